This is an optimization exercise on Yosys and OpenROAD, whose aim is small area, a short achievable clock period and few clock cycles per item, not a production implementation.
At most, simulation tests tie the RTL to the original design; equivalence was not proved.
Order is by start time. A run may have started before the one above it ended, and the first run may already hold edits.
Some runs may be left out. An edit can pass the tests and still lose a function that they never use.
Function not checked in runs 3 to 5, 9, 18, 19 and 31: the RTL went through the layout flow alone.

### flow/config.mk
export PLATFORM = sky130hd
export DESIGN_NAME = rs_bm_decoder
export DESIGN_NICKNAME = rs_bm_decoder
export VERILOG_FILES = /design/flow/design.v
export SDC_FILE = /design/flow/constraint.sdc
export NUM_CORES = 4
export LEC_CHECK = 0
export CAP_MARGIN = 20
export CORE_MARGIN = 2
export CORE_UTILIZATION = 40
export SLEW_MARGIN = 20
### flow/constraint.sdc
create_clock -name core_clock -period 19.0 [get_ports {i_clock}]
set_input_delay 3.8000 -clock core_clock [delete_from_list [all_inputs] [get_ports {i_clock}]]
set_output_delay 3.8000 -clock core_clock [all_outputs]
set_load 0.01 [all_outputs]
### flow/design.v
`default_nettype none
package gf256_pkg;
    localparam int GF_WIDTH = 8;
    localparam logic [GF_WIDTH:0] GF_POLY = 9'h11D;   
    typedef logic [GF_WIDTH-1:0] gf_t;
    function automatic gf_t gf_mul(gf_t a, gf_t b);
        logic [2*GF_WIDTH-2:0] prod;
        prod = '0;
        for (int mi = 0; mi < GF_WIDTH; mi++)
        begin
            prod = prod ^ ({(2*GF_WIDTH-1){b[mi]}} & ({{(GF_WIDTH-1){1'b0}}, a} << mi));
        end
        for (int ri = 2*GF_WIDTH-2; ri >= GF_WIDTH; ri--)
        begin
            prod = prod ^ ({(2*GF_WIDTH-1){prod[ri]}} & ({{(GF_WIDTH-2){1'b0}}, GF_POLY} << (ri - GF_WIDTH)));
        end
        gf_mul = prod[GF_WIDTH-1:0];
    endfunction
    function automatic gf_t gf_inv(gf_t x);
        gf_t x2;
        gf_t x3;
        gf_t x4;
        gf_t x7;
        gf_t x8;
        gf_t x15;
        gf_t x30;
        gf_t x60;
        gf_t x120;
        gf_t x127;
        x2   = gf_mul(x, x);
        x3   = gf_mul(x, x2);
        x4   = gf_mul(x2, x2);
        x7   = gf_mul(x3, x4);
        x8   = gf_mul(x4, x4);
        x15  = gf_mul(x7, x8);
        x30  = gf_mul(x15, x15);
        x60  = gf_mul(x30, x30);
        x120 = gf_mul(x60, x60);
        x127 = gf_mul(x7, x120);
        gf_inv = gf_mul(x127, x127);
    endfunction
endpackage
`default_nettype wire
`default_nettype none
package rs_bm_pkg;
    localparam int NUM_SYND = 6;   
    localparam int T_CORR   = 3;
    localparam int DEG_W    = 3;
    typedef logic [NUM_SYND-1:0][7:0] synd_vec_t;
    typedef struct packed {
        logic [T_CORR:0][7:0]  sigma;   
        logic [DEG_W-1:0]          degree;   
        logic                      uncorrectable;
    } locator_t;
endpackage
`default_nettype wire
`timescale 1ns/100ps
`default_nettype none
module syndrome_loader (
    input  wire                       i_clock,
    input  wire                       i_arst_n,
    input  wire                       i_start,
    input  wire rs_bm_pkg::synd_vec_t i_synd,
    input  wire                       i_busy,
    output rs_bm_pkg::synd_vec_t      o_synd,
    output logic                      o_accept,
    output logic                      o_launch
);
    logic accept;
    assign o_accept = accept;
    assign accept = i_start && !i_busy && !o_launch;
    always_ff @(posedge i_clock or negedge i_arst_n)
    begin
        if (!i_arst_n)
        begin
            o_launch <= 1'b0;
        end
        else
        begin
            o_launch <= accept;   
        end
    end
    always_ff @(posedge i_clock)
    begin
        if (accept)
        begin
            o_synd <= i_synd;   
        end
    end
endmodule
`default_nettype wire
`timescale 1ns/100ps
`default_nettype none
module bm_iteration_engine (
    input  wire                       i_clock,
    input  wire                       i_arst_n,
    input  wire                       i_launch,
    input  wire rs_bm_pkg::synd_vec_t i_synd,
    output logic                      o_busy,
    output logic                      o_done,
    output rs_bm_pkg::locator_t       o_result
);
    localparam int STEP_W  = $clog2(rs_bm_pkg::NUM_SYND);
    localparam int SHIFT_W = $clog2(rs_bm_pkg::NUM_SYND + 2);
    localparam int POLY_W  = 8 * (rs_bm_pkg::NUM_SYND + 1);
    logic [POLY_W-1:0]           conn_q;        
    logic [POLY_W-1:0]           prev_q;        
    logic [7:0]                  disc_prev_q;   
    logic [rs_bm_pkg::DEG_W-1:0] len_q;         
    logic [SHIFT_W-1:0]          shift_q;       
    logic [STEP_W-1:0]           step_q;
    logic [7:0]                  disc;
    logic [7:0]                  scale;
    logic [7:0]                  disc_prev_inv;
    logic [POLY_W-1:0]           conn_next;
    logic                        len_update;
    logic [rs_bm_pkg::DEG_W-1:0] len_next;
    logic [8*rs_bm_pkg::NUM_SYND-1:0] synd_flat;
    logic [8*rs_bm_pkg::NUM_SYND-1:0] synd_tap;    
    logic [8*rs_bm_pkg::NUM_SYND-1:0] disc_term;   
    logic [POLY_W-1:0]                prev_shift;  
    logic [POLY_W-1:0]                upd_term;    
    assign synd_flat = i_synd;
    always_comb
    begin
        synd_tap = '0;
        for (int i = 0; i < rs_bm_pkg::NUM_SYND; i++)
        begin
            for (int j = 0; j < rs_bm_pkg::NUM_SYND; j++)
            begin
                if (i + j < rs_bm_pkg::NUM_SYND && step_q == STEP_W'(i + j))
                begin
                    synd_tap[8*i +: 8] = synd_flat[8*j +: 8];
                end
            end
        end
        prev_shift = '0;
        for (int k = 0; k <= rs_bm_pkg::NUM_SYND; k++)
        begin
            for (int j = 0; j <= rs_bm_pkg::NUM_SYND; j++)
            begin
                if (k >= j && shift_q == SHIFT_W'(k - j))
                begin
                    prev_shift[8*k +: 8] = prev_q[8*j +: 8];
                end
            end
        end
    end
    for (genvar i = 0; i < rs_bm_pkg::NUM_SYND; i++)
    begin : g_disc
        assign disc_term[8*i +: 8] = gf256_pkg::gf_mul(conn_q[8*i +: 8], synd_tap[8*i +: 8]);
    end
    assign disc_prev_inv = gf256_pkg::gf_inv(disc_prev_q);
    assign scale         = gf256_pkg::gf_mul(disc, disc_prev_inv);
    assign upd_term[7:0] = 8'h00;
    for (genvar k = 1; k <= rs_bm_pkg::NUM_SYND; k++)
    begin : g_upd
        assign upd_term[8*k +: 8] = gf256_pkg::gf_mul(scale, prev_shift[8*k +: 8]);
    end
    always_comb
    begin
        disc = '0;
        for (int i = 0; i < rs_bm_pkg::NUM_SYND; i++)
        begin
            disc = disc ^ disc_term[8*i +: 8];
        end
        conn_next = conn_q ^ upd_term;
        len_update = (disc != '0) && ({1'b0, len_q, 1'b0} <= {2'b0, step_q});
        len_next   = rs_bm_pkg::DEG_W'(step_q) + rs_bm_pkg::DEG_W'(1) - len_q;
    end
    always_ff @(posedge i_clock or negedge i_arst_n)
    begin
        if (!i_arst_n)
        begin
            o_busy  <= 1'b0;
            o_done  <= 1'b0;
            step_q  <= '0;
            len_q   <= '0;
            shift_q <= '0;
        end
        else
        begin
            o_done <= 1'b0;
            if (i_launch)
            begin
                o_busy  <= 1'b1;
                step_q  <= '0;
                len_q   <= '0;
                shift_q <= SHIFT_W'(1);
            end
            else if (o_busy)
            begin
                step_q <= step_q + STEP_W'(1);
                if (len_update)
                begin
                    len_q   <= len_next;
                    shift_q <= SHIFT_W'(1);
                end
                else
                begin
                    shift_q <= shift_q + SHIFT_W'(1);
                end
                if (step_q == STEP_W'(rs_bm_pkg::NUM_SYND - 1))
                begin
                    o_busy <= 1'b0;
                    o_done <= 1'b1;   
                end
            end
        end
    end
    always_ff @(posedge i_clock)
    begin
        if (i_launch)
        begin
            conn_q      <= POLY_W'(1);
            prev_q      <= POLY_W'(1);
            disc_prev_q <= 8'h01;
        end
        else if (o_busy)
        begin
            conn_q <= conn_next;
            if (len_update)
            begin
                prev_q      <= conn_q;   
                disc_prev_q <= disc;
            end
        end
    end
    assign o_result = {conn_q[8*(rs_bm_pkg::T_CORR+1)-1:0], len_q,
                       (len_q > rs_bm_pkg::DEG_W'(rs_bm_pkg::T_CORR))};
endmodule
`default_nettype wire
`timescale 1ns/100ps
`default_nettype none
module locator_output (
    input  wire                      i_clock,
    input  wire                      i_arst_n,
    input  wire                      i_done,
    input  wire                      i_accept,
    input  wire rs_bm_pkg::locator_t i_result,
    output rs_bm_pkg::locator_t      o_locator,
    output logic                     o_ready
);
    always_ff @(posedge i_clock or negedge i_arst_n)
    begin
        if (!i_arst_n)
        begin
            o_locator <= '0;
        end
        else if (i_done)
        begin
            o_locator <= i_result;   
        end
    end
    always_ff @(posedge i_clock or negedge i_arst_n)
    begin
        if (!i_arst_n)
        begin
            o_ready <= 1'b0;
        end
        else if (i_accept)
        begin
            o_ready <= 1'b0;   
        end
        else if (i_done)
        begin
            o_ready <= 1'b1;
        end
    end
endmodule
`default_nettype wire
`timescale 1ns/100ps
`default_nettype none
module rs_bm_decoder (
    input  wire                       i_clock,
    input  wire                       i_arst_n,
    input  wire                       i_start,
    input  wire [47:0]                i_synd,
    output logic [35:0]               o_locator,
    output logic                      o_ready
);
    logic                 w_launch;
    logic                 w_accept;
    logic                 w_busy;
    logic                 w_done;
    rs_bm_pkg::synd_vec_t w_synd;
    rs_bm_pkg::locator_t  w_result;
    syndrome_loader u_syndrome_loader (
        .i_clock  (i_clock),
        .i_arst_n (i_arst_n),
        .i_start  (i_start),
        .i_synd   (i_synd),
        .i_busy   (w_busy),
        .o_synd   (w_synd),
        .o_accept (w_accept),
        .o_launch (w_launch)
    );
    bm_iteration_engine u_bm_iteration_engine (
        .i_clock  (i_clock),
        .i_arst_n (i_arst_n),
        .i_launch (w_launch),
        .i_synd   (w_synd),
        .o_busy   (w_busy),
        .o_done   (w_done),
        .o_result (w_result)
    );
    locator_output u_locator_output (
        .i_clock   (i_clock),
        .i_arst_n  (i_arst_n),
        .i_done    (w_done),
        .i_accept  (w_accept),
        .i_result  (w_result),
        .o_locator (o_locator),
        .o_ready   (o_ready)
    );
endmodule
`default_nettype wire
### flow/run.sh
#!/bin/bash
# synth_recipe.tcl (not shown) runs the flow's synth.tcl, then flattens the netlist and writes it again
# the make line also repeats each setting of config.mk as NAME=value (left out here)
make -C /OpenROAD-flow-scripts/flow DESIGN_CONFIG=/design/flow/config.mk WORK_HOME=/design/flow/orfs CLKGATE_MAP_FILE= SYNTH_SCRIPT=/design/flow/synth_recipe.tcl finish
==> results of run 1 <==
[per-stage QoR]
step	setup slack, ns	std cells	cell area, µm²	hold slack [ns]
6_report	1.741	4248	29300	0.4775
5_1_grt	0.6911	4248	29300	0.5062
4_1_cts	1.833	4248	29290	0.4756
3_5_place_dp	1.864	4216	28660	0.4487
3_3_place_gp	2.128	4216	28660	0.4511
2_1_floorplan	4.625	3411	27110	0.4251
[routing by layer]
metal | vias to the layer above | track usage | routed length (µm)
met5 | - | 0 | 0
met4 | 0 | 0.06480 | 2101
met3 | 123 | 0.03244 | 5414
met2 | 824 | 0.3888 | 38920
met1 | 10860 | 0.3126 | 36110
li1 | 11150 | - | -
[state kept, by name, summed over array words and instances (netlist names)]
register                           cells
u_bm_iteration_engine.shift_q          3
u_bm_iteration_engine.o_done           1
u_bm_iteration_engine.step_q           3
u_bm_iteration_engine.len_q            3
u_bm_iteration_engine.conn_q          40
u_syndrome_loader.o_synd              48
u_bm_iteration_engine.o_busy           1
u_locator_output.o_ready               1
u_bm_iteration_engine.prev_q          40
u_locator_output.o_locator            29
u_syndrome_loader.o_launch             1
u_bm_iteration_engine.disc_prev_q      8
[critical path, delay by kind of cell, from the launching register on]
family / cells / cell delay [ns]
adders and majority gates: 2 / 0.88
muxes: 1 / 0.41
xor gates and xnor gates: 30 / 12.42
DFF: 1 / 0.92
AOI/OAI and AO/OA: 5 / 0.84
and+or+nand+nor: 4 / 0.68
buffers and inverters: 4 / 0.98
[kinds of logic after synthesis]
logic type               count (synthesis)  share of synthesized area
other                                    2                  0.0002772
adder cells (fa/ha/maj)                 24                    0.01136
flip-flops                             178                     0.1570
AO/OA/AOI/OAI                          473                     0.1115
buffers and inverters                  277                    0.04507
XOR/XNOR                              1019                     0.4289
AND/OR/NAND/NOR                       1311                     0.1991
multiplexers                           121                    0.04683
[synth_stat cells, types with 44 or more instances]
cell      instances  area [µm²]
dfxtp_1          88        1762
clkbuf_1        159       596.8
nor2_1          340        1276
xnor2_1         641        5614
o21ai_0         104       520.5
a21oi_1         117       585.6
xor2_1          173        1515
nand2_1         769        2887
nor3_1           44       220.2
edfxtp_1         48        1441
xnor3_1         126        2838
mux2i_1          77       770.7
[area by class of cell]
cell class	count	area [µm²]
fillers	6718	37860
repair buffers	165	1436
clock buffers	23	533.0
clock inverters	9	98.84
flip-flops and latches	178	4255
multi-input cells	2956	21720
inverters	44	165.2
well taps	873	1092
[final timing paths]
check                                                           from                                to  slack, ns  depth (start not counted)
worst max-delay path            u_bm_iteration_engine.disc_prev_q[7]  u_bm_iteration_engine.conn_q[28]       1.74                         46
worst min-delay path                   u_locator_output.o_locator[4]     u_locator_output.o_locator[4]       0.48                          1
worst max register to register  u_bm_iteration_engine.disc_prev_q[7]  u_bm_iteration_engine.conn_q[28]       1.74                         46
worst min register to register         u_locator_output.o_locator[4]     u_locator_output.o_locator[4]       0.48                          1
max in group asynchronous                                   i_arst_n        u_syndrome_loader.o_launch      15.23                          1
min in group asynchronous                                   i_arst_n     u_locator_output.o_locator[4]       3.33                          1
==> impl_results.md, run 1 <==
* Starting density of the core at 0.4034
* Diode insertion count for antenna repair at 0
* Count of port buffers added during placement at 80
* Number of global-route vias before repair at 21,370
* I/O pin count at 88
* Placed wire-length estimate after detailed placement at 60,890 µm
* Post-CTS setup buffer count at 0
* Kind of critical path: reg2reg
* Number of DRC markers after the initial detailed-route iteration at 2,018
* Cell count after synthesis at 3,405
* Post-synthesis area per instance at 7.957 µm²
* Post-Route Setup TNS at 0 ns
* Combined global-route utilization of all metal layers at 0.2324
* Proportion of synthesized flip-flops having asynchronous set or reset at 0.2360
* Global-route wire length before repair at 128,300 µm
* RSZ-0062 raised after global routing: no
* Total wirelength of the detailed-routed design at 82,540 µm
* Area Overhead vs Synth at 8.137%
* Core footprint at 67,160 µm²
* Horizontal extent of the die at 264.3 µm
* # nets final at 3,437
* Most common cell after layout, fill and taps aside: nand2_1
* Cell seen most often among critical-path stages: xnor3_1
* Cells resized by post-CTS repair at 0
* Total of flip-flops plus latches after synthesis at 178
* TritonCTS Buffers at 17
* Maximum clock insertion buffer count at 2
* Final Max Slew Viols at 0
* Startpoint class of the critical path: flip-flop
* Outcome: timing/DRC/antenna clean
* Endpoints failing hold at 0
* Largest stage delay, worst path at 0.92 ns
* Commonest cells after routing, fill and taps aside: nand2_1, xnor2_1, nor2_1
* Highest net fanout along the worst path at 29
* Path category of the worst min-delay check: reg2reg
* Crit. End Element: flip-flop
* Number of maximum-capacitance constraint violations at 0
* Number of clock sinks at 178
* Total standard cell area after synthesis at 27,090 µm²
* Latest clock arrival within the worst-skew pair at 0.47 ns
* Count of flip-flops with a built-in enable after synthesis at 48
* Die ar. at 69,830 µm²
* Number of antenna violations at the first check in global routing at 0
* Clock slew seen by the registers of the worst setup and hold paths at 0.07 ns
* Sequential area share after synthesis at 0.1570
* Most used DFF post-synth: dfxtp_1
* Part of the cycle the worst path needs at 0.9084
* DR DRC count at 0
* Wire per inst at 19.43 µm
* Critical Path RT at 19.39 ns
* Post-Route Utilization at 0.4362
* Routability Congestion at 0.9169
* Fmax at 57.94 MHz
* TritonCTS clock tree: done
* Fin crit period at 17.26 ns
* CTS Root Buffer Type: clkbuf_16
* Syn. warnings at 3
* Row cnt at 95
* Number of vias after detailed routing at 22,960
* Actual slew at the worst max-slew pin at 1.117 ns
* Number of failing setup endpoints in the final timing report at 0
* Deepest level of the CTS H-tree at 4
* Crit path DAT at 17.65 ns
* Number of distinct library cells after synthesis at 95
* Slowest cell on crit path: dfxtp_1
* Average via count per standard cell at 5.405
* Slew headroom at 0.2536
* Overall overflow remaining after global route at 0
* Hold Buf Count CTS at 0
* Vertical die dimension at 264.3 µm
* Post-route ant nets at 0
* Layout cell share with drive strength beyond 1 at 0.07437
* Length of the first detailed-routing pass in iterations at 6
* Pin count of the biggest net entering global routing at 65
* Setup Skew at 0.01359 ns
Testbench counts, summed over its fixed seeds: cycles 14,408, decodes 1,600.
Power of run 1 is left out: the tool's default activity adds up to more than one toggle a clock period on the data nets, which glitch-free logic cannot reach.
==> run 2: changes to the inputs <==
==> flow/design.v (replaced) <==
`default_nettype none
module gf256_mul (
    input  wire [7:0] i_a,
    input  wire [7:0] i_b,
    output wire [7:0] o_p
);
    logic [14:0] prod;
    always_comb
    begin
        prod = '0;
        for (int mi = 0; mi < 8; mi++)
        begin
            prod = prod ^ ({15{i_b[mi]}} & ({7'b0, i_a} << mi));
        end
        for (int ri = 14; ri >= 8; ri--)
        begin
            prod = prod ^ ({15{prod[ri]}} & (15'h11D << (ri - 8)));
        end
    end
    assign o_p = prod[7:0];
endmodule
module gf256_inv (
    input  wire [7:0]  i_x,
    output logic [7:0] o_y
);
    always_comb
    begin
        case (i_x)
            8'd0: o_y = 8'd0;
            8'd1: o_y = 8'd1;
            8'd2: o_y = 8'd142;
            8'd3: o_y = 8'd244;
            8'd4: o_y = 8'd71;
            8'd5: o_y = 8'd167;
            8'd6: o_y = 8'd122;
            8'd7: o_y = 8'd186;
            8'd8: o_y = 8'd173;
            8'd9: o_y = 8'd157;
            8'd10: o_y = 8'd221;
            8'd11: o_y = 8'd152;
            8'd12: o_y = 8'd61;
            8'd13: o_y = 8'd170;
            8'd14: o_y = 8'd93;
            8'd15: o_y = 8'd150;
            8'd16: o_y = 8'd216;
            8'd17: o_y = 8'd114;
            8'd18: o_y = 8'd192;
            8'd19: o_y = 8'd88;
            8'd20: o_y = 8'd224;
            8'd21: o_y = 8'd62;
            8'd22: o_y = 8'd76;
            8'd23: o_y = 8'd102;
            8'd24: o_y = 8'd144;
            8'd25: o_y = 8'd222;
            8'd26: o_y = 8'd85;
            8'd27: o_y = 8'd128;
            8'd28: o_y = 8'd160;
            8'd29: o_y = 8'd131;
            8'd30: o_y = 8'd75;
            8'd31: o_y = 8'd42;
            8'd32: o_y = 8'd108;
            8'd33: o_y = 8'd237;
            8'd34: o_y = 8'd57;
            8'd35: o_y = 8'd81;
            8'd36: o_y = 8'd96;
            8'd37: o_y = 8'd86;
            8'd38: o_y = 8'd44;
            8'd39: o_y = 8'd138;
            8'd40: o_y = 8'd112;
            8'd41: o_y = 8'd208;
            8'd42: o_y = 8'd31;
            8'd43: o_y = 8'd74;
            8'd44: o_y = 8'd38;
            8'd45: o_y = 8'd139;
            8'd46: o_y = 8'd51;
            8'd47: o_y = 8'd110;
            8'd48: o_y = 8'd72;
            8'd49: o_y = 8'd137;
            8'd50: o_y = 8'd111;
            8'd51: o_y = 8'd46;
            8'd52: o_y = 8'd164;
            8'd53: o_y = 8'd195;
            8'd54: o_y = 8'd64;
            8'd55: o_y = 8'd94;
            8'd56: o_y = 8'd80;
            8'd57: o_y = 8'd34;
            8'd58: o_y = 8'd207;
            8'd59: o_y = 8'd169;
            8'd60: o_y = 8'd171;
            8'd61: o_y = 8'd12;
            8'd62: o_y = 8'd21;
            8'd63: o_y = 8'd225;
            8'd64: o_y = 8'd54;
            8'd65: o_y = 8'd95;
            8'd66: o_y = 8'd248;
            8'd67: o_y = 8'd213;
            8'd68: o_y = 8'd146;
            8'd69: o_y = 8'd78;
            8'd70: o_y = 8'd166;
            8'd71: o_y = 8'd4;
            8'd72: o_y = 8'd48;
            8'd73: o_y = 8'd136;
            8'd74: o_y = 8'd43;
            8'd75: o_y = 8'd30;
            8'd76: o_y = 8'd22;
            8'd77: o_y = 8'd103;
            8'd78: o_y = 8'd69;
            8'd79: o_y = 8'd147;
            8'd80: o_y = 8'd56;
            8'd81: o_y = 8'd35;
            8'd82: o_y = 8'd104;
            8'd83: o_y = 8'd140;
            8'd84: o_y = 8'd129;
            8'd85: o_y = 8'd26;
            8'd86: o_y = 8'd37;
            8'd87: o_y = 8'd97;
            8'd88: o_y = 8'd19;
            8'd89: o_y = 8'd193;
            8'd90: o_y = 8'd203;
            8'd91: o_y = 8'd99;
            8'd92: o_y = 8'd151;
            8'd93: o_y = 8'd14;
            8'd94: o_y = 8'd55;
            8'd95: o_y = 8'd65;
            8'd96: o_y = 8'd36;
            8'd97: o_y = 8'd87;
            8'd98: o_y = 8'd202;
            8'd99: o_y = 8'd91;
            8'd100: o_y = 8'd185;
            8'd101: o_y = 8'd196;
            8'd102: o_y = 8'd23;
            8'd103: o_y = 8'd77;
            8'd104: o_y = 8'd82;
            8'd105: o_y = 8'd141;
            8'd106: o_y = 8'd239;
            8'd107: o_y = 8'd179;
            8'd108: o_y = 8'd32;
            8'd109: o_y = 8'd236;
            8'd110: o_y = 8'd47;
            8'd111: o_y = 8'd50;
            8'd112: o_y = 8'd40;
            8'd113: o_y = 8'd209;
            8'd114: o_y = 8'd17;
            8'd115: o_y = 8'd217;
            8'd116: o_y = 8'd233;
            8'd117: o_y = 8'd251;
            8'd118: o_y = 8'd218;
            8'd119: o_y = 8'd121;
            8'd120: o_y = 8'd219;
            8'd121: o_y = 8'd119;
            8'd122: o_y = 8'd6;
            8'd123: o_y = 8'd187;
            8'd124: o_y = 8'd132;
            8'd125: o_y = 8'd205;
            8'd126: o_y = 8'd254;
            8'd127: o_y = 8'd252;
            8'd128: o_y = 8'd27;
            8'd129: o_y = 8'd84;
            8'd130: o_y = 8'd161;
            8'd131: o_y = 8'd29;
            8'd132: o_y = 8'd124;
            8'd133: o_y = 8'd204;
            8'd134: o_y = 8'd228;
            8'd135: o_y = 8'd176;
            8'd136: o_y = 8'd73;
            8'd137: o_y = 8'd49;
            8'd138: o_y = 8'd39;
            8'd139: o_y = 8'd45;
            8'd140: o_y = 8'd83;
            8'd141: o_y = 8'd105;
            8'd142: o_y = 8'd2;
            8'd143: o_y = 8'd245;
            8'd144: o_y = 8'd24;
            8'd145: o_y = 8'd223;
            8'd146: o_y = 8'd68;
            8'd147: o_y = 8'd79;
            8'd148: o_y = 8'd155;
            8'd149: o_y = 8'd188;
            8'd150: o_y = 8'd15;
            8'd151: o_y = 8'd92;
            8'd152: o_y = 8'd11;
            8'd153: o_y = 8'd220;
            8'd154: o_y = 8'd189;
            8'd155: o_y = 8'd148;
            8'd156: o_y = 8'd172;
            8'd157: o_y = 8'd9;
            8'd158: o_y = 8'd199;
            8'd159: o_y = 8'd162;
            8'd160: o_y = 8'd28;
            8'd161: o_y = 8'd130;
            8'd162: o_y = 8'd159;
            8'd163: o_y = 8'd198;
            8'd164: o_y = 8'd52;
            8'd165: o_y = 8'd194;
            8'd166: o_y = 8'd70;
            8'd167: o_y = 8'd5;
            8'd168: o_y = 8'd206;
            8'd169: o_y = 8'd59;
            8'd170: o_y = 8'd13;
            8'd171: o_y = 8'd60;
            8'd172: o_y = 8'd156;
            8'd173: o_y = 8'd8;
            8'd174: o_y = 8'd190;
            8'd175: o_y = 8'd183;
            8'd176: o_y = 8'd135;
            8'd177: o_y = 8'd229;
            8'd178: o_y = 8'd238;
            8'd179: o_y = 8'd107;
            8'd180: o_y = 8'd235;
            8'd181: o_y = 8'd242;
            8'd182: o_y = 8'd191;
            8'd183: o_y = 8'd175;
            8'd184: o_y = 8'd197;
            8'd185: o_y = 8'd100;
            8'd186: o_y = 8'd7;
            8'd187: o_y = 8'd123;
            8'd188: o_y = 8'd149;
            8'd189: o_y = 8'd154;
            8'd190: o_y = 8'd174;
            8'd191: o_y = 8'd182;
            8'd192: o_y = 8'd18;
            8'd193: o_y = 8'd89;
            8'd194: o_y = 8'd165;
            8'd195: o_y = 8'd53;
            8'd196: o_y = 8'd101;
            8'd197: o_y = 8'd184;
            8'd198: o_y = 8'd163;
            8'd199: o_y = 8'd158;
            8'd200: o_y = 8'd210;
            8'd201: o_y = 8'd247;
            8'd202: o_y = 8'd98;
            8'd203: o_y = 8'd90;
            8'd204: o_y = 8'd133;
            8'd205: o_y = 8'd125;
            8'd206: o_y = 8'd168;
            8'd207: o_y = 8'd58;
            8'd208: o_y = 8'd41;
            8'd209: o_y = 8'd113;
            8'd210: o_y = 8'd200;
            8'd211: o_y = 8'd246;
            8'd212: o_y = 8'd249;
            8'd213: o_y = 8'd67;
            8'd214: o_y = 8'd215;
            8'd215: o_y = 8'd214;
            8'd216: o_y = 8'd16;
            8'd217: o_y = 8'd115;
            8'd218: o_y = 8'd118;
            8'd219: o_y = 8'd120;
            8'd220: o_y = 8'd153;
            8'd221: o_y = 8'd10;
            8'd222: o_y = 8'd25;
            8'd223: o_y = 8'd145;
            8'd224: o_y = 8'd20;
            8'd225: o_y = 8'd63;
            8'd226: o_y = 8'd230;
            8'd227: o_y = 8'd240;
            8'd228: o_y = 8'd134;
            8'd229: o_y = 8'd177;
            8'd230: o_y = 8'd226;
            8'd231: o_y = 8'd241;
            8'd232: o_y = 8'd250;
            8'd233: o_y = 8'd116;
            8'd234: o_y = 8'd243;
            8'd235: o_y = 8'd180;
            8'd236: o_y = 8'd109;
            8'd237: o_y = 8'd33;
            8'd238: o_y = 8'd178;
            8'd239: o_y = 8'd106;
            8'd240: o_y = 8'd227;
            8'd241: o_y = 8'd231;
            8'd242: o_y = 8'd181;
            8'd243: o_y = 8'd234;
            8'd244: o_y = 8'd3;
            8'd245: o_y = 8'd143;
            8'd246: o_y = 8'd211;
            8'd247: o_y = 8'd201;
            8'd248: o_y = 8'd66;
            8'd249: o_y = 8'd212;
            8'd250: o_y = 8'd232;
            8'd251: o_y = 8'd117;
            8'd252: o_y = 8'd127;
            8'd253: o_y = 8'd255;
            8'd254: o_y = 8'd126;
            8'd255: o_y = 8'd253;
            default: o_y = 8'd0;
        endcase
    end
endmodule
`default_nettype wire
`timescale 1ns/100ps
`default_nettype none
module rs_bm_decoder (
    input  wire         i_clock,
    input  wire         i_arst_n,
    input  wire         i_start,
    input  wire  [47:0] i_synd,
    output logic [35:0] o_locator,
    output logic        o_ready
);
    logic       busy_q;
    logic       ready_q;
    logic [2:0] step_q;      
    logic       accept;
    logic       last;
    logic [7:0] q_q [0:5];
    logic [7:0] c_q [1:4];
    logic       xb1_q;
    logic [7:0] xb_q [2:4];
    logic [7:0] b_q;
    logic [2:0] len_q;
    logic [7:0] prod [1:4];
    logic [7:0] disc;
    logic [7:0] b_inv;
    logic [7:0] scale;
    logic [7:0] upd_term [2:4];
    logic       len_update;
    logic       s1_zero;
    assign accept  = i_start && !busy_q;
    assign last    = (step_q == 3'd5);
    assign s1_zero = (i_synd[7:0] == 8'h00);
    for (genvar i = 1; i <= 4; i++)
    begin : g_disc
        gf256_mul u_mul (.i_a(c_q[i]), .i_b(q_q[i]), .o_p(prod[i]));
    end
    assign disc = q_q[0] ^ prod[1] ^ prod[2] ^ prod[3] ^ prod[4];
    gf256_inv u_inv (.i_x(b_q), .o_y(b_inv));
    gf256_mul u_scale (.i_a(disc), .i_b(b_inv), .o_p(scale));
    for (genvar k = 2; k <= 4; k++)
    begin : g_upd
        gf256_mul u_mul (.i_a(scale), .i_b(xb_q[k]), .o_p(upd_term[k]));
    end
    assign len_update = busy_q && (disc != 8'h00) && ({len_q, 1'b0} <= {1'b0, step_q});
    always_ff @(posedge i_clock or negedge i_arst_n)
    begin
        if (!i_arst_n)
        begin
            busy_q  <= 1'b0;
            ready_q <= 1'b0;
            step_q  <= 3'd0;
        end
        else if (accept)
        begin
            busy_q  <= 1'b1;
            ready_q <= 1'b0;
            step_q  <= 3'd1;
        end
        else if (busy_q)
        begin
            step_q <= step_q + 3'd1;
            if (last)
            begin
                busy_q  <= 1'b0;
                ready_q <= 1'b1;
            end
        end
    end
    always_ff @(posedge i_clock)
    begin
        if (accept)
        begin
            q_q[0] <= i_synd[15:8];
            q_q[1] <= i_synd[7:0];
            q_q[2] <= i_synd[47:40];
            q_q[3] <= i_synd[39:32];
            q_q[4] <= i_synd[31:24];
            q_q[5] <= i_synd[23:16];
            c_q[1] <= i_synd[7:0];
            c_q[2] <= 8'h00;
            c_q[3] <= 8'h00;
            c_q[4] <= 8'h00;
            xb1_q  <= !s1_zero;
            xb_q[2] <= {7'b0, s1_zero};
            xb_q[3] <= 8'h00;
            xb_q[4] <= 8'h00;
            b_q    <= {i_synd[7:1], i_synd[0] | s1_zero};
            len_q  <= {2'b0, !s1_zero};
        end
        else
        begin
            q_q[0] <= q_q[5];
            for (int i = 1; i <= 5; i++)
            begin
                q_q[i] <= q_q[i-1];
            end
            c_q[1] <= c_q[1] ^ (scale & {8{xb1_q}});
            for (int k = 2; k <= 4; k++)
            begin
                c_q[k] <= c_q[k] ^ upd_term[k];
            end
            if (last)
            begin
                xb1_q   <= 1'b0;
                xb_q[2] <= 8'h00;
                xb_q[3] <= 8'h00;
                xb_q[4] <= 8'h00;
            end
            else if (len_update)
            begin
                xb1_q   <= 1'b1;     
                xb_q[2] <= c_q[1];
                xb_q[3] <= c_q[2];
                xb_q[4] <= c_q[3];
            end
            else
            begin
                xb1_q   <= 1'b0;     
                xb_q[2] <= {7'b0, xb1_q};
                xb_q[3] <= xb_q[2];
                xb_q[4] <= xb_q[3];
            end
            if (len_update)
            begin
                b_q   <= disc;
                len_q <= step_q + 3'd1 - len_q;
            end
        end
    end
    assign o_locator = {c_q[3], c_q[2], c_q[1], 8'h01, len_q, (len_q > 3'd3)};
    assign o_ready   = ready_q;
endmodule
`default_nettype wire
==> run 2 against run 1 <==
Net effect:
- worst hold slack worse by 0.057 ns
- synthesized cell count is 33% lower
- flip-flop and latch count fell by 49
- still clean
- sequential share of layout area increased by 0.62 points
- critical path depth is 31 lower
- area after synthesis is 39% lower
- fmax grew 99%
- count of clock-buffer cells in the layout fell by 5
- global-route usage increased by 5.3 points
- design area shrank 39%
- die area fell by 39%
- largest cell class unchanged
==> impl_results.md, run 2 <==
* Outcome: timing/DRC/antenna clean
* Commonest cells in the netlist: nand2_1, xnor2_1, xor2_1, clkbuf_1, dfxtp_1
* Leading cell type by number of instances after synthesis: nand2_1
* DR DRC count at 0
* Stages on worst setup path at 15
* Number of global-route vias before repair at 15,170
* Slowest cell on crit path: ha_1
* Placed cells at 2,715
* Slew headroom at 0.2342
* Fmax at 115.2 MHz
* Cell count after synthesis at 2,288
* Post-Route Utilization at 0.4372
* Uppermost routed layer: met4
* Routability Congestion at 0.9781
* Commonest cells after routing, fill and taps aside: nand2_1, xnor2_1, xor2_1
* Proportion of synthesized flip-flops having asynchronous set or reset at 0.03876
* Global-route wire length before repair at 93,020 µm
* Pin count of the biggest net entering global routing at 86
* Cells resized by post-CTS repair at 0
* Count of port buffers added during placement at 79
* Hold Buf Count CTS at 0
* Library cell occupying the most area in the post-synthesis netlist: xnor2_1
* Post-synthesis area per instance at 7.195 µm²
* Overall overflow remaining after global route at 0
* # nets final at 2,272
* Number of clock sinks at 129
* Total wirelength of the detailed-routed design at 60,990 µm
* Average via count per standard cell at 5.737
* Cell depth of the worst min-delay path at 2
* Met3 routed WL at 5740 µm
* Combined global-route utilization of all metal layers at 0.2858
* Non-filler instance count after layout at 2,748
* Critical Path RT at 19.35 ns
* Critical path buffer and inverter count at 5
* TritonCTS Buffers at 17
* Starting density of the core at 0.4041
* Count of flip-flops with a built-in enable after synthesis at 9
* Most common cell after layout, fill and taps aside: nand2_1
* Biggest area contributors in the synthesized netlist: xnor2_1, nand2_1, dfxtp_1
* RSZ-0062 raised after global routing: no
* TritonCTS clock tree: done
* Post-route ant nets at 0
* Met2 wire length at 27,370 µm
* Deepest level of the CTS H-tree at 4
* Highest net fanout along the worst path at 85
* Sequential area share after synthesis at 0.1639
* Number of failing setup endpoints in the final timing report at 0
* Actual slew at the worst max-slew pin at 1.117 ns
* Clock slew seen by the registers of the worst setup and hold paths at 0.06 ns
* Largest stage delay, worst path at 0.95 ns
* Number of maximum-capacitance constraint violations at 0
* Vertical die dimension at 206.9 µm
* Layout cell share with drive strength beyond 1 at 0.06230
* Total of flip-flops plus latches after synthesis at 129
* Latest clock arrival within the worst-skew pair at 0.45 ns
* Core footprint at 40,740 µm²
* CTS Root Buffer Type: clkbuf_16
* Number of DRC markers after the initial detailed-route iteration at 1,545
* Row cnt at 74
* Final Max Slew Viols at 0
* Number of cell instances on the worst register-to-register path at 21
* Number of antenna violations at the first check in global routing at 1
* Syn. warnings at 11
* Wire per inst at 22.19 µm
* Maximum clock insertion buffer count at 2
* Part of the cycle the worst path needs at 0.4570
* Most used DFF post-synth: dfxtp_1
* Number of distinct library cells after synthesis at 73
* Largest reg by FF count: q_q
* Path category of the worst min-delay check: reg2reg
* Length of the first detailed-routing pass in iterations at 8
* Crit. End Element: flip-flop
* Fin crit period at 8.684 ns
* Crit path DAT at 9.04 ns
* Kind of critical path: in2reg
* Total standard cell area after synthesis at 16,460 µm²
* Area share of the largest cell type after synthesis at 0.1809
* I/O pin count at 88
* Placed wire-length estimate after detailed placement at 41,820 µm
* Die ar. at 42,790 µm²
* Biggest regs: q_q (48), c_q (32), xb_q (24)
* Startpoint class of the critical path: input pin
* Post-CTS setup buffer count at 0
* Endpoints failing hold at 0
* Post-Route Setup TNS at 0 ns
* Horizontal extent of the die at 206.9 µm
* Setup Skew at 0.01505 ns
* Area Overhead vs Synth at 8.193%
* Cell type group with the largest total delay on the critical path: buffers and inverters
* Flip-flop count of the largest register after layout at 48
* Number of vias after detailed routing at 15,770
* Chain of cells forming the critical path: clkdlybuf4s50_1 > inv_1 > nor2_4 > buf_4 > o21ai_0 > nand2_1 > mux2i_1 > buf_4 > inv_1 > ha_1 > and2_1 > nor3_1 > o311ai_0 > o211ai_1 > a31oi_1
* Total routed wire length on the met1 layer at 25,590 µm
## run 2: cell count changes in the layout (fill, tap and decap cells not counted), moves of 30 or more
cell,before,now
xnor2_1,637,337
nor2_1,340,105
xnor3_1,125,38
buf_4,86,30
mux2i_1,77,36
edfxtp_1,48,9
xor2_1,171,133
dfrtp_1,41,5
nand2_1,768,732
a21oi_1,116,83
mux2_2,42,12
## run 2: worst reg2reg max path, cell delays in order, from the launching register on
cell and delay [ns]:
dfxtp_1 0.84, nand2_1 0.21, xor2_2 0.22, xnor2_1 0.20, xnor3_2 0.56, xnor3_2 0.48
xnor2_4 0.35, xnor2_2 0.31, a2111oi_0 0.77, a31oi_4 0.13, buf_4 0.31, nor2_4 0.12
buf_4 0.56, mux2i_4 0.34, buf_4 0.53, inv_2 0.41, buf_4 0.41, ha_1 0.32
o22ai_1 0.25, o311ai_0 0.34, a311oi_1 0.38, a31oi_1 0.09
## run 2: layout make-up
cell class | count | area [µm²]
Antenna cell | 1 | 2.502
Multi-Input combinational cell | 1922 | 12790
Clock inverter | 14 | 127.6
Timing Repair Buffer | 109 | 1016
Fill cell | 4163 | 22930
Tap cell | 532 | 665.6
Sequential cell | 129 | 2698
Inverter | 23 | 86.33
Clock buffer | 18 | 429.2
## run 2: kinds of logic after synthesis
| family | synth area share |
|---|---|
| AND/OR/NAND/NOR | 0.2324 |
| XOR/XNOR | 0.3505 |
| AO/OA/AOI/OAI | 0.1316 |
| buffers and inverters | 0.06772 |
| flip-flops | 0.1639 |
| multiplexers | 0.03861 |
| adder cells (fa/ha/maj) | 0.01490 |
| other | 0.0004562 |
## run 2: path summary, 6_finish.rpt
kind                            startpoint             end  slack, ns
max in group asynchronous         i_arst_n          busy_q      15.24
worst max register to register   c_q[3][6]  u_scale.i_b[4]      10.72
min in group asynchronous         i_arst_n       step_q[0]       3.57
worst max-delay path               i_start  u_scale.i_b[4]      10.32
worst min register to register   q_q[5][6]       q_q[0][6]       0.42
worst min-delay path             q_q[5][6]       q_q[0][6]       0.42
## run 2: metrics by stage
step | worst slack, ns | cell area (µm²) | hold slack (ns)
global placement | 9.906 | 17240 | 0.4054
detailed placement | 9.987 | 17240 | 0.4106
CTS | 10.44 | 17800 | 0.4258
global route | 9.960 | 17810 | 0.4430
floorplan | 11.60 | 16480 | 0.3988
finish | 10.32 | 17810 | 0.4208
## run 2: metal layers
layer | vias to the layer above | track usage
li1 | 7269 | -
met1 | 7454 | 0.3752
met2 | 867 | 0.4525
met3 | 175 | 0.05981
met4 | 0 | 0.1251
met5 | - | 0
Testbench counts for the RTL of run 2, summed over its fixed seeds: cycles 9,608, decodes 1,600.
Power of run 2 is left out for the same reason.
==> run 3: changes to the inputs <==
==> flow/design.v (replaced) <==
`default_nettype none
module gf256_mul (
    input  wire [7:0] i_a,
    input  wire [7:0] i_b,
    output wire [7:0] o_p
);
    logic [14:0] prod;
    always_comb
    begin
        prod = '0;
        for (int mi = 0; mi < 8; mi++)
        begin
            prod = prod ^ ({15{i_b[mi]}} & ({7'b0, i_a} << mi));
        end
        for (int ri = 14; ri >= 8; ri--)
        begin
            prod = prod ^ ({15{prod[ri]}} & (15'h11D << (ri - 8)));
        end
    end
    assign o_p = prod[7:0];
endmodule
module gf256_inv (
    input  wire [7:0] i_x,
    output wire [7:0] o_y
);
    localparam logic [2047:0] INV_TAB = {
        256'hfd7eff7f75e8d442c9d38f03eab5e7e36ab2216db4f374faf1e2b186f0e63f14,
        256'h91190a9978767310d6d743f9f6c871293aa87d855a62f7d29ea3b86535a55912,
        256'hb6ae9a957b0764c5afbff2eb6beee587b7be089c3c0d3bce0546c234c69f821c,
        256'ha2c709ac94bddc0b5c0fbc9b4f44df18f50269532d273149b0e4cc7c1da1541b,
        256'hfcfecd84bb0677db79dafbe9d911d128322fec20b3ef8d524d17c4b95bca5724,
        256'h41370e9763cbc11361251a818c682338934567161e2b883004a64e92d5f85f36,
        256'he1150caba9cf22505e40c3a42e6f89486e338b264a1fd0708a2c56605139ed6c,
        256'h2a4b83a08055de90664c3ee058c072d8965daa3d98dd9dadba7aa747f48e0100
    };
    assign o_y = INV_TAB[8*i_x +: 8];
endmodule
`default_nettype wire
`timescale 1ns/100ps
`default_nettype none
module rs_bm_decoder (
    input  wire         i_clock,
    input  wire         i_arst_n,
    input  wire         i_start,
    input  wire  [47:0] i_synd,
    output logic [35:0] o_locator,
    output logic        o_ready
);
    logic       busy_q;
    logic       ready_q;
    logic [2:0] step_q;      
    logic       accept;
    logic       last;
    logic [7:0] q_q [0:5];
    logic [7:0] c_q [1:4];
    logic       xb1_q;
    logic [7:0] xb_q [2:4];
    logic [7:0] b_q;
    logic [2:0] len_q;
    logic [7:0] prod [1:4];
    logic [7:0] disc;
    logic [7:0] b_inv;
    logic [7:0] scale;
    logic [7:0] upd_term [2:4];
    logic       len_update;
    logic       s1_zero;
    assign accept  = i_start && !busy_q;
    assign last    = (step_q == 3'd5);
    assign s1_zero = (i_synd[7:0] == 8'h00);
    for (genvar i = 1; i <= 4; i++)
    begin : g_disc
        gf256_mul u_mul (.i_a(c_q[i]), .i_b(q_q[i]), .o_p(prod[i]));
    end
    assign disc = q_q[0] ^ prod[1] ^ prod[2] ^ prod[3] ^ prod[4];
    gf256_inv u_inv (.i_x(b_q), .o_y(b_inv));
    gf256_mul u_scale (.i_a(disc), .i_b(b_inv), .o_p(scale));
    for (genvar k = 2; k <= 4; k++)
    begin : g_upd
        gf256_mul u_mul (.i_a(scale), .i_b(xb_q[k]), .o_p(upd_term[k]));
    end
    assign len_update = busy_q && (disc != 8'h00) && ({len_q, 1'b0} <= {1'b0, step_q});
    always_ff @(posedge i_clock or negedge i_arst_n)
    begin
        if (!i_arst_n)
        begin
            busy_q  <= 1'b0;
            ready_q <= 1'b0;
            step_q  <= 3'd0;
        end
        else if (accept)
        begin
            busy_q  <= 1'b1;
            ready_q <= 1'b0;
            step_q  <= 3'd1;
        end
        else if (busy_q)
        begin
            step_q <= step_q + 3'd1;
            if (last)
            begin
                busy_q  <= 1'b0;
                ready_q <= 1'b1;
            end
        end
    end
    always_ff @(posedge i_clock)
    begin
        if (accept)
        begin
            q_q[0] <= i_synd[15:8];
            q_q[1] <= i_synd[7:0];
            q_q[2] <= i_synd[47:40];
            q_q[3] <= i_synd[39:32];
            q_q[4] <= i_synd[31:24];
            q_q[5] <= i_synd[23:16];
            c_q[1] <= i_synd[7:0];
            c_q[2] <= 8'h00;
            c_q[3] <= 8'h00;
            c_q[4] <= 8'h00;
            xb1_q  <= !s1_zero;
            xb_q[2] <= {7'b0, s1_zero};
            xb_q[3] <= 8'h00;
            xb_q[4] <= 8'h00;
            b_q    <= {i_synd[7:1], i_synd[0] | s1_zero};
            len_q  <= {2'b0, !s1_zero};
        end
        else
        begin
            q_q[0] <= q_q[5];
            for (int i = 1; i <= 5; i++)
            begin
                q_q[i] <= q_q[i-1];
            end
            c_q[1] <= c_q[1] ^ (scale & {8{xb1_q}});
            for (int k = 2; k <= 4; k++)
            begin
                c_q[k] <= c_q[k] ^ upd_term[k];
            end
            if (last)
            begin
                xb1_q   <= 1'b0;
                xb_q[2] <= 8'h00;
                xb_q[3] <= 8'h00;
                xb_q[4] <= 8'h00;
            end
            else if (len_update)
            begin
                xb1_q   <= 1'b1;     
                xb_q[2] <= c_q[1];
                xb_q[3] <= c_q[2];
                xb_q[4] <= c_q[3];
            end
            else
            begin
                xb1_q   <= 1'b0;     
                xb_q[2] <= {7'b0, xb1_q};
                xb_q[3] <= xb_q[2];
                xb_q[4] <= xb_q[3];
            end
            if (len_update)
            begin
                b_q   <= disc;
                len_q <= step_q + 3'd1 - len_q;
            end
        end
    end
    assign o_locator = {c_q[3], c_q[2], c_q[1], 8'h01, len_q, (len_q > 3'd3)};
    assign o_ready   = ready_q;
endmodule
`default_nettype wire
==> run 3 against run 2 <==
Net effect:
- still clean
- non-clock buffer count fell by 3
- synthesized cell count fell by 2.3%
- wire length fell by 1.6%
- clock skew fell by 0.0027 ns
- first-iteration DRC count rose by 28%
- critical path type is now reg2reg
- critical endpoint is now c_q[3][5]
- largest cell class unchanged
==> impl_results.md, run 3 <==
* Pin count of the biggest net entering global routing at 93
* Cell depth of the worst min-delay path at 2
* Beginning of the worst register-to-register path: b_q[1]
* Number of clock sinks at 121
* DR DRC count at 0
* TritonCTS Buffers at 17
* Combined global-route utilization of all metal layers at 0.2817
* Sequential area share after synthesis at 0.1551
* Vertical die dimension at 206.2 µm
* Count of port buffers added during placement at 79
* FF/Latch Area at 2537 µm²
* Largest stage delay, worst path at 0.94 ns
* Kind of critical path: reg2reg
* Biggest regs: q_q (48), c_q (32), xb_q (24)
* Routability Congestion at 0.9899
* Number of maximum-capacitance constraint violations at 0
* Final Max Slew Viols at 0
* Library cell occupying the most area in the post-synthesis netlist: xnor2_1
* Latest clock arrival within the worst-skew pair at 0.45 ns
* Number of distinct library cells after synthesis at 91
* Path category of the worst min-delay check: reg2reg
* Number of antenna violations at the first check in global routing at 0
* Most used DFF post-synth: dfxtp_1
* Diode insertion count for antenna repair at 0
* Area share of the largest cell type after synthesis at 0.1708
* Slew headroom at 0.2924
* Overall overflow remaining after global route at 0
* Biggest area contributors in the synthesized netlist: xnor2_1, nand2_1, dfxtp_1
* Cells resized by post-CTS repair at 0
* Area Overhead vs Synth at 8.047%
* Crit path DAT at 8.53 ns
* Critical Path RT at 19.38 ns
* Starting density of the core at 0.4033
* Post-CTS setup buffer count at 0
* Maximum clock insertion buffer count at 2
* Cell count after synthesis at 2,236
* Fill cell count at 4,150
* Flip-flop count of the largest register after layout at 48
* Slowest cell on crit path: edfxtp_1
* Post-synthesis area per instance at 7.315 µm²
* Die ar. at 42,530 µm²
* Fmax at 122.7 MHz
* Largest reg by FF count: q_q
* TritonCTS clock tree: done
* Most common cell after layout, fill and taps aside: nand2_1
* Setup Skew at 0.01233 ns
* Actual slew at the worst max-slew pin at 1.060 ns
* Outcome: timing/DRC/antenna clean
* Highest net fanout along the worst path at 30
* Area taken by multi-input logic gates at 12,770 µm²
* Stages on worst setup path at 21
* Deepest level of the CTS H-tree at 4
* # nets final at 2,218
* Proportion of synthesized flip-flops having asynchronous set or reset at 0.04132
* Total wirelength of the detailed-routed design at 60,020 µm
* Number of vias after detailed routing at 15,580
* Number of global-route vias before repair at 14,590
* Number of failing setup endpoints in the final timing report at 0
* Core footprint at 40,550 µm²
* Leading cell type by number of instances after synthesis: nand2_1
* Row cnt at 74
* Number of cell instances on the worst register-to-register path at 21
* Fin crit period at 8.152 ns
* Startpoint class of the critical path: flip-flop
* Layout cell share with drive strength beyond 1 at 0.05543
* Crit. End Element: flip-flop
* Cell type group with the largest total delay on the critical path: XOR/XNOR gates
* Hold Path Origin: q_q[5][7]
* Clock slew seen by the registers of the worst setup and hold paths at 0.06 ns
* Count of flip-flops with a built-in enable after synthesis at 9
* Number of DRC markers after the initial detailed-route iteration at 1,976
* I/O pin count at 88
* Commonest cells after routing, fill and taps aside: nand2_1, xnor2_1, nor2_1
* Timing startpoint of the critical path: b_q[1]
* Total standard cell area after synthesis at 16,360 µm²
* Post-Route Setup TNS at 0 ns
* Syn. warnings at 10
* CTS Root Buffer Type: clkbuf_16
* RSZ-0062 raised after global routing: no
* Horizontal extent of the die at 206.2 µm
* Total of flip-flops plus latches after synthesis at 121
* Average via count per standard cell at 5.778
* Hold Buf Count CTS at 0
* Commonest cells in the netlist: nand2_1, xnor2_1, nor2_1, xor2_1, dfxtp_1
* Placed wire-length estimate after detailed placement at 41,540 µm
* Part of the cycle the worst path needs at 0.4290
* Chain of cells forming the critical path: inv_1 > ha_1 > nor3b_1 > o21a_1 > o221ai_1 > o31ai_1 > a2111oi_0 > a31oi_1 > inv_1 > and3_1 > or3_1 > a21o_1 > and2_1 > xor3_2 > nand2_1 > xnor3_2 > xor2_1 > xnor2_1 > xnor3_1 > xnor3_1 > nor2_1
* Endpoints failing hold at 0
* Length of the first detailed-routing pass in iterations at 6
* Wire per inst at 22.25 µm
* Post-route ant nets at 0
* Global-route wire length before repair at 90,610 µm
* Critical path buffer and inverter count at 2
==> run 3: worst paths after layout <==
kind                        endpoint  slack (ns)
min                        q_q[0][7]        0.42
min in group asynchronous  step_q[0]        3.57
min reg2reg                q_q[0][7]        0.42
max reg2reg                c_q[3][5]       10.85
max in group asynchronous  step_q[2]       15.24
max                        c_q[3][5]       10.85
==> run 3: through the flow <==
stage,std cells,util,cell area [µm²],hold WS (ns),setup slack [ns]
2_1_floorplan,2242,-,16380,0.3988,12.88
3_3_place_gp,2665,0.4210,17080,0.4081,11.13
3_5_place_dp,2665,0.4210,17080,0.4055,11.03
4_1_cts,2697,0.4358,17670,0.4193,11.02
5_1_grt,2697,0.4358,17670,0.4386,10.43
6_report,2697,0.4358,17670,0.4158,10.85
==> run 3: layout make-up <==
class	instances	area share
Multi-Input combinational cell	1876	0.7223
Clock buffer	26	0.03073
Timing Repair Buffer	106	0.05621
Inverter	30	0.006372
Sequential cell	121	0.1436
Clock inverter	6	0.003115
Tap cell	532	0.03766
==> run 3: cell families (layout without fill, tap and decap cells) <==
family	after synthesis	after routing	synth area share
buffers and inverters	245	168	0.06823
DFF	121	121	0.1551
muxes	45	45	0.03213
adders and majority gates	15	15	0.01193
xor gates and xnor gates	531	531	0.3568
and+or+nand+nor	973	973	0.2521
AOI/OAI and AO/OA	304	304	0.1232
other	2	8	0.0004591
==> run 3: layer usage <==
layer / up-vias / global-route usage / wire length [µm]
li1: 7125 / - / -
met1: 7478 / 0.3812 / 24990
met2: 843 / 0.4437 / 27120
met3: 137 / 0.05393 / 5764
met4: 0 / 0.1054 / 2139
met5: - / 0 / 0
==> run 3: worst min-delay path, stage by stage, from the launching register on <==
cell and delay (ns):
dfxtp_1 0.30, nand2_1 0.04, nand2_1 0.05
Power of run 3 is left out for the same reason.
==> run 4: changes to the inputs <==
--- a/flow/config.mk
+++ b/flow/config.mk
@@ -7,5 +7,5 @@
 export LEC_CHECK = 0
 export CAP_MARGIN = 20
 export CORE_MARGIN = 2
-export CORE_UTILIZATION = 40
+export CORE_UTILIZATION = 70
 export SLEW_MARGIN = 20
==> run 4 against run 3 <==
Net effect:
- critical path type unchanged
- critical endpoint is now c_q[3][2]
- register-to-register slack lost 0.35 ns
- worst hold slack gained 0.0099 ns
- global-route usage grew 21 points
- largest cell class unchanged
- still clean on timing, DRC and antenna
- fmax shrank 4.1%
- wire length grew 2.3%
- first-iteration DRC count grew 54%
==> impl_results.md, run 4 <==
* Outcome: timing/DRC/antenna clean
* Cell type group with the largest total delay on the critical path: XOR/XNOR gates
* Startpoint class of the critical path: flip-flop
* DR DRC count at 0
* Beginning of the worst register-to-register path: b_q[1]
* Fill cell count at 1,530
* Clock slew seen by the registers of the worst setup and hold paths at 0.08 ns
* Wire per inst at 24.83 µm
* Global-route wire length before repair at 92,020 µm
* Kind of critical path: reg2reg
* Slowest cell on crit path: xnor2_1
* # nets final at 2,212
* Actual slew at the worst max-slew pin at 1.227 ns
* Number of vias after detailed routing at 17,040
* Total wirelength of the detailed-routed design at 61,390 µm
* Length of the first detailed-routing pass in iterations at 7
* Count of flip-flops with a built-in enable after synthesis at 9
* Core footprint at 22,780 µm²
* Part of the cycle the worst path needs at 0.4473
* Area share of the largest cell type after synthesis at 0.1708
* Cells resized by post-CTS repair at 0
* Worst setup slack for register-to-register paths at 10.50 ns
* Combined global-route utilization of all metal layers at 0.4911
* Most common cell after layout, fill and taps aside: nand2_1
* Post-Route Setup TNS at 0 ns
* Starting density of the core at 0.7181
* TritonCTS Buffers at 17
* FF/Latch Area at 2537 µm²
* Deepest level of the CTS H-tree at 4
* Routability Congestion at 1.045
* Library cell occupying the most area in the post-synthesis netlist: xnor2_1
* Path category of the worst min-delay check: reg2reg
* Overall overflow remaining after global route at 0
* Commonest cells after routing, fill and taps aside: nand2_1, xnor2_1, nor2_1
* Layout cell share with drive strength beyond 1 at 0.05419
* Largest stage delay, worst path at 0.98 ns
* Vertical die dimension at 156.9 µm
* Horizontal extent of the die at 156.9 µm
* Number of distinct library cells after synthesis at 91
* Average via count per standard cell at 6.895
* Number of global-route vias before repair at 16,210
* CTS Root Buffer Type: clkbuf_16
* Area Overhead vs Synth at 5.959%
* Number of clock sinks at 121
* Largest reg by FF count: q_q
* Setup Skew at 0.02063 ns
* Row cnt at 55
* Number of cell instances on the worst register-to-register path at 21
* TritonCTS clock tree: done
* Biggest area contributors in the synthesized netlist: xnor2_1, nand2_1, dfxtp_1
* Critical path buffer and inverter count at 2
* Count of port buffers added during placement at 79
* I/O pin count at 88
* Fmax at 117.7 MHz
* Number of antenna violations at the first check in global routing at 0
* Proportion of synthesized flip-flops having asynchronous set or reset at 0.04132
* Setup WS post-layout at 10.50 ns
* Hold Path Origin: q_q[5][2]
* Die ar. at 24,610 µm²
* Number of DRC markers after the initial detailed-route iteration at 3,041
* Endpoints failing hold at 0
* Most used DFF post-synth: dfxtp_1
* Flip-flop count of the largest register after layout at 48
* Number of maximum-capacitance constraint violations at 0
* Cell count after synthesis at 2,236
* Latest clock arrival within the worst-skew pair at 0.45 ns
* Post-CTS setup buffer count at 0
* Commonest cells in the netlist: nand2_1, xnor2_1, nor2_1, xor2_1, dfxtp_1
* RSZ-0062 raised after global routing: no
* Placed wire-length estimate after detailed placement at 39,750 µm
* Diode insertion count for antenna repair at 0
* Crit path DAT at 8.85 ns
* Highest net fanout along the worst path at 24
* Minimum setup slack after placement at 11.20 ns
* Biggest regs: q_q (48), c_q (32), xb_q (24)
* Number of failing setup endpoints in the final timing report at 0
* Placed cells at 2,439
* Non-filler instance count after layout at 2,472
* Leading cell type by number of instances after synthesis: nand2_1
* Syn. warnings at 10
* Chain of cells forming the critical path: inv_1 > ha_1 > nor3b_1 > o21a_1 > o221ai_1 > o31ai_1 > a2111oi_0 > a31oi_1 > inv_1 > and3_1 > or3_1 > a21o_1 > and2_1 > xnor3_2 > xnor2_1 > mux2i_1 > mux2_2 > xor2_1 > xnor2_1 > xnor3_1 > and2_1
* Sequential area share after synthesis at 0.1551
* Crit. End Element: flip-flop
* Fin crit period at 8.499 ns
* Total standard cell area after synthesis at 16,360 µm²
* Slew headroom at 0.1760
* Critical Path RT at 19.35 ns
* Final Max Slew Viols at 0
* Post-synthesis area per instance at 7.315 µm²
* Pin count of the biggest net entering global routing at 93
* Post-route ant nets at 0
* Maximum clock insertion buffer count at 2
* Cell depth of the worst min-delay path at 2
* Area taken by multi-input logic gates at 12,770 µm²
* Worst reg2reg path endpoint: c_q[3][2]
* Hold worst-path end: q_q[0][2]
* Total of flip-flops plus latches after synthesis at 121
* Hold Buf Count CTS at 0
==> run 4: cell counts after synthesis <==
Identical to the previous run, type by type.
==> run 4: cell families (layout without fill, tap and decap cells) <==
group | after synthesis | after routing | synth area share
buffers and inverters | 245 | 162 | 0.06823
multiplexers | 45 | 45 | 0.03213
XOR/XNOR | 531 | 531 | 0.3568
AO/OA/AOI/OAI | 304 | 304 | 0.1232
adder cells (fa/ha/maj) | 15 | 15 | 0.01193
other | 2 | 8 | 0.0004591
AND/OR/NAND/NOR | 973 | 973 | 0.2521
flip-flops | 121 | 121 | 0.1551
==> run 4: through the flow <==
| step | utilization | hold WS (ns) | cell area, µm² |
|---|---|---|---|
| final | 0.7609 | 0.4257 | 17330 |
| after global routing | 0.7609 | 0.4657 | 17330 |
| after CTS | 0.7597 | 0.4270 | 17300 |
| after detailed placement | 0.7353 | 0.4159 | 16750 |
| after global placement | 0.7353 | 0.4022 | 16750 |
| after floorplan | - | 0.3988 | 16380 |
==> run 4: final cells by class <==
class,count,share of cell area
multi-input combinational,1876,0.7366
clock buffer,17,0.02455
tap,313,0.02260
timing repair buffer,100,0.05588
sequential,121,0.1464
clock inverter,15,0.007508
inverter,30,0.006497
==> run 4: worst max-delay path by stage <==
stage | slack (ns) | start | to | cells past startpoint
after floorplan | 12.88 | b_q[0] | c_q[2][6] | 25
after global placement | 11.40 | b_q[1] | c_q[3][2] | 21
after detailed placement | 11.20 | b_q[1] | c_q[3][2] | 21
after CTS | 11.15 | b_q[1] | c_q[3][2] | 21
after global routing | 10.42 | b_q[1] | c_q[3][2] | 21
final | 10.50 | b_q[1] | c_q[3][2] | 21
==> run 4: tightest hold or removal path: stages (launching register included) <==
cell     delay, ns
dfxtp_1       0.31
nand2_1       0.04
nand2_1       0.06
==> run 4: routing by layer <==
layer  wire length, µm  global-route usage  vias up
met5                 0                   0        -
met4              5757              0.3613        0
met3              9433              0.1551      543
met2             25590              0.7193     1631
met1             20610              0.6049     7744
li1                  -                   -     7126
Power of run 4 is left out for the same reason.
==> run 5: changes to the inputs <==
--- a/flow/config.mk
+++ b/flow/config.mk
@@ -7,5 +7,5 @@
 export LEC_CHECK = 0
 export CAP_MARGIN = 20
 export CORE_MARGIN = 2
-export CORE_UTILIZATION = 70
+export CORE_UTILIZATION = 55
 export SLEW_MARGIN = 20
==> run 5 against run 4 <==
Net effect:
- still clean
- flip-flop and latch count unchanged
- core utilization decreased by 17 points
- design area increased by 0.74%
- critical endpoint is now c_q[3][5]
- via count decreased by 7.7%
- critical path type unchanged
- synthesized cell count unchanged
- global-route usage decreased by 10 points
- sequential share of layout area decreased by 0.11 points
- area after synthesis unchanged
- fmax increased by 5.6%
- final cell count increased by 3.2%
- count of clock-buffer cells in the layout unchanged
==> impl_results.md, run 5 <==
* Outcome: timing/DRC/antenna clean
* Beginning of the worst register-to-register path: b_q[1]
* Total of flip-flops plus latches after synthesis at 121
* Row cnt at 63
* Crit path DAT at 8.43 ns
* Final Max Slew Viols at 0
* Minimum setup slack after placement at 11.01 ns
* Worst reg2reg path endpoint: c_q[3][5]
* Deepest level of the CTS H-tree at 4
* Fin crit period at 8.052 ns
* Number of failing setup endpoints in the final timing report at 0
* Slew headroom at 0.3077
* Chain of cells forming the critical path: inv_1 > ha_1 > nor3b_1 > o21a_1 > o221ai_1 > o31ai_1 > a2111oi_0 > a31oi_1 > inv_1 > and3_1 > or3_1 > a21o_1 > and2_1 > xor3_2 > nand2_1 > xnor3_2 > xor2_1 > xnor2_1 > xnor3_1 > xnor3_1 > nor2_1
* Fmax at 124.2 MHz
* TritonCTS Buffers at 17
* Maximum clock insertion buffer count at 2
* Length of the first detailed-routing pass in iterations at 6
* Number of DRC markers after the initial detailed-route iteration at 2,118
* Fill cell count at 2,742
* Number of antenna violations at the first check in global routing at 2
* Commonest cells in the netlist: nand2_1, xnor2_1, nor2_1, xor2_1, dfxtp_1
* Area share of the largest cell type after synthesis at 0.1708
* Commonest cells after routing, fill and taps aside: nand2_1, xnor2_1, nor2_1
* Die ar. at 31,130 µm²
* Kind of critical path: reg2reg
* Number of global-route vias before repair at 14,990
* Cells resized by post-CTS repair at 0
* Post-Route Setup TNS at 0 ns
* Number of clock sinks at 121
* Count of flip-flops with a built-in enable after synthesis at 9
* DR DRC count at 0
* Library cell occupying the most area in the post-synthesis netlist: xnor2_1
* Area taken by multi-input logic gates at 12,770 µm²
* Highest net fanout along the worst path at 30
* I/O pin count at 88
* Biggest regs: q_q (48), c_q (32), xb_q (24)
* Wire per inst at 23.52 µm
* Endpoints failing hold at 0
* Largest stage delay, worst path at 0.91 ns
* Timing startpoint of the critical path: b_q[1]
* Clock slew seen by the registers of the worst setup and hold paths at 0.07 ns
* Average via count per standard cell at 6.172
* Setup WS post-layout at 10.95 ns
* Proportion of synthesized flip-flops having asynchronous set or reset at 0.04132
* Overall overflow remaining after global route at 0
* Number of distinct library cells after synthesis at 91
* Total standard cell area after synthesis at 16,360 µm²
* Post-route ant nets at 0
* Post-synthesis area per instance at 7.315 µm²
* Latest clock arrival within the worst-skew pair at 0.45 ns
* Routability Congestion at 1.014
* Largest reg by FF count: q_q
* Cell count after synthesis at 2,236
* Actual slew at the worst max-slew pin at 1.038 ns
* Placed wire-length estimate after detailed placement at 41,590 µm
* Vertical die dimension at 176.5 µm
* Layout cell share with drive strength beyond 1 at 0.05556
* Number of maximum-capacitance constraint violations at 0
* Diode insertion count for antenna repair at 0
* Post-CTS setup buffer count at 0
* Slowest cell on crit path: edfxtp_1
* Number of cell instances on the worst register-to-register path at 21
* Most common cell after layout, fill and taps aside: nand2_1
* RSZ-0062 raised after global routing: no
* Total wirelength of the detailed-routed design at 59,960 µm
* Global-route wire length before repair at 91,470 µm
* Horizontal extent of the die at 176.5 µm
* Pin count of the biggest net entering global routing at 92
* Combined global-route utilization of all metal layers at 0.3884
* Syn. warnings at 10
* Number of vias after detailed routing at 15,740
* Part of the cycle the worst path needs at 0.4238
* Count of port buffers added during placement at 79
* Biggest area contributors in the synthesized netlist: xnor2_1, nand2_1, dfxtp_1
* CTS Root Buffer Type: clkbuf_16
* TritonCTS clock tree: done
* Path category of the worst min-delay check: reg2reg
* Critical Path RT at 19.38 ns
* Startpoint class of the critical path: flip-flop
* Setup Skew at 0.01364 ns
* Most used DFF post-synth: dfxtp_1
* FF/Latch Area at 2537 µm²
* Termination of the worst setup path: c_q[3][5]
* Sequential area share after synthesis at 0.1551
* Core footprint at 29,480 µm²
* Hold Buf Count CTS at 0
* # nets final at 2,214
* Flip-flop count of the largest register after layout at 48
* Crit. End Element: flip-flop
* Leading cell type by number of instances after synthesis: nand2_1
* Starting density of the core at 0.5548
* Area Overhead vs Synth at 6.739%
* Worst setup slack for register-to-register paths at 10.95 ns
-- run 5: cell counts after synthesis --
Identical to the previous run, type by type.
-- run 5: metrics by stage --
step / util / instance area (µm²) / cells / hold WS, ns
floorplan: - / 16380 / 2242 / 0.3988
global route: 0.5922 / 17460 / 2550 / 0.4401
global placement: 0.5719 / 16860 / 2518 / 0.4050
CTS: 0.5910 / 17420 / 2549 / 0.4232
detailed placement: 0.5719 / 16860 / 2518 / 0.4111
finish: 0.5922 / 17460 / 2550 / 0.4279
-- run 5: final cells by class --
| type | instances | share of cell area |
|---|---|---|
| Multi-Input combinational cell | 1876 | 0.7316 |
| Sequential cell | 121 | 0.1453 |
| Timing Repair Buffer | 102 | 0.05633 |
| Tap cell | 390 | 0.02795 |
| Clock buffer | 17 | 0.02437 |
| Clock inverter | 14 | 0.007955 |
| Inverter | 30 | 0.006450 |
-- run 5: routing by layer --
layer / share of wire / vias up / track usage
met5: 0.00047 / - / 0
met4: 0.051 / 4 / 0.1970
met3: 0.11 / 205 / 0.08635
met2: 0.44 / 970 / 0.5971
met1: 0.40 / 7446 / 0.5127
li1: - / 7113 / -
-- run 5: worst min-delay path by stage --
stage	slack (ns)	startpoint	depth (start not counted)	end
floorplan	0.40	q_q[5][0]	2	q_q[0][0]
global placement	0.40	q_q[5][5]	2	q_q[0][5]
detailed placement	0.41	q_q[5][5]	2	q_q[0][5]
global route	0.44	q_q[5][5]	2	q_q[0][5]
finish	0.43	q_q[5][2]	2	q_q[0][2]
CTS	0.42	q_q[5][6]	2	q_q[0][6]
-- run 5: logic make-up after synthesis --
logic type | Yosys count | synth area share
adder cells (fa/ha/maj) | 15 | 0.01193
flip-flops | 121 | 0.1551
other | 2 | 0.0004591
buffers and inverters | 245 | 0.06823
XOR/XNOR | 531 | 0.3568
multiplexers | 45 | 0.03213
AND/OR/NAND/NOR | 973 | 0.2521
AO/OA/AOI/OAI | 304 | 0.1232
-- run 5: critical path: cells and delay by family (launching register included) --
family,cells,cell delay [ns]
xor+xnor,6,2.54
simple gates,6,1.72
compound gates,6,1.71
flops,1,0.91
buf+inv,2,0.56
fa+ha+maj,1,0.51
Power of run 5 is left out for the same reason.
==> run 6: changes to the inputs <==
--- a/flow/design.v
+++ b/flow/design.v
@@ -52,32 +52,38 @@
     logic       accept;
     logic       last;
     logic [7:0] q_q [0:5];
-    logic [7:0] c_q [1:4];
+    logic [7:0] c_q [1:3];
+    logic [7:0] p4_q;
     logic       xb1_q;
-    logic [7:0] xb_q [2:4];
-    logic [7:0] b_q;
+    logic [7:0] xb_q [2:3];
+    logic [7:0] binv_q;
     logic [2:0] len_q;
-    logic [7:0] prod [1:4];
+    logic [7:0] prod [1:3];
     logic [7:0] disc;
-    logic [7:0] b_inv;
+    logic [7:0] inv_in;
+    logic [7:0] inv_out;
     logic [7:0] scale;
-    logic [7:0] upd_term [2:4];
+    logic       take_p4;
+    logic [7:0] upd2_in;
+    logic [7:0] upd2;
+    logic [7:0] upd3;
     logic       len_update;
     logic       s1_zero;
     assign accept  = i_start && !busy_q;
     assign last    = (step_q == 3'd5);
     assign s1_zero = (i_synd[7:0] == 8'h00);
-    for (genvar i = 1; i <= 4; i++)
+    for (genvar i = 1; i <= 3; i++)
     begin : g_disc
         gf256_mul u_mul (.i_a(c_q[i]), .i_b(q_q[i]), .o_p(prod[i]));
     end
-    assign disc = q_q[0] ^ prod[1] ^ prod[2] ^ prod[3] ^ prod[4];
-    gf256_inv u_inv (.i_x(b_q), .o_y(b_inv));
-    gf256_mul u_scale (.i_a(disc), .i_b(b_inv), .o_p(scale));
-    for (genvar k = 2; k <= 4; k++)
-    begin : g_upd
-        gf256_mul u_mul (.i_a(scale), .i_b(xb_q[k]), .o_p(upd_term[k]));
-    end
+    assign disc = q_q[0] ^ prod[1] ^ prod[2] ^ prod[3] ^ p4_q;
+    assign inv_in = busy_q ? disc : i_synd[7:0];
+    gf256_inv u_inv (.i_x(inv_in), .o_y(inv_out));
+    gf256_mul u_scale (.i_a(disc), .i_b(binv_q), .o_p(scale));
+    assign take_p4 = busy_q && (step_q == 3'd4) && (len_q == 3'd1);
+    assign upd2_in = take_p4 ? q_q[3] : xb_q[2];
+    gf256_mul u_upd2 (.i_a(scale), .i_b(upd2_in), .o_p(upd2));
+    gf256_mul u_upd3 (.i_a(scale), .i_b(xb_q[3]), .o_p(upd3));
     assign len_update = busy_q && (disc != 8'h00) && ({len_q, 1'b0} <= {1'b0, step_q});
     always_ff @(posedge i_clock or negedge i_arst_n)
     begin
@@ -105,6 +111,7 @@
     end
     always_ff @(posedge i_clock)
     begin
+        p4_q <= take_p4 ? upd2 : 8'h00;
         if (accept)
         begin
             q_q[0] <= i_synd[15:8];
@@ -116,12 +123,10 @@
             c_q[1] <= i_synd[7:0];
             c_q[2] <= 8'h00;
             c_q[3] <= 8'h00;
-            c_q[4] <= 8'h00;
-            xb1_q  <= !s1_zero;
+            xb1_q   <= !s1_zero;
             xb_q[2] <= {7'b0, s1_zero};
             xb_q[3] <= 8'h00;
-            xb_q[4] <= 8'h00;
-            b_q    <= {i_synd[7:1], i_synd[0] | s1_zero};
+            binv_q <= {inv_out[7:1], inv_out[0] | s1_zero};
             len_q  <= {2'b0, !s1_zero};
         end
         else
@@ -132,35 +137,30 @@
                 q_q[i] <= q_q[i-1];
             end
             c_q[1] <= c_q[1] ^ (scale & {8{xb1_q}});
-            for (int k = 2; k <= 4; k++)
-            begin
-                c_q[k] <= c_q[k] ^ upd_term[k];
-            end
+            c_q[2] <= c_q[2] ^ (take_p4 ? 8'h00 : upd2);
+            c_q[3] <= c_q[3] ^ upd3;
             if (last)
             begin
                 xb1_q   <= 1'b0;
                 xb_q[2] <= 8'h00;
                 xb_q[3] <= 8'h00;
-                xb_q[4] <= 8'h00;
             end
             else if (len_update)
             begin
                 xb1_q   <= 1'b1;     
                 xb_q[2] <= c_q[1];
                 xb_q[3] <= c_q[2];
-                xb_q[4] <= c_q[3];
             end
             else
             begin
                 xb1_q   <= 1'b0;     
                 xb_q[2] <= {7'b0, xb1_q};
                 xb_q[3] <= xb_q[2];
-                xb_q[4] <= xb_q[3];
             end
             if (len_update)
             begin
-                b_q   <= disc;
-                len_q <= step_q + 3'd1 - len_q;
+                binv_q <= inv_out;
+                len_q  <= step_q + 3'd1 - len_q;
             end
         end
     end
--- a/flow/config.mk
+++ b/flow/config.mk
@@ -7,5 +7,5 @@
 export LEC_CHECK = 0
 export CAP_MARGIN = 20
 export CORE_MARGIN = 2
-export CORE_UTILIZATION = 55
+export CORE_UTILIZATION = 40
 export SLEW_MARGIN = 20
==> run 6 against run 5 <==
Net effect:
- via count down 12%
- wire length down 14%
- final cell count down 7.3%
- core utilization down 15 points
- die area up 17%
- first-iteration DRC count down 22%
- clock skew down 0.0053 ns
- register-to-register slack better by 0.38 ns
- area after synthesis down 14%
- critical path type unchanged
==> impl_results.md, run 6 <==
* Outcome: timing/DRC/antenna clean
* Number of maximum-capacitance constraint violations at 0
* Total wirelength of the detailed-routed design at 51,360 µm
* Most used DFF post-synth: dfxtp_1
* Number of distinct library cells after synthesis at 75
* Post-CTS setup buffer count at 0
* Die ar. at 36,550 µm²
* Number of antenna violations at the first check in global routing at 1
* Kind of critical path: reg2reg
* Horizontal extent of the die at 191.2 µm
* Largest stage delay, worst path at 0.83 ns
* Critical path buffer and inverter count at 1
* Area share of the largest cell type after synthesis at 0.1606
* Beginning of the worst register-to-register path: c_q[3][7]
* Fill cell count at 3,552
* Pin count of the biggest net entering global routing at 80
* Diode insertion count for antenna repair at 0
* Commonest cells in the netlist: nand2_1, xnor2_1, nor2_1, clkbuf_1, dfxtp_1
* Startpoint class of the critical path: flip-flop
* Highest net fanout along the worst path at 14
* TritonCTS clock tree: done
* Actual slew at the worst max-slew pin at 1.047 ns
* Cell count after synthesis at 1,949
* Critical Path RT at 19.30 ns
* Number of DRC markers after the initial detailed-route iteration at 1,659
* Overall overflow remaining after global route at 0
* Setup WS post-layout at 11.33 ns
* Worst setup slack for register-to-register paths at 11.33 ns
* Biggest regs: q_q (48), c_q (24), xb_q (16)
* Setup Skew at 0.008373 ns
* Sequential area share after synthesis at 0.1696
* Syn. warnings at 9
* Length of the first detailed-routing pass in iterations at 5
* Post-Route Setup TNS at 0 ns
* Worst reg2reg path endpoint: c_q[3][4]
* Final Max Slew Viols at 0
* Latest clock arrival within the worst-skew pair at 0.44 ns
* Termination of the worst setup path: c_q[3][4]
* Part of the cycle the worst path needs at 0.4037
* Post-synthesis area per instance at 7.191 µm²
* Wire per inst at 21.72 µm
* Proportion of synthesized flip-flops having asynchronous set or reset at 0.04425
* Fmax at 130.4 MHz
* Number of clock sinks at 113
* Number of vias after detailed routing at 13,870
* Crit path DAT at 7.97 ns
* Cells resized by post-CTS repair at 0
* Area Overhead vs Synth at 10.19%
* DR DRC count at 0
* Number of global-route vias before repair at 12,950
* Placed wire-length estimate after detailed placement at 35,500 µm
* Core footprint at 34,540 µm²
* Minimum setup slack after placement at 11.25 ns
* Biggest area contributors in the synthesized netlist: xnor2_1, nand2_1, dfxtp_1
* Starting density of the core at 0.4058
* Average via count per standard cell at 5.863
* Clock slew seen by the registers of the worst setup and hold paths at 0.06 ns
* Dpl cell area at 14,890 µm²
* Timing startpoint of the critical path: c_q[3][7]
* Path category of the worst min-delay check: reg2reg
* Slew headroom at 0.2997
* TritonCTS Buffers at 17
* Number of failing setup endpoints in the final timing report at 0
* Area taken by multi-input logic gates at 10,880 µm²
* Deepest level of the CTS H-tree at 4
* Hold Buf Count CTS at 0
* Maximum clock insertion buffer count at 2
* Total of flip-flops plus latches after synthesis at 113
* Global-route wire length before repair at 78,370 µm
* Stages on worst setup path at 19
* RSZ-0062 raised after global routing: no
* Commonest cells after routing, fill and taps aside: nand2_1, xnor2_1, nor2_1
* Row cnt at 68
* Post-route ant nets at 0
* Flip-flop count of the largest register after layout at 48
* Number of cell instances on the worst register-to-register path at 19
* Fin crit period at 7.671 ns
* Chain of cells forming the critical path: nand2_1 > xor2_2 > xnor3_2 > xnor2_4 > xnor3_1 > xor3_1 > nand2_1 > xnor2_1 > xnor3_1 > xnor3_2 > xor2_1 > buf_4 > nand2_1 > xnor3_1 > xor2_1 > xnor2_1 > xor3_1 > xnor3_1 > nor2_1
* Cell seen most often among critical-path stages: xnor3_1
* Finished Cell Area at 15,440 µm²
* Leading cell type by number of instances after synthesis: nand2_1
* Combined global-route utilization of all metal layers at 0.2801
* Largest reg by FF count: q_q
* Endpoints failing hold at 0
* Count of flip-flops with a built-in enable after synthesis at 9
* Total standard cell area after synthesis at 14,020 µm²
* Count of port buffers added during placement at 79
* # nets final at 1,964
* Cell type group with the largest total delay on the critical path: XOR/XNOR gates
* Vertical die dimension at 191.2 µm
* Crit. End Element: flip-flop
* FF/Latch Area at 2377 µm²
* Library cell occupying the most area in the post-synthesis netlist: xnor2_1
* I/O pin count at 88
* Layout cell share with drive strength beyond 1 at 0.05969
* Routability Congestion at 1.018
* CTS Root Buffer Type: clkbuf_16
* Most common cell after layout, fill and taps aside: nand2_1
* Slowest cell on crit path: dfxtp_1
[run 6: cell types whose count changed after synthesis, sizes merged, moves of 16 or more]
cell	change
buf	-46
nand2b	-32
xnor3	-16
a21oi	+22
nor2b	-19
nand3	-16
xor2	-30
nand2	-57
xnor2	-68
[run 6: cells by family (layout without fill, tap and decap cells)]
logic type      after synthesis  in the layout  synth area share
compound gates              340            340            0.1534
mux                          42             42           0.03437
flops                       113            113            0.1696
fa+ha+maj                    16             16           0.01482
other cells                   2              8         0.0005358
buf+inv                     202            157           0.06115
xor+xnor                    418            418            0.3301
simple gates                816            816            0.2360
[run 6: metrics by stage]
stage	hold WS, ns	util	cells
final	0.4220	0.4471	2365
after global routing	0.4353	0.4471	2365
after CTS	0.4220	0.4471	2365
after detailed placement	0.4065	0.4310	2333
after global placement	0.4044	0.4307	2333
after floorplan	0.3988	-	1955
[run 6: tightest hold or removal path, cell delays in order (launching register included)]
cell	delay (ns)
dfxtp_1	0.30
nand2_1	0.04
nand2_1	0.05
[run 6: metal layers]
metal,wire length [µm],GRT usage,vias up
met1,22100,0.3915,6568
met4,1736,0.1065,0
li1,-,-,6358
met2,22370,0.4266,805
met5,0,0,-
met3,5155,0.05140,136
[run 6: final cells by class]
cell class / instances / area share
sequential: 113 / 0.1539
multi-input combinational: 1640 / 0.7044
timing repair buffer: 105 / 0.06384
clock buffer: 18 / 0.02779
clock inverter: 14 / 0.008264
inverter: 20 / 0.004861
tap: 455 / 0.03686
[run 6: worst min-delay path by stage]
stage              start        end  slack, ns  cells past startpoint
3_3_place_gp   q_q[4][2]  q_q[5][2]       0.40                      2
3_5_place_dp   q_q[4][3]  q_q[5][3]       0.41                      2
5_1_grt        q_q[4][3]  q_q[5][3]       0.44                      2
4_1_cts        q_q[4][3]  q_q[5][3]       0.42                      2
6_report       q_q[4][7]  q_q[5][7]       0.42                      2
2_1_floorplan  q_q[5][0]  q_q[0][0]       0.40                      2
Testbench counts for the RTL of run 6, summed over its fixed seeds: cycles 9,608, decodes 1,600.
Power of run 6 is left out for the same reason.
==> run 7: changes to the inputs <==
--- a/flow/config.mk
+++ b/flow/config.mk
@@ -5,7 +5,7 @@
 export SDC_FILE = /design/flow/constraint.sdc
 export NUM_CORES = 4
 export LEC_CHECK = 0
-export CAP_MARGIN = 20
+export CAP_MARGIN = 85
 export CORE_MARGIN = 2
 export CORE_UTILIZATION = 40
-export SLEW_MARGIN = 20
+export SLEW_MARGIN = 85
==> run 7 against run 6 <==
Net effect:
- design area is 40% higher
- sequential share of layout area shrank 3.4 points
- fmax down 23%
- worst hold slack better by 0.0015 ns
- wire length is 15% higher
- setup slack worse by 2.3 ns
- highest routed layer is now met5
- critical path depth increased by 2
- global-route usage rose by 2.4 points
==> impl_results.md, run 7 <==
* Overall overflow remaining after global route at 0
* Setup Skew at 0.009951 ns
* Fin crit period at 9.931 ns
* Syn. warnings at 9
* Count of flip-flops with a built-in enable after synthesis at 9
* Fmax at 100.7 MHz
* Highest net fanout along the worst path at 15
* Core footprint at 34,540 µm²
* Biggest area contributors in the synthesized netlist: xnor2_1, nand2_1, dfxtp_1
* Post-synthesis area per instance at 7.191 µm²
* Timing startpoint of the critical path: i_synd[1]
* # nets final at 2,208
* Vertical die dimension at 191.2 µm
* Total wirelength of the detailed-routed design at 58,900 µm
* Startpoint class of the critical path: input pin
* Setup WS post-layout at 9.069 ns
* Number of DRC markers after the initial detailed-route iteration at 1,813
* Leading cell type by number of instances after synthesis: nand2_1
* Chain of cells forming the critical path: clkdlybuf4s50_1 > mux2i_2 > buf_8 > buf_6 > inv_8 > ha_1 > buf_4 > o21ai_2 > nor2_1 > a2111oi_4 > clkdlybuf4s50_1 > clkdlybuf4s50_1 > clkdlybuf4s50_1 > clkdlybuf4s50_1 > clkdlybuf4s50_1 > clkdlybuf4s50_1 > clkdlybuf4s50_1 > clkdlybuf4s50_1 > a21oi_2 > a31oi_1 > o21ai_0
* Horizontal extent of the die at 191.2 µm
* Combined global-route utilization of all metal layers at 0.3037
* Length of the first detailed-routing pass in iterations at 6
* Diode insertion count for antenna repair at 0
* Library cell occupying the most area in the post-synthesis netlist: xnor2_1
* Total of flip-flops plus latches after synthesis at 113
* Cells resized by post-CTS repair at 0
* Largest stage delay, worst path at 0.53 ns
* Minimum setup slack after placement at 10.52 ns
* Outcome: timing/DRC/antenna clean
* Row cnt at 68
* Number of maximum-capacitance constraint violations at 0
* Commonest cells after routing, fill and taps aside: nand2_1, xnor2_1, clkdlybuf4s50_1
* Number of failing setup endpoints in the final timing report at 0
* Placed cells at 2,531
* DR DRC count at 0
* Slowest cell on crit path: clkdlybuf4s50_1
* Sequential area share after synthesis at 0.1696
* CTS Root Buffer Type: clkbuf_16
* Die ar. at 36,550 µm²
* Deepest level of the CTS H-tree at 4
* Count of port buffers added during placement at 79
* Hold Path Origin: q_q[5][4]
* Total standard cell area after synthesis at 14,020 µm²
* Cell count after synthesis at 1,949
* Crit. End Element: flip-flop
* Endpoints failing hold at 0
* Starting density of the core at 0.4058
* Latest clock arrival within the worst-skew pair at 0.44 ns
* TritonCTS Buffers at 17
* Area share of the largest cell type after synthesis at 0.1606
* RSZ-0062 raised after global routing: no
* Number of global-route vias before repair at 14,640
* Path category of the worst min-delay check: reg2reg
* TritonCTS clock tree: done
* Commonest cells in the netlist: nand2_1, xnor2_1, nor2_1, clkbuf_1, dfxtp_1
* Hold Buf Count CTS at 0
* Kind of critical path: in2reg
* Proportion of synthesized flip-flops having asynchronous set or reset at 0.04425
* Final Max Slew Viols at 0
* Cell seen most often among critical-path stages: clkdlybuf4s50_1
* Critical Path RT at 19.18 ns
* Maximum clock insertion buffer count at 2
* Biggest regs: q_q (48), c_q (24), xb_q (16)
* Number of antenna violations at the first check in global routing at 4
* Clock slew seen by the registers of the worst setup and hold paths at 0.06 ns
* Largest reg by FF count: q_q
* Fill cell count at 2,762
* Part of the cycle the worst path needs at 0.5227
* Area Overhead vs Synth at 53.78%
* Wire per inst at 22.58 µm
* Most used DFF post-synth: dfxtp_1
* Routability Congestion at 1.018
* Crit path DAT at 10.11 ns
* Post-CTS setup buffer count at 0
* Pin count of the biggest net entering global routing at 26
* Layout cell share with drive strength beyond 1 at 0.3528
* I/O pin count at 88
* Worst hold slack at 0.4235 ns
* Number of clock sinks at 113
* Number of vias after detailed routing at 15,570
* Global-route wire length before repair at 85,540 µm
* Average via count per standard cell at 5.966
* Non-filler instance count after layout at 2,609
* Beginning of the worst register-to-register path: q_q[3][6]
* Flip-flop count of the largest register after layout at 48
* Placed wire-length estimate after detailed placement at 40,860 µm
* Number of distinct library cells after synthesis at 75
* Post-route ant nets at 0
* Post-Route Setup TNS at 0 ns
* Most common cell after layout, fill and taps aside: nand2_1
==> run 7: cell types whose count changed in the layout (fill, tap and decap cells not counted), sizes merged <==
cell	delta
clkbuf	+43
clkinvlp	-3
clkdlybuf4s18	+4
clkinv	-1
clkdlybuf4s15	+3
clkdlybuf4s50	+31
buf	+160
inv	-1
clkdlybuf4s25	+7
dlymetal6s2s	+1
==> run 7: area by class of cell <==
| type | instances | area [µm²] | share of cell area |
|---|---|---|---|
| timing repair buffer | 349 | 3040 | 0.1411 |
| sequential | 113 | 2581 | 0.1198 |
| clock buffer | 23 | 564.3 | 0.02618 |
| inverter | 20 | 95.09 | 0.004412 |
| multi-input combinational | 1640 | 14610 | 0.6777 |
| clock inverter | 9 | 97.59 | 0.004528 |
| tap | 455 | 569.3 | 0.02641 |
==> run 7: path summary, 6_finish.rpt <==
| check | end | slack (ns) | cells after the start |
|---|---|---|---|
| min reg2reg | q_q[0][4] | 0.42 | 2 |
| max reg2reg | binv_q[3] | 9.98 | 32 |
| max | binv_q[3] | 9.07 | 21 |
| min in group asynchronous | step_q[1] | 3.17 | 1 |
| min | q_q[0][4] | 0.42 | 2 |
| max in group asynchronous | step_q[0] | 15.68 | 1 |
==> run 7: critical path, delay by kind of cell <==
kind | cells | cell delay (ns)
adder cells (fa/ha/maj) | 1 | 0.21
AO/OA/AOI/OAI | 5 | 0.72
AND/OR/NAND/NOR | 1 | 0.08
multiplexers | 1 | 0.20
buffers and inverters | 13 | 5.07
==> run 7: logic make-up (layout without fill, tap and decap cells) <==
kind of cell	after synthesis	after routing	synth area share
fa+ha+maj	16	16	0.01482
mux	42	42	0.03437
xor+xnor	418	418	0.3301
compound gates	340	340	0.1534
buf+inv	202	401	0.06115
flops	113	113	0.1696
simple gates	816	816	0.2360
other cells	2	8	0.0005358
==> run 7: per-stage QoR <==
stage	utilization	area (µm²)
finish	0.6240	21550
global route	0.6240	21550
CTS	0.5718	19750
detailed placement	0.5526	19090
global placement	0.4307	14880
floorplan	-	14040
==> run 7: metal layers <==
layer  vias up  wire length (µm)  GRT usage
li1       6805                 -          -
met4         4              2481     0.1266
met2      1020             27060     0.4767
met3       224              6136    0.05930
met1      7513             23190     0.4075
met5         -                32          0
Power of run 7 is left out for the same reason.
==> run 8: changes to the inputs <==
--- a/flow/config.mk
+++ b/flow/config.mk
@@ -5,7 +5,7 @@
 export SDC_FILE = /design/flow/constraint.sdc
 export NUM_CORES = 4
 export LEC_CHECK = 0
-export CAP_MARGIN = 85
+export CAP_MARGIN = 0
 export CORE_MARGIN = 2
 export CORE_UTILIZATION = 40
-export SLEW_MARGIN = 85
+export SLEW_MARGIN = 0
==> run 8 against run 7 <==
Net effect:
- critical path depth down 2
- design area down 28%
- first-iteration DRC count down 6.5%
- worst hold slack lost 0.0046 ns
- core utilization is 18 points lower
- wire length shrank 12%
- setup slack improved by 2.1 ns
- count of clock-buffer cells in the layout fell by 4
==> impl_results.md, run 8 <==
* Crit path DAT at 8.16 ns
* Post-Route Setup TNS at 0 ns
* Global-route wire length before repair at 78,960 µm
* Kind of critical path: reg2reg
* Number of antenna violations at the first check in global routing at 1
* Cell count after synthesis at 1,949
* Latest clock arrival within the worst-skew pair at 0.44 ns
* Clock slew seen by the registers of the worst setup and hold paths at 0.06 ns
* Combined global-route utilization of all metal layers at 0.2823
* Number of clock sinks at 113
* Number of vias after detailed routing at 14,000
* Path category of the worst min-delay check: reg2reg
* Number of maximum-capacitance constraint violations at 0
* Diode insertion count for antenna repair at 0
* Most common cell after layout, fill and taps aside: nand2_1
* Largest reg by FF count: q_q
* Fmax at 128.4 MHz
* Crit. End Element: flip-flop
* Syn. warnings at 9
* CTS Root Buffer Type: clkbuf_16
* Setup Skew at 0.009339 ns
* Library cell occupying the most area in the post-synthesis netlist: xnor2_1
* Overall overflow remaining after global route at 0
* TritonCTS Buffers at 17
* Startpoint class of the critical path: flip-flop
* Leading cell type by number of instances after synthesis: nand2_1
* Total of flip-flops plus latches after synthesis at 113
* Total standard cell area after synthesis at 14,020 µm²
* Area Overhead vs Synth at 10.63%
* RSZ-0062 raised after global routing: no
* Count of port buffers added during placement at 79
* Flip-flop count of the largest register after layout at 48
* Part of the cycle the worst path needs at 0.4100
* Outcome: timing/DRC/antenna clean
* Proportion of synthesized flip-flops having asynchronous set or reset at 0.04425
* Placed wire-length estimate after detailed placement at 35,520 µm
* Post-route ant nets at 0
* Wire per inst at 21.84 µm
* Number of failing setup endpoints in the final timing report at 0
* Core footprint at 34,540 µm²
* Slew headroom at 0.1110
* Routability Congestion at 1.018
* Commonest cells after routing, fill and taps aside: nand2_1, xnor2_1, nor2_1
* Most used DFF post-synth: dfxtp_1
* Number of distinct library cells after synthesis at 75
* Number of global-route vias before repair at 13,040
* Commonest cells in the netlist: nand2_1, xnor2_1, nor2_1, clkbuf_1, dfxtp_1
* Count of flip-flops with a built-in enable after synthesis at 9
* Post-CTS setup buffer count at 0
* Horizontal extent of the die at 191.2 µm
* Die ar. at 36,550 µm²
* Highest net fanout along the worst path at 21
* Starting density of the core at 0.4058
* Endpoints failing hold at 0
* Maximum clock insertion buffer count at 2
* Vertical die dimension at 191.2 µm
* Area share of the largest cell type after synthesis at 0.1606
* Post-synthesis area per instance at 7.191 µm²
* TritonCTS clock tree: done
* Hold Buf Count CTS at 0
* Biggest area contributors in the synthesized netlist: xnor2_1, nand2_1, dfxtp_1
* Length of the first detailed-routing pass in iterations at 8
* Fin crit period at 7.789 ns
* Cells resized by post-CTS repair at 0
* Final Max Slew Viols at 0
* Biggest regs: q_q (48), c_q (24), xb_q (16)
* Total wirelength of the detailed-routed design at 51,650 µm
* Number of DRC markers after the initial detailed-route iteration at 1,696
* # nets final at 1,964
* DR DRC count at 0
* Critical Path RT at 19.37 ns
* Average via count per standard cell at 5.920
* Sequential area share after synthesis at 0.1696
* Actual slew at the worst max-slew pin at 1.324 ns
* Pin count of the biggest net entering global routing at 80
* I/O pin count at 88
* Deepest level of the CTS H-tree at 4
* Layout cell share with drive strength beyond 1 at 0.05864
* Row cnt at 68
## run 8: logic make-up (layout without fill, tap and decap cells)
family          Yosys count  after routing  synth area share
buf+inv                 202            157           0.06115
other cells               2              8         0.0005358
fa+ha+maj                16             16           0.01482
simple gates            816            816            0.2360
compound gates          340            340            0.1534
xor+xnor                418            418            0.3301
mux                      42             42           0.03437
flops                   113            113            0.1696
## run 8: area by class of cell
cell class / count / area (µm²)
Clock inverter: 13 / 175.2
Inverter: 20 / 75.07
Multi-Input combinational cell: 1640 / 10870
Timing Repair Buffer: 105 / 985.9
Tap cell: 455 / 569.3
Fill cell: 3562 / 19040
Sequential cell: 113 / 2377
Clock buffer: 19 / 454.2
## run 8: path summary, 6_finish.rpt
check | start | to | slack (ns) | cells after the start
setup / recovery | c_q[1][7] | c_q[2][3] | 11.21 | 19
hold / removal | q_q[4][3] | q_q[5][3] | 0.42 | 2
setup reg to reg | c_q[1][7] | c_q[2][3] | 11.21 | 19
hold reg to reg | q_q[4][3] | q_q[5][3] | 0.42 | 2
max in group asynchronous | i_arst_n | step_q[0] | 15.21 | 1
min in group asynchronous | i_arst_n | step_q[1] | 3.59 | 1
## run 8: metal layers
layer,vias to the layer above,wire length [µm],global-route usage
li1,6345,-,-
met1,6635,21910,0.3929
met2,876,22580,0.4320
met3,143,5359,0.05453
met4,2,1781,0.1030
met5,-,12,0
## run 8: metrics by stage
stage	hold slack, ns	setup slack [ns]	util	cells	cell area (µm²)
floorplan	0.3988	12.47	-	1955	14040
CTS	0.4210	11.30	0.4489	2365	15510
detailed placement	0.4055	11.08	0.4307	2333	14880
global placement	0.4044	11.02	0.4307	2333	14880
finish	0.4189	11.21	0.4489	2365	15510
global route	0.4320	10.87	0.4489	2365	15510
## run 8: critical path: stages (launching register included)
cell     delay (ns)
dfxtp_1        0.80
nand2_1        0.15
xor2_1         0.20
xnor2_1        0.24
xnor3_1        0.44
xnor2_4        0.43
xnor2_1        0.16
xnor2_1        1.03
nand2_1        0.17
xor2_1         0.22
xnor2_1        0.20
xnor3_1        0.57
xnor2_2        0.88
nor2_1         0.15
xor2_1         0.21
xnor2_1        0.35
xnor3_2        0.60
xnor3_1        0.41
or3_1          0.32
a21oi_1        0.14
Power of run 8 is left out for the same reason.
==> run 9: changes to the inputs <==
--- a/flow/design.v
+++ b/flow/design.v
@@ -19,21 +19,59 @@
     end
     assign o_p = prod[7:0];
 endmodule
-module gf256_inv (
-    input  wire [7:0] i_x,
-    output wire [7:0] o_y
-);
-    localparam logic [2047:0] INV_TAB = {
-        256'hfd7eff7f75e8d442c9d38f03eab5e7e36ab2216db4f374faf1e2b186f0e63f14,
-        256'h91190a9978767310d6d743f9f6c871293aa87d855a62f7d29ea3b86535a55912,
-        256'hb6ae9a957b0764c5afbff2eb6beee587b7be089c3c0d3bce0546c234c69f821c,
-        256'ha2c709ac94bddc0b5c0fbc9b4f44df18f50269532d273149b0e4cc7c1da1541b,
-        256'hfcfecd84bb0677db79dafbe9d911d128322fec20b3ef8d524d17c4b95bca5724,
-        256'h41370e9763cbc11361251a818c682338934567161e2b883004a64e92d5f85f36,
-        256'he1150caba9cf22505e40c3a42e6f89486e338b264a1fd0708a2c56605139ed6c,
-        256'h2a4b83a08055de90664c3ee058c072d8965daa3d98dd9dadba7aa747f48e0100
-    };
-    assign o_y = INV_TAB[8*i_x +: 8];
+module gf256_inv (input wire [7:0] i_x, output wire [7:0] o_y);
+    wire [7:0] c; wire [7:0] r;
+    assign c[0] = i_x[0] ^ i_x[1] ^ i_x[3] ^ i_x[5];
+    assign c[1] = i_x[1] ^ i_x[4] ^ i_x[7];
+    assign c[2] = i_x[7];
+    assign c[3] = i_x[1] ^ i_x[6];
+    assign c[4] = i_x[4] ^ i_x[7];
+    assign c[5] = i_x[1] ^ i_x[3] ^ i_x[4];
+    assign c[6] = i_x[2] ^ i_x[5] ^ i_x[6];
+    assign c[7] = i_x[5];
+    function automatic [3:0] m4(input [3:0] a, input [3:0] b);
+        reg [6:0] p; integer i;
+        begin
+            p = 7'd0;
+            for (i = 0; i < 4; i = i + 1) p = p ^ ({7{b[i]}} & ({3'b0, a} << i));
+            for (i = 6; i >= 4; i = i - 1) p = p ^ ({7{p[i]}} & (7'h13 << (i - 4)));
+            m4 = p[3:0];
+        end
+    endfunction
+    wire [3:0] a1 = c[7:4];
+    wire [3:0] a0 = c[3:0];
+    wire [3:0] s1 = m4(a1, a1);
+    wire [3:0] dl = m4(s1, 4'd15) ^ m4(a1, a0) ^ m4(a0, a0);
+    reg  [3:0] di;
+    always @* case (dl)
+        4'd0: di = 4'd0;
+        4'd1: di = 4'd1;
+        4'd2: di = 4'd9;
+        4'd3: di = 4'd14;
+        4'd4: di = 4'd13;
+        4'd5: di = 4'd11;
+        4'd6: di = 4'd7;
+        4'd7: di = 4'd6;
+        4'd8: di = 4'd15;
+        4'd9: di = 4'd2;
+        4'd10: di = 4'd12;
+        4'd11: di = 4'd5;
+        4'd12: di = 4'd10;
+        4'd13: di = 4'd4;
+        4'd14: di = 4'd3;
+        4'd15: di = 4'd8;
+        default: di = 4'd0;
+    endcase
+    assign r[7:4] = m4(a1, di);
+    assign r[3:0] = m4(a0 ^ a1, di);
+    assign o_y[0] = r[0] ^ r[2] ^ r[4] ^ r[5] ^ r[7];
+    assign o_y[1] = r[1] ^ r[4];
+    assign o_y[2] = r[1] ^ r[3] ^ r[4] ^ r[6] ^ r[7];
+    assign o_y[3] = r[1] ^ r[2] ^ r[5];
+    assign o_y[4] = r[2] ^ r[4];
+    assign o_y[5] = r[7];
+    assign o_y[6] = r[1] ^ r[3] ^ r[4];
+    assign o_y[7] = r[2];
 endmodule
 `default_nettype wire
 `timescale 1ns/100ps
--- a/flow/config.mk
+++ b/flow/config.mk
@@ -5,7 +5,7 @@
 export SDC_FILE = /design/flow/constraint.sdc
 export NUM_CORES = 4
 export LEC_CHECK = 0
-export CAP_MARGIN = 0
+export CAP_MARGIN = 20
 export CORE_MARGIN = 2
 export CORE_UTILIZATION = 40
-export SLEW_MARGIN = 0
+export SLEW_MARGIN = 20
==> run 9 against run 8 <==
Net effect:
- still clean on timing, DRC and antenna
- critical path depth increased by 3
- via count decreased by 27%
- sequential share of layout area up 1.7 points
- first-iteration DRC count decreased by 58%
- die area shrank 11%
- area after synthesis is 11% lower
==> impl_results.md, run 9 <==
* Syn. warnings at 10
* Crit path DAT at 10.14 ns
* Deepest level of the CTS H-tree at 4
* Cell count after synthesis at 1,592
* Startpoint class of the critical path: input pin
* Global-route wire length before repair at 56,680 µm
* Total of flip-flops plus latches after synthesis at 113
* Slowest cell on crit path: mux2i_1
* Post-synthesis xor/xnor area fraction at 0.4279
* Portion of netlist area occupied by mux cells at 0.03667
* Total standard cell area after synthesis at 12,490 µm²
* Length of the first detailed-routing pass in iterations at 5
* TritonCTS Buffers at 17
* Total wirelength of the detailed-routed design at 35,580 µm
* Cell type group with the largest total delay on the critical path: XOR/XNOR gates
* Starting density of the core at 0.4072
* Fmax at 100.3 MHz
* Post-Route Setup TNS at 0 ns
* Horizontal extent of the die at 180.7 µm
* Met1 usage at 0.3083
* Number of vias after detailed routing at 10,240
* Crit. End Element: flip-flop
* Commonest cells after routing, fill and taps aside: nand2_1, xnor2_1, xor2_1
* Layout cell share with drive strength beyond 1 at 0.05842
* Largest reg by FF count: q_q
* Sequential area share after synthesis at 0.1904
* Number of maximum-capacitance constraint violations at 0
* Routability Congestion at 0.9013
* Most common cell after layout, fill and taps aside: nand2_1
* Critical Path RT at 19.18 ns
* Non-filler instance count after layout at 2,006
* Endpoints failing hold at 0
* Area share of and/or/nand/nor cells after synthesis at 0.2214
* Slew headroom at 0.2371
* Number of global-route vias before repair at 9,850
* Average via count per standard cell at 5.104
* Row cnt at 64
* Post-Route Utilization at 0.4559
* Most used DFF post-synth: dfxtp_1
* Fin crit period at 9.965 ns
* Placed wire-length estimate after detailed placement at 25,690 µm
* Final Max Slew Viols at 0
* Clock slew seen by the registers of the worst setup and hold paths at 0.07 ns
* Setup Skew at 0.01457 ns
* Core footprint at 30,670 µm²
* DR DRC count at 0
* Library cell occupying the most area in the post-synthesis netlist: xnor2_1
* Number of DRC markers after the initial detailed-route iteration at 718
* Wire per inst at 17.74 µm
* Number of clock sinks at 113
* RSZ-0062 raised after global routing: no
* Met3 Resource Use GR at 0.03225
* Highest net fanout along the worst path at 12
* Actual slew at the worst max-slew pin at 1.139 ns
* Post-route ant nets at 0
* Number of antenna violations at the first check in global routing at 1
* Critical path buffer and inverter count at 3
* Combined global-route utilization of all metal layers at 0.2189
* Count of port buffers added during placement at 79
* Count of flip-flops with a built-in enable after synthesis at 9
* Path category of the worst min-delay check: reg2reg
* Pin count of the biggest net entering global routing at 49
* Largest stage delay, worst path at 0.76 ns
* Commonest cells in the netlist: nand2_1, xnor2_1, xor2_1, nor2_1, dfxtp_1
* Die ar. at 32,650 µm²
* Worst setup slack for register-to-register paths at 9.99 ns
* Overall overflow remaining after global route at 0
* Fill cell count at 3,055
* Leading cell type by number of instances after synthesis: nand2_1
* Hold Buf Count CTS at 0
* Number of distinct library cells after synthesis at 67
* Biggest area contributors in the synthesized netlist: xnor2_1, dfxtp_1, nand2_1
* Post-synthesis area per instance at 7.844 µm²
* Kind of critical path: in2reg
* Latest clock arrival within the worst-skew pair at 0.42 ns
* I/O pin count at 88
* Proportion of synthesized flip-flops having asynchronous set or reset at 0.04425
* Combinational family with the most area after synthesis: XOR/XNOR gates
* Maximum clock insertion buffer count at 2
* Flip-flop count of the largest register after layout at 48
* Post-CTS setup buffer count at 0
* Chain of cells forming the critical path: clkdlybuf4s50_1 > xor2_1 > xnor2_1 > nor2_1 > a21oi_1 > inv_1 > ha_1 > o211ai_1 > o31ai_1 > o311ai_1 > a21boi_1 > xor2_1 > inv_1 > ha_1 > mux2_1 > mux2i_1 > nor2b_1 > xnor2_1 > xnor3_1 > xor3_1 > xnor3_1 > nand2b_1
* Adder-cell share of the synthesized area at 0.02044
* Number of failing setup endpoints in the final timing report at 0
* Biggest regs: q_q (48), c_q (24), xb_q (16)
* Compound-Gate Fraction of Synth Area at 0.05080
* TritonCTS clock tree: done
* Global route hottest layer: met2
* CTS Root Buffer Type: clkbuf_16
* Part of the cycle the worst path needs at 0.5245
* Cells resized by post-CTS repair at 0
* Area Overhead vs Synth at 11.95%
* Area share of the largest cell type after synthesis at 0.2006
* Global routing usage on met2 at 0.3556
* Placed cells at 1,973
* # nets final at 1,666
* Vertical die dimension at 180.7 µm
* Outcome: timing/DRC/antenna clean
-- run 9: cell type report --
type | count | area [µm²] | share of cell area
multi-input combinational | 1340 | 9500 | 0.6795
sequential | 113 | 2377 | 0.1700
timing repair buffer | 94 | 903.4 | 0.06461
tap | 396 | 495.5 | 0.03544
clock buffer | 17 | 425.4 | 0.03043
clock inverter | 15 | 163.9 | 0.01172
inverter | 30 | 112.6 | 0.008054
antenna | 1 | 2.502 | 0.0001790
-- run 9: final timing paths --
kind                            startpoint        end  depth (start not counted)
max in group asynchronous         i_arst_n  step_q[1]                          1
worst min-delay path             q_q[4][5]  q_q[5][5]                          2
worst max-delay path             i_synd[6]  binv_q[0]                         22
worst max register to register   c_q[3][7]  binv_q[0]                         24
min in group asynchronous         i_arst_n  step_q[2]                          1
worst min register to register   q_q[4][5]  q_q[5][5]                          2
-- run 9: logic make-up after synthesis --
family / count (synthesis)
AND/OR/NAND/NOR: 681
XOR/XNOR: 485
buffers and inverters: 145
flip-flops: 113
AO/OA/AOI/OAI: 102
multiplexers: 44
adder cells (fa/ha/maj): 20
other: 2
-- run 9: tightest hold or removal path, stage by stage (launching register included) --
cell,delay (ns)
dfxtp_1,0.31
nand2_1,0.04
nand2_1,0.05
-- run 9: metrics by stage --
stage	cell area, µm²	setup slack (ns)	hold WS (ns)
after global placement	13390	8.764	0.4036
after detailed placement	13390	8.595	0.4101
final	13980	9.035	0.4217
after global routing	13980	8.549	0.4378
after CTS	13980	9.013	0.4246
after floorplan	12510	10.25	0.3988
-- run 9: per-layer routing --
metal  vias up  share of wire
met1      4888           0.46
met4         0          0.013
li1       4974              -
met5         -              0
met3        35          0.064
met2       342           0.46
Power of run 9 is left out for the same reason.
==> run 10: changes to the inputs <==
--- a/flow/design.v
+++ b/flow/design.v
@@ -19,8 +19,36 @@
     end
     assign o_p = prod[7:0];
 endmodule
-module gf256_inv (input wire [7:0] i_x, output wire [7:0] o_y);
-    wire [7:0] c; wire [7:0] r;
+module gf16_mul (
+    input  wire [3:0] i_a,
+    input  wire [3:0] i_b,
+    output wire [3:0] o_p
+);
+    logic [6:0] prod;
+    always_comb
+    begin
+        prod = '0;
+        for (int mi = 0; mi < 4; mi++)
+        begin
+            prod = prod ^ ({7{i_b[mi]}} & ({3'b0, i_a} << mi));
+        end
+        for (int ri = 6; ri >= 4; ri--)
+        begin
+            prod = prod ^ ({7{prod[ri]}} & (7'h13 << (ri - 4)));
+        end
+    end
+    assign o_p = prod[3:0];
+endmodule
+module gf256_inv_pre (
+    input  wire [7:0] i_x,
+    output wire [3:0] o_a1,
+    output wire [3:0] o_s,      
+    output wire [3:0] o_d
+);
+    logic [7:0] c;    
+    logic [3:0] a1a0;
+    logic [3:0] sq1;
+    logic [3:0] sq0;
     assign c[0] = i_x[0] ^ i_x[1] ^ i_x[3] ^ i_x[5];
     assign c[1] = i_x[1] ^ i_x[4] ^ i_x[7];
     assign c[2] = i_x[7];
@@ -29,41 +57,27 @@
     assign c[5] = i_x[1] ^ i_x[3] ^ i_x[4];
     assign c[6] = i_x[2] ^ i_x[5] ^ i_x[6];
     assign c[7] = i_x[5];
-    function automatic [3:0] m4(input [3:0] a, input [3:0] b);
-        reg [6:0] p; integer i;
-        begin
-            p = 7'd0;
-            for (i = 0; i < 4; i = i + 1) p = p ^ ({7{b[i]}} & ({3'b0, a} << i));
-            for (i = 6; i >= 4; i = i - 1) p = p ^ ({7{p[i]}} & (7'h13 << (i - 4)));
-            m4 = p[3:0];
-        end
-    endfunction
-    wire [3:0] a1 = c[7:4];
-    wire [3:0] a0 = c[3:0];
-    wire [3:0] s1 = m4(a1, a1);
-    wire [3:0] dl = m4(s1, 4'd15) ^ m4(a1, a0) ^ m4(a0, a0);
-    reg  [3:0] di;
-    always @* case (dl)
-        4'd0: di = 4'd0;
-        4'd1: di = 4'd1;
-        4'd2: di = 4'd9;
-        4'd3: di = 4'd14;
-        4'd4: di = 4'd13;
-        4'd5: di = 4'd11;
-        4'd6: di = 4'd7;
-        4'd7: di = 4'd6;
-        4'd8: di = 4'd15;
-        4'd9: di = 4'd2;
-        4'd10: di = 4'd12;
-        4'd11: di = 4'd5;
-        4'd12: di = 4'd10;
-        4'd13: di = 4'd4;
-        4'd14: di = 4'd3;
-        4'd15: di = 4'd8;
-        default: di = 4'd0;
-    endcase
-    assign r[7:4] = m4(a1, di);
-    assign r[3:0] = m4(a0 ^ a1, di);
+    gf16_mul u_m10 (.i_a(c[7:4]), .i_b(c[3:0]), .o_p(a1a0));
+    gf16_mul u_sq1 (.i_a(c[7:4]), .i_b(c[7:4]), .o_p(sq1));
+    gf16_mul u_sq0 (.i_a(c[3:0]), .i_b(c[3:0]), .o_p(sq0));
+    logic [3:0] sq1l;
+    gf16_mul u_lam (.i_a(sq1), .i_b(4'd15), .o_p(sq1l));
+    assign o_a1 = c[7:4];
+    assign o_s  = c[7:4] ^ c[3:0];
+    assign o_d  = sq1l ^ a1a0 ^ sq0;
+endmodule
+module gf256_inv_post (
+    input  wire [3:0] i_a1,
+    input  wire [3:0] i_s,
+    input  wire [3:0] i_d,
+    output wire [7:0] o_y
+);
+    localparam logic [63:0] INV16 = 64'h834a5c2f67bde910;
+    logic [3:0] dinv;
+    logic [7:0] r;
+    assign dinv = INV16[4*i_d +: 4];
+    gf16_mul u_r1 (.i_a(i_a1), .i_b(dinv), .o_p(r[7:4]));
+    gf16_mul u_r0 (.i_a(i_s),  .i_b(dinv), .o_p(r[3:0]));
     assign o_y[0] = r[0] ^ r[2] ^ r[4] ^ r[5] ^ r[7];
     assign o_y[1] = r[1] ^ r[4];
     assign o_y[2] = r[1] ^ r[3] ^ r[4] ^ r[6] ^ r[7];
@@ -91,15 +105,19 @@
     logic       last;
     logic [7:0] q_q [0:5];
     logic [7:0] c_q [1:3];
-    logic [7:0] p4_q;
     logic       xb1_q;
     logic [7:0] xb_q [2:3];
-    logic [7:0] binv_q;
+    logic [3:0] ib_a1_q;
+    logic [3:0] ib_s_q;
+    logic [3:0] ib_d_q;
+    logic [7:0] b_inv;
     logic [2:0] len_q;
     logic [7:0] prod [1:3];
     logic [7:0] disc;
     logic [7:0] inv_in;
-    logic [7:0] inv_out;
+    logic [3:0] inv_a1;
+    logic [3:0] inv_s;
+    logic [3:0] inv_d;
     logic [7:0] scale;
     logic       take_p4;
     logic [7:0] upd2_in;
@@ -107,17 +125,20 @@
     logic [7:0] upd3;
     logic       len_update;
     logic       s1_zero;
+    logic       all_zero;
     assign accept  = i_start && !busy_q;
     assign last    = (step_q == 3'd5);
     assign s1_zero = (i_synd[7:0] == 8'h00);
+    assign all_zero = (i_synd == 48'h0);
     for (genvar i = 1; i <= 3; i++)
     begin : g_disc
         gf256_mul u_mul (.i_a(c_q[i]), .i_b(q_q[i]), .o_p(prod[i]));
     end
-    assign disc = q_q[0] ^ prod[1] ^ prod[2] ^ prod[3] ^ p4_q;
-    assign inv_in = busy_q ? disc : i_synd[7:0];
-    gf256_inv u_inv (.i_x(inv_in), .o_y(inv_out));
-    gf256_mul u_scale (.i_a(disc), .i_b(binv_q), .o_p(scale));
+    assign disc = q_q[0] ^ prod[1] ^ prod[2] ^ prod[3];
+    assign inv_in = busy_q ? disc : {i_synd[7:1], i_synd[0] | s1_zero};
+    gf256_inv_pre u_inv_pre (.i_x(inv_in), .o_a1(inv_a1), .o_s(inv_s), .o_d(inv_d));
+    gf256_inv_post u_inv_post (.i_a1(ib_a1_q), .i_s(ib_s_q), .i_d(ib_d_q), .o_y(b_inv));
+    gf256_mul u_scale (.i_a(disc), .i_b(b_inv), .o_p(scale));
     assign take_p4 = busy_q && (step_q == 3'd4) && (len_q == 3'd1);
     assign upd2_in = take_p4 ? q_q[3] : xb_q[2];
     gf256_mul u_upd2 (.i_a(scale), .i_b(upd2_in), .o_p(upd2));
@@ -133,8 +154,8 @@
         end
         else if (accept)
         begin
-            busy_q  <= 1'b1;
-            ready_q <= 1'b0;
+            busy_q  <= !all_zero;
+            ready_q <= all_zero;
             step_q  <= 3'd1;
         end
         else if (busy_q)
@@ -149,7 +170,6 @@
     end
     always_ff @(posedge i_clock)
     begin
-        p4_q <= take_p4 ? upd2 : 8'h00;
         if (accept)
         begin
             q_q[0] <= i_synd[15:8];
@@ -164,12 +184,14 @@
             xb1_q   <= !s1_zero;
             xb_q[2] <= {7'b0, s1_zero};
             xb_q[3] <= 8'h00;
-            binv_q <= {inv_out[7:1], inv_out[0] | s1_zero};
+            ib_a1_q <= inv_a1;
+            ib_s_q  <= inv_s;
+            ib_d_q  <= inv_d;
             len_q  <= {2'b0, !s1_zero};
         end
         else
         begin
-            q_q[0] <= q_q[5];
+            q_q[0] <= q_q[5] ^ (take_p4 ? upd2 : 8'h00);
             for (int i = 1; i <= 5; i++)
             begin
                 q_q[i] <= q_q[i-1];
@@ -197,7 +219,9 @@
             end
             if (len_update)
             begin
-                binv_q <= inv_out;
+                ib_a1_q <= inv_a1;
+                ib_s_q  <= inv_s;
+                ib_d_q  <= inv_d;
                 len_q  <= step_q + 3'd1 - len_q;
             end
         end
==> flow/flow/run.sh (new file) <==
#!/bin/bash
# The standard layout (standard.sh), with one change: synthesis maps the logic
# with flow/abc.script in place of ORFS's abc_speed.script. Everything else in
# synthesis (register mapping, flattening, renaming) is synth_recipe.tcl as is.
set -euo pipefail
work=$(cd "$(dirname "$0")/.." && pwd)
cat > "$work/own_synth.tcl" <<TCL
# Yosys's abc with this flow's script; every other argument as ORFS gives it
proc abc {args} {
  set i [lsearch -exact \$args -script]
  if { \$i >= 0 } { lset args [expr { \$i + 1 }] {$work/flow/abc.script} }
  yosys abc {*}\$args
}
source {$work/synth_recipe.tcl}
TCL
bash "$work/standard.sh" SYNTH_SCRIPT="$work/own_synth.tcl" finish > "$work/flow_make.log" 2>&1
==> flow/flow/abc.script (new file) <==
strash
&get -n
&st
&dch
&nf -R 1000
&put
topo
stime -c
buffer -c
upsize -c
dnsize -c
==> flow/standard.sh (new file) <==
#!/bin/bash
# synth_recipe.tcl (not shown) runs the flow's synth.tcl, then flattens the netlist and writes it again
# the make line also repeats each setting of config.mk as NAME=value (left out here)
make -C /OpenROAD-flow-scripts/flow DESIGN_CONFIG=/design/flow/config.mk WORK_HOME=/design/flow/orfs CLKGATE_MAP_FILE= SYNTH_SCRIPT=/design/flow/synth_recipe.tcl "${@:-finish}"
removed: flow/run.sh
==> run 10 against run 9 <==
Net effect:
- still clean
- critical path depth is 4 higher
- final cell count shrank 1.6%
- setup slack better by 2.8 ns
- first-iteration DRC count fell by 12%
- worst hold slack better by 0.015 ns
- die area decreased by 4.6%
- count of clock-buffer cells in the layout fell by 8
- highest routed layer unchanged
==> impl_results.md, run 10 <==
* Number of clock sinks at 109
* Number of DRC markers after the initial detailed-route iteration at 629
* Largest stage delay, worst path at 0.66 ns
* Vertical die dimension at 176.4 µm
* Timing startpoint of the critical path: c_q[1][6]
* Wire per inst at 16.48 µm
* Combined global-route utilization of all metal layers at 0.2135
* Commonest cells after routing, fill and taps aside: nand2_1, xnor2_1, xor2_1
* Area share of the largest cell type after synthesis at 0.2945
* Critical Path RT at 19.28 ns
* Latest clock arrival within the worst-skew pair at 0.37 ns
* Biggest regs: q_q (48), c_q (24), xb_q (16)
* Crit path DAT at 7.46 ns
* Count of flip-flops with a built-in enable after synthesis at 13
* Fin crit period at 7.181 ns
* Deepest level of the CTS H-tree at 3
* Final Max Slew Viols at 0
* Core footprint at 29,480 µm²
* Length of the first detailed-routing pass in iterations at 4
* Sequential area share after synthesis at 0.1965
* TritonCTS Buffers at 9
* Cells resized by post-CTS repair at 0
* RSZ-0062 raised after global routing: no
* Most used DFF post-synth: dfxtp_1
* Leading cell type by number of instances after synthesis: nand2_1
* Diode insertion count for antenna repair at 0
* Total routed wire length on the met1 layer at 14,570 µm
* TritonCTS clock tree: done
* Row cnt at 63
* Biggest area contributors in the synthesized netlist: xnor2_1, dfxtp_1, nand2_1
* Minimum setup slack after placement at 11.89 ns
* Startpoint class of the critical path: flip-flop
* Number of distinct library cells after synthesis at 52
* Setup Skew at 0.007913 ns
* Fmax at 139.3 MHz
* Placed wire-length estimate after detailed placement at 24,860 µm
* Fill cell count at 2,978
* Total standard cell area after synthesis at 11,900 µm²
* Global-route wire length before repair at 52,180 µm
* Horizontal extent of the die at 176.4 µm
* Number of failing setup endpoints in the final timing report at 0
* Maximum clock insertion buffer count at 2
* Post-synthesis area per instance at 7.581 µm²
* Cell type group with the largest total delay on the critical path: XOR/XNOR gates
* Library cell occupying the most area in the post-synthesis netlist: xnor2_1
* Outcome: timing/DRC/antenna clean
* Actual slew at the worst max-slew pin at 1.025 ns
* Path category of the worst min-delay check: reg2reg
* Slowest cell on crit path: dfxtp_1
* Most common cell after layout, fill and taps aside: nand2_1
* Area taken by multi-input logic gates at 9069 µm²
* Met3 routed WL at 1053 µm
* Post-CTS setup buffer count at 0
* Number of vias after detailed routing at 9,677
* Area Overhead vs Synth at 10.66%
* Post-Route Setup TNS at 0 ns
* Kind of critical path: reg2reg
* Beginning of the worst register-to-register path: c_q[1][6]
* Pin count of the biggest net entering global routing at 72
* Cell count after synthesis at 1,569
* Post-route ant nets at 0
* Endpoints failing hold at 0
* Layout cell share with drive strength beyond 1 at 0.05938
* FF/Latch Area at 2337 µm²
* Proportion of synthesized flip-flops having asynchronous set or reset at 0.04587
* # nets final at 1,649
* Number of maximum-capacitance constraint violations at 0
* Clock slew seen by the registers of the worst setup and hold paths at 0.09 ns
* Met2 wire length at 16,020 µm
* Slew headroom at 0.3117
* DR DRC count at 0
* Flip-flop count of the largest register after layout at 48
* I/O pin count at 88
* Average via count per standard cell at 4.905
* Critical path buffer and inverter count at 1
* Largest reg by FF count: q_q
* Crit. End Element: flip-flop
* Hold Path Origin: q_q[4][1]
* Die ar. at 31,130 µm²
* Uppermost routed layer: met4
* Routability Congestion at 0.8546
* Starting density of the core at 0.4035
* Cell seen most often among critical-path stages: xnor2_1
* Highest net fanout along the worst path at 17
* Total of flip-flops plus latches after synthesis at 109
* Commonest cells in the netlist: nand2_1, xnor2_1, xor2_1, nor2_1, dfxtp_1
* Setup WS post-layout at 11.82 ns
* Number of global-route vias before repair at 9,479
* Part of the cycle the worst path needs at 0.3779
* CTS Root Buffer Type: clkbuf_16
* Hold Buf Count CTS at 0
* Number of antenna violations at the first check in global routing at 0
* Count of port buffers added during placement at 79
* Total wirelength of the detailed-routed design at 32,510 µm
* Syn. warnings at 10
* Overall overflow remaining after global route at 0
run 10: cell types whose count changed in the layout (fill, tap and decap cells not counted), moves of 8 or more:
cell / previous run / this run
a22oi_1: 9 / 0
clkbuf_16: 17 / 9
dfxtp_1: 99 / 91
mux2i_1: 39 / 18
nand2_1: 493 / 464
nand2b_1: 19 / 8
nor4_1: 0 / 12
or3_1: 8 / 0
xnor2_1: 286 / 399
xnor2_2: 11 / 36
xnor3_1: 50 / 1
xor2_1: 113 / 129
run 10: through the flow:
step	hold WS, ns	area, µm²	cells	util
4_1_cts	0.4373	13160	1973	0.4462
2_1_floorplan	0.3988	11920	1575	-
3_5_place_dp	0.4186	12840	1957	0.4355
5_1_grt	0.4593	13160	1973	0.4465
3_3_place_gp	0.4142	12840	1957	0.4355
6_report	0.4363	13160	1973	0.4465
run 10: final timing paths:
kind	end	slack, ns	cells past startpoint
hold / removal	q_q[5][1]	0.44	2
min in group asynchronous	busy_q	3.67	1
max in group asynchronous	step_q[1]	15.10	1
hold reg to reg	q_q[5][1]	0.44	2
setup / recovery	q_q[0][5]	11.82	26
setup reg to reg	q_q[0][5]	11.82	26
run 10: area by class of cell:
cell class / count / share of cell area
multi-input combinational: 1345 / 0.6890
sequential: 109 / 0.1776
timing repair buffer: 88 / 0.06521
tap: 390 / 0.03707
clock buffer: 9 / 0.01711
inverter: 25 / 0.007129
clock inverter: 7 / 0.006939
run 10: cell families (layout without fill, tap and decap cells):
logic type               after synthesis  after routing  share of synthesized area
AO/OA/AOI/OAI                         77             77                    0.03902
XOR/XNOR                             575            575                     0.4596
adder cells (fa/ha/maj)               20             20                    0.02167
buffers and inverters                121            129                    0.04554
flip-flops                           109            109                     0.1965
multiplexers                          19             19                    0.01609
other                                  2              8                  0.0006313
AND/OR/NAND/NOR                      646            646                     0.2210
run 10: per-layer routing:
layer  track usage  vias to the layer above
li1              -                     4803
met1        0.2734                     4613
met2        0.3729                      212
met3       0.02046                       49
met4       0.07645                        0
met5             0                        -
run 10: worst register-to-register path, cell delays in order, from the launching register on:
cell	delay (ns)
dfxtp_1	0.66
nand2_1	0.12
xor2_1	0.19
xnor2_1	0.57
xnor2_1	0.24
xnor2_1	0.18
xnor2_1	0.35
xnor2_1	0.17
xnor2_2	0.46
inv_1	0.18
nand2_1	0.12
xnor2_1	0.14
xnor2_1	0.16
xnor2_1	0.19
xor2_1	0.31
xnor2_1	0.16
xnor2_2	0.66
nor2b_1	0.31
xnor2_2	0.15
xnor2_1	0.32
xnor2_1	0.16
xnor2_2	0.33
xnor2_2	0.19
xor2_1	0.30
nand2_1	0.12
xor2_1	0.16
a21oi_1	0.20
Testbench counts for the RTL of run 10, summed over its fixed seeds: cycles 9,223, decodes 1,600.
Power of run 10 is left out for the same reason.
==> run 11: changes to the inputs <==
==> flow/run.sh (new file) <==
#!/bin/bash
# synth_recipe.tcl (not shown) runs the flow's synth.tcl, then flattens the netlist and writes it again
# the make line also repeats each setting of config.mk as NAME=value (left out here)
make -C /OpenROAD-flow-scripts/flow DESIGN_CONFIG=/design/flow/config.mk WORK_HOME=/design/flow/orfs CLKGATE_MAP_FILE= SYNTH_SCRIPT=/design/flow/synth_recipe.tcl finish
removed: flow/flow/run.sh
removed: flow/flow/abc.script
removed: flow/standard.sh
==> run 11 against run 10 <==
Net effect:
- count of clock-buffer cells in the layout grew 1
- still clean on timing, DRC and antenna
- wire length increased by 13%
- setup slack worse by 0.57 ns
- design area grew 2.5%
- clock skew up 0.0016 ns
- sequential share of layout area is 0.44 points lower
- core utilization down 0.30 points
==> impl_results.md, run 11 <==
* Cell count after synthesis at 1,548
* Setup Skew at 0.009558 ns
* Layout cell share with drive strength beyond 1 at 0.04774
* Slowest cell on crit path: xnor3_1
* Number of maximum-capacitance constraint violations at 0
* I/O pin count at 88
* Biggest regs: q_q (48), c_q (24), xb_q (16)
* Commonest cells after routing, fill and taps aside: nand2_1, xnor2_1, xor2_1
* Cell type group with the largest total delay on the critical path: XOR/XNOR gates
* Post-synthesis area per instance at 7.958 µm²
* Actual slew at the worst max-slew pin at 1.003 ns
* Count of flip-flops with a built-in enable after synthesis at 13
* Routability Congestion at 0.9189
* Length of the first detailed-routing pass in iterations at 5
* Crit. End Element: flip-flop
* Chain of cells forming the critical path: inv_1 > ha_1 > o21ai_1 > a21oi_1 > o21ai_1 > xnor2_2 > xnor3_2 > xor2_1 > nor2_1 > xnor2_2 > xor3_1 > xnor3_1 > xnor3_1 > inv_2 > nor2_1 > xnor3_1 > xnor3_1 > xnor3_1 > xnor3_1 > or3_1 > a21oi_1
* Horizontal extent of the die at 179.5 µm
* Sequential area share after synthesis at 0.1897
* Row cnt at 64
* Startpoint class of the critical path: flip-flop
* Outcome: timing/DRC/antenna clean
* Post-route ant nets at 0
* Largest stage delay, worst path at 1.01 ns
* Critical Path RT at 19.29 ns
* Number of vias after detailed routing at 10,130
* # nets final at 1,616
* Core footprint at 30,430 µm²
* Count of port buffers added during placement at 79
* Vertical die dimension at 179.5 µm
* Maximum clock insertion buffer count at 2
* Kind of critical path: reg2reg
* RSZ-0062 raised after global routing: no
* Total standard cell area after synthesis at 12,320 µm²
* Average via count per standard cell at 5.205
* Latest clock arrival within the worst-skew pair at 0.38 ns
* Area share of the largest cell type after synthesis at 0.1998
* Post-Route Utilization at 0.4435
* TritonCTS clock tree: done
* Largest reg by FF count: q_q
* Combined global-route utilization of all metal layers at 0.2260
* Number of antenna violations at the first check in global routing at 0
* Endpoints failing hold at 0
* Pin count of the biggest net entering global routing at 72
* Post-CTS setup buffer count at 0
* Number of global-route vias before repair at 9,976
* Cells resized by post-CTS repair at 0
* Wire per inst at 18.88 µm
* Hold Buf Count CTS at 0
* Fmax at 129.0 MHz
* Post-Route Setup TNS at 0 ns
* Path category of the worst min-delay check: reg2reg
* Number of clock sinks at 109
* Proportion of synthesized flip-flops having asynchronous set or reset at 0.04587
* Leading cell type by number of instances after synthesis: nand2_1
* Syn. warnings at 10
* Commonest cells in the netlist: nand2_1, xnor2_1, xor2_1, nor2_1, dfxtp_1
* Die ar. at 32,220 µm²
* TritonCTS Buffers at 9
* Highest net fanout along the worst path at 21
* Starting density of the core at 0.4049
* Clock slew seen by the registers of the worst setup and hold paths at 0.08 ns
* Overall overflow remaining after global route at 0
* CTS Root Buffer Type: clkbuf_16
* Library cell occupying the most area in the post-synthesis netlist: xnor2_1
* Deepest level of the CTS H-tree at 3
* Number of failing setup endpoints in the final timing report at 0
* Slew headroom at 0.3288
* Final Max Slew Viols at 0
* Total of flip-flops plus latches after synthesis at 109
* Most used DFF post-synth: dfxtp_1
* Placed wire-length estimate after detailed placement at 27,350 µm
* Number of DRC markers after the initial detailed-route iteration at 969
* Cell seen most often among critical-path stages: xnor3_1
* Crit path DAT at 8.05 ns
* Number of distinct library cells after synthesis at 76
* Worst hold slack at 0.4232 ns
* Global-route wire length before repair at 57,670 µm
* DR DRC count at 0
* Biggest area contributors in the synthesized netlist: xnor2_1, dfxtp_1, nand2_1
* Critical path buffer and inverter count at 2
* Diode insertion count for antenna repair at 0
* Most common cell after layout, fill and taps aside: nand2_1
* Fin crit period at 7.753 ns
* Part of the cycle the worst path needs at 0.4080
* Area Overhead vs Synth at 9.547%
* Total wirelength of the detailed-routed design at 36,740 µm
* Flip-flop count of the largest register after layout at 48
[run 11: cell types whose count changed after synthesis, moves of 11 or more]
cell and delta:
a21oi_1 -11, buf_2 +11, nand2_1 -24, o21ai_0 +23
or3_1 +13, xnor2_1 -119, xnor2_2 -25, xnor3_1 +49
xor2_1 -20
[run 11: per-layer routing]
layer	GRT usage	wire [µm]	vias to the layer above
li1	-	-	4904
met1	0.2984	16380	4818
met2	0.3805	17360	337
met3	0.02451	1864	70
met4	0.08553	1136	0
met5	0	0	-
[run 11: cell families (layout without fill, tap and decap cells)]
family,Yosys count,count (layout),synth area share
flip-flops,109,109,0.1897
AO/OA/AOI/OAI,123,123,0.06328
buffers and inverters,137,133,0.05058
adder cells (fa/ha/maj),20,20,0.02092
multiplexers,29,29,0.02488
XOR/XNOR,474,474,0.4259
other,2,8,0.0006096
AND/OR/NAND/NOR,654,654,0.2242
[run 11: worst paths after layout]
path                                start         to  slack [ns]  cells past startpoint
worst max-delay path            ib_d_q[1]  c_q[2][5]       11.25                     21
worst min-delay path            q_q[4][5]  q_q[5][5]        0.42                      2
worst max register to register  ib_d_q[1]  c_q[2][5]       11.25                     21
worst min register to register  q_q[4][5]  q_q[5][5]        0.42                      2
max in group asynchronous        i_arst_n  step_q[0]       15.17                      1
min in group asynchronous        i_arst_n  step_q[2]        3.64                      1
[run 11: tightest hold or removal path, cell delays in order, from the launching register on]
cell and delay, ns:
dfxtp_1 0.31, nand2_1 0.04, nand2_1 0.05
[run 11: cell type report]
class	instances	area, µm²
Fill cell	3033	16930
Multi-Input combinational cell	1308	9399
Sequential cell	109	2337
Timing Repair Buffer	90	873.3
Tap cell	396	495.5
Clock buffer	10	230.2
Inverter	27	101.3
Clock inverter	6	58.81
[run 11: stage by stage]
step	instance area, µm²	setup WS (ns)	cells
finish	13500	11.25	1946
global route	13500	10.77	1946
CTS	13500	11.29	1946
detailed placement	13210	11.29	1930
global placement	13210	11.38	1930
floorplan	12340	12.83	1554
Power of run 11 is left out for the same reason.
==> run 12: changes to the inputs <==
--- a/flow/design.v
+++ b/flow/design.v
@@ -1,23 +1,29 @@
 `default_nettype none
-module gf256_mul (
-    input  wire [7:0] i_a,
-    input  wire [7:0] i_b,
-    output wire [7:0] o_p
-);
-    logic [14:0] prod;
-    always_comb
-    begin
-        prod = '0;
-        for (int mi = 0; mi < 8; mi++)
-        begin
-            prod = prod ^ ({15{i_b[mi]}} & ({7'b0, i_a} << mi));
-        end
-        for (int ri = 14; ri >= 8; ri--)
-        begin
-            prod = prod ^ ({15{prod[ri]}} & (15'h11D << (ri - 8)));
-        end
-    end
-    assign o_p = prod[7:0];
+module gf256_to_comp (
+    input  wire [7:0] i_x,
+    output wire [7:0] o_c
+);
+    assign o_c[0] = i_x[0] ^ i_x[1] ^ i_x[3] ^ i_x[5];
+    assign o_c[1] = i_x[1] ^ i_x[4] ^ i_x[7];
+    assign o_c[2] = i_x[7];
+    assign o_c[3] = i_x[1] ^ i_x[6];
+    assign o_c[4] = i_x[4] ^ i_x[7];
+    assign o_c[5] = i_x[1] ^ i_x[3] ^ i_x[4];
+    assign o_c[6] = i_x[2] ^ i_x[5] ^ i_x[6];
+    assign o_c[7] = i_x[5];
+endmodule
+module gf256_from_comp (
+    input  wire [7:0] i_c,
+    output wire [7:0] o_x
+);
+    assign o_x[0] = i_c[0] ^ i_c[2] ^ i_c[4] ^ i_c[5] ^ i_c[7];
+    assign o_x[1] = i_c[1] ^ i_c[4];
+    assign o_x[2] = i_c[1] ^ i_c[3] ^ i_c[4] ^ i_c[6] ^ i_c[7];
+    assign o_x[3] = i_c[1] ^ i_c[2] ^ i_c[5];
+    assign o_x[4] = i_c[2] ^ i_c[4];
+    assign o_x[5] = i_c[7];
+    assign o_x[6] = i_c[1] ^ i_c[3] ^ i_c[4];
+    assign o_x[7] = i_c[2];
 endmodule
 module gf16_mul (
     input  wire [3:0] i_a,
@@ -39,31 +45,37 @@
     end
     assign o_p = prod[3:0];
 endmodule
+module gf256_mul (
+    input  wire [7:0] i_a,
+    input  wire [7:0] i_b,
+    output wire [7:0] o_p
+);
+    logic [3:0] hh;
+    logic [3:0] ll;
+    logic [3:0] mm;
+    logic [3:0] hl;
+    gf16_mul u_hh (.i_a(i_a[7:4]), .i_b(i_b[7:4]), .o_p(hh));
+    gf16_mul u_ll (.i_a(i_a[3:0]), .i_b(i_b[3:0]), .o_p(ll));
+    gf16_mul u_mm (.i_a(i_a[7:4] ^ i_a[3:0]), .i_b(i_b[7:4] ^ i_b[3:0]), .o_p(mm));
+    gf16_mul u_hl (.i_a(hh), .i_b(4'd15), .o_p(hl));
+    assign o_p = {mm ^ ll, ll ^ hl};
+endmodule
 module gf256_inv_pre (
     input  wire [7:0] i_x,
     output wire [3:0] o_a1,
     output wire [3:0] o_s,      
     output wire [3:0] o_d
 );
-    logic [7:0] c;    
     logic [3:0] a1a0;
     logic [3:0] sq1;
     logic [3:0] sq0;
-    assign c[0] = i_x[0] ^ i_x[1] ^ i_x[3] ^ i_x[5];
-    assign c[1] = i_x[1] ^ i_x[4] ^ i_x[7];
-    assign c[2] = i_x[7];
-    assign c[3] = i_x[1] ^ i_x[6];
-    assign c[4] = i_x[4] ^ i_x[7];
-    assign c[5] = i_x[1] ^ i_x[3] ^ i_x[4];
-    assign c[6] = i_x[2] ^ i_x[5] ^ i_x[6];
-    assign c[7] = i_x[5];
-    gf16_mul u_m10 (.i_a(c[7:4]), .i_b(c[3:0]), .o_p(a1a0));
-    gf16_mul u_sq1 (.i_a(c[7:4]), .i_b(c[7:4]), .o_p(sq1));
-    gf16_mul u_sq0 (.i_a(c[3:0]), .i_b(c[3:0]), .o_p(sq0));
     logic [3:0] sq1l;
+    gf16_mul u_m10 (.i_a(i_x[7:4]), .i_b(i_x[3:0]), .o_p(a1a0));
+    gf16_mul u_sq1 (.i_a(i_x[7:4]), .i_b(i_x[7:4]), .o_p(sq1));
+    gf16_mul u_sq0 (.i_a(i_x[3:0]), .i_b(i_x[3:0]), .o_p(sq0));
     gf16_mul u_lam (.i_a(sq1), .i_b(4'd15), .o_p(sq1l));
-    assign o_a1 = c[7:4];
-    assign o_s  = c[7:4] ^ c[3:0];
+    assign o_a1 = i_x[7:4];
+    assign o_s  = i_x[7:4] ^ i_x[3:0];
     assign o_d  = sq1l ^ a1a0 ^ sq0;
 endmodule
 module gf256_inv_post (
@@ -74,18 +86,9 @@
 );
     localparam logic [63:0] INV16 = 64'h834a5c2f67bde910;
     logic [3:0] dinv;
-    logic [7:0] r;
     assign dinv = INV16[4*i_d +: 4];
-    gf16_mul u_r1 (.i_a(i_a1), .i_b(dinv), .o_p(r[7:4]));
-    gf16_mul u_r0 (.i_a(i_s),  .i_b(dinv), .o_p(r[3:0]));
-    assign o_y[0] = r[0] ^ r[2] ^ r[4] ^ r[5] ^ r[7];
-    assign o_y[1] = r[1] ^ r[4];
-    assign o_y[2] = r[1] ^ r[3] ^ r[4] ^ r[6] ^ r[7];
-    assign o_y[3] = r[1] ^ r[2] ^ r[5];
-    assign o_y[4] = r[2] ^ r[4];
-    assign o_y[5] = r[7];
-    assign o_y[6] = r[1] ^ r[3] ^ r[4];
-    assign o_y[7] = r[2];
+    gf16_mul u_r1 (.i_a(i_a1), .i_b(dinv), .o_p(o_y[7:4]));
+    gf16_mul u_r0 (.i_a(i_s),  .i_b(dinv), .o_p(o_y[3:0]));
 endmodule
 `default_nettype wire
 `timescale 1ns/100ps
@@ -126,16 +129,22 @@
     logic       len_update;
     logic       s1_zero;
     logic       all_zero;
+    logic [7:0] synd_c [0:5];
+    logic [7:0] sigma [1:3];
     assign accept  = i_start && !busy_q;
     assign last    = (step_q == 3'd5);
     assign s1_zero = (i_synd[7:0] == 8'h00);
     assign all_zero = (i_synd == 48'h0);
+    for (genvar j = 0; j < 6; j++)
+    begin : g_in
+        gf256_to_comp u_to (.i_x(i_synd[8*j +: 8]), .o_c(synd_c[j]));
+    end
     for (genvar i = 1; i <= 3; i++)
     begin : g_disc
         gf256_mul u_mul (.i_a(c_q[i]), .i_b(q_q[i]), .o_p(prod[i]));
     end
     assign disc = q_q[0] ^ prod[1] ^ prod[2] ^ prod[3];
-    assign inv_in = busy_q ? disc : {i_synd[7:1], i_synd[0] | s1_zero};
+    assign inv_in = busy_q ? disc : {synd_c[0][7:1], synd_c[0][0] | s1_zero};
     gf256_inv_pre u_inv_pre (.i_x(inv_in), .o_a1(inv_a1), .o_s(inv_s), .o_d(inv_d));
     gf256_inv_post u_inv_post (.i_a1(ib_a1_q), .i_s(ib_s_q), .i_d(ib_d_q), .o_y(b_inv));
     gf256_mul u_scale (.i_a(disc), .i_b(b_inv), .o_p(scale));
@@ -172,13 +181,13 @@
     begin
         if (accept)
         begin
-            q_q[0] <= i_synd[15:8];
-            q_q[1] <= i_synd[7:0];
-            q_q[2] <= i_synd[47:40];
-            q_q[3] <= i_synd[39:32];
-            q_q[4] <= i_synd[31:24];
-            q_q[5] <= i_synd[23:16];
-            c_q[1] <= i_synd[7:0];
+            q_q[0] <= synd_c[1];
+            q_q[1] <= synd_c[0];
+            q_q[2] <= synd_c[5];
+            q_q[3] <= synd_c[4];
+            q_q[4] <= synd_c[3];
+            q_q[5] <= synd_c[2];
+            c_q[1] <= synd_c[0];
             c_q[2] <= 8'h00;
             c_q[3] <= 8'h00;
             xb1_q   <= !s1_zero;
@@ -226,7 +235,11 @@
             end
         end
     end
-    assign o_locator = {c_q[3], c_q[2], c_q[1], 8'h01, len_q, (len_q > 3'd3)};
+    for (genvar k = 1; k <= 3; k++)
+    begin : g_out
+        gf256_from_comp u_from (.i_c(c_q[k]), .o_x(sigma[k]));
+    end
+    assign o_locator = {sigma[3], sigma[2], sigma[1], 8'h01, len_q, (len_q > 3'd3)};
     assign o_ready   = ready_q;
 endmodule
 `default_nettype wire
==> flow/flow/run.sh (new file) <==
#!/bin/bash
# The standard layout (standard.sh), with one change: synthesis maps the logic
# with flow/abc.script in place of ORFS's abc_speed.script. Everything else in
# synthesis (register mapping, flattening, renaming) is synth_recipe.tcl as is.
set -euo pipefail
work=$(cd "$(dirname "$0")/.." && pwd)
cat > "$work/own_synth.tcl" <<TCL
# Yosys's abc with this flow's script; every other argument as ORFS gives it
proc abc {args} {
  set i [lsearch -exact \$args -script]
  if { \$i >= 0 } { lset args [expr { \$i + 1 }] {$work/flow/abc.script} }
  yosys abc {*}\$args
}
source {$work/synth_recipe.tcl}
TCL
bash "$work/standard.sh" SYNTH_SCRIPT="$work/own_synth.tcl" finish > "$work/flow_make.log" 2>&1
==> flow/flow/abc.script (new file) <==
strash
&get -n
&st
&dch
&nf -R 1000
&st
&dch
&nf -R 1000
&put
topo
stime -c
buffer -c
upsize -c
dnsize -c
==> flow/standard.sh (new file) <==
#!/bin/bash
# synth_recipe.tcl (not shown) runs the flow's synth.tcl, then flattens the netlist and writes it again
# the make line also repeats each setting of config.mk as NAME=value (left out here)
make -C /OpenROAD-flow-scripts/flow DESIGN_CONFIG=/design/flow/config.mk WORK_HOME=/design/flow/orfs CLKGATE_MAP_FILE= SYNTH_SCRIPT=/design/flow/synth_recipe.tcl "${@:-finish}"
removed: flow/run.sh
==> run 12 against run 11 <==
Net effect:
- die area decreased by 7.9%
- critical path type unchanged
- flip-flop and latch count unchanged
- critical path depth grew 3
==> impl_results.md, run 12 <==
* Endpoints failing hold at 0
* Commonest cells in the netlist: xnor2_1, nand2_1, nor2_1, xor2_1, dfxtp_1
* Proportion of synthesized flip-flops having asynchronous set or reset at 0.04587
* Actual slew at the worst max-slew pin at 0.8786 ns
* RSZ-0062 raised after global routing: no
* Library cell occupying the most area in the post-synthesis netlist: xnor2_1
* Final Max Slew Viols at 0
* Cell depth of the worst min-delay path at 2
* Starting density of the core at 0.4065
* Area Overhead vs Synth at 10.78%
* Leading cell type by number of instances after synthesis: xnor2_1
* Number of distinct library cells after synthesis at 53
* Count of port buffers added during placement at 79
* I/O pin count at 88
* TritonCTS clock tree: done
* Maximum clock insertion buffer count at 2
* Flip-flop count of the largest register after layout at 48
* Cells resized by post-CTS repair at 0
* Latest clock arrival within the worst-skew pair at 0.37 ns
* Highest net fanout along the worst path at 10
* Number of antenna violations at the first check in global routing at 0
* Crit. End Element: flip-flop
* Number of clock sinks at 109
* Worst reg2reg path endpoint: q_q[0][5]
* Startpoint class of the critical path: flip-flop
* Kind of critical path: reg2reg
* Pin count of the biggest net entering global routing at 72
* Hold worst-path end: q_q[5][7]
* Part of the cycle the worst path needs at 0.3319
* Vertical die dimension at 172.3 µm
* Slew headroom at 0.4143
* Deepest level of the CTS H-tree at 3
* Largest reg by FF count: q_q
* Wire per inst at 16.62 µm
* Post-route ant nets at 0
* TritonCTS Buffers at 9
* Number of maximum-capacitance constraint violations at 0
* Number of DRC markers after the initial detailed-route iteration at 549
* Die ar. at 29,670 µm²
* Number of global-route vias before repair at 8,833
* Most common cell after layout, fill and taps aside: xnor2_1
* Average via count per standard cell at 4.938
* Outcome: timing/DRC/antenna clean
* Number of vias after detailed routing at 9,180
* Post-synthesis area per instance at 7.789 µm²
* DR DRC count at 0
* Number of cell instances on the worst register-to-register path at 24
* Horizontal extent of the die at 172.3 µm
* Beginning of the worst register-to-register path: c_q[3][7]
* Syn. warnings at 11
* Post-Route Setup TNS at 0 ns
* Path category of the worst min-delay check: reg2reg
* Commonest cells after routing, fill and taps aside: xnor2_1, nand2_1, nor2_1
* Fmax at 158.6 MHz
* Biggest regs: q_q (48), c_q (24), xb_q (16)
* Clock slew seen by the registers of the worst setup and hold paths at 0.09 ns
* Count of flip-flops with a built-in enable after synthesis at 13
* Routability Congestion at 0.9377
* Sequential area share after synthesis at 0.2064
* Worst setup slack for register-to-register paths at 12.69 ns
* Total standard cell area after synthesis at 11,320 µm²
* Cell count after synthesis at 1,454
* Biggest area contributors in the synthesized netlist: xnor2_1, dfxtp_1, xor2_1
* Number of failing setup endpoints in the final timing report at 0
* Combined global-route utilization of all metal layers at 0.2128
* Most used DFF post-synth: dfxtp_1
* Row cnt at 61
* Layout cell share with drive strength beyond 1 at 0.05942
* Post-CTS setup buffer count at 0
* Total of flip-flops plus latches after synthesis at 109
* Diode insertion count for antenna repair at 0
* Critical Path RT at 19.23 ns
* Setup Skew at 0.01861 ns
* Hold Path Origin: q_q[4][7]
* Fin crit period at 6.307 ns
* Area share of the largest cell type after synthesis at 0.2769
* CTS Root Buffer Type: clkbuf_16
* Global-route wire length before repair at 48,460 µm
* Timing startpoint of the critical path: c_q[3][7]
* Core footprint at 27,860 µm²
* # nets final at 1,550
* Placed wire-length estimate after detailed placement at 24,460 µm
* Crit path DAT at 6.54 ns
* Overall overflow remaining after global route at 0
* Hold Buf Count CTS at 0
* Length of the first detailed-routing pass in iterations at 5
* Total wirelength of the detailed-routed design at 30,900 µm
run 12: cell types whose count changed in the layout (fill, tap and decap cells not counted), moves of 11 or more:
cell     change
xnor3_1     -50
mux2i_1     -11
nand2_1    -187
nor2_1      +73
or3_1       -13
a21oi_1     +38
xnor2_1     +77
xnor2_2     +29
run 12: logic make-up after synthesis:
logic type,after synthesis,share of synthesized area
AO/OA/AOI/OAI,137,0.06773
XOR/XNOR,519,0.4362
adder cells (fa/ha/maj),23,0.02607
buffers and inverters,116,0.04994
flip-flops,109,0.2064
multiplexers,15,0.01337
other,2,0.0006632
AND/OR/NAND/NOR,533,0.1996
run 12: layout make-up:
class | count | area [µm²]
Timing Repair Buffer | 84 | 828.3
Tap cell | 378 | 473.0
Inverter | 37 | 138.9
Multi-Input combinational cell | 1235 | 8466
Fill cell | 2813 | 15310
Clock inverter | 7 | 77.57
Sequential cell | 109 | 2337
Clock buffer | 9 | 225.2
run 12: layer usage:
layer,global-route usage,routed length [µm]
met1,0.2774,14180
met4,0.08367,1048
met2,0.3632,14430
met3,0.01968,1236
met5,0,0
run 12: through the flow:
| step | instances | setup WS (ns) | hold WS (ns) | utilization | instance area, µm² |
|---|---|---|---|---|---|
| after detailed placement | 1843 | 12.60 | 0.4128 | 0.4395 | 12240 |
| after global placement | 1843 | 12.63 | 0.4135 | 0.4395 | 12240 |
| after global routing | 1859 | 12.26 | 0.4460 | 0.4503 | 12550 |
| after CTS | 1859 | 12.75 | 0.4321 | 0.4503 | 12550 |
| after floorplan | 1460 | 13.39 | 0.3988 | - | 11350 |
| final | 1859 | 12.69 | 0.4331 | 0.4503 | 12550 |
run 12: critical path, cell delays in order, from the launching register on:
cell	delay [ns]
dfxtp_1	0.60
nand2_1	0.12
xor2_1	0.28
xnor2_1	0.18
xnor2_1	0.10
xnor2_1	0.28
xor2_1	0.37
xnor2_1	0.18
xnor2_2	0.45
xnor2_1	0.28
nor2_1	0.11
xnor2_1	0.28
xnor2_1	0.18
xnor2_1	0.14
xnor2_2	0.65
xnor2_2	0.27
nor2_2	0.21
xnor2_2	0.15
xnor2_1	0.16
xnor2_1	0.16
xnor2_1	0.11
xnor2_1	0.42
nand2_1	0.14
xor2_1	0.26
o21ai_1	0.08
run 12: how the worst max path moves through the flow:
stage	to	slack (ns)	cells after the start
global placement	ib_d_q[0]	12.63	10
detailed placement	ib_d_q[0]	12.60	10
finish	q_q[0][5]	12.69	24
CTS	q_q[0][5]	12.75	24
global route	q_q[0][5]	12.26	26
floorplan	ib_d_q[2]	13.39	10
Testbench counts for the RTL of run 12, summed over its fixed seeds: cycles 9,223, decodes 1,600.
Power of run 12 is left out for the same reason.
==> run 13: changes to the inputs <==
==> flow/run.sh (new file) <==
#!/bin/bash
# synth_recipe.tcl (not shown) runs the flow's synth.tcl, then flattens the netlist and writes it again
# the make line also repeats each setting of config.mk as NAME=value (left out here)
make -C /OpenROAD-flow-scripts/flow DESIGN_CONFIG=/design/flow/config.mk WORK_HOME=/design/flow/orfs CLKGATE_MAP_FILE= SYNTH_SCRIPT=/design/flow/synth_recipe.tcl finish
removed: flow/flow/run.sh
removed: flow/flow/abc.script
removed: flow/standard.sh
==> run 13 against run 12 <==
Net effect:
- still clean on timing, DRC and antenna
- first-iteration DRC count is 48% higher
- fmax down 7.7%
- global-route usage rose by 1.2 points
- critical path depth decreased by 12
- final cell count rose by 1.3%
- synthesized cell count up 2.1%
- non-clock buffer count grew 4
- via count is 8.1% higher
==> impl_results.md, run 13 <==
* Outcome: timing/DRC/antenna clean
* Count of port buffers added during placement at 79
* Cell seen most often among critical-path stages: xnor2_1
* Post-route ant nets at 0
* Number of vias after detailed routing at 9,926
* Length of the first detailed-routing pass in iterations at 6
* Setup Skew at 0.01148 ns
* Die ar. at 31,770 µm²
* Number of maximum-capacitance constraint violations at 0
* # nets final at 1,562
* Leading cell type by number of instances after synthesis: xnor2_1
* Kind of critical path: in2reg
* Slowest cell on crit path: or4b_2
* Number of global-route vias before repair at 9,615
* Endpoints failing hold at 0
* Biggest area contributors in the synthesized netlist: xnor2_1, dfxtp_1, xnor3_1
* Fin crit period at 6.831 ns
* Post-Route Setup TNS at 0 ns
* Deepest level of the CTS H-tree at 3
* Final Max Slew Viols at 0
* Number of antenna violations at the first check in global routing at 0
* Row cnt at 63
* Latest clock arrival within the worst-skew pair at 0.36 ns
* Biggest regs: q_q (48), c_q (24), xb_q (16)
* Crit path DAT at 6.94 ns
* Most used DFF post-synth: dfxtp_1
* Wire per inst at 18.55 µm
* Actual slew at the worst max-slew pin at 1.153 ns
* Overall overflow remaining after global route at 0
* I/O pin count at 88
* Global-route wire length before repair at 54,320 µm
* RSZ-0062 raised after global routing: no
* Number of failing setup endpoints in the final timing report at 0
* Commonest cells in the netlist: xnor2_1, nand2_1, nor2_1, xor2_1, dfxtp_1
* Count of flip-flops with a built-in enable after synthesis at 13
* Core footprint at 29,800 µm²
* Horizontal extent of the die at 178.2 µm
* Area share of the largest cell type after synthesis at 0.1955
* Slew headroom at 0.2289
* Starting density of the core at 0.4075
* Routability Congestion at 0.9175
* Cell type group with the largest total delay on the critical path: simple AND/OR/NAND/NOR gates
* Total standard cell area after synthesis at 12,140 µm²
* Largest reg by FF count: q_q
* Proportion of synthesized flip-flops having asynchronous set or reset at 0.04587
* Most common cell after layout, fill and taps aside: xnor2_1
* Total of flip-flops plus latches after synthesis at 109
* Vertical die dimension at 178.2 µm
* Cell count after synthesis at 1,484
* Critical Path RT at 19.11 ns
* TritonCTS Buffers at 9
* Number of distinct library cells after synthesis at 80
* Part of the cycle the worst path needs at 0.3595
* Crit. End Element: flip-flop
* DR DRC count at 0
* Average via count per standard cell at 5.271
* Diode insertion count for antenna repair at 0
* Fmax at 146.4 MHz
* Fill cell count at 3,007
* Flip-flop count of the largest register after layout at 48
* Number of DRC markers after the initial detailed-route iteration at 812
* Path category of the worst min-delay check: reg2reg
* Library cell occupying the most area in the post-synthesis netlist: xnor2_1
* TritonCTS clock tree: done
* Total wirelength of the detailed-routed design at 34,930 µm
* Sequential area share after synthesis at 0.1925
* CTS Root Buffer Type: clkbuf_16
* Clock slew seen by the registers of the worst setup and hold paths at 0.08 ns
* Pin count of the biggest net entering global routing at 88
* Startpoint class of the critical path: input pin
* Combined global-route utilization of all metal layers at 0.2243
* Syn. warnings at 11
* Hold Buf Count CTS at 0
* Cells resized by post-CTS repair at 0
* Chain of cells forming the critical path: clkdlybuf4s50_1 > inv_1 > ha_1 > or4b_2 > nor4_1 > nor2_1 > o21ai_1 > ha_1 > xor2_1 > xnor2_1 > xnor2_1 > xnor2_1
* Number of clock sinks at 109
* Layout cell share with drive strength beyond 1 at 0.04488
* Post-synthesis area per instance at 8.183 µm²
* Critical path buffer and inverter count at 2
* Maximum clock insertion buffer count at 2
* Largest stage delay, worst path at 0.58 ns
* Commonest cells after routing, fill and taps aside: xnor2_1, nand2_1, nor2_1
* Post-CTS setup buffer count at 0
* Placed wire-length estimate after detailed placement at 27,190 µm
* Area Overhead vs Synth at 9.830%
* Highest net fanout along the worst path at 6
[run 13: worst min-delay path, cell delays in order (launching register included)]
cell and delay, ns:
dfxtp_1 0.31, nand2_1 0.04, o21ai_0 0.05
[run 13: cell type report]
cell class                 count  area (µm²)  share of cell area
clock buffer                  10       239.0             0.01792
tap                          390       488.0             0.03659
timing repair buffer          88       858.3             0.06436
clock inverter                 6       60.06            0.004503
sequential                   109        2337              0.1753
multi-input combinational   1244        9219              0.6912
inverter                      36       135.1             0.01013
[run 13: final timing paths]
| kind | depth (start not counted) | to | slack (ns) | start |
|---|---|---|---|---|
| worst min register to register | 2 | q_q[5][0] | 0.43 | q_q[4][0] |
| worst max-delay path | 12 | ib_d_q[0] | 12.17 | i_synd[1] |
| worst min-delay path | 2 | q_q[5][0] | 0.43 | q_q[4][0] |
| max in group asynchronous | 1 | busy_q | 15.14 | i_arst_n |
| worst max register to register | 17 | c_q[2][3] | 12.36 | q_q[3][4] |
| min in group asynchronous | 1 | step_q[1] | 3.66 | i_arst_n |
[run 13: metrics by stage]
| step | hold WS (ns) | instances | setup slack (ns) | instance area (µm²) | util |
|---|---|---|---|---|---|
| after floorplan | 0.3988 | 1490 | 12.69 | 12170 | - |
| after global placement | 0.4076 | 1867 | 11.93 | 13040 | 0.4376 |
| after detailed placement | 0.4157 | 1867 | 11.78 | 13040 | 0.4376 |
| after CTS | 0.4361 | 1883 | 12.16 | 13340 | 0.4476 |
| after global routing | 0.4629 | 1883 | 11.85 | 13340 | 0.4476 |
| final | 0.4320 | 1883 | 12.17 | 13340 | 0.4476 |
[run 13: per-layer routing]
metal | share of wire | GRT usage
met5 | 0 | 0.001603
met4 | 0.042 | 0.09722
met3 | 0.056 | 0.02984
met2 | 0.46 | 0.3705
met1 | 0.44 | 0.2933
[run 13: cells by family after synthesis]
logic type / synth area share
other: 0.0006185
buffers and inverters: 0.05162
and+or+nand+nor: 0.1958
DFF: 0.1925
adders and majority gates: 0.02432
xor gates and xnor gates: 0.4041
muxes: 0.03802
AOI/OAI and AO/OA: 0.09305
Power of run 13 is left out for the same reason.
==> run 14: changes to the inputs <==
==> flow/flow/run.sh (new file) <==
#!/bin/bash
# The standard layout (standard.sh), with one change: synthesis maps the logic
# with flow/abc.script in place of ORFS's abc_speed.script. Everything else in
# synthesis (register mapping, flattening, renaming) is synth_recipe.tcl as is.
set -euo pipefail
work=$(cd "$(dirname "$0")/.." && pwd)
cat > "$work/own_synth.tcl" <<TCL
# Yosys's abc with this flow's script; every other argument as ORFS gives it
proc abc {args} {
  set i [lsearch -exact \$args -script]
  if { \$i >= 0 } { lset args [expr { \$i + 1 }] {$work/flow/abc.script} }
  yosys abc {*}\$args
}
source {$work/synth_recipe.tcl}
TCL
bash "$work/standard.sh" SYNTH_SCRIPT="$work/own_synth.tcl" finish > "$work/flow_make.log" 2>&1
==> flow/flow/abc.script (new file) <==
strash
&get -n
&st
&dch
&nf -R 1000
&put
topo
stime -c
buffer -c
upsize -c
dnsize -c
==> flow/standard.sh (new file) <==
#!/bin/bash
# synth_recipe.tcl (not shown) runs the flow's synth.tcl, then flattens the netlist and writes it again
# the make line also repeats each setting of config.mk as NAME=value (left out here)
make -C /OpenROAD-flow-scripts/flow DESIGN_CONFIG=/design/flow/config.mk WORK_HOME=/design/flow/orfs CLKGATE_MAP_FILE= SYNTH_SCRIPT=/design/flow/synth_recipe.tcl "${@:-finish}"
removed: flow/run.sh
==> run 14 against run 13 <==
Net effect:
- still clean
- worst hold slack better by 0.0060 ns
- area after synthesis is 2.7% lower
- register-to-register slack better by 0.66 ns
- die area is 2.6% lower
- critical path type is now reg2out
==> impl_results.md, run 14 <==
* Outcome: timing/DRC/antenna clean
* Number of vias after detailed routing at 8,882
* Part of the cycle the worst path needs at 0.3182
* Endpoints failing hold at 0
* Total standard cell area after synthesis at 11,820 µm²
* Layout cell share with drive strength beyond 1 at 0.08601
* Post-synthesis area per instance at 8.251 µm²
* Final Max Slew Viols at 0
* Cell count after synthesis at 1,432
* Most used DFF post-synth: dfxtp_1
* Overall overflow remaining after global route at 0
* Core footprint at 28,860 µm²
* Cell depth of the worst min-delay path at 2
* Fmax at 165.4 MHz
* Number of antenna violations at the first check in global routing at 0
* Length of the first detailed-routing pass in iterations at 5
* I/O pin count at 88
* Number of distinct library cells after synthesis at 55
* Cell seen most often among critical-path stages: xor2_1
* Wire per inst at 16.03 µm
* Number of failing setup endpoints in the final timing report at 0
* Number of clock sinks at 109
* Count of port buffers added during placement at 79
* Post-route ant nets at 0
* Cells resized by post-CTS repair at 0
* Starting density of the core at 0.4094
* Horizontal extent of the die at 175.9 µm
* DR DRC count at 0
* Most common cell after layout, fill and taps aside: xnor2_1
* Setup Skew at 0.01253 ns
* Highest net fanout along the worst path at 9
* CTS Root Buffer Type: clkbuf_16
* Hold Buf Count CTS at 0
* Count of flip-flops with a built-in enable after synthesis at 13
* RSZ-0062 raised after global routing: no
* Average via count per standard cell at 4.804
* Setup WS post-layout at 12.95 ns
* Minimum setup slack after placement at 12.65 ns
* Met1 usage at 0.2626
* Kind of critical path: reg2out
* Slew headroom at 0.4530
* Met3 Resource Use GR at 0.01948
* Library cell occupying the most area in the post-synthesis netlist: xnor2_1
* Fill cell count at 2,865
* Beginning of the worst register-to-register path: c_q[2][2]
* TritonCTS Buffers at 9
* Crit path DAT at 2.25 ns
* Post-Route Setup TNS at 0 ns
* Total of flip-flops plus latches after synthesis at 109
* Total wirelength of the detailed-routed design at 29,640 µm
* Die ar. at 30,930 µm²
* Combined global-route utilization of all metal layers at 0.1971
* Fin crit period at 6.046 ns
* Biggest area contributors in the synthesized netlist: xnor2_1, dfxtp_1, xor2_1
* Area share of the largest cell type after synthesis at 0.2557
* Diode insertion count for antenna repair at 0
* Latest clock arrival within the worst-skew pair at 0.37 ns
* Actual slew at the worst max-slew pin at 0.8205 ns
* Critical Path RT at 15.20 ns
* Leading cell type by number of instances after synthesis: xnor2_1
* Hold worst-path end: q_q[5][2]
* Area taken by multi-input logic gates at 8974 µm²
* Proportion of synthesized flip-flops having asynchronous set or reset at 0.04587
* Post-CTS setup buffer count at 0
* Slowest cell on crit path: dfxtp_1
* Deepest level of the CTS H-tree at 3
* Number of DRC markers after the initial detailed-route iteration at 487
* Number of cell instances on the worst register-to-register path at 23
* Flip-flop count of the largest register after layout at 48
* Pin count of the biggest net entering global routing at 61
* Syn. warnings at 11
* Global routing usage on met2 at 0.3325
* Chain of cells forming the critical path: xor2_1 > xor2_1 > xnor2_1 > clkdlybuf4s50_1
* Clock slew seen by the registers of the worst setup and hold paths at 0.08 ns
* Global-route wire length before repair at 47,750 µm
* Worst reg2reg path endpoint: q_q[0][6]
* Biggest regs: q_q (48), c_q (24), xb_q (16)
* Largest stage delay, worst path at 0.66 ns
* Sequential area share after synthesis at 0.1978
* Worst setup slack for register-to-register paths at 13.02 ns
* Largest reg by FF count: q_q
* Global route hottest layer: met2
* Area Overhead vs Synth at 10.44%
* # nets final at 1,534
* Startpoint class of the critical path: flip-flop
* Placed wire-length estimate after detailed placement at 23,420 µm
* Critical path buffer and inverter count at 1
* Path category of the worst min-delay check: reg2reg
* TritonCTS clock tree: done
* Row cnt at 62
* Number of global-route vias before repair at 8,791
* Maximum clock insertion buffer count at 2
* Cell type group with the largest total delay on the critical path: flip-flops
* Crit. End Element: output pin
* FF/Latch Area at 2337 µm²
* Routability Congestion at 0.9048
* Hold Path Origin: q_q[4][2]
* Commonest cells in the netlist: xnor2_1, nand2_1, nor2_1, xor2_1, dfxtp_1
* Commonest cells after routing, fill and taps aside: xnor2_1, nand2_1, nor2_1
* Vertical die dimension at 175.9 µm
* Number of maximum-capacitance constraint violations at 0
[run 14: cell types whose count changed after synthesis, moves of 23 or more]
cell      change
clkbuf_1     -28
nor2_1       +23
xnor3_1      -53
o21ai_0      -31
xnor2_1      +74
xor2_1       +27
xnor2_2      +52
[run 14: worst max path at each step]
stage / startpoint / endpoint / cells past startpoint
CTS: c_q[1][1] / o_locator[14] / 4
global route: ib_d_q[0] / c_q[2][4] / 24
finish: c_q[1][1] / o_locator[14] / 4
detailed placement: i_synd[1] / ib_d_q[2] / 11
floorplan: i_synd[1] / ib_d_q[2] / 10
global placement: i_synd[5] / ib_d_q[0] / 9
[run 14: worst min-delay path, cell delays in order, from the launching register on]
cell     delay, ns
dfxtp_1       0.31
nand2_1       0.05
nand2_1       0.05
[run 14: logic make-up after synthesis]
logic type               synth area share
adder cells (fa/ha/maj)           0.02499
flip-flops                         0.1978
XOR/XNOR                           0.4891
AND/OR/NAND/NOR                    0.1746
other                           0.0006356
multiplexers                      0.01355
buffers and inverters             0.04638
AO/OA/AOI/OAI                     0.05284
[run 14: cell type report]
class,instances,area share
clock inverter,7,0.005849
sequential,109,0.1791
timing repair buffer,84,0.06348
inverter,34,0.009780
tap,384,0.03682
multi-input combinational,1222,0.6877
clock buffer,9,0.01726
[run 14: through the flow]
| stage | hold slack, ns | util | instance area, µm² | instances |
|---|---|---|---|---|
| after floorplan | 0.3988 | - | 11840 | 1438 |
| after global placement | 0.4127 | 0.4417 | 12750 | 1833 |
| after detailed placement | 0.4166 | 0.4417 | 12750 | 1833 |
| after CTS | 0.4356 | 0.4522 | 13050 | 1849 |
| after global routing | 0.4692 | 0.4522 | 13050 | 1849 |
| final | 0.4380 | 0.4522 | 13050 | 1849 |
[run 14: layer usage]
metal,share of wire,up-vias
met5,0,-
met2,0.47,211
met1,0.46,4145
met3,0.036,41
met4,0.032,0
li1,-,4485
Power of run 14 is left out for the same reason.
==> run 15: changes to the inputs <==
--- a/flow/flow/run.sh
+++ b/flow/flow/run.sh
@@ -13,4 +13,4 @@
 }
 source {$work/synth_recipe.tcl}
 TCL
-bash "$work/standard.sh" SYNTH_SCRIPT="$work/own_synth.tcl" finish > "$work/flow_make.log" 2>&1
+bash "$work/standard.sh" SYNTH_SCRIPT="$work/own_synth.tcl" SETUP_SLACK_MARGIN=14 finish > "$work/flow_make.log" 2>&1
==> run 15 against run 14 <==
Net effect:
- wire length up 30%
- core utilization up 17 points
- register-to-register slack gained 0.46 ns
- final cell count increased by 13%
- highest routed layer unchanged
==> impl_results.md, run 15 <==
* Outcome: timing/DRC/antenna clean
* Row cnt at 62
* Cell depth of the worst min-delay path at 2
* I/O pin count at 88
* Leading cell type by number of instances after synthesis: xnor2_1
* TritonCTS clock tree: done
* Startpoint class of the critical path: flip-flop
* Overall overflow remaining after global route at 0
* Sequential area share after synthesis at 0.1978
* Core footprint at 28,860 µm²
* Most common cell after layout, fill and taps aside: nand2_1
* Kind of critical path: reg2reg
* Slowest cell on crit path: dfxtp_4
* Number of failing setup endpoints in the final timing report at 0
* Setup Skew at 0.01572 ns
* Biggest area contributors in the synthesized netlist: xnor2_1, dfxtp_1, xor2_1
* Highest net fanout along the worst path at 4
* Post-Route Setup TNS at 0 ns
* Final Max Slew Viols at 0
* Total standard cell area after synthesis at 11,820 µm²
* Global-route wire length before repair at 54,670 µm
* Most used DFF post-synth: dfxtp_1
* Wire per inst at 18.47 µm
* Total wirelength of the detailed-routed design at 38,430 µm
* Flip-flop count of the largest register after layout at 48
* Placed wire-length estimate after detailed placement at 23,290 µm
* Cell seen most often among critical-path stages: xnor2_2
* Vertical die dimension at 175.9 µm
* Critical Path RT at 19.24 ns
* Proportion of synthesized flip-flops having asynchronous set or reset at 0.04587
* Biggest regs: q_q (48), c_q (24), xb_q (16)
* RSZ-0062 raised after global routing: yes
* Crit path DAT at 5.76 ns
* Commonest cells after routing, fill and taps aside: nand2_1, xnor2_1, buf_4
* Count of flip-flops with a built-in enable after synthesis at 13
* Die ar. at 30,930 µm²
* Hold worst-path end: q_q[5][1]
* Layout cell share with drive strength beyond 1 at 0.4420
* Crit. End Element: flip-flop
* Cell count after synthesis at 1,432
* CTS Root Buffer Type: clkbuf_16
* Slew headroom at 0.3365
* Syn. warnings at 11
* Met3 routed WL at 1697 µm
* Fin crit period at 5.519 ns
* Number of global-route vias before repair at 10,150
* Part of the cycle the worst path needs at 0.2905
* # nets final at 1,766
* Horizontal extent of the die at 175.9 µm
* Post-route ant nets at 0
* Total routed wire length on the met1 layer at 15,880 µm
* Latest clock arrival within the worst-skew pair at 0.37 ns
* Library cell occupying the most area in the post-synthesis netlist: xnor2_1
* Length of the first detailed-routing pass in iterations at 5
* Average via count per standard cell at 4.997
* Number of DRC markers after the initial detailed-route iteration at 692
* TritonCTS Buffers at 9
* Number of distinct library cells after synthesis at 55
* Hold Buf Count CTS at 0
* Clock slew seen by the registers of the worst setup and hold paths at 0.09 ns
* Number of clock sinks at 109
* Deepest level of the CTS H-tree at 3
* Diode insertion count for antenna repair at 0
* Number of maximum-capacitance constraint violations at 0
* Number of cell instances on the worst register-to-register path at 25
* Starting density of the core at 0.4094
* Met2 wire length at 19,230 µm
* Worst reg2reg path endpoint: q_q[0][7]
* Hold Path Origin: q_q[4][1]
* Post-synthesis area per instance at 8.251 µm²
* Cell type group with the largest total delay on the critical path: XOR/XNOR gates
* Total of flip-flops plus latches after synthesis at 109
* Number of antenna violations at the first check in global routing at 0
* Largest stage delay, worst path at 0.38 ns
* DR DRC count at 0
* Fmax at 181.2 MHz
* Combined global-route utilization of all metal layers at 0.2267
* Commonest cells in the netlist: xnor2_1, nand2_1, nor2_1, xor2_1, dfxtp_1
* Area Overhead vs Synth at 51.56%
* Path category of the worst min-delay check: reg2reg
* Count of port buffers added during placement at 79
* Worst setup slack for register-to-register paths at 13.48 ns
* Beginning of the worst register-to-register path: c_q[2][2]
* Routability Congestion at 0.8850
* Pin count of the biggest net entering global routing at 73
* Number of vias after detailed routing at 10,400
* Area share of the largest cell type after synthesis at 0.2557
* Uppermost routed layer: met4
* Critical path buffer and inverter count at 3
* Endpoints failing hold at 0
* Maximum clock insertion buffer count at 2
* Actual slew at the worst max-slew pin at 0.9953 ns
* Largest reg by FF count: q_q
[run 15: cell counts after synthesis]
No cell type changed its count.
[run 15: repair_timing]
action                     in CTS  in global routing
setup endpoints to repair     140                 48
setup buffers                 169                 64
resized for setup             498                228
pin swaps                     177                183
[run 15: final cells by class]
class,instances,area (µm²)
repair buffers,316,2865
inverters,34,145.1
clock buffers,9,225.2
fillers,2189,10950
flip-flops and latches,109,2494
multi-input cells,1222,11610
well taps,384,480.5
clock inverters,7,86.33
[run 15: tightest hold or removal path: stages, from the launching register on]
cell and delay (ns):
dfxtp_1 0.32, nand2_1 0.04, o21ai_0 0.05
[run 15: layer usage]
layer | track usage | up-vias
met1 | 0.2921 | 5048
li1 | - | 4924
met2 | 0.3834 | 338
met5 | 0 | -
met4 | 0.09504 | 0
met3 | 0.02835 | 89
[run 15: metrics by stage]
stage | util | hold WS, ns | cell area (µm²) | setup slack, ns | cells
floorplan | - | 0.3988 | 11990 | 13.55 | 1438
global placement | 0.4463 | 0.4073 | 12880 | 12.58 | 1832
detailed placement | 0.4463 | 0.4275 | 12880 | 12.56 | 1832
CTS | 0.5623 | 0.4513 | 16230 | 13.69 | 2017
global route | 0.6205 | 0.4819 | 17910 | 13.27 | 2081
finish | 0.6205 | 0.4464 | 17910 | 13.48 | 2081
[run 15: worst max-delay path by stage]
stage          slack (ns)             to  cells after the start  startpoint
2_1_floorplan       13.55      ib_d_q[2]                     10   i_synd[1]
3_3_place_gp        12.58      ib_d_q[2]                     10   i_synd[1]
3_5_place_dp        12.56      ib_d_q[2]                     10   i_synd[1]
4_1_cts             13.69  o_locator[14]                      5   c_q[1][1]
5_1_grt             13.27      q_q[0][0]                     28   ib_d_q[1]
6_report            13.48      q_q[0][7]                     25   c_q[2][2]
[run 15: cell families after synthesis]
family	count (synthesis)	synth area share
AND/OR/NAND/NOR	498	0.1746
multiplexers	16	0.01355
AO/OA/AOI/OAI	114	0.05284
other	2	0.0006356
XOR/XNOR	563	0.4891
buffers and inverters	107	0.04638
adder cells (fa/ha/maj)	23	0.02499
flip-flops	109	0.1978
Power of run 15 is left out for the same reason.
==> run 16: changes to the inputs <==
--- a/flow/flow/run.sh
+++ b/flow/flow/run.sh
@@ -13,4 +13,4 @@
 }
 source {$work/synth_recipe.tcl}
 TCL
-bash "$work/standard.sh" SYNTH_SCRIPT="$work/own_synth.tcl" SETUP_SLACK_MARGIN=14 finish > "$work/flow_make.log" 2>&1
+bash "$work/standard.sh" SYNTH_SCRIPT="$work/own_synth.tcl" finish > "$work/flow_make.log" 2>&1
==> flow/flow/abc.script (replaced) <==
strash
&get -n
&st
&dch
&nf -R 1000
&put
==> run 16 against run 15 <==
Net effect:
- still clean on timing, DRC and antenna
- clock skew decreased by 0.0068 ns
- non-clock buffer count decreased by 228
- synthesized cell count decreased by 4.1%
- register-to-register slack got worse by 1.1 ns
- area after synthesis decreased by 10%
- first-iteration DRC count decreased by 20%
- setup slack got worse by 1.1 ns
- final cell count decreased by 13%
- wire length decreased by 25%
==> impl_results.md, run 16 <==
* Outcome: timing/DRC/antenna clean
* Post-route ant nets at 0
* Crit. End Element: flip-flop
* Global-route wire length before repair at 46,920 µm
* Diode insertion count for antenna repair at 0
* Setup Skew at 0.008975 ns
* Post-CTS setup buffer count at 0
* Global route hottest layer: met2
* Highest net fanout along the worst path at 11
* Biggest area contributors in the synthesized netlist: xnor2_1, dfxtp_1, xor2_1
* Area share of the largest cell type after synthesis at 0.3451
* Overall overflow remaining after global route at 0
* Vertical die dimension at 166.8 µm
* Placed wire-length estimate after detailed placement at 22,460 µm
* TritonCTS clock tree: done
* Slew headroom at 0.3721
* Number of maximum-capacitance constraint violations at 0
* Biggest regs: q_q (48), c_q (24), xb_q (16)
* Length of the first detailed-routing pass in iterations at 6
* Number of failing setup endpoints in the final timing report at 0
* Endpoints failing hold at 0
* Number of global-route vias before repair at 8,909
* Cell count after synthesis at 1,374
* Number of antenna violations at the first check in global routing at 0
* Leading cell type by number of instances after synthesis: xnor2_1
* Sequential area share after synthesis at 0.2203
* TritonCTS Buffers at 9
* Flip-flop count of the largest register after layout at 48
* Latest clock arrival within the worst-skew pair at 0.36 ns
* Number of distinct library cells after synthesis at 37
* Starting density of the core at 0.4071
* Kind of critical path: reg2reg
* Average via count per standard cell at 4.876
* Deepest level of the CTS H-tree at 3
* I/O pin count at 88
* Met1 usage at 0.2725
* Wire per inst at 15.98 µm
* DR DRC count at 0
* Fill cell count at 2,627
* Most common cell after layout, fill and taps aside: xnor2_1
* # nets final at 1,538
* Core footprint at 26,060 µm²
* Clock slew seen by the registers of the worst setup and hold paths at 0.08 ns
* Post-Route Setup TNS at 0 ns
* Die ar. at 27,840 µm²
* Total of flip-flops plus latches after synthesis at 109
* Library cell occupying the most area in the post-synthesis netlist: xnor2_1
* Global routing usage on met2 at 0.3586
* CTS Root Buffer Type: clkbuf_16
* Critical Path RT at 19.29 ns
* Count of flip-flops with a built-in enable after synthesis at 13
* Area Overhead vs Synth at 14.28%
* Horizontal extent of the die at 166.8 µm
* Number of vias after detailed routing at 8,797
* RSZ-0062 raised after global routing: no
* Number of clock sinks at 109
* Final Max Slew Viols at 0
* Count of port buffers added during placement at 79
* Layout cell share with drive strength beyond 1 at 0.01974
* Proportion of synthesized flip-flops having asynchronous set or reset at 0.04587
* Syn. warnings at 11
* Commonest cells in the netlist: xnor2_1, nand2_1, nor2_1, xor2_1, dfxtp_1
* Total standard cell area after synthesis at 10,610 µm²
* Row cnt at 59
* Part of the cycle the worst path needs at 0.3484
* Number of DRC markers after the initial detailed-route iteration at 551
* Fmax at 151.1 MHz
* Cells resized by post-CTS repair at 0
* Routability Congestion at 0.8962
* Commonest cells after routing, fill and taps aside: xnor2_1, nand2_1, nor2_1
* Post-synthesis area per instance at 7.720 µm²
* Combined global-route utilization of all metal layers at 0.2099
* Met3 Resource Use GR at 0.02091
* Largest reg by FF count: q_q
* Post-Route Utilization at 0.4652
* Pin count of the biggest net entering global routing at 66
* Most used DFF post-synth: dfxtp_1
* Startpoint class of the critical path: flip-flop
* Total wirelength of the detailed-routed design at 28,830 µm
* Hold Buf Count CTS at 0
* Path category of the worst min-delay check: reg2reg
* Actual slew at the worst max-slew pin at 0.9351 ns
* Maximum clock insertion buffer count at 2
* Crit path DAT at 6.91 ns
* Fin crit period at 6.620 ns
[run 16: cell count changes in the layout (fill, tap and decap cells not counted), sizes merged, moves of 4 or more]
cell,before,now
buf,263,9
clkdlybuf4s50,8,79
dlygate4sd2,36,0
inv,38,4
clkinv,3,36
and2b,5,0
nor2b,14,19
clkbuf,13,9
clkdlybuf4s15,4,0
[run 16: final cells by class]
type                    count  area (µm²)  area share
inverters                  34       127.6     0.01053
flip-flops and latches    109        2337      0.1928
clock buffers               9       225.2     0.01858
clock inverters             7       77.57    0.006399
well taps                 335       419.2     0.03458
multi-input cells        1222        8078      0.6663
repair buffers             88       858.3     0.07080
[run 16: critical path, stage by stage (launching register included)]
cell and delay [ns]:
dfxtp_1 0.66, nand2_1 0.19, xor2_1 0.21, xnor2_1 0.13, xnor2_1 0.26, xor2_1 0.12, xnor2_1 0.34, xnor2_1 0.18
xnor2_1 0.78, nand2_1 0.15, xnor2_1 0.24, xnor2_1 0.15, xor2_1 0.29, xnor2_1 0.14, xnor2_1 0.76, nor2b_1 0.26
xnor2_1 0.19, xnor2_1 0.13, xnor2_1 0.30, xor2_1 0.33, xor2_1 0.25, nor2b_1 0.23, o21ai_0 0.10, a21oi_1 0.15
[run 16: per-stage QoR]
stage	hold WS [ns]	worst slack [ns]	cells	instance area, µm²
after floorplan	0.3988	12.50	1380	10630
after global placement	0.4195	12.48	1788	11820
after detailed placement	0.4111	12.45	1788	11820
after CTS	0.4317	12.40	1804	12120
after global routing	0.4615	11.74	1804	12120
final	0.4288	12.38	1804	12120
[run 16: worst paths after layout]
path | depth (start not counted) | endpoint | slack (ns) | startpoint
worst max-delay path | 23 | c_q[2][3] | 12.38 | c_q[2][7]
max in group asynchronous | 1 | step_q[0] | 15.14 | i_arst_n
min in group asynchronous | 1 | step_q[1] | 3.66 | i_arst_n
worst max register to register | 23 | c_q[2][3] | 12.38 | c_q[2][7]
worst min-delay path | 2 | q_q[5][7] | 0.43 | q_q[4][7]
worst min register to register | 2 | q_q[5][7] | 0.43 | q_q[4][7]
[run 16: cell families after synthesis]
logic type / share of synthesized area
buffers and inverters: 0.02229
AO/OA/AOI/OAI: 0.05827
XOR/XNOR: 0.4649
adder cells (fa/ha/maj): 0.02784
multiplexers: 0.01510
flip-flops: 0.2203
AND/OR/NAND/NOR: 0.1906
other: 0.0007080
[run 16: per-layer routing]
metal	vias to the layer above	wire length [µm]
li1	4500	-
met1	4057	13280
met2	187	13610
met3	53	922
met4	0	1020
met5	-	0
Power of run 16 is left out for the same reason.
==> run 17: changes to the inputs <==
==> flow/flow/abc.script (replaced) <==
strash
&get -n
&st
&dch
&nf -R 1000
&put
topo
stime -c
upsize -c
dnsize -c
==> run 17 against run 16 <==
Net effect:
- still clean on timing, DRC and antenna
- sequential share of layout area decreased by 0.77 points
- design area increased by 4.2%
- die area increased by 4.5%
- count of clock-buffer cells in the layout unchanged
- clock skew increased by 0.0023 ns
- flip-flop and latch count unchanged
- final cell count increased by 1.9%
- global-route usage decreased by 0.26 points
- setup slack improved by 0.48 ns
- highest routed layer unchanged
==> impl_results.md, run 17 <==
* Total wirelength of the detailed-routed design at 28,950 µm
* Largest reg by FF count: q_q
* Hold Buf Count CTS at 0
* Area Overhead vs Synth at 13.79%
* Kind of critical path: reg2out
* Placed wire-length estimate after detailed placement at 22,690 µm
* Chain of cells forming the critical path: xor2_1 > xor2_1 > xnor2_1 > clkdlybuf4s50_1
* Crit path DAT at 2.34 ns
* Post-route ant nets at 0
* Maximum clock insertion buffer count at 2
* Number of antenna violations at the first check in global routing at 0
* Outcome: timing/DRC/antenna clean
* Core footprint at 27,100 µm²
* Endpoints failing hold at 0
* Count of port buffers added during placement at 79
* Latest clock arrival within the worst-skew pair at 0.37 ns
* Vertical die dimension at 170.6 µm
* Clock slew seen by the registers of the worst setup and hold paths at 0.08 ns
* Post-Route Setup TNS at 0 ns
* Count of flip-flops with a built-in enable after synthesis at 13
* Deepest level of the CTS H-tree at 3
* Finished Cell Area at 12,630 µm²
* Post-CTS setup buffer count at 0
* Post-synthesis area per instance at 8.078 µm²
* Die ar. at 29,100 µm²
* Number of clock sinks at 109
* Biggest area contributors in the synthesized netlist: xnor2_1, dfxtp_1, xor2_1
* Fill cell count at 2,762
* Critical Path RT at 15.20 ns
* TritonCTS Buffers at 9
* DR DRC count at 0
* Hold Path Origin: q_q[4][2]
* Number of distinct library cells after synthesis at 49
* Post-synthesis xor/xnor area fraction at 0.4862
* Beginning of the worst register-to-register path: ib_d_q[1]
* Actual slew at the worst max-slew pin at 0.8631 ns
* Crit. End Element: output pin
* Total of flip-flops plus latches after synthesis at 109
* Most common cell after layout, fill and taps aside: xnor2_1
* Sequential area share after synthesis at 0.2106
* Proportion of synthesized flip-flops having asynchronous set or reset at 0.04587
* Area share of the largest cell type after synthesis at 0.2935
* # nets final at 1,535
* Number of vias after detailed routing at 8,896
* Startpoint class of the critical path: flip-flop
* Biggest regs: q_q (48), c_q (24), xb_q (16)
* Highest net fanout along the worst path at 9
* Worst reg2reg path endpoint: q_q[0][6]
* Dpl cell area at 12,340 µm²
* Slew headroom at 0.4246
* Cell seen most often among critical-path stages: xor2_1
* Starting density of the core at 0.4096
* Global-route wire length before repair at 47,270 µm
* Pin count of the biggest net entering global routing at 73
* RSZ-0062 raised after global routing: no
* Layout cell share with drive strength beyond 1 at 0.05866
* Final Max Slew Viols at 0
* Combined global-route utilization of all metal layers at 0.2073
* Overall overflow remaining after global route at 0
* Length of the first detailed-routing pass in iterations at 5
* Largest stage delay, worst path at 0.62 ns
* TritonCTS clock tree: done
* Cells resized by post-CTS repair at 0
* Row cnt at 60
* Syn. warnings at 11
* Setup Skew at 0.01123 ns
* Placed cells at 1,822
* Average via count per standard cell at 4.840
* Routability Congestion at 0.8892
* Total standard cell area after synthesis at 11,100 µm²
* Adder-cell share of the synthesized area at 0.02660
* Hold worst-path end: q_q[5][2]
* Slowest cell on crit path: dfxtp_1
* Compound-Gate Fraction of Synth Area at 0.05603
* CTS Root Buffer Type: clkbuf_16
* Worst setup slack for register-to-register paths at 12.89 ns
* Number of DRC markers after the initial detailed-route iteration at 479
* Area share of and/or/nand/nor cells after synthesis at 0.1842
* Number of cell instances on the worst register-to-register path at 22
* Commonest cells in the netlist: xnor2_1, nand2_1, nor2_1, xor2_1, dfxtp_1
* Cell depth of the worst min-delay path at 2
* Number of failing setup endpoints in the final timing report at 0
* I/O pin count at 88
* Cell count after synthesis at 1,374
* Cell type group with the largest total delay on the critical path: XOR/XNOR gates
* Horizontal extent of the die at 170.6 µm
* Number of global-route vias before repair at 8,832
* Number of maximum-capacitance constraint violations at 0
* Diode insertion count for antenna repair at 0
* Fmax at 162.8 MHz
* Worst hold slack at 0.4420 ns
* Path category of the worst min-delay check: reg2reg
* Combinational family with the most area after synthesis: XOR/XNOR gates
* Part of the cycle the worst path needs at 0.3232
* Library cell occupying the most area in the post-synthesis netlist: xnor2_1
* Leading cell type by number of instances after synthesis: xnor2_1
* Critical path buffer and inverter count at 1
* Wire per inst at 15.75 µm
* Commonest cells after routing, fill and taps aside: xnor2_1, nand2_1, nor2_1
* Flip-flop count of the largest register after layout at 48
* Non-filler instance count after layout at 1,838
* Fin crit period at 6.141 ns
* Most used DFF post-synth: dfxtp_1
* Portion of netlist area occupied by mux cells at 0.01443
## run 17: cell count changes after synthesis, sizes merged
cell    delta
nor2b      -5
inv        +4
clkinv     -4
and2b      +5
## run 17: per-layer routing
layer / GRT usage / vias to the layer above / routed length, µm
li1: - / 4488 / -
met5: 0 / - / 0
met4: 0.06577 / 0 / 697
met3: 0.01920 / 43 / 978
met1: 0.2677 / 4163 / 13310
met2: 0.3638 / 202 / 13970
## run 17: kinds of logic (layout without fill, tap and decap cells)
logic type	after synthesis	after routing
AO/OA/AOI/OAI	114	114
other	2	8
AND/OR/NAND/NOR	498	498
adder cells (fa/ha/maj)	23	23
XOR/XNOR	563	563
buffers and inverters	49	135
flip-flops	109	109
multiplexers	16	16
## run 17: cell type report
class                           instances  area [µm²]  share of cell area
Sequential cell                       109        2337              0.1851
Clock inverter                          7       66.31            0.005251
Inverter                               34       127.6             0.01010
Multi-Input combinational cell       1222        8572              0.6787
Timing Repair Buffer                   85       835.8             0.06618
Tap cell                              372       465.4             0.03685
Clock buffer                            9       225.2             0.01783
## run 17: through the flow
step / worst slack, ns / utilization
after floorplan: 12.46 / -
after global placement: 12.64 / 0.4553
after detailed placement: 12.62 / 0.4553
after CTS: 12.86 / 0.4660
after global routing: 12.03 / 0.4660
final: 12.86 / 0.4660
## run 17: worst max path at each step
| stage | startpoint | slack, ns | depth (start not counted) | to |
|---|---|---|---|---|
| global route | ib_d_q[1] | 12.03 | 24 | q_q[0][6] |
| CTS | ib_d_q[1] | 12.86 | 24 | q_q[0][6] |
| global placement | i_synd[1] | 12.64 | 11 | ib_d_q[2] |
| detailed placement | i_synd[1] | 12.62 | 11 | ib_d_q[2] |
| floorplan | i_start | 12.46 | 2 | ib_a1_q[0] |
| finish | c_q[1][4] | 12.86 | 4 | o_locator[14] |
## run 17: worst min-delay path: cells and delay by family, from the launching register on
family,cells,cell delay [ns]
DFF,1,0.31
and+or+nand+nor,2,0.10
Power of run 17 is left out for the same reason.
==> run 18: changes to the inputs <==
--- a/flow/design.v
+++ b/flow/design.v
@@ -3,10 +3,10 @@
     input  wire [7:0] i_x,
     output wire [7:0] o_c
 );
-    assign o_c[0] = i_x[0] ^ i_x[1] ^ i_x[3] ^ i_x[5];
-    assign o_c[1] = i_x[1] ^ i_x[4] ^ i_x[7];
-    assign o_c[2] = i_x[7];
-    assign o_c[3] = i_x[1] ^ i_x[6];
+    assign o_c[0] = i_x[0] ^ i_x[1] ^ i_x[3];
+    assign o_c[1] = i_x[1] ^ i_x[5];
+    assign o_c[2] = i_x[1] ^ i_x[3] ^ i_x[4] ^ i_x[7];
+    assign o_c[3] = i_x[1] ^ i_x[2] ^ i_x[5];
     assign o_c[4] = i_x[4] ^ i_x[7];
     assign o_c[5] = i_x[1] ^ i_x[3] ^ i_x[4];
     assign o_c[6] = i_x[2] ^ i_x[5] ^ i_x[6];
@@ -16,14 +16,14 @@
     input  wire [7:0] i_c,
     output wire [7:0] o_x
 );
-    assign o_x[0] = i_c[0] ^ i_c[2] ^ i_c[4] ^ i_c[5] ^ i_c[7];
-    assign o_x[1] = i_c[1] ^ i_c[4];
-    assign o_x[2] = i_c[1] ^ i_c[3] ^ i_c[4] ^ i_c[6] ^ i_c[7];
-    assign o_x[3] = i_c[1] ^ i_c[2] ^ i_c[5];
-    assign o_x[4] = i_c[2] ^ i_c[4];
+    assign o_x[0] = i_c[0] ^ i_c[2] ^ i_c[4];
+    assign o_x[1] = i_c[1] ^ i_c[7];
+    assign o_x[2] = i_c[1] ^ i_c[3];
+    assign o_x[3] = i_c[1] ^ i_c[2] ^ i_c[4] ^ i_c[7];
+    assign o_x[4] = i_c[2] ^ i_c[4] ^ i_c[5];
     assign o_x[5] = i_c[7];
-    assign o_x[6] = i_c[1] ^ i_c[3] ^ i_c[4];
-    assign o_x[7] = i_c[2];
+    assign o_x[6] = i_c[1] ^ i_c[3] ^ i_c[6] ^ i_c[7];
+    assign o_x[7] = i_c[2] ^ i_c[5];
 endmodule
 module gf16_mul (
     input  wire [3:0] i_a,
@@ -57,7 +57,7 @@
     gf16_mul u_hh (.i_a(i_a[7:4]), .i_b(i_b[7:4]), .o_p(hh));
     gf16_mul u_ll (.i_a(i_a[3:0]), .i_b(i_b[3:0]), .o_p(ll));
     gf16_mul u_mm (.i_a(i_a[7:4] ^ i_a[3:0]), .i_b(i_b[7:4] ^ i_b[3:0]), .o_p(mm));
-    gf16_mul u_hl (.i_a(hh), .i_b(4'd15), .o_p(hl));
+    gf16_mul u_hl (.i_a(hh), .i_b(4'd9), .o_p(hl));
     assign o_p = {mm ^ ll, ll ^ hl};
 endmodule
 module gf256_inv_pre (
@@ -73,7 +73,7 @@
     gf16_mul u_m10 (.i_a(i_x[7:4]), .i_b(i_x[3:0]), .o_p(a1a0));
     gf16_mul u_sq1 (.i_a(i_x[7:4]), .i_b(i_x[7:4]), .o_p(sq1));
     gf16_mul u_sq0 (.i_a(i_x[3:0]), .i_b(i_x[3:0]), .o_p(sq0));
-    gf16_mul u_lam (.i_a(sq1), .i_b(4'd15), .o_p(sq1l));
+    gf16_mul u_lam (.i_a(sq1), .i_b(4'd9), .o_p(sq1l));
     assign o_a1 = i_x[7:4];
     assign o_s  = i_x[7:4] ^ i_x[3:0];
     assign o_d  = sq1l ^ a1a0 ^ sq0;
==> flow/flow/abc.script (replaced) <==
strash
&get -n
&st
&dch
&nf -R 1000
&put
topo
stime -c
buffer -c
upsize -c
dnsize -c
==> run 18 against run 17 <==
Net effect:
- register-to-register slack got worse by 0.30 ns
- setup slack got worse by 0.30 ns
- non-clock buffer count increased by 2
- clock skew increased by 0.0023 ns
- worst hold slack got worse by 0.0031 ns
- final cell count decreased by 2.6%
- flip-flop and latch count unchanged
- still clean on timing, DRC and antenna
- critical path type is now in2reg
- critical endpoint is now ib_d_q[1]
- global-route usage decreased by 0.64 points
==> impl_results.md, run 18 <==
* Outcome: timing/DRC/antenna clean
* Number of vias after detailed routing at 8,802
* Commonest cells after routing, fill and taps aside: xnor2_1, nand2_1, nor2_1
* CTS Root Buffer Type: clkbuf_16
* Post-Route Setup TNS at 0 ns
* Fin crit period at 6.444 ns
* Placed cells at 1,774
* Crit path DAT at 6.56 ns
* Crit. End Element: flip-flop
* Chain of cells forming the critical path: clkdlybuf4s50_1 > or4_1 > nor4b_1 > o31ai_1 > nor2_1 > xnor2_1 > xnor2_1 > xnor2_1 > xnor2_1
* Cell count after synthesis at 1,413
* Slew headroom at 0.4373
* Number of DRC markers after the initial detailed-route iteration at 502
* Final Max Slew Viols at 0
* Most used DFF post-synth: dfxtp_1
* Slowest cell on crit path: nor4b_1
* Highest net fanout along the worst path at 5
* Setup Skew at 0.01348 ns
* Layout cell share with drive strength beyond 1 at 0.04897
* Count of port buffers added during placement at 79
* Count of flip-flops with a built-in enable after synthesis at 13
* Proportion of synthesized flip-flops having asynchronous set or reset at 0.04587
* Finished Cell Area at 12,250 µm²
* Wire per inst at 16.05 µm
* Overall overflow remaining after global route at 0
* Post-route ant nets at 0
* Combined global-route utilization of all metal layers at 0.2009
* Dpl cell area at 11,930 µm²
* RSZ-0062 raised after global routing: no
* Area Overhead vs Synth at 11.04%
* Global-route wire length before repair at 45,060 µm
* Startpoint class of the critical path: input pin
* # nets final at 1,521
* Biggest regs: q_q (48), c_q (24), xb_q (16)
* Kind of critical path: in2reg
* Maximum clock insertion buffer count at 2
* Commonest cells in the netlist: xnor2_1, nand2_1, nor2_1, xor2_1, dfxtp_1
* Deepest level of the CTS H-tree at 3
* Number of maximum-capacitance constraint violations at 0
* Hold Buf Count CTS at 0
* Total of flip-flops plus latches after synthesis at 109
* TritonCTS clock tree: done
* Starting density of the core at 0.4081
* Latest clock arrival within the worst-skew pair at 0.36 ns
* Diode insertion count for antenna repair at 0
* Cell type group with the largest total delay on the critical path: simple AND/OR/NAND/NOR gates
* Most common cell after layout, fill and taps aside: xnor2_1
* I/O pin count at 88
* Vertical die dimension at 170.1 µm
* Path category of the worst min-delay check: reg2reg
* Leading cell type by number of instances after synthesis: xnor2_1
* Average via count per standard cell at 4.915
* Number of global-route vias before repair at 8,410
* Endpoints failing hold at 0
* Placed wire-length estimate after detailed placement at 22,440 µm
* Fill cell count at 2,727
* Routability Congestion at 0.8752
* TritonCTS Buffers at 9
* DR DRC count at 0
* Number of antenna violations at the first check in global routing at 0
* Post-CTS setup buffer count at 0
* Pin count of the biggest net entering global routing at 81
* Row cnt at 60
* Clock slew seen by the registers of the worst setup and hold paths at 0.08 ns
* Critical Path RT at 19.11 ns
* Fmax at 155.2 MHz
* Actual slew at the worst max-slew pin at 0.8323 ns
* Length of the first detailed-routing pass in iterations at 4
* Largest stage delay, worst path at 0.71 ns
* Part of the cycle the worst path needs at 0.3391
* Library cell occupying the most area in the post-synthesis netlist: xnor2_1
* Non-filler instance count after layout at 1,791
* Post-synthesis area per instance at 7.806 µm²
* Horizontal extent of the die at 170.1 µm
* Flip-flop count of the largest register after layout at 48
* Total standard cell area after synthesis at 11,030 µm²
* Cell seen most often among critical-path stages: xnor2_1
* Syn. warnings at 11
* Area share of the largest cell type after synthesis at 0.2954
* Number of distinct library cells after synthesis at 54
* Sequential area share after synthesis at 0.2119
* Number of clock sinks at 109
* Number of failing setup endpoints in the final timing report at 0
* Largest reg by FF count: q_q
* Biggest area contributors in the synthesized netlist: xnor2_1, dfxtp_1, xor2_1
* Total wirelength of the detailed-routed design at 28,740 µm
* Core footprint at 27,030 µm²
* Cells resized by post-CTS repair at 0
* Die ar. at 28,920 µm²
* Critical path buffer and inverter count at 1
## run 18: changes by cell type after synthesis, moves of 8 or more
cell and change:
a21oi_1 +8, buf_2 +20, clkbuf_1 +20, clkinv_1 -30
inv_1 +32, nand2_1 +12, nor2_1 -18, xnor2_2 -19
xor2_1 -15
## run 18: worst paths after layout
kind | slack, ns | startpoint | end | cells past startpoint
worst max-delay path | 12.56 | i_synd[4] | ib_d_q[1] | 9
worst min-delay path | 0.44 | q_q[4][7] | q_q[5][7] | 2
worst max register to register | 12.59 | c_q[1][2] | q_q[0][5] | 23
worst min register to register | 0.44 | q_q[4][7] | q_q[5][7] | 2
max in group asynchronous | 15.15 | i_arst_n | step_q[1] | 1
min in group asynchronous | 3.66 | i_arst_n | ready_q | 1
## run 18: final cells by class
type | instances | area [µm²] | area share
tap | 341 | 426.7 | 0.03483
sequential | 109 | 2337 | 0.1908
clock inverter | 7 | 65.06 | 0.005312
inverter | 32 | 120.1 | 0.009807
multi-input combinational | 1206 | 8210 | 0.6703
clock buffer | 9 | 225.2 | 0.01839
timing repair buffer | 87 | 863.3 | 0.07049
## run 18: stage by stage
stage	util	hold WS (ns)	setup WS [ns]
6_report	0.4532	0.4388	12.56
5_1_grt	0.4532	0.4607	12.25
4_1_cts	0.4522	0.4325	12.54
3_5_place_dp	0.4414	0.4161	12.14
3_3_place_gp	0.4414	0.4122	12.26
2_1_floorplan	-	0.3988	13.09
## run 18: tightest hold or removal path: stages, from the launching register on
cell	delay (ns)
dfxtp_1	0.30
nand2_1	0.05
nand2_1	0.05
## run 18: logic make-up after synthesis
kind of cell | count (synthesis) | synth area share
flip-flops | 109 | 0.2119
XOR/XNOR | 527 | 0.4443
adder cells (fa/ha/maj) | 25 | 0.02904
AO/OA/AOI/OAI | 117 | 0.05774
AND/OR/NAND/NOR | 511 | 0.1923
other | 2 | 0.0006808
multiplexers | 18 | 0.01633
buffers and inverters | 104 | 0.04775
## run 18: layer usage
layer | wire length [µm] | up-vias | share of wire | GRT usage
li1 | - | 4451 | - | -
met1 | 12790 | 4112 | 0.45 | 0.2560
met2 | 14230 | 206 | 0.50 | 0.3600
met3 | 1101 | 33 | 0.038 | 0.01628
met4 | 619 | 0 | 0.022 | 0.06057
met5 | 0 | - | 0 | 0
Power of run 18 is left out for the same reason.
==> run 19: changes to the inputs <==
==> flow/flow/abc.script (replaced) <==
strash
&get -n
&st
&dch
&nf -R 1000
&put
topo
stime -c
upsize -c
dnsize -c
==> run 19 against run 18 <==
Net effect:
- still clean
- fmax decreased by 1.8%
- non-clock buffer count fell by 5
- largest cell class unchanged
- clock skew about the same
- area after synthesis shrank 2.8%
==> impl_results.md, run 19 <==
* Outcome: timing/DRC/antenna clean
* Post-Route Setup TNS at 0 ns
* Combined global-route utilization of all metal layers at 0.2092
* Slew headroom at 0.2712
* Syn. warnings at 11
* Biggest area contributors in the synthesized netlist: xnor2_1, dfxtp_1, xor2_1
* Count of flip-flops with a built-in enable after synthesis at 13
* Post-Route Utilization at 0.4652
* Commonest cells after routing, fill and taps aside: xnor2_1, nand2_1, nor2_1
* Kind of critical path: in2reg
* Path category of the worst min-delay check: reg2reg
* Length of the first detailed-routing pass in iterations at 5
* Total of flip-flops plus latches after synthesis at 109
* Number of DRC markers after the initial detailed-route iteration at 572
* FF/Latch Area at 2337 µm²
* Area share of the largest cell type after synthesis at 0.3047
* Deepest level of the CTS H-tree at 3
* CTS Root Buffer Type: clkbuf_16
* Flip-flop count of the largest register after layout at 48
* Number of clock sinks at 109
* Setup Skew at 0.01334 ns
* Horizontal extent of the die at 167.7 µm
* Largest reg by FF count: q_q
* Wire per inst at 16.32 µm
* Post-synthesis area per instance at 7.923 µm²
* Sequential area share after synthesis at 0.2180
* Count of port buffers added during placement at 79
* Maximum clock insertion buffer count at 2
* Crit. End Element: flip-flop
* Finished Cell Area at 12,190 µm²
* Crit path DAT at 6.67 ns
* Total wirelength of the detailed-routed design at 29,050 µm
* Actual slew at the worst max-slew pin at 1.093 ns
* Number of maximum-capacitance constraint violations at 0
* Number of distinct library cells after synthesis at 50
* Area Overhead vs Synth at 13.71%
* Number of antenna violations at the first check in global routing at 0
* TritonCTS clock tree: done
* Post-CTS setup buffer count at 0
* Fmax at 152.4 MHz
* Fin crit period at 6.560 ns
* Number of global-route vias before repair at 8,738
* Leading cell type by number of instances after synthesis: xnor2_1
* DR DRC count at 0
* Hold Buf Count CTS at 0
* Cell count after synthesis at 1,353
* Commonest cells in the netlist: xnor2_1, nand2_1, nor2_1, xor2_1, dfxtp_1
* Post-route ant nets at 0
* Proportion of synthesized flip-flops having asynchronous set or reset at 0.04587
* Global-route wire length before repair at 46,530 µm
* TritonCTS Buffers at 9
* Die ar. at 28,130 µm²
* Total standard cell area after synthesis at 10,720 µm²
* RSZ-0062 raised after global routing: no
* Average via count per standard cell at 4.935
* Startpoint class of the critical path: input pin
* Part of the cycle the worst path needs at 0.3453
* Highest net fanout along the worst path at 5
* Vertical die dimension at 167.7 µm
* Core footprint at 26,210 µm²
* Endpoints failing hold at 0
* # nets final at 1,516
* Diode insertion count for antenna repair at 0
* Cells resized by post-CTS repair at 0
* Routability Congestion at 0.9051
* Starting density of the core at 0.4091
* Dpl cell area at 11,900 µm²
* Clock slew seen by the registers of the worst setup and hold paths at 0.08 ns
* Layout cell share with drive strength beyond 1 at 0.03945
* Number of failing setup endpoints in the final timing report at 0
* Most used DFF post-synth: dfxtp_1
* Latest clock arrival within the worst-skew pair at 0.36 ns
* Placed wire-length estimate after detailed placement at 22,660 µm
* Fill cell count at 2,606
* Number of vias after detailed routing at 8,785
* Area taken by multi-input logic gates at 8213 µm²
* Most common cell after layout, fill and taps aside: xnor2_1
* Pin count of the biggest net entering global routing at 81
* Final Max Slew Viols at 0
* Row cnt at 59
* Overall overflow remaining after global route at 0
* Library cell occupying the most area in the post-synthesis netlist: xnor2_1
* I/O pin count at 88
* Critical Path RT at 19.11 ns
* Biggest regs: q_q (48), c_q (24), xb_q (16)
-- run 19: worst max-delay path, cell delays in order --
cell and delay (ns):
clkdlybuf4s50_1 0.47, or4_1 0.53, nor4b_1 0.79, o31ai_1 0.35, nor2_1 0.20, xnor2_1 0.15, xnor2_1 0.15, xnor2_1 0.15
xnor2_1 0.08
-- run 19: cells by family (layout without fill, tap and decap cells) --
group,after synthesis,in the layout,share of synthesized area
AOI/OAI and AO/OA,117,117,0.05906
xor gates and xnor gates,527,527,0.4596
adders and majority gates,25,25,0.02988
buffers and inverters,44,130,0.01926
DFF,109,109,0.2180
muxes,18,18,0.01681
other,2,8,0.0007005
and+or+nand+nor,511,511,0.1967
-- run 19: path summary, 6_finish.rpt --
check	cells after the start	slack, ns	end	startpoint
hold / removal	2	0.44	q_q[5][5]	q_q[4][5]
max in group asynchronous	1	15.16	step_q[0]	i_arst_n
setup reg to reg	23	12.64	q_q[0][6]	c_q[2][2]
hold reg to reg	2	0.44	q_q[5][5]	q_q[4][5]
setup / recovery	9	12.44	ib_d_q[1]	i_synd[3]
min in group asynchronous	1	3.65	ready_q	i_arst_n
-- run 19: area by class of cell --
class | instances | share of cell area
Tap cell | 335 | 0.03438
Multi-Input combinational cell | 1206 | 0.6737
Clock buffer | 11 | 0.01991
Inverter | 32 | 0.009853
Timing Repair Buffer | 82 | 0.06671
Clock inverter | 5 | 0.003695
Sequential cell | 109 | 0.1917
-- run 19: through the flow --
step | setup slack, ns | hold WS (ns) | std cells
2_1_floorplan | 12.65 | 0.3988 | 1359
3_3_place_gp | 12.11 | 0.4283 | 1764
3_5_place_dp | 12.09 | 0.4243 | 1764
4_1_cts | 12.47 | 0.4439 | 1780
5_1_grt | 12.25 | 0.4781 | 1780
6_report | 12.44 | 0.4419 | 1780
-- run 19: per-layer routing --
layer  share of wire  global-route usage
met1            0.46              0.2743
met2            0.47              0.3581
met3           0.039             0.02647
met4           0.026             0.06616
met5               0                   0
Power of run 19 is left out for the same reason.
==> run 20: changes to the inputs <==
--- a/flow/design.v
+++ b/flow/design.v
@@ -59,6 +59,48 @@
     gf16_mul u_mm (.i_a(i_a[7:4] ^ i_a[3:0]), .i_b(i_b[7:4] ^ i_b[3:0]), .o_p(mm));
     gf16_mul u_hl (.i_a(hh), .i_b(4'd9), .o_p(hl));
     assign o_p = {mm ^ ll, ll ^ hl};
+endmodule
+module gf256_dot3 (
+    input  wire [7:0] i_c,
+    input  wire [7:0] i_a1,
+    input  wire [7:0] i_b1,
+    input  wire [7:0] i_a2,
+    input  wire [7:0] i_b2,
+    input  wire [7:0] i_a3,
+    input  wire [7:0] i_b3,
+    output wire [7:0] o_p
+);
+    function automatic logic [6:0] clmul4(input logic [3:0] a, input logic [3:0] b);
+        logic [6:0] p;
+        p = '0;
+        for (int mi = 0; mi < 4; mi++)
+        begin
+            p = p ^ ({7{b[mi]}} & ({3'b0, a} << mi));
+        end
+        clmul4 = p;
+    endfunction
+    function automatic logic [3:0] red4(input logic [6:0] p);
+        logic [6:0] q;
+        q = p;
+        for (int ri = 6; ri >= 4; ri--)
+        begin
+            q = q ^ ({7{q[ri]}} & (7'h13 << (ri - 4)));
+        end
+        red4 = q[3:0];
+    endfunction
+    logic [6:0] hh;
+    logic [6:0] ll;
+    logic [6:0] mm;
+    logic [3:0] hh_r;
+    logic [3:0] hl;
+    assign hh = clmul4(i_a1[7:4], i_b1[7:4]) ^ clmul4(i_a2[7:4], i_b2[7:4]) ^ clmul4(i_a3[7:4], i_b3[7:4]);
+    assign ll = clmul4(i_a1[3:0], i_b1[3:0]) ^ clmul4(i_a2[3:0], i_b2[3:0]) ^ clmul4(i_a3[3:0], i_b3[3:0]);
+    assign mm = clmul4(i_a1[7:4] ^ i_a1[3:0], i_b1[7:4] ^ i_b1[3:0])
+              ^ clmul4(i_a2[7:4] ^ i_a2[3:0], i_b2[7:4] ^ i_b2[3:0])
+              ^ clmul4(i_a3[7:4] ^ i_a3[3:0], i_b3[7:4] ^ i_b3[3:0]);
+    assign hh_r = red4(hh);
+    gf16_mul u_hl (.i_a(hh_r), .i_b(4'd9), .o_p(hl));
+    assign o_p = i_c ^ {red4(mm ^ ll), red4(ll) ^ hl};
 endmodule
 module gf256_inv_pre (
     input  wire [7:0] i_x,
@@ -115,7 +157,6 @@
     logic [3:0] ib_d_q;
     logic [7:0] b_inv;
     logic [2:0] len_q;
-    logic [7:0] prod [1:3];
     logic [7:0] disc;
     logic [7:0] inv_in;
     logic [3:0] inv_a1;
@@ -139,12 +180,14 @@
     begin : g_in
         gf256_to_comp u_to (.i_x(i_synd[8*j +: 8]), .o_c(synd_c[j]));
     end
-    for (genvar i = 1; i <= 3; i++)
-    begin : g_disc
-        gf256_mul u_mul (.i_a(c_q[i]), .i_b(q_q[i]), .o_p(prod[i]));
-    end
-    assign disc = q_q[0] ^ prod[1] ^ prod[2] ^ prod[3];
-    assign inv_in = busy_q ? disc : {synd_c[0][7:1], synd_c[0][0] | s1_zero};
+    gf256_dot3 u_disc (
+        .i_c  (q_q[0]),
+        .i_a1 (c_q[1]), .i_b1 (q_q[1]),
+        .i_a2 (c_q[2]), .i_b2 (q_q[2]),
+        .i_a3 (c_q[3]), .i_b3 (q_q[3]),
+        .o_p  (disc)
+    );
+    assign inv_in = busy_q ? disc : synd_c[0];
     gf256_inv_pre u_inv_pre (.i_x(inv_in), .o_a1(inv_a1), .o_s(inv_s), .o_d(inv_d));
     gf256_inv_post u_inv_post (.i_a1(ib_a1_q), .i_s(ib_s_q), .i_d(ib_d_q), .o_y(b_inv));
     gf256_mul u_scale (.i_a(disc), .i_b(b_inv), .o_p(scale));
@@ -193,9 +236,9 @@
             xb1_q   <= !s1_zero;
             xb_q[2] <= {7'b0, s1_zero};
             xb_q[3] <= 8'h00;
-            ib_a1_q <= inv_a1;
-            ib_s_q  <= inv_s;
-            ib_d_q  <= inv_d;
+            ib_a1_q <= inv_a1;      
+            ib_s_q  <= {inv_s[3:1], inv_s[0] | s1_zero};
+            ib_d_q  <= {inv_d[3:1], inv_d[0] | s1_zero};
             len_q  <= {2'b0, !s1_zero};
         end
         else
==> run 20 against run 19 <==
Net effect:
- still clean on timing, DRC and antenna
- count of clock-buffer cells in the layout fell by 2
- clock skew fell by 0.0049 ns
- flip-flop and latch count did not move
- core utilization fell by 0.25 points
==> impl_results.md, run 20 <==
* Critical Path RT at 19.08 ns
* Latest clock arrival within the worst-skew pair at 0.37 ns
* Number of DRC markers after the initial detailed-route iteration at 514
* Post-Route Setup TNS at 0 ns
* Clock slew seen by the registers of the worst setup and hold paths at 0.08 ns
* Number of clock sinks at 109
* Endpoints failing hold at 0
* Post-route ant nets at 0
* Area share of the largest cell type after synthesis at 0.3075
* Core footprint at 25,980 µm²
* Worst setup slack for register-to-register paths at 12.73 ns
* Commonest cells in the netlist: xnor2_1, nand2_1, nor2_1, xor2_1, dfxtp_1
* Flip-flop count of the largest register after layout at 48
* Count of port buffers added during placement at 79
* Sequential area share after synthesis at 0.2217
* Path category of the worst min-delay check: reg2reg
* I/O pin count at 88
* Count of flip-flops with a built-in enable after synthesis at 13
* Number of cell instances on the worst register-to-register path at 24
* Most common cell after layout, fill and taps aside: xnor2_1
* Deepest level of the CTS H-tree at 3
* Setup WS post-layout at 12.49 ns
* Outcome: timing/DRC/antenna clean
* Hold Buf Count CTS at 0
* Length of the first detailed-routing pass in iterations at 5
* Number of vias after detailed routing at 8,663
* Combined global-route utilization of all metal layers at 0.2090
* Biggest area contributors in the synthesized netlist: xnor2_1, dfxtp_1, nand2_1
* TritonCTS clock tree: done
* Beginning of the worst register-to-register path: ib_d_q[1]
* Number of failing setup endpoints in the final timing report at 0
* Global-route wire length before repair at 45,750 µm
* Proportion of synthesized flip-flops having asynchronous set or reset at 0.04587
* Row cnt at 59
* Wire per inst at 16.39 µm
* Diode insertion count for antenna repair at 0
* Starting density of the core at 0.4056
* Vertical die dimension at 166.3 µm
* Most used DFF post-synth: dfxtp_1
* Total standard cell area after synthesis at 10,540 µm²
* Largest stage delay, worst path at 0.55 ns
* Area Overhead vs Synth at 14.07%
* Post-CTS setup buffer count at 0
* Crit. End Element: flip-flop
* Biggest regs: q_q (48), c_q (24), xb_q (16)
* Post-synthesis area per instance at 7.913 µm²
* Fin crit period at 6.507 ns
* Total wirelength of the detailed-routed design at 28,840 µm
* Critical path buffer and inverter count at 2
* Overall overflow remaining after global route at 0
* Cells resized by post-CTS repair at 0
* Largest reg by FF count: q_q
* Number of maximum-capacitance constraint violations at 0
* Actual slew at the worst max-slew pin at 1.109 ns
* Placed cells at 1,744
* Worst hold slack at 0.4374 ns
* # nets final at 1,496
* Leading cell type by number of instances after synthesis: xnor2_1
* Startpoint class of the critical path: input pin
* Routability Congestion at 0.8724
* Stages on worst setup path at 12
* Number of global-route vias before repair at 8,377
* Die ar. at 27,660 µm²
* Cell type group with the largest total delay on the critical path: XOR/XNOR gates
* Worst reg2reg path endpoint: q_q[0][5]
* Cell seen most often among critical-path stages: xnor2_1
* Horizontal extent of the die at 166.3 µm
* Number of distinct library cells after synthesis at 47
* Layout cell share with drive strength beyond 1 at 0.04421
* RSZ-0062 raised after global routing: no
* TritonCTS Buffers at 9
* Average via count per standard cell at 4.922
* Setup Skew at 0.008460 ns
* Cell count after synthesis at 1,332
* Part of the cycle the worst path needs at 0.3425
* Syn. warnings at 11
* Chain of cells forming the critical path: clkdlybuf4s50_1 > xnor2_1 > xnor2_1 > xor2_1 > nor2_1 > a21oi_1 > clkinv_1 > ha_1 > xnor2_1 > xnor2_1 > xnor2_1 > o21ai_0
* Highest net fanout along the worst path at 6
* Placed wire-length estimate after detailed placement at 22,140 µm
* DR DRC count at 0
* Number of antenna violations at the first check in global routing at 0
* Kind of critical path: in2reg
* Commonest cells after routing, fill and taps aside: xnor2_1, nand2_1, nor2_1
* Minimum setup slack after placement at 12.14 ns
* Slowest cell on crit path: clkdlybuf4s50_1
* Total of flip-flops plus latches after synthesis at 109
* Maximum clock insertion buffer count at 2
* Hold worst-path end: q_q[5][7]
* Slew headroom at 0.2552
* Non-filler instance count after layout at 1,760
* Cell depth of the worst min-delay path at 2
* Library cell occupying the most area in the post-synthesis netlist: xnor2_1
* Final Max Slew Viols at 0
* Crit path DAT at 6.59 ns
* Fmax at 153.7 MHz
* CTS Root Buffer Type: clkbuf_16
* Hold Path Origin: q_q[4][7]
* Pin count of the biggest net entering global routing at 73
-- run 20: changes by cell type in the layout (fill, tap and decap cells not counted), moves of 3 or more --
| cell | before | now |
|---|---|---|
| xnor2_4 | 6 | 2 |
| a31oi_1 | 1 | 4 |
| xnor2_1 | 373 | 370 |
| nand2b_1 | 9 | 21 |
| a21oi_1 | 52 | 44 |
| xnor2_2 | 19 | 25 |
| inv_6 | 1 | 4 |
| inv_2 | 1 | 4 |
| nor2_1 | 156 | 149 |
| xor2_1 | 123 | 109 |
| nand2_1 | 278 | 275 |
-- run 20: tightest hold or removal path, stage by stage, from the launching register on --
cell and delay (ns):
dfxtp_1 0.31, nand2_1 0.05, nand2_1 0.05
-- run 20: stage by stage --
stage | util | area, µm²
detailed placement | 0.4513 | 11730
global placement | 0.4513 | 11730
floorplan | - | 10560
finish | 0.4627 | 12020
CTS | 0.4627 | 12020
global route | 0.4627 | 12020
-- run 20: metal layers --
metal | up-vias | part of all wire | global-route usage | routed length, µm
li1 | 4364 | - | - | -
met1 | 4003 | 0.46 | 0.2769 | 13200
met2 | 235 | 0.46 | 0.3430 | 13230
met3 | 61 | 0.042 | 0.02455 | 1208
met4 | 0 | 0.042 | 0.09333 | 1207
met5 | - | 0 | 0 | 0
-- run 20: worst max-delay path by stage --
stage	from	end	slack, ns
after CTS	i_synd[3]	ib_d_q[0]	12.53
after floorplan	i_start	ib_a1_q[0]	12.49
after global routing	ib_d_q[0]	q_q[0][5]	12.18
after detailed placement	i_synd[3]	ib_d_q[0]	12.14
after global placement	i_synd[3]	ib_d_q[0]	12.27
final	i_synd[4]	ib_d_q[0]	12.49
-- run 20: area by class of cell --
type | count | area (µm²)
fillers | 2644 | 13960
clock buffers | 9 | 225.2
well taps | 335 | 419.2
flip-flops and latches | 109 | 2337
clock inverters | 7 | 71.32
repair buffers | 83 | 820.8
inverters | 37 | 138.9
multi-input cells | 1180 | 8010
-- run 20: cells by family (layout without fill, tap and decap cells) --
family	after synthesis	in the layout	synth area share
AND/OR/NAND/NOR	512	512	0.2044
multiplexers	19	19	0.01804
AO/OA/AOI/OAI	105	105	0.05378
flip-flops	109	109	0.2217
XOR/XNOR	511	511	0.4495
buffers and inverters	49	136	0.02137
adder cells (fa/ha/maj)	25	25	0.03039
other	2	8	0.0007125
Testbench counts for the RTL of run 20, summed over its fixed seeds: cycles 9,223, decodes 1,600.
Power of run 20 is left out for the same reason.
==> run 21: changes to the inputs <==
==> flow/flow/abc.script (replaced) <==
strash
&get -n
&st
&dch
&nf -R 1000
&put
topo
stime -c
buffer -c
upsize -c
dnsize -c
==> run 21 against run 20 <==
Net effect:
- core utilization decreased by 0.89 points
- design area increased by 1.4%
- synthesized cell count increased by 4.4%
- area after synthesis increased by 3.6%
==> impl_results.md, run 21 <==
* Outcome: timing/DRC/antenna clean
* DR DRC count at 0
* Wire per inst at 16.23 µm
* Number of vias after detailed routing at 8,581
* Total wirelength of the detailed-routed design at 28,690 µm
* Total standard cell area after synthesis at 10,920 µm²
* Critical path buffer and inverter count at 2
* Adder-cell share of the synthesized area at 0.02933
* Crit. End Element: flip-flop
* Combinational family with the most area after synthesis: XOR/XNOR gates
* Highest net fanout along the worst path at 6
* Horizontal extent of the die at 169.2 µm
* # nets final at 1,498
* I/O pin count at 88
* Chain of cells forming the critical path: clkdlybuf4s50_1 > xnor2_1 > xnor2_1 > xor2_1 > nor2_1 > a21oi_1 > inv_1 > ha_1 > xnor2_1 > xnor2_1 > xnor2_1 > o21ai_0
* Slowest cell on crit path: clkdlybuf4s50_1
* Worst setup slack for register-to-register paths at 12.80 ns
* Maximum clock insertion buffer count at 2
* Count of port buffers added during placement at 79
* Diode insertion count for antenna repair at 0
* Total of flip-flops plus latches after synthesis at 109
* Post-CTS setup buffer count at 0
* Proportion of synthesized flip-flops having asynchronous set or reset at 0.04587
* Fin crit period at 6.455 ns
* Path category of the worst min-delay check: reg2reg
* TritonCTS Buffers at 9
* Row cnt at 60
* Portion of netlist area occupied by mux cells at 0.01742
* Number of cell instances on the worst register-to-register path at 23
* Commonest cells in the netlist: xnor2_1, nand2_1, nor2_1, xor2_1, dfxtp_1
* Placed wire-length estimate after detailed placement at 22,730 µm
* Average via count per standard cell at 4.854
* Part of the cycle the worst path needs at 0.3397
* Post-Route Setup TNS at 0 ns
* Starting density of the core at 0.4063
* Layout cell share with drive strength beyond 1 at 0.05396
* Flip-flop count of the largest register after layout at 48
* Leading cell type by number of instances after synthesis: xnor2_1
* Most common cell after layout, fill and taps aside: xnor2_1
* Length of the first detailed-routing pass in iterations at 5
* CTS Root Buffer Type: clkbuf_16
* Number of maximum-capacitance constraint violations at 0
* Syn. warnings at 11
* Number of antenna violations at the first check in global routing at 0
* Post-synthesis xor/xnor area fraction at 0.4453
* Biggest regs: q_q (48), c_q (24), xb_q (16)
* Number of failing setup endpoints in the final timing report at 0
* Area share of the largest cell type after synthesis at 0.2880
* Biggest area contributors in the synthesized netlist: xnor2_1, dfxtp_1, nand2_1
* Largest stage delay, worst path at 0.48 ns
* Cell depth of the worst min-delay path at 2
* Number of clock sinks at 109
* Cell seen most often among critical-path stages: xnor2_1
* Cells resized by post-CTS repair at 0
* Library cell occupying the most area in the post-synthesis netlist: xnor2_1
* Hold Buf Count CTS at 0
* Post-route ant nets at 0
* Core footprint at 26,880 µm²
* Number of distinct library cells after synthesis at 47
* Pin count of the biggest net entering global routing at 73
* Compound-Gate Fraction of Synth Area at 0.05191
* Vertical die dimension at 169.2 µm
* Area taken by multi-input logic gates at 8137 µm²
* Routability Congestion at 0.9001
* Setup Skew at 0.01874 ns
* Count of flip-flops with a built-in enable after synthesis at 13
* Final Max Slew Viols at 0
* Number of DRC markers after the initial detailed-route iteration at 434
* Fill cell count at 2,695
* Deepest level of the CTS H-tree at 3
* Die ar. at 28,640 µm²
* Kind of critical path: in2reg
* Actual slew at the worst max-slew pin at 0.9148 ns
* Slew headroom at 0.3858
* Overall overflow remaining after global route at 0
* Sequential area share after synthesis at 0.2140
* Area share of and/or/nand/nor cells after synthesis at 0.1956
* Most used DFF post-synth: dfxtp_1
* Combined global-route utilization of all metal layers at 0.2043
* Post-synthesis area per instance at 7.850 µm²
* Cell type group with the largest total delay on the critical path: XOR/XNOR gates
* Endpoints failing hold at 0
* RSZ-0062 raised after global routing: no
* Number of global-route vias before repair at 8,200
* Startpoint class of the critical path: input pin
* Crit path DAT at 6.55 ns
* Commonest cells after routing, fill and taps aside: xnor2_1, nand2_1, nor2_1
* Fmax at 154.9 MHz
* Critical Path RT at 19.09 ns
* FF/Latch Area at 2337 µm²
* Cell count after synthesis at 1,391
* TritonCTS clock tree: done
* Area Overhead vs Synth at 11.70%
* Latest clock arrival within the worst-skew pair at 0.37 ns
* Global-route wire length before repair at 45,720 µm
* Clock slew seen by the registers of the worst setup and hold paths at 0.08 ns
* Stages on worst setup path at 12
* Largest reg by FF count: q_q
==> run 21: metrics by stage <==
| stage | worst slack [ns] | util | hold WS (ns) | cell area [µm²] | std cells |
|---|---|---|---|---|---|
| after floorplan | 13.10 | - | 0.3988 | 10940 | 1397 |
| after global placement | 12.28 | 0.4419 | 0.4067 | 11880 | 1752 |
| after detailed placement | 12.21 | 0.4419 | 0.4161 | 11880 | 1752 |
| after CTS | 12.58 | 0.4538 | 0.4364 | 12200 | 1768 |
| after global routing | 12.29 | 0.4538 | 0.4597 | 12200 | 1768 |
| final | 12.55 | 0.4538 | 0.4368 | 12200 | 1768 |
==> run 21: final timing paths <==
check | to | startpoint
setup reg to reg | q_q[0][5] | c_q[2][2]
hold / removal | q_q[5][5] | q_q[4][5]
hold reg to reg | q_q[5][5] | q_q[4][5]
max in group asynchronous | step_q[2] | i_arst_n
min in group asynchronous | busy_q | i_arst_n
setup / recovery | ib_d_q[0] | i_synd[3]
==> run 21: worst min-delay path, stage by stage (launching register included) <==
cell	delay, ns
dfxtp_1	0.31
nand2_1	0.04
o21ai_0	0.06
==> run 21: layout make-up <==
| type | instances | area share |
|---|---|---|
| clock inverters | 7 | 0.007899 |
| clock buffers | 9 | 0.01847 |
| multi-input cells | 1180 | 0.6671 |
| repair buffers | 85 | 0.06853 |
| well taps | 341 | 0.03498 |
| inverters | 37 | 0.01139 |
| flip-flops and latches | 109 | 0.1916 |
==> run 21: cells by family (layout without fill, tap and decap cells) <==
logic type | Yosys count | in the layout
simple gates | 512 | 512
flops | 109 | 109
mux | 19 | 19
other cells | 2 | 8
compound gates | 105 | 105
xor+xnor | 511 | 511
buf+inv | 108 | 138
fa+ha+maj | 25 | 25
==> run 21: layer usage <==
metal	wire length, µm	track usage
met5	0	0
met4	777	0.06466
met3	1229	0.02495
met2	13810	0.3519
met1	12880	0.2664
Power of run 21 is left out for the same reason.
==> run 22: changes to the inputs <==
==> flow/flow/run.sh (replaced) <==
#!/bin/bash
# The standard layout (standard.sh) with two changes:
#  - synthesis maps the logic with flow/abc.script in place of ORFS's
#    abc_speed.script; everything else in synthesis (register mapping,
#    flattening, renaming) is synth_recipe.tcl as is;
#  - the port buffers that global placement inserts are sky130_fd_sc_hd__buf_2
#    rather than the cell buffer_ports picks by itself (a delay cell).
set -euo pipefail
work=$(cd "$(dirname "$0")/.." && pwd)
cat > "$work/own_synth.tcl" <<TCL
# Yosys's abc with this flow's script; every other argument as ORFS gives it
proc abc {args} {
  set i [lsearch -exact \$args -script]
  if { \$i >= 0 } { lset args [expr { \$i + 1 }] {$work/flow/abc.script} }
  yosys abc {*}\$args
}
source {$work/synth_recipe.tcl}
TCL
bash "$work/standard.sh" SYNTH_SCRIPT="$work/own_synth.tcl" \
  "BUFFER_PORTS_ARGS=-buffer_cell sky130_fd_sc_hd__buf_2" finish > "$work/flow_make.log" 2>&1
==> run 22 against run 21 <==
Net effect:
- sequential share of layout area increased by 0.69 points
- global-route usage grew 0.26 points
- design area shrank 3.5%
- first-iteration DRC count down 6.2%
- final cell count about the same
- setup slack gained 0.38 ns
- critical path depth grew 9
- area after synthesis unchanged
- fmax up 6.2%
==> impl_results.md, run 22 <==
* Count of flip-flops with a built-in enable after synthesis at 13
* Path category of the worst min-delay check: reg2reg
* Sequential area share after synthesis at 0.2140
* Highest net fanout along the worst path at 9
* Beginning of the worst register-to-register path: q_q[3][1]
* Number of distinct library cells after synthesis at 47
* Critical path buffer and inverter count at 0
* Placed wire-length estimate after detailed placement at 22,660 µm
* Area Overhead vs Synth at 7.837%
* Clock slew seen by the registers of the worst setup and hold paths at 0.08 ns
* Number of vias after detailed routing at 8,601
* Starting density of the core at 0.4063
* Number of global-route vias before repair at 8,474
* Total of flip-flops plus latches after synthesis at 109
* Core footprint at 26,880 µm²
* # nets final at 1,497
* Post-route ant nets at 0
* Combined global-route utilization of all metal layers at 0.2069
* Wire per inst at 16.43 µm
* Pin count of the biggest net entering global routing at 73
* Library cell occupying the most area in the post-synthesis netlist: xnor2_1
* Number of maximum-capacitance constraint violations at 0
* Hold Buf Count CTS at 0
* Commonest cells in the netlist: xnor2_1, nand2_1, nor2_1, xor2_1, dfxtp_1
* Worst setup slack for register-to-register paths at 12.92 ns
* Setup Skew at 0.01683 ns
* Post-synthesis area per instance at 7.850 µm²
* Kind of critical path: reg2reg
* Cell count after synthesis at 1,391
* Commonest cells after routing, fill and taps aside: xnor2_1, nand2_1, nor2_1
* Critical Path RT at 19.24 ns
* Layout cell share with drive strength beyond 1 at 0.1087
* Cell seen most often among critical-path stages: xnor2_1
* Horizontal extent of the die at 169.2 µm
* TritonCTS clock tree: done
* Largest stage delay, worst path at 0.79 ns
* Largest reg by FF count: q_q
* Area share of the largest cell type after synthesis at 0.2880
* TritonCTS Buffers at 9
* Non-filler instance count after layout at 1,767
* Count of port buffers added during placement at 79
* Overall overflow remaining after global route at 0
* Biggest area contributors in the synthesized netlist: xnor2_1, dfxtp_1, nand2_1
* Most used DFF post-synth: dfxtp_1
* Slowest cell on crit path: xnor2_1
* Maximum clock insertion buffer count at 2
* Number of DRC markers after the initial detailed-route iteration at 407
* Cell type group with the largest total delay on the critical path: XOR/XNOR gates
* Endpoints failing hold at 0
* Fmax at 164.6 MHz
* Vertical die dimension at 169.2 µm
* Biggest regs: q_q (48), c_q (24), xb_q (16)
* Post-CTS setup buffer count at 0
* Post-Route Utilization at 0.4381
* Flip-flop count of the largest register after layout at 48
* Most common cell after layout, fill and taps aside: xnor2_1
* Hold Path Origin: q_q[4][7]
* Actual slew at the worst max-slew pin at 0.9902 ns
* Worst reg2reg path endpoint: q_q[0][1]
* Number of antenna violations at the first check in global routing at 0
* CTS Root Buffer Type: clkbuf_16
* DR DRC count at 0
* Crit. End Element: flip-flop
* Deepest level of the CTS H-tree at 3
* Startpoint class of the critical path: flip-flop
* RSZ-0062 raised after global routing: no
* Slew headroom at 0.3351
* Fin crit period at 6.075 ns
* Global-route wire length before repair at 46,280 µm
* Total standard cell area after synthesis at 10,920 µm²
* Cells resized by post-CTS repair at 0
* Placed cells at 1,751
* Number of clock sinks at 109
* I/O pin count at 88
* Leading cell type by number of instances after synthesis: xnor2_1
* Routability Congestion at 0.9258
* Latest clock arrival within the worst-skew pair at 0.37 ns
* Hold worst-path end: q_q[5][7]
* Average via count per standard cell at 4.868
* Outcome: timing/DRC/antenna clean
* Number of failing setup endpoints in the final timing report at 0
* Post-Route Setup TNS at 0 ns
* Part of the cycle the worst path needs at 0.3198
* Proportion of synthesized flip-flops having asynchronous set or reset at 0.04587
* Length of the first detailed-routing pass in iterations at 5
* Diode insertion count for antenna repair at 0
* Chain of cells forming the critical path: xor2_1 > nor2b_1 > xnor2_1 > xnor2_1 > xnor2_1 > xnor2_1 > xnor2_1 > xnor2_2 > xnor2_1 > nand2b_1 > xnor2_2 > xnor2_1 > xnor2_2 > xnor2_1 > nor2_1 > xnor2_1 > xnor2_1 > xnor2_1 > nand2_1 > xor2_1 > o21ai_1
* Cell depth of the worst min-delay path at 2
* Total wirelength of the detailed-routed design at 29,020 µm
* Number of cell instances on the worst register-to-register path at 21
* Row cnt at 60
* Final Max Slew Viols at 0
* Die ar. at 28,640 µm²
* Crit path DAT at 6.31 ns
* Syn. warnings at 11
[run 22: cell counts after synthesis]
No cell type changed its count.
[run 22: cells by family after synthesis]
| logic type | count (synthesis) | share of synthesized area |
|---|---|---|
| AOI/OAI and AO/OA | 105 | 0.05191 |
| xor gates and xnor gates | 511 | 0.4453 |
| adders and majority gates | 25 | 0.02933 |
| buffers and inverters | 108 | 0.04572 |
| DFF | 109 | 0.2140 |
| muxes | 19 | 0.01742 |
| other | 2 | 0.0006878 |
| and+or+nand+nor | 512 | 0.1956 |
[run 22: worst max-delay path by stage]
stage,startpoint,end,slack [ns],cells past startpoint
2_1_floorplan,i_synd[3],ib_d_q[1],13.10,11
5_1_grt,c_q[2][2],q_q[0][5],12.58,23
4_1_cts,i_synd[3],ib_d_q[1],13.05,12
3_5_place_dp,i_synd[3],ib_d_q[1],12.67,12
3_3_place_gp,i_synd[3],ib_d_q[0],12.68,12
6_report,q_q[3][1],q_q[0][1],12.92,21
[run 22: routing by layer]
layer / GRT usage / wire [µm]
met5: 0 / 0
met3: 0.01679 / 1048
met2: 0.3553 / 13720
met1: 0.2721 / 13360
met4: 0.07507 / 892
[run 22: final cells by class]
cell class              instances  area, µm²
fillers                      2717      15100
multi-input cells            1180       8137
flip-flops and latches        109       2337
repair buffers                 84      432.9
well taps                     341      426.7
clock buffers                   9      225.2
inverters                      37      138.9
clock inverters                 7      77.57
[run 22: worst reg2reg max path: stages, from the launching register on]
cell and delay (ns):
dfxtp_1 0.68, xor2_1 0.31, nor2b_1 0.20, xnor2_1 0.11, xnor2_1 0.31, xnor2_1 0.14, xnor2_1 0.37, xnor2_1 0.18
xnor2_2 0.48, xnor2_1 0.22, nand2b_1 0.23, xnor2_2 0.33, xnor2_1 0.16, xnor2_2 0.19, xnor2_1 0.79, nor2_1 0.13
xnor2_1 0.24, xnor2_1 0.11, xnor2_1 0.42, nand2_1 0.14, xor2_1 0.15, o21ai_1 0.07
[run 22: through the flow]
step / worst slack (ns) / hold WS [ns] / area (µm²)
after floorplan: 13.10 / 0.3988 / 10940
after global placement: 12.68 / 0.4062 / 11470
after detailed placement: 12.67 / 0.4083 / 11470
after CTS: 13.05 / 0.4318 / 11780
after global routing: 12.58 / 0.4558 / 11780
final: 12.92 / 0.4291 / 11780
Power of run 22 is left out for the same reason.
==> run 23: changes to the inputs <==
--- a/flow/flow/run.sh
+++ b/flow/flow/run.sh
@@ -3,7 +3,7 @@
 #  - synthesis maps the logic with flow/abc.script in place of ORFS's
 #    abc_speed.script; everything else in synthesis (register mapping,
 #    flattening, renaming) is synth_recipe.tcl as is;
-#  - the port buffers that global placement inserts are sky130_fd_sc_hd__buf_2
+#  - the port buffers that global placement inserts are sky130_fd_sc_hd__buf_1
 #    rather than the cell buffer_ports picks by itself (a delay cell).
 set -euo pipefail
 work=$(cd "$(dirname "$0")/.." && pwd)
@@ -17,4 +17,4 @@
 source {$work/synth_recipe.tcl}
 TCL
 bash "$work/standard.sh" SYNTH_SCRIPT="$work/own_synth.tcl" \
-  "BUFFER_PORTS_ARGS=-buffer_cell sky130_fd_sc_hd__buf_2" finish > "$work/flow_make.log" 2>&1
+  "BUFFER_PORTS_ARGS=-buffer_cell sky130_fd_sc_hd__buf_1" finish > "$work/flow_make.log" 2>&1
==> run 23 against run 22 <==
Net effect:
- critical path depth increased by 1
- flip-flop and latch count unchanged
- area after synthesis unchanged
- critical path type unchanged
- clock skew decreased by 0.0022 ns
- first-iteration DRC count increased by 21%
- still clean
- global-route usage decreased by 0.28 points
- core utilization decreased by 0.38 points
- via count increased by 0.16%
- register-to-register slack about the same
- fmax about the same
- setup slack about the same
==> impl_results.md, run 23 <==
* Outcome: timing/DRC/antenna clean
* Layout cell share with drive strength beyond 1 at 0.05330
* Biggest area contributors in the synthesized netlist: xnor2_1, dfxtp_1, nand2_1
* Leading cell type by number of instances after synthesis: xnor2_1
* Starting density of the core at 0.4063
* Minimum setup slack after placement at 12.64 ns
* Commonest cells in the netlist: xnor2_1, nand2_1, nor2_1, xor2_1, dfxtp_1
* Setup Skew at 0.01464 ns
* Total wirelength of the detailed-routed design at 28,930 µm
* Worst hold slack at 0.4363 ns
* Length of the first detailed-routing pass in iterations at 5
* Maximum clock insertion buffer count at 2
* Chain of cells forming the critical path: xor2_1 > nor2b_1 > xnor2_1 > xnor2_1 > xnor2_1 > xnor2_1 > xnor2_1 > xnor2_2 > nand2_1 > xor2_1 > xnor2_2 > xnor2_4 > xor2_2 > nor2b_1 > xnor2_1 > xnor2_1 > xnor2_1 > xor2_1 > xnor2_1 > nand3_1 > nand2_1 > o22ai_1
* Average via count per standard cell at 4.875
* TritonCTS clock tree: done
* Post-CTS setup buffer count at 0
* FF/Latch Area at 2337 µm²
* Proportion of synthesized flip-flops having asynchronous set or reset at 0.04587
* # nets final at 1,497
* Combined global-route utilization of all metal layers at 0.2041
* Number of clock sinks at 109
* Post-Route Setup TNS at 0 ns
* Number of failing setup endpoints in the final timing report at 0
* Number of distinct library cells after synthesis at 47
* Number of global-route vias before repair at 8,217
* Path category of the worst min-delay check: reg2reg
* Flip-flop count of the largest register after layout at 48
* Count of flip-flops with a built-in enable after synthesis at 13
* Placed wire-length estimate after detailed placement at 22,760 µm
* Global-route wire length before repair at 45,460 µm
* Largest reg by FF count: q_q
* Number of DRC markers after the initial detailed-route iteration at 493
* Overall overflow remaining after global route at 0
* Area share of the largest cell type after synthesis at 0.2880
* Sequential area share after synthesis at 0.2140
* Cell count after synthesis at 1,391
* Area taken by multi-input logic gates at 8137 µm²
* Die ar. at 28,640 µm²
* Post-route ant nets at 0
* Slowest cell on crit path: dfxtp_1
* DR DRC count at 0
* Area Overhead vs Synth at 6.910%
* CTS Root Buffer Type: clkbuf_16
* Count of port buffers added during placement at 79
* Number of antenna violations at the first check in global routing at 0
* Core footprint at 26,880 µm²
* Cell type group with the largest total delay on the critical path: XOR/XNOR gates
* Row cnt at 60
* Fill cell count at 2,705
* Cells resized by post-CTS repair at 0
* Critical path buffer and inverter count at 0
* Endpoints failing hold at 0
* Biggest regs: q_q (48), c_q (24), xb_q (16)
* I/O pin count at 88
* Fmax at 164.6 MHz
* Number of maximum-capacitance constraint violations at 0
* Diode insertion count for antenna repair at 0
* RSZ-0062 raised after global routing: no
* Number of vias after detailed routing at 8,615
* Critical Path RT at 19.22 ns
* Post-synthesis area per instance at 7.850 µm²
* Setup WS post-layout at 12.92 ns
* Total standard cell area after synthesis at 10,920 µm²
* Total of flip-flops plus latches after synthesis at 109
* Cell seen most often among critical-path stages: xnor2_1
* Startpoint class of the critical path: flip-flop
* Commonest cells after routing, fill and taps aside: xnor2_1, nand2_1, nor2_1
* Pin count of the biggest net entering global routing at 73
* Fin crit period at 6.076 ns
* Actual slew at the worst max-slew pin at 0.9364 ns
* Library cell occupying the most area in the post-synthesis netlist: xnor2_1
* Routability Congestion at 0.8818
* Hold Buf Count CTS at 0
* Clock slew seen by the registers of the worst setup and hold paths at 0.09 ns
* Part of the cycle the worst path needs at 0.3198
* Most used DFF post-synth: dfxtp_1
* Horizontal extent of the die at 169.2 µm
* Highest net fanout along the worst path at 10
* Largest stage delay, worst path at 0.72 ns
* Most common cell after layout, fill and taps aside: xnor2_1
* Slew headroom at 0.3713
* Latest clock arrival within the worst-skew pair at 0.37 ns
* Syn. warnings at 11
* Crit path DAT at 6.30 ns
* Kind of critical path: reg2reg
* Final Max Slew Viols at 0
* TritonCTS Buffers at 9
* Crit. End Element: flip-flop
* Wire per inst at 16.37 µm
* Vertical die dimension at 169.2 µm
* Deepest level of the CTS H-tree at 3
run 23: changes by cell type in the layout (fill, tap and decap cells not counted), sizes merged:
cell      before  now
clkinvlp       0    1
clkinv         4    2
inv           40   41
run 23: kinds of logic after synthesis:
family / after synthesis / synth area share
other: 2 / 0.0006878
adder cells (fa/ha/maj): 25 / 0.02933
multiplexers: 19 / 0.01742
flip-flops: 109 / 0.2140
XOR/XNOR: 511 / 0.4453
buffers and inverters: 108 / 0.04572
AO/OA/AOI/OAI: 105 / 0.05191
AND/OR/NAND/NOR: 512 / 0.1956
run 23: layout make-up:
class	count	area share
Multi-Input combinational cell	1180	0.6970
Clock inverter	7	0.006431
Inverter	37	0.01190
Timing Repair Buffer	84	0.02862
Clock buffer	9	0.01929
Sequential cell	109	0.2002
Tap cell	341	0.03655
run 23: metrics by stage:
stage / cell area (µm²) / util / instances
5_1_grt: 11670 / 0.4344 / 1767
3_5_place_dp: 11370 / 0.4232 / 1751
6_report: 11670 / 0.4344 / 1767
4_1_cts: 11670 / 0.4344 / 1767
3_3_place_gp: 11370 / 0.4232 / 1751
2_1_floorplan: 10940 / - / 1397
run 23: per-layer routing:
layer  global-route usage  part of all wire
met1               0.2705              0.46
met2               0.3606              0.49
met3              0.01493             0.033
met4              0.05054             0.018
met5                    0                 0
run 23: worst reg2reg max path, delay by kind of cell (launching register included):
kind,cells,cell delay [ns]
flops,1,0.72
simple gates,5,0.80
xor+xnor,16,4.39
compound gates,1,0.07
run 23: path summary, 6_finish.rpt:
path	to	slack [ns]	from	cells after the start
max in group asynchronous	step_q[2]	15.50	i_arst_n	1
hold reg to reg	q_q[5][7]	0.44	q_q[4][7]	2
min in group asynchronous	busy_q	3.27	i_arst_n	1
setup reg to reg	q_q[0][4]	12.92	q_q[3][1]	22
setup / recovery	q_q[0][4]	12.92	q_q[3][1]	22
hold / removal	q_q[5][7]	0.44	q_q[4][7]	2
Power of run 23 is left out for the same reason.
==> run 24: changes to the inputs <==
==> flow/flow/run.sh (replaced) <==
#!/bin/bash
# The standard layout (standard.sh) with two changes:
#  - synthesis maps the logic with flow/abc.script in place of ORFS's
#    abc_speed.script; everything else in synthesis (register mapping,
#    flattening, renaming) is synth_recipe.tcl as is;
#  - the port buffers that global placement inserts are sky130_fd_sc_hd__buf_2
#    rather than the cell buffer_ports picks by itself (a delay cell);
#  - after synthesis, flow/upsize_regs.tcl gives the registers with many
#    loads the next drive strength of their own flip-flop type.
set -euo pipefail
work=$(cd "$(dirname "$0")/.." && pwd)
cat > "$work/own_synth.tcl" <<TCL
# Yosys's abc with this flow's script; every other argument as ORFS gives it
proc abc {args} {
  set i [lsearch -exact \$args -script]
  if { \$i >= 0 } { lset args [expr { \$i + 1 }] {$work/flow/abc.script} }
  yosys abc {*}\$args
}
source {$work/synth_recipe.tcl}
TCL
args=(SYNTH_SCRIPT="$work/own_synth.tcl" "BUFFER_PORTS_ARGS=-buffer_cell sky130_fd_sc_hd__buf_2")
bash "$work/standard.sh" "${args[@]}" synth > "$work/flow_make_synth.log" 2>&1
SYNTH_ODB="$work/orfs/results/$FLOW_PLATFORM/rs_bm_decoder/base/1_synth.odb" \
LIB_FILE="$FLOW_HOME/platforms/$FLOW_PLATFORM/lib/sky130_fd_sc_hd__tt_025C_1v80.lib" \
  openroad -no_splash -exit "$work/flow/upsize_regs.tcl" > "$work/upsize_regs.log" 2>&1
bash "$work/standard.sh" "${args[@]}" finish > "$work/flow_make.log" 2>&1
==> flow/flow/upsize_regs.tcl (new file) <==
# Give the registers that drive many loads a stronger flip-flop of the same
# kind (drive strength only): C, the multiplier taps Q1..Q3 of the syndromes,
# XB1 and the busy flag.
read_db $::env(SYNTH_ODB)
read_liberty $::env(LIB_FILE)
set n 0
foreach inst [get_cells *] {
  set name [get_property $inst name]
  set m [get_property $inst ref_name]
  if { $m eq "sky130_fd_sc_hd__dfxtp_1" && [regexp {^(c_q|q_q\[[123]\]|xb1_q)} $name] } {
    replace_cell $inst sky130_fd_sc_hd__dfxtp_2
    incr n
  } elseif { $m eq "sky130_fd_sc_hd__dfrtp_1" && [regexp {^busy_q} $name] } {
    replace_cell $inst sky130_fd_sc_hd__dfrtp_2
    incr n
  }
}
puts "upsized $n registers"
write_db $::env(SYNTH_ODB)
==> run 24 against run 23 <==
Net effect:
- synthesized cell count unchanged
- core utilization up 0.58 points
- register-to-register slack better by 0.14 ns
- final cell count unchanged
- area after synthesis up 0.57%
- critical endpoint is now ib_d_q[1]
- largest cell class unchanged
- highest routed layer unchanged
==> impl_results.md, run 24 <==
* Layout cell share with drive strength beyond 1 at 0.1438
* Hold Path Origin: q_q[4][5]
* Deepest level of the CTS H-tree at 3
* Hold Buf Count CTS at 0
* Commonest cells after routing, fill and taps aside: xnor2_1, nand2_1, nor2_1
* Global-route wire length before repair at 45,870 µm
* Finished Cell Area at 11,860 µm²
* Routability Congestion at 0.9041
* Area Overhead vs Synth at 8.010%
* Setup Skew at 0.01727 ns
* Number of failing setup endpoints in the final timing report at 0
* Total wirelength of the detailed-routed design at 28,800 µm
* TritonCTS clock tree: done
* Part of the cycle the worst path needs at 0.3165
* Pin count of the biggest net entering global routing at 71
* Wire per inst at 16.30 µm
* Post-synthesis area per instance at 7.895 µm²
* Termination of the worst setup path: ib_d_q[1]
* Highest net fanout along the worst path at 6
* Actual slew at the worst max-slew pin at 1.021 ns
* Core footprint at 26,950 µm²
* Startpoint class of the critical path: input pin
* Path category of the worst min-delay check: reg2reg
* Overall overflow remaining after global route at 0
* Timing startpoint of the critical path: i_synd[3]
* Horizontal extent of the die at 169.7 µm
* Post-route ant nets at 0
* Area share of the largest cell type after synthesis at 0.2880
* Kind of critical path: in2reg
* Critical Path RT at 19.12 ns
* Diode insertion count for antenna repair at 0
* I/O pin count at 88
* Number of DRC markers after the initial detailed-route iteration at 357
* Starting density of the core at 0.4075
* Worst setup slack for register-to-register paths at 13.06 ns
* Length of the first detailed-routing pass in iterations at 4
* Number of antenna violations at the first check in global routing at 0
* Die ar. at 28,800 µm²
* Slowest cell on crit path: a21oi_1
* FF/Latch Area at 2400 µm²
* Latest clock arrival within the worst-skew pair at 0.37 ns
* Cell seen most often among critical-path stages: xnor2_1
* Fill cell count at 2,678
* Post-CTS setup buffer count at 0
* Post-Route Setup TNS at 0 ns
* Worst reg2reg path endpoint: q_q[0][1]
* Minimum setup slack after placement at 12.64 ns
* Number of global-route vias before repair at 8,316
* Largest reg by FF count: q_q
* Most common cell after layout, fill and taps aside: xnor2_1
* Endpoints failing hold at 0
* CTS Root Buffer Type: clkbuf_16
* Total standard cell area after synthesis at 10,980 µm²
* Number of vias after detailed routing at 8,626
* Syn. warnings at 11
* Placed wire-length estimate after detailed placement at 22,750 µm
* Leading cell type by number of instances after synthesis: xnor2_1
* DR DRC count at 0
* Clock slew seen by the registers of the worst setup and hold paths at 0.08 ns
* Fin crit period at 6.013 ns
* Crit path DAT at 6.13 ns
* Area taken by multi-input logic gates at 8137 µm²
* Most used DFF post-synth: dfxtp_1
* Dpl cell area at 11,530 µm²
* Number of clock sinks at 109
* Count of flip-flops with a built-in enable after synthesis at 13
* Biggest regs: q_q (48), c_q (24), xb_q (16)
* Proportion of synthesized flip-flops having asynchronous set or reset at 0.04587
* Largest stage delay, worst path at 0.46 ns
* Slew headroom at 0.3141
* Setup WS post-layout at 12.99 ns
* Total of flip-flops plus latches after synthesis at 109
* Final Max Slew Viols at 0
* Flip-flop count of the largest register after layout at 48
* Cells resized by post-CTS repair at 0
* Beginning of the worst register-to-register path: c_q[2][2]
* # nets final at 1,497
* Non-filler instance count after layout at 1,767
* Number of cell instances on the worst register-to-register path at 21
* Outcome: timing/DRC/antenna clean
* Cell count after synthesis at 1,391
* Maximum clock insertion buffer count at 2
* Placed cells at 1,751
* Average via count per standard cell at 4.882
* Number of distinct library cells after synthesis at 47
* Area figure in the yosys stat output at 10,920 µm²
* Count of port buffers added during placement at 79
* RSZ-0062 raised after global routing: no
* Combined global-route utilization of all metal layers at 0.2048
* Sequential area share after synthesis at 0.2140
* Row cnt at 60
* Library cell occupying the most area in the post-synthesis netlist: xnor2_1
* Commonest cells in the netlist: xnor2_1, nand2_1, nor2_1, xor2_1, dfxtp_1
* Chain of cells forming the critical path: buf_2 > xnor2_1 > xnor2_1 > xor2_1 > nor2_1 > a21oi_1 > inv_1 > ha_1 > xnor2_1 > xnor2_1 > xnor2_1 > xnor2_1
* Fmax at 166.3 MHz
* TritonCTS Buffers at 9
* Number of maximum-capacitance constraint violations at 0
* Vertical die dimension at 169.7 µm
* Crit. End Element: flip-flop
* Biggest area contributors in the synthesized netlist: xnor2_1, dfxtp_1, nand2_1
[run 24: cell types whose count changed in the layout (fill, tap and decap cells not counted), sizes merged]
cell	change
clkinvlp	-1
inv	+1
[run 24: worst max-delay path, delay by kind of cell]
family	cells	cell delay, ns
xor gates and xnor gates	7	1.36
and+or+nand+nor	1	0.07
AOI/OAI and AO/OA	1	0.46
adders and majority gates	1	0.23
buffers and inverters	2	0.22
[run 24: cell type report]
type,count,share of cell area
multi-input cells,1180,0.6860
flip-flops and latches,109,0.2023
repair buffers,84,0.03650
well taps,341,0.03597
clock buffers,9,0.01899
inverters,37,0.01171
clock inverters,7,0.008544
[run 24: worst min-delay path by stage]
| stage | cells past startpoint | slack (ns) | endpoint |
|---|---|---|---|
| 2_1_floorplan | 2 | 0.40 | q_q[5][7] |
| 3_3_place_gp | 2 | 0.41 | q_q[5][7] |
| 3_5_place_dp | 2 | 0.43 | q_q[5][5] |
| 4_1_cts | 2 | 0.45 | q_q[5][5] |
| 5_1_grt | 2 | 0.48 | q_q[5][7] |
| 6_report | 2 | 0.44 | q_q[5][5] |
[run 24: per-layer routing]
metal	routed length, µm	part of all wire	global-route usage
met4	688	0.024	0.06317
met1	13120	0.46	0.2644
met2	13940	0.48	0.3599
met3	1046	0.036	0.02052
met5	0	0	0
[run 24: stage by stage]
step	util	hold WS [ns]
finish	0.4401	0.4425
detailed placement	0.4280	0.4312
global placement	0.4280	0.4061
floorplan	-	0.3988
global route	0.4401	0.4839
CTS	0.4401	0.4513
[run 24: cells by family after synthesis]
logic type | after synthesis | share of synthesized area
buffers and inverters | 108 | 0.04572
AO/OA/AOI/OAI | 105 | 0.05191
adder cells (fa/ha/maj) | 25 | 0.02933
multiplexers | 19 | 0.01742
other | 2 | 0.0006878
XOR/XNOR | 511 | 0.4453
flip-flops | 109 | 0.2140
AND/OR/NAND/NOR | 512 | 0.1956
Power of run 24 is left out for the same reason.
==> run 25: changes to the inputs <==
--- a/flow/flow/run.sh
+++ b/flow/flow/run.sh
@@ -3,7 +3,7 @@
 #  - synthesis maps the logic with flow/abc.script in place of ORFS's
 #    abc_speed.script; everything else in synthesis (register mapping,
 #    flattening, renaming) is synth_recipe.tcl as is;
-#  - the port buffers that global placement inserts are sky130_fd_sc_hd__buf_2
+#  - the port buffers that global placement inserts are sky130_fd_sc_hd__buf_1
 #    rather than the cell buffer_ports picks by itself (a delay cell);
 #  - after synthesis, flow/upsize_regs.tcl gives the registers with many
 #    loads the next drive strength of their own flip-flop type.
@@ -18,7 +18,7 @@
 }
 source {$work/synth_recipe.tcl}
 TCL
-args=(SYNTH_SCRIPT="$work/own_synth.tcl" "BUFFER_PORTS_ARGS=-buffer_cell sky130_fd_sc_hd__buf_2")
+args=(SYNTH_SCRIPT="$work/own_synth.tcl" "BUFFER_PORTS_ARGS=-buffer_cell sky130_fd_sc_hd__buf_1")
 bash "$work/standard.sh" "${args[@]}" synth > "$work/flow_make_synth.log" 2>&1
 SYNTH_ODB="$work/orfs/results/$FLOW_PLATFORM/rs_bm_decoder/base/1_synth.odb" \
 LIB_FILE="$FLOW_HOME/platforms/$FLOW_PLATFORM/lib/sky130_fd_sc_hd__tt_025C_1v80.lib" \
==> run 25 against run 24 <==
Net effect:
- worst hold slack got worse by 0.0064 ns
- still clean on timing, DRC and antenna
- flip-flop and latch count did not move
- fmax rose by 0.50%
- critical path depth did not move
- setup slack improved by 0.030 ns
- clock skew fell by 0.0037 ns
- largest cell class unchanged
- critical path type unchanged
==> impl_results.md, run 25 <==
* Outcome: timing/DRC/antenna clean
* Number of vias after detailed routing at 8,728
* Deepest level of the CTS H-tree at 3
* Highest net fanout along the worst path at 6
* Clock slew seen by the registers of the worst setup and hold paths at 0.08 ns
* TritonCTS Buffers at 9
* Flip-flop count of the largest register after layout at 48
* Cell count after synthesis at 1,391
* Fmax at 167.1 MHz
* Area share of and/or/nand/nor cells after synthesis at 0.1956
* TritonCTS clock tree: done
* Number of DRC markers after the initial detailed-route iteration at 417
* Proportion of synthesized flip-flops having asynchronous set or reset at 0.04587
* Count of port buffers added during placement at 79
* Vertical die dimension at 169.7 µm
* Number of antenna violations at the first check in global routing at 0
* Most common cell after layout, fill and taps aside: xnor2_1
* Number of cell instances on the worst register-to-register path at 23
* Area figure in the yosys stat output at 10,920 µm²
* DR DRC count at 0
* Post-Route Utilization at 0.4364
* Hold Buf Count CTS at 0
* Beginning of the worst register-to-register path: c_q[2][7]
* Compound-Gate Fraction of Synth Area at 0.05191
* I/O pin count at 88
* Cell depth of the worst min-delay path at 2
* Crit path DAT at 6.07 ns
* Largest reg by FF count: q_q
* Maximum clock insertion buffer count at 2
* Core footprint at 26,950 µm²
* Horizontal extent of the die at 169.7 µm
* Die ar. at 28,800 µm²
* Sequential area share after synthesis at 0.2140
* Starting density of the core at 0.4075
* Length of the first detailed-routing pass in iterations at 5
* Placed wire-length estimate after detailed placement at 22,740 µm
* Combined global-route utilization of all metal layers at 0.2054
* Timing startpoint of the critical path: i_synd[4]
* Setup WS post-layout at 13.02 ns
* Global-route wire length before repair at 45,910 µm
* Startpoint class of the critical path: input pin
* Biggest regs: q_q (48), c_q (24), xb_q (16)
* Worst setup slack for register-to-register paths at 13.06 ns
* Endpoints failing hold at 0
* Layout cell share with drive strength beyond 1 at 0.08836
* Final Max Slew Viols at 0
* Part of the cycle the worst path needs at 0.3149
* Biggest area contributors in the synthesized netlist: xnor2_1, dfxtp_1, nand2_1
* Post-route ant nets at 0
* Pin count of the biggest net entering global routing at 71
* Kind of critical path: in2reg
* Termination of the worst setup path: ib_d_q[0]
* Slew headroom at 0.3447
* Non-filler instance count after layout at 1,767
* Worst reg2reg path endpoint: q_q[0][5]
* Total standard cell area after synthesis at 10,980 µm²
* Overall overflow remaining after global route at 0
* Latest clock arrival within the worst-skew pair at 0.37 ns
* Number of clock sinks at 109
* Total wirelength of the detailed-routed design at 28,890 µm
* Total of flip-flops plus latches after synthesis at 109
* Minimum setup slack after placement at 12.64 ns
* Diode insertion count for antenna repair at 0
* RSZ-0062 raised after global routing: no
* Path category of the worst min-delay check: reg2reg
* Leading cell type by number of instances after synthesis: xnor2_1
* Cells resized by post-CTS repair at 0
* Portion of netlist area occupied by mux cells at 0.01742
* Wire per inst at 16.35 µm
* Post-synthesis area per instance at 7.895 µm²
* Number of failing setup endpoints in the final timing report at 0
* Combinational family with the most area after synthesis: XOR/XNOR gates
* # nets final at 1,497
* Most used DFF post-synth: dfxtp_1
* Row cnt at 60
* CTS Root Buffer Type: clkbuf_16
* Critical Path RT at 19.09 ns
* Count of flip-flops with a built-in enable after synthesis at 13
* Library cell occupying the most area in the post-synthesis netlist: xnor2_1
* Area Overhead vs Synth at 7.109%
* Commonest cells after routing, fill and taps aside: xnor2_1, nand2_1, nor2_1
* Actual slew at the worst max-slew pin at 0.9760 ns
* Area share of the largest cell type after synthesis at 0.2880
* Post-CTS setup buffer count at 0
* Post-synthesis xor/xnor area fraction at 0.4453
* Placed cells at 1,751
* Setup Skew at 0.01361 ns
* Commonest cells in the netlist: xnor2_1, nand2_1, nor2_1, xor2_1, dfxtp_1
* Adder-cell share of the synthesized area at 0.02933
* Crit. End Element: flip-flop
* Average via count per standard cell at 4.939
* Post-Route Setup TNS at 0 ns
* Number of global-route vias before repair at 8,365
* Number of distinct library cells after synthesis at 47
* Syn. warnings at 11
* Number of maximum-capacitance constraint violations at 0
* Routability Congestion at 0.8908
* Fin crit period at 5.983 ns
==> run 25: cell counts after synthesis <==
Identical to the previous run, type by type.
==> run 25: cell families after synthesis <==
family,Yosys count
AO/OA/AOI/OAI,105
XOR/XNOR,511
adder cells (fa/ha/maj),25
buffers and inverters,108
flip-flops,109
multiplexers,19
other,2
AND/OR/NAND/NOR,512
==> run 25: metrics by stage <==
step / hold WS, ns / instance area [µm²]
after floorplan: 0.3988 / 11000
after CTS: 0.4394 / 11760
final: 0.4361 / 11760
after global placement: 0.4071 / 11440
after global routing: 0.4728 / 11760
after detailed placement: 0.4184 / 11440
==> run 25: worst min path at each step <==
stage / startpoint / endpoint / slack (ns)
after floorplan: q_q[4][7] / q_q[5][7] / 0.40
after global placement: q_q[4][7] / q_q[5][7] / 0.41
after detailed placement: q_q[4][5] / q_q[5][5] / 0.42
after CTS: q_q[4][5] / q_q[5][5] / 0.44
after global routing: q_q[4][7] / q_q[5][7] / 0.47
final: q_q[4][5] / q_q[5][5] / 0.44
==> run 25: area by class of cell <==
cell class              count  area [µm²]
repair buffers             84       334.1
fillers                  2684       15190
multi-input cells        1180        8137
clock inverters             7       101.3
well taps                 341       426.7
clock buffers               9       225.2
inverters                  37       138.9
flip-flops and latches    109        2400
==> run 25: routing by layer <==
metal,up-vias,wire [µm],global-route usage
li1,4363,-,-
met1,4099,13020,0.2643
met2,220,13960,0.3567
met3,46,1104,0.02519
met4,0,808,0.06763
met5,-,0,0
==> run 25: worst max-delay path, stage by stage <==
cell and delay, ns:
buf_1 0.18, xnor2_1 0.16, xnor2_1 0.18, xor2_1 0.30
nor2_1 0.07, a21oi_1 0.42, inv_1 0.09, ha_1 0.22
xnor2_1 0.13, xnor2_1 0.26, xnor2_1 0.15, o21ai_0 0.10
Power of run 25 is left out for the same reason.
==> run 26: changes to the inputs <==
--- a/flow/config.mk
+++ b/flow/config.mk
@@ -8,4 +8,4 @@
 export CAP_MARGIN = 20
 export CORE_MARGIN = 2
 export CORE_UTILIZATION = 40
-export SLEW_MARGIN = 20
+export SLEW_MARGIN = 45
==> run 26 against run 25 <==
Net effect:
- register-to-register slack improved by 0.08 ns
- area after synthesis unchanged
- via count decreased by 0.40%
- synthesized cell count unchanged
- sequential share of layout area about the same
- flip-flop and latch count unchanged
- core utilization about the same
- first-iteration DRC count decreased by 5.8%
- non-clock buffer count unchanged
- highest routed layer unchanged
==> impl_results.md, run 26 <==
* Outcome: timing/DRC/antenna clean
* Total wirelength of the detailed-routed design at 28,680 µm
* TritonCTS Buffers at 9
* Row cnt at 60
* Endpoints failing hold at 0
* Flip-flop count of the largest register after layout at 48
* Layout cell share with drive strength beyond 1 at 0.08906
* Global-route wire length before repair at 45,710 µm
* Number of global-route vias before repair at 8,400
* RSZ-0062 raised after global routing: no
* Largest stage delay, worst path at 0.42 ns
* Overall overflow remaining after global route at 0
* Routability Congestion at 0.8908
* Clock slew seen by the registers of the worst setup and hold paths at 0.08 ns
* Vertical die dimension at 169.7 µm
* Cells resized by post-CTS repair at 0
* Crit. End Element: flip-flop
* Post-Route Setup TNS at 0 ns
* Number of distinct library cells after synthesis at 47
* Maximum clock insertion buffer count at 2
* Timing startpoint of the critical path: i_synd[4]
* Average via count per standard cell at 4.920
* Number of DRC markers after the initial detailed-route iteration at 393
* Cell depth of the worst min-delay path at 2
* Length of the first detailed-routing pass in iterations at 7
* Most common cell after layout, fill and taps aside: xnor2_1
* Critical path buffer and inverter count at 2
* Highest net fanout along the worst path at 6
* Die ar. at 28,800 µm²
* Latest clock arrival within the worst-skew pair at 0.37 ns
* Setup Skew at 0.01335 ns
* Total standard cell area after synthesis at 10,980 µm²
* Slowest cell on crit path: a21oi_1
* Worst reg2reg path endpoint: q_q[0][4]
* Hold Path Origin: q_q[4][5]
* Starting density of the core at 0.4075
* Horizontal extent of the die at 169.7 µm
* Sequential area share after synthesis at 0.2140
* Cell seen most often among critical-path stages: xnor2_1
* Beginning of the worst register-to-register path: c_q[2][2]
* Wire per inst at 16.23 µm
* Slew headroom at 0.4974
* Area figure in the yosys stat output at 10,920 µm²
* Number of clock sinks at 109
* Chain of cells forming the critical path: buf_1 > xnor2_1 > xnor2_1 > xor2_1 > nor2_1 > a21oi_1 > inv_1 > ha_1 > xnor2_1 > xnor2_1 > xnor2_1 > o21ai_0
* Area share of the largest cell type after synthesis at 0.2880
* Fmax at 167.3 MHz
* Worst setup slack for register-to-register paths at 13.14 ns
* Combined global-route utilization of all metal layers at 0.2042
* Kind of critical path: in2reg
* Cell count after synthesis at 1,391
* Crit path DAT at 6.07 ns
* Biggest regs: q_q (48), c_q (24), xb_q (16)
* Number of failing setup endpoints in the final timing report at 0
* Commonest cells in the netlist: xnor2_1, nand2_1, nor2_1, xor2_1, dfxtp_1
* Leading cell type by number of instances after synthesis: xnor2_1
* TritonCTS clock tree: done
* Diode insertion count for antenna repair at 0
* Deepest level of the CTS H-tree at 3
* Pin count of the biggest net entering global routing at 71
* Library cell occupying the most area in the post-synthesis netlist: xnor2_1
* Number of vias after detailed routing at 8,693
* Post-CTS setup buffer count at 0
* Actual slew at the worst max-slew pin at 0.7502 ns
* Fin crit period at 5.977 ns
* Most used DFF post-synth: dfxtp_1
* Path category of the worst min-delay check: reg2reg
* Startpoint class of the critical path: input pin
* Biggest area contributors in the synthesized netlist: xnor2_1, dfxtp_1, nand2_1
* Post-synthesis area per instance at 7.895 µm²
* Part of the cycle the worst path needs at 0.3146
* CTS Root Buffer Type: clkbuf_16
* Commonest cells after routing, fill and taps aside: xnor2_1, nand2_1, nor2_1
* Hold worst-path end: q_q[5][5]
* Post-route ant nets at 0
* Total of flip-flops plus latches after synthesis at 109
* Number of antenna violations at the first check in global routing at 0
* Count of port buffers added during placement at 79
* Syn. warnings at 11
* Area Overhead vs Synth at 7.178%
* Final Max Slew Viols at 0
* Hold Buf Count CTS at 0
* Count of flip-flops with a built-in enable after synthesis at 13
* Core footprint at 26,950 µm²
* Proportion of synthesized flip-flops having asynchronous set or reset at 0.04587
* I/O pin count at 88
* Placed wire-length estimate after detailed placement at 22,720 µm
* Number of maximum-capacitance constraint violations at 0
* DR DRC count at 0
* # nets final at 1,497
* Largest reg by FF count: q_q
* Cell type group with the largest total delay on the critical path: XOR/XNOR gates
* Critical Path RT at 19.09 ns
* Number of cell instances on the worst register-to-register path at 22
-- run 26: changes by cell type in the layout (fill, tap and decap cells not counted) --
cell / change
clkinv_8: -1
inv_12: +1
xnor2_1: -1
xnor2_2: +1
-- run 26: layout make-up --
class,count,area (µm²)
fillers,2717,15180
multi-input cells,1180,8144
flip-flops and latches,109,2400
well taps,341,426.7
repair buffers,84,334.1
clock buffers,9,225.2
inverters,37,138.9
clock inverters,7,101.3
-- run 26: tightest hold or removal path: stages (launching register included) --
cell and delay (ns):
dfxtp_1 0.31, nand2_1 0.04, o21ai_0 0.05
-- run 26: per-layer routing --
layer	track usage	wire, µm
met1	0.2632	12920
met2	0.3526	13590
met3	0.01632	1166
met4	0.08361	1008
met5	0	0
-- run 26: cells by family after synthesis --
group           Yosys count  share of synthesized area
compound gates          105                    0.05191
xor+xnor                511                     0.4453
fa+ha+maj                25                    0.02933
buf+inv                 108                    0.04572
flops                   109                     0.2140
mux                      19                    0.01742
other cells               2                  0.0006878
simple gates            512                     0.1956
-- run 26: worst max path at each step --
stage	endpoint	slack (ns)	depth (start not counted)
final	ib_d_q[0]	13.02	12
after global routing	q_q[0][5]	12.58	25
after CTS	ib_d_q[0]	13.04	12
after detailed placement	ib_d_q[0]	12.67	12
after global placement	ib_d_q[1]	12.70	12
after floorplan	ib_d_q[1]	13.10	11
-- run 26: through the flow --
step / worst slack, ns / hold slack (ns) / cell area [µm²] / util / instances
4_1_cts: 13.04 / 0.4401 / 11770 / 0.4367 / 1767
2_1_floorplan: 13.10 / 0.3988 / 11000 / - / 1397
3_5_place_dp: 12.67 / 0.4184 / 11440 / 0.4246 / 1751
5_1_grt: 12.58 / 0.4743 / 11770 / 0.4367 / 1767
3_3_place_gp: 12.70 / 0.4071 / 11440 / 0.4243 / 1751
6_report: 13.02 / 0.4353 / 11770 / 0.4367 / 1767
Power of run 26 is left out for the same reason.
==> run 27: changes to the inputs <==
--- a/flow/config.mk
+++ b/flow/config.mk
@@ -8,4 +8,4 @@
 export CAP_MARGIN = 20
 export CORE_MARGIN = 2
 export CORE_UTILIZATION = 40
-export SLEW_MARGIN = 45
+export SLEW_MARGIN = 60
==> run 27 against run 26 <==
Net effect:
- critical path depth unchanged
- clock skew grew 0.0032 ns
- setup slack improved by 0.040 ns
==> impl_results.md, run 27 <==
* Leading cell type by number of instances after synthesis: xnor2_1
* Largest stage delay, worst path at 0.41 ns
* Library cell occupying the most area in the post-synthesis netlist: xnor2_1
* Number of vias after detailed routing at 8,685
* Fill cell count at 2,689
* Area share of the largest cell type after synthesis at 0.2880
* Number of clock sinks at 109
* Number of failing setup endpoints in the final timing report at 0
* Number of DRC markers after the initial detailed-route iteration at 393
* Crit path DAT at 6.03 ns
* Number of cell instances on the worst register-to-register path at 24
* TritonCTS clock tree: done
* FF/Latch Area at 2400 µm²
* Post-route ant nets at 0
* Maximum clock insertion buffer count at 2
* Routability Congestion at 0.8908
* Largest reg by FF count: q_q
* Layout cell share with drive strength beyond 1 at 0.09537
* Endpoints failing hold at 0
* Cell count after synthesis at 1,391
* Total of flip-flops plus latches after synthesis at 109
* Number of global-route vias before repair at 8,328
* Most used DFF post-synth: dfxtp_1
* Number of distinct library cells after synthesis at 47
* Worst setup slack for register-to-register paths at 13.07 ns
* Slew headroom at 0.6222
* Deepest level of the CTS H-tree at 3
* Syn. warnings at 11
* Outcome: timing/DRC/antenna clean
* Beginning of the worst register-to-register path: ib_d_q[0]
* Row cnt at 60
* Chain of cells forming the critical path: buf_1 > xnor2_1 > xnor2_1 > xor2_1 > nor2_1 > a21oi_1 > inv_1 > ha_1 > xnor2_1 > xnor2_1 > xnor2_1 > o21ai_0
* Post-CTS setup buffer count at 0
* Latest clock arrival within the worst-skew pair at 0.37 ns
* Post-synthesis area per instance at 7.895 µm²
* Area taken by multi-input logic gates at 8283 µm²
* Total wirelength of the detailed-routed design at 28,930 µm
* Post-Route Setup TNS at 0 ns
* Starting density of the core at 0.4075
* Biggest area contributors in the synthesized netlist: xnor2_1, dfxtp_1, nand2_1
* Final Max Slew Viols at 0
* Combined global-route utilization of all metal layers at 0.2047
* Commonest cells after routing, fill and taps aside: xnor2_1, nand2_1, nor2_1
* Number of maximum-capacitance constraint violations at 0
* Flip-flop count of the largest register after layout at 48
* Critical Path RT at 19.09 ns
* Biggest regs: q_q (48), c_q (24), xb_q (16)
* Proportion of synthesized flip-flops having asynchronous set or reset at 0.04587
* Core footprint at 26,950 µm²
* Hold Buf Count CTS at 0
* Hold worst-path end: q_q[5][5]
* Cell depth of the worst min-delay path at 2
* Startpoint class of the critical path: input pin
* RSZ-0062 raised after global routing: no
* Highest net fanout along the worst path at 6
* Count of port buffers added during placement at 79
* Most common cell after layout, fill and taps aside: xnor2_1
* Die ar. at 28,800 µm²
* Setup Skew at 0.01651 ns
* Number of antenna violations at the first check in global routing at 0
* Overall overflow remaining after global route at 0
* I/O pin count at 88
* Count of flip-flops with a built-in enable after synthesis at 13
* Vertical die dimension at 169.7 µm
* # nets final at 1,497
* Slowest cell on crit path: a21oi_1
* Part of the cycle the worst path needs at 0.3125
* Hold Path Origin: q_q[4][5]
* Diode insertion count for antenna repair at 0
* Cell seen most often among critical-path stages: xnor2_1
* Clock slew seen by the registers of the worst setup and hold paths at 0.08 ns
* Path category of the worst min-delay check: reg2reg
* Fmax at 168.4 MHz
* Total standard cell area after synthesis at 10,980 µm²
* Area figure in the yosys stat output at 10,920 µm²
* Crit. End Element: flip-flop
* Fin crit period at 5.937 ns
* TritonCTS Buffers at 9
* CTS Root Buffer Type: clkbuf_16
* Post-Route Utilization at 0.4422
* Average via count per standard cell at 4.915
* Cells resized by post-CTS repair at 0
* Horizontal extent of the die at 169.7 µm
* Kind of critical path: in2reg
* Commonest cells in the netlist: xnor2_1, nand2_1, nor2_1, xor2_1, dfxtp_1
* Length of the first detailed-routing pass in iterations at 4
* Actual slew at the worst max-slew pin at 0.5663 ns
* Pin count of the biggest net entering global routing at 71
* DR DRC count at 0
* Sequential area share after synthesis at 0.2140
* Global-route wire length before repair at 45,870 µm
* Placed wire-length estimate after detailed placement at 22,780 µm
* Worst reg2reg path endpoint: q_q[0][5]
* Wire per inst at 16.37 µm
* Area Overhead vs Synth at 8.511%
## run 27: cell families after synthesis
group                    after synthesis  synth area share
AND/OR/NAND/NOR                      512            0.1956
XOR/XNOR                             511            0.4453
flip-flops                           109            0.2140
buffers and inverters                108           0.04572
AO/OA/AOI/OAI                        105           0.05191
adder cells (fa/ha/maj)               25           0.02933
multiplexers                          19           0.01742
other                                  2         0.0006878
## run 27: how the worst max path moves through the flow
stage	start	end	slack, ns	depth (start not counted)
after CTS	i_synd[4]	ib_d_q[0]	13.05	12
after floorplan	i_synd[3]	ib_d_q[1]	13.10	11
after detailed placement	i_synd[4]	ib_d_q[0]	12.67	12
after global routing	ib_d_q[0]	q_q[0][5]	12.48	24
after global placement	i_synd[3]	ib_d_q[1]	12.70	12
final	i_synd[4]	ib_d_q[0]	13.06	12
## run 27: per-layer routing
layer | up-vias | wire length [µm] | global-route usage
met2 | 209 | 13920 | 0.3581
met3 | 44 | 1000 | 0.01982
met5 | - | 0 | 0
met4 | 0 | 751 | 0.06392
li1 | 4368 | - | -
met1 | 4064 | 13250 | 0.2657
## run 27: worst max-delay path, delay by kind of cell
family                   cells  cell delay (ns)
adder cells (fa/ha/maj)      1             0.22
buffers and inverters        2             0.26
XOR/XNOR                     6             1.17
AND/OR/NAND/NOR              1             0.07
AO/OA/AOI/OAI                2             0.50
## run 27: cell type report
| class | instances | share of cell area |
|---|---|---|
| inverter | 37 | 0.01165 |
| clock inverter | 7 | 0.008505 |
| tap | 341 | 0.03580 |
| timing repair buffer | 84 | 0.02866 |
| clock buffer | 9 | 0.01890 |
| sequential | 109 | 0.2014 |
| multi-input combinational | 1180 | 0.6951 |
## run 27: per-stage QoR
step	setup slack, ns	area, µm²	hold WS (ns)	std cells
after floorplan	13.10	11000	0.3988	1397
after global placement	12.70	11440	0.4071	1751
after detailed placement	12.67	11540	0.4184	1751
after CTS	13.05	11860	0.4395	1767
after global routing	12.48	11920	0.4745	1767
final	13.06	11920	0.4366	1767
Power of run 27 is left out for the same reason.
==> run 28: changes to the inputs <==
--- a/flow/config.mk
+++ b/flow/config.mk
@@ -8,4 +8,5 @@
 export CAP_MARGIN = 20
 export CORE_MARGIN = 2
 export CORE_UTILIZATION = 40
-export SLEW_MARGIN = 60
+export PLACE_DENSITY = 0.8
+export SLEW_MARGIN = 20
==> run 28 against run 27 <==
Net effect:
- register-to-register slack improved by 0.11 ns
- die area did not move
- fmax fell by 2.5%
- setup slack got worse by 0.15 ns
- core utilization shrank 0.66 points
- area after synthesis did not move
- sequential share of layout area grew 0.31 points
- still clean
- largest cell class unchanged
- non-clock buffer count down 1
==> impl_results.md, run 28 <==
* Combined global-route utilization of all metal layers at 0.1943
* Fmax at 164.2 MHz
* Most common cell after layout, fill and taps aside: xnor2_1
* Count of port buffers added during placement at 79
* Biggest regs: q_q (48), c_q (24), xb_q (16)
* Largest reg by FF count: q_q
* Part of the cycle the worst path needs at 0.3205
* Post-CTS setup buffer count at 0
* Worst reg2reg path endpoint: q_q[0][5]
* Library cell occupying the most area in the post-synthesis netlist: xnor2_1
* TritonCTS clock tree: done
* Startpoint class of the critical path: input pin
* Commonest cells after routing, fill and taps aside: xnor2_1, nand2_1, nor2_1
* Cell type group with the largest total delay on the critical path: XOR/XNOR gates
* Endpoints failing hold at 0
* Leading cell type by number of instances after synthesis: xnor2_1
* Outcome: timing/DRC/antenna clean
* Placed wire-length estimate after detailed placement at 21,930 µm
* Sequential area share after synthesis at 0.2140
* Highest net fanout along the worst path at 6
* # nets final at 1,496
* Chain of cells forming the critical path: buf_1 > xnor2_1 > xnor2_1 > xor2_1 > nor2_1 > a21oi_1 > inv_1 > ha_1 > xnor2_1 > xnor2_1 > xnor2_1 > xnor2_1
* Number of global-route vias before repair at 8,624
* Proportion of synthesized flip-flops having asynchronous set or reset at 0.04587
* Clock slew seen by the registers of the worst setup and hold paths at 0.07 ns
* Routability Congestion at 0.9642
* Post-Route Setup TNS at 0 ns
* Timing startpoint of the critical path: i_synd[4]
* Starting density of the core at 0.4075
* Overall overflow remaining after global route at 0
* Count of flip-flops with a built-in enable after synthesis at 13
* Cell depth of the worst min-delay path at 2
* Global-route wire length before repair at 44,350 µm
* Worst setup slack for register-to-register paths at 13.18 ns
* Crit. End Element: flip-flop
* Layout cell share with drive strength beyond 1 at 0.08772
* TritonCTS Buffers at 9
* CTS Root Buffer Type: clkbuf_16
* Number of maximum-capacitance constraint violations at 0
* Cells resized by post-CTS repair at 0
* Hold Buf Count CTS at 0
* Final Max Slew Viols at 0
* Biggest area contributors in the synthesized netlist: xnor2_1, dfxtp_1, nand2_1
* Maximum clock insertion buffer count at 2
* I/O pin count at 88
* Number of antenna violations at the first check in global routing at 0
* Slowest cell on crit path: a21oi_1
* Path category of the worst min-delay check: reg2reg
* Wire per inst at 15.87 µm
* Die ar. at 28,800 µm²
* Actual slew at the worst max-slew pin at 0.9041 ns
* Area Overhead vs Synth at 6.882%
* Kind of critical path: in2reg
* Pin count of the biggest net entering global routing at 73
* Area share of the largest cell type after synthesis at 0.2880
* Syn. warnings at 11
* Number of failing setup endpoints in the final timing report at 0
* RSZ-0062 raised after global routing: no
* Number of vias after detailed routing at 8,934
* Post-synthesis area per instance at 7.895 µm²
* Stages on worst setup path at 12
* Critical path buffer and inverter count at 2
* Most used DFF post-synth: dfxtp_1
* Number of DRC markers after the initial detailed-route iteration at 785
* Area figure in the yosys stat output at 10,920 µm²
* Termination of the worst setup path: ib_d_q[1]
* Total wirelength of the detailed-routed design at 28,030 µm
* Number of cell instances on the worst register-to-register path at 25
* Commonest cells in the netlist: xnor2_1, nand2_1, nor2_1, xor2_1, dfxtp_1
* Average via count per standard cell at 5.059
* Crit path DAT at 6.19 ns
* Core footprint at 26,950 µm²
* Number of clock sinks at 109
* Deepest level of the CTS H-tree at 3
* Cell seen most often among critical-path stages: xnor2_1
* Diode insertion count for antenna repair at 0
* Row cnt at 60
* Beginning of the worst register-to-register path: ib_d_q[0]
* DR DRC count at 0
* Cell count after synthesis at 1,391
* Number of distinct library cells after synthesis at 47
* Largest stage delay, worst path at 0.45 ns
* Slew headroom at 0.3930
* Flip-flop count of the largest register after layout at 48
* Total of flip-flops plus latches after synthesis at 109
* Vertical die dimension at 169.7 µm
* Fin crit period at 6.090 ns
* Critical Path RT at 19.10 ns
* Latest clock arrival within the worst-skew pair at 0.35 ns
* Horizontal extent of the die at 169.7 µm
* Total standard cell area after synthesis at 10,980 µm²
* Length of the first detailed-routing pass in iterations at 5
* Setup Skew at 0.009235 ns
* Post-route ant nets at 0
run 28: worst min path at each step:
stage | start | endpoint
after floorplan | q_q[4][7] | q_q[5][7]
after global placement | q_q[4][7] | q_q[5][7]
final | q_q[4][5] | q_q[5][5]
after global routing | q_q[4][5] | q_q[5][5]
after detailed placement | q_q[4][5] | q_q[5][5]
after CTS | q_q[4][5] | q_q[5][5]
run 28: layout make-up:
type                    instances  area (µm²)
clock buffers                  10       239.0
clock inverters                 6       70.07
fillers                      2565       15210
inverters                      37       138.9
multi-input cells            1180        8137
flip-flops and latches        109        2400
well taps                     341       426.7
repair buffers                 83       326.6
run 28: worst register-to-register path, stage by stage (launching register included):
cell and delay, ns:
edfxtp_1 0.49, inv_1 0.11, ha_1 0.33, nand2_1 0.08
o311ai_0 0.12, o21ai_1 0.35, nand2_1 0.15, xor2_1 0.28
xnor2_1 0.13, xnor2_1 0.39, nand2_1 0.12, xor2_1 0.18
xnor2_1 0.18, xnor2_1 0.37, xnor2_1 0.17, xnor2_2 0.49
xnor2_2 0.24, nor2_1 0.19, xor2_1 0.19, xnor2_1 0.16
xnor2_1 0.13, xnor2_1 0.44, nand2_1 0.13, xnor2_1 0.14
nor2_1 0.08, a21oi_1 0.05
run 28: kinds of logic (layout without fill, tap and decap cells):
| group | count (synthesis) | count (layout) | share of synthesized area |
|---|---|---|---|
| buffers and inverters | 108 | 136 | 0.04572 |
| DFF | 109 | 109 | 0.2140 |
| other | 2 | 8 | 0.0006878 |
| muxes | 19 | 19 | 0.01742 |
| AOI/OAI and AO/OA | 105 | 105 | 0.05191 |
| and+or+nand+nor | 512 | 512 | 0.1956 |
| adders and majority gates | 25 | 25 | 0.02933 |
| xor gates and xnor gates | 511 | 511 | 0.4453 |
run 28: layer usage:
layer,global-route usage,routed length (µm)
met1,0.2451,11970
met2,0.3336,13280
met3,0.01889,1609
met4,0.09179,1166
met5,0,0
run 28: stage by stage:
stage               cell area (µm²)  instances  utilization  hold WS, ns  worst slack (ns)
floorplan                     11000       1397            -       0.3988             13.10
global placement              11430       1750       0.4240       0.4182             12.64
detailed placement            11430       1750       0.4240       0.4275             12.60
CTS                           11740       1766       0.4355       0.4435             12.91
global route                  11740       1766       0.4355       0.4635             12.69
finish                        11740       1766       0.4355       0.4374             12.91
Power of run 28 is left out for the same reason.
==> run 29: changes to the inputs <==
==> flow/flow/abc.script (replaced) <==
strash
&get -n
&st
&dch
&nf -R 1000
&put
topo
stime -c
upsize -c
dnsize -c
--- a/flow/config.mk
+++ b/flow/config.mk
@@ -8,5 +8,4 @@
 export CAP_MARGIN = 20
 export CORE_MARGIN = 2
 export CORE_UTILIZATION = 40
-export PLACE_DENSITY = 0.8
 export SLEW_MARGIN = 20
==> run 29 against run 28 <==
Net effect:
- synthesized cell count shrank 4.2%
- sequential share of layout area up 0.24 points
- still clean
- first-iteration DRC count is 26% lower
- non-clock buffer count did not move
- register-to-register slack lost 0.33 ns
- area after synthesis decreased by 3.5%
- highest routed layer unchanged
- wire length grew 1.9%
- clock skew increased by 0.0018 ns
- die area is 3.4% lower
- via count is 3.3% lower
==> impl_results.md, run 29 <==
* Outcome: timing/DRC/antenna clean
* Hold Path Origin: q_q[4][7]
* Pin count of the biggest net entering global routing at 54
* Combined global-route utilization of all metal layers at 0.2078
* Number of maximum-capacitance constraint violations at 0
* Cell count after synthesis at 1,332
* TritonCTS clock tree: done
* Commonest cells in the netlist: xnor2_1, nand2_1, nor2_1, xor2_1, dfxtp_1
* Overall overflow remaining after global route at 0
* # nets final at 1,496
* Routability Congestion at 0.9095
* Number of clock sinks at 109
* Timing startpoint of the critical path: ib_d_q[1]
* Library cell occupying the most area in the post-synthesis netlist: xnor2_1
* Number of DRC markers after the initial detailed-route iteration at 577
* Global-route wire length before repair at 45,910 µm
* CTS Root Buffer Type: clkbuf_16
* Post-Route Setup TNS at 0 ns
* Syn. warnings at 11
* Clock slew seen by the registers of the worst setup and hold paths at 0.08 ns
* Crit. End Element: flip-flop
* Kind of critical path: reg2reg
* Number of distinct library cells after synthesis at 47
* Number of failing setup endpoints in the final timing report at 0
* Non-filler instance count after layout at 1,760
* Post-synthesis area per instance at 7.960 µm²
* Number of vias after detailed routing at 8,637
* Minimum setup slack after placement at 12.58 ns
* Startpoint class of the critical path: flip-flop
* Path category of the worst min-delay check: reg2reg
* RSZ-0062 raised after global routing: no
* Beginning of the worst register-to-register path: ib_d_q[1]
* Leading cell type by number of instances after synthesis: xnor2_1
* Fin crit period at 6.147 ns
* Starting density of the core at 0.4069
* Biggest regs: q_q (48), c_q (24), xb_q (16)
* Number of antenna violations at the first check in global routing at 0
* Length of the first detailed-routing pass in iterations at 5
* Deepest level of the CTS H-tree at 3
* I/O pin count at 88
* Proportion of synthesized flip-flops having asynchronous set or reset at 0.04587
* Slowest cell on crit path: xnor2_1
* Total of flip-flops plus latches after synthesis at 109
* Row cnt at 59
* Count of flip-flops with a built-in enable after synthesis at 13
* Count of port buffers added during placement at 79
* Largest stage delay, worst path at 0.69 ns
* Final Max Slew Viols at 0
* Post-Route Utilization at 0.4453
* Layout cell share with drive strength beyond 1 at 0.07930
* Post-CTS setup buffer count at 0
* Area figure in the yosys stat output at 10,540 µm²
* Area share of the largest cell type after synthesis at 0.3075
* Average via count per standard cell at 4.907
* Biggest area contributors in the synthesized netlist: xnor2_1, dfxtp_1, nand2_1
* Placed wire-length estimate after detailed placement at 22,030 µm
* Commonest cells after routing, fill and taps aside: xnor2_1, nand2_1, nor2_1
* Placed cells at 1,744
* Cell seen most often among critical-path stages: xnor2_1
* Fmax at 162.7 MHz
* Core footprint at 26,060 µm²
* Wire per inst at 16.23 µm
* Maximum clock insertion buffer count at 2
* Cells resized by post-CTS repair at 0
* Die ar. at 27,830 µm²
* Part of the cycle the worst path needs at 0.3235
* Setup WS post-layout at 12.85 ns
* Hold Buf Count CTS at 0
* Actual slew at the worst max-slew pin at 0.9662 ns
* Sequential area share after synthesis at 0.2217
* Slew headroom at 0.3559
* TritonCTS Buffers at 9
* Area Overhead vs Synth at 9.440%
* Number of global-route vias before repair at 8,382
* Total wirelength of the detailed-routed design at 28,570 µm
* Highest net fanout along the worst path at 8
* Post-route ant nets at 0
* Diode insertion count for antenna repair at 0
* Crit path DAT at 6.37 ns
* Most common cell after layout, fill and taps aside: xnor2_1
* Endpoints failing hold at 0
* Total standard cell area after synthesis at 10,600 µm²
* DR DRC count at 0
* Horizontal extent of the die at 166.8 µm
* Flip-flop count of the largest register after layout at 48
* Latest clock arrival within the worst-skew pair at 0.36 ns
* Largest reg by FF count: q_q
* Chain of cells forming the critical path: clkinv_1 > ha_1 > o21ai_0 > o21ai_0 > nand2_1 > xor2_1 > xnor2_1 > xnor2_1 > nand2_1 > xor2_1 > xnor2_1 > xnor2_1 > xnor2_1 > xnor2_2 > xnor2_1 > nor2_1 > xor2_1 > xnor2_1 > xnor2_1 > xnor2_1 > nand2_1 > xnor2_1 > nor2_1 > a21oi_1
* Vertical die dimension at 166.8 µm
* Setup Skew at 0.01103 ns
* Most used DFF post-synth: dfxtp_1
* Critical Path RT at 19.23 ns
run 29: cell types whose count changed after synthesis, moves of 3 or more:
cell / change
clkinv_1: +33
inv_1: -33
clkbuf_1: -27
buf_2: -23
xnor2_1: +11
xnor2_2: -8
buf_4: -6
and2b_1: -3
nor2b_1: +3
o21ai_0: +3
o21ai_1: -3
xnor2_4: -3
run 29: metal layers:
layer  share of wire  global-route usage  up-vias
met5               0                   0        -
met4           0.035             0.07946        0
met3           0.030             0.02376       40
met2            0.49              0.3620      178
met1            0.45              0.2632     4043
li1                -                   -     4376
run 29: final timing paths:
check	endpoint	depth (start not counted)	slack, ns
min	q_q[5][7]	2	0.44
max reg2reg	q_q[0][5]	24	12.85
max	q_q[0][5]	24	12.85
min in group asynchronous	step_q[2]	1	3.28
max in group asynchronous	busy_q	1	15.49
min reg2reg	q_q[5][7]	2	0.44
run 29: worst max-delay path: cells and delay by family, from the launching register on:
family	cells	cell delay [ns]
flops	1	0.46
simple gates	5	0.65
compound gates	3	0.80
xor+xnor	14	3.58
fa+ha+maj	1	0.34
buf+inv	1	0.17
run 29: metrics by stage:
stage | hold slack (ns) | area, µm²
final | 0.4386 | 11600
after CTS | 0.4399 | 11600
after detailed placement | 0.4323 | 11290
after floorplan | 0.3988 | 10630
after global routing | 0.4541 | 11600
after global placement | 0.4322 | 11290
run 29: layout make-up:
type	instances	area, µm²
Inverter	37	138.9
Timing Repair Buffer	83	326.6
Tap cell	335	419.2
Clock inverter	7	83.83
Clock buffer	9	225.2
Fill cell	2640	14460
Multi-Input combinational cell	1180	8010
Sequential cell	109	2400
run 29: logic make-up after synthesis:
logic type               Yosys count  share of synthesized area
AND/OR/NAND/NOR                  512                     0.2044
XOR/XNOR                         511                     0.4495
flip-flops                       109                     0.2217
AO/OA/AOI/OAI                    105                    0.05378
buffers and inverters             49                    0.02137
adder cells (fa/ha/maj)           25                    0.03039
multiplexers                      19                    0.01804
other                              2                  0.0007125
Power of run 29 is left out for the same reason.
==> run 30: changes to the inputs <==
==> flow/flow/abc.script (replaced) <==
strash
&get -n
&st
&dch
&nf -R 1000
&st
&dch
&nf -R 1000
&put
topo
stime -c
buffer -c
upsize -c
dnsize -c
==> run 30 against run 29 <==
Net effect:
- die area up 2.6%
- area after synthesis is 2.7% higher
- setup slack got worse by 0.19 ns
- first-iteration DRC count shrank 24%
- via count grew 3.6%
- count of clock-buffer cells in the layout unchanged
- register-to-register slack worse by 0.19 ns
- core utilization is 1.3 points lower
- clock skew is essentially flat
- sequential share of layout area about the same
- non-clock buffer count increased by 2
- largest cell class unchanged
==> impl_results.md, run 30 <==
* Cell count after synthesis at 1,412
* Biggest area contributors in the synthesized netlist: xnor2_1, dfxtp_1, xor2_1
* Length of the first detailed-routing pass in iterations at 5
* Overall overflow remaining after global route at 0
* Chain of cells forming the critical path: xnor2_1 > nor2_1 > xnor2_1 > xnor2_1 > xnor2_1 > xnor2_1 > xnor2_2 > xnor2_4 > nand2_1 > xnor2_1 > o21ai_0 > xnor2_2 > xor2_1 > nor2b_1 > xnor2_1 > xnor2_1 > xor2_1 > xnor2_1 > xnor2_1 > nand3_1 > nand2_1 > o22ai_1
* Cell type group with the largest total delay on the critical path: XOR/XNOR gates
* Combined global-route utilization of all metal layers at 0.2139
* Biggest regs: q_q (48), c_q (24), xb_q (16)
* Area figure in the yosys stat output at 10,820 µm²
* Core footprint at 26,800 µm²
* Number of distinct library cells after synthesis at 55
* Fmax at 157.8 MHz
* Path category of the worst min-delay check: reg2reg
* Post-CTS setup buffer count at 0
* Largest stage delay, worst path at 0.79 ns
* Worst reg2reg path endpoint: q_q[0][1]
* Deepest level of the CTS H-tree at 3
* RSZ-0062 raised after global routing: no
* Cell seen most often among critical-path stages: xnor2_1
* Hold Path Origin: q_q[4][4]
* Post-Route Utilization at 0.4325
* Routability Congestion at 0.9225
* DR DRC count at 0
* Horizontal extent of the die at 169.0 µm
* Cell depth of the worst min-delay path at 2
* Worst setup slack for register-to-register paths at 12.66 ns
* Proportion of synthesized flip-flops having asynchronous set or reset at 0.04587
* Slew headroom at 0.2885
* Critical path buffer and inverter count at 0
* Part of the cycle the worst path needs at 0.3335
* Fin crit period at 6.336 ns
* Leading cell type by number of instances after synthesis: xnor2_1
* Number of global-route vias before repair at 8,601
* Dpl cell area at 11,290 µm²
* Post-Route Setup TNS at 0 ns
* Syn. warnings at 11
* Latest clock arrival within the worst-skew pair at 0.37 ns
* FF/Latch Area at 2400 µm²
* Library cell occupying the most area in the post-synthesis netlist: xnor2_1
* Largest reg by FF count: q_q
* Starting density of the core at 0.4062
* Number of DRC markers after the initial detailed-route iteration at 438
* Post-route ant nets at 0
* Actual slew at the worst max-slew pin at 1.052 ns
* Beginning of the worst register-to-register path: c_q[1][0]
* Most used DFF post-synth: dfxtp_1
* Row cnt at 60
* Cells resized by post-CTS repair at 0
* Die ar. at 28,550 µm²
* Endpoints failing hold at 0
* Number of failing setup endpoints in the final timing report at 0
* Count of flip-flops with a built-in enable after synthesis at 13
* Total wirelength of the detailed-routed design at 30,320 µm
* Outcome: timing/DRC/antenna clean
* Crit. End Element: flip-flop
* Global-route wire length before repair at 47,420 µm
* Number of vias after detailed routing at 8,947
* Area share of the largest cell type after synthesis at 0.2614
* Commonest cells after routing, fill and taps aside: xnor2_1, nand2_1, nor2_1
* Startpoint class of the critical path: flip-flop
* TritonCTS clock tree: done
* CTS Root Buffer Type: clkbuf_16
* Most common cell after layout, fill and taps aside: xnor2_1
* Average via count per standard cell at 4.998
* Vertical die dimension at 169.0 µm
* TritonCTS Buffers at 9
* Highest net fanout along the worst path at 9
* Placed wire-length estimate after detailed placement at 23,380 µm
* Number of antenna violations at the first check in global routing at 0
* Hold Buf Count CTS at 0
* Finished Cell Area at 11,590 µm²
* Wire per inst at 16.94 µm
* Slowest cell on crit path: xor2_1
* Total of flip-flops plus latches after synthesis at 109
* Clock slew seen by the registers of the worst setup and hold paths at 0.08 ns
* Area Overhead vs Synth at 6.482%
* Maximum clock insertion buffer count at 2
* Number of cell instances on the worst register-to-register path at 22
* Crit path DAT at 6.56 ns
* Count of port buffers added during placement at 79
* Kind of critical path: reg2reg
* Sequential area share after synthesis at 0.2159
* Setup Skew at 0.01104 ns
* Number of clock sinks at 109
* Commonest cells in the netlist: xnor2_1, nand2_1, nor2_1, xor2_1, dfxtp_1
* Hold worst-path end: q_q[5][4]
* Post-synthesis area per instance at 7.710 µm²
* # nets final at 1,520
* Number of maximum-capacitance constraint violations at 0
* Flip-flop count of the largest register after layout at 48
* Pin count of the biggest net entering global routing at 68
* Layout cell share with drive strength beyond 1 at 0.08075
* Area taken by multi-input logic gates at 7970 µm²
* Final Max Slew Viols at 0
* Total standard cell area after synthesis at 10,890 µm²
* Diode insertion count for antenna repair at 0
* Critical Path RT at 19.22 ns
* I/O pin count at 88
* Fill cell count at 2,712
run 30: cell count changes in the layout (fill, tap and decap cells not counted), moves of 17 or more:
cell / before / now
inv_1: 0 / 37
clkinv_1: 33 / 0
xnor2_1: 370 / 323
xor2_1: 109 / 134
nor2_1: 149 / 186
a21oi_1: 44 / 61
run 30: how the worst max path moves through the flow:
| stage | from | end | slack, ns | cells after the start |
|---|---|---|---|---|
| after floorplan | i_synd[4] | ib_d_q[1] | 13.10 | 11 |
| after global routing | ib_d_q[1] | q_q[0][5] | 12.20 | 26 |
| final | c_q[1][0] | q_q[0][1] | 12.66 | 22 |
| after global placement | i_synd[5] | ib_d_q[2] | 12.72 | 11 |
| after detailed placement | i_synd[5] | ib_d_q[2] | 12.70 | 11 |
| after CTS | ib_d_q[1] | q_q[0][5] | 12.81 | 26 |
run 30: logic make-up after synthesis:
kind of cell	Yosys count	share of synthesized area
fa+ha+maj	25	0.02959
simple gates	527	0.1995
buf+inv	110	0.05121
compound gates	135	0.06959
other cells	2	0.0006938
mux	16	0.01503
xor+xnor	488	0.4184
flops	109	0.2159
run 30: metrics by stage:
| stage | hold WS (ns) | setup WS, ns | instances |
|---|---|---|---|
| floorplan | 0.3918 | 13.10 | 1418 |
| global placement | 0.3979 | 12.72 | 1774 |
| detailed placement | 0.4111 | 12.70 | 1774 |
| CTS | 0.4291 | 12.81 | 1790 |
| global route | 0.4518 | 12.20 | 1790 |
| finish | 0.4290 | 12.66 | 1790 |
run 30: area by class of cell:
cell class | count | share of cell area
clock buffer | 9 | 0.01943
clock inverter | 7 | 0.006800
inverter | 40 | 0.01295
multi-input combinational | 1199 | 0.6875
sequential | 109 | 0.2070
tap | 341 | 0.03681
timing repair buffer | 85 | 0.02947
run 30: worst min-delay path: cells and delay by family, from the launching register on:
family | cells | cell delay (ns)
flip-flops | 1 | 0.31
AND/OR/NAND/NOR | 2 | 0.09
run 30: layer usage:
metal / vias to the layer above / part of all wire / track usage
met2: 276 / 0.47 / 0.3655
li1: 4469 / - / -
met1: 4150 / 0.45 / 0.2788
met5: - / 0 / 0
met3: 52 / 0.056 / 0.02549
met4: 0 / 0.026 / 0.07618
Power of run 30 is left out for the same reason.
==> run 31: changes to the inputs <==
--- a/flow/design.v
+++ b/flow/design.v
@@ -152,16 +152,13 @@
     logic [7:0] c_q [1:3];
     logic       xb1_q;
     logic [7:0] xb_q [2:3];
-    logic [3:0] ib_a1_q;
-    logic [3:0] ib_s_q;
-    logic [3:0] ib_d_q;
+    logic [7:0] b_q;
+    logic [3:0] ib_a1;
+    logic [3:0] ib_s;
+    logic [3:0] ib_d;
     logic [7:0] b_inv;
     logic [2:0] len_q;
     logic [7:0] disc;
-    logic [7:0] inv_in;
-    logic [3:0] inv_a1;
-    logic [3:0] inv_s;
-    logic [3:0] inv_d;
     logic [7:0] scale;
     logic       take_p4;
     logic [7:0] upd2_in;
@@ -187,9 +184,8 @@
         .i_a3 (c_q[3]), .i_b3 (q_q[3]),
         .o_p  (disc)
     );
-    assign inv_in = busy_q ? disc : synd_c[0];
-    gf256_inv_pre u_inv_pre (.i_x(inv_in), .o_a1(inv_a1), .o_s(inv_s), .o_d(inv_d));
-    gf256_inv_post u_inv_post (.i_a1(ib_a1_q), .i_s(ib_s_q), .i_d(ib_d_q), .o_y(b_inv));
+    gf256_inv_pre u_inv_pre (.i_x(b_q), .o_a1(ib_a1), .o_s(ib_s), .o_d(ib_d));
+    gf256_inv_post u_inv_post (.i_a1(ib_a1), .i_s(ib_s), .i_d(ib_d), .o_y(b_inv));
     gf256_mul u_scale (.i_a(disc), .i_b(b_inv), .o_p(scale));
     assign take_p4 = busy_q && (step_q == 3'd4) && (len_q == 3'd1);
     assign upd2_in = take_p4 ? q_q[3] : xb_q[2];
@@ -236,9 +232,7 @@
             xb1_q   <= !s1_zero;
             xb_q[2] <= {7'b0, s1_zero};
             xb_q[3] <= 8'h00;
-            ib_a1_q <= inv_a1;      
-            ib_s_q  <= {inv_s[3:1], inv_s[0] | s1_zero};
-            ib_d_q  <= {inv_d[3:1], inv_d[0] | s1_zero};
+            b_q    <= {synd_c[0][7:1], synd_c[0][0] | s1_zero};   
             len_q  <= {2'b0, !s1_zero};
         end
         else
@@ -271,9 +265,7 @@
             end
             if (len_update)
             begin
-                ib_a1_q <= inv_a1;
-                ib_s_q  <= inv_s;
-                ib_d_q  <= inv_d;
+                b_q    <= disc;
                 len_q  <= step_q + 3'd1 - len_q;
             end
         end
==> flow/flow/abc.script (replaced) <==
strash
&get -n
&st
&dch
&nf -R 1000
&put
topo
stime -c
buffer -c
upsize -c
dnsize -c
==> run 31 against run 30 <==
Net effect:
- still clean on timing, DRC and antenna
- fmax fell by 7.2%
- first-iteration DRC count up 16%
- clock skew hardly changed
- core utilization is 0.14 points higher
- die area fell by 0.82%
- worst hold slack worse by 0.0015 ns
- flip-flop and latch count is 4 lower
- critical path depth is 3 higher
==> impl_results.md, run 31 <==
* Cell seen most often among critical-path stages: xnor2_1
* Largest reg by FF count: q_q
* Cells resized by post-CTS repair at 0
* Proportion of synthesized flip-flops having asynchronous set or reset at 0.04762
* Global-route wire length before repair at 46,580 µm
* Largest stage delay, worst path at 0.65 ns
* Crit. End Element: flip-flop
* Actual slew at the worst max-slew pin at 0.7920 ns
* Number of clock sinks at 105
* Cell count after synthesis at 1,381
* Starting density of the core at 0.4039
* TritonCTS clock tree: done
* Syn. warnings at 11
* Number of failing setup endpoints in the final timing report at 0
* Total of flip-flops plus latches after synthesis at 105
* I/O pin count at 88
* Commonest cells after routing, fill and taps aside: xnor2_1, nand2_1, nor2_1
* Area Overhead vs Synth at 7.430%
* Row cnt at 60
* Cell type group with the largest total delay on the critical path: XOR/XNOR gates
* Commonest cells in the netlist: xnor2_1, nand2_1, nor2_1, xor2_1, dfxtp_1
* Post-Route Setup TNS at 0 ns
* DR DRC count at 0
* Overall overflow remaining after global route at 0
* Placed wire-length estimate after detailed placement at 23,160 µm
* Non-filler instance count after layout at 1,761
* Routability Congestion at 0.9464
* Startpoint class of the critical path: flip-flop
* Pin count of the biggest net entering global routing at 68
* Portion of netlist area occupied by mux cells at 0.01679
* Number of antenna violations at the first check in global routing at 0
* Setup Skew at 0.01136 ns
* Finished Cell Area at 11,600 µm²
* Area figure in the yosys stat output at 10,730 µm²
* Final Max Slew Viols at 0
* Path category of the worst min-delay check: reg2reg
* Endpoints failing hold at 0
* Slowest cell on crit path: xnor2_1
* Area share of the largest cell type after synthesis at 0.2889
* Average via count per standard cell at 4.907
* Post-CTS setup buffer count at 0
* Compound-Gate Fraction of Synth Area at 0.06237
* Dpl cell area at 11,280 µm²
* Outcome: timing/DRC/antenna clean
* Die ar. at 28,320 µm²
* Adder-cell share of the synthesized area at 0.03101
* Crit path DAT at 7.05 ns
* Combinational family with the most area after synthesis: XOR/XNOR gates
* Deepest level of the CTS H-tree at 3
* Number of maximum-capacitance constraint violations at 0
* Number of DRC markers after the initial detailed-route iteration at 507
* Kind of critical path: reg2reg
* Core footprint at 26,730 µm²
* Horizontal extent of the die at 168.3 µm
* Hold Buf Count CTS at 0
* Highest net fanout along the worst path at 9
* Count of flip-flops with a built-in enable after synthesis at 9
* Fill cell count at 2,722
* Combined global-route utilization of all metal layers at 0.2114
* Flip-flop count of the largest register after layout at 48
* Diode insertion count for antenna repair at 0
* Library cell occupying the most area in the post-synthesis netlist: xnor2_1
* Most used DFF post-synth: dfxtp_1
* # nets final at 1,492
* Post-synthesis xor/xnor area fraction at 0.4482
* Total wirelength of the detailed-routed design at 29,540 µm
* TritonCTS Buffers at 9
* Number of global-route vias before repair at 8,359
* Part of the cycle the worst path needs at 0.3594
* Maximum clock insertion buffer count at 2
* Layout cell share with drive strength beyond 1 at 0.09085
* Leading cell type by number of instances after synthesis: xnor2_1
* Critical path buffer and inverter count at 1
* Critical Path RT at 19.22 ns
* Biggest regs: q_q (48), c_q (24), xb_q (16)
* Most common cell after layout, fill and taps aside: xnor2_1
* Number of distinct library cells after synthesis at 53
* Fin crit period at 6.828 ns
* RSZ-0062 raised after global routing: no
* Post-route ant nets at 0
* Fmax at 146.5 MHz
* Post-synthesis area per instance at 7.817 µm²
* Placed cells at 1,745
* Biggest area contributors in the synthesized netlist: xnor2_1, dfxtp_1, nand2_1
* Sequential area share after synthesis at 0.2066
* Number of vias after detailed routing at 8,641
* Latest clock arrival within the worst-skew pair at 0.35 ns
* Total standard cell area after synthesis at 10,800 µm²
* Wire per inst at 16.78 µm
* Slew headroom at 0.4682
* Vertical die dimension at 168.3 µm
* Area share of and/or/nand/nor cells after synthesis at 0.1938
* Length of the first detailed-routing pass in iterations at 5
* CTS Root Buffer Type: clkbuf_16
* Count of port buffers added during placement at 79
* Clock slew seen by the registers of the worst setup and hold paths at 0.07 ns
## run 31: cell count changes in the layout (fill, tap and decap cells not counted), sizes merged, moves of 10 or more
| cell | change |
|---|---|
| a21oi | -18 |
| inv | -15 |
| nand2 | +10 |
| nor2 | -21 |
| nor2b | -10 |
| o21ai | +18 |
| xnor2 | +37 |
| xor2 | -19 |
## run 31: worst paths after layout
check / slack [ns] / start / end / depth (start not counted)
max: 12.17 / b_q[6] / q_q[0][6] / 25
min: 0.43 / q_q[4][4] / q_q[5][4] / 2
max reg2reg: 12.17 / b_q[6] / q_q[0][6] / 25
min reg2reg: 0.43 / q_q[4][4] / q_q[5][4] / 2
max in group asynchronous: 15.51 / i_arst_n / busy_q / 1
min in group asynchronous: 3.27 / i_arst_n / ready_q / 1
## run 31: through the flow
stage	utilization	worst slack, ns	hold WS [ns]
4_1_cts	0.4339	12.20	0.4326
6_report	0.4339	12.17	0.4275
2_1_floorplan	-	13.31	0.3918
3_3_place_gp	0.4221	12.33	0.4039
3_5_place_dp	0.4221	12.23	0.4158
5_1_grt	0.4339	11.47	0.4716
## run 31: layout make-up
class / count / area (µm²) / share of cell area
flip-flops and latches: 105 / 2280 / 0.1966
clock inverters: 6 / 88.84 / 0.007660
multi-input cells: 1186 / 8119 / 0.7001
clock buffers: 10 / 229.0 / 0.01974
repair buffers: 87 / 356.6 / 0.03075
well taps: 341 / 426.7 / 0.03679
inverters: 26 / 97.59 / 0.008415
## run 31: logic make-up after synthesis
family          after synthesis
compound gates              118
xor+xnor                    506
fa+ha+maj                    26
buf+inv                      96
flops                       105
mux                          18
other cells                   2
simple gates                510
## run 31: routing by layer
metal	wire length [µm]	GRT usage	part of all wire
met3	1467	0.02609	0.050
met5	0	0	0
met1	13680	0.2876	0.46
met4	638	0.06409	0.022
met2	13750	0.3505	0.47
## run 31: worst register-to-register path, cell delays in order (launching register included)
cell	delay, ns
edfxtp_1	0.55
ha_1	0.26
xor2_1	0.17
xnor2_1	0.18
xnor2_1	0.56
inv_1	0.15
ha_1	0.37
a211oi_2	0.10
a21oi_4	0.26
nand2_2	0.13
xor2_4	0.21
xnor2_2	0.16
xnor2_2	0.26
nand2_1	0.11
xnor2_1	0.22
xnor2_1	0.15
xor2_1	0.45
xor2_2	0.30
xnor2_1	0.66
nor2_1	0.24
xnor2_1	0.27
xnor2_1	0.12
xnor2_1	0.45
nand2_1	0.13
xor2_1	0.16
o21ai_1	0.07
Power of run 31 is left out for the same reason.
==> run 32: changes to the inputs <==
--- a/flow/design.v
+++ b/flow/design.v
@@ -152,13 +152,16 @@
     logic [7:0] c_q [1:3];
     logic       xb1_q;
     logic [7:0] xb_q [2:3];
-    logic [7:0] b_q;
-    logic [3:0] ib_a1;
-    logic [3:0] ib_s;
-    logic [3:0] ib_d;
+    logic [3:0] ib_a1_q;
+    logic [3:0] ib_s_q;
+    logic [3:0] ib_d_q;
     logic [7:0] b_inv;
     logic [2:0] len_q;
     logic [7:0] disc;
+    logic [7:0] inv_in;
+    logic [3:0] inv_a1;
+    logic [3:0] inv_s;
+    logic [3:0] inv_d;
     logic [7:0] scale;
     logic       take_p4;
     logic [7:0] upd2_in;
@@ -184,8 +187,9 @@
         .i_a3 (c_q[3]), .i_b3 (q_q[3]),
         .o_p  (disc)
     );
-    gf256_inv_pre u_inv_pre (.i_x(b_q), .o_a1(ib_a1), .o_s(ib_s), .o_d(ib_d));
-    gf256_inv_post u_inv_post (.i_a1(ib_a1), .i_s(ib_s), .i_d(ib_d), .o_y(b_inv));
+    assign inv_in = busy_q ? disc : synd_c[0];
+    gf256_inv_pre u_inv_pre (.i_x(inv_in), .o_a1(inv_a1), .o_s(inv_s), .o_d(inv_d));
+    gf256_inv_post u_inv_post (.i_a1(ib_a1_q), .i_s(ib_s_q), .i_d(ib_d_q), .o_y(b_inv));
     gf256_mul u_scale (.i_a(disc), .i_b(b_inv), .o_p(scale));
     assign take_p4 = busy_q && (step_q == 3'd4) && (len_q == 3'd1);
     assign upd2_in = take_p4 ? q_q[3] : xb_q[2];
@@ -232,7 +236,9 @@
             xb1_q   <= !s1_zero;
             xb_q[2] <= {7'b0, s1_zero};
             xb_q[3] <= 8'h00;
-            b_q    <= {synd_c[0][7:1], synd_c[0][0] | s1_zero};   
+            ib_a1_q <= inv_a1;      
+            ib_s_q  <= {inv_s[3:1], inv_s[0] | s1_zero};
+            ib_d_q  <= {inv_d[3:1], inv_d[0] | s1_zero};
             len_q  <= {2'b0, !s1_zero};
         end
         else
@@ -265,7 +271,9 @@
             end
             if (len_update)
             begin
-                b_q    <= disc;
+                ib_a1_q <= inv_a1;
+                ib_s_q  <= inv_s;
+                ib_d_q  <= inv_d;
                 len_q  <= step_q + 3'd1 - len_q;
             end
         end
--- a/flow/flow/run.sh
+++ b/flow/flow/run.sh
@@ -18,7 +18,7 @@
 }
 source {$work/synth_recipe.tcl}
 TCL
-args=(SYNTH_SCRIPT="$work/own_synth.tcl" "BUFFER_PORTS_ARGS=-buffer_cell sky130_fd_sc_hd__buf_1")
+args=(SYNTH_SCRIPT="$work/own_synth.tcl" SETUP_SLACK_MARGIN=13.6 "BUFFER_PORTS_ARGS=-buffer_cell sky130_fd_sc_hd__buf_1")
 bash "$work/standard.sh" "${args[@]}" synth > "$work/flow_make_synth.log" 2>&1
 SYNTH_ODB="$work/orfs/results/$FLOW_PLATFORM/rs_bm_decoder/base/1_synth.odb" \
 LIB_FILE="$FLOW_HOME/platforms/$FLOW_PLATFORM/lib/sky130_fd_sc_hd__tt_025C_1v80.lib" \
==> run 32 against run 31 <==
Net effect:
- design area increased by 12%
- final cell count increased by 3.7%
- area after synthesis increased by 1.7%
- wire length increased by 3.3%
- fmax increased by 26%
==> impl_results.md, run 32 <==
* Cell count after synthesis at 1,391
* Placed wire-length estimate after detailed placement at 22,810 µm
* Flip-flop count of the largest register after layout at 48
* TritonCTS clock tree: done
* Cell seen most often among critical-path stages: xnor2_2
* Endpoints failing hold at 0
* CTS Root Buffer Type: clkbuf_16
* Row cnt at 60
* Largest stage delay, worst path at 0.22 ns
* Layout cell share with drive strength beyond 1 at 0.1845
* Kind of critical path: in2reg
* Proportion of synthesized flip-flops having asynchronous set or reset at 0.04587
* Most used DFF post-synth: dfxtp_1
* Final Max Slew Viols at 0
* Setup Skew at 0.01207 ns
* Area Overhead vs Synth at 18.39%
* Routability Congestion at 0.9369
* Core footprint at 26,950 µm²
* Cell type group with the largest total delay on the critical path: XOR/XNOR gates
* Commonest cells in the netlist: xnor2_1, nand2_1, nor2_1, xor2_1, dfxtp_1
* Maximum clock insertion buffer count at 2
* Number of vias after detailed routing at 9,004
* Diode insertion count for antenna repair at 0
* FF/Latch Area at 2417 µm²
* Hold Buf Count CTS at 0
* Slew headroom at 0.4912
* Worst hold slack at 0.4284 ns
* Average via count per standard cell at 4.931
* I/O pin count at 88
* Portion of netlist area occupied by mux cells at 0.01742
* Part of the cycle the worst path needs at 0.2849
* Wire per inst at 16.72 µm
* Post-route ant nets at 0
* Number of DRC markers after the initial detailed-route iteration at 585
* Starting density of the core at 0.4075
* Fill cell count at 2,535
* Total of flip-flops plus latches after synthesis at 109
* Critical Path RT at 19.09 ns
* Number of failing setup endpoints in the final timing report at 0
* Critical path buffer and inverter count at 2
* Largest reg by FF count: q_q
* Startpoint class of the critical path: input pin
* Fmax at 184.7 MHz
* Setup WS post-layout at 13.59 ns
* Sequential area share after synthesis at 0.2140
* Die ar. at 28,800 µm²
* Minimum setup slack after placement at 12.77 ns
* Area share of the largest cell type after synthesis at 0.2880
* Slowest cell on crit path: xnor2_2
* Commonest cells after routing, fill and taps aside: xnor2_1, nand2_1, nor2_1
* # nets final at 1,556
* Number of clock sinks at 109
* Biggest area contributors in the synthesized netlist: xnor2_1, dfxtp_1, nand2_1
* Global-route wire length before repair at 46,930 µm
* Clock slew seen by the registers of the worst setup and hold paths at 0.09 ns
* Library cell occupying the most area in the post-synthesis netlist: xnor2_1
* Deepest level of the CTS H-tree at 3
* RSZ-0062 raised after global routing: yes
* Number of global-route vias before repair at 8,449
* Area share of and/or/nand/nor cells after synthesis at 0.1956
* Post-Route Setup TNS at 0 ns
* Combinational family with the most area after synthesis: XOR/XNOR gates
* Post-synthesis area per instance at 7.895 µm²
* Count of port buffers added during placement at 79
* Vertical die dimension at 169.7 µm
* Total standard cell area after synthesis at 10,980 µm²
* Number of antenna violations at the first check in global routing at 0
* Number of distinct library cells after synthesis at 47
* Crit path DAT at 5.50 ns
* Post-Route Utilization at 0.4824
* Area figure in the yosys stat output at 10,920 µm²
* Fin crit period at 5.413 ns
* Count of flip-flops with a built-in enable after synthesis at 13
* DR DRC count at 0
* Biggest regs: q_q (48), c_q (24), xb_q (16)
* Latest clock arrival within the worst-skew pair at 0.36 ns
* Area taken by multi-input logic gates at 8896 µm²
* Actual slew at the worst max-slew pin at 0.7633 ns
* Pin count of the biggest net entering global routing at 73
* Number of maximum-capacitance constraint violations at 0
* Horizontal extent of the die at 169.7 µm
* Leading cell type by number of instances after synthesis: xnor2_1
* Crit. End Element: flip-flop
* Overall overflow remaining after global route at 0
* Length of the first detailed-routing pass in iterations at 5
* Total wirelength of the detailed-routed design at 30,530 µm
* Outcome: timing/DRC/antenna clean
* Syn. warnings at 11
* Combined global-route utilization of all metal layers at 0.2110
* Chain of cells forming the critical path: buf_12 > xnor2_4 > xnor2_2 > xor2_2 > nor2_1 > a21oi_2 > inv_1 > ha_2 > xnor2_2 > xnor2_2 > xnor2_1 > o21ai_1
* Adder-cell share of the synthesized area at 0.02933
* Path category of the worst min-delay check: reg2reg
* Most common cell after layout, fill and taps aside: xnor2_1
* Compound-Gate Fraction of Synth Area at 0.05191
* Highest net fanout along the worst path at 3
* Post-synthesis xor/xnor area fraction at 0.4453
* TritonCTS Buffers at 9
-- run 32: kinds of logic after synthesis --
family	after synthesis
AOI/OAI and AO/OA	105
xor gates and xnor gates	511
adders and majority gates	25
buffers and inverters	108
DFF	109
muxes	19
other	2
and+or+nand+nor	512
-- run 32: final cells by class --
cell class              count  area share
clock buffers               9     0.01732
clock inverters             7    0.005582
inverters                  37     0.01087
multi-input cells        1180      0.6842
flip-flops and latches    109      0.1859
well taps                 341     0.03282
repair buffers            143     0.06323
-- run 32: timing repair --
item | in CTS | in global routing
pin swaps | 16 | 37
endpoints found under the hold margin | 0 | 0
gates resized for setup | 42 | 69
setup buffers | 21 | 39
endpoints found under the setup margin | 24 | 43
-- run 32: metrics by stage --
stage | cells | instance area [µm²]
floorplan | 1397 | 11070
global placement | 1750 | 11500
detailed placement | 1750 | 11500
CTS | 1787 | 12230
global route | 1826 | 13000
finish | 1826 | 13000
-- run 32: path summary, 6_finish.rpt --
kind / slack (ns) / endpoint / cells after the start / start
max: 13.59 / ib_d_q[0] / 12 / i_synd[4]
min: 0.43 / q_q[5][7] / 2 / q_q[4][7]
max reg2reg: 13.85 / q_q[0][7] / 25 / c_q[1][1]
min reg2reg: 0.43 / q_q[5][7] / 2 / q_q[4][7]
max in group asynchronous: 15.51 / busy_q / 1 / i_arst_n
min in group asynchronous: 3.27 / ready_q / 1 / i_arst_n
-- run 32: metal layers --
metal	track usage	wire length (µm)	vias up
met3	0.02239	1488	40
met2	0.3556	14860	253
met4	0.07544	695	0
met1	0.2800	13480	4234
li1	-	-	4477
met5	0	0	-
-- run 32: worst register-to-register path, delay by kind of cell, from the launching register on --
kind / cells / cell delay (ns)
compound gates: 1 / 0.08
flops: 1 / 0.55
xor+xnor: 17 / 3.30
simple gates: 4 / 0.56
buf+inv: 3 / 0.52
Testbench counts for the RTL of run 32, summed over its fixed seeds: cycles 9,223, decodes 1,600.
Power of run 32 is left out for the same reason.
==> run 33: changes to the inputs <==
--- a/flow/flow/run.sh
+++ b/flow/flow/run.sh
@@ -18,7 +18,7 @@
 }
 source {$work/synth_recipe.tcl}
 TCL
-args=(SYNTH_SCRIPT="$work/own_synth.tcl" SETUP_SLACK_MARGIN=13.6 "BUFFER_PORTS_ARGS=-buffer_cell sky130_fd_sc_hd__buf_1")
+args=(SYNTH_SCRIPT="$work/own_synth.tcl" SETUP_SLACK_MARGIN=13.2 "BUFFER_PORTS_ARGS=-buffer_cell sky130_fd_sc_hd__buf_1")
 bash "$work/standard.sh" "${args[@]}" synth > "$work/flow_make_synth.log" 2>&1
 SYNTH_ODB="$work/orfs/results/$FLOW_PLATFORM/rs_bm_decoder/base/1_synth.odb" \
 LIB_FILE="$FLOW_HOME/platforms/$FLOW_PLATFORM/lib/sky130_fd_sc_hd__tt_025C_1v80.lib" \
==> run 33 against run 32 <==
Net effect:
- still clean
- count of clock-buffer cells in the layout stayed put
- wire length is 5.0% lower
- register-to-register slack worse by 0.40 ns
- setup slack worse by 0.25 ns
- first-iteration DRC count is 23% lower
- critical endpoint is now ib_d_q[1]
- largest cell class unchanged
==> impl_results.md, run 33 <==
* Outcome: timing/DRC/antenna clean
* Sequential area share after synthesis at 0.2140
* Fill cell count at 2,636
* Highest net fanout along the worst path at 6
* Hold Buf Count CTS at 0
* RSZ-0062 raised after global routing: yes
* Hold Path Origin: q_q[4][7]
* Library cell occupying the most area in the post-synthesis netlist: xnor2_1
* Fin crit period at 5.660 ns
* Crit path DAT at 5.78 ns
* # nets final at 1,514
* Kind of critical path: in2reg
* Number of clock sinks at 109
* Row cnt at 60
* Timing startpoint of the critical path: i_synd[4]
* Most used DFF post-synth: dfxtp_1
* Cell depth of the worst min-delay path at 2
* Number of maximum-capacitance constraint violations at 0
* Die ar. at 28,800 µm²
* Endpoints failing hold at 0
* Part of the cycle the worst path needs at 0.2979
* Number of antenna violations at the first check in global routing at 0
* Syn. warnings at 11
* Worst reg2reg path endpoint: q_q[0][6]
* Flip-flop count of the largest register after layout at 48
* Number of vias after detailed routing at 8,797
* Area share of the largest cell type after synthesis at 0.2880
* Count of flip-flops with a built-in enable after synthesis at 13
* Placed wire-length estimate after detailed placement at 22,650 µm
* Commonest cells in the netlist: xnor2_1, nand2_1, nor2_1, xor2_1, dfxtp_1
* I/O pin count at 88
* Deepest level of the CTS H-tree at 3
* DR DRC count at 0
* Setup Skew at 0.01702 ns
* Starting density of the core at 0.4075
* Placed cells at 1,751
* Total of flip-flops plus latches after synthesis at 109
* Length of the first detailed-routing pass in iterations at 5
* Area figure in the yosys stat output at 10,920 µm²
* Number of cell instances on the worst register-to-register path at 24
* Number of distinct library cells after synthesis at 47
* Area Overhead vs Synth at 11.21%
* Most common cell after layout, fill and taps aside: xnor2_1
* Path category of the worst min-delay check: reg2reg
* Number of global-route vias before repair at 8,396
* Worst setup slack for register-to-register paths at 13.45 ns
* Pin count of the biggest net entering global routing at 63
* Biggest regs: q_q (48), c_q (24), xb_q (16)
* Clock slew seen by the registers of the worst setup and hold paths at 0.09 ns
* Post-synthesis area per instance at 7.895 µm²
* Horizontal extent of the die at 169.7 µm
* Area taken by multi-input logic gates at 8469 µm²
* Crit. End Element: flip-flop
* Startpoint class of the critical path: input pin
* Wire per inst at 16.26 µm
* Overall overflow remaining after global route at 0
* Cell count after synthesis at 1,391
* Commonest cells after routing, fill and taps aside: xnor2_1, nand2_1, nor2_1
* Post-route ant nets at 0
* Fmax at 176.7 MHz
* CTS Root Buffer Type: clkbuf_16
* Layout cell share with drive strength beyond 1 at 0.1213
* Final Max Slew Viols at 0
* Average via count per standard cell at 4.931
* Actual slew at the worst max-slew pin at 0.6575 ns
* Core footprint at 26,950 µm²
* Global-route wire length before repair at 45,800 µm
* Hold worst-path end: q_q[5][7]
* Total standard cell area after synthesis at 10,980 µm²
* Proportion of synthesized flip-flops having asynchronous set or reset at 0.04587
* Number of failing setup endpoints in the final timing report at 0
* Slew headroom at 0.5617
* Routability Congestion at 0.9007
* Leading cell type by number of instances after synthesis: xnor2_1
* Largest reg by FF count: q_q
* Count of port buffers added during placement at 79
* Number of DRC markers after the initial detailed-route iteration at 452
* Diode insertion count for antenna repair at 0
* Post-Route Setup TNS at 0 ns
* Non-filler instance count after layout at 1,784
* Total wirelength of the detailed-routed design at 29,010 µm
* FF/Latch Area at 2400 µm²
* Critical Path RT at 19.12 ns
* TritonCTS clock tree: done
* Maximum clock insertion buffer count at 2
* Beginning of the worst register-to-register path: q_q[3][1]
* Latest clock arrival within the worst-skew pair at 0.37 ns
* TritonCTS Buffers at 9
* Combined global-route utilization of all metal layers at 0.2048
* Vertical die dimension at 169.7 µm
* Biggest area contributors in the synthesized netlist: xnor2_1, dfxtp_1, nand2_1
## run 33: cell families (layout without fill, tap and decap cells)
family | Yosys count | in the layout | share of synthesized area
mux | 19 | 19 | 0.01742
xor+xnor | 511 | 511 | 0.4453
other cells | 2 | 8 | 0.0006878
compound gates | 105 | 105 | 0.05191
simple gates | 512 | 512 | 0.1956
flops | 109 | 109 | 0.2140
buf+inv | 108 | 154 | 0.04572
fa+ha+maj | 25 | 25 | 0.02933
## run 33: critical path, cell delays in order
cell and delay [ns]:
buf_2 0.13, xnor2_2 0.15, xnor2_2 0.23, xor2_2 0.18, nor2_1 0.07, a21oi_2 0.27, inv_1 0.09, ha_2 0.19
xnor2_1 0.13, xnor2_1 0.28, xnor2_1 0.13, xnor2_1 0.13
## run 33: layer usage
layer | GRT usage | wire length, µm
met4 | 0.07246 | 889
met3 | 0.01936 | 914
met1 | 0.2640 | 13180
met2 | 0.3569 | 14030
met5 | 0 | 0
## run 33: worst max path at each step
stage | endpoint | depth (start not counted)
6_report | ib_d_q[1] | 12
5_1_grt | q_q[0][5] | 24
4_1_cts | q_q[0][1] | 22
3_5_place_dp | ib_d_q[1] | 12
3_3_place_gp | ib_d_q[1] | 12
2_1_floorplan | ib_d_q[1] | 11
## run 33: stage by stage
step | hold WS, ns | cell area (µm²) | setup slack (ns) | utilization
finish | 0.4320 | 12210 | 13.34 | 0.4532
global route | 0.4615 | 12210 | 13.15 | 0.4532
CTS | 0.4321 | 11790 | 13.22 | 0.4375
detailed placement | 0.4100 | 11440 | 12.85 | 0.4245
global placement | 0.4070 | 11440 | 12.84 | 0.4245
floorplan | 0.3988 | 11010 | 13.23 | -
## run 33: final cells by class
class,count,area share
Clock buffer,9,0.01844
Clock inverter,7,0.007274
Inverter,37,0.01137
Multi-Input combinational cell,1180,0.6935
Sequential cell,109,0.1965
Tap cell,341,0.03493
Timing Repair Buffer,101,0.03801
## run 33: timing repair
item	4_1_cts	5_1_grt
gates resized for setup	3	43
pin swaps	2	13
hold endpoints to repair	0	0
setup endpoints to repair	2	21
setup buffers	1	16
Power of run 33 is left out for the same reason.
==> run 34: changes to the inputs <==
==> flow/run.sh (new file) <==
#!/bin/bash
# synth_recipe.tcl (not shown) runs the flow's synth.tcl, then flattens the netlist and writes it again
# the make line also repeats each setting of config.mk as NAME=value (left out here)
make -C /OpenROAD-flow-scripts/flow DESIGN_CONFIG=/design/flow/config.mk WORK_HOME=/design/flow/orfs CLKGATE_MAP_FILE= SYNTH_SCRIPT=/design/flow/synth_recipe.tcl finish
removed: flow/flow/run.sh
removed: flow/flow/abc.script
removed: flow/flow/upsize_regs.tcl
removed: flow/standard.sh
==> run 34 against run 33 <==
Net effect:
- die area increased by 5.7%
- core utilization shrank 0.49 points
- via count up 6.2%
- first-iteration DRC count increased by 23%
- critical path depth grew 6
- synthesized cell count rose by 2.2%
- sequential share of layout area shrank 1.4 points
- design area increased by 5.1%
- area after synthesis increased by 5.8%
- register-to-register slack got worse by 0.88 ns
- final cell count up 2.4%
- clock skew shrank 0.0077 ns
==> impl_results.md, run 34 <==
* Slowest cell on crit path: xor2_1
* Library cell occupying the most area in the post-synthesis netlist: xnor2_1
* Sequential area share after synthesis at 0.2012
* Maximum clock insertion buffer count at 2
* Deepest level of the CTS H-tree at 3
* Biggest regs: q_q (48), c_q (24), xb_q (16)
* Post-Route Utilization at 0.4482
* Beginning of the worst register-to-register path: c_q[1][7]
* Cell count after synthesis at 1,422
* Endpoints failing hold at 0
* Path category of the worst min-delay check: reg2reg
* Most used DFF post-synth: dfxtp_1
* Kind of critical path: reg2reg
* Commonest cells in the netlist: xnor2_1, nand2_1, nor2_1, xor2_1, dfxtp_1
* I/O pin count at 88
* Total of flip-flops plus latches after synthesis at 109
* Minimum setup slack after placement at 12.32 ns
* Layout cell share with drive strength beyond 1 at 0.05062
* Number of antenna violations at the first check in global routing at 0
* Flip-flop count of the largest register after layout at 48
* TritonCTS Buffers at 9
* Diode insertion count for antenna repair at 0
* Post-CTS setup buffer count at 0
* Commonest cells after routing, fill and taps aside: xnor2_1, nand2_1, nor2_1
* Combined global-route utilization of all metal layers at 0.2158
* TritonCTS clock tree: done
* Critical Path RT at 19.24 ns
* Row cnt at 62
* Chain of cells forming the critical path: xnor2_4 > nor2_1 > xnor3_1 > xor2_1 > xnor2_1 > xor2_1 > mux2i_1 > o22ai_1 > xnor3_1 > xor2_1 > buf_4 > nor2b_1 > xor2_2 > xor3_1 > xnor2_1 > xnor2_1 > o21ai_0 > a31oi_1
* Total standard cell area after synthesis at 11,620 µm²
* Die ar. at 30,430 µm²
* Starting density of the core at 0.4059
* Setup Skew at 0.009312 ns
* Syn. warnings at 11
* Setup WS post-layout at 12.57 ns
* Final Max Slew Viols at 0
* Hold Buf Count CTS at 0
* Number of maximum-capacitance constraint violations at 0
* Area share of the largest cell type after synthesis at 0.2171
* Crit path DAT at 6.67 ns
* CTS Root Buffer Type: clkbuf_16
* Count of flip-flops with a built-in enable after synthesis at 13
* Clock slew seen by the registers of the worst setup and hold paths at 0.08 ns
* Latest clock arrival within the worst-skew pair at 0.36 ns
* Cells resized by post-CTS repair at 0
* Largest stage delay, worst path at 0.86 ns
* Largest reg by FF count: q_q
* Worst setup slack for register-to-register paths at 12.57 ns
* DR DRC count at 0
* Hold Path Origin: q_q[4][2]
* # nets final at 1,513
* Number of failing setup endpoints in the final timing report at 0
* Critical path buffer and inverter count at 1
* Outcome: timing/DRC/antenna clean
* Wire per inst at 17.92 µm
* Slew headroom at 0.2810
* Total wirelength of the detailed-routed design at 32,730 µm
* Cell type group with the largest total delay on the critical path: XOR/XNOR gates
* Proportion of synthesized flip-flops having asynchronous set or reset at 0.04587
* Area Overhead vs Synth at 10.44%
* Average via count per standard cell at 5.116
* Highest net fanout along the worst path at 12
* Placed cells at 1,810
* Non-filler instance count after layout at 1,826
* RSZ-0062 raised after global routing: no
* Pin count of the biggest net entering global routing at 86
* Crit. End Element: flip-flop
* Global-route wire length before repair at 51,070 µm
* Most common cell after layout, fill and taps aside: xnor2_1
* Post-route ant nets at 0
* Count of port buffers added during placement at 79
* Leading cell type by number of instances after synthesis: xnor2_1
* Vertical die dimension at 174.4 µm
* Biggest area contributors in the synthesized netlist: xnor2_1, dfxtp_1, nand2_1
* Number of distinct library cells after synthesis at 72
* Number of clock sinks at 109
* Timing startpoint of the critical path: c_q[1][7]
* Fin crit period at 6.429 ns
* Number of DRC markers after the initial detailed-route iteration at 554
* Actual slew at the worst max-slew pin at 1.071 ns
* Horizontal extent of the die at 174.4 µm
* Startpoint class of the critical path: flip-flop
* Length of the first detailed-routing pass in iterations at 5
* Post-Route Setup TNS at 0 ns
* Placed wire-length estimate after detailed placement at 25,440 µm
* Routability Congestion at 0.9273
* Number of vias after detailed routing at 9,341
* Core footprint at 28,630 µm²
* Overall overflow remaining after global route at 0
* Number of global-route vias before repair at 9,037
* Fmax at 155.5 MHz
* Part of the cycle the worst path needs at 0.3384
* Post-synthesis area per instance at 8.171 µm²
run 34: layer usage:
layer,up-vias,track usage,share of wire
li1,4574,-,-
met1,4420,0.2706,0.43
met2,295,0.3856,0.49
met3,52,0.01750,0.045
met4,0,0.07948,0.030
met5,-,0,0
run 34: layout make-up:
type                            count  area [µm²]
Clock buffer                       10       229.0
Clock inverter                      6       56.30
Multi-Input combinational cell   1195        8738
Tap cell                          384       480.5
Timing Repair Buffer               89       865.8
Sequential cell                   109        2337
Fill cell                        2844       15790
Inverter                           33       123.9
run 34: cells by family (layout without fill, tap and decap cells):
| kind of cell | count (synthesis) | in the layout | synth area share |
|---|---|---|---|
| AOI/OAI and AO/OA | 145 | 145 | 0.07323 |
| xor gates and xnor gates | 457 | 457 | 0.4254 |
| adders and majority gates | 25 | 25 | 0.02757 |
| buffers and inverters | 124 | 138 | 0.05018 |
| DFF | 109 | 109 | 0.2012 |
| muxes | 29 | 29 | 0.02660 |
| other | 2 | 8 | 0.0006464 |
| and+or+nand+nor | 531 | 531 | 0.1952 |
run 34: worst reg2reg max path: cells and delay by family, from the launching register on:
kind | cells | cell delay (ns)
muxes | 1 | 0.27
DFF | 1 | 0.73
and+or+nand+nor | 2 | 0.46
xor gates and xnor gates | 11 | 4.01
AOI/OAI and AO/OA | 3 | 0.60
buffers and inverters | 1 | 0.24
run 34: worst paths after layout:
kind | endpoint | cells after the start
max | q_q[0][6] | 18
min | q_q[5][2] | 2
max reg2reg | q_q[0][6] | 18
min reg2reg | q_q[5][2] | 2
max in group asynchronous | step_q[1] | 1
min in group asynchronous | ready_q | 1
run 34: metrics by stage:
| step | hold slack (ns) | instance area, µm² |
|---|---|---|
| after CTS | 0.4245 | 12830 |
| after detailed placement | 0.4052 | 12550 |
| after global placement | 0.4001 | 12550 |
| final | 0.4186 | 12830 |
| after floorplan | 0.3918 | 11640 |
| after global routing | 0.4469 | 12830 |
Power of run 34 is left out for the same reason.
==> run 35: changes to the inputs <==
==> flow/flow/run.sh (new file) <==
#!/bin/bash
# The standard layout (standard.sh, ORFS at the design's clock and constraints)
# with these changes:
#  - synthesis maps the logic with flow/abc.script in place of ORFS's
#    abc_speed.script; everything else in synthesis (register mapping,
#    flattening, renaming) is synth_recipe.tcl as is, so the registers are the
#    standard synthesis's;
#  - after synthesis, flow/upsize_regs.tcl gives the registers with many
#    loads the next drive strength of their own flip-flop type;
#  - the port buffers that global placement inserts are sky130_fd_sc_hd__buf_1
#    rather than the cell buffer_ports picks by itself (a delay cell);
#  - ORFS's repair_timing steps aim for 13.2 ns of setup slack
#    (SETUP_SLACK_MARGIN), so they also speed up the paths the 19 ns clock
#    leaves slack on.
# Each tool's output goes to a log file in the work folder (flow_make_synth.log,
# upsize_regs.log, flow_make.log; ORFS's own logs under orfs/logs/).
set -euo pipefail
work=$(cd "$(dirname "$0")/.." && pwd)
cat > "$work/own_synth.tcl" <<TCL
# Yosys's abc with this flow's script; every other argument as ORFS gives it
proc abc {args} {
  set i [lsearch -exact \$args -script]
  if { \$i >= 0 } { lset args [expr { \$i + 1 }] {$work/flow/abc.script} }
  yosys abc {*}\$args
}
source {$work/synth_recipe.tcl}
TCL
args=(SYNTH_SCRIPT="$work/own_synth.tcl" SETUP_SLACK_MARGIN=13.2 "BUFFER_PORTS_ARGS=-buffer_cell sky130_fd_sc_hd__buf_1")
bash "$work/standard.sh" "${args[@]}" synth > "$work/flow_make_synth.log" 2>&1
SYNTH_ODB="$work/orfs/results/$FLOW_PLATFORM/rs_bm_decoder/base/1_synth.odb" \
LIB_FILE="$FLOW_HOME/platforms/$FLOW_PLATFORM/lib/sky130_fd_sc_hd__tt_025C_1v80.lib" \
  openroad -no_splash -exit "$work/flow/upsize_regs.tcl" > "$work/upsize_regs.log" 2>&1
bash "$work/standard.sh" "${args[@]}" finish > "$work/flow_make.log" 2>&1
==> flow/flow/abc.script (new file) <==
strash
&get -n
&st
&dch
&nf -R 1000
&put
topo
stime -c
buffer -c
upsize -c
dnsize -c
==> flow/flow/upsize_regs.tcl (new file) <==
# Give the registers that drive many loads a stronger flip-flop of the same
# kind (drive strength only): C, the multiplier taps Q1..Q3 of the syndromes,
# XB1 and the busy flag.
read_db $::env(SYNTH_ODB)
read_liberty $::env(LIB_FILE)
set n 0
foreach inst [get_cells *] {
  set name [get_property $inst name]
  set m [get_property $inst ref_name]
  if { $m eq "sky130_fd_sc_hd__dfxtp_1" && [regexp {^(c_q|q_q\[[123]\]|xb1_q)} $name] } {
    replace_cell $inst sky130_fd_sc_hd__dfxtp_2
    incr n
  } elseif { $m eq "sky130_fd_sc_hd__dfrtp_1" && [regexp {^busy_q} $name] } {
    replace_cell $inst sky130_fd_sc_hd__dfrtp_2
    incr n
  }
}
puts "upsized $n registers"
write_db $::env(SYNTH_ODB)
==> flow/standard.sh (new file) <==
#!/bin/bash
# synth_recipe.tcl (not shown) runs the flow's synth.tcl, then flattens the netlist and writes it again
# the make line also repeats each setting of config.mk as NAME=value (left out here)
make -C /OpenROAD-flow-scripts/flow DESIGN_CONFIG=/design/flow/config.mk WORK_HOME=/design/flow/orfs CLKGATE_MAP_FILE= SYNTH_SCRIPT=/design/flow/synth_recipe.tcl "${@:-finish}"
removed: flow/run.sh
==> run 35 against run 34 <==
Net effect:
- still clean
- area after synthesis is 5.5% lower
- design area is 4.8% lower
- die area fell by 5.4%
- register-to-register slack gained 0.88 ns
- critical path type is now in2reg
==> impl_results.md, run 35 <==
* Largest reg by FF count: q_q
* Number of DRC markers after the initial detailed-route iteration at 452
* DR DRC count at 0
* Fmax at 176.7 MHz
* Total of flip-flops plus latches after synthesis at 109
* Routability Congestion at 0.9007
* Wire per inst at 16.26 µm
* Slew headroom at 0.5617
* Number of global-route vias before repair at 8,396
* Area share of the largest cell type after synthesis at 0.2880
* Critical Path RT at 19.12 ns
* Flip-flop count of the largest register after layout at 48
* Combined global-route utilization of all metal layers at 0.2048
* Setup Skew at 0.01702 ns
* I/O pin count at 88
* Worst reg2reg path endpoint: q_q[0][6]
* TritonCTS Buffers at 9
* Total standard cell area after synthesis at 10,980 µm²
* Leading cell type by number of instances after synthesis: xnor2_1
* Vertical die dimension at 169.7 µm
* Syn. warnings at 11
* Latest clock arrival within the worst-skew pair at 0.37 ns
* Part of the cycle the worst path needs at 0.2979
* Proportion of synthesized flip-flops having asynchronous set or reset at 0.04587
* Count of flip-flops with a built-in enable after synthesis at 13
* # nets final at 1,514
* Actual slew at the worst max-slew pin at 0.6575 ns
* Count of port buffers added during placement at 79
* Sequential area share after synthesis at 0.2140
* Worst setup slack for register-to-register paths at 13.45 ns
* Library cell occupying the most area in the post-synthesis netlist: xnor2_1
* TritonCTS clock tree: done
* Number of vias after detailed routing at 8,797
* Path category of the worst min-delay check: reg2reg
* Hold Path Origin: q_q[4][7]
* Post-route ant nets at 0
* Commonest cells after routing, fill and taps aside: xnor2_1, nand2_1, nor2_1
* Crit path DAT at 5.78 ns
* Outcome: timing/DRC/antenna clean
* Most common cell after layout, fill and taps aside: xnor2_1
* Number of failing setup endpoints in the final timing report at 0
* Biggest regs: q_q (48), c_q (24), xb_q (16)
* Final Max Slew Viols at 0
* Average via count per standard cell at 4.931
* Horizontal extent of the die at 169.7 µm
* Largest stage delay, worst path at 0.28 ns
* Cell type group with the largest total delay on the critical path: XOR/XNOR gates
* Die ar. at 28,800 µm²
* Kind of critical path: in2reg
* Cell count after synthesis at 1,391
* Hold worst-path end: q_q[5][7]
* RSZ-0062 raised after global routing: yes
* Crit. End Element: flip-flop
* Length of the first detailed-routing pass in iterations at 5
* Fin crit period at 5.660 ns
* Core footprint at 26,950 µm²
* Overall overflow remaining after global route at 0
* Commonest cells in the netlist: xnor2_1, nand2_1, nor2_1, xor2_1, dfxtp_1
* Cell seen most often among critical-path stages: xnor2_1
* Beginning of the worst register-to-register path: q_q[3][1]
* Diode insertion count for antenna repair at 0
* Clock slew seen by the registers of the worst setup and hold paths at 0.09 ns
* Critical path buffer and inverter count at 2
* Deepest level of the CTS H-tree at 3
* Startpoint class of the critical path: input pin
* Biggest area contributors in the synthesized netlist: xnor2_1, dfxtp_1, nand2_1
* Number of distinct library cells after synthesis at 47
* Global-route wire length before repair at 45,800 µm
* Post-Route Setup TNS at 0 ns
* Area Overhead vs Synth at 11.21%
* Row cnt at 60
* Maximum clock insertion buffer count at 2
* Cell depth of the worst min-delay path at 2
* Number of cell instances on the worst register-to-register path at 24
* Layout cell share with drive strength beyond 1 at 0.1213
* Highest net fanout along the worst path at 6
* Area figure in the yosys stat output at 10,920 µm²
* Number of antenna violations at the first check in global routing at 0
* Number of clock sinks at 109
* Number of maximum-capacitance constraint violations at 0
* Post-synthesis area per instance at 7.895 µm²
* Endpoints failing hold at 0
* CTS Root Buffer Type: clkbuf_16
* Starting density of the core at 0.4075
* Chain of cells forming the critical path: buf_2 > xnor2_2 > xnor2_2 > xor2_2 > nor2_1 > a21oi_2 > inv_1 > ha_2 > xnor2_1 > xnor2_1 > xnor2_1 > xnor2_1
* Pin count of the biggest net entering global routing at 63
* Total wirelength of the detailed-routed design at 29,010 µm
* Placed wire-length estimate after detailed placement at 22,650 µm
* Most used DFF post-synth: dfxtp_1
* Slowest cell on crit path: xnor2_1
==> run 35: cell count changes in the layout (fill, tap and decap cells not counted), moves of 10 or more <==
cell             delta
a21oi_1            +10
clkdlybuf4s50_1    -79
xnor2_1            +52
dfxtp_2            +49
buf_4              +12
o21ai_0            -28
xnor2_2            +36
buf_1              +77
dfxtp_1            -49
xnor3_1            -45
nor2b_1            +10
==> run 35: worst max path at each step <==
stage                   start         to  slack (ns)  cells after the start
floorplan           i_synd[3]  ib_d_q[1]       13.23                     11
global placement    i_synd[3]  ib_d_q[1]       12.84                     12
detailed placement  i_synd[3]  ib_d_q[1]       12.85                     12
CTS                 ib_d_q[0]  q_q[0][1]       13.22                     22
global route        ib_d_q[0]  q_q[0][5]       13.15                     24
finish              i_synd[4]  ib_d_q[1]       13.34                     12
==> run 35: cells by family after synthesis <==
logic type / count (synthesis) / share of synthesized area
and+or+nand+nor: 512 / 0.1956
adders and majority gates: 25 / 0.02933
buffers and inverters: 108 / 0.04572
DFF: 109 / 0.2140
xor gates and xnor gates: 511 / 0.4453
AOI/OAI and AO/OA: 105 / 0.05191
muxes: 19 / 0.01742
other: 2 / 0.0006878
==> run 35: through the flow <==
stage / cell area (µm²) / setup WS (ns) / utilization / instances / hold WS, ns
floorplan: 11010 / 13.23 / - / 1397 / 0.3988
global placement: 11440 / 12.84 / 0.4245 / 1751 / 0.4070
detailed placement: 11440 / 12.85 / 0.4245 / 1751 / 0.4100
CTS: 11790 / 13.22 / 0.4375 / 1768 / 0.4321
global route: 12210 / 13.15 / 0.4532 / 1784 / 0.4615
finish: 12210 / 13.34 / 0.4532 / 1784 / 0.4320
==> run 35: area by class of cell <==
class / instances / area, µm²
fill: 2636 / 14740
multi-input combinational: 1180 / 8469
sequential: 109 / 2400
timing repair buffer: 101 / 464.2
tap: 341 / 426.7
clock buffer: 9 / 225.2
inverter: 37 / 138.9
clock inverter: 7 / 88.84
==> run 35: metal layers <==
metal	vias up	GRT usage	wire [µm]
met3	47	0.01936	914
met5	-	0	0
met4	0	0.07246	889
li1	4392	-	-
met1	4150	0.2640	13180
met2	208	0.3569	14030
==> run 35: worst min-delay path, cell delays in order (launching register included) <==
cell and delay [ns]:
dfxtp_1 0.31, nand2_1 0.04, nand2_1 0.04
==> run 35: timing repair <==
item | CTS | global route
resized for setup | 3 | 43
pin swaps | 2 | 13
endpoints found under the setup margin | 2 | 21
setup buffers | 1 | 16
hold buffers | 0 | 0
Power of run 35 is left out for the same reason.
==> run 36: changes to the inputs <==
--- a/flow/flow/run.sh
+++ b/flow/flow/run.sh
@@ -9,7 +9,7 @@
 #    loads the next drive strength of their own flip-flop type;
 #  - the port buffers that global placement inserts are sky130_fd_sc_hd__buf_1
 #    rather than the cell buffer_ports picks by itself (a delay cell);
-#  - ORFS's repair_timing steps aim for 13.2 ns of setup slack
+#  - ORFS's repair_timing steps aim for 13.0 ns of setup slack
 #    (SETUP_SLACK_MARGIN), so they also speed up the paths the 19 ns clock
 #    leaves slack on.
 # Each tool's output goes to a log file in the work folder (flow_make_synth.log,
@@ -25,7 +25,7 @@
 }
 source {$work/synth_recipe.tcl}
 TCL
-args=(SYNTH_SCRIPT="$work/own_synth.tcl" SETUP_SLACK_MARGIN=13.2 "BUFFER_PORTS_ARGS=-buffer_cell sky130_fd_sc_hd__buf_1")
+args=(SYNTH_SCRIPT="$work/own_synth.tcl" SETUP_SLACK_MARGIN=13.0 "BUFFER_PORTS_ARGS=-buffer_cell sky130_fd_sc_hd__buf_1")
 bash "$work/standard.sh" "${args[@]}" synth > "$work/flow_make_synth.log" 2>&1
 SYNTH_ODB="$work/orfs/results/$FLOW_PLATFORM/rs_bm_decoder/base/1_synth.odb" \
 LIB_FILE="$FLOW_HOME/platforms/$FLOW_PLATFORM/lib/sky130_fd_sc_hd__tt_025C_1v80.lib" \
==> run 36 against run 35 <==
Net effect:
- critical path depth is the same
- design area shrank 1.7%
- area after synthesis is the same
- critical endpoint is now ib_d_q[0]
- largest cell class unchanged
- highest routed layer unchanged
==> impl_results.md, run 36 <==
* Outcome: timing/DRC/antenna clean
* Clock slew seen by the registers of the worst setup and hold paths at 0.08 ns
* Most common cell after layout, fill and taps aside: xnor2_1
* Leading cell type by number of instances after synthesis: xnor2_1
* Flip-flop count of the largest register after layout at 48
* Average via count per standard cell at 4.938
* Number of clock sinks at 109
* Area Overhead vs Synth at 9.366%
* Syn. warnings at 11
* Routability Congestion at 0.8908
* TritonCTS clock tree: done
* Hold Buf Count CTS at 0
* Highest net fanout along the worst path at 6
* Number of distinct library cells after synthesis at 47
* Combined global-route utilization of all metal layers at 0.2054
* Worst hold slack at 0.4345 ns
* Setup Skew at 0.01541 ns
* Commonest cells in the netlist: xnor2_1, nand2_1, nor2_1, xor2_1, dfxtp_1
* Starting density of the core at 0.4075
* Final Max Slew Viols at 0
* Number of global-route vias before repair at 8,365
* Part of the cycle the worst path needs at 0.3073
* Sequential area share after synthesis at 0.2140
* Fin crit period at 5.839 ns
* Horizontal extent of the die at 169.7 µm
* Proportion of synthesized flip-flops having asynchronous set or reset at 0.04587
* Placed wire-length estimate after detailed placement at 22,740 µm
* Number of failing setup endpoints in the final timing report at 0
* Chain of cells forming the critical path: buf_1 > xnor2_1 > xnor2_1 > xor2_1 > nor2_1 > a21oi_2 > inv_1 > ha_1 > xnor2_1 > xnor2_1 > xnor2_1 > o21ai_0
* Vertical die dimension at 169.7 µm
* Post-route ant nets at 0
* Global-route wire length before repair at 45,910 µm
* Endpoints failing hold at 0
* RSZ-0062 raised after global routing: yes
* Number of vias after detailed routing at 8,741
* Diode insertion count for antenna repair at 0
* Latest clock arrival within the worst-skew pair at 0.37 ns
* Maximum clock insertion buffer count at 2
* Count of flip-flops with a built-in enable after synthesis at 13
* Dpl cell area at 11,440 µm²
* Post-synthesis area per instance at 7.895 µm²
* # nets final at 1,500
* Biggest area contributors in the synthesized netlist: xnor2_1, dfxtp_1, nand2_1
* Largest stage delay, worst path at 0.30 ns
* Startpoint class of the critical path: input pin
* Row cnt at 60
* Area figure in the yosys stat output at 10,920 µm²
* Fmax at 171.3 MHz
* Crit. End Element: flip-flop
* Total wirelength of the detailed-routed design at 28,980 µm
* Actual slew at the worst max-slew pin at 0.7866 ns
* Slowest cell on crit path: xor2_1
* FF/Latch Area at 2400 µm²
* Slew headroom at 0.4718
* Largest reg by FF count: q_q
* DR DRC count at 0
* Total standard cell area after synthesis at 10,980 µm²
* Most used DFF post-synth: dfxtp_1
* Kind of critical path: in2reg
* I/O pin count at 88
* Wire per inst at 16.37 µm
* Total of flip-flops plus latches after synthesis at 109
* Count of port buffers added during placement at 79
* Die ar. at 28,800 µm²
* Crit path DAT at 5.92 ns
* Post-Route Setup TNS at 0 ns
* Core footprint at 26,950 µm²
* Finished Cell Area at 12,010 µm²
* Setup WS post-layout at 13.16 ns
* Length of the first detailed-routing pass in iterations at 5
* Commonest cells after routing, fill and taps aside: xnor2_1, nand2_1, nor2_1
* Overall overflow remaining after global route at 0
* Cell seen most often among critical-path stages: xnor2_1
* Area share of the largest cell type after synthesis at 0.2880
* Biggest regs: q_q (48), c_q (24), xb_q (16)
* Cell count after synthesis at 1,391
* Number of antenna violations at the first check in global routing at 0
* CTS Root Buffer Type: clkbuf_16
* Pin count of the biggest net entering global routing at 71
* Number of DRC markers after the initial detailed-route iteration at 379
* Library cell occupying the most area in the post-synthesis netlist: xnor2_1
* Layout cell share with drive strength beyond 1 at 0.1008
* Area taken by multi-input logic gates at 8362 µm²
* Number of maximum-capacitance constraint violations at 0
* Minimum setup slack after placement at 12.64 ns
* Deepest level of the CTS H-tree at 3
* Path category of the worst min-delay check: reg2reg
* Critical Path RT at 19.09 ns
* Fill cell count at 2,654
* TritonCTS Buffers at 9
run 36: final cells by class:
class,instances,share of cell area
well taps,341,0.03552
repair buffers,87,0.02969
clock buffers,9,0.01875
flip-flops and latches,109,0.1998
inverters,37,0.01156
multi-input cells,1180,0.6962
clock inverters,7,0.008438
run 36: worst paths after layout:
kind | startpoint | endpoint | slack, ns | depth (start not counted)
hold / removal | q_q[4][5] | q_q[5][5] | 0.43 | 2
max in group asynchronous | i_arst_n | busy_q | 15.50 | 1
setup reg to reg | c_q[2][3] | q_q[0][5] | 13.25 | 23
setup / recovery | i_synd[4] | ib_d_q[0] | 13.16 | 12
hold reg to reg | q_q[4][5] | q_q[5][5] | 0.43 | 2
min in group asynchronous | i_arst_n | ready_q | 3.26 | 1
run 36: critical path: cells and delay by family:
family | cells | cell delay [ns]
AND/OR/NAND/NOR | 1 | 0.09
AO/OA/AOI/OAI | 2 | 0.38
XOR/XNOR | 6 | 1.18
buffers and inverters | 2 | 0.27
adder cells (fa/ha/maj) | 1 | 0.22
run 36: per-layer routing:
metal  vias up  global-route usage  routed length, µm
met5         -                   0                  0
met2       223              0.3567              14040
met1      4105              0.2643              12990
met3        44             0.02519               1186
met4         0             0.06763                767
li1       4369                   -                  -
run 36: logic make-up (layout without fill, tap and decap cells):
| kind of cell | count (synthesis) | after routing | synth area share |
|---|---|---|---|
| adders and majority gates | 25 | 25 | 0.02933 |
| other | 2 | 8 | 0.0006878 |
| xor gates and xnor gates | 511 | 511 | 0.4453 |
| DFF | 109 | 109 | 0.2140 |
| and+or+nand+nor | 512 | 512 | 0.1956 |
| AOI/OAI and AO/OA | 105 | 105 | 0.05191 |
| muxes | 19 | 19 | 0.01742 |
| buffers and inverters | 108 | 140 | 0.04572 |
run 36: metrics by stage:
step	instances	utilization
after global placement	1751	0.4243
after detailed placement	1751	0.4243
after CTS	1767	0.4364
after global routing	1770	0.4456
after floorplan	1397	-
final	1770	0.4456
run 36: what timing repair did:
action                     4_1_cts  5_1_grt
setup buffers                    0        3
hold endpoints to repair         0        0
setup endpoints to repair        0       18
gates resized for setup          0       26
Power of run 36 is left out for the same reason.
==> run 37: changes to the inputs <==
--- a/flow/flow/run.sh
+++ b/flow/flow/run.sh
@@ -9,7 +9,7 @@
 #    loads the next drive strength of their own flip-flop type;
 #  - the port buffers that global placement inserts are sky130_fd_sc_hd__buf_1
 #    rather than the cell buffer_ports picks by itself (a delay cell);
-#  - ORFS's repair_timing steps aim for 13.0 ns of setup slack
+#  - ORFS's repair_timing steps aim for 13.4 ns of setup slack
 #    (SETUP_SLACK_MARGIN), so they also speed up the paths the 19 ns clock
 #    leaves slack on.
 # Each tool's output goes to a log file in the work folder (flow_make_synth.log,
@@ -25,7 +25,7 @@
 }
 source {$work/synth_recipe.tcl}
 TCL
-args=(SYNTH_SCRIPT="$work/own_synth.tcl" SETUP_SLACK_MARGIN=13.0 "BUFFER_PORTS_ARGS=-buffer_cell sky130_fd_sc_hd__buf_1")
+args=(SYNTH_SCRIPT="$work/own_synth.tcl" SETUP_SLACK_MARGIN=13.4 "BUFFER_PORTS_ARGS=-buffer_cell sky130_fd_sc_hd__buf_1")
 bash "$work/standard.sh" "${args[@]}" synth > "$work/flow_make_synth.log" 2>&1
 SYNTH_ODB="$work/orfs/results/$FLOW_PLATFORM/rs_bm_decoder/base/1_synth.odb" \
 LIB_FILE="$FLOW_HOME/platforms/$FLOW_PLATFORM/lib/sky130_fd_sc_hd__tt_025C_1v80.lib" \
==> run 37 against run 36 <==
Net effect:
- design area up 5.7%
- non-clock buffer count grew 30
- sequential share of layout area is 0.98 points lower
- first-iteration DRC count rose by 16%
- die area is the same
- wire length increased by 2.4%
- synthesized cell count stayed put
- critical path type unchanged
- worst hold slack improved by 0.0031 ns
- count of clock-buffer cells in the layout did not move
- highest routed layer unchanged
- flip-flop and latch count did not move
- core utilization increased by 2.5 points
- setup slack gained 0.33 ns
==> impl_results.md, run 37 <==
* Outcome: timing/DRC/antenna clean
* Deepest level of the CTS H-tree at 3
* Row cnt at 60
* Commonest cells after routing, fill and taps aside: xnor2_1, nand2_1, nor2_1
* Most common cell after layout, fill and taps aside: xnor2_1
* Slew headroom at 0.4920
* Dpl cell area at 11,490 µm²
* Overall overflow remaining after global route at 0
* Post-route ant nets at 0
* Number of vias after detailed routing at 8,862
* Wire per inst at 16.48 µm
* Post-Route Utilization at 0.4710
* Fin crit period at 5.505 ns
* Combined global-route utilization of all metal layers at 0.2055
* Actual slew at the worst max-slew pin at 0.7620 ns
* CTS Root Buffer Type: clkbuf_16
* Commonest cells in the netlist: xnor2_1, nand2_1, nor2_1, xor2_1, dfxtp_1
* # nets final at 1,530
* Number of distinct library cells after synthesis at 47
* Final Max Slew Viols at 0
* Number of maximum-capacitance constraint violations at 0
* Leading cell type by number of instances after synthesis: xnor2_1
* Kind of critical path: in2reg
* Global-route wire length before repair at 46,020 µm
* Total of flip-flops plus latches after synthesis at 109
* Met1 usage at 0.2718
* I/O pin count at 88
* Fmax at 181.6 MHz
* Average via count per standard cell at 4.923
* RSZ-0062 raised after global routing: yes
* Syn. warnings at 11
* Latest clock arrival within the worst-skew pair at 0.36 ns
* Highest net fanout along the worst path at 3
* Most used DFF post-synth: dfxtp_1
* Diode insertion count for antenna repair at 0
* Layout cell share with drive strength beyond 1 at 0.1597
* Proportion of synthesized flip-flops having asynchronous set or reset at 0.04587
* Area Overhead vs Synth at 15.60%
* Critical Path RT at 19.12 ns
* TritonCTS clock tree: done
* Cell count after synthesis at 1,391
* Starting density of the core at 0.4075
* Total wirelength of the detailed-routed design at 29,670 µm
* Post-Route Setup TNS at 0 ns
* Biggest area contributors in the synthesized netlist: xnor2_1, dfxtp_1, nand2_1
* Horizontal extent of the die at 169.7 µm
* TritonCTS Buffers at 9
* Path category of the worst min-delay check: reg2reg
* Library cell occupying the most area in the post-synthesis netlist: xnor2_1
* Area share of the largest cell type after synthesis at 0.2880
* Flip-flop count of the largest register after layout at 48
* DR DRC count at 0
* Placed wire-length estimate after detailed placement at 22,670 µm
* Setup Skew at 0.01308 ns
* Die ar. at 28,800 µm²
* Finished Cell Area at 12,690 µm²
* Met3 Resource Use GR at 0.01982
* Clock slew seen by the registers of the worst setup and hold paths at 0.09 ns
* Count of port buffers added during placement at 79
* Crit path DAT at 5.62 ns
* Area figure in the yosys stat output at 10,920 µm²
* Total standard cell area after synthesis at 10,980 µm²
* Number of DRC markers after the initial detailed-route iteration at 441
* Count of flip-flops with a built-in enable after synthesis at 13
* Number of clock sinks at 109
* Vertical die dimension at 169.7 µm
* Routability Congestion at 0.9465
* Endpoints failing hold at 0
* Number of global-route vias before repair at 8,368
* Biggest regs: q_q (48), c_q (24), xb_q (16)
* Number of failing setup endpoints in the final timing report at 0
* Post-synthesis area per instance at 7.895 µm²
* Core footprint at 26,950 µm²
* Worst setup slack for register-to-register paths at 13.65 ns
* Worst hold slack at 0.4377 ns
* Maximum clock insertion buffer count at 2
* Pin count of the biggest net entering global routing at 73
* Sequential area share after synthesis at 0.2140
* Length of the first detailed-routing pass in iterations at 5
* Global routing usage on met2 at 0.3590
* Startpoint class of the critical path: input pin
* Part of the cycle the worst path needs at 0.2897
* Number of antenna violations at the first check in global routing at 0
* Largest reg by FF count: q_q
* Crit. End Element: flip-flop
* Global route hottest layer: met2
run 37: changes by cell type in the layout (fill, tap and decap cells not counted), sizes merged:
cell	previous run	this run
buf	87	114
clkinv	5	4
clkbuf	9	12
inv	39	40
run 37: worst max-delay path: stages:
cell and delay, ns:
buf_2 0.15, xnor2_4 0.16, xnor2_2 0.25, xor2_2 0.21
nor2_1 0.08, a21oi_2 0.14, inv_1 0.06, ha_2 0.18
xnor2_2 0.14, xnor2_2 0.21, xnor2_1 0.16, xnor2_1 0.09
run 37: final cells by class:
class                      count  area [µm²]
clock buffer                   9       225.2
clock inverter                 7       88.84
fill                        2601       14260
inverter                      37       138.9
multi-input combinational   1180        8803
sequential                   109        2412
tap                          341       426.7
timing repair buffer         117       599.3
run 37: what timing repair did:
action                                  in CTS  in global routing
pin swaps                                    3                 31
endpoints found under the setup margin      18                 21
setup buffers                                4                 29
gates resized for setup                     19                 71
hold buffers                                 0                  0
run 37: path summary, 6_finish.rpt:
| kind | end | start | depth (start not counted) |
|---|---|---|---|
| max in group asynchronous | busy_q | i_arst_n | 1 |
| min in group asynchronous | ready_q | i_arst_n | 1 |
| min reg2reg | q_q[5][7] | q_q[4][7] | 2 |
| max reg2reg | q_q[0][1] | c_q[2][3] | 24 |
| max | ib_d_q[1] | i_synd[3] | 12 |
| min | q_q[5][7] | q_q[4][7] | 2 |
run 37: metal layers:
layer	up-vias	part of all wire
met2	259	0.49
met5	-	0
li1	4423	-
met4	0	0.016
met3	33	0.045
met1	4147	0.45
run 37: cell families after synthesis:
family	count (synthesis)	share of synthesized area
AO/OA/AOI/OAI	105	0.05191
XOR/XNOR	511	0.4453
flip-flops	109	0.2140
other	2	0.0006878
adder cells (fa/ha/maj)	25	0.02933
multiplexers	19	0.01742
AND/OR/NAND/NOR	512	0.1956
buffers and inverters	108	0.04572
run 37: stage by stage:
stage          worst slack, ns  cells
3_3_place_gp             12.87   1751
4_1_cts                  13.37   1771
3_5_place_dp             12.83   1751
5_1_grt                  13.31   1800
2_1_floorplan            13.30   1397
6_report                 13.49   1800
Power of run 37 is left out for the same reason.
==> run 38: changes to the inputs <==
--- a/flow/flow/run.sh
+++ b/flow/flow/run.sh
@@ -9,7 +9,7 @@
 #    loads the next drive strength of their own flip-flop type;
 #  - the port buffers that global placement inserts are sky130_fd_sc_hd__buf_1
 #    rather than the cell buffer_ports picks by itself (a delay cell);
-#  - ORFS's repair_timing steps aim for 13.4 ns of setup slack
+#  - ORFS's repair_timing steps aim for 13.2 ns of setup slack
 #    (SETUP_SLACK_MARGIN), so they also speed up the paths the 19 ns clock
 #    leaves slack on.
 # Each tool's output goes to a log file in the work folder (flow_make_synth.log,
@@ -25,7 +25,7 @@
 }
 source {$work/synth_recipe.tcl}
 TCL
-args=(SYNTH_SCRIPT="$work/own_synth.tcl" SETUP_SLACK_MARGIN=13.4 "BUFFER_PORTS_ARGS=-buffer_cell sky130_fd_sc_hd__buf_1")
+args=(SYNTH_SCRIPT="$work/own_synth.tcl" SETUP_SLACK_MARGIN=13.2 "BUFFER_PORTS_ARGS=-buffer_cell sky130_fd_sc_hd__buf_1")
 bash "$work/standard.sh" "${args[@]}" synth > "$work/flow_make_synth.log" 2>&1
 SYNTH_ODB="$work/orfs/results/$FLOW_PLATFORM/rs_bm_decoder/base/1_synth.odb" \
 LIB_FILE="$FLOW_HOME/platforms/$FLOW_PLATFORM/lib/sky130_fd_sc_hd__tt_025C_1v80.lib" \
==> flow/flow/abc.script (replaced) <==
strash
&get -n
&st
&dch
&nf -R 1000
&st
&dch
&nf -R 1000
&put
topo
stime -c
buffer -c
upsize -c
dnsize -c
==> run 38 against run 37 <==
Net effect:
- synthesized cell count up 1.5%
- core utilization is 1.2 points lower
- fmax is 3.5% lower
- design area is 3.1% lower
- via count rose by 2.9%
- clock skew fell by 0.0038 ns
- worst hold slack got worse by 0.013 ns
- critical path depth fell by 1
- critical endpoint unchanged
==> impl_results.md, run 38 <==
* Outcome: timing/DRC/antenna clean
* Cell count after synthesis at 1,412
* Maximum clock insertion buffer count at 2
* Combined global-route utilization of all metal layers at 0.2168
* RSZ-0062 raised after global routing: no
* Non-filler instance count after layout at 1,824
* Number of maximum-capacitance constraint violations at 0
* Worst reg2reg path endpoint: q_q[0][5]
* Post-synthesis area per instance at 7.710 µm²
* Most common cell after layout, fill and taps aside: xnor2_1
* I/O pin count at 88
* Number of vias after detailed routing at 9,122
* Worst setup slack for register-to-register paths at 13.44 ns
* Layout cell share with drive strength beyond 1 at 0.1335
* Crit path DAT at 5.82 ns
* Count of flip-flops with a built-in enable after synthesis at 13
* Starting density of the core at 0.4062
* Overall overflow remaining after global route at 0
* Part of the cycle the worst path needs at 0.3004
* Startpoint class of the critical path: input pin
* Fmax at 175.2 MHz
* Slew headroom at 0.2899
* Total of flip-flops plus latches after synthesis at 109
* Area figure in the yosys stat output at 10,820 µm²
* Met3 Resource Use GR at 0.01987
* Finished Cell Area at 12,300 µm²
* Biggest regs: q_q (48), c_q (24), xb_q (16)
* Total wirelength of the detailed-routed design at 31,170 µm
* Highest net fanout along the worst path at 5
* Area Overhead vs Synth at 13.02%
* Row cnt at 60
* # nets final at 1,554
* Endpoints failing hold at 0
* Final Max Slew Viols at 0
* Area share of the largest cell type after synthesis at 0.2614
* Hold Path Origin: q_q[4][4]
* Post-route ant nets at 0
* DR DRC count at 0
* Crit. End Element: flip-flop
* Path category of the worst min-delay check: reg2reg
* Number of failing setup endpoints in the final timing report at 0
* Core footprint at 26,800 µm²
* Sequential area share after synthesis at 0.2159
* Deepest level of the CTS H-tree at 3
* Setup Skew at 0.009271 ns
* Global-route wire length before repair at 48,000 µm
* Dpl cell area at 11,290 µm²
* Average via count per standard cell at 5.001
* Commonest cells in the netlist: xnor2_1, nand2_1, nor2_1, xor2_1, dfxtp_1
* Post-Route Setup TNS at 0 ns
* TritonCTS Buffers at 9
* Number of global-route vias before repair at 8,577
* Largest reg by FF count: q_q
* Library cell occupying the most area in the post-synthesis netlist: xnor2_1
* Most used DFF post-synth: dfxtp_1
* Pin count of the biggest net entering global routing at 61
* Placed cells at 1,774
* Horizontal extent of the die at 169.0 µm
* Fin crit period at 5.707 ns
* Clock slew seen by the registers of the worst setup and hold paths at 0.08 ns
* Proportion of synthesized flip-flops having asynchronous set or reset at 0.04587
* Length of the first detailed-routing pass in iterations at 5
* Biggest area contributors in the synthesized netlist: xnor2_1, dfxtp_1, xor2_1
* Number of antenna violations at the first check in global routing at 0
* Actual slew at the worst max-slew pin at 1.061 ns
* Global routing usage on met2 at 0.3658
* Critical Path RT at 19.11 ns
* Flip-flop count of the largest register after layout at 48
* Cell depth of the worst min-delay path at 2
* Met1 usage at 0.2901
* Latest clock arrival within the worst-skew pair at 0.36 ns
* Hold worst-path end: q_q[5][4]
* Routability Congestion at 0.9678
* Number of distinct library cells after synthesis at 55
* Number of cell instances on the worst register-to-register path at 23
* Vertical die dimension at 169.0 µm
* Total standard cell area after synthesis at 10,890 µm²
* Die ar. at 28,550 µm²
* Placed wire-length estimate after detailed placement at 23,730 µm
* TritonCTS clock tree: done
* Syn. warnings at 11
* Wire per inst at 17.09 µm
* Post-Route Utilization at 0.4591
* Number of clock sinks at 109
* Hold Buf Count CTS at 0
* CTS Root Buffer Type: clkbuf_16
* Kind of critical path: in2reg
* Leading cell type by number of instances after synthesis: xnor2_1
* Number of DRC markers after the initial detailed-route iteration at 601
* Diode insertion count for antenna repair at 0
* Fill cell count at 2,608
* Beginning of the worst register-to-register path: c_q[2][3]
* Global route hottest layer: met2
* Count of port buffers added during placement at 79
* Commonest cells after routing, fill and taps aside: xnor2_1, nand2_1, nor2_1
run 38: cell types whose count changed after synthesis, moves of 5 or more:
cell	delta
nor2_1	+36
xnor2_1	-36
xor2_1	+26
a21oi_1	+17
nand2b_1	-15
nand2_1	-12
clkbuf_1	-10
nor3_1	+8
xnor2_2	-8
buf_4	+6
nand3_1	-6
o21ai_1	-6
mux2i_1	-5
run 38: per-layer routing:
metal  wire [µm]  vias to the layer above
met3        1438                       47
li1            -                     4539
met1       13970                     4288
met2       14810                      248
met4         957                        0
met5           0                        -
run 38: stage by stage:
stage | hold slack [ns] | worst slack, ns
2_1_floorplan | 0.3918 | 13.22
5_1_grt | 0.4652 | 13.13
4_1_cts | 0.4237 | 13.06
6_report | 0.4244 | 13.29
3_5_place_dp | 0.4043 | 12.61
3_3_place_gp | 0.4018 | 12.62
run 38: worst max path at each step:
stage	from	endpoint	slack, ns	cells after the start
6_report	i_synd[4]	ib_d_q[1]	13.29	11
5_1_grt	ib_d_q[0]	q_q[0][1]	13.13	27
4_1_cts	ib_d_q[1]	q_q[0][5]	13.06	26
3_5_place_dp	i_synd[5]	ib_d_q[2]	12.61	11
3_3_place_gp	i_synd[5]	ib_d_q[2]	12.62	11
2_1_floorplan	i_synd[4]	ib_d_q[1]	13.22	11
run 38: logic make-up after synthesis:
logic type | after synthesis | synth area share
adders and majority gates | 25 | 0.02959
muxes | 16 | 0.01503
DFF | 109 | 0.2159
buffers and inverters | 110 | 0.05121
xor gates and xnor gates | 488 | 0.4184
other | 2 | 0.0006938
AOI/OAI and AO/OA | 135 | 0.06959
and+or+nand+nor | 527 | 0.1995
run 38: area by class of cell:
type	instances	area, µm²	area share
Sequential cell	109	2410	0.1959
Inverter	40	150.1	0.01220
Timing Repair Buffer	119	601.8	0.04891
Multi-Input combinational cell	1199	8404	0.6830
Clock buffer	10	250.2	0.02034
Clock inverter	6	61.31	0.004983
Tap cell	341	426.7	0.03468
run 38: repair_timing:
action / CTS / global route
gates resized for setup: 11 / 50
pin swaps: 0 / 17
setup endpoints to repair: 17 / 27
hold endpoints to repair: 0 / 0
setup buffers: 0 / 34
run 38: worst max-delay path, stage by stage:
cell,delay [ns]
buf_1,0.12
xnor2_1,0.29
xnor2_2,0.19
nor2_1,0.09
a21oi_2,0.25
inv_1,0.12
ha_1,0.32
xnor2_1,0.23
xnor2_1,0.16
xnor2_1,0.15
xnor2_1,0.08
Power of run 38 is left out for the same reason.
==> run 39: changes to the inputs <==
==> flow/flow/abc.script (replaced) <==
strash
&get -n
&st
&dch
&nf -R 1000
&put
topo
stime -c
upsize -c
dnsize -c
==> run 39 against run 38 <==
Net effect:
- critical path depth unchanged
- synthesized cell count shrank 5.7%
- die area fell by 2.5%
- core utilization increased by 0.15 points
- design area fell by 2.4%
- clock skew grew 0.0052 ns
- non-clock buffer count decreased by 25
- fmax grew 0.95%
- critical path type unchanged
- largest cell class unchanged
==> impl_results.md, run 39 <==
* Number of distinct library cells after synthesis at 47
* Post-route ant nets at 0
* Latest clock arrival within the worst-skew pair at 0.37 ns
* Slew headroom at 0.3933
* Number of clock sinks at 109
* Slowest cell on crit path: a21oi_1
* Cell type group with the largest total delay on the critical path: XOR/XNOR gates
* Area share of the largest cell type after synthesis at 0.3075
* Post-synthesis area per instance at 7.960 µm²
* Hold worst-path end: q_q[5][7]
* Largest reg by FF count: q_q
* Library cell occupying the most area in the post-synthesis netlist: xnor2_1
* Number of vias after detailed routing at 8,678
* Sequential area share after synthesis at 0.2217
* Starting density of the core at 0.4069
* Count of flip-flops with a built-in enable after synthesis at 13
* Actual slew at the worst max-slew pin at 0.9100 ns
* Area figure in the yosys stat output at 10,540 µm²
* Post-Route Setup TNS at 0 ns
* Biggest area contributors in the synthesized netlist: xnor2_1, dfxtp_1, nand2_1
* Chain of cells forming the critical path: buf_1 > xor2_1 > xnor2_1 > nor2_1 > a21oi_1 > clkinv_1 > ha_1 > xor2_1 > xnor2_1 > xnor2_1 > xnor2_1
* Overall overflow remaining after global route at 0
* Deepest level of the CTS H-tree at 3
* Worst setup slack for register-to-register paths at 13.47 ns
* I/O pin count at 88
* Crit. End Element: flip-flop
* Total of flip-flops plus latches after synthesis at 109
* Number of global-route vias before repair at 8,362
* Fmax at 176.9 MHz
* Area Overhead vs Synth at 13.22%
* Commonest cells after routing, fill and taps aside: xnor2_1, nand2_1, nor2_1
* Pin count of the biggest net entering global routing at 55
* Worst reg2reg path endpoint: q_q[0][5]
* Flip-flop count of the largest register after layout at 48
* Proportion of synthesized flip-flops having asynchronous set or reset at 0.04587
* TritonCTS clock tree: done
* Syn. warnings at 11
* Cell seen most often among critical-path stages: xnor2_1
* Critical Path RT at 19.11 ns
* Path category of the worst min-delay check: reg2reg
* Layout cell share with drive strength beyond 1 at 0.1100
* Core footprint at 26,060 µm²
* Biggest regs: q_q (48), c_q (24), xb_q (16)
* Kind of critical path: in2reg
* DR DRC count at 0
* Routability Congestion at 0.9024
* CTS Root Buffer Type: clkbuf_16
* Horizontal extent of the die at 166.8 µm
* Final Max Slew Viols at 0
* Number of maximum-capacitance constraint violations at 0
* Maximum clock insertion buffer count at 2
* Highest net fanout along the worst path at 5
* Placed cells at 1,744
* Hold Buf Count CTS at 0
* Commonest cells in the netlist: xnor2_1, nand2_1, nor2_1, xor2_1, dfxtp_1
* Wire per inst at 16.24 µm
* Placed wire-length estimate after detailed placement at 22,260 µm
* Vertical die dimension at 166.8 µm
* Most used DFF post-synth: dfxtp_1
* Global-route wire length before repair at 45,500 µm
* Combined global-route utilization of all metal layers at 0.2069
* Beginning of the worst register-to-register path: c_q[1][2]
* Total wirelength of the detailed-routed design at 28,750 µm
* Non-filler instance count after layout at 1,771
* Fin crit period at 5.653 ns
* FF/Latch Area at 2400 µm²
* Part of the cycle the worst path needs at 0.2975
* Cell count after synthesis at 1,332
* TritonCTS Buffers at 9
* Leading cell type by number of instances after synthesis: xnor2_1
* Number of antenna violations at the first check in global routing at 0
* Number of failing setup endpoints in the final timing report at 0
* RSZ-0062 raised after global routing: yes
* Critical path buffer and inverter count at 2
* Total standard cell area after synthesis at 10,600 µm²
* Timing startpoint of the critical path: i_synd[5]
* Hold Path Origin: q_q[4][7]
* Most common cell after layout, fill and taps aside: xnor2_1
* Setup Skew at 0.01442 ns
* Count of port buffers added during placement at 79
* # nets final at 1,507
* Largest stage delay, worst path at 0.34 ns
* Clock slew seen by the registers of the worst setup and hold paths at 0.09 ns
* Cell depth of the worst min-delay path at 2
* Crit path DAT at 5.76 ns
* Number of DRC markers after the initial detailed-route iteration at 483
* Average via count per standard cell at 4.900
* Endpoints failing hold at 0
* Area taken by multi-input logic gates at 8328 µm²
* Outcome: timing/DRC/antenna clean
* Length of the first detailed-routing pass in iterations at 5
* Row cnt at 59
* Number of cell instances on the worst register-to-register path at 23
* Startpoint class of the critical path: input pin
* Fill cell count at 2,548
* Die ar. at 27,830 µm²
* Diode insertion count for antenna repair at 0
run 39: per-stage QoR:
step | instance area (µm²) | setup slack [ns] | util | hold WS [ns]
floorplan | 10680 | 13.22 | - | 0.3988
global route | 12000 | 13.14 | 0.4607 | 0.4597
CTS | 11680 | 13.17 | 0.4482 | 0.4662
finish | 12000 | 13.35 | 0.4607 | 0.4571
detailed placement | 11350 | 12.76 | 0.4354 | 0.4419
global placement | 11350 | 12.83 | 0.4354 | 0.4354
run 39: what timing repair did:
item,in CTS,in global routing
setup buffers,2,9
resized for setup,3,34
pin swaps,1,8
endpoints found under the setup margin,17,27
run 39: final cells by class:
class | count | area share
inverter | 37 | 0.01157
clock buffer | 9 | 0.01876
timing repair buffer | 94 | 0.03429
tap | 335 | 0.03492
multi-input combinational | 1180 | 0.6938
sequential | 109 | 0.1999
clock inverter | 7 | 0.006775
run 39: how the worst max path moves through the flow:
stage	to	slack, ns	depth (start not counted)
after floorplan	ib_d_q[0]	13.22	11
after global placement	ib_d_q[0]	12.83	12
after detailed placement	ib_d_q[0]	12.76	12
after CTS	q_q[0][5]	13.17	25
after global routing	q_q[0][5]	13.14	24
final	ib_d_q[2]	13.35	11
run 39: cells by family after synthesis:
family	share of synthesized area
adder cells (fa/ha/maj)	0.03039
AO/OA/AOI/OAI	0.05378
AND/OR/NAND/NOR	0.2044
multiplexers	0.01804
flip-flops	0.2217
buffers and inverters	0.02137
other	0.0007125
XOR/XNOR	0.4495
run 39: worst register-to-register path, delay by kind of cell, from the launching register on:
| kind | cells | cell delay [ns] |
|---|---|---|
| AND/OR/NAND/NOR | 5 | 0.70 |
| XOR/XNOR | 17 | 4.10 |
| flip-flops | 1 | 0.52 |
| AO/OA/AOI/OAI | 1 | 0.15 |
run 39: metal layers:
layer  GRT usage  vias up  part of all wire
li1            -     4383                 -
met2      0.3552      197              0.48
met1      0.2647     4043              0.44
met5           0        -                 0
met3     0.02495       55             0.041
met4     0.08171        0             0.034
Power of run 39 is left out for the same reason.

==> separate check: timing with driven ports <==
The flow's constraints put no driver on any port. The routed layouts listed below were extracted and timed again, unchanged, in two steps.
Step 1: set_driving_cell puts a clkbuf_16 on i_clock and a buf_2 on each other input, an assumption about the parent block.
Step 2 also shifts input and output timing later by t, the mid clock arrival at the registers, as if the neighbouring blocks saw the same clock.
a / b / c = no drivers / after step 1 / after step 2; a / b = the first two.
| run | shift t [ns] | slack for setup (ns) | worst setup path after step 2 | worst register clock-pin slew, ns |
|---|---|---|---|---|
| run 1 | 0.516 | 1.741 / 1.741 / 1.741 | register to register | 0.08 / 0.08 |
| run 2 | 0.502 | 10.316 / 10.350 / 9.849 | input to register | 0.07 / 0.07 |
| run 3 | 0.499 | 10.848 / 10.848 / 10.848 | register to register | 0.06 / 0.06 |
| run 4 | 0.497 | 10.501 / 10.501 / 10.501 | register to register | 0.08 / 0.08 |
| run 5 | 0.497 | 10.948 / 10.948 / 10.948 | register to register | 0.07 / 0.07 |
| run 6 | 0.479 | 11.329 / 11.329 / 11.046 | input to register | 0.06 / 0.06 |
| run 7 | 0.482 | 9.069 / 9.094 / 8.612 | input to register | 0.07 / 0.07 |
| run 8 | 0.484 | 11.211 / 11.211 / 10.762 | input to register | 0.06 / 0.06 |
| run 9 | 0.466 | 9.035 / 9.059 / 8.593 | input to register | 0.07 / 0.07 |
| run 10 | 0.413 | 11.819 / 11.819 / 11.807 | input to register | 0.09 / 0.09 |
| run 11 | 0.417 | 11.247 / 11.247 / 11.247 | register to register | 0.08 / 0.08 |
| run 12 | 0.405 | 12.693 / 12.693 / 12.567 | input to register | 0.09 / 0.09 |
| run 13 | 0.404 | 12.169 / 12.193 / 11.789 | input to register | 0.08 / 0.08 |
| run 14 | 0.405 | 12.954 / 12.909 / 12.639 | input to register | 0.09 / 0.09 |
| run 15 | 0.407 | 13.481 / 13.481 / 13.313 | input to register | 0.09 / 0.09 |
| run 16 | 0.405 | 12.380 / 12.380 / 12.380 | register to register | 0.08 / 0.08 |
| run 17 | 0.411 | 12.859 / 12.810 / 12.614 | input to register | 0.08 / 0.08 |
| run 18 | 0.396 | 12.556 / 12.571 / 12.176 | input to register | 0.08 / 0.08 |
| run 19 | 0.406 | 12.440 / 12.463 / 12.057 | input to register | 0.08 / 0.08 |
| run 20 | 0.411 | 12.493 / 12.498 / 12.086 | input to register | 0.09 / 0.09 |
| run 21 | 0.405 | 12.545 / 12.553 / 12.148 | input to register | 0.09 / 0.09 |
| run 22 | 0.404 | 12.925 / 12.925 / 12.645 | input to register | 0.08 / 0.08 |
| run 23 | 0.406 | 12.924 / 12.924 / 12.637 | input to register | 0.09 / 0.09 |
| run 24 | 0.407 | 12.987 / 13.012 / 12.605 | input to register | 0.09 / 0.09 |
| run 25 | 0.409 | 13.017 / 13.041 / 12.632 | input to register | 0.09 / 0.09 |
| run 26 | 0.408 | 13.023 / 13.048 / 12.639 | input to register | 0.09 / 0.09 |
| run 27 | 0.410 | 13.063 / 13.073 / 12.679 | input to register | 0.09 / 0.09 |
| run 28 | 0.387 | 12.910 / 12.929 / 12.542 | input to register | 0.07 / 0.07 |
| run 29 | 0.409 | 12.853 / 12.853 / 12.584 | input to register | 0.08 / 0.08 |
| run 30 | 0.410 | 12.664 / 12.664 / 12.664 | register to register | 0.08 / 0.08 |
| run 31 | 0.394 | 12.172 / 12.172 / 12.172 | register to register | 0.07 / 0.07 |
| run 32 | 0.402 | 13.587 / 13.583 / 13.180 | input to register | 0.09 / 0.09 |
| run 33 | 0.406 | 13.340 / 13.365 / 12.958 | input to register | 0.09 / 0.09 |
| run 34 | 0.405 | 12.571 / 12.571 / 12.262 | input to register | 0.08 / 0.08 |
| run 35 | 0.406 | 13.340 / 13.365 / 12.958 | input to register | 0.09 / 0.09 |
| run 36 | 0.410 | 13.161 / 13.186 / 12.776 | input to register | 0.09 / 0.09 |
| run 37 | 0.404 | 13.495 / 13.491 / 13.118 | input to register | 0.09 / 0.09 |
| run 38 | 0.405 | 13.293 / 13.318 / 12.912 | input to register | 0.08 / 0.08 |
| run 39 | 0.406 | 13.347 / 13.371 / 12.965 | input to register | 0.09 / 0.09 |
After both steps setup and hold are still met in every run listed. The setup slack of run 2, which loses most, moves by +0.034 ns with the drivers and by -0.467 ns with both steps.
